Background: an optimization exercise with open tools, aiming at small area, a short achievable clock period and few clock cycles per item. Do not read the settings as production practice.
RTL that was checked went through simulation tests only; none was proved equivalent to the original.
Runs are listed by start time; runs that overlapped did not see each other's results, and the first one shown may already differ from the original design.
The series may have gaps, and a smaller design here may also do less where the tests do not look.
For runs 2 to 17, 20 and 21, only the layout was checked, not whether the RTL still works.
Power is estimated from default activity; no workload was simulated.

==> design.v <==
package smpo_pkg;
  localparam int POSE_COUNT  = 5;
  localparam int COORD_BITS  = 10;
  localparam int SHAPE_COUNT = 5;
  localparam int ADX_SPAN    = 19;
  localparam int QDEPTH      = 4;
  localparam logic [3:0]  POSE_MAX         = 4'(POSE_COUNT - 1);
  localparam logic [3:0]  SHAPE_MAX        = 4'(SHAPE_COUNT - 1);
  localparam logic [47:0] STEP_INTERVAL_US = 48'd40000;
  localparam logic [47:0] SILENCE_DELAY_US = 48'd200000;
  localparam logic [7:0]  BRIGHT_MIN       = 8'd20;
  localparam logic [4:0]  ADX_LAST         = 5'(ADX_SPAN - 1);
  typedef enum logic [1:0] {
    ACT_PIXEL  = 2'd0,
    ACT_LEVEL  = 2'd1,
    ACT_ACTIVE = 2'd2,
    ACT_FRAME  = 2'd3
  } act_e;
  typedef enum logic [2:0] {
    REG_LEFT     = 3'd0,
    REG_TOP      = 3'd1,
    REG_RIGHT    = 3'd2,
    REG_BOTTOM   = 3'd3,
    REG_CENTER_X = 3'd4,
    REG_CENTER_Y = 3'd5,
    REG_BLACK    = 3'd6,
    REG_WHITE    = 3'd7
  } cfg_idx_e;
  typedef struct packed {
    logic [1:0]            action;
    logic [COORD_BITS-1:0] pixel_x;
    logic [COORD_BITS-1:0] pixel_y;
    logic [15:0]           pixel_in;
    logic [7:0]            level;
    logic                  active_flag;
    logic [47:0]           now_us;
  } in_item_t;
  typedef struct packed {
    logic [15:0] pixel_out;
    logic [3:0]  shown_pose;
  } out_item_t;
  typedef struct packed {
    logic [9:0]  mouth_left;
    logic [9:0]  mouth_top;
    logic [10:0] mouth_right;
    logic [10:0] mouth_bottom;
    logic [9:0]  mouth_center_x;
    logic [9:0]  mouth_center_y;
    logic [15:0] black_color;
    logic [15:0] white_color;
  } cfg_t;
  localparam cfg_t CFG_RESET = {
    10'd0,       
    10'd0,       
    11'd0,       
    11'd0,       
    10'd0,       
    10'd0,       
    16'h0000,    
    16'hFFFF     
  };
  typedef struct packed {
    logic                  compose;
    logic [COORD_BITS-1:0] pixel_x;
    logic [COORD_BITS-1:0] pixel_y;
    logic [15:0]           pixel_in;
    logic [3:0]            pose;
  } work_t;
endpackage
import smpo_pkg::*;
module smpo_fifo (
  input  logic          clk_i,
  input  logic          rst_ni,
  input  logic          push_i,
  input  smpo_pkg::work_t push_item_i,
  output logic          full_o,
  input  logic          pop_i,
  output logic          valid_o,
  output smpo_pkg::work_t head_o
);
  localparam int PTR_W = $clog2(QDEPTH);
  localparam int CNT_W = $clog2(QDEPTH + 1);
  localparam int WORK_BITS = 1 + 2 * COORD_BITS + 16 + 4;   
  logic [WORK_BITS-1:0] mem_q [0:QDEPTH-1];
  logic [PTR_W-1:0]   wr_q, wr_d, rd_q, rd_d;
  logic [CNT_W-1:0]   cnt_q, cnt_d;
  logic               do_push, do_pop;
  assign full_o  = (cnt_q == CNT_W'(QDEPTH));
  assign valid_o = (cnt_q != '0);
  assign head_o  = mem_q[rd_q];
  assign do_push = push_i && !full_o;
  assign do_pop  = pop_i && valid_o;
  always_comb begin
    wr_d  = do_push ? wr_q + 1'b1 : wr_q;
    rd_d  = do_pop ? rd_q + 1'b1 : rd_q;
    cnt_d = cnt_q;
    if (do_push && !do_pop) begin
      cnt_d = cnt_q + 1'b1;
    end else if (do_pop && !do_push) begin
      cnt_d = cnt_q - 1'b1;
    end
  end
  always_ff @(posedge clk_i or negedge rst_ni) begin
    if (!rst_ni) begin
      wr_q  <= '0;
      rd_q  <= '0;
      cnt_q <= '0;
    end else begin
      wr_q  <= wr_d;
      rd_q  <= rd_d;
      cnt_q <= cnt_d;
    end
  end
  always_ff @(posedge clk_i) begin
    if (do_push) begin
      mem_q[wr_q] <= push_item_i;
    end
  end
endmodule
import smpo_pkg::*;
module smpo_front (
  input  logic               clk_i,
  input  logic               rst_ni,
  input  logic               in_valid_i,
  output logic               in_stall_o,
  input  smpo_pkg::in_item_t in_item_i,
  input  logic               q_full_i,
  output logic               push_o,
  output smpo_pkg::work_t    push_item_o
);
  logic        active_q, active_d;
  logic [3:0]  target_q, target_d;
  logic [3:0]  render_q, render_d;
  logic [47:0] voice_t_q, voice_t_d;
  logic [47:0] step_t_q, step_t_d;
  logic        accept;
  logic [3:0]  req_pose;
  logic [47:0] voice_gap, step_gap;
  assign in_stall_o = q_full_i;
  assign accept     = in_valid_i && !q_full_i;
  assign push_o     = accept;
  assign voice_gap  = in_item_i.now_us - voice_t_q;
  assign step_gap   = in_item_i.now_us - step_t_q;
  assign req_pose   = (in_item_i.level > {4'd0, POSE_MAX}) ? POSE_MAX : in_item_i.level[3:0];
  always_comb begin
    active_d  = active_q;
    target_d  = target_q;
    render_d  = render_q;
    voice_t_d = voice_t_q;
    step_t_d  = step_t_q;
    if (accept) begin
      case (in_item_i.action)
        ACT_PIXEL: begin
        end
        ACT_LEVEL: begin
          if (active_q) begin
            if (req_pose != 4'd0) begin
              voice_t_d = in_item_i.now_us;
              target_d  = req_pose;
            end else if (voice_gap >= SILENCE_DELAY_US) begin
              target_d = 4'd0;
            end
          end
        end
        ACT_ACTIVE: begin
          active_d  = in_item_i.active_flag;
          target_d  = 4'd0;
          render_d  = 4'd0;
          voice_t_d = in_item_i.active_flag ? in_item_i.now_us : 48'd0;
          step_t_d  = in_item_i.active_flag ? in_item_i.now_us : 48'd0;
        end
        ACT_FRAME: begin
          if (active_q && step_gap >= STEP_INTERVAL_US) begin
            if (render_q < target_q) begin
              render_d = render_q + 4'd1;
            end else if (render_q > target_q) begin
              render_d = render_q - 4'd1;
            end
            step_t_d = in_item_i.now_us;
          end
        end
        default: begin
        end
      endcase
    end
  end
  always_comb begin
    push_item_o.compose  = active_q && (in_item_i.action == ACT_PIXEL);
    push_item_o.pixel_x  = in_item_i.pixel_x;
    push_item_o.pixel_y  = in_item_i.pixel_y;
    push_item_o.pixel_in = in_item_i.pixel_in;
    push_item_o.pose     = render_d;
  end
  always_ff @(posedge clk_i or negedge rst_ni) begin
    if (!rst_ni) begin
      active_q  <= 1'b0;
      target_q  <= 4'd0;
      render_q  <= 4'd0;
      voice_t_q <= 48'd0;
      step_t_q  <= 48'd0;
    end else begin
      active_q  <= active_d;
      target_q  <= target_d;
      render_q  <= render_d;
      voice_t_q <= voice_t_d;
      step_t_q  <= step_t_d;
    end
  end
endmodule
import smpo_pkg::*;
module smpo_back (
  input  logic                clk_i,
  input  logic                rst_ni,
  input  smpo_pkg::cfg_t      cfg_i,
  input  logic                q_valid_i,
  input  smpo_pkg::work_t     q_head_i,
  output logic                q_pop_o,
  output logic                out_valid_o,
  input  logic                out_stall_i,
  output smpo_pkg::out_item_t out_item_o
);
  localparam logic [4*ADX_SPAN-1:0] ARC_DROP_0 = 76'h0000000021100000000;
  localparam logic [4*ADX_SPAN-1:0] ARC_DROP_1 = 76'h0000003221110000000;
  localparam logic [4*ADX_SPAN-1:0] ARC_DROP_2 = 76'h0000543322110000000;
  localparam logic [4*ADX_SPAN-1:0] ARC_DROP_3 = 76'h0076543322110000000;
  localparam logic [4*ADX_SPAN-1:0] ARC_DROP_4 = 76'h9876544322111000000;
  function automatic [2:0] shape_of;
    input [3:0] pose;
    shape_of = (pose > SHAPE_MAX) ? SHAPE_MAX[2:0] : pose[2:0];
  endfunction
  function automatic [4:0] arc_half;
    input [2:0] s;
    reg [4:0] r;
    case (s)
      3'd0:    r = 5'd10;
      3'd1:    r = 5'd12;
      3'd2:    r = 5'd14;
      3'd3:    r = 5'd16;
      default: r = 5'd18;
    endcase
    arc_half = r;
  endfunction
  function automatic [3:0] arc_depth;
    input [2:0] s;
    reg [3:0] r;
    case (s)
      3'd0:    r = 4'd2;
      3'd1:    r = 4'd3;
      3'd2:    r = 4'd5;
      3'd3:    r = 4'd7;
      default: r = 4'd9;
    endcase
    arc_depth = r;
  endfunction
  function automatic [2:0] arc_thick;
    input [2:0] s;
    reg [2:0] r;
    case (s)
      3'd0:    r = 3'd2;
      3'd1:    r = 3'd2;
      3'd2:    r = 3'd3;
      3'd3:    r = 3'd3;
      default: r = 3'd4;
    endcase
    arc_thick = r;
  endfunction
  function automatic [3:0] arc_drop;
    input [2:0] s;
    input [4:0] adx;
    reg [3:0] r;
    if (adx > ADX_LAST || s > SHAPE_MAX[2:0]) begin
      r = 4'd0;
    end else begin
      case (s)
        3'd0:    r = ARC_DROP_0[4*adx +: 4];
        3'd1:    r = ARC_DROP_1[4*adx +: 4];
        3'd2:    r = ARC_DROP_2[4*adx +: 4];
        3'd3:    r = ARC_DROP_3[4*adx +: 4];
        default: r = ARC_DROP_4[4*adx +: 4];
      endcase
    end
    arc_drop = r;
  endfunction
  logic        adv;
  logic        a_valid_q;
  logic        a_erase_q, a_erase_d;
  logic        a_arc_q, a_arc_d;
  logic [4:0]  a_adx_q;
  logic [2:0]  a_shape_q, a_shape_d;
  logic [9:0]  a_y_q;
  logic [15:0] a_pix_q;
  logic [3:0]  a_pose_q;
  logic        in_rect, bright;
  logic [7:0]  weight;
  logic [10:0] adx;
  logic [10:0] base, y_ext, off;
  logic        on_arc;
  smpo_pkg::out_item_t   out_q, out_d;
  logic        out_valid_q;
  assign adv         = !out_valid_q || !out_stall_i;
  assign q_pop_o     = adv && q_valid_i;
  assign out_valid_o = out_valid_q;
  assign out_item_o  = out_q;
  always_comb begin
    in_rect = (q_head_i.pixel_x >= cfg_i.mouth_left)
           && ({1'b0, q_head_i.pixel_x} < cfg_i.mouth_right)
           && (q_head_i.pixel_y >= cfg_i.mouth_top)
           && ({1'b0, q_head_i.pixel_y} < cfg_i.mouth_bottom);
    weight  = {2'b0, q_head_i.pixel_in[15:11], 1'b0}
            + {2'b0, q_head_i.pixel_in[10:5]}
            + {2'b0, q_head_i.pixel_in[4:0], 1'b0};
    bright  = (weight >= BRIGHT_MIN);
    if (q_head_i.pixel_x < cfg_i.mouth_center_x) begin
      adx = {1'b0, cfg_i.mouth_center_x} - {1'b0, q_head_i.pixel_x};
    end else begin
      adx = {1'b0, q_head_i.pixel_x} - {1'b0, cfg_i.mouth_center_x};
    end
    a_shape_d = shape_of(q_head_i.pose);
    a_erase_d = q_head_i.compose && in_rect && bright;
    a_arc_d   = q_head_i.compose && (adx <= {6'd0, arc_half(a_shape_d)});
  end
  always_comb begin
    base   = {1'b0, cfg_i.mouth_center_y} + {7'd0, arc_depth(a_shape_q)}
           - {7'd0, arc_drop(a_shape_q, a_adx_q)};
    y_ext  = {1'b0, a_y_q};
    off    = y_ext - base;
    on_arc = a_arc_q && (y_ext >= base) && (off < {8'd0, arc_thick(a_shape_q)});
    out_d.shown_pose = a_pose_q;
    if (on_arc) begin
      out_d.pixel_out = cfg_i.white_color;
    end else if (a_erase_q) begin
      out_d.pixel_out = cfg_i.black_color;
    end else begin
      out_d.pixel_out = a_pix_q;
    end
  end
  always_ff @(posedge clk_i or negedge rst_ni) begin
    if (!rst_ni) begin
      a_valid_q   <= 1'b0;
      out_valid_q <= 1'b0;
    end else if (adv) begin
      a_valid_q   <= q_valid_i;
      out_valid_q <= a_valid_q;
    end
  end
  always_ff @(posedge clk_i) begin
    if (adv) begin
      a_erase_q <= a_erase_d;
      a_arc_q   <= a_arc_d;
      a_adx_q   <= adx[4:0];
      a_shape_q <= a_shape_d;
      a_y_q     <= q_head_i.pixel_y;
      a_pix_q   <= q_head_i.pixel_in;
      a_pose_q  <= q_head_i.pose;
      out_q     <= out_d;
    end
  end
endmodule
import smpo_pkg::*;
module speech_mouth_pixel_overlay (
  input  logic                clk_i,
  input  logic                rst_ni,
  input  logic                in_valid_i,
  output logic                in_stall_o,
  input  logic [94:0]         in_item_i,
  output logic                out_valid_o,
  input  logic                out_stall_i,
  output logic [19:0]         out_item_o,
  input  logic                cfg_we_i,
  input  logic [2:0]          cfg_idx_i,
  input  logic [15:0]         cfg_data_i
);
  smpo_pkg::cfg_t      cfg_q;
  smpo_pkg::in_item_t  in_item;
  smpo_pkg::out_item_t out_item;
  assign in_item    = smpo_pkg::in_item_t'(in_item_i);
  assign out_item_o = 20'(out_item);
  logic  push, q_full, q_valid, q_pop;
  smpo_pkg::work_t push_item, q_head;
  always_ff @(posedge clk_i or negedge rst_ni) begin
    if (!rst_ni) begin
      cfg_q <= CFG_RESET;
    end else if (cfg_we_i) begin
      case (cfg_idx_i)
        REG_LEFT:     cfg_q.mouth_left     <= cfg_data_i[9:0];
        REG_TOP:      cfg_q.mouth_top      <= cfg_data_i[9:0];
        REG_RIGHT:    cfg_q.mouth_right    <= cfg_data_i[10:0];
        REG_BOTTOM:   cfg_q.mouth_bottom   <= cfg_data_i[10:0];
        REG_CENTER_X: cfg_q.mouth_center_x <= cfg_data_i[9:0];
        REG_CENTER_Y: cfg_q.mouth_center_y <= cfg_data_i[9:0];
        REG_BLACK:    cfg_q.black_color    <= cfg_data_i;
        REG_WHITE:    cfg_q.white_color    <= cfg_data_i;
        default: begin
        end
      endcase
    end
  end
  smpo_front u_front (
    .clk_i       (clk_i),
    .rst_ni      (rst_ni),
    .in_valid_i  (in_valid_i),
    .in_stall_o  (in_stall_o),
    .in_item_i   (in_item),
    .q_full_i    (q_full),
    .push_o      (push),
    .push_item_o (push_item)
  );
  smpo_fifo u_fifo (
    .clk_i       (clk_i),
    .rst_ni      (rst_ni),
    .push_i      (push),
    .push_item_i (push_item),
    .full_o      (q_full),
    .pop_i       (q_pop),
    .valid_o     (q_valid),
    .head_o      (q_head)
  );
  smpo_back u_back (
    .clk_i       (clk_i),
    .rst_ni      (rst_ni),
    .cfg_i       (cfg_q),
    .q_valid_i   (q_valid),
    .q_head_i    (q_head),
    .q_pop_o     (q_pop),
    .out_valid_o (out_valid_o),
    .out_stall_i (out_stall_i),
    .out_item_o  (out_item)
  );
endmodule
==> run.sh <==
#!/bin/bash
# synth_recipe.tcl (not shown) runs the flow's synth.tcl, then flattens the netlist and writes it again
# the make line also repeats each setting of config.mk as NAME=value (left out here)
make -C /OpenROAD-flow-scripts/flow DESIGN_CONFIG=/design/flow/config.mk WORK_HOME=/design/flow/orfs CLKGATE_MAP_FILE= SYNTH_SCRIPT=/design/flow/synth_recipe.tcl finish
==> config.mk <==
export PLATFORM = sky130hd
export DESIGN_NAME = speech_mouth_pixel_overlay
export DESIGN_NICKNAME = speech_mouth_pixel_overlay
export VERILOG_FILES = /design/flow/design.v
export SDC_FILE = /design/flow/constraint.sdc
export NUM_CORES = 4
export LEC_CHECK = 0
export CAP_MARGIN = 20
export CORE_MARGIN = 2
export CORE_UTILIZATION = 40
export SLEW_MARGIN = 20
==> constraint.sdc <==
create_clock -name core_clock -period 6.0 [get_ports {clk_i}]
set_input_delay 1.2000 -clock core_clock [delete_from_list [all_inputs] [get_ports {clk_i}]]
set_output_delay 1.2000 -clock core_clock [all_outputs]
set_load 0.01 [all_outputs]
==> impl_metrics.env, run 1 <==
export IMPL_status="no timing/DRC/antenna violations"
export IMPL_clkLatencyLatePin_ps=630
export IMPL_ys_seq_elements=432
export IMPL_netlist_area_um2=26700
export IMPL_place_inst=3571
export IMPL_syn_to_final_growth_pct=18.1
export IMPL_worst_slew_pin_slew_ps=1060
export IMPL_drt_first_iter_violations=1188
export IMPL_grt_pass1_vias=21000
export IMPL_seq_area_um2=12000
export IMPL_cp_max_fo=16
export IMPL_initial_utilization_pct=40.5
export IMPL_viasPerCell=5.53
export IMPL_cts_root_buf="clkbuf_16"
export IMPL_fin_setup_tns_ps=0
export IMPL_clock_path_buffers=3
export IMPL_finalCritPeriodShare_pct=94.4
export IMPL_dp_hpwl_um=55400
export IMPL_numPortBuffers=140
export IMPL_powerDensity_nw_per_um2=544
export IMPL_drt_pass1_iter_count=6
export IMPL_synth_edff_count=224
export IMPL_synth_warnings=4
export IMPL_syn_nets=2911
export IMPL_io_pins=141
export IMPL_avgSynthCellArea_um2=10.4
export IMPL_required_ps=6360
export IMPL_grt_pass1_wl_um=116000
export IMPL_hold_class="reg -> reg"
export IMPL_cap_violations=0
export IMPL_numClockSinks=432
export IMPL_syn_inst=2575
export IMPL_async_flop_share_pct=48.1
export IMPL_ctsHoldBuffers=0
export IMPL_setup_viol=0
export IMPL_die_area_um2=68800
export IMPL_antenna_found_initial=3
export IMPL_hold_ws_ps=419
export IMPL_grt_max_degree=126
export IMPL_finalClockSkew_ps=40.0
export IMPL_wl_per_cell_um=19.8
export IMPL_finalHoldViolations=0
export IMPL_die_y_um=262
export IMPL_yosysSeqAreaShare_pct=44.8
export IMPL_drv_slew=0
export IMPL_fin_cells=3681
export IMPL_crit_type="reg -> reg"
export IMPL_route_detailed_drc=0
export IMPL_yosysTopAreaCell="edfxtp_1"
export IMPL_cp_arrival_ps=6030
export IMPL_num_vias=20400
export IMPL_die_w_um=262
export IMPL_clkTransAtPathRegs_ps=60
export IMPL_cts_tree="done"
export IMPL_startpoint_type="register"
export IMPL_yosysTopAreaCellShare_pct=25.2
export IMPL_place_ws_ps=37.3
export IMPL_fin_nets=3109
export IMPL_slew_headroom_pct=29.5
export IMPL_n_fill_cell=6001
export IMPL_drtAntennaViolNets=0
export IMPL_synthFlopType="edfxtp_1"
export IMPL_synth_commonest_cells="inv_1 (270), nand2_1 (263), edfxtp_1 (224)"
export IMPL_drive_gt1_share_pct=14.5
export IMPL_post_route_min_period_ps=5670
export IMPL_max_vdd_ir_drop_mv=0.304
export IMPL_rows=94
export IMPL_core_um2=65900
export IMPL_cts_made_buffers=52
export IMPL_endpoint_kind="register"
export IMPL_multi_input_area_um2=13400
export IMPL_synth_most_common_cell="inv_1"
export IMPL_grt_ovfl_total=0
export IMPL_track_usage_pct=21.0
export IMPL_synth_cell_types=88
export IMPL_cts_max_level=2
export IMPL_max_freq_ghz=0.176
export IMPL_ys_top_cells_by_area="edfxtp_1 (25%), dfrtp_1 (18%), ha_1 (9.6%), mux2_2 (4.2%), inv_1 (3.8%)"
export IMPL_routabilityCongestion=0.926
export IMPL_p_leak_nw=13.2
export IMPL_n_antenna_cell=0
export IMPL_finalWorstSetupSlack_ps=334
export IMPL_detail_route_wirelength_um=73000
## worst paths after layout
path	start	endpoint	slack, ps	cells past startpoint
max in group asynchronous	rst_ni	cfg_q[3]	4580	2
min	u_back.a_pose_q[0]	u_back.out_q[0]	420	0
min in group asynchronous	rst_ni	u_front.voice_t_q[9]	480	1
min reg2reg	u_back.a_pose_q[0]	u_back.out_q[0]	420	0
max reg2reg	u_back.a_adx_q[1]	u_back.out_q[14]	330	27
max	u_back.a_adx_q[1]	u_back.out_q[14]	330	27
## power breakdown
| group | leakage, nW | internal [mW] | switching, mW | total [mW] |
|---|---|---|---|---|
| sequential | 4.66 | 4.16 | 0.475 | 4.64 |
| clock | 0.883 | 1.94 | 1.34 | 3.28 |
| combinational | 7.69 | 4.03 | 5.20 | 9.23 |
| total | 13.2 | 10.1 | 7.02 | 17.1 |
## what timing repair did
action	CTS	global route
setup endpoints to repair	0	16
setup buffers	0	10
endpoints found under the hold margin	0	0
gates resized for setup	0	9
## placed cells by master (no fill, tap or decap), types with 11 or more instances in the layout
master           Yosys  final
buf_4                3    102
mux4_2              41     41
clkdlybuf4s50_1      0    139
ha_1               205    205
nand3_1             55     55
nand2_1            263    262
a211oi_1            15     15
nor4_1              19     18
o21bai_1            22     22
o31ai_1             11     11
nor2_1             111    111
inv_1              270    270
a31oi_1             19     19
xor2_1              34     34
o21ai_0            173    172
nor3_1              26     23
nor2b_1             18     18
a21oi_1            155    149
edfxtp_1           224    224
o21a_1              23     23
dfstp_2             16     16
nand4_1             26     26
o2bb2ai_1           30     30
fa_1                12     12
xnor2_1             43     43
o211ai_1            16     16
a21o_1              71     71
mux2i_1             18     18
dfrtp_1            192    190
mux2_2              99     99
or3_1               24     24
clkbuf_16            0     52
a22oi_1             13     13
nand2b_1            31     29
## registers in the layout, summed over array words and instances, names as in the netlist, 2 cells and up
name,flops
u_back.a_pix_q,16
u_fifo.cnt_q,3
u_fifo.wr_q,2
u_front.voice_t_q,48
u_back.a_pose_q,4
u_fifo.mem_q,164
u_fifo.rd_q,2
u_back.out_q,20
u_front.step_t_q,48
cfg_q,94
u_front.target_q,4
u_back.a_shape_q,3
u_back.a_y_q,10
u_back.a_adx_q,5
u_front.render_q,4
## per-stage QoR
| step | total power [mW] | util, % | instance area [um^2] |
|---|---|---|---|
| after floorplan | 11.0 | - | 26700 |
| after global placement | 13.5 | 44.9 | 29500 |
| after detailed placement | 13.8 | 44.9 | 29600 |
| after CTS | 17.1 | 47.6 | 31400 |
| after global routing | 18.5 | 47.9 | 31500 |
| final | 17.1 | 47.9 | 31500 |
## kinds of logic after synthesis
kind of cell | Yosys count | synth area share, %
xor+xnor | 77 | 2.53
flops | 432 | 44.8
mux | 158 | 8.31
simple gates | 646 | 11.6
compound gates | 669 | 16.7
fa+ha+maj | 217 | 10.5
buf+inv | 376 | 5.58
## critical path, stage by stage (launching register included)
cell and delay (ps):
edfxtp_1 460, buf_4 190, buf_4 150, o21ai_0 280
o21ai_0 150, a31oi_1 190, nor2_1 80, fa_1 480
inv_1 50, ha_1 340, a21o_1 190, a21oi_2 170
o21bai_1 100, a21oi_2 180, nor2b_1 60, o21a_1 180
o21ai_1 170, nand2_1 80, ha_1 330, o21ai_0 100
nand3b_1 80, o21ai_0 100, a21oi_1 130, nand4b_1 130
nor4_2 330, o2111ai_2 160, buf_4 240, mux2_2 300
## area by class of cell
cell class                 count  share of cell area, %
clock buffer                  69                   4.58
clock inverter                29                   1.18
tap                          864                   3.43
inverter                     271                   3.23
sequential                   432                   37.9
timing repair buffer         249                   7.30
multi-input combinational   1767                   42.4
## routing by layer
layer  part of all wire (%)  up-vias  track usage, %
met5                  0.045        -               0
met4                    3.3        6            7.05
met3                    3.8      150            2.71
met2                     51      429            38.2
met1                     42    10000            25.5
li1                       -     9760               -
Testbench counts, summed over its fixed seeds: cycles 26,770, items 24,000.
==> run 2, diff against run 1 <==
==> design.v (replaced) <==
module smpo_gap #(
  parameter logic [17:0] C = 18'd0
) (
  input  logic [47:0] now_i,
  input  logic [47:0] t_i,
  output logic        lt_o
);
  logic [18:0] u;
  logic        borrow, lt_u;
  logic [29:0] eqb, carry;
  logic        hi_eq, hi_inc;
  assign u      = {1'b0, t_i[17:0]} + {1'b0, C};
  assign borrow = now_i[17:0] < t_i[17:0];
  assign lt_u   = now_i[17:0] < u[17:0];
  assign eqb    = ~(now_i[47:18] ^ t_i[47:18]);
  assign hi_eq  = &eqb;
  assign carry  = {now_i[46:18] | ~t_i[46:18], 1'b0};
  assign hi_inc = &(eqb ~^ carry);
  assign lt_o   = borrow ? (hi_inc & u[18] & lt_u) : (hi_eq & (u[18] | lt_u));
endmodule
module speech_mouth_pixel_overlay (
  input  logic        clk_i,
  input  logic        rst_ni,
  input  logic        in_valid_i,
  output logic        in_stall_o,
  input  logic [94:0] in_item_i,
  output logic        out_valid_o,
  input  logic        out_stall_i,
  output logic [19:0] out_item_o,
  input  logic        cfg_we_i,
  input  logic [2:0]  cfg_idx_i,
  input  logic [15:0] cfg_data_i
);
  localparam logic [1:0] ACT_PIXEL  = 2'd0;
  localparam logic [1:0] ACT_LEVEL  = 2'd1;
  localparam logic [1:0] ACT_ACTIVE = 2'd2;
  localparam logic [1:0] ACT_FRAME  = 2'd3;
  function automatic [15:0] arc_mask;
    input [2:0] pose;
    input [5:0] dx;
    reg [12:0] m;
    begin
      case ({pose, dx})
      {3'd0, 6'h36}: m = 13'h0003;
      {3'd0, 6'h37}: m = 13'h0006;
      {3'd0, 6'h38}: m = 13'h0006;
      {3'd0, 6'h39}: m = 13'h000c;
      {3'd0, 6'h3a}: m = 13'h000c;
      {3'd0, 6'h3b}: m = 13'h000c;
      {3'd0, 6'h3c}: m = 13'h000c;
      {3'd0, 6'h3d}: m = 13'h000c;
      {3'd0, 6'h3e}: m = 13'h000c;
      {3'd0, 6'h3f}: m = 13'h000c;
      {3'd0, 6'h00}: m = 13'h000c;
      {3'd0, 6'h01}: m = 13'h000c;
      {3'd0, 6'h02}: m = 13'h000c;
      {3'd0, 6'h03}: m = 13'h000c;
      {3'd0, 6'h04}: m = 13'h000c;
      {3'd0, 6'h05}: m = 13'h000c;
      {3'd0, 6'h06}: m = 13'h000c;
      {3'd0, 6'h07}: m = 13'h000c;
      {3'd0, 6'h08}: m = 13'h0006;
      {3'd0, 6'h09}: m = 13'h0006;
      {3'd0, 6'h0a}: m = 13'h0003;
      {3'd1, 6'h34}: m = 13'h0003;
      {3'd1, 6'h35}: m = 13'h0006;
      {3'd1, 6'h36}: m = 13'h0006;
      {3'd1, 6'h37}: m = 13'h000c;
      {3'd1, 6'h38}: m = 13'h000c;
      {3'd1, 6'h39}: m = 13'h000c;
      {3'd1, 6'h3a}: m = 13'h0018;
      {3'd1, 6'h3b}: m = 13'h0018;
      {3'd1, 6'h3c}: m = 13'h0018;
      {3'd1, 6'h3d}: m = 13'h0018;
      {3'd1, 6'h3e}: m = 13'h0018;
      {3'd1, 6'h3f}: m = 13'h0018;
      {3'd1, 6'h00}: m = 13'h0018;
      {3'd1, 6'h01}: m = 13'h0018;
      {3'd1, 6'h02}: m = 13'h0018;
      {3'd1, 6'h03}: m = 13'h0018;
      {3'd1, 6'h04}: m = 13'h0018;
      {3'd1, 6'h05}: m = 13'h0018;
      {3'd1, 6'h06}: m = 13'h0018;
      {3'd1, 6'h07}: m = 13'h000c;
      {3'd1, 6'h08}: m = 13'h000c;
      {3'd1, 6'h09}: m = 13'h000c;
      {3'd1, 6'h0a}: m = 13'h0006;
      {3'd1, 6'h0b}: m = 13'h0006;
      {3'd1, 6'h0c}: m = 13'h0003;
      {3'd2, 6'h32}: m = 13'h0007;
      {3'd2, 6'h33}: m = 13'h000e;
      {3'd2, 6'h34}: m = 13'h001c;
      {3'd2, 6'h35}: m = 13'h001c;
      {3'd2, 6'h36}: m = 13'h0038;
      {3'd2, 6'h37}: m = 13'h0038;
      {3'd2, 6'h38}: m = 13'h0070;
      {3'd2, 6'h39}: m = 13'h0070;
      {3'd2, 6'h3a}: m = 13'h00e0;
      {3'd2, 6'h3b}: m = 13'h00e0;
      {3'd2, 6'h3c}: m = 13'h00e0;
      {3'd2, 6'h3d}: m = 13'h00e0;
      {3'd2, 6'h3e}: m = 13'h00e0;
      {3'd2, 6'h3f}: m = 13'h00e0;
      {3'd2, 6'h00}: m = 13'h00e0;
      {3'd2, 6'h01}: m = 13'h00e0;
      {3'd2, 6'h02}: m = 13'h00e0;
      {3'd2, 6'h03}: m = 13'h00e0;
      {3'd2, 6'h04}: m = 13'h00e0;
      {3'd2, 6'h05}: m = 13'h00e0;
      {3'd2, 6'h06}: m = 13'h00e0;
      {3'd2, 6'h07}: m = 13'h0070;
      {3'd2, 6'h08}: m = 13'h0070;
      {3'd2, 6'h09}: m = 13'h0038;
      {3'd2, 6'h0a}: m = 13'h0038;
      {3'd2, 6'h0b}: m = 13'h001c;
      {3'd2, 6'h0c}: m = 13'h001c;
      {3'd2, 6'h0d}: m = 13'h000e;
      {3'd2, 6'h0e}: m = 13'h0007;
      {3'd3, 6'h30}: m = 13'h0007;
      {3'd3, 6'h31}: m = 13'h000e;
      {3'd3, 6'h32}: m = 13'h001c;
      {3'd3, 6'h33}: m = 13'h0038;
      {3'd3, 6'h34}: m = 13'h0070;
      {3'd3, 6'h35}: m = 13'h0070;
      {3'd3, 6'h36}: m = 13'h00e0;
      {3'd3, 6'h37}: m = 13'h00e0;
      {3'd3, 6'h38}: m = 13'h01c0;
      {3'd3, 6'h39}: m = 13'h01c0;
      {3'd3, 6'h3a}: m = 13'h0380;
      {3'd3, 6'h3b}: m = 13'h0380;
      {3'd3, 6'h3c}: m = 13'h0380;
      {3'd3, 6'h3d}: m = 13'h0380;
      {3'd3, 6'h3e}: m = 13'h0380;
      {3'd3, 6'h3f}: m = 13'h0380;
      {3'd3, 6'h00}: m = 13'h0380;
      {3'd3, 6'h01}: m = 13'h0380;
      {3'd3, 6'h02}: m = 13'h0380;
      {3'd3, 6'h03}: m = 13'h0380;
      {3'd3, 6'h04}: m = 13'h0380;
      {3'd3, 6'h05}: m = 13'h0380;
      {3'd3, 6'h06}: m = 13'h0380;
      {3'd3, 6'h07}: m = 13'h01c0;
      {3'd3, 6'h08}: m = 13'h01c0;
      {3'd3, 6'h09}: m = 13'h00e0;
      {3'd3, 6'h0a}: m = 13'h00e0;
      {3'd3, 6'h0b}: m = 13'h0070;
      {3'd3, 6'h0c}: m = 13'h0070;
      {3'd3, 6'h0d}: m = 13'h0038;
      {3'd3, 6'h0e}: m = 13'h001c;
      {3'd3, 6'h0f}: m = 13'h000e;
      {3'd3, 6'h10}: m = 13'h0007;
      {3'd4, 6'h2e}: m = 13'h000f;
      {3'd4, 6'h2f}: m = 13'h001e;
      {3'd4, 6'h30}: m = 13'h003c;
      {3'd4, 6'h31}: m = 13'h0078;
      {3'd4, 6'h32}: m = 13'h00f0;
      {3'd4, 6'h33}: m = 13'h01e0;
      {3'd4, 6'h34}: m = 13'h01e0;
      {3'd4, 6'h35}: m = 13'h03c0;
      {3'd4, 6'h36}: m = 13'h0780;
      {3'd4, 6'h37}: m = 13'h0780;
      {3'd4, 6'h38}: m = 13'h0f00;
      {3'd4, 6'h39}: m = 13'h0f00;
      {3'd4, 6'h3a}: m = 13'h0f00;
      {3'd4, 6'h3b}: m = 13'h1e00;
      {3'd4, 6'h3c}: m = 13'h1e00;
      {3'd4, 6'h3d}: m = 13'h1e00;
      {3'd4, 6'h3e}: m = 13'h1e00;
      {3'd4, 6'h3f}: m = 13'h1e00;
      {3'd4, 6'h00}: m = 13'h1e00;
      {3'd4, 6'h01}: m = 13'h1e00;
      {3'd4, 6'h02}: m = 13'h1e00;
      {3'd4, 6'h03}: m = 13'h1e00;
      {3'd4, 6'h04}: m = 13'h1e00;
      {3'd4, 6'h05}: m = 13'h1e00;
      {3'd4, 6'h06}: m = 13'h0f00;
      {3'd4, 6'h07}: m = 13'h0f00;
      {3'd4, 6'h08}: m = 13'h0f00;
      {3'd4, 6'h09}: m = 13'h0780;
      {3'd4, 6'h0a}: m = 13'h0780;
      {3'd4, 6'h0b}: m = 13'h03c0;
      {3'd4, 6'h0c}: m = 13'h01e0;
      {3'd4, 6'h0d}: m = 13'h01e0;
      {3'd4, 6'h0e}: m = 13'h00f0;
      {3'd4, 6'h0f}: m = 13'h0078;
      {3'd4, 6'h10}: m = 13'h003c;
      {3'd4, 6'h11}: m = 13'h001e;
      {3'd4, 6'h12}: m = 13'h000f;
        default: m = 13'h0000;
      endcase
      arc_mask = {3'b000, m};
    end
  endfunction
  logic [1:0]  act;
  logic [9:0]  px, py;
  logic [15:0] pin;
  logic [7:0]  level;
  logic        flag;
  logic [47:0] now;
  assign act   = in_item_i[94:93];
  assign px    = in_item_i[92:83];
  assign py    = in_item_i[82:73];
  assign pin   = in_item_i[72:57];
  assign level = in_item_i[56:49];
  assign flag  = in_item_i[48];
  assign now   = in_item_i[47:0];
  logic [9:0]  left_q, top_q, cx_q, cy_q;
  logic [10:0] right_q, bottom_q;
  logic [15:0] black_q, white_q;
  always_ff @(posedge clk_i or negedge rst_ni) begin
    if (!rst_ni) begin
      left_q   <= 10'd0;
      top_q    <= 10'd0;
      right_q  <= 11'd0;
      bottom_q <= 11'd0;
      cx_q     <= 10'd0;
      cy_q     <= 10'd0;
      black_q  <= 16'h0000;
      white_q  <= 16'hFFFF;
    end else if (cfg_we_i) begin
      case (cfg_idx_i)
        3'd0:    left_q   <= cfg_data_i[9:0];
        3'd1:    top_q    <= cfg_data_i[9:0];
        3'd2:    right_q  <= cfg_data_i[10:0];
        3'd3:    bottom_q <= cfg_data_i[10:0];
        3'd4:    cx_q     <= cfg_data_i[9:0];
        3'd5:    cy_q     <= cfg_data_i[9:0];
        3'd6:    black_q  <= cfg_data_i;
        default: white_q  <= cfg_data_i;
      endcase
    end
  end
  logic s1_valid_q, s1_hit_q;
  logic [15:0] s1_pix_q;
  logic adv, accept;
  assign adv        = !(s1_valid_q && out_stall_i);
  assign in_stall_o = !adv;
  assign accept     = in_valid_i && adv;
  logic        active_q;
  logic [2:0]  target_q, render_q;
  logic [47:0] voice_q, step_q;
  logic        voice_recent, step_recent;
  logic        level_nz;
  logic [2:0]  req;
  smpo_gap #(.C(18'd200000)) u_voice_gap (.now_i(now), .t_i(voice_q), .lt_o(voice_recent));
  smpo_gap #(.C(18'd40000))  u_step_gap  (.now_i(now), .t_i(step_q),  .lt_o(step_recent));
  assign level_nz = (level != 8'd0);
  assign req      = (level > 8'd4) ? 3'd4 : level[2:0];
  always_ff @(posedge clk_i or negedge rst_ni) begin
    if (!rst_ni) begin
      active_q <= 1'b0;
      target_q <= 3'd0;
      render_q <= 3'd0;
    end else if (accept) begin
      case (act)
        ACT_LEVEL: begin
          if (active_q) begin
            if (level_nz) begin
              target_q <= req;
            end else if (!voice_recent) begin
              target_q <= 3'd0;
            end
          end
        end
        ACT_ACTIVE: begin
          active_q <= flag;
          target_q <= 3'd0;
          render_q <= 3'd0;
        end
        ACT_FRAME: begin
          if (active_q && !step_recent) begin
            if (render_q < target_q) begin
              render_q <= render_q + 3'd1;
            end else if (render_q > target_q) begin
              render_q <= render_q - 3'd1;
            end
          end
        end
        default: begin
        end
      endcase
    end
  end
  always_ff @(posedge clk_i) begin
    if (accept && (act == ACT_ACTIVE || (act == ACT_LEVEL && active_q && level_nz))) begin
      voice_q <= now;
    end
    if (accept && (act == ACT_ACTIVE || (act == ACT_FRAME && active_q && !step_recent))) begin
      step_q <= now;
    end
  end
  logic        compose, in_rect, bright, erase, hit;
  logic [10:0] dx, dy;
  logic [7:0]  weight;
  logic [15:0] mask;
  assign compose = active_q && (act == ACT_PIXEL);
  assign in_rect = (px >= left_q) && ({1'b0, px} < right_q)
                && (py >= top_q) && ({1'b0, py} < bottom_q);
  assign weight  = {2'b0, pin[15:11], 1'b0} + {2'b0, pin[10:5]} + {2'b0, pin[4:0], 1'b0};
  assign bright  = (weight >= 8'd20);
  assign erase   = compose && in_rect && bright;
  assign dx   = {1'b0, px} - {1'b0, cx_q};
  assign dy   = {1'b0, py} - {1'b0, cy_q};
  assign mask = arc_mask(render_q, dx[5:0]);
  assign hit  = compose && (dx[10:5] == 6'h00 || dx[10:5] == 6'h3f) && (dy[10:4] == 7'h00)
             && mask[dy[3:0]];
  always_ff @(posedge clk_i or negedge rst_ni) begin
    if (!rst_ni) begin
      s1_valid_q <= 1'b0;
    end else if (adv) begin
      s1_valid_q <= in_valid_i;
    end
  end
  always_ff @(posedge clk_i) begin
    if (adv) begin
      s1_hit_q <= hit;
      s1_pix_q <= erase ? black_q : pin;
    end
  end
  assign out_valid_o = s1_valid_q;
  assign out_item_o  = {s1_hit_q ? white_q : s1_pix_q, 1'b0, render_q};
endmodule
--- a/config.mk
+++ b/config.mk
@@ -10,2 +10,3 @@
 export CORE_UTILIZATION = 40
+export SETUP_SLACK_MARGIN = 3.0
 export SLEW_MARGIN = 20
==> impl_metrics.env, run 2 <==
export IMPL_synth_warnings=1
export IMPL_status="did not finish"
export IMPL_failed_stage="1_2_yosys"
export IMPL_error="ERROR: TCL interpreter returned an error: Source files actually used in the design:"
==> run 3, diff against run 2 <==
--- a/design.v
+++ b/design.v
@@ -37,2 +37,7 @@
   localparam logic [1:0] ACT_FRAME  = 2'd3;
+  localparam logic [64*13-1:0] ARC_P0 = 832'h006003001800c0060030018006003000c0000000000000000000000000000000000000000000000000000000000000000000000000000000000000000000000000000000000000000000000000000000000000000000000c00c006006003001800c006003001800c;
+  localparam logic [64*13-1:0] ARC_P1 = 832'h00c006003001800c006001800c006001800c0030000000000000000000000000000000000000000000000000000000000000000000000000000000000000000000000000000000000000000000000000000000003003001801800c006006003001800c0060030018;
+  localparam logic [64*13-1:0] ARC_P2 = 832'h07003801c00e007003800e007001c00e003801c007001c00000000000000000000000000000000000000000000000000000000000000000000000000000000000000000000000000000000000000000001c01c01c00e00e007007003803801c00e007003801c00e0;
+  localparam logic [64*13-1:0] ARC_P3 = 832'h1c00e007003801c00e003801c007003800e007001c007001c00700000000000000000000000000000000000000000000000000000000000000000000000000000000000000000000000000000007007007007007003803801c01c00e00e007003801c00e00700380;
+  localparam logic [64*13-1:0] ARC_P4 = 832'hf007803c01e00f003c01e00f003c01e007801e00f003c00f003c00f003c000000000000000000000000000000000000000000000000000000000000000000000000000000000000000003c03c03c03c03c03c01e01e01e00f00f007803c03c01e00f007803c01e00;
   function automatic [15:0] arc_mask;
@@ -42,149 +47,8 @@
     begin
-      case ({pose, dx})
-      {3'd0, 6'h36}: m = 13'h0003;
-      {3'd0, 6'h37}: m = 13'h0006;
-      {3'd0, 6'h38}: m = 13'h0006;
-      {3'd0, 6'h39}: m = 13'h000c;
-      {3'd0, 6'h3a}: m = 13'h000c;
-      {3'd0, 6'h3b}: m = 13'h000c;
-      {3'd0, 6'h3c}: m = 13'h000c;
-      {3'd0, 6'h3d}: m = 13'h000c;
-      {3'd0, 6'h3e}: m = 13'h000c;
-      {3'd0, 6'h3f}: m = 13'h000c;
-      {3'd0, 6'h00}: m = 13'h000c;
-      {3'd0, 6'h01}: m = 13'h000c;
-      {3'd0, 6'h02}: m = 13'h000c;
-      {3'd0, 6'h03}: m = 13'h000c;
-      {3'd0, 6'h04}: m = 13'h000c;
-      {3'd0, 6'h05}: m = 13'h000c;
-      {3'd0, 6'h06}: m = 13'h000c;
-      {3'd0, 6'h07}: m = 13'h000c;
-      {3'd0, 6'h08}: m = 13'h0006;
-      {3'd0, 6'h09}: m = 13'h0006;
-      {3'd0, 6'h0a}: m = 13'h0003;
-      {3'd1, 6'h34}: m = 13'h0003;
-      {3'd1, 6'h35}: m = 13'h0006;
-      {3'd1, 6'h36}: m = 13'h0006;
-      {3'd1, 6'h37}: m = 13'h000c;
-      {3'd1, 6'h38}: m = 13'h000c;
-      {3'd1, 6'h39}: m = 13'h000c;
-      {3'd1, 6'h3a}: m = 13'h0018;
-      {3'd1, 6'h3b}: m = 13'h0018;
-      {3'd1, 6'h3c}: m = 13'h0018;
-      {3'd1, 6'h3d}: m = 13'h0018;
-      {3'd1, 6'h3e}: m = 13'h0018;
-      {3'd1, 6'h3f}: m = 13'h0018;
-      {3'd1, 6'h00}: m = 13'h0018;
-      {3'd1, 6'h01}: m = 13'h0018;
-      {3'd1, 6'h02}: m = 13'h0018;
-      {3'd1, 6'h03}: m = 13'h0018;
-      {3'd1, 6'h04}: m = 13'h0018;
-      {3'd1, 6'h05}: m = 13'h0018;
-      {3'd1, 6'h06}: m = 13'h0018;
-      {3'd1, 6'h07}: m = 13'h000c;
-      {3'd1, 6'h08}: m = 13'h000c;
-      {3'd1, 6'h09}: m = 13'h000c;
-      {3'd1, 6'h0a}: m = 13'h0006;
-      {3'd1, 6'h0b}: m = 13'h0006;
-      {3'd1, 6'h0c}: m = 13'h0003;
-      {3'd2, 6'h32}: m = 13'h0007;
-      {3'd2, 6'h33}: m = 13'h000e;
-      {3'd2, 6'h34}: m = 13'h001c;
-      {3'd2, 6'h35}: m = 13'h001c;
-      {3'd2, 6'h36}: m = 13'h0038;
-      {3'd2, 6'h37}: m = 13'h0038;
-      {3'd2, 6'h38}: m = 13'h0070;
-      {3'd2, 6'h39}: m = 13'h0070;
-      {3'd2, 6'h3a}: m = 13'h00e0;
-      {3'd2, 6'h3b}: m = 13'h00e0;
-      {3'd2, 6'h3c}: m = 13'h00e0;
-      {3'd2, 6'h3d}: m = 13'h00e0;
-      {3'd2, 6'h3e}: m = 13'h00e0;
-      {3'd2, 6'h3f}: m = 13'h00e0;
-      {3'd2, 6'h00}: m = 13'h00e0;
-      {3'd2, 6'h01}: m = 13'h00e0;
-      {3'd2, 6'h02}: m = 13'h00e0;
-      {3'd2, 6'h03}: m = 13'h00e0;
-      {3'd2, 6'h04}: m = 13'h00e0;
-      {3'd2, 6'h05}: m = 13'h00e0;
-      {3'd2, 6'h06}: m = 13'h00e0;
-      {3'd2, 6'h07}: m = 13'h0070;
-      {3'd2, 6'h08}: m = 13'h0070;
-      {3'd2, 6'h09}: m = 13'h0038;
-      {3'd2, 6'h0a}: m = 13'h0038;
-      {3'd2, 6'h0b}: m = 13'h001c;
-      {3'd2, 6'h0c}: m = 13'h001c;
-      {3'd2, 6'h0d}: m = 13'h000e;
-      {3'd2, 6'h0e}: m = 13'h0007;
-      {3'd3, 6'h30}: m = 13'h0007;
-      {3'd3, 6'h31}: m = 13'h000e;
-      {3'd3, 6'h32}: m = 13'h001c;
-      {3'd3, 6'h33}: m = 13'h0038;
-      {3'd3, 6'h34}: m = 13'h0070;
-      {3'd3, 6'h35}: m = 13'h0070;
-      {3'd3, 6'h36}: m = 13'h00e0;
-      {3'd3, 6'h37}: m = 13'h00e0;
-      {3'd3, 6'h38}: m = 13'h01c0;
-      {3'd3, 6'h39}: m = 13'h01c0;
-      {3'd3, 6'h3a}: m = 13'h0380;
-      {3'd3, 6'h3b}: m = 13'h0380;
-      {3'd3, 6'h3c}: m = 13'h0380;
-      {3'd3, 6'h3d}: m = 13'h0380;
-      {3'd3, 6'h3e}: m = 13'h0380;
-      {3'd3, 6'h3f}: m = 13'h0380;
-      {3'd3, 6'h00}: m = 13'h0380;
-      {3'd3, 6'h01}: m = 13'h0380;
-      {3'd3, 6'h02}: m = 13'h0380;
-      {3'd3, 6'h03}: m = 13'h0380;
-      {3'd3, 6'h04}: m = 13'h0380;
-      {3'd3, 6'h05}: m = 13'h0380;
-      {3'd3, 6'h06}: m = 13'h0380;
-      {3'd3, 6'h07}: m = 13'h01c0;
-      {3'd3, 6'h08}: m = 13'h01c0;
-      {3'd3, 6'h09}: m = 13'h00e0;
-      {3'd3, 6'h0a}: m = 13'h00e0;
-      {3'd3, 6'h0b}: m = 13'h0070;
-      {3'd3, 6'h0c}: m = 13'h0070;
-      {3'd3, 6'h0d}: m = 13'h0038;
-      {3'd3, 6'h0e}: m = 13'h001c;
-      {3'd3, 6'h0f}: m = 13'h000e;
-      {3'd3, 6'h10}: m = 13'h0007;
-      {3'd4, 6'h2e}: m = 13'h000f;
-      {3'd4, 6'h2f}: m = 13'h001e;
-      {3'd4, 6'h30}: m = 13'h003c;
-      {3'd4, 6'h31}: m = 13'h0078;
-      {3'd4, 6'h32}: m = 13'h00f0;
-      {3'd4, 6'h33}: m = 13'h01e0;
-      {3'd4, 6'h34}: m = 13'h01e0;
-      {3'd4, 6'h35}: m = 13'h03c0;
-      {3'd4, 6'h36}: m = 13'h0780;
-      {3'd4, 6'h37}: m = 13'h0780;
-      {3'd4, 6'h38}: m = 13'h0f00;
-      {3'd4, 6'h39}: m = 13'h0f00;
-      {3'd4, 6'h3a}: m = 13'h0f00;
-      {3'd4, 6'h3b}: m = 13'h1e00;
-      {3'd4, 6'h3c}: m = 13'h1e00;
-      {3'd4, 6'h3d}: m = 13'h1e00;
-      {3'd4, 6'h3e}: m = 13'h1e00;
-      {3'd4, 6'h3f}: m = 13'h1e00;
-      {3'd4, 6'h00}: m = 13'h1e00;
-      {3'd4, 6'h01}: m = 13'h1e00;
-      {3'd4, 6'h02}: m = 13'h1e00;
-      {3'd4, 6'h03}: m = 13'h1e00;
-      {3'd4, 6'h04}: m = 13'h1e00;
-      {3'd4, 6'h05}: m = 13'h1e00;
-      {3'd4, 6'h06}: m = 13'h0f00;
-      {3'd4, 6'h07}: m = 13'h0f00;
-      {3'd4, 6'h08}: m = 13'h0f00;
-      {3'd4, 6'h09}: m = 13'h0780;
-      {3'd4, 6'h0a}: m = 13'h0780;
-      {3'd4, 6'h0b}: m = 13'h03c0;
-      {3'd4, 6'h0c}: m = 13'h01e0;
-      {3'd4, 6'h0d}: m = 13'h01e0;
-      {3'd4, 6'h0e}: m = 13'h00f0;
-      {3'd4, 6'h0f}: m = 13'h0078;
-      {3'd4, 6'h10}: m = 13'h003c;
-      {3'd4, 6'h11}: m = 13'h001e;
-      {3'd4, 6'h12}: m = 13'h000f;
-        default: m = 13'h0000;
+      case (pose)
+        3'd0:    m = ARC_P0[13*dx +: 13];
+        3'd1:    m = ARC_P1[13*dx +: 13];
+        3'd2:    m = ARC_P2[13*dx +: 13];
+        3'd3:    m = ARC_P3[13*dx +: 13];
+        default: m = ARC_P4[13*dx +: 13];
       endcase
--- a/config.mk
+++ b/config.mk
@@ -10,3 +10,2 @@
 export CORE_UTILIZATION = 40
-export SETUP_SLACK_MARGIN = 3.0
 export SLEW_MARGIN = 20
==> impl_metrics.env, run 3 <==
export IMPL_yosysTopAreaCellShare_pct=23.1
export IMPL_syn_inst=1401
export IMPL_numPortBuffers=139
export IMPL_synth_cell_types=74
export IMPL_synth_commonest_cells="ha_1 (193), inv_1 (143), edfxtp_1 (113)"
export IMPL_clkTransAtPathRegs_ps=60
export IMPL_synth_warnings=1
export IMPL_max_freq_ghz=0.211
export IMPL_finalClockSkew_ps=26.1
export IMPL_p_sw_mw=1.79
export IMPL_cp_arrival_ps=4970
export IMPL_finalCritPeriodShare_pct=78.8
export IMPL_antenna_found_initial=0
export IMPL_final_common_cell="ha_1"
export IMPL_dp_hpwl_um=28000
export IMPL_final_cell_mix="ha_1 (193), inv_1 (143), clkdlybuf4s50_1 (138), edfxtp_1 (113), nand2_1 (97)"
export IMPL_clkLatencyLatePin_ps=550
export IMPL_core_um2=36400
export IMPL_detail_route_wirelength_um=37600
export IMPL_yosysSeqAreaShare_pct=40.6
export IMPL_cts_made_buffers=25
export IMPL_drtAntennaViolNets=0
export IMPL_reg_top3="step_q x48, voice_q x48"
export IMPL_avgSynthCellArea_um2=10.5
export IMPL_finalHoldViolations=0
export IMPL_internal_power_mw=3.48
export IMPL_fin_setup_tns_ps=0
export IMPL_synthFlopType="edfxtp_1"
export IMPL_cp_max_fo=33
export IMPL_syn_nets=1721
export IMPL_syn_to_final_growth_pct=19.5
export IMPL_powerDensity_nw_per_um2=300
export IMPL_rows=70
export IMPL_switching_share_pct=33.9
export IMPL_drv_slew=0
export IMPL_n_fill_cell=3371
export IMPL_endpoint_kind="register"
export IMPL_ys_top_cells_by_area="edfxtp_1 (23%), ha_1 (16%), dfrtp_1 (15%), mux2_2 (7.2%), inv_1 (3.7%)"
export IMPL_drive_gt1_share_pct=12.0
export IMPL_die_area_um2=38300
export IMPL_cap_violations=0
export IMPL_drt_first_iter_violations=761
export IMPL_initial_utilization_pct=40.3
export IMPL_clock_path_buffers=3
export IMPL_setup_viol=0
export IMPL_drt_pass1_iter_count=7
export IMPL_startpoint_type="register"
export IMPL_die_y_um=196
export IMPL_track_usage_pct=19.8
export IMPL_cts_root_buf="clkbuf_16"
export IMPL_grt_ovfl_total=0
export IMPL_power_frac_comb_pct=34.6
export IMPL_grt_pass1_wl_um=60400
export IMPL_wl_per_cell_um=18.5
export IMPL_worst_slew_pin_slew_ps=1130
export IMPL_routabilityCongestion=0.887
export IMPL_io_pins=141
export IMPL_reg2regPathDepth=15
export IMPL_grt_setup_unrepaired="no"
export IMPL_grt_pass1_vias=11200
export IMPL_cts_tree="done"
export IMPL_crit_type="reg -> reg"
export IMPL_grt_max_degree=66
export IMPL_viasPerCell=5.41
export IMPL_status="no timing/DRC/antenna violations"
export IMPL_post_route_min_period_ps=4730
export IMPL_ys_seq_elements=215
export IMPL_fin_nets=1863
export IMPL_seqPwrFrac_pct=35.0
export IMPL_required_ps=6240
export IMPL_numClockSinks=215
export IMPL_yosysTopAreaCell="edfxtp_1"
export IMPL_postCtsSetupBuffers=0
export IMPL_cts_max_level=1
export IMPL_slew_headroom_pct=24.4
export IMPL_p_leak_nw=7.42
export IMPL_die_w_um=196
export IMPL_route_detailed_drc=0
export IMPL_num_vias=11000
export IMPL_hold_class="reg -> reg"
export IMPL_clkPwrFrac_pct=30.3
export IMPL_ctsHoldBuffers=0
export IMPL_netlist_area_um2=14700
export IMPL_async_flop_share_pct=47.4
export IMPL_holdPathStages=1
export IMPL_synth_most_common_cell="ha_1"
export IMPL_n_antenna_cell=0
export IMPL_synth_edff_count=113
export IMPL_max_vdd_ir_drop_mv=0.204
export IMPL_hold_ws_ps=504
export IMPL_ctsResizeCount=0
-- run 3: cell type report --
| cell class | instances | area, um^2 | share of cell area [%] |
|---|---|---|---|
| clock inverters | 11 | 87.6 | 0.499 |
| inverters | 145 | 544 | 3.10 |
| repair buffers | 158 | 1560 | 8.86 |
| multi-input cells | 998 | 8040 | 45.8 |
| clock buffers | 35 | 778 | 4.43 |
| flip-flops and latches | 215 | 5970 | 34.0 |
| well taps | 468 | 586 | 3.34 |
-- run 3: metrics by stage --
stage | instances | utilization [%] | instance area (um^2) | total power [mW] | worst slack (ps)
2_1_floorplan | 1401 | - | 14700 | 3.09 | 1420
3_3_place_gp | 1981 | 45.7 | 16600 | 3.64 | 733
3_5_place_dp | 1982 | 45.7 | 16700 | 3.66 | 648
4_1_cts | 2028 | 48.1 | 17500 | 5.28 | 1210
5_1_grt | 2030 | 48.2 | 17600 | 5.56 | 1000
6_report | 2030 | 48.2 | 17600 | 5.26 | 1270
-- run 3: power groups by stage --
stage / clock network, mW / registers (mW) / logic (mW)
after floorplan: 0 / 1.85 / 1.25
after global placement: 0 / 1.87 / 1.77
after detailed placement: 0 / 1.87 / 1.79
after CTS: 1.63 / 1.85 / 1.80
after global routing: 1.68 / 1.87 / 2.02
final: 1.60 / 1.84 / 1.82
-- run 3: path summary, 6_finish.rpt --
kind	start	endpoint	slack, ps
max in group asynchronous	rst_ni	white_q[10]	4160
min	black_q[13]	black_q[13]	500
max	step_q[6]	step_q[30]	1270
max reg2reg	step_q[6]	step_q[30]	1270
min reg2reg	black_q[13]	black_q[13]	500
min in group asynchronous	rst_ni	left_q[5]	780
-- run 3: layer usage --
metal / share of wire (%) / GRT usage [%] / vias up
met2: 48 / 33.7 / 283
met5: 0 / 0 / -
met4: 3.0 / 6.51 / 0
li1: - / - / 5366
met3: 4.3 / 2.53 / 68
met1: 44 / 26.2 / 5271
-- run 3: kinds of logic (layout without fill, tap and decap cells) --
group / Yosys count / after routing / synth area share (%)
other: 1 / 1 / 0.0255
buffers and inverters: 188 / 349 / 4.91
muxes: 105 / 105 / 8.12
xor gates and xnor gates: 95 / 95 / 5.82
adders and majority gates: 201 / 201 / 17.5
and+or+nand+nor: 311 / 311 / 10.7
DFF: 215 / 215 / 40.6
AOI/OAI and AO/OA: 285 / 285 / 12.3
-- run 3: critical path, cell delays in order (launching register included) --
cell and delay [ps]:
edfxtp_1 440, ha_1 260, a31oi_1 300, nand2_1 130, a31oi_1 250, xnor2_1 100
ha_1 280, and3_1 210, nand3_1 110, or4_1 500, o211ai_1 180, o22a_1 200
a211oi_1 80, a211oi_1 510, o21a_2 520, buf_12 290
==> run 4, diff against run 3 <==
--- a/config.mk
+++ b/config.mk
@@ -10,2 +10,3 @@
 export CORE_UTILIZATION = 40
+export SETUP_SLACK_MARGIN = 3.0
 export SLEW_MARGIN = 20
==> impl_metrics.env, run 4 <==
export IMPL_rows=70
export IMPL_timing_rr_end="step_q[15]"
export IMPL_hp_start="cy_q[6]"
export IMPL_ff2ff_setup_slack_ps=2170
export IMPL_initial_utilization_pct=40.3
export IMPL_grt_pass1_wl_um=65800
export IMPL_grt_max_degree=74
export IMPL_power_frac_comb_pct=38.7
export IMPL_slew_headroom_pct=39.0
export IMPL_finalCritPeriodShare_pct=64.1
export IMPL_place_inst=1977
export IMPL_synthFlopType="edfxtp_1"
export IMPL_core_um2=36400
export IMPL_hold_class="reg -> reg"
export IMPL_clkLatencyLatePin_ps=520
export IMPL_worst_slew_pin_slew_ps=912
export IMPL_drtAntennaViolNets=0
export IMPL_clock_path_buffers=3
export IMPL_clkPwrFrac_pct=27.2
export IMPL_cts_max_level=1
export IMPL_multi_input_area_um2=9040
export IMPL_p_sw_mw=1.89
export IMPL_n_fill_cell=3278
export IMPL_detail_route_wirelength_um=41600
export IMPL_max_freq_ghz=0.260
export IMPL_netlist_area_um2=14700
export IMPL_yosysTopAreaCell="edfxtp_1"
export IMPL_route_detailed_drc=0
export IMPL_timing_rr_start="step_q[6]"
export IMPL_cts_root_buf="clkbuf_16"
export IMPL_max_vdd_ir_drop_mv=0.253
export IMPL_fin_cells=2080
export IMPL_holdPathStages=1
export IMPL_num_vias=11400
export IMPL_grt_ovfl_total=0
export IMPL_die_w_um=196
export IMPL_fin_setup_tns_ps=0
export IMPL_io_pins=141
export IMPL_synth_commonest_cells="ha_1 (193), inv_1 (143), edfxtp_1 (113)"
export IMPL_final_common_cell="ha_1"
export IMPL_die_y_um=196
export IMPL_synth_warnings=1
export IMPL_ctsHoldBuffers=0
export IMPL_track_usage_pct=21.7
export IMPL_cap_violations=0
export IMPL_cts_tree="done"
export IMPL_fin_nets=1913
export IMPL_numPortBuffers=139
export IMPL_seq_area_um2=5970
export IMPL_drive_gt1_share_pct=22.7
export IMPL_numClockSinks=215
export IMPL_cp_max_fo=6
export IMPL_drt_pass1_iter_count=5
export IMPL_finalClockSkew_ps=15.6
export IMPL_ys_seq_elements=215
export IMPL_reg2regPathDepth=17
export IMPL_antenna_found_initial=3
export IMPL_cp_arrival_ps=4100
export IMPL_die_area_um2=38300
export IMPL_cts_made_buffers=24
export IMPL_syn_inst=1401
export IMPL_yosysTopAreaCellShare_pct=23.1
export IMPL_post_route_min_period_ps=3840
export IMPL_yosysSeqAreaShare_pct=40.6
export IMPL_drt_first_iter_violations=668
export IMPL_powerDensity_nw_per_um2=288
export IMPL_final_cell_mix="ha_1 (164), inv_1 (123), edfxtp_1 (113), nand2_1 (94), dfrtp_1 (85)"
export IMPL_finalPower_mw=5.44
export IMPL_switching_share_pct=34.8
export IMPL_synth_cell_types=74
export IMPL_ys_top_cells_by_area="edfxtp_1 (23%), ha_1 (16%), dfrtp_1 (15%), mux2_2 (7.2%), inv_1 (3.7%)"
export IMPL_wl_per_cell_um=20.0
export IMPL_dp_hpwl_um=28500
export IMPL_drv_slew=0
export IMPL_async_flop_share_pct=47.4
export IMPL_clkTransAtPathRegs_ps=60
export IMPL_hold_end="cy_q[6]"
export IMPL_synth_most_common_cell="ha_1"
export IMPL_status="no timing/DRC/antenna violations"
export IMPL_syn_nets=1721
export IMPL_startpoint_type="primary input"
export IMPL_avgSynthCellArea_um2=10.5
export IMPL_grt_setup_unrepaired="yes"
export IMPL_syn_to_final_growth_pct=28.5
export IMPL_synth_edff_count=113
export IMPL_routabilityCongestion=0.872
export IMPL_viasPerCell=5.48
export IMPL_endpoint_kind="register"
export IMPL_required_ps=6260
export IMPL_crit_type="in -> reg"
export IMPL_setup_viol=0
export IMPL_p_leak_nw=7.90
export IMPL_reg_top3="step_q x48, voice_q x48"
export IMPL_seqPwrFrac_pct=34.0
export IMPL_grt_pass1_vias=11700
export IMPL_internal_power_mw=3.55
export IMPL_finalHoldViolations=0
[run 4: changes by cell type in the layout (fill, tap and decap cells not counted), sizes merged, moves of 5 or more]
cell	before	now
buf	20	79
clkdlybuf4s15	0	11
clkdlybuf4s50	138	65
dlygate4sd2	0	37
dlymetal6s2s	0	5
o21a	6	13
[run 4: metal layers]
layer,track usage (%),vias up,part of all wire (%)
met5,0,-,0
met4,5.75,0,2.0
met3,2.39,56,4.1
met2,35.9,253,47
met1,30.4,5597,47
li1,-,5493,-
[run 4: power by group through the flow]
| stage | Sequential (mW) | Combinational [mW] | Clock, mW |
|---|---|---|---|
| 3_3_place_gp | 1.87 | 1.82 | 0 |
| 4_1_cts | 1.85 | 2.04 | 1.52 |
| 5_1_grt | 1.87 | 2.31 | 1.57 |
| 2_1_floorplan | 1.85 | 1.30 | 0 |
| 3_5_place_dp | 1.88 | 1.83 | 0 |
| 6_report | 1.85 | 2.11 | 1.48 |
[run 4: what timing repair did]
action	in CTS	in global routing
gates resized for setup	251	57
pin swaps	51	30
cloned	11	0
setup buffers	40	7
setup endpoints to repair	89	148
[run 4: worst max path at each step]
stage          slack, ps     startpoint  depth (start not counted)            to
5_1_grt             1990  in_item_i[83]                         14      s1_hit_q
4_1_cts             2190  in_item_i[64]                         11   s1_pix_q[3]
3_3_place_gp         870  in_item_i[83]                         13      s1_hit_q
2_1_floorplan       2170  in_item_i[69]                          9  s1_pix_q[10]
6_report            2160  in_item_i[83]                         14      s1_hit_q
3_5_place_dp         860  in_item_i[83]                         14      s1_hit_q
[run 4: stage by stage]
step / utilization [%] / cell area [um^2] / hold WS, ps / setup slack [ps]
6_report: 51.8 / 18900 / 502 / 2160
5_1_grt: 51.8 / 18900 / 515 / 1990
4_1_cts: 51.1 / 18600 / 507 / 2190
3_5_place_dp: 46.2 / 16800 / 492 / 857
3_3_place_gp: 46.1 / 16800 / 482 / 868
2_1_floorplan: - / 14900 / 474 / 2170
[run 4: kinds of logic (layout without fill, tap and decap cells)]
| family | Yosys count | after routing | share of synthesized area [%] |
|---|---|---|---|
| flip-flops | 215 | 215 | 40.6 |
| XOR/XNOR | 95 | 97 | 5.82 |
| AO/OA/AOI/OAI | 285 | 292 | 12.3 |
| buffers and inverters | 188 | 387 | 4.91 |
| AND/OR/NAND/NOR | 311 | 311 | 10.7 |
| other | 1 | 4 | 0.0255 |
| adder cells (fa/ha/maj) | 201 | 201 | 17.5 |
| multiplexers | 105 | 105 | 8.12 |
[run 4: layout make-up]
cell class,count,share of cell area (%)
Clock buffer,31,3.54
Tap cell,468,3.10
Multi-Input combinational cell,1007,47.9
Sequential cell,215,31.6
Clock inverter,11,0.583
Inverter,145,2.95
Antenna cell,3,0.0397
Timing Repair Buffer,200,10.3
[run 4: critical path: stages]
cell	delay (ps)
clkdlybuf4s15_2	260
inv_12	80
ha_4	120
inv_2	40
fa_2	510
xnor2_4	320
mux2i_1	270
a31oi_1	120
o2111ai_1	190
o31ai_1	100
mux4_2	470
a31oi_1	210
a41o_1	160
nor4_2	50
==> run 5, diff against run 4 <==
--- a/design.v
+++ b/design.v
@@ -1 +1,62 @@
+module smpo_lt #(
+  parameter int N = 8
+) (
+  input  logic [N-1:0] a_i,
+  input  logic [N-1:0] b_i,
+  output logic         lt_o
+);
+  localparam int L = (N > 1) ? $clog2(N) : 0;
+  localparam int P = 1 << L;
+  logic [(L+1)*P-1:0] lt_t, gt_t;
+  always_comb begin
+    lt_t = '0;
+    gt_t = '0;
+    for (int i = 0; i < N; i++) begin
+      lt_t[i] = ~a_i[i] & b_i[i];
+      gt_t[i] = a_i[i] & ~b_i[i];
+    end
+    for (int l = 1; l <= L; l++) begin
+      for (int j = 0; j < (P >> l); j++) begin
+        lt_t[l*P+j] = lt_t[(l-1)*P+2*j+1] | (~gt_t[(l-1)*P+2*j+1] & lt_t[(l-1)*P+2*j]);
+        gt_t[l*P+j] = gt_t[(l-1)*P+2*j+1] | (~lt_t[(l-1)*P+2*j+1] & gt_t[(l-1)*P+2*j]);
+      end
+    end
+    lt_o = lt_t[L*P];
+  end
+endmodule
+module smpo_add #(
+  parameter int N = 8
+) (
+  input  logic [N-1:0] a_i,
+  input  logic [N-1:0] b_i,
+  input  logic         ci_i,
+  output logic [N:0]   s_o
+);
+  localparam int L = (N > 1) ? $clog2(N) : 0;
+  logic [N-1:0] g, p, gg, pp, g_n, p_n;
+  always_comb begin
+    g  = a_i & b_i;
+    p  = a_i | b_i;
+    g[0] = (a_i[0] & b_i[0]) | (ci_i & (a_i[0] | b_i[0]));
+    gg = g;
+    pp = p;
+    for (int l = 0; l < L; l++) begin
+      g_n = gg;
+      p_n = pp;
+      for (int i = 0; i < N; i++) begin
+        if ((i >> l) % 2 == 1) begin
+          g_n[i] = gg[i] | (pp[i] & gg[((i >> l) << l) - 1]);
+          p_n[i] = pp[i] & pp[((i >> l) << l) - 1];
+        end
+      end
+      gg = g_n;
+      pp = p_n;
+    end
+    s_o[0] = a_i[0] ^ b_i[0] ^ ci_i;
+    for (int i = 1; i < N; i++) begin
+      s_o[i] = a_i[i] ^ b_i[i] ^ gg[i-1];
+    end
+    s_o[N] = gg[N-1];
+  end
+endmodule
 module smpo_gap #(
@@ -10,11 +71,11 @@
   logic [29:0] eqb, carry;
-  logic        hi_eq, hi_inc;
-  assign u      = {1'b0, t_i[17:0]} + {1'b0, C};
-  assign borrow = now_i[17:0] < t_i[17:0];
-  assign lt_u   = now_i[17:0] < u[17:0];
+  logic        hi_up, hi_zero;
+  smpo_add #(.N(18)) u_u (.a_i(t_i[17:0]), .b_i(C), .ci_i(1'b0), .s_o(u));
+  smpo_lt #(.N(18)) u_borrow (.a_i(now_i[17:0]), .b_i(t_i[17:0]), .lt_o(borrow));
+  smpo_lt #(.N(18)) u_ltu (.a_i(now_i[17:0]), .b_i(u[17:0]), .lt_o(lt_u));
   assign eqb    = ~(now_i[47:18] ^ t_i[47:18]);
-  assign hi_eq  = &eqb;
   assign carry  = {now_i[46:18] | ~t_i[46:18], 1'b0};
-  assign hi_inc = &(eqb ~^ carry);
-  assign lt_o   = borrow ? (hi_inc & u[18] & lt_u) : (hi_eq & (u[18] | lt_u));
+  assign hi_up  = &(eqb[29:1] ~^ carry[29:1]);
+  assign hi_zero = hi_up && (eqb[0] != borrow);
+  assign lt_o   = hi_zero && (borrow ? (u[18] && lt_u) : (u[18] || lt_u));
 endmodule
@@ -56,2 +117,12 @@
     end
+  endfunction
+  function automatic sum_zero5;
+    input [4:0] a;
+    input [4:0] b;
+    sum_zero5 = ((a ^ b) == {a[3:0] | b[3:0], 1'b0});
+  endfunction
+  function automatic sum_zero6;
+    input [5:0] a;
+    input [5:0] b;
+    sum_zero6 = ((a ^ b) == {a[4:0] | b[4:0], 1'b0});
   endfunction
@@ -156,16 +227,38 @@
   logic        compose, in_rect, bright, erase, hit;
-  logic [10:0] dx, dy;
+  logic        x_lt_left, x_lt_right, y_lt_top, y_lt_bottom, dim;
   logic [7:0]  weight;
+  logic        bx, x_eq, x_up, x_dn, dx_small;
+  logic        by, y_eq, y_up, dy_small;
+  logic [5:0]  dx;
+  logic [6:0]  dx_s;
+  logic [4:0]  dy_s;
+  logic [5:0]  rb;
+  logic [3:0]  dy;
   logic [15:0] mask;
   assign compose = active_q && (act == ACT_PIXEL);
-  assign in_rect = (px >= left_q) && ({1'b0, px} < right_q)
-                && (py >= top_q) && ({1'b0, py} < bottom_q);
-  assign weight  = {2'b0, pin[15:11], 1'b0} + {2'b0, pin[10:5]} + {2'b0, pin[4:0], 1'b0};
-  assign bright  = (weight >= 8'd20);
+  smpo_lt #(.N(10)) u_x_left   (.a_i(px), .b_i(left_q), .lt_o(x_lt_left));
+  smpo_lt #(.N(11)) u_x_right  (.a_i({1'b0, px}), .b_i(right_q), .lt_o(x_lt_right));
+  smpo_lt #(.N(10)) u_y_top    (.a_i(py), .b_i(top_q), .lt_o(y_lt_top));
+  smpo_lt #(.N(11)) u_y_bottom (.a_i({1'b0, py}), .b_i(bottom_q), .lt_o(y_lt_bottom));
+  assign in_rect = !x_lt_left && x_lt_right && !y_lt_top && y_lt_bottom;
+  smpo_add #(.N(5)) u_rb (.a_i(pin[15:11]), .b_i(pin[4:0]), .ci_i(1'b0), .s_o(rb));
+  smpo_add #(.N(7)) u_w (.a_i({rb, 1'b0}), .b_i({1'b0, pin[10:5]}), .ci_i(1'b0), .s_o(weight));
+  smpo_lt #(.N(8)) u_dim (.a_i(weight), .b_i(8'd20), .lt_o(dim));
+  assign bright  = !dim;
   assign erase   = compose && in_rect && bright;
-  assign dx   = {1'b0, px} - {1'b0, cx_q};
-  assign dy   = {1'b0, py} - {1'b0, cy_q};
-  assign mask = arc_mask(render_q, dx[5:0]);
-  assign hit  = compose && (dx[10:5] == 6'h00 || dx[10:5] == 6'h3f) && (dy[10:4] == 7'h00)
-             && mask[dy[3:0]];
+  smpo_lt #(.N(5)) u_bx (.a_i(px[4:0]), .b_i(cx_q[4:0]), .lt_o(bx));
+  assign x_eq     = (px[9:5] == cx_q[9:5]);
+  assign x_up     = sum_zero5(px[9:5], ~cx_q[9:5]) && !(&cx_q[9:5]);    
+  assign x_dn     = sum_zero5(~px[9:5], cx_q[9:5]) && !(&px[9:5]);      
+  assign dx_small = x_eq || (bx ? x_up : x_dn);
+  smpo_add #(.N(6)) u_dx (.a_i(px[5:0]), .b_i(~cx_q[5:0]), .ci_i(1'b1), .s_o(dx_s));
+  assign dx       = dx_s[5:0];
+  smpo_lt #(.N(4)) u_by (.a_i(py[3:0]), .b_i(cy_q[3:0]), .lt_o(by));
+  assign y_eq     = (py[9:4] == cy_q[9:4]);
+  assign y_up     = sum_zero6(py[9:4], ~cy_q[9:4]) && !(&cy_q[9:4]);    
+  assign dy_small = by ? y_up : y_eq;
+  smpo_add #(.N(4)) u_dy (.a_i(py[3:0]), .b_i(~cy_q[3:0]), .ci_i(1'b1), .s_o(dy_s));
+  assign dy       = dy_s[3:0];
+  assign mask = arc_mask(render_q, dx);
+  assign hit  = compose && dx_small && dy_small && mask[dy];
   always_ff @(posedge clk_i or negedge rst_ni) begin
==> impl_metrics.env, run 5 <==
export IMPL_status="no timing/DRC/antenna violations"
export IMPL_cp_arrival_ps=4370
export IMPL_grt_ovfl_total=0
export IMPL_cap_violations=0
export IMPL_yosysTopAreaCell="edfxtp_1"
export IMPL_synthFlopType="edfxtp_1"
export IMPL_synthAdderAreaFrac_pct=15.3
export IMPL_finalWorstSetupSlack_ps=1910
export IMPL_hp_start="black_q[6]"
export IMPL_avgSynthCellArea_um2=10.7
export IMPL_track_usage_pct=21.1
export IMPL_yosysTopAreaCellShare_pct=23.7
export IMPL_synth_most_common_cell="inv_1"
export IMPL_seq_area_um2=5970
export IMPL_cts_tree="done"
export IMPL_syn_to_final_growth_pct=33.9
export IMPL_num_vias=11300
export IMPL_timing_rr_start="step_q[7]"
export IMPL_final_cell_mix="edfxtp_1 (113), inv_1 (104), mux2_2 (99), ha_1 (88), dfrtp_1 (84)"
export IMPL_p_leak_nw=7.76
export IMPL_dp_hpwl_um=26400
export IMPL_detail_route_wirelength_um=40200
export IMPL_synth_comb_area_leader="adder cells"
export IMPL_drive_gt1_share_pct=33.3
export IMPL_setup_viol=0
export IMPL_clkLatencyLatePin_ps=540
export IMPL_n_fill_cell=3094
export IMPL_cts_root_buf="clkbuf_16"
export IMPL_max_vdd_ir_drop_mv=0.255
export IMPL_slew_headroom_pct=40.9
export IMPL_cts_made_buffers=27
export IMPL_netlist_area_um2=14300
export IMPL_numClockSinks=215
export IMPL_async_flop_share_pct=47.4
export IMPL_antenna_found_initial=2
export IMPL_die_y_um=193
export IMPL_reg_top3="step_q x48, voice_q x48"
export IMPL_initial_utilization_pct=40.4
export IMPL_die_area_um2=37300
export IMPL_finalClockSkew_ps=15.7
export IMPL_grt_pass1_wl_um=61400
export IMPL_final_common_cell="edfxtp_1"
export IMPL_ys_seq_elements=215
export IMPL_rows=69
export IMPL_syn_inst=1343
export IMPL_synth_compound_area_share_pct=12.3
export IMPL_clkTransAtPathRegs_ps=60
export IMPL_clock_path_buffers=3
export IMPL_multi_input_area_um2=8790
export IMPL_finalHoldViolations=0
export IMPL_route_detailed_drc=0
export IMPL_wl_per_cell_um=19.6
export IMPL_synth_xor_area_share_pct=5.51
export IMPL_synth_warnings=12
export IMPL_powerDensity_nw_per_um2=293
export IMPL_drt_first_iter_violations=715
export IMPL_fin_nets=1820
export IMPL_viasPerCell=5.52
export IMPL_synth_commonest_cells="inv_1 (134), ha_1 (122), edfxtp_1 (113)"
export IMPL_synth_cell_types=73
export IMPL_finalPower_mw=5.62
export IMPL_required_ps=6280
export IMPL_place_ws_ps=750
export IMPL_endpoint_kind="register"
export IMPL_numPortBuffers=139
export IMPL_die_w_um=193
export IMPL_crit_type="in -> reg"
export IMPL_cp_max_fo=8
export IMPL_grt_setup_unrepaired="yes"
export IMPL_syn_nets=1594
export IMPL_drt_pass1_iter_count=7
export IMPL_drv_slew=0
export IMPL_grt_max_degree=69
export IMPL_fin_setup_tns_ps=0
export IMPL_io_pins=141
export IMPL_max_freq_ghz=0.245
export IMPL_cts_max_level=1
export IMPL_grt_pass1_vias=11100
export IMPL_finalCritPeriodShare_pct=68.1
export IMPL_synth_simple_area_share_pct=9.85
export IMPL_post_route_min_period_ps=4090
export IMPL_startpoint_type="primary input"
export IMPL_yosysSeqAreaShare_pct=41.7
export IMPL_muxShareOfSynthArea_pct=10.3
export IMPL_crit_start="in_item_i[74]"
export IMPL_core_um2=35400
export IMPL_ys_top_cells_by_area="edfxtp_1 (24%), dfrtp_1 (15%), ha_1 (11%), mux2_2 (8.7%), inv_1 (3.5%)"
export IMPL_routabilityCongestion=0.855
export IMPL_worst_slew_pin_slew_ps=886
export IMPL_synth_edff_count=113
export IMPL_hold_class="reg -> reg"
export IMPL_drtAntennaViolNets=0
run 5: cell count changes after synthesis, moves of 9 or more:
cell and delta:
ha_1 -71, maj3_1 +40, nand2_1 -29, a21o_1 -24, nor2b_1 +19, o21ai_0 -19
mux2_2 +16, nand3_1 -15, nand4_1 -13, mux2_4 +10, o22ai_1 +10, inv_1 -9
run 5: routing by layer:
| metal | routed length [um] | GRT usage, % | up-vias | part of all wire (%) |
|---|---|---|---|---|
| met5 | 12 | 0 | - | 0.030 |
| met4 | 1070 | 6.21 | 2 | 2.7 |
| met3 | 1870 | 2.44 | 71 | 4.7 |
| met2 | 19600 | 35.5 | 338 | 49 |
| met1 | 17600 | 28.6 | 5594 | 44 |
| li1 | - | - | 5329 | - |
run 5: layout make-up:
cell class                      instances  share of cell area [%]
Antenna cell                            2                  0.0261
Timing Repair Buffer                  240                    12.3
Multi-Input combinational cell        951                    45.9
Inverter                              134                    2.85
Clock inverter                         15                   0.738
Clock buffer                           35                    4.12
Sequential cell                       215                    31.1
Tap cell                              461                    3.01
run 5: final timing paths:
| kind | end | slack (ps) | depth (start not counted) |
|---|---|---|---|
| max | s1_pix_q[7] | 1910 | 12 |
| min | black_q[6] | 510 | 1 |
| max reg2reg | step_q[37] | 2410 | 16 |
| min reg2reg | black_q[6] | 510 | 1 |
| max in group asynchronous | render_q[1] | 4150 | 2 |
| min in group asynchronous | black_q[1] | 780 | 1 |
run 5: logic make-up (layout without fill, tap and decap cells):
group,Yosys count,in the layout
flops,215,215
fa+ha+maj,178,178
mux,129,129
buf+inv,185,424
compound gates,271,278
other cells,1,3
xor+xnor,90,90
simple gates,274,275
run 5: worst max-delay path, cell delays in order:
cell             delay, ps
clkdlybuf4s15_1        290
inv_1                  110
maj3_1                 370
maj3_1                 370
maj3_1                 370
maj3_1                 360
maj3_1                 370
nand3b_1               180
nand4b_4               150
buf_12                 160
buf_16                 140
mux2_4                 290
run 5: through the flow:
step / utilization (%) / hold slack (ps) / cell area [um^2] / instances
final: 54.2 / 506 / 19200 / 2053
after global routing: 54.1 / 524 / 19200 / 2052
after CTS: 52.4 / 508 / 18600 / 2028
after detailed placement: 46.3 / 489 / 16400 / 1910
after global placement: 46.3 / 485 / 16400 / 1910
after floorplan: - / 473 / 14500 / 1343
run 5: repair_timing:
item	in CTS	in global routing
setup buffers	58	23
endpoints found under the setup margin	130	129
hold buffers	0	0
pin swaps	92	83
resized for setup	356	174
cloned	10	0
run 5: power breakdown:
| group | internal (mW) | switching [mW] | leakage (nW) |
|---|---|---|---|
| sequential | 1.77 | 0.135 | 2.26 |
| combinational | 0.945 | 1.10 | 5.05 |
| clock | 1.02 | 0.651 | 0.463 |
| total | 3.73 | 1.88 | 7.76 |
==> run 6, diff against run 5 <==
--- a/config.mk
+++ b/config.mk
@@ -10,3 +10,3 @@
 export CORE_UTILIZATION = 40
-export SETUP_SLACK_MARGIN = 3.0
+export SETUP_SLACK_MARGIN = 2.5
 export SLEW_MARGIN = 20
==> impl_metrics.env, run 6 <==
export IMPL_synthFlopType="edfxtp_1"
export IMPL_max_freq_ghz=0.242
export IMPL_m1WireLength_um=16900
export IMPL_antenna_found_initial=1
export IMPL_io_pins=141
export IMPL_detail_route_wirelength_um=37800
export IMPL_endpoint_kind="register"
export IMPL_finalPower_mw=5.37
export IMPL_max_vdd_ir_drop_mv=0.215
export IMPL_hold_end="bottom_q[6]"
export IMPL_cp_cell_sequence="dlygate4sd2_1, fa_2, inv_2, fa_1, ha_2, inv_2, a21oi_4, fa_2, a21oi_2, nor4b_2, a221oi_1, o21ai_1, nand4b_4, buf_12, buf_16, mux2_4"
export IMPL_finalHoldViolations=0
export IMPL_synth_edff_count=113
export IMPL_crit_slowest_cell="fa_1"
export IMPL_p_leak_nw=7.55
export IMPL_viasPerCell=5.46
export IMPL_path_delay_family="adder cells"
export IMPL_drt_first_iter_violations=596
export IMPL_place_inst=1908
export IMPL_p_sw_mw=1.80
export IMPL_n_antenna_cell=0
export IMPL_cts_root_buf="clkbuf_16"
export IMPL_cts_made_buffers=27
export IMPL_n_fill_cell=3227
export IMPL_fin_setup_tns_ps=0
export IMPL_slew_headroom_pct=32.4
export IMPL_syn_inst=1343
export IMPL_wl_met3_um=1730
export IMPL_clock_path_buffers=3
export IMPL_finalClockSkew_ps=14.8
export IMPL_syn_to_final_growth_pct=27.8
export IMPL_grt_pass1_vias=11000
export IMPL_cts_max_level=1
export IMPL_wl_per_cell_um=18.9
export IMPL_core_um2=35400
export IMPL_clkPwrFrac_pct=28.2
export IMPL_rows=69
export IMPL_reg_top3="step_q x48, voice_q x48"
export IMPL_crit_start="in_item_i[69]"
export IMPL_clkLatencyLatePin_ps=540
export IMPL_netlist_area_um2=14300
export IMPL_avgSynthCellArea_um2=10.7
export IMPL_max_stage_delay_ps=530
export IMPL_worst_slew_pin_slew_ps=1010
export IMPL_hp_start="bottom_q[6]"
export IMPL_yosysTopAreaCell="edfxtp_1"
export IMPL_die_w_um=193
export IMPL_num_vias=10900
export IMPL_dpl_cell_area_um2=16300
export IMPL_clkTransAtPathRegs_ps=60
export IMPL_ys_top_cells_by_area="edfxtp_1 (24%), dfrtp_1 (15%), ha_1 (11%), mux2_2 (8.7%), inv_1 (3.5%)"
export IMPL_track_usage_pct=20.4
export IMPL_synth_cell_types=73
export IMPL_die_area_um2=37300
export IMPL_synth_warnings=12
export IMPL_cp_arrival_ps=4420
export IMPL_route_detailed_drc=0
export IMPL_synth_commonest_cells="inv_1 (134), ha_1 (122), edfxtp_1 (113)"
export IMPL_startpoint_type="primary input"
export IMPL_grt_ovfl_total=0
export IMPL_wl_met2_um=18200
export IMPL_setup_viol=0
export IMPL_drv_slew=0
export IMPL_synth_most_common_cell="inv_1"
export IMPL_seqPwrFrac_pct=35.4
export IMPL_cp_max_fo=8
export IMPL_drt_pass1_iter_count=5
export IMPL_grt_max_degree=65
export IMPL_numClockSinks=215
export IMPL_async_flop_share_pct=47.4
export IMPL_grt_pass1_wl_um=59700
export IMPL_drive_gt1_share_pct=23.5
export IMPL_fin_cells=2001
export IMPL_holdPathStages=1
export IMPL_timing_critical_path_buf_inv=5
export IMPL_post_route_min_period_ps=4140
export IMPL_status="no timing/DRC/antenna violations"
export IMPL_final_common_cell="inv_1"
export IMPL_timing_rr_end="s1_pix_q[15]"
export IMPL_reg2regPathDepth=11
export IMPL_numPortBuffers=139
export IMPL_yosysTopAreaCellShare_pct=23.7
export IMPL_fin_nets=1770
export IMPL_drtAntennaViolNets=0
export IMPL_initial_utilization_pct=40.4
export IMPL_finalCritPeriodShare_pct=69.0
export IMPL_internal_power_mw=3.57
export IMPL_yosysSeqAreaShare_pct=41.7
export IMPL_hold_class="reg -> reg"
export IMPL_cap_violations=0
export IMPL_timing_rr_start="right_q[0]"
export IMPL_syn_nets=1594
export IMPL_final_area_um2=18300
export IMPL_switching_share_pct=33.5
export IMPL_routabilityCongestion=0.889
export IMPL_final_cell_mix="inv_1 (117), edfxtp_1 (113), mux2_2 (102), ha_1 (101), dfrtp_1 (86)"
export IMPL_ff2ff_setup_slack_ps=2470
export IMPL_powerDensity_nw_per_um2=293
export IMPL_crit_type="in -> reg"
export IMPL_power_frac_comb_pct=36.5
export IMPL_dp_hpwl_um=26100
export IMPL_cts_tree="done"
export IMPL_required_ps=6290
export IMPL_highest_layer="met5"
export IMPL_die_y_um=193
export IMPL_grt_setup_unrepaired="yes"
export IMPL_ys_seq_elements=215
[run 6: how the worst max path moves through the flow]
stage               slack [ps]            to  cells after the start
global placement           830  s1_pix_q[11]                     15
detailed placement         780   s1_pix_q[8]                     15
finish                    1860  s1_pix_q[14]                     16
CTS                       1850  s1_pix_q[14]                     17
floorplan                 1690  s1_pix_q[10]                     15
global route              1710   s1_pix_q[4]                     17
[run 6: power by group through the flow]
stage                     combinational [mW]  sequential, mW  clock (mW)
final                                   1.96            1.90        1.51
after global routing                    2.15            1.92        1.61
after CTS                               1.90            1.90        1.56
after detailed placement                1.68            1.93           0
after global placement                  1.67            1.92           0
after floorplan                         1.21            1.88           0
[run 6: what timing repair did]
item                       in CTS  in global routing
cloned                          9                  0
hold buffers                    0                  0
gates resized for setup       152                 81
setup endpoints to repair      88                102
setup buffers                  30                  3
pin swaps                      55                 48
[run 6: kinds of logic (layout without fill, tap and decap cells)]
kind of cell,count (synthesis),in the layout,share of synthesized area [%]
other,1,1,0.0262
and+or+nand+nor,274,274,9.85
muxes,129,129,10.3
DFF,215,215,41.7
AOI/OAI and AO/OA,271,278,12.3
buffers and inverters,185,375,4.96
adders and majority gates,178,178,15.3
xor gates and xnor gates,90,90,5.51
[run 6: cell type report]
| cell class | count | area [um^2] | area share [%] |
|---|---|---|---|
| Sequential cell | 215 | 5970 | 32.6 |
| Timing Repair Buffer | 191 | 2010 | 11.0 |
| Clock buffer | 38 | 737 | 4.03 |
| Tap cell | 461 | 577 | 3.15 |
| Multi-Input combinational cell | 950 | 8410 | 46.0 |
| Clock inverter | 12 | 83.8 | 0.458 |
| Inverter | 134 | 515 | 2.82 |
[run 6: metrics by stage]
stage / setup WS, ps / hold slack, ps / utilization, %
after global placement: 833 / 485 / 46.1
after CTS: 1850 / 508 / 50.8
final: 1860 / 501 / 51.7
after detailed placement: 776 / 490 / 46.1
after floorplan: 1690 / 473 / -
after global routing: 1710 / 526 / 51.7
[run 6: routing by layer]
metal,track usage (%),vias up
met5,0,-
met4,5.59,2
met3,2.71,58
met2,34.4,258
met1,27.6,5399
li1,-,5217
==> run 7, diff against run 6 <==
--- a/design.v
+++ b/design.v
@@ -72,5 +72,5 @@
   logic        hi_up, hi_zero;
-  smpo_add #(.N(18)) u_u (.a_i(t_i[17:0]), .b_i(C), .ci_i(1'b0), .s_o(u));
-  smpo_lt #(.N(18)) u_borrow (.a_i(now_i[17:0]), .b_i(t_i[17:0]), .lt_o(borrow));
-  smpo_lt #(.N(18)) u_ltu (.a_i(now_i[17:0]), .b_i(u[17:0]), .lt_o(lt_u));
+  assign u      = {1'b0, t_i[17:0]} + {1'b0, C};
+  assign borrow = now_i[17:0] < t_i[17:0];
+  assign lt_u   = now_i[17:0] < u[17:0];
   assign eqb    = ~(now_i[47:18] ^ t_i[47:18]);
@@ -227,4 +227,4 @@
   logic        compose, in_rect, bright, erase, hit;
-  logic        x_lt_left, x_lt_right, y_lt_top, y_lt_bottom, dim;
-  logic [7:0]  weight;
+  logic        x_lt_left, x_lt_right, y_lt_top, y_lt_bottom;
+  logic [6:0]  weight;
   logic        bx, x_eq, x_up, x_dn, dx_small;
@@ -232,5 +232,2 @@
   logic [5:0]  dx;
-  logic [6:0]  dx_s;
-  logic [4:0]  dy_s;
-  logic [5:0]  rb;
   logic [3:0]  dy;
@@ -238,13 +235,11 @@
   assign compose = active_q && (act == ACT_PIXEL);
-  smpo_lt #(.N(10)) u_x_left   (.a_i(px), .b_i(left_q), .lt_o(x_lt_left));
-  smpo_lt #(.N(11)) u_x_right  (.a_i({1'b0, px}), .b_i(right_q), .lt_o(x_lt_right));
-  smpo_lt #(.N(10)) u_y_top    (.a_i(py), .b_i(top_q), .lt_o(y_lt_top));
-  smpo_lt #(.N(11)) u_y_bottom (.a_i({1'b0, py}), .b_i(bottom_q), .lt_o(y_lt_bottom));
+  assign x_lt_left   = px < left_q;
+  assign x_lt_right  = {1'b0, px} < right_q;
+  assign y_lt_top    = py < top_q;
+  assign y_lt_bottom = {1'b0, py} < bottom_q;
   assign in_rect = !x_lt_left && x_lt_right && !y_lt_top && y_lt_bottom;
-  smpo_add #(.N(5)) u_rb (.a_i(pin[15:11]), .b_i(pin[4:0]), .ci_i(1'b0), .s_o(rb));
-  smpo_add #(.N(7)) u_w (.a_i({rb, 1'b0}), .b_i({1'b0, pin[10:5]}), .ci_i(1'b0), .s_o(weight));
-  smpo_lt #(.N(8)) u_dim (.a_i(weight), .b_i(8'd20), .lt_o(dim));
-  assign bright  = !dim;
+  assign weight  = {2'b0, pin[15:11]} + {2'b0, pin[4:0]} + {2'b0, pin[10:6]};
+  assign bright  = (weight >= 7'd10);
   assign erase   = compose && in_rect && bright;
-  smpo_lt #(.N(5)) u_bx (.a_i(px[4:0]), .b_i(cx_q[4:0]), .lt_o(bx));
+  assign bx       = px[4:0] < cx_q[4:0];
   assign x_eq     = (px[9:5] == cx_q[9:5]);
@@ -253,5 +248,4 @@
   assign dx_small = x_eq || (bx ? x_up : x_dn);
-  smpo_add #(.N(6)) u_dx (.a_i(px[5:0]), .b_i(~cx_q[5:0]), .ci_i(1'b1), .s_o(dx_s));
-  assign dx       = dx_s[5:0];
-  smpo_lt #(.N(4)) u_by (.a_i(py[3:0]), .b_i(cy_q[3:0]), .lt_o(by));
+  assign dx       = px[5:0] - cx_q[5:0];
+  assign by       = py[3:0] < cy_q[3:0];
   assign y_eq     = (py[9:4] == cy_q[9:4]);
@@ -259,4 +253,3 @@
   assign dy_small = by ? y_up : y_eq;
-  smpo_add #(.N(4)) u_dy (.a_i(py[3:0]), .b_i(~cy_q[3:0]), .ci_i(1'b1), .s_o(dy_s));
-  assign dy       = dy_s[3:0];
+  assign dy       = py[3:0] - cy_q[3:0];
   assign mask = arc_mask(render_q, dx);
--- a/config.mk
+++ b/config.mk
@@ -10,3 +10,3 @@
 export CORE_UTILIZATION = 40
-export SETUP_SLACK_MARGIN = 2.5
+export SETUP_SLACK_MARGIN = 3.0
 export SLEW_MARGIN = 20
==> impl_metrics.env, run 7 <==
export IMPL_status="no timing/DRC/antenna violations"
export IMPL_seqPwrFrac_pct=34.1
export IMPL_fin_nets=1895
export IMPL_final_common_cell="ha_1"
export IMPL_multi_input_area_um2=8570
export IMPL_synth_cell_types=77
export IMPL_grt_max_degree=67
export IMPL_cts_root_buf="clkbuf_16"
export IMPL_n_fill_cell=3142
export IMPL_final_cell_mix="ha_1 (181), inv_1 (143), edfxtp_1 (113), clkdlybuf4s50_1 (85), dfrtp_1 (84)"
export IMPL_path_delay_family="buffers and inverters"
export IMPL_cts_made_buffers=26
export IMPL_timing_critical_path_buf_inv=3
export IMPL_cp_max_fo=12
export IMPL_ys_seq_elements=215
export IMPL_numPortBuffers=139
export IMPL_setup_viol=0
export IMPL_synth_most_common_cell="ha_1"
export IMPL_grt_ovfl_total=0
export IMPL_num_vias=11200
export IMPL_grt_setup_unrepaired="yes"
export IMPL_max_freq_ghz=0.272
export IMPL_post_route_min_period_ps=3680
export IMPL_viasPerCell=5.46
export IMPL_detail_route_wirelength_um=40500
export IMPL_drtAntennaViolNets=0
export IMPL_initial_utilization_pct=40.7
export IMPL_drv_slew=0
export IMPL_hold_class="reg -> reg"
export IMPL_worst_slew_pin_slew_ps=980
export IMPL_endpoint_kind="register"
export IMPL_finalClockSkew_ps=24.2
export IMPL_finalPower_mw=5.42
export IMPL_yosysTopAreaCellShare_pct=23.4
export IMPL_place_ws_ps=948
export IMPL_die_y_um=194
export IMPL_synth_edff_count=113
export IMPL_netlist_area_um2=14500
export IMPL_synth_warnings=1
export IMPL_cts_max_level=1
export IMPL_synthFlopType="edfxtp_1"
export IMPL_clock_path_buffers=3
export IMPL_crit_slowest_cell="clkdlybuf4s50_1"
export IMPL_fin_setup_tns_ps=0
export IMPL_yosysSeqAreaShare_pct=41.2
export IMPL_reg_top3="step_q x48, voice_q x48"
export IMPL_syn_nets=1680
export IMPL_finalHoldViolations=0
export IMPL_cp_cell_sequence="clkdlybuf4s50_1, ha_1, nand4_1, nor3_1, a21oi_1, o211ai_1, o221ai_1, a211oi_4, nor2_2, nor2_2, nor2_4, buf_12, buf_16"
export IMPL_drt_pass1_iter_count=19
export IMPL_wl_per_cell_um=19.7
export IMPL_finalWorstSetupSlack_ps=2320
export IMPL_die_area_um2=37800
export IMPL_numClockSinks=215
export IMPL_grt_pass1_wl_um=64700
export IMPL_drive_gt1_share_pct=23.6
export IMPL_crit_type="in -> reg"
export IMPL_cp_arrival_ps=3980
export IMPL_drt_first_iter_violations=806
export IMPL_grt_pass1_vias=11600
export IMPL_rows=69
export IMPL_cpMostUsedCell="nor2_2"
export IMPL_max_stage_delay_ps=550
export IMPL_slew_headroom_pct=34.4
export IMPL_route_detailed_drc=0
export IMPL_async_flop_share_pct=47.4
export IMPL_avgSynthCellArea_um2=10.7
export IMPL_synth_commonest_cells="ha_1 (193), inv_1 (150), edfxtp_1 (113)"
export IMPL_required_ps=6300
export IMPL_seq_area_um2=5970
export IMPL_switching_share_pct=32.9
export IMPL_powerDensity_nw_per_um2=287
export IMPL_dp_hpwl_um=27600
export IMPL_internal_power_mw=3.64
export IMPL_p_leak_nw=8.10
export IMPL_routabilityCongestion=0.901
export IMPL_p_sw_mw=1.78
export IMPL_syn_to_final_growth_pct=30.3
export IMPL_syn_inst=1360
export IMPL_cts_tree="done"
export IMPL_core_um2=35700
export IMPL_die_w_um=194
export IMPL_max_vdd_ir_drop_mv=0.253
export IMPL_clkPwrFrac_pct=28.9
export IMPL_startpoint_type="primary input"
export IMPL_ys_top_cells_by_area="edfxtp_1 (23%), ha_1 (17%), dfrtp_1 (15%), mux2_2 (7.1%), xnor2_1 (4.1%)"
export IMPL_yosysTopAreaCell="edfxtp_1"
export IMPL_antenna_found_initial=1
export IMPL_io_pins=141
export IMPL_power_frac_comb_pct=37.0
export IMPL_cap_violations=0
export IMPL_clkTransAtPathRegs_ps=60
export IMPL_clkLatencyLatePin_ps=550
export IMPL_finalCritPeriodShare_pct=61.3
export IMPL_track_usage_pct=21.5
-- run 7: cell types whose count changed after synthesis, moves of 8 or more --
cell      before  now
ha_1         122  193
maj3_1        40    1
nor2b_1       34   10
a21o_1         5   24
mux2_2       110   92
inv_1        134  150
nand2_1       68   84
xnor2_1       55   68
clkbuf_1      42   30
mux2_4        10    0
nor2_1        59   49
buf_2          0    8
nand3_1       11   19
-- run 7: logic make-up (layout without fill, tap and decap cells) --
group                      count (synthesis)  count (layout)  share of synthesized area (%)
AOI/OAI and AO/OA                        283             283                           12.8
xor gates and xnor gates                  99             100                           6.03
adders and majority gates                202             202                           17.8
buffers and inverters                    193             425                           5.14
DFF                                      215             215                           41.2
muxes                                     98              98                           7.65
other                                      1               2                         0.0259
and+or+nand+nor                          269             271                           9.33
-- run 7: worst reg2reg max path, cell delays in order, from the launching register on --
cell	delay [ps]
edfxtp_1	460
nand3_2	130
o21a_1	180
nand2_2	80
and3_4	200
o21ai_4	160
xnor2_2	130
ha_1	260
nand4_1	180
nor2_1	70
o2bb2ai_2	120
a211oi_2	230
nand4bb_1	200
a211oi_4	390
nor2_2	80
nor2_2	160
nor2_4	50
buf_12	160
buf_16	170
-- run 7: area by class of cell --
cell class | count | share of cell area (%)
multi-input combinational | 955 | 45.4
sequential | 215 | 31.6
timing repair buffer | 226 | 12.4
clock buffer | 41 | 4.34
tap | 461 | 3.05
inverter | 151 | 3.02
clock inverter | 7 | 0.219
antenna | 1 | 0.0132
-- run 7: power groups by stage --
stage	Combinational [mW]	Clock, mW	Sequential [mW]
after global routing	2.18	1.66	1.87
after CTS	1.89	1.61	1.85
after floorplan	1.10	0	1.84
after global placement	1.57	0	1.87
final	2.01	1.57	1.85
after detailed placement	1.57	0	1.88
-- run 7: metal layers --
layer / global-route usage [%] / vias up / routed length, um
met1: 29.1 / 5443 / 18100
met2: 36.2 / 360 / 19100
met3: 3.45 / 80 / 2330
li1: - / 5349 / -
met5: 0 / - / 0
met4: 5.30 / 0 / 980
-- run 7: path summary, 6_finish.rpt --
check,from,endpoint,depth (start not counted),slack (ps)
max in group asynchronous,rst_ni,white_q[3],2,4110
max reg2reg,step_q[6],step_q[2],18,2340
min reg2reg,bottom_q[2],bottom_q[2],1,500
max,in_item_i[16],step_q[2],13,2320
min in group asynchronous,rst_ni,s1_valid_q,1,790
min,bottom_q[2],bottom_q[2],1,500
-- run 7: repair_timing --
item	4_1_cts	5_1_grt
endpoints found under the setup margin	122	87
hold buffers	0	0
setup buffers	48	15
pin swaps	52	32
resized for setup	236	73
cloned	11	1
-- run 7: metrics by stage --
step | utilization (%) | hold WS (ps) | cell area (um^2) | std cells
2_1_floorplan | - | 475 | 14600 | 1360
3_3_place_gp | 46.3 | 483 | 16500 | 1931
3_5_place_dp | 46.4 | 489 | 16500 | 1933
4_1_cts | 52.1 | 507 | 18600 | 2040
5_1_grt | 53.0 | 520 | 18900 | 2057
6_report | 53.0 | 504 | 18900 | 2057
==> run 8, diff against run 7 <==
--- a/config.mk
+++ b/config.mk
@@ -7,2 +7,3 @@
 export LEC_CHECK = 0
+export ABC_AREA = 1
 export CAP_MARGIN = 20
==> impl_metrics.env, run 8 <==
export IMPL_status="no timing/DRC/antenna violations"
export IMPL_netlist_area_um2=14800
export IMPL_cts_made_buffers=26
export IMPL_grt_ovfl_total=0
export IMPL_p_leak_nw=8.78
export IMPL_cap_violations=0
export IMPL_ctsHoldBuffers=0
export IMPL_dpl_cell_area_um2=16900
export IMPL_synth_edff_count=113
export IMPL_grt_util_met1_pct=28.1
export IMPL_finalWorstSetupSlack_ps=2790
export IMPL_cp_max_fo=8
export IMPL_finalCritPeriodShare_pct=53.5
export IMPL_synth_xor_area_share_pct=3.55
export IMPL_track_usage_pct=21.6
export IMPL_synth_warnings=1
export IMPL_clkLatencyLatePin_ps=540
export IMPL_drv_slew=0
export IMPL_drive_gt1_share_pct=16.3
export IMPL_cp_cell_sequence="clkdlybuf4s50_1, fa_1, ha_1, inv_1, o2111ai_4, nand3_4, nand2_2, o21ai_2"
export IMPL_syn_inst=1758
export IMPL_endpoint_kind="register"
export IMPL_cts_root_buf="clkbuf_16"
export IMPL_syn_to_final_growth_pct=28.6
export IMPL_synth_cell_types=51
export IMPL_max_freq_ghz=0.311
export IMPL_yosysTopAreaCellShare_pct=22.9
export IMPL_grt_pass1_wl_um=66000
export IMPL_hold_class="reg -> reg"
export IMPL_final_common_cell="nand2_1"
export IMPL_post_route_min_period_ps=3210
export IMPL_core_um2=36500
export IMPL_use_met3_pct=3.59
export IMPL_setup_viol=0
export IMPL_grt_setup_unrepaired="yes"
export IMPL_crit_type="in -> reg"
export IMPL_grt_max_degree=54
export IMPL_die_y_um=196
export IMPL_antenna_found_initial=6
export IMPL_final_cell_mix="nand2_1 (369), inv_1 (240), ha_1 (166), o21ai_0 (130), edfxtp_1 (113)"
export IMPL_num_vias=12700
export IMPL_cts_max_level=1
export IMPL_required_ps=6280
export IMPL_route_detailed_drc=0
export IMPL_cts_tree="done"
export IMPL_wl_per_cell_um=17.0
export IMPL_clock_path_buffers=3
export IMPL_detail_route_wirelength_um=41800
export IMPL_finalClockSkew_ps=16.2
export IMPL_fin_setup_tns_ps=0
export IMPL_ys_top_cells_by_area="edfxtp_1 (23%), ha_1 (16%), dfrtp_1 (15%), nand2_1 (9.8%), inv_1 (6.6%)"
export IMPL_viasPerCell=5.15
export IMPL_routabilityCongestion=0.930
export IMPL_drtAntennaViolNets=0
export IMPL_cp_arrival_ps=3490
export IMPL_muxShareOfSynthArea_pct=0.152
export IMPL_ys_seq_elements=215
export IMPL_io_pins=141
export IMPL_synthFlopType="edfxtp_1"
export IMPL_place_ws_ps=1500
export IMPL_synth_comb_area_leader="simple AND/OR/NAND/NOR gates"
export IMPL_synth_compound_area_share_pct=11.6
export IMPL_rows=70
export IMPL_avgSynthCellArea_um2=8.41
export IMPL_fin_nets=2287
export IMPL_numClockSinks=215
export IMPL_initial_utilization_pct=40.5
export IMPL_die_w_um=196
export IMPL_finalHoldViolations=0
export IMPL_grt_pass1_vias=12700
export IMPL_busiest_layer="met2"
export IMPL_slew_headroom_pct=32.7
export IMPL_yosysSeqAreaShare_pct=40.3
export IMPL_synth_commonest_cells="nand2_1 (387), inv_1 (259), ha_1 (193)"
export IMPL_max_vdd_ir_drop_mv=0.239
export IMPL_numPortBuffers=139
export IMPL_yosysTopAreaCell="edfxtp_1"
export IMPL_synth_most_common_cell="nand2_1"
export IMPL_use_met2_pct=36.6
export IMPL_max_stage_delay_ps=550
export IMPL_syn_nets=2078
export IMPL_drt_first_iter_violations=757
export IMPL_finalPower_mw=5.54
export IMPL_crit_slowest_cell="clkdlybuf4s50_1"
export IMPL_dp_hpwl_um=29900
export IMPL_die_area_um2=38500
export IMPL_n_fill_cell=3398
export IMPL_drt_pass1_iter_count=5
export IMPL_synth_simple_area_share_pct=18.9
export IMPL_reg_top3="step_q x48, voice_q x48"
export IMPL_worst_slew_pin_slew_ps=1010
export IMPL_async_flop_share_pct=47.4
export IMPL_clkTransAtPathRegs_ps=60
export IMPL_final_area_um2=19000
export IMPL_startpoint_type="primary input"
export IMPL_synthAdderAreaFrac_pct=17.4
export IMPL_powerDensity_nw_per_um2=291
run 8: cell types whose count changed after synthesis, moves of 11 or more:
cell	before	now
nand2_1	84	387
inv_1	150	259
mux2_2	92	2
o21ai_0	71	160
nand3_1	19	98
nor2_1	49	115
xnor2_1	68	19
a21oi_1	59	94
a21o_1	24	1
nand2b_1	18	0
nor4_1	19	3
a211oi_1	16	4
xor2_1	30	41
run 8: worst paths after layout:
path / endpoint / startpoint / cells after the start / slack (ps)
max: s1_pix_q[10] / in_item_i[67] / 8 / 2790
min: cy_q[1] / cy_q[1] / 2 / 480
max reg2reg: step_q[13] / step_q[6] / 19 / 2910
min reg2reg: cy_q[1] / cy_q[1] / 2 / 480
max in group asynchronous: render_q[0] / rst_ni / 2 / 4120
min in group asynchronous: cx_q[8] / rst_ni / 1 / 710
run 8: critical path, delay by kind of cell:
kind	cells	cell delay [ps]
buf+inv	2	630
fa+ha+maj	2	750
simple gates	2	450
compound gates	2	460
run 8: cell type report:
cell class	count	area, um^2	area share [%]
Timing Repair Buffer	211	2020	10.6
Clock inverter	14	119	0.625
Sequential cell	215	5970	31.4
Timing Repair inverter	2	13.8	0.0724
Antenna cell	3	7.51	0.0395
Clock buffer	34	712	3.74
Multi-Input combinational cell	1248	8570	45.1
Tap cell	468	586	3.08
Inverter	263	1020	5.36
run 8: stage by stage:
stage	utilization [%]	std cells	hold slack, ps
floorplan	-	1758	448
global placement	46.4	2332	466
detailed placement	46.4	2332	473
CTS	51.3	2442	488
global route	52.1	2457	499
finish	52.1	2458	482
run 8: metal layers:
layer	wire length, um	part of all wire (%)	up-vias
met5	40	0.096	-
met4	1280	3.1	6
met3	2620	6.3	86
met2	19900	48	386
met1	17900	43	5880
li1	-	-	6301
run 8: what timing repair did:
item | 4_1_cts | 5_1_grt
setup endpoints to repair | 136 | 72
setup buffers | 51 | 12
gates resized for setup | 232 | 49
pin swaps | 49 | 36
cloned | 11 | 1
run 8: report_power, final:
part	internal, mW	total [mW]	switching [mW]
clock	0.917	1.54	0.624
combinational	0.830	2.15	1.32
sequential	1.75	1.85	0.0998
total	3.50	5.54	2.04
run 8: cell families (layout without fill, tap and decap cells):
kind of cell             Yosys count  after routing
adder cells (fa/ha/maj)          201            201
AND/OR/NAND/NOR                  663            668
AO/OA/AOI/OAI                    314            316
flip-flops                       215            215
other                              1              4
buffers and inverters            302            524
multiplexers                       2              2
XOR/XNOR                          60             60
==> run 9, diff against run 8 <==
--- a/config.mk
+++ b/config.mk
@@ -11,3 +11,3 @@
 export CORE_UTILIZATION = 40
-export SETUP_SLACK_MARGIN = 3.0
+export SETUP_SLACK_MARGIN = 3.3
 export SLEW_MARGIN = 20
==> impl_metrics.env, run 9 <==
export IMPL_status="no timing/DRC/antenna violations"
export IMPL_antenna_found_initial=3
export IMPL_die_area_um2=38500
export IMPL_route_detailed_drc=0
export IMPL_crit_slowest_cell="fa_1"
export IMPL_drt_pass1_iter_count=6
export IMPL_seqPwrFrac_pct=33.0
export IMPL_viasPerCell=5.19
export IMPL_synth_edff_count=113
export IMPL_cpMostUsedCell="fa_1"
export IMPL_highest_layer="met4"
export IMPL_grt_pass1_vias=12500
export IMPL_synth_comb_area_leader="simple AND/OR/NAND/NOR gates"
export IMPL_num_vias=12900
export IMPL_syn_to_final_growth_pct=32.9
export IMPL_finalClockSkew_ps=16.5
export IMPL_synth_xor_area_share_pct=3.55
export IMPL_timing_rr_start="step_q[6]"
export IMPL_initial_utilization_pct=40.5
export IMPL_timing_critical_path_buf_inv=4
export IMPL_powerDensity_nw_per_um2=286
export IMPL_multi_input_area_um2=8810
export IMPL_setup_viol=0
export IMPL_netlist_area_um2=14800
export IMPL_crit_type="in -> reg"
export IMPL_synth_compound_area_share_pct=11.6
export IMPL_n_fill_cell=3320
export IMPL_grt_pass1_wl_um=66600
export IMPL_core_um2=36500
export IMPL_synthAdderAreaFrac_pct=17.4
export IMPL_ff2ff_setup_slack_ps=2810
export IMPL_synthFlopType="edfxtp_1"
export IMPL_final_core_util_pct=53.8
export IMPL_synth_cell_types=51
export IMPL_muxShareOfSynthArea_pct=0.152
export IMPL_hold_ws_ps=484
export IMPL_final_common_cell="nand2_1"
export IMPL_reg_top3="step_q x48, voice_q x48"
export IMPL_final_area_um2=19600
export IMPL_slew_headroom_pct=37.3
export IMPL_synth_most_common_cell="nand2_1"
export IMPL_numClockSinks=215
export IMPL_worst_slew_pin_slew_ps=940
export IMPL_clkLatencyLatePin_ps=540
export IMPL_wl_per_cell_um=17.4
export IMPL_required_ps=6280
export IMPL_synth_warnings=1
export IMPL_power_frac_comb_pct=39.8
export IMPL_routabilityCongestion=0.935
export IMPL_reg2regPathDepth=21
export IMPL_switching_share_pct=37.3
export IMPL_yosysTopAreaCellShare_pct=22.9
export IMPL_die_y_um=196
export IMPL_clkTransAtPathRegs_ps=60
export IMPL_endpoint_kind="register"
export IMPL_cp_cell_sequence="buf_8, fa_1, ha_4, inv_2, fa_1, inv_1, o211ai_1, o2111ai_4, buf_6, nand3_4, o21ai_1"
export IMPL_wl_met2_um=21100
export IMPL_max_vdd_ir_drop_mv=0.182
export IMPL_dpl_cell_area_um2=17000
export IMPL_cts_max_level=1
export IMPL_holdPathStages=2
export IMPL_die_w_um=196
export IMPL_final_cell_mix="nand2_1 (361), inv_1 (233), ha_1 (160), o21ai_0 (123), edfxtp_1 (113)"
export IMPL_drv_slew=0
export IMPL_p_leak_nw=9.05
export IMPL_io_pins=141
export IMPL_hold_class="reg -> reg"
export IMPL_p_sw_mw=2.10
export IMPL_dp_hpwl_um=29700
export IMPL_yosysTopAreaCell="edfxtp_1"
export IMPL_cts_root_buf="clkbuf_16"
export IMPL_post_route_min_period_ps=3200
export IMPL_synth_simple_area_share_pct=18.9
export IMPL_drive_gt1_share_pct=21.0
export IMPL_ctsHoldBuffers=0
export IMPL_seq_area_um2=5970
export IMPL_ys_seq_elements=215
export IMPL_cp_arrival_ps=3480
export IMPL_timing_rr_end="step_q[8]"
export IMPL_startpoint_type="primary input"
export IMPL_path_delay_family="adder cells"
export IMPL_hp_start="left_q[0]"
export IMPL_finalHoldViolations=0
export IMPL_synth_commonest_cells="nand2_1 (387), inv_1 (259), ha_1 (193)"
export IMPL_grt_setup_unrepaired="yes"
export IMPL_clock_path_buffers=3
export IMPL_hold_end="left_q[0]"
export IMPL_cts_tree="done"
export IMPL_finalPower_mw=5.62
export IMPL_track_usage_pct=21.9
export IMPL_grt_ovfl_total=0
export IMPL_drtAntennaViolNets=0
export IMPL_drt_first_iter_violations=829
export IMPL_numPortBuffers=139
export IMPL_cp_max_fo=8
export IMPL_wl_met3_um=2160
export IMPL_detail_route_wirelength_um=43300
export IMPL_fin_setup_tns_ps=0
export IMPL_cap_violations=0
export IMPL_syn_inst=1758
export IMPL_syn_nets=2078
export IMPL_finalCritPeriodShare_pct=53.3
export IMPL_max_freq_ghz=0.313
export IMPL_internal_power_mw=3.52
export IMPL_yosysSeqAreaShare_pct=40.3
export IMPL_cts_made_buffers=26
export IMPL_rows=70
export IMPL_clkPwrFrac_pct=27.2
export IMPL_grt_max_degree=72
export IMPL_async_flop_share_pct=47.4
export IMPL_ys_top_cells_by_area="edfxtp_1 (23%), ha_1 (16%), dfrtp_1 (15%), nand2_1 (9.8%), inv_1 (6.6%)"
export IMPL_avgSynthCellArea_um2=8.41
export IMPL_m1WireLength_um=18800
export IMPL_max_stage_delay_ps=590
export IMPL_fin_nets=2314
[run 9: changes by cell type in the layout (fill, tap and decap cells not counted), sizes merged, moves of 2 or more]
cell           change
buf               +45
dlymetal6s2s       +6
dlygate4sd2       -13
clkdlybuf4s50     -10
clkbuf             +8
clkinv             -5
bufinv             -2
[run 9: metal layers]
metal | vias to the layer above | global-route usage (%)
met4 | 0 | 6.40
met1 | 6105 | 29.1
met3 | 87 | 2.56
li1 | 6332 | -
met2 | 380 | 37.4
met5 | - | 0
[run 9: logic make-up after synthesis]
group                    Yosys count
AND/OR/NAND/NOR                  663
AO/OA/AOI/OAI                    314
buffers and inverters            302
flip-flops                       215
adder cells (fa/ha/maj)          201
XOR/XNOR                          60
multiplexers                       2
other                              1
[run 9: power groups by stage]
stage	combinational (mW)	clock [mW]	sequential [mW]
after floorplan	1.32	0	1.85
after global placement	1.83	0	1.87
after detailed placement	1.84	0	1.88
after CTS	2.08	1.56	1.85
after global routing	2.47	1.62	1.87
final	2.24	1.53	1.85
[run 9: cell type report]
class / count / share of cell area (%)
Multi-Input combinational cell: 1246 / 44.9
Sequential cell: 215 / 30.4
Timing Repair Buffer: 240 / 12.3
Inverter: 263 / 5.20
Clock buffer: 42 / 4.03
Tap cell: 468 / 2.98
Clock inverter: 6 / 0.166
Timing Repair inverter: 2 / 0.0701
Antenna cell: 3 / 0.0382
[run 9: repair_timing]
action | 4_1_cts | 5_1_grt
setup buffers | 57 | 32
gates cloned | 13 | 2
pin swaps | 63 | 39
resized for setup | 296 | 134
setup endpoints to repair | 138 | 146
[run 9: per-stage QoR]
stage / std cells / worst slack, ps
final: 2485 / 2800
after global routing: 2485 / 2560
after CTS: 2448 / 2860
after detailed placement: 2330 / 1620
after global placement: 2330 / 1650
after floorplan: 1758 / 2600
[run 9: worst min-delay path, cell delays in order, from the launching register on]
cell and delay, ps:
dfrtp_1 340, nand2_1 50, o21ai_0 60
[run 9: how the worst max path moves through the flow]
stage | startpoint | to | slack, ps | cells past startpoint
floorplan | in_item_i[3] | step_q[0] | 2600 | 11
global placement | in_item_i[83] | s1_hit_q | 1650 | 18
detailed placement | in_item_i[9] | step_q[32] | 1620 | 13
CTS | in_item_i[58] | s1_pix_q[9] | 2860 | 10
global route | step_q[6] | step_q[8] | 2560 | 21
finish | in_item_i[58] | s1_pix_q[10] | 2800 | 11
==> run 10, diff against run 9 <==
--- a/design.v
+++ b/design.v
@@ -1,62 +1 @@
-module smpo_lt #(
-  parameter int N = 8
-) (
-  input  logic [N-1:0] a_i,
-  input  logic [N-1:0] b_i,
-  output logic         lt_o
-);
-  localparam int L = (N > 1) ? $clog2(N) : 0;
-  localparam int P = 1 << L;
-  logic [(L+1)*P-1:0] lt_t, gt_t;
-  always_comb begin
-    lt_t = '0;
-    gt_t = '0;
-    for (int i = 0; i < N; i++) begin
-      lt_t[i] = ~a_i[i] & b_i[i];
-      gt_t[i] = a_i[i] & ~b_i[i];
-    end
-    for (int l = 1; l <= L; l++) begin
-      for (int j = 0; j < (P >> l); j++) begin
-        lt_t[l*P+j] = lt_t[(l-1)*P+2*j+1] | (~gt_t[(l-1)*P+2*j+1] & lt_t[(l-1)*P+2*j]);
-        gt_t[l*P+j] = gt_t[(l-1)*P+2*j+1] | (~lt_t[(l-1)*P+2*j+1] & gt_t[(l-1)*P+2*j]);
-      end
-    end
-    lt_o = lt_t[L*P];
-  end
-endmodule
-module smpo_add #(
-  parameter int N = 8
-) (
-  input  logic [N-1:0] a_i,
-  input  logic [N-1:0] b_i,
-  input  logic         ci_i,
-  output logic [N:0]   s_o
-);
-  localparam int L = (N > 1) ? $clog2(N) : 0;
-  logic [N-1:0] g, p, gg, pp, g_n, p_n;
-  always_comb begin
-    g  = a_i & b_i;
-    p  = a_i | b_i;
-    g[0] = (a_i[0] & b_i[0]) | (ci_i & (a_i[0] | b_i[0]));
-    gg = g;
-    pp = p;
-    for (int l = 0; l < L; l++) begin
-      g_n = gg;
-      p_n = pp;
-      for (int i = 0; i < N; i++) begin
-        if ((i >> l) % 2 == 1) begin
-          g_n[i] = gg[i] | (pp[i] & gg[((i >> l) << l) - 1]);
-          p_n[i] = pp[i] & pp[((i >> l) << l) - 1];
-        end
-      end
-      gg = g_n;
-      pp = p_n;
-    end
-    s_o[0] = a_i[0] ^ b_i[0] ^ ci_i;
-    for (int i = 1; i < N; i++) begin
-      s_o[i] = a_i[i] ^ b_i[i] ^ gg[i-1];
-    end
-    s_o[N] = gg[N-1];
-  end
-endmodule
 module smpo_gap #(
@@ -98,22 +37,2 @@
   localparam logic [1:0] ACT_FRAME  = 2'd3;
-  localparam logic [64*13-1:0] ARC_P0 = 832'h006003001800c0060030018006003000c0000000000000000000000000000000000000000000000000000000000000000000000000000000000000000000000000000000000000000000000000000000000000000000000c00c006006003001800c006003001800c;
-  localparam logic [64*13-1:0] ARC_P1 = 832'h00c006003001800c006001800c006001800c0030000000000000000000000000000000000000000000000000000000000000000000000000000000000000000000000000000000000000000000000000000000003003001801800c006006003001800c0060030018;
-  localparam logic [64*13-1:0] ARC_P2 = 832'h07003801c00e007003800e007001c00e003801c007001c00000000000000000000000000000000000000000000000000000000000000000000000000000000000000000000000000000000000000000001c01c01c00e00e007007003803801c00e007003801c00e0;
-  localparam logic [64*13-1:0] ARC_P3 = 832'h1c00e007003801c00e003801c007003800e007001c007001c00700000000000000000000000000000000000000000000000000000000000000000000000000000000000000000000000000000007007007007007003803801c01c00e00e007003801c00e00700380;
-  localparam logic [64*13-1:0] ARC_P4 = 832'hf007803c01e00f003c01e00f003c01e007801e00f003c00f003c00f003c000000000000000000000000000000000000000000000000000000000000000000000000000000000000000003c03c03c03c03c03c01e01e01e00f00f007803c03c01e00f007803c01e00;
-  function automatic [15:0] arc_mask;
-    input [2:0] pose;
-    input [5:0] dx;
-    reg [12:0] m;
-    begin
-      case (pose)
-        3'd0:    m = ARC_P0[13*dx +: 13];
-        3'd1:    m = ARC_P1[13*dx +: 13];
-        3'd2:    m = ARC_P2[13*dx +: 13];
-        3'd3:    m = ARC_P3[13*dx +: 13];
-        default: m = ARC_P4[13*dx +: 13];
-      endcase
-      arc_mask = {3'b000, m};
-    end
-  endfunction
   function automatic sum_zero5;
@@ -233,3 +152,5 @@
   logic [3:0]  dy;
-  logic [15:0] mask;
+  logic [19:0] ga;
+  logic [13:0] gy;
+  logic [4:0]  on_pose;
   assign compose = active_q && (act == ACT_PIXEL);
@@ -254,4 +175,42 @@
   assign dy       = py[3:0] - cy_q[3:0];
-  assign mask = arc_mask(render_q, dx);
-  assign hit  = compose && dx_small && dy_small && mask[dy];
+  always_comb begin
+    for (int m = 0; m < 20; m++) begin
+      ga[m] = dx[5] ? ({1'b0, dx[4:0]} <= 6'(32 - m)) : ({1'b0, dx[4:0]} >= 6'(m));
+    end
+    for (int j = 0; j < 14; j++) begin
+      gy[j] = ({1'b0, dy} >= 5'(j));
+    end
+  end
+  assign on_pose[0] = (ga[0] & ~ga[8] & gy[2] & ~gy[4])
+                     | (ga[8] & ~ga[10] & gy[1] & ~gy[3])
+                     | (ga[10] & ~ga[11] & gy[0] & ~gy[2]);
+  assign on_pose[1] = (ga[0] & ~ga[7] & gy[3] & ~gy[5])
+                     | (ga[7] & ~ga[10] & gy[2] & ~gy[4])
+                     | (ga[10] & ~ga[12] & gy[1] & ~gy[3])
+                     | (ga[12] & ~ga[13] & gy[0] & ~gy[2]);
+  assign on_pose[2] = (ga[0] & ~ga[7] & gy[5] & ~gy[8])
+                     | (ga[7] & ~ga[9] & gy[4] & ~gy[7])
+                     | (ga[9] & ~ga[11] & gy[3] & ~gy[6])
+                     | (ga[11] & ~ga[13] & gy[2] & ~gy[5])
+                     | (ga[13] & ~ga[14] & gy[1] & ~gy[4])
+                     | (ga[14] & ~ga[15] & gy[0] & ~gy[3]);
+  assign on_pose[3] = (ga[0] & ~ga[7] & gy[7] & ~gy[10])
+                     | (ga[7] & ~ga[9] & gy[6] & ~gy[9])
+                     | (ga[9] & ~ga[11] & gy[5] & ~gy[8])
+                     | (ga[11] & ~ga[13] & gy[4] & ~gy[7])
+                     | (ga[13] & ~ga[14] & gy[3] & ~gy[6])
+                     | (ga[14] & ~ga[15] & gy[2] & ~gy[5])
+                     | (ga[15] & ~ga[16] & gy[1] & ~gy[4])
+                     | (ga[16] & ~ga[17] & gy[0] & ~gy[3]);
+  assign on_pose[4] = (ga[0] & ~ga[6] & gy[9] & ~gy[13])
+                     | (ga[6] & ~ga[9] & gy[8] & ~gy[12])
+                     | (ga[9] & ~ga[11] & gy[7] & ~gy[11])
+                     | (ga[11] & ~ga[12] & gy[6] & ~gy[10])
+                     | (ga[12] & ~ga[14] & gy[5] & ~gy[9])
+                     | (ga[14] & ~ga[15] & gy[4] & ~gy[8])
+                     | (ga[15] & ~ga[16] & gy[3] & ~gy[7])
+                     | (ga[16] & ~ga[17] & gy[2] & ~gy[6])
+                     | (ga[17] & ~ga[18] & gy[1] & ~gy[5])
+                     | (ga[18] & ~ga[19] & gy[0] & ~gy[4]);
+  assign hit = compose && dx_small && dy_small && on_pose[(render_q > 3'd4) ? 3'd4 : render_q];
   always_ff @(posedge clk_i or negedge rst_ni) begin
==> flow/run.sh (new file) <==
#!/bin/bash
# Layout flow: the standard flow, with the port buffers that placement
# inserts made sky130_fd_sc_hd__buf_2 cells instead of the default choice.
set -euo pipefail
bash standard.sh "BUFFER_PORTS_ARGS=-buffer_cell sky130_fd_sc_hd__buf_2" finish > standard.log 2>&1
==> standard.sh (new file) <==
#!/bin/bash
# synth_recipe.tcl (not shown) runs the flow's synth.tcl, then flattens the netlist and writes it again
# the make line also repeats each setting of config.mk as NAME=value (left out here)
make -C /OpenROAD-flow-scripts/flow DESIGN_CONFIG=/design/flow/config.mk WORK_HOME=/design/flow/orfs CLKGATE_MAP_FILE= SYNTH_SCRIPT=/design/flow/synth_recipe.tcl "${@:-finish}"
--- a/config.mk
+++ b/config.mk
@@ -11,3 +11,3 @@
 export CORE_UTILIZATION = 40
-export SETUP_SLACK_MARGIN = 3.3
+export SETUP_SLACK_MARGIN = 3.0
 export SLEW_MARGIN = 20
removed: run.sh
==> impl_metrics.env, run 10 <==
export IMPL_die_area_um2=37200
export IMPL_yosysSeqAreaShare_pct=41.8
export IMPL_place_inst=2217
export IMPL_required_ps=6280
export IMPL_finalClockSkew_ps=20.3
export IMPL_track_usage_pct=20.1
export IMPL_syn_inst=1642
export IMPL_ys_top_cells_by_area="edfxtp_1 (24%), ha_1 (16%), dfrtp_1 (15%), nand2_1 (9.2%), inv_1 (6.3%)"
export IMPL_grt_pass1_vias=11400
export IMPL_core_um2=35300
export IMPL_ff2ff_setup_slack_ps=2930
export IMPL_initial_utilization_pct=40.4
export IMPL_synthFlopType="edfxtp_1"
export IMPL_syn_nets=1957
export IMPL_synth_warnings=1
export IMPL_ys_seq_elements=215
export IMPL_final_cell_mix="nand2_1 (322), inv_1 (228), ha_1 (175), buf_2 (137), o21ai_0 (120)"
export IMPL_finalHoldViolations=0
export IMPL_route_detailed_drc=0
export IMPL_drt_pass1_iter_count=5
export IMPL_cts_tree="done"
export IMPL_detail_route_wirelength_um=37500
export IMPL_crit_slowest_cell="fa_1"
export IMPL_fin_nets=2154
export IMPL_grt_pass1_wl_um=58500
export IMPL_max_vdd_ir_drop_mv=0.228
export IMPL_netlist_area_um2=14300
export IMPL_drv_slew=0
export IMPL_setup_viol=0
export IMPL_synth_commonest_cells="nand2_1 (350), inv_1 (240), ha_1 (187)"
export IMPL_dpl_cell_area_um2=15600
export IMPL_crit_type="in -> reg"
export IMPL_cp_arrival_ps=3380
export IMPL_startpoint_type="primary input"
export IMPL_fin_setup_tns_ps=0
export IMPL_grt_ovfl_total=0
export IMPL_status="no timing/DRC/antenna violations"
export IMPL_cp_cell_sequence="buf_2, fa_1, ha_1, inv_1, fa_1, inv_1, o211ai_1, o2111ai_4, buf_12, nand3_1, nand2_1"
export IMPL_p_leak_nw=8.31
export IMPL_final_core_util_pct=50.0
export IMPL_fin_cells=2321
export IMPL_hold_ws_ps=482
export IMPL_path_delay_family="adder cells"
export IMPL_cts_root_buf="clkbuf_16"
export IMPL_powerDensity_nw_per_um2=300
export IMPL_finalPower_mw=5.30
export IMPL_synth_edff_count=113
export IMPL_numClockSinks=215
export IMPL_synth_cell_types=54
export IMPL_viasPerCell=5.09
export IMPL_slew_headroom_pct=36.8
export IMPL_avgSynthCellArea_um2=8.68
export IMPL_drive_gt1_share_pct=22.3
export IMPL_routabilityCongestion=0.883
export IMPL_syn_to_final_growth_pct=23.8
export IMPL_cts_max_level=1
export IMPL_endpoint_kind="register"
export IMPL_num_vias=11800
export IMPL_cap_violations=0
export IMPL_clock_path_buffers=3
export IMPL_final_area_um2=17700
export IMPL_max_stage_delay_ps=540
export IMPL_clkTransAtPathRegs_ps=60
export IMPL_yosysTopAreaCell="edfxtp_1"
export IMPL_wl_per_cell_um=16.2
export IMPL_cp_max_fo=17
export IMPL_die_w_um=193
export IMPL_io_pins=141
export IMPL_drt_first_iter_violations=605
export IMPL_worst_slew_pin_slew_ps=946
export IMPL_cts_made_buffers=26
export IMPL_hold_class="reg -> reg"
export IMPL_max_freq_ghz=0.323
export IMPL_place_ws_ps=1980
export IMPL_yosysTopAreaCellShare_pct=23.8
export IMPL_grt_setup_unrepaired="yes"
export IMPL_die_y_um=193
export IMPL_reg_top3="step_q x48, voice_q x48"
export IMPL_synth_most_common_cell="nand2_1"
export IMPL_post_route_min_period_ps=3100
export IMPL_finalWorstSetupSlack_ps=2900
export IMPL_final_common_cell="nand2_1"
export IMPL_async_flop_share_pct=47.4
export IMPL_drtAntennaViolNets=0
export IMPL_finalCritPeriodShare_pct=51.6
export IMPL_antenna_found_initial=4
export IMPL_clkLatencyLatePin_ps=540
export IMPL_numPortBuffers=139
export IMPL_rows=69
export IMPL_grt_max_degree=69
export IMPL_dp_hpwl_um=26900
export IMPL_timing_critical_path_buf_inv=4
==> run 10: changes by cell type after synthesis, sizes merged, moves of 6 or more <==
| cell | change |
|---|---|
| a21oi | -19 |
| buf | -9 |
| ha | -6 |
| inv | -15 |
| nand2 | -42 |
| nor2 | -6 |
| nor4 | +8 |
| o211ai | -9 |
| o21ai | -29 |
| xnor2 | +15 |
| xor2 | -13 |
==> run 10: layout make-up <==
class	instances	area [um^2]
Multi-Input combinational cell	1162	8070
Inverter	247	953
Clock buffer	35	810
Antenna cell	1	2.50
Clock inverter	13	151
Timing Repair Buffer	187	1120
Tap cell	461	577
Sequential cell	215	5970
Fill cell	3283	17700
==> run 10: path summary, 6_finish.rpt <==
kind,from,end,depth (start not counted)
min in group asynchronous,rst_ni,bottom_q[9],1
max in group asynchronous,rst_ni,right_q[4],2
worst max register to register,step_q[8],step_q[43],17
worst min-delay path,target_q[2],target_q[2],2
worst max-delay path,in_item_i[58],s1_pix_q[7],11
worst min register to register,target_q[2],target_q[2],2
==> run 10: worst min-delay path, stage by stage (launching register included) <==
cell	delay, ps
dfrtp_1	350
nand2_1	50
nand2_1	50
==> run 10: cells by family after synthesis <==
group	Yosys count	share of synthesized area (%)
other	1	0.0263
AOI/OAI and AO/OA	255	9.87
buffers and inverters	275	7.43
DFF	215	41.8
xor gates and xnor gates	62	3.86
and+or+nand+nor	633	18.9
muxes	5	0.395
adders and majority gates	196	17.7
==> run 10: what timing repair did <==
item                                    in CTS  in global routing
hold buffers                                 0                  0
setup buffers                               26                 19
endpoints found under the setup margin     131                 71
gates cloned                                 7                  3
gates resized for setup                     71                 83
pin swaps                                   26                 48
==> run 10: power breakdown <==
part           switching (mW)  internal, mW  total, mW
Sequential              0.103          1.75       1.85
Combinational            1.06         0.666       1.73
Clock                   0.646          1.08       1.72
==> run 10: per-layer routing <==
layer	track usage [%]	part of all wire (%)	routed length (um)
met2	36.1	49	18500
met3	2.64	4.4	1640
met4	5.78	3.0	1130
met5	0	0.11	41
met1	25.0	43	16200
==> run 11, diff against run 10 <==
==> flow/run.sh (replaced) <==
#!/bin/bash
# Layout flow: the standard flow, with the port buffers that placement
# inserts made sky130_fd_sc_hd__buf_1 cells instead of the default choice.
set -euo pipefail
bash standard.sh "BUFFER_PORTS_ARGS=-buffer_cell sky130_fd_sc_hd__buf_1" finish > standard.log 2>&1
==> impl_metrics.env, run 11 <==
export IMPL_status="no timing/DRC/antenna violations"
export IMPL_cts_max_level=1
export IMPL_core_um2=35300
export IMPL_required_ps=6290
export IMPL_rows=69
export IMPL_synth_warnings=1
export IMPL_io_pins=141
export IMPL_fin_nets=2148
export IMPL_ff2ff_setup_slack_ps=2930
export IMPL_drt_first_iter_violations=481
export IMPL_final_common_cell="nand2_1"
export IMPL_hp_start="top_q[9]"
export IMPL_max_stage_delay_ps=540
export IMPL_num_vias=11700
export IMPL_finalHoldViolations=0
export IMPL_drv_slew=0
export IMPL_synth_commonest_cells="nand2_1 (350), inv_1 (240), ha_1 (187)"
export IMPL_yosysSeqAreaShare_pct=41.8
export IMPL_setup_viol=0
export IMPL_clkTransAtPathRegs_ps=60
export IMPL_hold_ws_ps=483
export IMPL_reg2regPathDepth=19
export IMPL_worst_slew_pin_slew_ps=941
export IMPL_syn_nets=1957
export IMPL_synth_cell_types=54
export IMPL_p_leak_nw=7.84
export IMPL_reg_top3="step_q x48, voice_q x48"
export IMPL_max_freq_ghz=0.321
export IMPL_detail_route_wirelength_um=37500
export IMPL_netlist_area_um2=14300
export IMPL_yosysTopAreaCell="edfxtp_1"
export IMPL_cp_arrival_ps=3400
export IMPL_viasPerCell=5.06
export IMPL_cts_made_buffers=26
export IMPL_clkLatencyLatePin_ps=540
export IMPL_numClockSinks=215
export IMPL_track_usage_pct=20.3
export IMPL_cts_root_buf="clkbuf_16"
export IMPL_endpoint_kind="register"
export IMPL_timing_rr_start="step_q[7]"
export IMPL_clock_path_buffers=3
export IMPL_drive_gt1_share_pct=14.1
export IMPL_die_y_um=193
export IMPL_cp_cell_sequence="buf_6, fa_1, ha_2, inv_2, fa_1, inv_1, o211ai_1, o2111ai_4, clkbuf_16, nand3_4, nand2_2"
export IMPL_cp_max_fo=5
export IMPL_holdPathStages=2
export IMPL_synth_edff_count=113
export IMPL_die_w_um=193
export IMPL_cap_violations=0
export IMPL_grt_pass1_wl_um=59700
export IMPL_timing_rr_end="step_q[6]"
export IMPL_final_cell_mix="nand2_1 (323), inv_1 (231), ha_1 (176), buf_1 (134), o21ai_0 (120)"
export IMPL_max_vdd_ir_drop_mv=0.272
export IMPL_fin_setup_tns_ps=0
export IMPL_finalCritPeriodShare_pct=52.0
export IMPL_antenna_found_initial=2
export IMPL_slew_headroom_pct=37.1
export IMPL_hold_end="top_q[9]"
export IMPL_die_area_um2=37200
export IMPL_yosysTopAreaCellShare_pct=23.8
export IMPL_syn_to_final_growth_pct=21.6
export IMPL_route_detailed_drc=0
export IMPL_async_flop_share_pct=47.4
export IMPL_routabilityCongestion=0.899
export IMPL_hold_class="reg -> reg"
export IMPL_wl_per_cell_um=16.2
export IMPL_grt_setup_unrepaired="yes"
export IMPL_n_antenna_cell=0
export IMPL_cpMostUsedCell="fa_1"
export IMPL_post_route_min_period_ps=3120
export IMPL_grt_pass1_vias=11700
export IMPL_numPortBuffers=139
export IMPL_crit_slowest_cell="fa_1"
export IMPL_crit_type="in -> reg"
export IMPL_synthFlopType="edfxtp_1"
export IMPL_dp_hpwl_um=27300
export IMPL_startpoint_type="primary input"
export IMPL_finalClockSkew_ps=10.3
export IMPL_ys_seq_elements=215
export IMPL_powerDensity_nw_per_um2=287
export IMPL_n_fill_cell=3332
export IMPL_drtAntennaViolNets=0
export IMPL_synth_most_common_cell="nand2_1"
export IMPL_syn_inst=1642
export IMPL_grt_ovfl_total=0
export IMPL_initial_utilization_pct=40.4
export IMPL_drt_pass1_iter_count=6
export IMPL_cts_tree="done"
export IMPL_grt_max_degree=55
export IMPL_ys_top_cells_by_area="edfxtp_1 (24%), ha_1 (16%), dfrtp_1 (15%), nand2_1 (9.2%), inv_1 (6.3%)"
export IMPL_avgSynthCellArea_um2=8.68
==> run 11: cell counts after synthesis <==
Identical to the previous run, type by type.
==> run 11: worst max path at each step <==
stage / startpoint / endpoint / slack (ps) / cells after the start
6_report: in_item_i[58] / s1_pix_q[2] / 2880 / 11
5_1_grt: step_q[6] / step_q[1] / 2750 / 19
4_1_cts: in_item_i[58] / s1_pix_q[6] / 2870 / 11
3_5_place_dp: in_item_i[89] / s1_pix_q[4] / 1910 / 12
3_3_place_gp: in_item_i[89] / s1_pix_q[1] / 2010 / 12
2_1_floorplan: in_item_i[58] / s1_pix_q[10] / 2590 / 10
==> run 11: worst max-delay path, delay by kind of cell <==
| family | cells | cell delay, ps |
|---|---|---|
| adder cells (fa/ha/maj) | 3 | 1190 |
| AO/OA/AOI/OAI | 2 | 460 |
| buffers and inverters | 4 | 420 |
| AND/OR/NAND/NOR | 2 | 140 |
==> run 11: per-stage QoR <==
stage               cells  setup WS [ps]  power [mW]  utilization, %  instance area (um^2)
floorplan            1642           2590        2.89               -                 14500
global placement     2217           2010        3.26            43.8                 15400
detailed placement   2217           1910        3.28            43.8                 15400
CTS                  2302           2870        4.96            48.3                 17100
global route         2313           2750        5.31            49.1                 17300
finish               2313           2880        4.98            49.1                 17300
==> run 11: what timing repair did <==
item                                    4_1_cts  5_1_grt
gates resized for setup                      93       58
gates cloned                                  9        1
pin swaps                                    34       21
endpoints found under the setup margin      118       71
hold buffers                                  0        0
setup buffers                                29       10
==> run 11: kinds of logic (layout without fill, tap and decap cells) <==
family	after synthesis	in the layout	share of synthesized area (%)
AOI/OAI and AO/OA	255	255	9.87
xor gates and xnor gates	62	62	3.86
adders and majority gates	196	196	17.7
buffers and inverters	275	477	7.43
DFF	215	215	41.8
muxes	5	5	0.395
other	1	1	0.0263
and+or+nand+nor	633	641	18.9
==> run 11: metal layers <==
layer  up-vias  track usage (%)  share of wire (%)
met2       252             35.9                 49
li1       5894                -                  -
met4         4             5.52                2.8
met1      5491             26.1                 44
met5         -                0              0.064
met3        72             2.64                4.1
==> run 11: layout make-up <==
cell class,count,area (um^2),share of cell area (%)
clock inverters,18,116,0.671
inverters,247,946,5.45
clock buffers,29,693,4.00
well taps,461,577,3.33
repair buffers,183,972,5.61
flip-flops and latches,215,5970,34.4
multi-input cells,1160,8070,46.5
==> run 11: power breakdown <==
part           total (mW)  internal, mW  switching (mW)
registers            1.86          1.75           0.111
logic                1.61         0.606            1.01
clock network        1.51         0.870           0.639
total                4.98          3.22            1.76
==> run 12, diff against run 11 <==
--- a/config.mk
+++ b/config.mk
@@ -11,2 +11,3 @@
 export CORE_UTILIZATION = 40
+export CTS_BUF_LIST = sky130_fd_sc_hd__clkbuf_4 sky130_fd_sc_hd__clkbuf_8
 export SETUP_SLACK_MARGIN = 3.0
==> impl_metrics.env, run 12 <==
export IMPL_yosysSeqAreaShare_pct=41.8
export IMPL_cts_root_buf="clkbuf_8"
export IMPL_crit_type="reg -> reg"
export IMPL_hold_class="reg -> reg"
export IMPL_final_common_cell="nand2_1"
export IMPL_viasPerCell=5.02
export IMPL_synth_most_common_cell="nand2_1"
export IMPL_hold_end="top_q[8]"
export IMPL_fin_nets=2161
export IMPL_grt_ovfl_total=0
export IMPL_synth_commonest_cells="nand2_1 (350), inv_1 (240), ha_1 (187)"
export IMPL_p_leak_nw=7.89
export IMPL_yosysTopAreaCell="edfxtp_1"
export IMPL_avgSynthCellArea_um2=8.68
export IMPL_io_pins=141
export IMPL_synth_edff_count=113
export IMPL_endpoint_kind="register"
export IMPL_setup_viol=0
export IMPL_hold_ws_ps=481
export IMPL_cts_max_level=2
export IMPL_drv_slew=0
export IMPL_ys_seq_elements=215
export IMPL_cap_violations=0
export IMPL_grt_pass1_wl_um=59000
export IMPL_synthFlopType="edfxtp_1"
export IMPL_yosysTopAreaCellShare_pct=23.8
export IMPL_slew_headroom_pct=6.25
export IMPL_drt_pass1_iter_count=5
export IMPL_rows=69
export IMPL_synth_warnings=1
export IMPL_fin_cells=2340
export IMPL_grt_util_met1_pct=25.7
export IMPL_powerDensity_nw_per_um2=289
export IMPL_finalCritPeriodShare_pct=52.9
export IMPL_drtAntennaViolNets=0
export IMPL_syn_inst=1642
export IMPL_syn_nets=1957
export IMPL_async_flop_share_pct=47.4
export IMPL_ys_top_cells_by_area="edfxtp_1 (24%), ha_1 (16%), dfrtp_1 (15%), nand2_1 (9.2%), inv_1 (6.3%)"
export IMPL_core_um2=35300
export IMPL_use_met2_pct=35.1
export IMPL_netlist_area_um2=14300
export IMPL_required_ps=6250
export IMPL_max_vdd_ir_drop_mv=0.211
export IMPL_finalHoldViolations=0
export IMPL_n_fill_cell=3383
export IMPL_worst_slew_pin_slew_ps=1400
export IMPL_final_cell_mix="nand2_1 (315), inv_1 (231), ha_1 (175), buf_1 (133), o21ai_0 (119)"
export IMPL_reg_top3="step_q x48, voice_q x48"
export IMPL_track_usage_pct=20.4
export IMPL_num_vias=11800
export IMPL_ff2ff_setup_slack_ps=2830
export IMPL_grt_setup_unrepaired="yes"
export IMPL_wl_per_cell_um=16.3
export IMPL_reg2regPathDepth=19
export IMPL_cts_made_buffers=41
export IMPL_die_w_um=193
export IMPL_use_met3_pct=4.06
export IMPL_n_antenna_cell=0
export IMPL_busiest_layer="met2"
export IMPL_place_ws_ps=1910
export IMPL_max_freq_ghz=0.315
export IMPL_drive_gt1_share_pct=16.5
export IMPL_cts_tree="done"
export IMPL_status="no timing/DRC/antenna violations"
export IMPL_ctsHoldBuffers=0
export IMPL_clkTransAtPathRegs_ps=60
export IMPL_place_inst=2217
export IMPL_numPortBuffers=139
export IMPL_synth_cell_types=54
export IMPL_die_area_um2=37200
export IMPL_dp_hpwl_um=27300
export IMPL_cp_arrival_ps=3430
export IMPL_clock_path_buffers=3
export IMPL_numClockSinks=215
export IMPL_finalWorstSetupSlack_ps=2830
export IMPL_startpoint_type="register"
export IMPL_finalClockSkew_ps=15.1
export IMPL_fin_setup_tns_ps=0
export IMPL_holdPathStages=2
export IMPL_timing_rr_start="step_q[8]"
export IMPL_detail_route_wirelength_um=38100
export IMPL_routabilityCongestion=0.899
export IMPL_timing_rr_end="step_q[2]"
export IMPL_post_route_min_period_ps=3170
export IMPL_syn_to_final_growth_pct=21.9
export IMPL_hp_start="top_q[8]"
export IMPL_drt_first_iter_violations=562
export IMPL_initial_utilization_pct=40.4
export IMPL_die_y_um=193
export IMPL_clkLatencyLatePin_ps=590
export IMPL_cp_max_fo=6
export IMPL_grt_max_degree=55
export IMPL_grt_pass1_vias=11600
export IMPL_antenna_found_initial=2
export IMPL_route_detailed_drc=0
run 12: cell count changes in the layout (fill, tap and decap cells not counted), moves of 6 or more:
cell,previous run,this run
nand3_2,25,32
clkbuf_16,29,2
clkinv_1,7,1
nand2_1,323,315
clkbuf_8,1,43
clkbuf_4,1,26
nand2_2,26,32
run 12: critical path, cell delays in order, from the launching register on:
cell      delay, ps
edfxtp_1        400
inv_2            80
nor3_4          210
nand2_2          80
nand4_1         130
nand3_2         120
buf_4           150
xor2_1          130
ha_1            350
nand2_1          80
inv_1            40
o21ai_1         100
nand2_1          90
a21oi_2         130
nand3_2         110
nand2_2          70
nand3_2          80
nand4_1         130
buf_6           230
nand2_8         120
run 12: per-layer routing:
layer / part of all wire (%) / vias up
li1: - / 5924
met1: 44 / 5539
met2: 50 / 232
met3: 4.4 / 56
met4: 1.9 / 4
met5: 0.063 / -
run 12: cells by family after synthesis:
family / Yosys count / synth area share [%]
AOI/OAI and AO/OA: 255 / 9.87
xor gates and xnor gates: 62 / 3.86
adders and majority gates: 196 / 17.7
buffers and inverters: 275 / 7.43
DFF: 215 / 41.8
muxes: 5 / 0.395
other: 1 / 0.0263
and+or+nand+nor: 633 / 18.9
run 12: cell type report:
| class | count | area, um^2 | share of cell area [%] |
|---|---|---|---|
| timing repair buffer | 180 | 953 | 5.48 |
| inverter | 247 | 942 | 5.42 |
| clock buffer | 68 | 779 | 4.48 |
| sequential | 215 | 5970 | 34.3 |
| multi-input combinational | 1161 | 8090 | 46.5 |
| clock inverter | 8 | 77.6 | 0.446 |
| tap | 461 | 577 | 3.32 |
run 12: report_power, final:
| group | switching [mW] | internal, mW | leakage [nW] |
|---|---|---|---|
| Sequential | 0.110 | 1.75 | 2.30 |
| Clock | 0.666 | 0.866 | 0.454 |
| Combinational | 1.02 | 0.611 | 5.14 |
run 12: what timing repair did:
item                                    in CTS  in global routing
gates resized for setup                     41                130
setup buffers                               14                 22
pin swaps                                   15                 70
endpoints found under the setup margin     118                 71
gates cloned                                 6                  5
run 12: stage by stage:
stage / utilization, % / area [um^2] / power [mW]
after detailed placement: 43.8 / 15400 / 3.28
after global placement: 43.8 / 15400 / 3.26
final: 49.2 / 17400 / 5.02
after CTS: 47.3 / 16700 / 4.92
after floorplan: - / 14500 / 2.89
after global routing: 49.2 / 17400 / 5.36
run 12: worst max path at each step:
stage | end | startpoint | slack (ps) | cells after the start
floorplan | s1_pix_q[10] | in_item_i[58] | 2590 | 10
global placement | s1_pix_q[1] | in_item_i[89] | 2010 | 12
detailed placement | s1_pix_q[4] | in_item_i[89] | 1910 | 12
CTS | step_q[44] | step_q[6] | 2840 | 18
global route | step_q[25] | step_q[8] | 2660 | 19
finish | step_q[2] | step_q[8] | 2830 | 19
==> run 13, diff against run 12 <==
--- a/config.mk
+++ b/config.mk
@@ -11,4 +11,3 @@
 export CORE_UTILIZATION = 40
-export CTS_BUF_LIST = sky130_fd_sc_hd__clkbuf_4 sky130_fd_sc_hd__clkbuf_8
-export SETUP_SLACK_MARGIN = 3.0
+export SETUP_SLACK_MARGIN = 2.8
 export SLEW_MARGIN = 20
==> impl_metrics.env, run 13 <==
export IMPL_status="no timing/DRC/antenna violations"
export IMPL_finalClockSkew_ps=9.73
export IMPL_ctsHoldBuffers=0
export IMPL_setup_viol=0
export IMPL_syn_inst=1642
export IMPL_final_common_cell="nand2_1"
export IMPL_crit_slowest_cell="fa_1"
export IMPL_cts_tree="done"
export IMPL_num_vias=11600
export IMPL_path_delay_family="adder cells"
export IMPL_viasPerCell=5.05
export IMPL_cp_max_fo=5
export IMPL_startpoint_type="primary input"
export IMPL_synth_edff_count=113
export IMPL_max_freq_ghz=0.324
export IMPL_cts_made_buffers=27
export IMPL_powerDensity_nw_per_um2=299
export IMPL_required_ps=6310
export IMPL_synthFlopType="edfxtp_1"
export IMPL_reg_top3="step_q x48, voice_q x48"
export IMPL_grt_setup_unrepaired="yes"
export IMPL_drtAntennaViolNets=0
export IMPL_yosysTopAreaCellShare_pct=23.8
export IMPL_grt_ovfl_total=0
export IMPL_cpMostUsedCell="fa_1"
export IMPL_track_usage_pct=19.2
export IMPL_clkTransAtPathRegs_ps=60
export IMPL_finalHoldViolations=0
export IMPL_max_stage_delay_ps=540
export IMPL_avgSynthCellArea_um2=8.68
export IMPL_wl_per_cell_um=15.6
export IMPL_finalWorstSetupSlack_ps=2910
export IMPL_clock_path_buffers=3
export IMPL_finalCritPeriodShare_pct=51.5
export IMPL_yosysSeqAreaShare_pct=41.8
export IMPL_cp_arrival_ps=3390
export IMPL_crit_type="in -> reg"
export IMPL_netlist_area_um2=14300
export IMPL_numClockSinks=215
export IMPL_timing_critical_path_buf_inv=4
export IMPL_grt_pass1_vias=11400
export IMPL_route_detailed_drc=0
export IMPL_max_vdd_ir_drop_mv=0.232
export IMPL_fin_nets=2128
export IMPL_synth_cell_types=54
export IMPL_drt_pass1_iter_count=5
export IMPL_syn_to_final_growth_pct=18.2
export IMPL_final_core_util_pct=47.7
export IMPL_io_pins=141
export IMPL_cts_root_buf="clkbuf_16"
export IMPL_synth_warnings=1
export IMPL_clkLatencyLatePin_ps=550
export IMPL_drive_gt1_share_pct=10.3
export IMPL_place_ws_ps=1950
export IMPL_cp_cell_sequence="clkbuf_2, fa_1, ha_2, inv_2, fa_1, inv_1, o211ai_1, o2111ai_4, buf_4, nand3_1, nand2_1"
export IMPL_die_area_um2=37200
export IMPL_post_route_min_period_ps=3090
export IMPL_syn_nets=1957
export IMPL_fin_setup_tns_ps=0
export IMPL_endpoint_kind="register"
export IMPL_initial_utilization_pct=40.4
export IMPL_antenna_found_initial=2
export IMPL_numPortBuffers=139
export IMPL_slew_headroom_pct=35.7
export IMPL_drv_slew=0
export IMPL_cts_max_level=1
export IMPL_hold_class="reg -> reg"
export IMPL_die_w_um=193
export IMPL_cap_violations=0
export IMPL_synth_commonest_cells="nand2_1 (350), inv_1 (240), ha_1 (187)"
export IMPL_drt_first_iter_violations=483
export IMPL_synth_most_common_cell="nand2_1"
export IMPL_grt_pass1_wl_um=56900
export IMPL_p_leak_nw=7.73
export IMPL_die_y_um=193
export IMPL_ys_top_cells_by_area="edfxtp_1 (24%), ha_1 (16%), dfrtp_1 (15%), nand2_1 (9.2%), inv_1 (6.3%)"
export IMPL_ys_seq_elements=215
export IMPL_dp_hpwl_um=26500
export IMPL_async_flop_share_pct=47.4
export IMPL_place_inst=2218
export IMPL_grt_max_degree=55
export IMPL_ff2ff_setup_slack_ps=2950
export IMPL_rows=69
export IMPL_detail_route_wirelength_um=35800
export IMPL_fin_cells=2296
export IMPL_routabilityCongestion=0.936
export IMPL_core_um2=35300
export IMPL_final_cell_mix="nand2_1 (337), inv_1 (232), ha_1 (182), buf_1 (135), o21ai_0 (124)"
export IMPL_yosysTopAreaCell="edfxtp_1"
export IMPL_worst_slew_pin_slew_ps=962
==> run 13: cell counts after synthesis <==
No cell type changed its count.
==> run 13: final cells by class <==
cell class | instances | area, um^2
fill | 3385 | 18500
multi-input combinational | 1161 | 7700
sequential | 215 | 5970
inverter | 247 | 946
clock buffer | 34 | 743
timing repair buffer | 161 | 743
tap | 461 | 577
clock inverter | 16 | 171
antenna | 1 | 2.50
==> run 13: cells by family (layout without fill, tap and decap cells) <==
family	after synthesis	after routing	synth area share, %
adders and majority gates	196	196	17.7
and+or+nand+nor	633	642	18.9
muxes	5	5	0.395
AOI/OAI and AO/OA	255	255	9.87
buffers and inverters	275	458	7.43
xor gates and xnor gates	62	62	3.86
other	1	2	0.0263
DFF	215	215	41.8
==> run 13: what timing repair did <==
item                       CTS  global route
cloned                       2             8
setup endpoints to repair  113           100
hold endpoints to repair     0             0
setup buffers                5            12
pin swaps                    2            19
resized for setup           13            66
==> run 13: metal layers <==
layer / part of all wire [%] / track usage, % / up-vias
li1: - / - / 5845
met1: 45 / 24.4 / 5437
met2: 48 / 33.5 / 235
met3: 4.0 / 2.69 / 69
met4: 2.9 / 6.14 / 2
met5: 0.036 / 0 / -
==> run 13: worst paths after layout <==
path	from	endpoint	cells after the start
max	in_item_i[69]	s1_pix_q[11]	11
min reg2reg	right_q[1]	right_q[1]	2
min in group asynchronous	rst_ni	black_q[8]	1
max in group asynchronous	rst_ni	bottom_q[2]	2
max reg2reg	step_q[6]	step_q[4]	18
min	right_q[1]	right_q[1]	2
==> run 13: through the flow <==
step / hold WS [ps] / power, mW / area, um^2
floorplan: 442 / 2.88 / 14400
global placement: 466 / 3.24 / 15400
detailed placement: 473 / 3.26 / 15400
CTS: 487 / 4.97 / 16400
global route: 500 / 5.37 / 16800
finish: 484 / 5.03 / 16900
==> run 13: worst register-to-register path: cells and delay by family, from the launching register on <==
family	cells	cell delay, ps
flops	1	430
compound gates	2	250
simple gates	11	1110
xor+xnor	1	160
buf+inv	2	290
fa+ha+maj	2	530
==> run 13: power by group <==
group,internal [mW],switching (mW),leakage (nW)
logic,0.552,0.963,4.98
registers,1.75,0.103,2.30
clock network,1.01,0.658,0.450
==> run 14, diff against run 13 <==
--- a/design.v
+++ b/design.v
@@ -19,2 +19,16 @@
   assign lt_o   = hi_zero && (borrow ? (u[18] && lt_u) : (u[18] || lt_u));
+endmodule
+module smpo_lt #(
+  parameter int N = 8
+) (
+  input  logic [N-1:0] a_i,
+  input  logic [N-1:0] b_i,
+  output logic         lt_o
+);
+  always_comb begin
+    lt_o = 1'b0;
+    for (int i = 0; i < N; i++) begin
+      lt_o = (~a_i[i] & b_i[i]) | (~(a_i[i] & ~b_i[i]) & lt_o);
+    end
+  end
 endmodule
@@ -86,3 +100,3 @@
   end
-  logic s1_valid_q, s1_hit_q;
+  logic s1_valid_q, s1_hit_q, s1_erase_q;
   logic [15:0] s1_pix_q;
@@ -156,6 +170,6 @@
   assign compose = active_q && (act == ACT_PIXEL);
-  assign x_lt_left   = px < left_q;
-  assign x_lt_right  = {1'b0, px} < right_q;
-  assign y_lt_top    = py < top_q;
-  assign y_lt_bottom = {1'b0, py} < bottom_q;
+  smpo_lt #(.N(10)) u_x_left   (.a_i(px), .b_i(left_q), .lt_o(x_lt_left));
+  smpo_lt #(.N(11)) u_x_right  (.a_i({1'b0, px}), .b_i(right_q), .lt_o(x_lt_right));
+  smpo_lt #(.N(10)) u_y_top    (.a_i(py), .b_i(top_q), .lt_o(y_lt_top));
+  smpo_lt #(.N(11)) u_y_bottom (.a_i({1'b0, py}), .b_i(bottom_q), .lt_o(y_lt_bottom));
   assign in_rect = !x_lt_left && x_lt_right && !y_lt_top && y_lt_bottom;
@@ -224,4 +238,5 @@
     if (adv) begin
-      s1_hit_q <= hit;
-      s1_pix_q <= erase ? black_q : pin;
+      s1_hit_q   <= hit;
+      s1_erase_q <= erase;
+      s1_pix_q   <= pin;
     end
@@ -229,3 +244,3 @@
   assign out_valid_o = s1_valid_q;
-  assign out_item_o  = {s1_hit_q ? white_q : s1_pix_q, 1'b0, render_q};
+  assign out_item_o  = {s1_hit_q ? white_q : (s1_erase_q ? black_q : s1_pix_q), 1'b0, render_q};
 endmodule
==> impl_metrics.env, run 14 <==
export IMPL_p_leak_nw=7.41
export IMPL_netlist_area_um2=13800
export IMPL_routabilityCongestion=0.893
export IMPL_finalClockSkew_ps=26.2
export IMPL_final_common_cell="nand2_1"
export IMPL_clkTransAtPathRegs_ps=60
export IMPL_route_detailed_drc=0
export IMPL_synth_edff_count=114
export IMPL_synth_most_common_cell="nand2_1"
export IMPL_die_y_um=190
export IMPL_rows=68
export IMPL_cp_arrival_ps=3480
export IMPL_clock_path_buffers=3
export IMPL_numClockSinks=216
export IMPL_final_core_util_pct=47.3
export IMPL_avgSynthCellArea_um2=8.70
export IMPL_die_area_um2=36100
export IMPL_core_um2=34300
export IMPL_reg_top3="step_q x48, voice_q x48"
export IMPL_cp_max_fo=5
export IMPL_numPortBuffers=139
export IMPL_fin_nets=2038
export IMPL_crit_type="in -> reg"
export IMPL_async_flop_share_pct=47.2
export IMPL_grt_pass1_vias=10900
export IMPL_cts_made_buffers=25
export IMPL_startpoint_type="primary input"
export IMPL_viasPerCell=5.01
export IMPL_grt_setup_unrepaired="yes"
export IMPL_dp_hpwl_um=26100
export IMPL_endpoint_kind="register"
export IMPL_required_ps=6380
export IMPL_syn_nets=1868
export IMPL_synth_warnings=3
export IMPL_io_pins=141
export IMPL_powerDensity_nw_per_um2=294
export IMPL_num_vias=11200
export IMPL_clkLatencyLatePin_ps=550
export IMPL_finalHoldViolations=0
export IMPL_synth_commonest_cells="nand2_1 (364), inv_1 (232), ha_1 (151)"
export IMPL_drt_first_iter_violations=760
export IMPL_ys_top_cells_by_area="edfxtp_1 (25%), dfrtp_1 (16%), ha_1 (14%), nand2_1 (9.9%), inv_1 (6.3%)"
export IMPL_drtAntennaViolNets=0
export IMPL_status="no timing/DRC/antenna violations"
export IMPL_setup_viol=0
export IMPL_finalPower_mw=4.77
export IMPL_cts_tree="done"
export IMPL_yosysTopAreaCellShare_pct=24.8
export IMPL_syn_to_final_growth_pct=17.4
export IMPL_synth_cell_types=47
export IMPL_drive_gt1_share_pct=10.0
export IMPL_grt_max_degree=67
export IMPL_initial_utilization_pct=40.3
export IMPL_grt_ovfl_total=0
export IMPL_wl_per_cell_um=15.6
export IMPL_drt_pass1_iter_count=5
export IMPL_yosysSeqAreaShare_pct=43.4
export IMPL_n_antenna_cell=0
export IMPL_fin_setup_tns_ps=0
export IMPL_track_usage_pct=19.4
export IMPL_hold_class="reg -> reg"
export IMPL_ctsHoldBuffers=0
export IMPL_antenna_found_initial=1
export IMPL_die_w_um=190
export IMPL_cap_violations=0
export IMPL_slew_headroom_pct=33.7
export IMPL_final_cell_mix="nand2_1 (352), inv_1 (224), ha_1 (146), buf_1 (136), o21ai_0 (134)"
export IMPL_max_freq_ghz=0.322
export IMPL_max_vdd_ir_drop_mv=0.237
export IMPL_drv_slew=0
export IMPL_worst_slew_pin_slew_ps=992
export IMPL_detail_route_wirelength_um=34700
export IMPL_syn_inst=1589
export IMPL_cts_max_level=1
export IMPL_grt_pass1_wl_um=56300
export IMPL_yosysTopAreaCell="edfxtp_1"
export IMPL_cts_root_buf="clkbuf_16"
export IMPL_ys_seq_elements=216
export IMPL_finalCritPeriodShare_pct=51.7
export IMPL_post_route_min_period_ps=3100
export IMPL_synthFlopType="edfxtp_1"
==> run 14: cell types whose count changed in the layout (fill, tap and decap cells not counted), sizes merged, moves of 15 or more <==
cell | before | now
ha | 187 | 151
o21ai | 137 | 155
xor2 | 28 | 43
nor2 | 113 | 76
inv | 249 | 234
nand3 | 102 | 80
==> run 14: repair_timing <==
item,4_1_cts,5_1_grt
endpoints found under the setup margin,72,57
setup buffers,12,12
gates cloned,1,2
resized for setup,30,34
pin swaps,7,18
==> run 14: layout make-up <==
type / instances / area, um^2
inverters: 232 / 890
flip-flops and latches: 216 / 6000
clock inverters: 10 / 71.3
clock buffers: 34 / 732
multi-input cells: 1114 / 7120
well taps: 455 / 569
repair buffers: 170 / 846
fillers: 3370 / 18100
==> run 14: critical path: stages <==
cell and delay, ps:
buf_1 130, inv_1 100, ha_1 200, inv_1 80, fa_1 490, nor2_4 200, inv_1 120, nand2_1 100
nand2_1 100, a21oi_1 190, nand3_1 100, o21ai_1 90, nor2_1 50, nand3b_1 90, nand2_2 80, a21oi_4 180
==> run 14: final timing paths <==
kind	from	endpoint	slack, ps	cells past startpoint
hold / removal	cy_q[2]	cy_q[2]	480	2
setup / recovery	in_item_i[73]	s1_hit_q	2900	16
max in group asynchronous	rst_ni	white_q[12]	4130	2
setup reg to reg	step_q[6]	step_q[40]	2900	20
min in group asynchronous	rst_ni	bottom_q[7]	830	1
hold reg to reg	cy_q[2]	cy_q[2]	480	2
==> run 14: through the flow <==
| stage | hold slack [ps] | cell area (um^2) | cells | worst slack, ps |
|---|---|---|---|---|
| 2_1_floorplan | 453 | 13900 | 1589 | 2390 |
| 3_3_place_gp | 467 | 15000 | 2160 | 1760 |
| 3_5_place_dp | 475 | 15000 | 2160 | 1710 |
| 4_1_cts | 488 | 16000 | 2217 | 2810 |
| 5_1_grt | 501 | 16200 | 2231 | 2700 |
| 6_report | 482 | 16200 | 2231 | 2900 |
==> run 14: cells by family (layout without fill, tap and decap cells) <==
group,count (synthesis),in the layout,share of synthesized area (%)
AND/OR/NAND/NOR,594,594,18.3
AO/OA/AOI/OAI,291,292,11.8
buffers and inverters,260,446,7.25
flip-flops,216,216,43.4
adder cells (fa/ha/maj),160,160,15.0
XOR/XNOR,66,66,4.18
other,1,1,0.0271
multiplexers,1,1,0.0814
==> run 14: metal layers <==
layer | wire length, um | vias up | track usage, % | share of wire [%]
met5 | 13 | - | 0 | 0.037
li1 | - | 5682 | - | -
met3 | 1400 | 45 | 2.20 | 4.0
met4 | 811 | 2 | 4.92 | 2.3
met2 | 16700 | 199 | 33.0 | 48
met1 | 15800 | 5251 | 26.4 | 46
==> run 14: where the power goes <==
group / internal [mW] / leakage [nW] / switching [mW]
clock network: 0.859 / 0.401 / 0.634
logic: 0.520 / 4.71 / 0.887
registers: 1.76 / 2.31 / 0.109
total: 3.14 / 7.41 / 1.63
==> run 15, diff against run 14 <==
--- a/design.v
+++ b/design.v
@@ -5,2 +5,3 @@
   input  logic [47:0] t_i,
+  input  logic [12:0] u_hi_i,
   output logic        lt_o
@@ -11,3 +12,3 @@
   logic        hi_up, hi_zero;
-  assign u      = {1'b0, t_i[17:0]} + {1'b0, C};
+  assign u      = {u_hi_i, t_i[5:0]};
   assign borrow = now_i[17:0] < t_i[17:0];
@@ -112,4 +113,5 @@
   logic [2:0]  req;
-  smpo_gap #(.C(18'd200000)) u_voice_gap (.now_i(now), .t_i(voice_q), .lt_o(voice_recent));
-  smpo_gap #(.C(18'd40000))  u_step_gap  (.now_i(now), .t_i(step_q),  .lt_o(step_recent));
+  logic [12:0] voice_u_q, step_u_q;
+  smpo_gap #(.C(18'd200000)) u_voice_gap (.now_i(now), .t_i(voice_q), .u_hi_i(voice_u_q), .lt_o(voice_recent));
+  smpo_gap #(.C(18'd40000))  u_step_gap  (.now_i(now), .t_i(step_q), .u_hi_i(step_u_q), .lt_o(step_recent));
   assign level_nz = (level != 8'd0);
@@ -153,6 +155,8 @@
     if (accept && (act == ACT_ACTIVE || (act == ACT_LEVEL && active_q && level_nz))) begin
-      voice_q <= now;
+      voice_q   <= now;
+      voice_u_q <= {1'b0, now[17:6]} + 13'(200000 / 64);
     end
     if (accept && (act == ACT_ACTIVE || (act == ACT_FRAME && active_q && !step_recent))) begin
-      step_q <= now;
+      step_q   <= now;
+      step_u_q <= {1'b0, now[17:6]} + 13'(40000 / 64);
     end
==> impl_metrics.env, run 15 <==
export IMPL_place_ws_ps=1900
export IMPL_reg_top3="step_q x48, voice_q x48"
export IMPL_drt_pass1_iter_count=6
export IMPL_hp_start="black_q[5]"
export IMPL_post_route_min_period_ps=3140
export IMPL_finalPower_mw=5.31
export IMPL_clkLatencyLatePin_ps=550
export IMPL_worst_slew_pin_slew_ps=728
export IMPL_rows=70
export IMPL_hold_class="reg -> reg"
export IMPL_grt_pass1_vias=11400
export IMPL_holdPathStages=2
export IMPL_die_y_um=196
export IMPL_ys_seq_elements=242
export IMPL_max_freq_ghz=0.319
export IMPL_yosysSeqAreaShare_pct=45.9
export IMPL_track_usage_pct=19.6
export IMPL_timing_critical_path_buf_inv=5
export IMPL_internal_power_mw=3.55
export IMPL_yosysTopAreaCell="edfxtp_1"
export IMPL_final_cell_mix="nand2_1 (355), inv_1 (268), ha_1 (143), edfxtp_1 (140), o21ai_0 (137)"
export IMPL_cts_root_buf="clkbuf_16"
export IMPL_switching_share_pct=33.3
export IMPL_die_w_um=196
export IMPL_dp_hpwl_um=28200
export IMPL_setup_viol=0
export IMPL_drv_slew=0
export IMPL_hold_ws_ps=486
export IMPL_ff2ff_setup_slack_ps=3320
export IMPL_yosysTopAreaCellShare_pct=28.5
export IMPL_power_frac_comb_pct=28.5
export IMPL_drive_gt1_share_pct=8.85
export IMPL_fin_cells=2322
export IMPL_final_area_um2=17200
export IMPL_endpoint_kind="register"
export IMPL_drtAntennaViolNets=0
export IMPL_max_stage_delay_ps=640
export IMPL_viasPerCell=5.01
export IMPL_synth_commonest_cells="nand2_1 (364), inv_1 (272), ha_1 (150)"
export IMPL_clock_path_buffers=3
export IMPL_cp_max_fo=5
export IMPL_final_core_util_pct=47.1
export IMPL_routabilityCongestion=0.861
export IMPL_io_pins=141
export IMPL_wl_met3_um=1880
export IMPL_synth_cell_types=46
export IMPL_synth_most_common_cell="nand2_1"
export IMPL_cap_violations=0
export IMPL_cts_tree="done"
export IMPL_finalClockSkew_ps=12.4
export IMPL_drt_first_iter_violations=746
export IMPL_cts_made_buffers=28
export IMPL_finalCritPeriodShare_pct=52.3
export IMPL_fin_nets=2109
export IMPL_wl_met2_um=17900
export IMPL_max_vdd_ir_drop_mv=0.223
export IMPL_num_vias=11600
export IMPL_netlist_area_um2=14800
export IMPL_wl_per_cell_um=16.0
export IMPL_path_delay_family="simple AND/OR/NAND/NOR gates"
export IMPL_timing_rr_start="cx_q[0]"
export IMPL_finalHoldViolations=0
export IMPL_core_um2=36500
export IMPL_synth_warnings=3
export IMPL_syn_nets=1944
export IMPL_crit_type="in -> reg"
export IMPL_numClockSinks=242
export IMPL_timing_rr_end="s1_hit_q"
export IMPL_finalWorstSetupSlack_ps=2860
export IMPL_hold_end="black_q[5]"
export IMPL_synth_edff_count=140
export IMPL_syn_to_final_growth_pct=16.6
export IMPL_startpoint_type="primary input"
export IMPL_status="no timing/DRC/antenna violations"
export IMPL_route_detailed_drc=0
export IMPL_m1WireLength_um=16600
export IMPL_die_area_um2=38500
export IMPL_ctsHoldBuffers=0
export IMPL_initial_utilization_pct=40.4
export IMPL_cp_arrival_ps=3440
export IMPL_highest_layer="met5"
export IMPL_clkTransAtPathRegs_ps=60
export IMPL_cp_cell_sequence="clkbuf_2, inv_12, ha_4, inv_4, fa_2, inv_2, nor2_4, inv_1, nand2_1, nand2_1, nor2_4, nand2_1, nand2_2, nor2_1, nor2_1, nor2_1, a21oi_2, a21oi_2"
export IMPL_grt_setup_unrepaired="yes"
export IMPL_p_leak_nw=7.93
export IMPL_synthFlopType="edfxtp_1"
export IMPL_cts_max_level=1
export IMPL_reg2regPathDepth=16
export IMPL_antenna_found_initial=4
export IMPL_avgSynthCellArea_um2=8.86
export IMPL_grt_ovfl_total=0
export IMPL_final_common_cell="nand2_1"
export IMPL_seqPwrFrac_pct=39.0
export IMPL_powerDensity_nw_per_um2=309
export IMPL_grt_max_degree=62
export IMPL_detail_route_wirelength_um=37100
export IMPL_numPortBuffers=139
export IMPL_required_ps=6300
export IMPL_slew_headroom_pct=51.4
export IMPL_p_sw_mw=1.77
export IMPL_crit_slowest_cell="fa_2"
export IMPL_async_flop_share_pct=42.1
export IMPL_fin_setup_tns_ps=0
export IMPL_ys_top_cells_by_area="edfxtp_1 (28%), dfrtp_1 (15%), ha_1 (13%), nand2_1 (9.3%), inv_1 (6.9%)"
export IMPL_grt_pass1_wl_um=60000
export IMPL_syn_inst=1666
export IMPL_place_inst=2254
export IMPL_clkPwrFrac_pct=32.6
export IMPL_dpl_cell_area_um2=16000
run 15: kinds of logic after synthesis:
logic type,share of synthesized area [%]
muxes,0.0763
and+or+nand+nor,18.0
AOI/OAI and AO/OA,10.4
DFF,45.9
other,0.0254
adders and majority gates,13.9
buffers and inverters,7.70
xor gates and xnor gates,4.03
run 15: repair_timing:
| action | 4_1_cts | 5_1_grt |
|---|---|---|
| cloned | 0 | 0 |
| pin swaps | 1 | 9 |
| setup buffers | 4 | 10 |
| resized for setup | 6 | 38 |
| setup endpoints to repair | 78 | 63 |
run 15: cell type report:
cell class,instances,area [um^2]
tap,468,586
inverter,272,1040
multi-input combinational,1126,7090
clock inverter,18,144
sequential,242,6780
timing repair buffer,161,781
clock buffer,34,797
antenna,1,2.50
fill,3524,19300
run 15: worst max path at each step:
stage                        startpoint          to  slack, ps  cells after the start
after floorplan            in_item_i[5]   step_q[0]       2350                     12
after detailed placement   in_item_i[9]  step_q[31]       1900                     12
after global placement     in_item_i[9]  step_q[39]       1950                     12
after global routing      in_item_i[83]    s1_hit_q       2740                     18
after CTS                 in_item_i[73]    s1_hit_q       2810                     18
final                     in_item_i[83]    s1_hit_q       2860                     18
run 15: layer usage:
metal	GRT usage [%]	up-vias
met4	4.91	6
met3	2.89	59
li1	-	5852
met5	0	-
met1	26.6	5458
met2	33.0	259
run 15: worst reg2reg max path, delay by kind of cell, from the launching register on:
family	cells	cell delay [ps]
buffers and inverters	3	160
and+or+nand+nor	9	850
DFF	1	390
AOI/OAI and AO/OA	2	220
adders and majority gates	2	800
run 15: power by group through the flow:
stage	Sequential, mW	Combinational [mW]	Clock [mW]
after floorplan	2.08	1.01	0
after global placement	2.10	1.37	0
after detailed placement	2.11	1.39	0
after CTS	2.07	1.42	1.77
after global routing	2.10	1.72	1.84
final	2.07	1.51	1.73
==> run 16, diff against run 15 <==
--- a/design.v
+++ b/design.v
@@ -5,3 +5,2 @@
   input  logic [47:0] t_i,
-  input  logic [12:0] u_hi_i,
   output logic        lt_o
@@ -12,3 +11,3 @@
   logic        hi_up, hi_zero;
-  assign u      = {u_hi_i, t_i[5:0]};
+  assign u      = {1'b0, t_i[17:0]} + {1'b0, C};
   assign borrow = now_i[17:0] < t_i[17:0];
@@ -113,5 +112,4 @@
   logic [2:0]  req;
-  logic [12:0] voice_u_q, step_u_q;
-  smpo_gap #(.C(18'd200000)) u_voice_gap (.now_i(now), .t_i(voice_q), .u_hi_i(voice_u_q), .lt_o(voice_recent));
-  smpo_gap #(.C(18'd40000))  u_step_gap  (.now_i(now), .t_i(step_q), .u_hi_i(step_u_q), .lt_o(step_recent));
+  smpo_gap #(.C(18'd200000)) u_voice_gap (.now_i(now), .t_i(voice_q), .lt_o(voice_recent));
+  smpo_gap #(.C(18'd40000))  u_step_gap  (.now_i(now), .t_i(step_q),  .lt_o(step_recent));
   assign level_nz = (level != 8'd0);
@@ -155,8 +153,6 @@
     if (accept && (act == ACT_ACTIVE || (act == ACT_LEVEL && active_q && level_nz))) begin
-      voice_q   <= now;
-      voice_u_q <= {1'b0, now[17:6]} + 13'(200000 / 64);
+      voice_q <= now;
     end
     if (accept && (act == ACT_ACTIVE || (act == ACT_FRAME && active_q && !step_recent))) begin
-      step_q   <= now;
-      step_u_q <= {1'b0, now[17:6]} + 13'(40000 / 64);
+      step_q <= now;
     end
==> flow/run.sh (replaced) <==
#!/bin/bash
# Layout flow: the standard flow, with the port buffers that placement
# inserts made sky130_fd_sc_hd__buf_1 cells instead of the default choice, and
# clock tree synthesis run without dummy loads and with larger sink clusters.
set -euo pipefail
bash standard.sh "BUFFER_PORTS_ARGS=-buffer_cell sky130_fd_sc_hd__buf_1" \
  "CTS_ARGS=-sink_clustering_enable -repair_clock_nets -dont_use_dummy_load -sink_clustering_size 20 -sink_clustering_max_diameter 100" \
  finish > standard.log 2>&1
==> impl_metrics.env, run 16 <==
export IMPL_synth_warnings=3
export IMPL_num_vias=11100
export IMPL_seq_area_um2=6000
export IMPL_required_ps=6240
export IMPL_fin_setup_tns_ps=0
export IMPL_cp_max_fo=11
export IMPL_cap_violations=0
export IMPL_cp_arrival_ps=3390
export IMPL_dpl_cell_area_um2=15000
export IMPL_hp_start="cy_q[2]"
export IMPL_die_y_um=190
export IMPL_cts_root_buf="clkbuf_16"
export IMPL_clkTransAtPathRegs_ps=80
export IMPL_setup_viol=0
export IMPL_holdPathStages=2
export IMPL_numPortBuffers=139
export IMPL_n_antenna_cell=0
export IMPL_final_core_util_pct=46.2
export IMPL_cp_cell_sequence="clkbuf_2, inv_12, ha_4, inv_4, fa_2, nand2_2, nand3_1, nand3_1, nand2_4, o211ai_1, nand2_2, nand3b_1, nand2_1, inv_1, nand2_1, nor2_1, nor2_1, nor2_2, a21oi_4"
export IMPL_grt_pass1_vias=10800
export IMPL_avgSynthCellArea_um2=8.70
export IMPL_timing_rr_start="step_q[6]"
export IMPL_crit_start="in_item_i[83]"
export IMPL_syn_nets=1868
export IMPL_powerDensity_nw_per_um2=266
export IMPL_place_ws_ps=1710
export IMPL_ff2ff_setup_slack_ps=2900
export IMPL_final_area_um2=15800
export IMPL_drv_slew=0
export IMPL_hold_end="cy_q[2]"
export IMPL_core_um2=34300
export IMPL_drt_pass1_iter_count=5
export IMPL_synth_commonest_cells="nand2_1 (364), inv_1 (232), ha_1 (151)"
export IMPL_yosysSeqAreaShare_pct=43.4
export IMPL_startpoint_type="primary input"
export IMPL_antenna_found_initial=1
export IMPL_drt_first_iter_violations=745
export IMPL_place_inst=2160
export IMPL_routabilityCongestion=0.893
export IMPL_reg2regPathDepth=20
export IMPL_rows=68
export IMPL_yosysTopAreaCellShare_pct=24.8
export IMPL_reg_top3="step_q x48, voice_q x48"
export IMPL_fin_nets=2028
export IMPL_die_w_um=190
export IMPL_final_cell_mix="nand2_1 (350), inv_1 (224), ha_1 (146), buf_1 (136), o21ai_0 (134)"
export IMPL_wl_per_cell_um=15.6
export IMPL_finalCritPeriodShare_pct=52.5
export IMPL_endpoint_kind="register"
export IMPL_cts_max_level=1
export IMPL_dp_hpwl_um=26100
export IMPL_max_freq_ghz=0.317
export IMPL_viasPerCell=5.03
export IMPL_netlist_area_um2=13800
export IMPL_drtAntennaViolNets=0
export IMPL_initial_utilization_pct=40.3
export IMPL_syn_inst=1589
export IMPL_cts_made_buffers=14
export IMPL_async_flop_share_pct=47.2
export IMPL_synth_edff_count=114
export IMPL_finalHoldViolations=0
export IMPL_max_stage_delay_ps=400
export IMPL_hold_ws_ps=490
export IMPL_finalWorstSetupSlack_ps=2850
export IMPL_cts_tree="done"
export IMPL_grt_setup_unrepaired="yes"
export IMPL_path_delay_family="simple AND/OR/NAND/NOR gates"
export IMPL_die_area_um2=36100
export IMPL_finalClockSkew_ps=19.9
export IMPL_numClockSinks=216
export IMPL_max_vdd_ir_drop_mv=0.203
export IMPL_post_route_min_period_ps=3150
export IMPL_yosysTopAreaCell="edfxtp_1"
export IMPL_route_detailed_drc=0
export IMPL_synthFlopType="edfxtp_1"
export IMPL_detail_route_wirelength_um=34400
export IMPL_drive_gt1_share_pct=9.27
export IMPL_grt_pass1_wl_um=55500
export IMPL_grt_ovfl_total=0
export IMPL_ys_top_cells_by_area="edfxtp_1 (25%), dfrtp_1 (16%), ha_1 (14%), nand2_1 (9.9%), inv_1 (6.3%)"
export IMPL_crit_slowest_cell="fa_2"
export IMPL_finalPower_mw=4.21
export IMPL_fin_cells=2202
export IMPL_status="no timing/DRC/antenna violations"
export IMPL_syn_to_final_growth_pct=14.6
export IMPL_grt_max_degree=67
export IMPL_hold_class="reg -> reg"
export IMPL_synth_most_common_cell="nand2_1"
export IMPL_clock_path_buffers=3
export IMPL_io_pins=141
export IMPL_worst_slew_pin_slew_ps=1010
export IMPL_timing_critical_path_buf_inv=4
export IMPL_n_fill_cell=3394
export IMPL_track_usage_pct=19.2
export IMPL_clkLatencyLatePin_ps=490
export IMPL_crit_type="in -> reg"
export IMPL_ys_seq_elements=216
export IMPL_timing_rr_end="step_q[42]"
export IMPL_p_leak_nw=7.21
export IMPL_slew_headroom_pct=32.5
export IMPL_final_common_cell="nand2_1"
export IMPL_synth_cell_types=47
export IMPL_multi_input_area_um2=7160
## run 16: changes by cell type after synthesis, sizes merged, moves of 3 or more
cell,before,now
nand4,23,17
nand3,74,80
xnor2,27,23
o21a,2,5
o21ai,150,154
a21oi,66,73
nor3,14,24
inv,272,232
o221ai,0,3
nor2,109,76
edfxtp,140,114
## run 16: power by group
| part | switching (mW) | internal (mW) | total [mW] |
|---|---|---|---|
| clock | 0.497 | 0.419 | 0.916 |
| combinational | 0.899 | 0.529 | 1.43 |
| sequential | 0.109 | 1.75 | 1.86 |
| total | 1.50 | 2.70 | 4.21 |
## run 16: what timing repair did
item,4_1_cts,5_1_grt
cloned,1,2
setup buffers,11,14
gates resized for setup,36,37
pin swaps,9,18
endpoints found under the setup margin,72,59
hold buffers,0,0
## run 16: layer usage
metal / vias up / track usage [%] / part of all wire (%)
li1: 5631 / - / -
met1: 5186 / 26.1 / 45
met2: 208 / 32.7 / 48
met3: 39 / 2.18 / 4.1
met4: 2 / 4.65 / 2.2
met5: - / 0 / 0.032
## run 16: cell families after synthesis
logic type	after synthesis	share of synthesized area [%]
compound gates	291	11.8
xor+xnor	66	4.18
fa+ha+maj	160	15.0
buf+inv	260	7.25
flops	216	43.4
mux	1	0.0814
other cells	1	0.0271
simple gates	594	18.3
## run 16: final cells by class
| cell class | count | area share [%] |
|---|---|---|
| well taps | 455 | 3.59 |
| inverters | 232 | 5.59 |
| repair buffers | 171 | 5.55 |
| multi-input cells | 1114 | 45.2 |
| clock buffers | 14 | 2.21 |
| flip-flops and latches | 216 | 37.9 |
## run 16: worst reg2reg max path: stages (launching register included)
cell,delay [ps]
edfxtp_1,390
inv_2,70
nor3_4,210
nand2_2,80
nand4_1,130
nand3_2,110
a21oi_2,160
xor2_1,90
ha_1,300
nand2_1,70
inv_1,70
nand3_2,90
nor3_4,140
nand3_1,80
nand3_1,70
nand2_1,60
nand3_2,90
nand2_4,80
o21ai_4,170
buf_12,160
clkbuf_16,160
## run 16: worst max path at each step
stage	endpoint	slack, ps	cells after the start
2_1_floorplan	step_q[0]	2390	10
3_3_place_gp	step_q[10]	1760	12
3_5_place_dp	step_q[11]	1710	14
4_1_cts	s1_hit_q	2800	18
5_1_grt	s1_hit_q	2680	19
6_report	s1_hit_q	2850	19
==> run 17, diff against run 16 <==
==> flow/run.sh (replaced) <==
#!/bin/bash
# Layout flow: the standard flow, with the port buffers that placement
# inserts made sky130_fd_sc_hd__buf_1 cells instead of the default choice.
set -euo pipefail
bash standard.sh "BUFFER_PORTS_ARGS=-buffer_cell sky130_fd_sc_hd__buf_1" finish > standard.log 2>&1
--- a/config.mk
+++ b/config.mk
@@ -11,3 +11,3 @@
 export CORE_UTILIZATION = 40
-export SETUP_SLACK_MARGIN = 2.8
+export SETUP_SLACK_MARGIN = 3.0
 export SLEW_MARGIN = 20
==> impl_metrics.env, run 17 <==
export IMPL_status="no timing/DRC/antenna violations"
export IMPL_finalCritPeriodShare_pct=53.7
export IMPL_n_antenna_cell=0
export IMPL_cts_root_buf="clkbuf_16"
export IMPL_die_y_um=190
export IMPL_max_vdd_ir_drop_mv=0.256
export IMPL_syn_nets=1868
export IMPL_slew_headroom_pct=33.8
export IMPL_fin_cells=2274
export IMPL_dp_hpwl_um=26200
export IMPL_timing_critical_path_buf_inv=7
export IMPL_grt_ovfl_total=0
export IMPL_cts_made_buffers=26
export IMPL_worst_slew_pin_slew_ps=990
export IMPL_synth_most_common_cell="nand2_1"
export IMPL_cap_violations=0
export IMPL_drtAntennaViolNets=0
export IMPL_num_vias=11400
export IMPL_die_area_um2=36100
export IMPL_max_stage_delay_ps=430
export IMPL_drive_gt1_share_pct=16.6
export IMPL_max_freq_ghz=0.310
export IMPL_clkLatencyLatePin_ps=530
export IMPL_grt_setup_unrepaired="yes"
export IMPL_wl_per_cell_um=15.8
export IMPL_netlist_area_um2=13800
export IMPL_crit_type="reg -> reg"
export IMPL_core_um2=34300
export IMPL_detail_route_wirelength_um=36000
export IMPL_path_delay_family="simple AND/OR/NAND/NOR gates"
export IMPL_ys_top_cells_by_area="edfxtp_1 (25%), dfrtp_1 (16%), ha_1 (14%), nand2_1 (9.9%), inv_1 (6.3%)"
export IMPL_async_flop_share_pct=47.2
export IMPL_cts_max_level=1
export IMPL_post_route_min_period_ps=3220
export IMPL_dpl_cell_area_um2=15000
export IMPL_cpMostUsedCell="buf_4"
export IMPL_synth_commonest_cells="nand2_1 (364), inv_1 (232), ha_1 (151)"
export IMPL_powerDensity_nw_per_um2=297
export IMPL_crit_slowest_cell="edfxtp_1"
export IMPL_io_pins=141
export IMPL_synth_edff_count=114
export IMPL_track_usage_pct=19.6
export IMPL_fin_setup_tns_ps=0
export IMPL_finalClockSkew_ps=16.4
export IMPL_final_core_util_pct=49.7
export IMPL_cp_arrival_ps=3470
export IMPL_n_fill_cell=3214
export IMPL_hold_class="reg -> reg"
export IMPL_yosysSeqAreaShare_pct=43.4
export IMPL_grt_max_degree=64
export IMPL_cts_tree="done"
export IMPL_reg_top3="step_q x48, voice_q x48"
export IMPL_final_cell_mix="nand2_1 (335), inv_1 (212), ha_1 (142), o21ai_0 (128), buf_1 (125)"
export IMPL_yosysTopAreaCellShare_pct=24.8
export IMPL_antenna_found_initial=1
export IMPL_syn_to_final_growth_pct=23.4
export IMPL_yosysTopAreaCell="edfxtp_1"
export IMPL_synth_cell_types=47
export IMPL_final_area_um2=17100
export IMPL_finalHoldViolations=0
export IMPL_drt_first_iter_violations=726
export IMPL_startpoint_type="register"
export IMPL_die_w_um=190
export IMPL_place_inst=2159
export IMPL_syn_inst=1589
export IMPL_avgSynthCellArea_um2=8.70
export IMPL_required_ps=6250
export IMPL_final_common_cell="nand2_1"
export IMPL_synth_warnings=3
export IMPL_route_detailed_drc=0
export IMPL_viasPerCell=5.00
export IMPL_rows=68
export IMPL_drt_pass1_iter_count=5
export IMPL_setup_viol=0
export IMPL_p_leak_nw=7.75
export IMPL_fin_nets=2080
export IMPL_endpoint_kind="register"
export IMPL_clkTransAtPathRegs_ps=60
export IMPL_cp_max_fo=5
export IMPL_synthFlopType="edfxtp_1"
export IMPL_ys_seq_elements=216
export IMPL_grt_pass1_vias=11400
export IMPL_initial_utilization_pct=40.3
export IMPL_numPortBuffers=139
export IMPL_finalPower_mw=5.07
export IMPL_routabilityCongestion=0.892
export IMPL_cp_cell_sequence="inv_2, nor3_4, buf_4, buf_4, buf_4, xor2_1, ha_4, nand2_2, or3b_4, nor3_2, nand3_1, nand3_1, nand2_1, nand3_2, nand2_2, o21ai_4, buf_6, buf_6, clkbuf_16"
export IMPL_grt_pass1_wl_um=57000
export IMPL_drv_slew=0
export IMPL_clock_path_buffers=3
export IMPL_numClockSinks=216
-- run 17: cell families after synthesis --
group	Yosys count	share of synthesized area, %
flops	216	43.4
other cells	1	0.0271
compound gates	291	11.8
mux	1	0.0814
simple gates	594	18.3
fa+ha+maj	160	15.0
buf+inv	260	7.25
xor+xnor	66	4.18
-- run 17: report_power, final --
group / internal [mW] / total [mW] / switching, mW / leakage (nW)
logic: 0.658 / 1.67 / 1.01 / 5.02
clock network: 0.921 / 1.53 / 0.609 / 0.423
registers: 1.76 / 1.87 / 0.112 / 2.31
-- run 17: final timing paths --
path,slack (ps),end,start,cells past startpoint
setup / recovery,2780,step_q[28],step_q[6],19
hold / removal,490,right_q[0],right_q[0],2
min in group asynchronous,820,black_q[2],rst_ni,1
hold reg to reg,490,right_q[0],right_q[0],2
setup reg to reg,2780,step_q[28],step_q[6],19
max in group asynchronous,4110,cy_q[0],rst_ni,2
-- run 17: final cells by class --
type | count | area, um^2 | share of cell area [%]
multi-input combinational | 1113 | 7450 | 43.7
sequential | 216 | 6000 | 35.2
timing repair buffer | 211 | 1290 | 7.58
inverter | 232 | 901 | 5.28
clock buffer | 36 | 759 | 4.45
tap | 455 | 569 | 3.34
clock inverter | 10 | 80.1 | 0.470
timing repair inverter | 1 | 7.51 | 0.0440
-- run 17: metrics by stage --
step | setup WS, ps | hold WS (ps)
after floorplan | 2390 | 453
after global placement | 2090 | 467
after detailed placement | 2030 | 474
after CTS | 2850 | 488
after global routing | 2620 | 515
final | 2780 | 487
-- run 17: routing by layer --
| layer | global-route usage [%] | part of all wire [%] | vias up |
|---|---|---|---|
| met5 | 0 | 0.036 | - |
| met4 | 6.41 | 2.5 | 2 |
| met3 | 2.55 | 4.0 | 55 |
| met2 | 34.2 | 49 | 196 |
| met1 | 25.2 | 44 | 5351 |
| li1 | - | - | 5769 |
-- run 17: timing repair --
item	CTS	global route
gates cloned	4	2
setup endpoints to repair	73	69
hold buffers	0	0
resized for setup	52	141
setup buffers	29	34
pin swaps	18	65
-- run 17: worst min-delay path: cells and delay by family, from the launching register on --
family | cells | cell delay (ps)
AND/OR/NAND/NOR | 1 | 50
AO/OA/AOI/OAI | 1 | 60
flip-flops | 1 | 340
==> run 18, diff against run 17 <==
--- a/design.v
+++ b/design.v
@@ -12,4 +12,4 @@
   assign u      = {1'b0, t_i[17:0]} + {1'b0, C};
-  assign borrow = now_i[17:0] < t_i[17:0];
-  assign lt_u   = now_i[17:0] < u[17:0];
+  smpo_lt #(.N(18)) u_borrow (.a_i(now_i[17:0]), .b_i(t_i[17:0]), .lt_o(borrow));
+  smpo_lt #(.N(18)) u_lt_u (.a_i(now_i[17:0]), .b_i(u[17:0]), .lt_o(lt_u));
   assign eqb    = ~(now_i[47:18] ^ t_i[47:18]);
@@ -21,3 +21,4 @@
 module smpo_lt #(
-  parameter int N = 8
+  parameter int N = 8,
+  parameter int K = 6
 ) (
@@ -27,6 +28,16 @@
 );
+  localparam int M = (N + K - 1) / K;
+  logic [M-1:0] cl, cg;
   always_comb begin
+    for (int c = 0; c < M; c++) begin
+      cl[c] = 1'b0;
+      cg[c] = 1'b0;
+      for (int i = c * K; i < c * K + K && i < N; i++) begin
+        cl[c] = (~a_i[i] & b_i[i]) | (~(a_i[i] & ~b_i[i]) & cl[c]);
+        cg[c] = (a_i[i] & ~b_i[i]) | (~(~a_i[i] & b_i[i]) & cg[c]);
+      end
+    end
     lt_o = 1'b0;
-    for (int i = 0; i < N; i++) begin
-      lt_o = (~a_i[i] & b_i[i]) | (~(a_i[i] & ~b_i[i]) & lt_o);
+    for (int c = 0; c < M; c++) begin
+      lt_o = cl[c] | (~cg[c] & lt_o);
     end
@@ -170,6 +181,6 @@
   assign compose = active_q && (act == ACT_PIXEL);
-  smpo_lt #(.N(10)) u_x_left   (.a_i(px), .b_i(left_q), .lt_o(x_lt_left));
-  smpo_lt #(.N(11)) u_x_right  (.a_i({1'b0, px}), .b_i(right_q), .lt_o(x_lt_right));
-  smpo_lt #(.N(10)) u_y_top    (.a_i(py), .b_i(top_q), .lt_o(y_lt_top));
-  smpo_lt #(.N(11)) u_y_bottom (.a_i({1'b0, py}), .b_i(bottom_q), .lt_o(y_lt_bottom));
+  smpo_lt #(.N(10), .K(10)) u_x_left   (.a_i(px), .b_i(left_q), .lt_o(x_lt_left));
+  smpo_lt #(.N(11), .K(11)) u_x_right  (.a_i({1'b0, px}), .b_i(right_q), .lt_o(x_lt_right));
+  smpo_lt #(.N(10), .K(10)) u_y_top    (.a_i(py), .b_i(top_q), .lt_o(y_lt_top));
+  smpo_lt #(.N(11), .K(11)) u_y_bottom (.a_i({1'b0, py}), .b_i(bottom_q), .lt_o(y_lt_bottom));
   assign in_rect = !x_lt_left && x_lt_right && !y_lt_top && y_lt_bottom;
@@ -197,33 +208,69 @@
   end
-  assign on_pose[0] = (ga[0] & ~ga[8] & gy[2] & ~gy[4])
-                     | (ga[8] & ~ga[10] & gy[1] & ~gy[3])
-                     | (ga[10] & ~ga[11] & gy[0] & ~gy[2]);
-  assign on_pose[1] = (ga[0] & ~ga[7] & gy[3] & ~gy[5])
-                     | (ga[7] & ~ga[10] & gy[2] & ~gy[4])
-                     | (ga[10] & ~ga[12] & gy[1] & ~gy[3])
-                     | (ga[12] & ~ga[13] & gy[0] & ~gy[2]);
-  assign on_pose[2] = (ga[0] & ~ga[7] & gy[5] & ~gy[8])
-                     | (ga[7] & ~ga[9] & gy[4] & ~gy[7])
-                     | (ga[9] & ~ga[11] & gy[3] & ~gy[6])
-                     | (ga[11] & ~ga[13] & gy[2] & ~gy[5])
-                     | (ga[13] & ~ga[14] & gy[1] & ~gy[4])
-                     | (ga[14] & ~ga[15] & gy[0] & ~gy[3]);
-  assign on_pose[3] = (ga[0] & ~ga[7] & gy[7] & ~gy[10])
-                     | (ga[7] & ~ga[9] & gy[6] & ~gy[9])
-                     | (ga[9] & ~ga[11] & gy[5] & ~gy[8])
-                     | (ga[11] & ~ga[13] & gy[4] & ~gy[7])
-                     | (ga[13] & ~ga[14] & gy[3] & ~gy[6])
-                     | (ga[14] & ~ga[15] & gy[2] & ~gy[5])
-                     | (ga[15] & ~ga[16] & gy[1] & ~gy[4])
-                     | (ga[16] & ~ga[17] & gy[0] & ~gy[3]);
-  assign on_pose[4] = (ga[0] & ~ga[6] & gy[9] & ~gy[13])
-                     | (ga[6] & ~ga[9] & gy[8] & ~gy[12])
-                     | (ga[9] & ~ga[11] & gy[7] & ~gy[11])
-                     | (ga[11] & ~ga[12] & gy[6] & ~gy[10])
-                     | (ga[12] & ~ga[14] & gy[5] & ~gy[9])
-                     | (ga[14] & ~ga[15] & gy[4] & ~gy[8])
-                     | (ga[15] & ~ga[16] & gy[3] & ~gy[7])
-                     | (ga[16] & ~ga[17] & gy[2] & ~gy[6])
-                     | (ga[17] & ~ga[18] & gy[1] & ~gy[5])
-                     | (ga[18] & ~ga[19] & gy[0] & ~gy[4]);
+  assign on_pose[0] = ~ga[11]
+                     & ( (ga[0] & gy[2])
+                       | (ga[8] & gy[1])
+                       | (ga[10] & gy[0]))
+                     & ~( (ga[0] & gy[4])
+                       | (ga[8] & gy[3])
+                       | (ga[10] & gy[2]));
+  assign on_pose[1] = ~ga[13]
+                     & ( (ga[0] & gy[3])
+                       | (ga[7] & gy[2])
+                       | (ga[10] & gy[1])
+                       | (ga[12] & gy[0]))
+                     & ~( (ga[0] & gy[5])
+                       | (ga[7] & gy[4])
+                       | (ga[10] & gy[3])
+                       | (ga[12] & gy[2]));
+  assign on_pose[2] = ~ga[15]
+                     & ( (ga[0] & gy[5])
+                       | (ga[7] & gy[4])
+                       | (ga[9] & gy[3])
+                       | (ga[11] & gy[2])
+                       | (ga[13] & gy[1])
+                       | (ga[14] & gy[0]))
+                     & ~( (ga[0] & gy[8])
+                       | (ga[7] & gy[7])
+                       | (ga[9] & gy[6])
+                       | (ga[11] & gy[5])
+                       | (ga[13] & gy[4])
+                       | (ga[14] & gy[3]));
+  assign on_pose[3] = ~ga[17]
+                     & ( (ga[0] & gy[7])
+                       | (ga[7] & gy[6])
+                       | (ga[9] & gy[5])
+                       | (ga[11] & gy[4])
+                       | (ga[13] & gy[3])
+                       | (ga[14] & gy[2])
+                       | (ga[15] & gy[1])
+                       | (ga[16] & gy[0]))
+                     & ~( (ga[0] & gy[10])
+                       | (ga[7] & gy[9])
+                       | (ga[9] & gy[8])
+                       | (ga[11] & gy[7])
+                       | (ga[13] & gy[6])
+                       | (ga[14] & gy[5])
+                       | (ga[15] & gy[4])
+                       | (ga[16] & gy[3]));
+  assign on_pose[4] = ~ga[19]
+                     & ( (ga[0] & gy[9])
+                       | (ga[6] & gy[8])
+                       | (ga[9] & gy[7])
+                       | (ga[11] & gy[6])
+                       | (ga[12] & gy[5])
+                       | (ga[14] & gy[4])
+                       | (ga[15] & gy[3])
+                       | (ga[16] & gy[2])
+                       | (ga[17] & gy[1])
+                       | (ga[18] & gy[0]))
+                     & ~( (ga[0] & gy[13])
+                       | (ga[6] & gy[12])
+                       | (ga[9] & gy[11])
+                       | (ga[11] & gy[10])
+                       | (ga[12] & gy[9])
+                       | (ga[14] & gy[8])
+                       | (ga[15] & gy[7])
+                       | (ga[16] & gy[6])
+                       | (ga[17] & gy[5])
+                       | (ga[18] & gy[4]));
   assign hit = compose && dx_small && dy_small && on_pose[(render_q > 3'd4) ? 3'd4 : render_q];
==> flow/run.sh (replaced) <==
#!/bin/bash
# Layout flow: the standard flow, with the port buffers that placement
# inserts made sky130_fd_sc_hd__buf_1 cells instead of the default choice, and
# clock tree synthesis run without dummy loads and with larger sink clusters.
set -euo pipefail
bash standard.sh "BUFFER_PORTS_ARGS=-buffer_cell sky130_fd_sc_hd__buf_1" \
  "CTS_ARGS=-sink_clustering_enable -repair_clock_nets -dont_use_dummy_load -sink_clustering_size 20 -sink_clustering_max_diameter 100" \
  finish > standard.log 2>&1
--- a/config.mk
+++ b/config.mk
@@ -11,3 +11,3 @@
 export CORE_UTILIZATION = 40
-export SETUP_SLACK_MARGIN = 3.0
+export SETUP_SLACK_MARGIN = 2.8
 export SLEW_MARGIN = 20
==> impl_metrics.env, run 18 <==
export IMPL_die_w_um=189
export IMPL_numClockSinks=216
export IMPL_syn_inst=1666
export IMPL_setup_viol=0
export IMPL_yosysTopAreaCellShare_pct=25.1
export IMPL_synth_most_common_cell="nand2_1"
export IMPL_p_leak_nw=7.16
export IMPL_die_y_um=189
export IMPL_synth_cell_types=50
export IMPL_status="no timing/DRC/antenna violations"
export IMPL_dp_hpwl_um=26000
export IMPL_synthFlopType="edfxtp_1"
export IMPL_netlist_area_um2=13600
export IMPL_synth_commonest_cells="nand2_1 (467), inv_1 (236), o21ai_0 (132)"
export IMPL_async_flop_share_pct=47.2
export IMPL_place_ws_ps=1700
export IMPL_reg2regPathDepth=17
export IMPL_drt_first_iter_violations=763
export IMPL_grt_setup_unrepaired="yes"
export IMPL_drv_slew=0
export IMPL_max_freq_ghz=0.314
export IMPL_fin_cells=2270
export IMPL_clkLatencyLatePin_ps=500
export IMPL_slew_headroom_pct=35.9
export IMPL_crit_slowest_cell="fa_2"
export IMPL_grt_max_degree=58
export IMPL_grt_pass1_vias=11200
export IMPL_path_delay_family="adder cells"
export IMPL_finalHoldViolations=0
export IMPL_cts_max_level=1
export IMPL_yosysTopAreaCell="edfxtp_1"
export IMPL_ctsHoldBuffers=0
export IMPL_clkTransAtPathRegs_ps=90
export IMPL_drtAntennaViolNets=0
export IMPL_max_vdd_ir_drop_mv=0.205
export IMPL_synth_warnings=4
export IMPL_cp_num_cells=14
export IMPL_grt_ovfl_total=0
export IMPL_routabilityCongestion=0.892
export IMPL_ys_top_cells_by_area="edfxtp_1 (25%), dfrtp_1 (16%), nand2_1 (13%), ha_1 (8.5%), inv_1 (6.5%)"
export IMPL_reg_top3="step_q x48, voice_q x48"
export IMPL_rows=67
export IMPL_cts_root_buf="clkbuf_16"
export IMPL_startpoint_type="primary input"
export IMPL_fin_nets=2044
export IMPL_avgSynthCellArea_um2=8.18
export IMPL_cp_max_fo=2
export IMPL_finalClockSkew_ps=62.3
export IMPL_cap_violations=0
export IMPL_cts_made_buffers=15
export IMPL_timing_critical_path_buf_inv=5
export IMPL_timing_rr_end="step_q[20]"
export IMPL_ff2ff_setup_slack_ps=3120
export IMPL_final_common_cell="nand2_1"
export IMPL_initial_utilization_pct=40.6
export IMPL_drt_pass1_iter_count=5
export IMPL_crit_type="in -> reg"
export IMPL_num_vias=11600
export IMPL_crit_end="s1_erase_q"
export IMPL_synth_edff_count=114
export IMPL_cp_cell_sequence="buf_1, inv_1, fa_1, inv_1, ha_2, inv_2, fa_2, inv_2, nor2_2, o211ai_1, nand3_1, a21oi_1, nand3_1, nor2_1"
export IMPL_numPortBuffers=139
export IMPL_crit_start="in_item_i[68]"
export IMPL_grt_pass1_wl_um=55800
export IMPL_wl_per_cell_um=15.2
export IMPL_endpoint_kind="register"
export IMPL_fin_setup_tns_ps=0
export IMPL_syn_nets=1887
export IMPL_timing_rr_start="step_q[6]"
export IMPL_antenna_found_initial=1
export IMPL_finalCritPeriodShare_pct=53.2
export IMPL_n_fill_cell=3289
export IMPL_route_detailed_drc=0
export IMPL_track_usage_pct=19.2
export IMPL_powerDensity_nw_per_um2=277
export IMPL_final_core_util_pct=46.4
export IMPL_finalWorstSetupSlack_ps=2810
export IMPL_final_cell_mix="nand2_1 (454), inv_1 (215), buf_1 (132), o21ai_0 (129), edfxtp_1 (114)"
export IMPL_cts_tree="done"
export IMPL_die_area_um2=35500
export IMPL_required_ps=6350
export IMPL_viasPerCell=5.09
export IMPL_syn_to_final_growth_pct=14.3
export IMPL_yosysSeqAreaShare_pct=44.0
export IMPL_hold_class="reg -> reg"
export IMPL_post_route_min_period_ps=3190
export IMPL_hold_ws_ps=475
export IMPL_ys_seq_elements=216
export IMPL_core_um2=33500
export IMPL_clock_path_buffers=3
export IMPL_worst_slew_pin_slew_ps=960
export IMPL_drive_gt1_share_pct=9.72
export IMPL_max_stage_delay_ps=430
export IMPL_detail_route_wirelength_um=34500
export IMPL_cp_arrival_ps=3540
export IMPL_place_inst=2232
export IMPL_io_pins=141
==> run 18: cell types whose count changed in the layout (fill, tap and decap cells not counted), moves of 8 or more <==
| cell | before | now |
|---|---|---|
| nand3_2 | 22 | 10 |
| nand3_1 | 54 | 95 |
| buf_4 | 51 | 22 |
| nor2_1 | 64 | 92 |
| clkbuf_16 | 29 | 15 |
| nand2_1 | 335 | 454 |
| ha_1 | 142 | 84 |
| o22ai_1 | 15 | 25 |
| inv_2 | 13 | 21 |
| nand2_2 | 25 | 15 |
| nor3_1 | 19 | 6 |
| buf_6 | 12 | 2 |
==> run 18: final cells by class <==
class                      count  area, um^2  area share [%]
multi-input combinational   1186        6960            44.7
antenna                        1        2.50          0.0161
clock buffer                  15         375            2.41
sequential                   216        6000            38.5
inverter                     240         931            5.98
timing repair buffer         164         751            4.82
tap                          448         561            3.60
==> run 18: tightest hold or removal path: stages, from the launching register on <==
cell and delay (ps):
dfrtp_1 350, nand2_1 50, nand2_1 40
==> run 18: repair_timing <==
action	4_1_cts	5_1_grt
gates resized for setup	9	65
setup buffers	12	8
pin swaps	5	28
endpoints found under the setup margin	66	53
gates cloned	1	1
==> run 18: cells by family after synthesis <==
kind of cell / share of synthesized area, %
xor gates and xnor gates: 3.60
AOI/OAI and AO/OA: 12.2
muxes: 0.0827
buffers and inverters: 7.47
adders and majority gates: 9.86
DFF: 44.0
other: 0.0275
and+or+nand+nor: 22.7
==> run 18: worst min path at each step <==
stage | startpoint | cells after the start | end
finish | target_q[2] | 2 | target_q[2]
floorplan | target_q[1] | 2 | target_q[1]
global route | target_q[2] | 2 | target_q[2]
global placement | target_q[2] | 2 | target_q[2]
CTS | target_q[2] | 2 | target_q[2]
detailed placement | target_q[2] | 2 | target_q[2]
==> run 18: through the flow <==
step,area [um^2],power [mW]
CTS,15300,4.24
floorplan,13800,2.88
detailed placement,14800,3.25
finish,15600,4.31
global route,15600,4.63
global placement,14800,3.22
==> run 18: per-layer routing <==
layer / GRT usage (%) / wire length [um] / vias to the layer above
li1: - / - / 5831
met5: 0 / 0 / -
met2: 32.4 / 16300 / 249
met1: 26.3 / 16000 / 5439
met3: 2.12 / 1340 / 42
met4: 5.47 / 862 / 0
==> run 18: power breakdown <==
group	total, mW	internal (mW)	switching [mW]	leakage (nW)
sequential	1.87	1.75	0.120	2.30
combinational	1.49	0.550	0.944	4.67
clock	0.944	0.446	0.497	0.185
Testbench counts for the RTL of run 18, summed over its fixed seeds: cycles 26,745, items 24,000.
==> run 19, diff against run 18 <==
==> flow/run.sh (replaced) <==
#!/bin/bash
# Layout flow: the standard flow, with the port buffers that placement
# inserts made sky130_fd_sc_hd__buf_1 cells instead of the default choice.
set -euo pipefail
bash standard.sh "BUFFER_PORTS_ARGS=-buffer_cell sky130_fd_sc_hd__buf_1" finish > standard.log 2>&1
==> impl_metrics.env, run 19 <==
export IMPL_status="no timing/DRC/antenna violations"
export IMPL_yosysSeqAreaShare_pct=44.0
export IMPL_worst_slew_pin_slew_ps=942
export IMPL_synthFlopType="edfxtp_1"
export IMPL_synth_comb_area_leader="simple AND/OR/NAND/NOR gates"
export IMPL_drive_gt1_share_pct=9.52
export IMPL_crit_type="in -> reg"
export IMPL_initial_utilization_pct=40.6
export IMPL_synth_edff_count=114
export IMPL_final_cell_mix="nand2_1 (457), inv_1 (218), buf_1 (133), o21ai_0 (129), edfxtp_1 (114)"
export IMPL_use_met2_pct=32.4
export IMPL_cts_made_buffers=26
export IMPL_viasPerCell=5.08
export IMPL_cts_root_buf="clkbuf_16"
export IMPL_startpoint_type="primary input"
export IMPL_drt_pass1_iter_count=5
export IMPL_num_vias=11700
export IMPL_core_um2=33500
export IMPL_max_freq_ghz=0.314
export IMPL_yosysTopAreaCellShare_pct=25.1
export IMPL_numClockSinks=216
export IMPL_routabilityCongestion=0.892
export IMPL_detail_route_wirelength_um=34600
export IMPL_avgSynthCellArea_um2=8.18
export IMPL_synth_cell_types=50
export IMPL_drt_first_iter_violations=781
export IMPL_post_route_min_period_ps=3190
export IMPL_final_core_util_pct=47.6
export IMPL_finalClockSkew_ps=18.3
export IMPL_drtAntennaViolNets=0
export IMPL_endpoint_kind="register"
export IMPL_powerDensity_nw_per_um2=306
export IMPL_clock_path_buffers=3
export IMPL_synthAdderAreaFrac_pct=9.86
export IMPL_grt_setup_unrepaired="yes"
export IMPL_syn_to_final_growth_pct=17.1
export IMPL_setup_viol=0
export IMPL_syn_inst=1666
export IMPL_clkLatencyLatePin_ps=530
export IMPL_clkTransAtPathRegs_ps=60
export IMPL_async_flop_share_pct=47.2
export IMPL_synth_xor_area_share_pct=3.60
export IMPL_synth_most_common_cell="nand2_1"
export IMPL_max_vdd_ir_drop_mv=0.248
export IMPL_die_y_um=189
export IMPL_cts_tree="done"
export IMPL_numPortBuffers=139
export IMPL_grt_ovfl_total=0
export IMPL_synth_simple_area_share_pct=22.7
export IMPL_die_w_um=189
export IMPL_track_usage_pct=19.4
export IMPL_cp_arrival_ps=3460
export IMPL_fin_setup_tns_ps=0
export IMPL_netlist_area_um2=13600
export IMPL_required_ps=6270
export IMPL_use_met3_pct=2.31
export IMPL_yosysTopAreaCell="edfxtp_1"
export IMPL_busiest_layer="met2"
export IMPL_ctsHoldBuffers=0
export IMPL_synth_warnings=4
export IMPL_n_fill_cell=3267
export IMPL_p_leak_nw=7.35
export IMPL_finalCritPeriodShare_pct=53.1
export IMPL_grt_max_degree=58
export IMPL_wl_per_cell_um=15.1
export IMPL_ys_seq_elements=216
export IMPL_die_area_um2=35500
export IMPL_drv_slew=0
export IMPL_hold_ws_ps=466
export IMPL_fin_nets=2050
export IMPL_route_detailed_drc=0
export IMPL_cts_max_level=1
export IMPL_finalHoldViolations=0
export IMPL_final_common_cell="nand2_1"
export IMPL_grt_util_met1_pct=26.4
export IMPL_cap_violations=0
export IMPL_slew_headroom_pct=37.0
export IMPL_reg_top3="step_q x48, voice_q x48"
export IMPL_synth_commonest_cells="nand2_1 (467), inv_1 (236), o21ai_0 (132)"
export IMPL_rows=67
export IMPL_grt_pass1_wl_um=56300
export IMPL_hold_class="reg -> reg"
export IMPL_ys_top_cells_by_area="edfxtp_1 (25%), dfrtp_1 (16%), nand2_1 (13%), ha_1 (8.5%), inv_1 (6.5%)"
export IMPL_muxShareOfSynthArea_pct=0.0827
export IMPL_dp_hpwl_um=26000
export IMPL_syn_nets=1887
export IMPL_antenna_found_initial=1
export IMPL_synth_compound_area_share_pct=12.2
export IMPL_grt_pass1_vias=11300
export IMPL_io_pins=141
export IMPL_cp_max_fo=8
[run 19: routing by layer]
metal	part of all wire, %	vias to the layer above	wire length, um
met1	46	5456	15800
met4	3.0	0	1050
met3	4.3	61	1500
met2	47	281	16200
met5	0	-	0
li1	-	5871	-
[run 19: layout make-up]
type | count | area (um^2) | area share, %
antenna | 1 | 2.50 | 0.0157
sequential | 216 | 6000 | 37.6
tap | 448 | 561 | 3.51
timing repair buffer | 159 | 706 | 4.42
clock inverter | 9 | 85.1 | 0.533
clock buffer | 38 | 777 | 4.87
multi-input combinational | 1186 | 6890 | 43.2
inverter | 240 | 931 | 5.84
[run 19: kinds of logic (layout without fill, tap and decap cells)]
logic type | Yosys count | after routing
other | 1 | 2
AO/OA/AOI/OAI | 292 | 293
AND/OR/NAND/NOR | 732 | 733
buffers and inverters | 266 | 446
flip-flops | 216 | 216
multiplexers | 1 | 1
XOR/XNOR | 56 | 56
adder cells (fa/ha/maj) | 102 | 102
[run 19: path summary, 6_finish.rpt]
check | from | to | slack [ps] | cells past startpoint
worst min-delay path | target_q[2] | target_q[2] | 470 | 2
worst min register to register | target_q[2] | target_q[2] | 470 | 2
max in group asynchronous | rst_ni | black_q[13] | 4020 | 2
worst max register to register | step_q[6] | step_q[30] | 3100 | 17
min in group asynchronous | rst_ni | left_q[2] | 730 | 1
worst max-delay path | in_item_i[86] | s1_hit_q | 2810 | 16
[run 19: critical path: stages]
cell     delay (ps)
buf_1           110
ha_1            390
a21oi_1         330
nand2_1         140
nand2_1         100
nand2_2         130
nor2_1          180
nand3_1          90
nand2_1         140
nand2_1         110
o21ai_0         180
nand2_1          80
nand2_1          70
nor2_1           40
nand3_1         110
a21oi_2          60
[run 19: metrics by stage]
step | std cells | power [mW] | worst slack [ps] | area [um^2]
after floorplan | 1666 | 2.88 | 2660 | 13800
after global placement | 2232 | 3.22 | 1800 | 14800
after detailed placement | 2232 | 3.25 | 1700 | 14800
after CTS | 2290 | 4.86 | 2810 | 15800
after global routing | 2297 | 5.23 | 2670 | 15900
final | 2297 | 4.88 | 2810 | 15900
[run 19: repair_timing]
action                     in CTS  in global routing
cloned                          1                  1
setup buffers                  10                  5
setup endpoints to repair      66                 52
resized for setup               8                 41
pin swaps                       3                 18
[run 19: where the power goes]
part	internal, mW	switching [mW]
sequential	1.76	0.119
combinational	0.529	0.924
clock	0.939	0.615
total	3.22	1.66
==> run 20, diff against run 19 <==
--- a/design.v
+++ b/design.v
@@ -208,69 +208,33 @@
   end
-  assign on_pose[0] = ~ga[11]
-                     & ( (ga[0] & gy[2])
-                       | (ga[8] & gy[1])
-                       | (ga[10] & gy[0]))
-                     & ~( (ga[0] & gy[4])
-                       | (ga[8] & gy[3])
-                       | (ga[10] & gy[2]));
-  assign on_pose[1] = ~ga[13]
-                     & ( (ga[0] & gy[3])
-                       | (ga[7] & gy[2])
-                       | (ga[10] & gy[1])
-                       | (ga[12] & gy[0]))
-                     & ~( (ga[0] & gy[5])
-                       | (ga[7] & gy[4])
-                       | (ga[10] & gy[3])
-                       | (ga[12] & gy[2]));
-  assign on_pose[2] = ~ga[15]
-                     & ( (ga[0] & gy[5])
-                       | (ga[7] & gy[4])
-                       | (ga[9] & gy[3])
-                       | (ga[11] & gy[2])
-                       | (ga[13] & gy[1])
-                       | (ga[14] & gy[0]))
-                     & ~( (ga[0] & gy[8])
-                       | (ga[7] & gy[7])
-                       | (ga[9] & gy[6])
-                       | (ga[11] & gy[5])
-                       | (ga[13] & gy[4])
-                       | (ga[14] & gy[3]));
-  assign on_pose[3] = ~ga[17]
-                     & ( (ga[0] & gy[7])
-                       | (ga[7] & gy[6])
-                       | (ga[9] & gy[5])
-                       | (ga[11] & gy[4])
-                       | (ga[13] & gy[3])
-                       | (ga[14] & gy[2])
-                       | (ga[15] & gy[1])
-                       | (ga[16] & gy[0]))
-                     & ~( (ga[0] & gy[10])
-                       | (ga[7] & gy[9])
-                       | (ga[9] & gy[8])
-                       | (ga[11] & gy[7])
-                       | (ga[13] & gy[6])
-                       | (ga[14] & gy[5])
-                       | (ga[15] & gy[4])
-                       | (ga[16] & gy[3]));
-  assign on_pose[4] = ~ga[19]
-                     & ( (ga[0] & gy[9])
-                       | (ga[6] & gy[8])
-                       | (ga[9] & gy[7])
-                       | (ga[11] & gy[6])
-                       | (ga[12] & gy[5])
-                       | (ga[14] & gy[4])
-                       | (ga[15] & gy[3])
-                       | (ga[16] & gy[2])
-                       | (ga[17] & gy[1])
-                       | (ga[18] & gy[0]))
-                     & ~( (ga[0] & gy[13])
-                       | (ga[6] & gy[12])
-                       | (ga[9] & gy[11])
-                       | (ga[11] & gy[10])
-                       | (ga[12] & gy[9])
-                       | (ga[14] & gy[8])
-                       | (ga[15] & gy[7])
-                       | (ga[16] & gy[6])
-                       | (ga[17] & gy[5])
-                       | (ga[18] & gy[4]));
+  assign on_pose[0] = (ga[0] & ~ga[8] & gy[2] & ~gy[4])
+                     | (ga[8] & ~ga[10] & gy[1] & ~gy[3])
+                     | (ga[10] & ~ga[11] & gy[0] & ~gy[2]);
+  assign on_pose[1] = (ga[0] & ~ga[7] & gy[3] & ~gy[5])
+                     | (ga[7] & ~ga[10] & gy[2] & ~gy[4])
+                     | (ga[10] & ~ga[12] & gy[1] & ~gy[3])
+                     | (ga[12] & ~ga[13] & gy[0] & ~gy[2]);
+  assign on_pose[2] = (ga[0] & ~ga[7] & gy[5] & ~gy[8])
+                     | (ga[7] & ~ga[9] & gy[4] & ~gy[7])
+                     | (ga[9] & ~ga[11] & gy[3] & ~gy[6])
+                     | (ga[11] & ~ga[13] & gy[2] & ~gy[5])
+                     | (ga[13] & ~ga[14] & gy[1] & ~gy[4])
+                     | (ga[14] & ~ga[15] & gy[0] & ~gy[3]);
+  assign on_pose[3] = (ga[0] & ~ga[7] & gy[7] & ~gy[10])
+                     | (ga[7] & ~ga[9] & gy[6] & ~gy[9])
+                     | (ga[9] & ~ga[11] & gy[5] & ~gy[8])
+                     | (ga[11] & ~ga[13] & gy[4] & ~gy[7])
+                     | (ga[13] & ~ga[14] & gy[3] & ~gy[6])
+                     | (ga[14] & ~ga[15] & gy[2] & ~gy[5])
+                     | (ga[15] & ~ga[16] & gy[1] & ~gy[4])
+                     | (ga[16] & ~ga[17] & gy[0] & ~gy[3]);
+  assign on_pose[4] = (ga[0] & ~ga[6] & gy[9] & ~gy[13])
+                     | (ga[6] & ~ga[9] & gy[8] & ~gy[12])
+                     | (ga[9] & ~ga[11] & gy[7] & ~gy[11])
+                     | (ga[11] & ~ga[12] & gy[6] & ~gy[10])
+                     | (ga[12] & ~ga[14] & gy[5] & ~gy[9])
+                     | (ga[14] & ~ga[15] & gy[4] & ~gy[8])
+                     | (ga[15] & ~ga[16] & gy[3] & ~gy[7])
+                     | (ga[16] & ~ga[17] & gy[2] & ~gy[6])
+                     | (ga[17] & ~ga[18] & gy[1] & ~gy[5])
+                     | (ga[18] & ~ga[19] & gy[0] & ~gy[4]);
   assign hit = compose && dx_small && dy_small && on_pose[(render_q > 3'd4) ? 3'd4 : render_q];
==> flow/run.sh (replaced) <==
#!/bin/bash
# Layout flow: the standard flow, with the port buffers that placement
# inserts made sky130_fd_sc_hd__buf_1 cells instead of the default choice, and
# clock tree synthesis run without dummy loads and with larger sink clusters.
set -euo pipefail
bash standard.sh "BUFFER_PORTS_ARGS=-buffer_cell sky130_fd_sc_hd__buf_1" \
  "CTS_ARGS=-sink_clustering_enable -repair_clock_nets -dont_use_dummy_load -sink_clustering_size 20 -sink_clustering_max_diameter 100" \
  finish > standard.log 2>&1
==> impl_metrics.env, run 20 <==
export IMPL_status="no timing/DRC/antenna violations"
export IMPL_cts_max_level=1
export IMPL_clock_path_buffers=3
export IMPL_endpoint_kind="register"
export IMPL_yosysTopAreaCell="edfxtp_1"
export IMPL_muxShareOfSynthArea_pct=0
export IMPL_fin_nets=2061
export IMPL_startpoint_type="primary input"
export IMPL_syn_to_final_growth_pct=15.0
export IMPL_cts_root_buf="clkbuf_16"
export IMPL_drt_pass1_iter_count=5
export IMPL_route_detailed_drc=0
export IMPL_syn_inst=1677
export IMPL_syn_nets=1898
export IMPL_reg_top3="step_q x48, voice_q x48"
export IMPL_p_leak_nw=7.29
export IMPL_grt_pass1_vias=11000
export IMPL_avgSynthCellArea_um2=8.07
export IMPL_grt_max_degree=57
export IMPL_cts_made_buffers=15
export IMPL_num_vias=11700
export IMPL_synth_simple_area_share_pct=22.6
export IMPL_drv_slew=0
export IMPL_required_ps=6160
export IMPL_clkLatencyLatePin_ps=490
export IMPL_synth_comb_area_leader="simple AND/OR/NAND/NOR gates"
export IMPL_core_um2=33400
export IMPL_synthFlopType="edfxtp_1"
export IMPL_final_area_um2=15600
export IMPL_cap_violations=0
export IMPL_max_vdd_ir_drop_mv=0.195
export IMPL_grt_setup_unrepaired="yes"
export IMPL_async_flop_share_pct=47.2
export IMPL_slew_headroom_pct=26.3
export IMPL_finalHoldViolations=0
export IMPL_final_common_cell="nand2_1"
export IMPL_die_area_um2=35300
export IMPL_routabilityCongestion=0.890
export IMPL_worst_slew_pin_slew_ps=1100
export IMPL_viasPerCell=5.10
export IMPL_ys_seq_elements=216
export IMPL_rows=67
export IMPL_synth_xor_area_share_pct=3.35
export IMPL_clkTransAtPathRegs_ps=90
export IMPL_grt_ovfl_total=0
export IMPL_finalCritPeriodShare_pct=52.1
export IMPL_fin_setup_tns_ps=0
export IMPL_crit_type="in -> reg"
export IMPL_cp_max_fo=12
export IMPL_drt_first_iter_violations=797
export IMPL_timing_rr_start="step_q[6]"
export IMPL_die_w_um=188
export IMPL_dpl_cell_area_um2=14600
export IMPL_numClockSinks=216
export IMPL_yosysTopAreaCellShare_pct=25.3
export IMPL_hold_class="reg -> reg"
export IMPL_io_pins=141
export IMPL_crit_start="in_item_i[36]"
export IMPL_antenna_found_initial=1
export IMPL_die_y_um=188
export IMPL_finalClockSkew_ps=38.8
export IMPL_cts_tree="done"
export IMPL_cp_arrival_ps=3290
export IMPL_yosysSeqAreaShare_pct=44.3
export IMPL_synth_edff_count=114
export IMPL_final_cell_mix="nand2_1 (483), inv_1 (231), o21ai_0 (137), buf_1 (127), edfxtp_1 (114)"
export IMPL_initial_utilization_pct=40.5
export IMPL_detail_route_wirelength_um=36400
export IMPL_hold_ws_ps=479
export IMPL_wl_per_cell_um=15.9
export IMPL_track_usage_pct=20.0
export IMPL_synth_commonest_cells="nand2_1 (492), inv_1 (241), o21ai_0 (141)"
export IMPL_synth_cell_types=50
export IMPL_grt_pass1_wl_um=57000
export IMPL_synth_compound_area_share_pct=12.2
export IMPL_ys_top_cells_by_area="edfxtp_1 (25%), dfrtp_1 (16%), nand2_1 (14%), ha_1 (8.6%), inv_1 (6.7%)"
export IMPL_netlist_area_um2=13500
export IMPL_drtAntennaViolNets=0
export IMPL_synthAdderAreaFrac_pct=9.93
export IMPL_hp_start="target_q[2]"
export IMPL_dp_hpwl_um=26800
export IMPL_synth_warnings=4
export IMPL_synth_most_common_cell="nand2_1"
export IMPL_post_route_min_period_ps=3130
export IMPL_setup_viol=0
export IMPL_powerDensity_nw_per_um2=273
export IMPL_numPortBuffers=139
export IMPL_drive_gt1_share_pct=8.22
export IMPL_max_freq_ghz=0.320
==> run 20: changes by cell type after synthesis, moves of 6 or more <==
cell and delta:
nand2_1 +25, a211oi_1 -6, nor2_1 +9, xnor2_1 -7
o21ai_0 +9, nand4_1 +11, nand3_1 -7
==> run 20: metrics by stage <==
| step | worst slack [ps] | util, % | std cells | power, mW |
|---|---|---|---|---|
| 3_3_place_gp | 2090 | 43.7 | 2238 | 3.18 |
| 3_5_place_dp | 2070 | 43.7 | 2238 | 3.18 |
| 5_1_grt | 2740 | 46.5 | 2287 | 4.54 |
| 6_report | 2870 | 46.5 | 2287 | 4.25 |
| 4_1_cts | 2720 | 45.1 | 2258 | 4.15 |
| 2_1_floorplan | 2720 | - | 1677 | 2.82 |
==> run 20: kinds of logic after synthesis <==
family	count (synthesis)
xor gates and xnor gates	50
buffers and inverters	271
DFF	216
other	1
and+or+nand+nor	748
AOI/OAI and AO/OA	289
adders and majority gates	102
==> run 20: critical path, cell delays in order <==
cell and delay (ps):
buf_1 120, inv_1 80, ha_1 310, xor2_1 230, nand4_1 140, nor4_2 230
nand3_1 110, nor2_1 130, nand2_1 60, nor2_1 90, nand2_1 100, nand4_1 130
buf_12 210, nand2_8 120
==> run 20: repair_timing <==
action | 4_1_cts | 5_1_grt
pin swaps | 3 | 26
gates cloned | 2 | 8
setup buffers | 3 | 20
hold buffers | 0 | 0
gates resized for setup | 12 | 65
endpoints found under the setup margin | 88 | 67
==> run 20: layer usage <==
metal,track usage (%),up-vias,wire (um)
li1,-,5868,-
met1,26.9,5444,16400
met2,34.3,282,17300
met3,2.19,62,1840
met4,5.00,0,922
met5,0,-,0
==> run 20: power by group <==
part	internal, mW	switching [mW]	leakage (nW)
clock	0.446	0.489	0.185
combinational	0.535	0.919	4.80
sequential	1.75	0.111	2.30
==> run 20: layout make-up <==
| class | instances | area (um^2) |
|---|---|---|
| Fill cell | 3306 | 17900 |
| Tap cell | 448 | 561 |
| Antenna cell | 1 | 2.50 |
| Timing Repair Buffer | 165 | 764 |
| Clock buffer | 15 | 375 |
| Multi-Input combinational cell | 1200 | 6940 |
| Sequential cell | 216 | 6000 |
| Inverter | 242 | 927 |
==> run 20: path summary, 6_finish.rpt <==
path,to,slack [ps],cells past startpoint
max reg2reg,step_q[26],3260,17
min reg2reg,target_q[2],480,2
min in group asynchronous,cy_q[1],810,1
min,target_q[2],480,2
max,step_q[26],2870,14
max in group asynchronous,bottom_q[2],4100,2
==> run 21, diff against run 20 <==
--- a/config.mk
+++ b/config.mk
@@ -10,3 +10,3 @@
 export CORE_MARGIN = 2
-export CORE_UTILIZATION = 40
+export CORE_UTILIZATION = 60
 export SETUP_SLACK_MARGIN = 2.8
==> impl_metrics.env, run 21 <==
export IMPL_crit_slowest_cell="fa_1"
export IMPL_ys_seq_elements=216
export IMPL_synth_commonest_cells="nand2_1 (492), inv_1 (241), o21ai_0 (141)"
export IMPL_grt_setup_unrepaired="yes"
export IMPL_antenna_found_initial=0
export IMPL_num_vias=11600
export IMPL_finalCritPeriodShare_pct=53.2
export IMPL_endpoint_kind="register"
export IMPL_grt_pass1_vias=11100
export IMPL_crit_type="in -> reg"
export IMPL_setup_viol=0
export IMPL_required_ps=6230
export IMPL_netlist_area_um2=13500
export IMPL_io_pins=141
export IMPL_startpoint_type="primary input"
export IMPL_cp_cell_sequence="buf_1, inv_1, ha_1, inv_1, fa_1, inv_1, nand2_1, nand2_1, o211ai_1, nand3b_1, nand2_1, inv_1, nand2_1, nor2_1, nor2_1, nor2_1, a21oi_2"
export IMPL_yosysTopAreaCell="edfxtp_1"
export IMPL_clkLatencyLatePin_ps=470
export IMPL_clock_path_buffers=3
export IMPL_synth_warnings=4
export IMPL_timing_rr_end="s1_hit_q"
export IMPL_synth_edff_count=114
export IMPL_status="no timing/DRC/antenna violations"
export IMPL_seq_area_um2=6000
export IMPL_syn_to_final_growth_pct=11.0
export IMPL_synthFlopType="edfxtp_1"
export IMPL_drt_first_iter_violations=900
export IMPL_p_sw_mw=1.47
export IMPL_rows=54
export IMPL_final_common_cell="nand2_1"
export IMPL_grt_max_degree=59
export IMPL_crit_start="in_item_i[73]"
export IMPL_n_fill_cell=1819
export IMPL_viasPerCell=5.54
export IMPL_multi_input_area_um2=6750
export IMPL_yosysSeqAreaShare_pct=44.3
export IMPL_grt_pass1_wl_um=53900
export IMPL_route_detailed_drc=0
export IMPL_ff2ff_setup_slack_ps=3270
export IMPL_die_area_um2=23800
export IMPL_drv_slew=0
export IMPL_reg2regPathDepth=19
export IMPL_avgSynthCellArea_um2=8.07
export IMPL_crit_end="s1_hit_q"
export IMPL_wl_per_cell_um=15.6
export IMPL_initial_utilization_pct=61.6
export IMPL_syn_nets=1898
export IMPL_n_antenna_cell=0
export IMPL_timing_rr_start="cx_q[0]"
export IMPL_synth_most_common_cell="nand2_1"
export IMPL_clkTransAtPathRegs_ps=90
export IMPL_max_stage_delay_ps=660
export IMPL_track_usage_pct=27.8
export IMPL_grt_ovfl_total=0
export IMPL_cts_root_buf="clkbuf_16"
export IMPL_max_vdd_ir_drop_mv=0.212
export IMPL_final_cell_mix="nand2_1 (484), inv_1 (235), o21ai_0 (139), buf_1 (137), edfxtp_1 (114)"
export IMPL_cts_tree="done"
export IMPL_numPortBuffers=139
export IMPL_numClockSinks=216
export IMPL_p_leak_nw=7.14
export IMPL_ys_top_cells_by_area="edfxtp_1 (25%), dfrtp_1 (16%), nand2_1 (14%), ha_1 (8.6%), inv_1 (6.7%)"
export IMPL_drt_pass1_iter_count=5
export IMPL_synth_cell_types=50
export IMPL_worst_slew_pin_slew_ps=975
export IMPL_powerDensity_nw_per_um2=275
export IMPL_cp_arrival_ps=3420
export IMPL_clkPwrFrac_pct=21.6
export IMPL_drtAntennaViolNets=0
export IMPL_max_freq_ghz=0.313
export IMPL_core_um2=22000
export IMPL_cap_violations=0
export IMPL_cts_max_level=1
export IMPL_switching_share_pct=35.6
export IMPL_routabilityCongestion=0.882
export IMPL_die_w_um=154
export IMPL_async_flop_share_pct=47.2
export IMPL_detail_route_wirelength_um=32800
export IMPL_cp_max_fo=5
export IMPL_hold_class="reg -> reg"
export IMPL_syn_inst=1677
export IMPL_finalClockSkew_ps=12.8
export IMPL_internal_power_mw=2.67
export IMPL_die_y_um=154
export IMPL_reg_top3="step_q x48, voice_q x48"
export IMPL_cts_made_buffers=14
export IMPL_dp_hpwl_um=24300
export IMPL_fin_setup_tns_ps=0
export IMPL_yosysTopAreaCellShare_pct=25.3
export IMPL_fin_nets=2042
export IMPL_slew_headroom_pct=34.8
export IMPL_seqPwrFrac_pct=45.0
export IMPL_post_route_min_period_ps=3190
export IMPL_finalHoldViolations=0
export IMPL_hold_ws_ps=486
export IMPL_drive_gt1_share_pct=6.10
export IMPL_power_frac_comb_pct=33.4
run 21: cell counts after synthesis:
Identical to the previous run, type by type.
run 21: power groups by stage:
stage / logic (mW) / registers (mW) / clock network, mW
detailed placement: 1.27 / 1.89 / 0
finish: 1.38 / 1.86 / 0.895
global placement: 1.25 / 1.89 / 0
CTS: 1.32 / 1.86 / 0.911
global route: 1.58 / 1.88 / 0.951
floorplan: 0.959 / 1.86 / 0
run 21: what timing repair did:
action	4_1_cts	5_1_grt
gates cloned	1	1
pin swaps	7	14
setup buffers	6	7
hold buffers	0	0
setup endpoints to repair	72	63
resized for setup	11	31
run 21: routing by layer:
layer / global-route usage (%) / share of wire, % / routed length, um
met3: 3.05 / 5.1 / 1680
met2: 48.4 / 49 / 16100
met1: 36.9 / 43 / 14100
met4: 8.46 / 2.8 / 934
met5: 0 / 0 / 0
run 21: cells by family after synthesis:
kind of cell,count (synthesis),synth area share (%)
AND/OR/NAND/NOR,748,22.6
AO/OA/AOI/OAI,289,12.2
buffers and inverters,271,7.61
flip-flops,216,44.3
adder cells (fa/ha/maj),102,9.93
XOR/XNOR,50,3.35
other,1,0.0277
run 21: layout make-up:
type | instances | area share [%]
clock buffers | 14 | 2.33
inverters | 242 | 6.14
multi-input cells | 1192 | 44.9
flip-flops and latches | 216 | 39.9
well taps | 280 | 2.33
repair buffers | 155 | 4.37
run 21: how the worst min path moves through the flow:
stage,cells after the start,to,slack (ps),from
2_1_floorplan,2,target_q[1],440,target_q[1]
3_3_place_gp,2,target_q[1],460,target_q[1]
3_5_place_dp,2,target_q[1],460,target_q[1]
4_1_cts,2,target_q[2],490,target_q[2]
5_1_grt,2,target_q[0],500,target_q[0]
6_report,2,target_q[2],490,target_q[2]
run 21: metrics by stage:
stage | power (mW) | instance area, um^2 | std cells | setup slack, ps | utilization [%]
4_1_cts | 4.09 | 14900 | 2091 | 2790 | 67.6
2_1_floorplan | 2.82 | 13600 | 1677 | 2720 | -
5_1_grt | 4.41 | 15000 | 2099 | 2710 | 68.4
3_3_place_gp | 3.14 | 14400 | 2070 | 2150 | 65.6
6_report | 4.14 | 15000 | 2099 | 2810 | 68.4
3_5_place_dp | 3.17 | 14400 | 2070 | 2100 | 65.6
run 21: worst max-delay path: cells and delay by family:
family,cells,cell delay [ps]
compound gates,2,210
fa+ha+maj,2,820
buf+inv,5,420
simple gates,8,760
==> run 22, diff against run 21 <==
--- a/design.v
+++ b/design.v
@@ -9,4 +9,4 @@
   logic        borrow, lt_u;
-  logic [29:0] eqb, carry;
-  logic        hi_up, hi_zero;
+  logic [29:0] eqb, cond;
+  logic        hi_zero;
   assign u      = {1'b0, t_i[17:0]} + {1'b0, C};
@@ -14,6 +14,10 @@
   smpo_lt #(.N(18)) u_lt_u (.a_i(now_i[17:0]), .b_i(u[17:0]), .lt_o(lt_u));
-  assign eqb    = ~(now_i[47:18] ^ t_i[47:18]);
-  assign carry  = {now_i[46:18] | ~t_i[46:18], 1'b0};
-  assign hi_up  = &(eqb[29:1] ~^ carry[29:1]);
-  assign hi_zero = hi_up && (eqb[0] != borrow);
+  always_comb begin
+    eqb = ~(now_i[47:18] ^ t_i[47:18]);
+    cond[0] = eqb[0] != borrow;
+    for (int i = 1; i < 30; i++) begin
+      cond[i] = t_i[17+i] ? (eqb[i] ~^ now_i[17+i]) : eqb[i];
+    end
+  end
+  assign hi_zero = &cond;
   assign lt_o   = hi_zero && (borrow ? (u[18] && lt_u) : (u[18] || lt_u));
@@ -65,3 +69,12 @@
     input [4:0] b;
-    sum_zero5 = ((a ^ b) == {a[3:0] | b[3:0], 1'b0});
+    reg [4:0] x;
+    reg ok;
+    begin
+      x = a ^ b;
+      ok = !x[0];
+      for (int i = 1; i < 5; i++) begin
+        ok = ok & (b[i-1] ? x[i] : (x[i] ~^ a[i-1]));
+      end
+      sum_zero5 = ok;
+    end
   endfunction
@@ -70,3 +83,12 @@
     input [5:0] b;
-    sum_zero6 = ((a ^ b) == {a[4:0] | b[4:0], 1'b0});
+    reg [5:0] x;
+    reg ok;
+    begin
+      x = a ^ b;
+      ok = !x[0];
+      for (int i = 1; i < 6; i++) begin
+        ok = ok & (b[i-1] ? x[i] : (x[i] ~^ a[i-1]));
+      end
+      sum_zero6 = ok;
+    end
   endfunction
--- a/config.mk
+++ b/config.mk
@@ -10,4 +10,4 @@
 export CORE_MARGIN = 2
-export CORE_UTILIZATION = 60
-export SETUP_SLACK_MARGIN = 2.8
+export CORE_UTILIZATION = 55
+export SETUP_SLACK_MARGIN = 2.9
 export SLEW_MARGIN = 20
==> impl_metrics.env, run 22 <==
export IMPL_syn_to_final_growth_pct=14.4
export IMPL_syn_nets=1912
export IMPL_synth_comb_area_leader="simple AND/OR/NAND/NOR gates"
export IMPL_final_cell_mix="nand2_1 (534), inv_1 (261), o21ai_0 (146), buf_1 (130), edfxtp_1 (114)"
export IMPL_reg2regPathDepth=18
export IMPL_startpoint_type="primary input"
export IMPL_crit_slowest_cell="fa_2"
export IMPL_die_y_um=159
export IMPL_max_vdd_ir_drop_mv=0.253
export IMPL_route_detailed_drc=0
export IMPL_timing_rr_end="s1_hit_q"
export IMPL_synthFlopType="edfxtp_1"
export IMPL_ys_seq_elements=216
export IMPL_highest_layer="met4"
export IMPL_core_um2=23600
export IMPL_drive_gt1_share_pct=8.48
export IMPL_grt_ovfl_total=0
export IMPL_setup_viol=0
export IMPL_drtAntennaViolNets=0
export IMPL_cts_root_buf="clkbuf_16"
export IMPL_grt_pass1_wl_um=53200
export IMPL_yosysTopAreaCellShare_pct=25.8
export IMPL_finalHoldViolations=0
export IMPL_timing_rr_start="cx_q[0]"
export IMPL_initial_utilization_pct=56.2
export IMPL_syn_inst=1766
export IMPL_synth_warnings=6
export IMPL_hold_ws_ps=487
export IMPL_max_freq_ghz=0.312
export IMPL_fin_nets=2071
export IMPL_p_leak_nw=7.12
export IMPL_cap_violations=0
export IMPL_cts_made_buffers=15
export IMPL_status="no timing/DRC/antenna violations"
export IMPL_numClockSinks=216
export IMPL_finalClockSkew_ps=45.0
export IMPL_netlist_area_um2=13300
export IMPL_antenna_found_initial=0
export IMPL_synth_simple_area_share_pct=25.4
export IMPL_timing_critical_path_buf_inv=5
export IMPL_die_area_um2=25400
export IMPL_drt_pass1_iter_count=8
export IMPL_wl_met2_um=14900
export IMPL_m1WireLength_um=15700
export IMPL_cp_cell_sequence="buf_8, inv_12, ha_4, inv_4, fa_2, nand3_2, nand2_4, xnor2_4, buf_6, o21ai_2, inv_1, nand2_1, nor2_2, nor2_4, nand3_2, nand2_1, nor2_1, nand2_1, nand3_2, a21oi_2"
export IMPL_yosysTopAreaCell="edfxtp_1"
export IMPL_dp_hpwl_um=23900
export IMPL_worst_slew_pin_slew_ps=950
export IMPL_cts_max_level=1
export IMPL_grt_pass1_vias=11000
export IMPL_crit_end="s1_hit_q"
export IMPL_powerDensity_nw_per_um2=291
export IMPL_place_ws_ps=1940
export IMPL_muxShareOfSynthArea_pct=0
export IMPL_synth_cell_types=47
export IMPL_rows=56
export IMPL_cp_arrival_ps=3390
export IMPL_cp_num_cells=20
export IMPL_final_core_util_pct=64.4
export IMPL_async_flop_share_pct=47.2
export IMPL_hold_class="reg -> reg"
export IMPL_die_w_um=159
export IMPL_n_antenna_cell=0
export IMPL_clock_path_buffers=3
export IMPL_num_vias=12100
export IMPL_grt_setup_unrepaired="yes"
export IMPL_routabilityCongestion=0.857
export IMPL_clkLatencyLatePin_ps=490
export IMPL_finalWorstSetupSlack_ps=2800
export IMPL_clkTransAtPathRegs_ps=80
export IMPL_final_common_cell="nand2_1"
export IMPL_max_stage_delay_ps=380
export IMPL_synth_xor_area_share_pct=2.89
export IMPL_path_delay_family="simple AND/OR/NAND/NOR gates"
export IMPL_drt_first_iter_violations=856
export IMPL_io_pins=141
export IMPL_finalPower_mw=4.42
export IMPL_dpl_cell_area_um2=14200
export IMPL_viasPerCell=5.39
export IMPL_detail_route_wirelength_um=33300
export IMPL_crit_start="in_item_i[83]"
export IMPL_ctsHoldBuffers=0
export IMPL_cp_max_fo=6
export IMPL_required_ps=6190
export IMPL_track_usage_pct=25.3
export IMPL_drv_slew=0
export IMPL_numPortBuffers=139
export IMPL_synth_compound_area_share_pct=14.7
export IMPL_ff2ff_setup_slack_ps=3270
export IMPL_synth_commonest_cells="nand2_1 (543), inv_1 (273), o21ai_0 (160)"
export IMPL_avgSynthCellArea_um2=7.52
export IMPL_endpoint_kind="register"
export IMPL_slew_headroom_pct=36.5
export IMPL_wl_per_cell_um=14.8
export IMPL_fin_setup_tns_ps=0
export IMPL_crit_type="in -> reg"
export IMPL_synth_most_common_cell="nand2_1"
export IMPL_synth_edff_count=114
export IMPL_post_route_min_period_ps=3200
export IMPL_reg_top3="step_q x48, voice_q x48"
export IMPL_fin_cells=2242
export IMPL_place_inst=2198
export IMPL_yosysSeqAreaShare_pct=45.2
export IMPL_finalCritPeriodShare_pct=53.3
export IMPL_grt_max_degree=58
export IMPL_cts_tree="done"
export IMPL_final_area_um2=15200
export IMPL_ys_top_cells_by_area="edfxtp_1 (26%), dfrtp_1 (16%), nand2_1 (15%), inv_1 (7.7%), o21ai_0 (6.0%)"
export IMPL_synthAdderAreaFrac_pct=3.05
export IMPL_wl_met3_um=2250
==> run 22: cell count changes after synthesis, sizes merged, moves of 4 or more <==
cell and delta:
nor2 +19, o21ai +22, a21oi +21, ha -75, inv +33, nand2 +50
nand3b +4, nand3 +6, o22ai +30, xor2 -10
==> run 22: timing repair <==
action	4_1_cts	5_1_grt
endpoints found under the setup margin	70	57
pin swaps	11	39
cloned	1	4
resized for setup	19	84
setup buffers	10	14
==> run 22: worst register-to-register path, delay by kind of cell (launching register included) <==
kind                     cells  cell delay, ps
AO/OA/AOI/OAI                2             110
XOR/XNOR                     1             320
adder cells (fa/ha/maj)      2             540
buffers and inverters        3             270
flip-flops                   1             400
AND/OR/NAND/NOR             10             830
==> run 22: area by class of cell <==
type / instances / area, um^2
Timing Repair Buffer: 166 / 788
Inverter: 275 / 1060
Fill cell: 2107 / 8420
Clock buffer: 15 / 375
Multi-Input combinational cell: 1251 / 6580
Tap cell: 319 / 399
Sequential cell: 216 / 6000
==> run 22: metal layers <==
metal	up-vias	global-route usage, %
met5	-	0
met4	0	4.46
met3	36	4.04
met2	374	40.6
met1	5585	36.8
li1	6094	-
==> run 22: kinds of logic after synthesis <==
| group | after synthesis |
|---|---|
| and+or+nand+nor | 826 |
| AOI/OAI and AO/OA | 349 |
| buffers and inverters | 304 |
| DFF | 216 |
| xor gates and xnor gates | 43 |
| adders and majority gates | 27 |
| other | 1 |
==> run 22: worst min path at each step <==
stage,end,cells after the start,from
after floorplan,target_q[1],2,target_q[1]
after global placement,target_q[2],2,target_q[2]
after detailed placement,target_q[1],2,target_q[1]
after CTS,cy_q[3],2,cy_q[3]
after global routing,target_q[1],2,target_q[1]
final,cx_q[3],2,cx_q[3]
==> run 22: report_power, final <==
part / total [mW] / internal [mW] / switching (mW)
Clock: 0.931 / 0.446 / 0.484
Sequential: 1.89 / 1.76 / 0.125
Combinational: 1.60 / 0.603 / 1.00
Testbench counts for the RTL of run 22, summed over its fixed seeds: cycles 26,745, items 24,000.
==> run 23, diff against run 22 <==
--- a/config.mk
+++ b/config.mk
@@ -10,4 +10,4 @@
 export CORE_MARGIN = 2
-export CORE_UTILIZATION = 55
-export SETUP_SLACK_MARGIN = 2.9
+export CORE_UTILIZATION = 40
+export SETUP_SLACK_MARGIN = 2.8
 export SLEW_MARGIN = 20
==> impl_metrics.env, run 23 <==
export IMPL_cts_tree="done"
export IMPL_max_stage_delay_ps=540
export IMPL_cts_made_buffers=15
export IMPL_initial_utilization_pct=40.7
export IMPL_clkTransAtPathRegs_ps=90
export IMPL_core_um2=32600
export IMPL_grt_max_degree=61
export IMPL_io_pins=141
export IMPL_cts_root_buf="clkbuf_16"
export IMPL_drt_first_iter_violations=788
export IMPL_dpl_cell_area_um2=14300
export IMPL_status="no timing/DRC/antenna violations"
export IMPL_finalWorstSetupSlack_ps=2820
export IMPL_grt_setup_unrepaired="yes"
export IMPL_ctsHoldBuffers=0
export IMPL_syn_inst=1766
export IMPL_wl_per_cell_um=14.7
export IMPL_grt_pass1_wl_um=54600
export IMPL_slew_headroom_pct=38.1
export IMPL_synth_compound_area_share_pct=14.7
export IMPL_crit_type="in -> reg"
export IMPL_use_met3_pct=3.49
export IMPL_required_ps=6340
export IMPL_routabilityCongestion=0.873
export IMPL_worst_slew_pin_slew_ps=926
export IMPL_netlist_area_um2=13300
export IMPL_synthFlopType="edfxtp_1"
export IMPL_rows=66
export IMPL_num_vias=11900
export IMPL_drv_slew=0
export IMPL_place_ws_ps=1940
export IMPL_synth_warnings=6
export IMPL_yosysTopAreaCellShare_pct=25.8
export IMPL_ys_seq_elements=216
export IMPL_drt_pass1_iter_count=5
export IMPL_fin_cells=2358
export IMPL_drive_gt1_share_pct=7.31
export IMPL_finalPower_mw=4.30
export IMPL_route_detailed_drc=0
export IMPL_yosysTopAreaCell="edfxtp_1"
export IMPL_synth_cell_types=47
export IMPL_finalCritPeriodShare_pct=52.9
export IMPL_synth_edff_count=114
export IMPL_syn_nets=1912
export IMPL_finalHoldViolations=0
export IMPL_max_freq_ghz=0.315
export IMPL_grt_pass1_vias=11000
export IMPL_detail_route_wirelength_um=34600
export IMPL_fin_nets=2064
export IMPL_cts_max_level=1
export IMPL_numClockSinks=216
export IMPL_clkLatencyLatePin_ps=490
export IMPL_powerDensity_nw_per_um2=284
export IMPL_cpMostUsedCell="inv_2"
export IMPL_p_leak_nw=7.05
export IMPL_crit_slowest_cell="fa_1"
export IMPL_max_vdd_ir_drop_mv=0.129
export IMPL_clock_path_buffers=3
export IMPL_grt_util_met1_pct=27.8
export IMPL_synth_comb_area_leader="simple AND/OR/NAND/NOR gates"
export IMPL_syn_to_final_growth_pct=14.1
export IMPL_seq_area_um2=6000
export IMPL_yosysSeqAreaShare_pct=45.2
export IMPL_place_inst=2321
export IMPL_n_fill_cell=3273
export IMPL_post_route_min_period_ps=3180
export IMPL_n_antenna_cell=0
export IMPL_drtAntennaViolNets=0
export IMPL_holdPathStages=2
export IMPL_startpoint_type="primary input"
export IMPL_final_cell_mix="nand2_1 (535), inv_1 (263), o21ai_0 (151), buf_1 (132), nor2_1 (115)"
export IMPL_track_usage_pct=19.7
export IMPL_endpoint_kind="register"
export IMPL_dp_hpwl_um=25100
export IMPL_setup_viol=0
export IMPL_muxShareOfSynthArea_pct=0
export IMPL_fin_setup_tns_ps=0
export IMPL_synth_commonest_cells="nand2_1 (543), inv_1 (273), o21ai_0 (160)"
export IMPL_async_flop_share_pct=47.2
export IMPL_avgSynthCellArea_um2=7.52
export IMPL_final_area_um2=15200
export IMPL_viasPerCell=5.05
export IMPL_final_common_cell="nand2_1"
export IMPL_ys_top_cells_by_area="edfxtp_1 (26%), dfrtp_1 (16%), nand2_1 (15%), inv_1 (7.7%), o21ai_0 (6.0%)"
export IMPL_die_area_um2=34700
export IMPL_multi_input_area_um2=6460
export IMPL_antenna_found_initial=0
export IMPL_hold_class="reg -> reg"
export IMPL_synthAdderAreaFrac_pct=3.05
export IMPL_grt_ovfl_total=0
export IMPL_die_y_um=186
export IMPL_reg2regPathDepth=19
export IMPL_synth_xor_area_share_pct=2.89
export IMPL_cp_arrival_ps=3510
export IMPL_synth_most_common_cell="nand2_1"
export IMPL_cp_cell_sequence="buf_8, fa_1, ha_2, inv_2, fa_2, inv_2, o21ai_2, o211ai_1, nand4_1, a21oi_1, nand3_1, nor2_2"
export IMPL_die_w_um=186
export IMPL_numPortBuffers=139
export IMPL_use_met2_pct=31.9
export IMPL_synth_simple_area_share_pct=25.4
export IMPL_busiest_layer="met2"
export IMPL_reg_top3="step_q x48, voice_q x48"
export IMPL_finalClockSkew_ps=42.3
export IMPL_cap_violations=0
export IMPL_cp_max_fo=2
==> run 23: cell types whose count changed in the layout (fill, tap and decap cells not counted), moves of 2 or more <==
cell and change:
nor2_4 -2, o21ai_0 +5, buf_6 -4, nand2_8 -3
inv_1 +2, inv_2 -2, nor2_1 +6, nor2_2 -4
o21ai_2 -2, clkbuf_2 -2, o21ai_1 -3, buf_1 +2
==> run 23: kinds of logic after synthesis <==
kind of cell / count (synthesis)
buffers and inverters: 304
DFF: 216
AOI/OAI and AO/OA: 349
xor gates and xnor gates: 43
and+or+nand+nor: 826
other: 1
adders and majority gates: 27
==> run 23: layout make-up <==
class / count / area share [%]
clock buffers: 15 / 2.48
inverters: 275 / 6.97
multi-input cells: 1249 / 42.6
flip-flops and latches: 216 / 39.6
well taps: 442 / 3.65
repair buffers: 161 / 4.74
==> run 23: worst max-delay path, delay by kind of cell <==
| family | cells | cell delay (ps) |
|---|---|---|
| adders and majority gates | 3 | 1160 |
| buffers and inverters | 3 | 200 |
| AOI/OAI and AO/OA | 3 | 530 |
| and+or+nand+nor | 3 | 400 |
==> run 23: metrics by stage <==
stage,hold WS [ps],utilization (%)
finish,482,46.5
global route,508,46.5
CTS,485,45.6
detailed placement,462,44.0
global placement,461,44.0
floorplan,442,-
==> run 23: routing by layer <==
layer / vias up / part of all wire (%)
li1: 6079 / -
met1: 5518 / 48
met2: 283 / 45
met3: 37 / 5.8
met4: 0 / 1.7
met5: - / 0
==> run 23: power by group <==
group	internal (mW)	total, mW	switching [mW]
sequential	1.76	1.89	0.124
clock	0.447	0.939	0.492
combinational	0.531	1.48	0.948
total	2.74	4.30	1.57
==> run 23: worst paths after layout <==
check                               from           to  slack [ps]
setup / recovery           in_item_i[69]   s1_erase_q        2820
hold / removal               target_q[2]  target_q[2]         480
setup reg to reg                 cx_q[0]     s1_hit_q        3290
hold reg to reg              target_q[2]  target_q[2]         480
max in group asynchronous         rst_ni   white_q[0]        4020
min in group asynchronous         rst_ni     active_q         860
==> run 23: repair_timing <==
item	CTS	global route
pin swaps	4	27
setup buffers	8	11
endpoints found under the setup margin	68	66
gates resized for setup	14	57
gates cloned	0	3
==> run 24, diff against run 23 <==
--- a/config.mk
+++ b/config.mk
@@ -11,3 +11,3 @@
 export CORE_UTILIZATION = 40
-export SETUP_SLACK_MARGIN = 2.8
+export SETUP_SLACK_MARGIN = 2.7
 export SLEW_MARGIN = 20
==> impl_metrics.env, run 24 <==
export IMPL_m1WireLength_um=17000
export IMPL_n_fill_cell=3279
export IMPL_internal_power_mw=2.76
export IMPL_antenna_found_initial=1
export IMPL_avgSynthCellArea_um2=7.52
export IMPL_drive_gt1_share_pct=7.13
export IMPL_grt_pass1_vias=10900
export IMPL_holdPathStages=2
export IMPL_slew_headroom_pct=35.5
export IMPL_max_freq_ghz=0.311
export IMPL_routabilityCongestion=0.909
export IMPL_yosysSeqAreaShare_pct=45.2
export IMPL_ctsHoldBuffers=0
export IMPL_hold_class="reg -> reg"
export IMPL_seqPwrFrac_pct=43.7
export IMPL_setup_viol=0
export IMPL_p_leak_nw=7.07
export IMPL_dp_hpwl_um=26200
export IMPL_finalClockSkew_ps=34.0
export IMPL_yosysTopAreaCellShare_pct=25.8
export IMPL_synthFlopType="edfxtp_1"
export IMPL_power_frac_comb_pct=34.6
export IMPL_clock_path_buffers=3
export IMPL_finalCritPeriodShare_pct=53.5
export IMPL_clkTransAtPathRegs_ps=80
export IMPL_finalPower_mw=4.33
export IMPL_grt_ovfl_total=0
export IMPL_syn_inst=1766
export IMPL_wl_per_cell_um=14.8
export IMPL_reg_top3="step_q x48, voice_q x48"
export IMPL_highest_layer="met4"
export IMPL_cts_max_level=1
export IMPL_wl_met2_um=15600
export IMPL_crit_type="in -> reg"
export IMPL_yosysTopAreaCell="edfxtp_1"
export IMPL_worst_slew_pin_slew_ps=965
export IMPL_initial_utilization_pct=40.7
export IMPL_numPortBuffers=139
export IMPL_route_detailed_drc=0
export IMPL_synth_most_common_cell="nand2_1"
export IMPL_fin_setup_tns_ps=0
export IMPL_drv_slew=0
export IMPL_endpoint_kind="register"
export IMPL_syn_to_final_growth_pct=14.2
export IMPL_grt_pass1_wl_um=55100
export IMPL_cap_violations=0
export IMPL_core_um2=32600
export IMPL_powerDensity_nw_per_um2=285
export IMPL_num_vias=11900
export IMPL_clkLatencyLatePin_ps=480
export IMPL_clkPwrFrac_pct=21.7
export IMPL_max_vdd_ir_drop_mv=0.157
export IMPL_cts_tree="done"
export IMPL_ys_seq_elements=216
export IMPL_ys_top_cells_by_area="edfxtp_1 (26%), dfrtp_1 (16%), nand2_1 (15%), inv_1 (7.7%), o21ai_0 (6.0%)"
export IMPL_p_sw_mw=1.57
export IMPL_synth_commonest_cells="nand2_1 (543), inv_1 (273), o21ai_0 (160)"
export IMPL_viasPerCell=5.02
export IMPL_drtAntennaViolNets=0
export IMPL_cp_max_fo=6
export IMPL_startpoint_type="primary input"
export IMPL_required_ps=6200
export IMPL_synth_cell_types=47
export IMPL_detail_route_wirelength_um=35000
export IMPL_numClockSinks=216
export IMPL_grt_max_degree=56
export IMPL_cts_made_buffers=15
export IMPL_async_flop_share_pct=47.2
export IMPL_io_pins=141
export IMPL_post_route_min_period_ps=3210
export IMPL_die_area_um2=34700
export IMPL_drt_pass1_iter_count=5
export IMPL_reg2regPathDepth=16
export IMPL_final_cell_mix="nand2_1 (538), inv_1 (267), o21ai_0 (152), buf_1 (132)"
export IMPL_netlist_area_um2=13300
export IMPL_hold_ws_ps=480
export IMPL_fin_nets=2069
export IMPL_syn_nets=1912
export IMPL_switching_share_pct=36.3
export IMPL_synth_edff_count=114
export IMPL_die_w_um=186
export IMPL_wl_met3_um=1750
export IMPL_die_y_um=186
export IMPL_cp_arrival_ps=3410
export IMPL_finalHoldViolations=0
export IMPL_grt_setup_unrepaired="yes"
export IMPL_cts_root_buf="clkbuf_16"
export IMPL_synth_warnings=6
export IMPL_status="no timing/DRC/antenna violations"
export IMPL_track_usage_pct=19.9
export IMPL_drt_first_iter_violations=858
export IMPL_rows=66
export IMPL_final_common_cell="nand2_1"
[run 24: cell counts after synthesis]
Identical to the previous run, type by type.
[run 24: cell families (layout without fill, tap and decap cells)]
logic type	count (synthesis)	count (layout)	synth area share, %
simple gates	826	828	25.4
compound gates	349	350	14.7
buf+inv	304	454	8.75
flops	216	216	45.2
xor+xnor	43	45	2.89
fa+ha+maj	27	27	3.05
other cells	1	2	0.0282
[run 24: per-layer routing]
metal / up-vias / track usage (%)
met5: - / 0
met2: 267 / 32.4
met3: 38 / 2.53
met1: 5472 / 28.7
met4: 0 / 3.97
li1: 6083 / -
[run 24: final timing paths]
path | start | end | slack [ps]
worst min register to register | target_q[1] | target_q[1] | 480
worst max-delay path | in_item_i[86] | s1_hit_q | 2790
max in group asynchronous | rst_ni | top_q[3] | 4060
worst max register to register | step_q[6] | render_q[1] | 3230
worst min-delay path | target_q[1] | target_q[1] | 480
min in group asynchronous | rst_ni | cy_q[9] | 780
[run 24: timing repair]
action | 4_1_cts | 5_1_grt
gates cloned | 1 | 4
pin swaps | 2 | 14
resized for setup | 5 | 51
endpoints found under the setup margin | 84 | 58
setup buffers | 10 | 11
[run 24: critical path, cell delays in order]
cell	delay [ps]
buf_1	220
ha_4	270
nand2_1	140
inv_1	60
nand4_1	130
o211ai_4	210
xor2_4	230
buf_4	190
buf_4	120
nand2_1	50
o21ai_0	90
nand3_1	90
nand2_1	50
nor2_1	120
nand4_1	100
nand2_1	90
a21oi_2	40
[run 24: final cells by class]
class,instances,area [um^2],area share (%)
sequential,216,6000,39.5
inverter,275,1030,6.82
multi-input combinational,1251,6440,42.5
antenna,1,2.50,0.0165
timing repair buffer,164,766,5.05
clock buffer,15,375,2.48
tap,442,553,3.65
[run 24: power by group through the flow]
stage | logic (mW) | clock network, mW | registers (mW)
floorplan | 1.00 | 0 | 1.88
global placement | 1.31 | 0 | 1.92
detailed placement | 1.33 | 0 | 1.92
CTS | 1.40 | 0.972 | 1.89
global route | 1.70 | 1.02 | 1.91
finish | 1.50 | 0.938 | 1.89
[run 24: per-stage QoR]
stage / std cells / area [um^2] / util (%) / setup slack, ps
after floorplan: 1766 / 13400 / - / 2700
after global placement: 2322 / 14300 / 43.9 / 2030
after detailed placement: 2322 / 14300 / 43.9 / 2030
after CTS: 2348 / 14900 / 45.6 / 2710
after global routing: 2364 / 15200 / 46.5 / 2590
final: 2364 / 15200 / 46.5 / 2790
==> run 25, diff against run 24 <==
--- a/config.mk
+++ b/config.mk
@@ -11,3 +11,4 @@
 export CORE_UTILIZATION = 40
-export SETUP_SLACK_MARGIN = 2.7
+export PLACE_DENSITY = 0.75
+export SETUP_SLACK_MARGIN = 2.8
 export SLEW_MARGIN = 20
==> impl_metrics.env, run 25 <==
export IMPL_path_delay_family="simple AND/OR/NAND/NOR gates"
export IMPL_clkLatencyLatePin_ps=500
export IMPL_worst_slew_pin_slew_ps=1020
export IMPL_cts_max_level=1
export IMPL_numClockSinks=216
export IMPL_timing_critical_path_buf_inv=3
export IMPL_drt_pass1_iter_count=5
export IMPL_ys_seq_elements=216
export IMPL_antenna_found_initial=1
export IMPL_finalClockSkew_ps=45.4
export IMPL_hp_start="target_q[2]"
export IMPL_hold_class="reg -> reg"
export IMPL_cts_tree="done"
export IMPL_clkTransAtPathRegs_ps=70
export IMPL_hold_end="target_q[2]"
export IMPL_holdPathStages=2
export IMPL_ctsHoldBuffers=0
export IMPL_num_vias=12100
export IMPL_die_area_um2=34700
export IMPL_die_y_um=186
export IMPL_synthFlopType="edfxtp_1"
export IMPL_synth_most_common_cell="nand2_1"
export IMPL_route_detailed_drc=0
export IMPL_timing_rr_start="cx_q[4]"
export IMPL_setup_viol=0
export IMPL_cp_cell_sequence="buf_1, ha_1, nand2_1, inv_1, nand4_1, o211ai_4, xor2_4, nand3_2, nand2_2, inv_2, nor2_1, nand2_1, nand3_1, nand2_1, nor2_1, nor2_1, a21oi_2"
export IMPL_timing_rr_end="s1_hit_q"
export IMPL_detail_route_wirelength_um=33900
export IMPL_final_common_cell="nand2_1"
export IMPL_cts_root_buf="clkbuf_16"
export IMPL_post_route_min_period_ps=3220
export IMPL_syn_inst=1766
export IMPL_io_pins=141
export IMPL_cap_violations=0
export IMPL_async_flop_share_pct=47.2
export IMPL_multi_input_area_um2=6400
export IMPL_numPortBuffers=139
export IMPL_slew_headroom_pct=31.9
export IMPL_crit_start="in_item_i[87]"
export IMPL_final_cell_mix="nand2_1 (537), inv_1 (267), o21ai_0 (152), buf_1 (135), nor2_1 (115)"
export IMPL_synth_cell_types=47
export IMPL_drt_first_iter_violations=949
export IMPL_clock_path_buffers=3
export IMPL_grt_ovfl_total=0
export IMPL_initial_utilization_pct=40.7
export IMPL_finalWorstSetupSlack_ps=2780
export IMPL_synth_edff_count=114
export IMPL_status="no timing/DRC/antenna violations"
export IMPL_viasPerCell=5.15
export IMPL_grt_setup_unrepaired="yes"
export IMPL_place_inst=2321
export IMPL_fin_cells=2352
export IMPL_drtAntennaViolNets=0
export IMPL_dp_hpwl_um=25000
export IMPL_powerDensity_nw_per_um2=285
export IMPL_required_ps=6310
export IMPL_grt_pass1_vias=11400
export IMPL_reg_top3="step_q x48, voice_q x48"
export IMPL_synth_commonest_cells="nand2_1 (543), inv_1 (273), o21ai_0 (160)"
export IMPL_max_freq_ghz=0.310
export IMPL_ff2ff_setup_slack_ps=3170
export IMPL_grt_pass1_wl_um=54200
export IMPL_crit_slowest_cell="ha_1"
export IMPL_p_leak_nw=7.00
export IMPL_cp_arrival_ps=3530
export IMPL_finalHoldViolations=0
export IMPL_yosysTopAreaCellShare_pct=25.8
export IMPL_cts_made_buffers=15
export IMPL_die_w_um=186
export IMPL_rows=66
export IMPL_grt_max_degree=70
export IMPL_ys_top_cells_by_area="edfxtp_1 (26%), dfrtp_1 (16%), nand2_1 (15%), inv_1 (7.7%), o21ai_0 (6.0%)"
export IMPL_netlist_area_um2=13300
export IMPL_reg2regPathDepth=17
export IMPL_syn_nets=1912
export IMPL_core_um2=32600
export IMPL_endpoint_kind="register"
export IMPL_yosysTopAreaCell="edfxtp_1"
export IMPL_drv_slew=0
export IMPL_routabilityCongestion=0.866
export IMPL_fin_nets=2057
export IMPL_avgSynthCellArea_um2=7.52
export IMPL_seq_area_um2=6000
export IMPL_cp_max_fo=9
export IMPL_n_fill_cell=3165
export IMPL_track_usage_pct=19.2
export IMPL_drive_gt1_share_pct=6.18
export IMPL_finalCritPeriodShare_pct=53.7
export IMPL_max_stage_delay_ps=410
export IMPL_place_ws_ps=1860
export IMPL_startpoint_type="primary input"
export IMPL_syn_to_final_growth_pct=13.1
export IMPL_max_vdd_ir_drop_mv=0.258
export IMPL_crit_type="in -> reg"
export IMPL_wl_per_cell_um=14.4
export IMPL_fin_setup_tns_ps=0
export IMPL_yosysSeqAreaShare_pct=45.2
export IMPL_synth_warnings=6
run 25: worst max-delay path by stage:
stage / end / slack [ps] / cells past startpoint
floorplan: s1_hit_q / 2730 / 19
global placement: s1_hit_q / 1950 / 19
detailed placement: s1_hit_q / 1860 / 19
CTS: s1_hit_q / 2650 / 19
global route: s1_hit_q / 2610 / 18
finish: s1_hit_q / 2780 / 17
run 25: through the flow:
step	hold slack [ps]	cell area [um^2]	utilization, %	total power, mW
after global placement	464	14300	44.0	3.21
after global routing	505	15000	46.0	4.56
after CTS	487	14800	45.4	4.21
final	487	15000	46.0	4.27
after floorplan	442	13400	-	2.89
after detailed placement	469	14300	44.0	3.24
run 25: cells by family after synthesis:
group,count (synthesis),synth area share (%)
AND/OR/NAND/NOR,826,25.4
buffers and inverters,304,8.75
flip-flops,216,45.2
AO/OA/AOI/OAI,349,14.7
other,1,0.0282
adder cells (fa/ha/maj),27,3.05
XOR/XNOR,43,2.89
run 25: worst register-to-register path: stages, from the launching register on:
cell      delay, ps
dfrtp_1         380
inv_1            50
ha_1            400
nand2_1         150
inv_1            80
nand4_1         120
o211ai_4        200
xor2_4          320
nand3_2         120
nand2_2         150
inv_2            60
nor2_1          100
nand2_1          60
nand3_1          60
nand2_1          50
nor2_1          110
nor2_1           60
a21oi_2         160
run 25: routing by layer:
layer  GRT usage [%]  part of all wire (%)  wire length, um  vias to the layer above
li1                -                     -                -                     6067
met1            25.2                    44            14900                     5613
met2            33.1                    47            15900                      369
met3            3.02                   6.6             2250                       55
met4            4.88                   2.5              834                        0
met5               0                     0                0                        -
run 25: final cells by class:
class / instances / share of cell area (%)
inverters: 275 / 6.97
well taps: 442 / 3.68
flip-flops and latches: 216 / 39.9
clock buffers: 15 / 2.50
repair buffers: 154 / 4.27
diodes: 1 / 0.0167
multi-input cells: 1249 / 42.6
run 25: report_power, final:
group	leakage, nW	switching, mW	internal (mW)
combinational	4.50	0.937	0.514
sequential	2.31	0.126	1.76
clock	0.185	0.490	0.446
total	7.00	1.55	2.72
run 25: what timing repair did:
| action | in CTS | in global routing |
|---|---|---|
| gates cloned | 0 | 3 |
| setup endpoints to repair | 68 | 59 |
| setup buffers | 5 | 7 |
| pin swaps | 1 | 13 |
| endpoints found under the hold margin | 0 | 0 |
| gates resized for setup | 5 | 38 |
==> run 26, diff against run 25 <==
--- a/flow/run.sh
+++ b/flow/run.sh
@@ -6,3 +6,3 @@
 bash standard.sh "BUFFER_PORTS_ARGS=-buffer_cell sky130_fd_sc_hd__buf_1" \
-  "CTS_ARGS=-sink_clustering_enable -repair_clock_nets -dont_use_dummy_load -sink_clustering_size 20 -sink_clustering_max_diameter 100" \
+  "CTS_ARGS=-sink_clustering_enable -repair_clock_nets -dont_use_dummy_load -sink_clustering_size 14 -sink_clustering_max_diameter 80 -buf_list {sky130_fd_sc_hd__clkbuf_8}" \
   finish > standard.log 2>&1
--- a/config.mk
+++ b/config.mk
@@ -11,3 +11,2 @@
 export CORE_UTILIZATION = 40
-export PLACE_DENSITY = 0.75
 export SETUP_SLACK_MARGIN = 2.8
==> impl_metrics.env, run 26 <==
export IMPL_clock_path_buffers=3
export IMPL_place_ws_ps=1940
export IMPL_ys_seq_elements=216
export IMPL_grt_pass1_vias=10900
export IMPL_post_route_min_period_ps=3150
export IMPL_avgSynthCellArea_um2=7.52
export IMPL_die_y_um=186
export IMPL_yosysTopAreaCellShare_pct=25.8
export IMPL_endpoint_kind="register"
export IMPL_max_freq_ghz=0.318
export IMPL_ys_top_cells_by_area="edfxtp_1 (26%), dfrtp_1 (16%), nand2_1 (15%), inv_1 (7.7%), o21ai_0 (6.0%)"
export IMPL_drt_first_iter_violations=775
export IMPL_reg_top3="step_q x48, voice_q x48"
export IMPL_setup_viol=0
export IMPL_highest_layer="met4"
export IMPL_routabilityCongestion=0.873
export IMPL_rows=66
export IMPL_numPortBuffers=139
export IMPL_hp_start="target_q[2]"
export IMPL_drtAntennaViolNets=0
export IMPL_synth_edff_count=114
export IMPL_wl_per_cell_um=14.7
export IMPL_clkTransAtPathRegs_ps=80
export IMPL_synth_warnings=6
export IMPL_hold_class="reg -> reg"
export IMPL_syn_nets=1912
export IMPL_finalCritPeriodShare_pct=52.4
export IMPL_syn_inst=1766
export IMPL_numClockSinks=216
export IMPL_max_vdd_ir_drop_mv=0.153
export IMPL_slew_headroom_pct=37.6
export IMPL_io_pins=141
export IMPL_cts_made_buffers=21
export IMPL_max_stage_delay_ps=410
export IMPL_crit_slowest_cell="fa_2"
export IMPL_yosysTopAreaCell="edfxtp_1"
export IMPL_finalWorstSetupSlack_ps=2850
export IMPL_fin_nets=2070
export IMPL_clkLatencyLatePin_ps=550
export IMPL_m1WireLength_um=16500
export IMPL_grt_ovfl_total=0
export IMPL_grt_setup_unrepaired="yes"
export IMPL_synth_cell_types=47
export IMPL_status="no timing/DRC/antenna violations"
export IMPL_wl_met3_um=2160
export IMPL_route_detailed_drc=0
export IMPL_n_antenna_cell=0
export IMPL_initial_utilization_pct=40.7
export IMPL_hold_ws_ps=481
export IMPL_syn_to_final_growth_pct=13.6
export IMPL_cts_root_buf="clkbuf_8"
export IMPL_final_common_cell="nand2_1"
export IMPL_drive_gt1_share_pct=8.01
export IMPL_num_vias=11900
export IMPL_cap_violations=0
export IMPL_powerDensity_nw_per_um2=280
export IMPL_detail_route_wirelength_um=34800
export IMPL_cp_cell_sequence="buf_8, inv_12, ha_4, inv_4, fa_2, nand3_2, nand2_4, xnor2_4, buf_4, a21oi_2, nand2_1, nand2_4, inv_2, nor2_1, nand2_1, nand3_1, nand2_1, nor2_1, nor2_1, a21oi_2"
export IMPL_ctsHoldBuffers=0
export IMPL_required_ps=6250
export IMPL_track_usage_pct=19.8
export IMPL_yosysSeqAreaShare_pct=45.2
export IMPL_fin_setup_tns_ps=0
export IMPL_finalClockSkew_ps=56.4
export IMPL_startpoint_type="primary input"
export IMPL_wl_met2_um=15500
export IMPL_drv_slew=0
export IMPL_synth_most_common_cell="nand2_1"
export IMPL_finalHoldViolations=0
export IMPL_grt_max_degree=61
export IMPL_grt_pass1_wl_um=54700
export IMPL_synthFlopType="edfxtp_1"
export IMPL_cts_tree="done"
export IMPL_antenna_found_initial=0
export IMPL_n_fill_cell=3282
export IMPL_die_w_um=186
export IMPL_synth_commonest_cells="nand2_1 (543), inv_1 (273), o21ai_0 (160)"
export IMPL_cp_max_fo=7
export IMPL_viasPerCell=5.03
export IMPL_core_um2=32600
export IMPL_seq_area_um2=6000
export IMPL_cp_arrival_ps=3390
export IMPL_multi_input_area_um2=6470
export IMPL_async_flop_share_pct=47.2
export IMPL_timing_rr_start="cx_q[0]"
export IMPL_dp_hpwl_um=25100
export IMPL_drt_pass1_iter_count=5
export IMPL_worst_slew_pin_slew_ps=934
export IMPL_cts_max_level=1
export IMPL_crit_type="in -> reg"
export IMPL_final_cell_mix="nand2_1 (533), inv_1 (261), o21ai_0 (150), buf_1 (132), edfxtp_1 (114)"
export IMPL_final_core_util_pct=46.3
export IMPL_netlist_area_um2=13300
export IMPL_crit_start="in_item_i[83]"
export IMPL_die_area_um2=34700
export IMPL_p_leak_nw=7.02
-- run 26: cell counts after synthesis --
Identical to the previous run, type by type.
-- run 26: power by group --
part,switching (mW),internal [mW],leakage (nW)
Combinational,0.971,0.558,4.55
Sequential,0.124,1.76,2.31
Clock,0.496,0.312,0.151
-- run 26: layout make-up --
cell class	count	area share, %
clock buffer	21	1.92
inverter	275	6.97
multi-input combinational	1248	42.9
sequential	216	39.7
tap	442	3.66
timing repair buffer	162	4.81
-- run 26: logic make-up (layout without fill, tap and decap cells) --
family,after synthesis,count (layout),share of synthesized area (%)
simple gates,826,827,25.4
compound gates,349,349,14.7
buf+inv,304,458,8.75
flops,216,216,45.2
xor+xnor,43,44,2.89
fa+ha+maj,27,27,3.05
other cells,1,1,0.0282
-- run 26: what timing repair did --
item,in CTS,in global routing
setup buffers,9,11
endpoints found under the setup margin,23,54
pin swaps,4,30
cloned,0,2
gates resized for setup,14,69
-- run 26: worst max-delay path, delay by kind of cell --
family / cells / cell delay, ps
AND/OR/NAND/NOR: 10 / 750
adder cells (fa/ha/maj): 2 / 530
buffers and inverters: 5 / 490
XOR/XNOR: 1 / 310
AO/OA/AOI/OAI: 2 / 100
-- run 26: metrics by stage --
step / cells / area (um^2) / total power [mW]
final: 2364 / 15100 / 4.22
after global routing: 2364 / 15100 / 4.54
after CTS: 2351 / 14800 / 4.11
after detailed placement: 2321 / 14300 / 3.24
after global placement: 2321 / 14300 / 3.22
after floorplan: 1766 / 13400 / 2.89
-- run 26: final timing paths --
check / to / slack, ps / cells past startpoint
setup / recovery: s1_hit_q / 2850 / 20
setup reg to reg: s1_hit_q / 3240 / 18
min in group asynchronous: cy_q[2] / 800 / 1
max in group asynchronous: right_q[2] / 4100 / 2
hold / removal: target_q[2] / 480 / 2
hold reg to reg: target_q[2] / 480 / 2
-- run 26: per-layer routing --
metal / global-route usage, % / up-vias
li1: - / 6077
met1: 27.8 / 5482
met2: 31.8 / 291
met3: 3.66 / 39
met4: 4.47 / 0
met5: 0 / -
==> run 27, diff against run 26 <==
--- a/config.mk
+++ b/config.mk
@@ -10,3 +10,3 @@
 export CORE_MARGIN = 2
-export CORE_UTILIZATION = 40
+export CORE_UTILIZATION = 50
 export SETUP_SLACK_MARGIN = 2.8
==> impl_metrics.env, run 27 <==
export IMPL_synthFlopType="edfxtp_1"
export IMPL_crit_start="in_item_i[69]"
export IMPL_crit_slowest_cell="fa_1"
export IMPL_die_y_um=167
export IMPL_io_pins=141
export IMPL_grt_ovfl_total=0
export IMPL_place_ws_ps=1890
export IMPL_core_um2=26100
export IMPL_required_ps=6380
export IMPL_wl_per_cell_um=14.9
export IMPL_crit_type="in -> reg"
export IMPL_detail_route_wirelength_um=33600
export IMPL_die_area_um2=27900
export IMPL_max_vdd_ir_drop_mv=0.208
export IMPL_status="no timing/DRC/antenna violations"
export IMPL_post_route_min_period_ps=3140
export IMPL_syn_to_final_growth_pct=13.1
export IMPL_num_vias=11900
export IMPL_drt_pass1_iter_count=8
export IMPL_n_antenna_cell=0
export IMPL_reg_top3="step_q x48, voice_q x48"
export IMPL_cts_made_buffers=20
export IMPL_powerDensity_nw_per_um2=282
export IMPL_die_w_um=167
export IMPL_hold_class="reg -> reg"
export IMPL_clkLatencyLatePin_ps=520
export IMPL_startpoint_type="primary input"
export IMPL_syn_inst=1766
export IMPL_avgSynthCellArea_um2=7.52
export IMPL_grt_setup_unrepaired="yes"
export IMPL_route_detailed_drc=0
export IMPL_cp_arrival_ps=3520
export IMPL_p_leak_nw=7.02
export IMPL_slew_headroom_pct=37.1
export IMPL_hp_start="target_q[1]"
export IMPL_cpMostUsedCell="inv_2"
export IMPL_yosysTopAreaCellShare_pct=25.8
export IMPL_syn_nets=1912
export IMPL_yosysTopAreaCell="edfxtp_1"
export IMPL_synth_warnings=6
export IMPL_final_common_cell="nand2_1"
export IMPL_initial_utilization_pct=51.0
export IMPL_final_area_um2=15000
export IMPL_endpoint_kind="register"
export IMPL_grt_pass1_vias=11100
export IMPL_max_freq_ghz=0.318
export IMPL_track_usage_pct=23.6
export IMPL_finalHoldViolations=0
export IMPL_clock_path_buffers=3
export IMPL_max_stage_delay_ps=540
export IMPL_synth_cell_types=47
export IMPL_fin_setup_tns_ps=0
export IMPL_synth_edff_count=114
export IMPL_routabilityCongestion=0.861
export IMPL_drive_gt1_share_pct=8.43
export IMPL_netlist_area_um2=13300
export IMPL_drv_slew=0
export IMPL_ys_top_cells_by_area="edfxtp_1 (26%), dfrtp_1 (16%), nand2_1 (15%), inv_1 (7.7%), o21ai_0 (6.0%)"
export IMPL_drtAntennaViolNets=0
export IMPL_fin_nets=2069
export IMPL_finalWorstSetupSlack_ps=2860
export IMPL_timing_rr_start="cx_q[4]"
export IMPL_finalCritPeriodShare_pct=52.4
export IMPL_finalClockSkew_ps=26.2
export IMPL_setup_viol=0
export IMPL_synth_commonest_cells="nand2_1 (543), inv_1 (273), o21ai_0 (160)"
export IMPL_dp_hpwl_um=24600
export IMPL_cp_max_fo=2
export IMPL_finalPower_mw=4.24
export IMPL_final_cell_mix="nand2_1 (535), inv_1 (261), o21ai_0 (147), buf_1 (131), edfxtp_1 (114)"
export IMPL_yosysSeqAreaShare_pct=45.2
export IMPL_cts_max_level=1
export IMPL_antenna_found_initial=0
export IMPL_synth_most_common_cell="nand2_1"
export IMPL_cp_cell_sequence="buf_8, fa_1, ha_2, inv_2, fa_2, inv_2, o21ai_2, o211ai_1, nand4_1, a21oi_2, nand3_1, nor2_1"
export IMPL_drt_first_iter_violations=888
export IMPL_rows=59
export IMPL_cts_tree="done"
export IMPL_ys_seq_elements=216
export IMPL_ctsHoldBuffers=0
export IMPL_cts_root_buf="clkbuf_8"
export IMPL_viasPerCell=5.27
export IMPL_grt_max_degree=54
export IMPL_worst_slew_pin_slew_ps=941
export IMPL_dpl_cell_area_um2=14200
export IMPL_cap_violations=0
export IMPL_clkTransAtPathRegs_ps=90
export IMPL_grt_pass1_wl_um=54300
export IMPL_async_flop_share_pct=47.2
export IMPL_numClockSinks=216
export IMPL_numPortBuffers=139
## run 27: cell counts after synthesis
Identical to the previous run, type by type.
## run 27: cell families after synthesis
| logic type | synth area share, % |
|---|---|
| AOI/OAI and AO/OA | 14.7 |
| xor gates and xnor gates | 2.89 |
| adders and majority gates | 3.05 |
| buffers and inverters | 8.75 |
| DFF | 45.2 |
| other | 0.0282 |
| and+or+nand+nor | 25.4 |
## run 27: power by group
part / internal (mW) / switching [mW] / total [mW]
logic: 0.584 / 0.992 / 1.58
clock network: 0.299 / 0.481 / 0.780
registers: 1.76 / 0.125 / 1.89
total: 2.64 / 1.60 / 4.24
## run 27: final timing paths
path                       cells after the start     endpoint  slack (ps)
setup / recovery                              12   s1_erase_q        2860
hold / removal                                 2  target_q[1]         490
setup reg to reg                              16     s1_hit_q        3310
hold reg to reg                                2  target_q[1]         490
max in group asynchronous                      2     top_q[3]        4080
min in group asynchronous                      1  target_q[1]         760
## run 27: stage by stage
step,std cells,hold WS (ps),util (%)
after floorplan,1766,442,-
after global placement,2214,466,54.5
after detailed placement,2214,467,54.5
after CTS,2244,488,56.3
after global routing,2256,509,57.7
final,2256,492,57.7
## run 27: per-layer routing
layer	up-vias	GRT usage [%]	wire length (um)
met4	0	4.12	477
met2	310	37.5	14700
met1	5463	35.1	16500
met5	-	0	0
li1	6083	-	-
met3	38	3.30	2000
## run 27: final cells by class
class | instances | area, um^2
tap | 335 | 419
inverter | 275 | 1050
fill | 2529 | 11000
multi-input combinational | 1248 | 6540
sequential | 216 | 6000
clock buffer | 20 | 275
timing repair buffer | 162 | 743
## run 27: repair_timing
item	in CTS	in global routing
gates cloned	0	2
endpoints found under the setup margin	68	54
pin swaps	5	37
setup buffers	10	10
resized for setup	15	83
## run 27: worst max-delay path, delay by kind of cell
| kind | cells | cell delay, ps |
|---|---|---|
| simple gates | 3 | 390 |
| fa+ha+maj | 3 | 1160 |
| buf+inv | 3 | 200 |
| compound gates | 3 | 560 |
==> run 28, diff against run 27 <==
--- a/config.mk
+++ b/config.mk
@@ -8,6 +8,6 @@
 export ABC_AREA = 1
-export CAP_MARGIN = 20
+export CAP_MARGIN = 10
 export CORE_MARGIN = 2
-export CORE_UTILIZATION = 50
+export CORE_UTILIZATION = 40
 export SETUP_SLACK_MARGIN = 2.8
-export SLEW_MARGIN = 20
+export SLEW_MARGIN = 10
==> impl_metrics.env, run 28 <==
export IMPL_status="no timing/DRC/antenna violations"
export IMPL_slew_headroom_pct=37.6
export IMPL_yosysTopAreaCellShare_pct=25.8
export IMPL_max_freq_ghz=0.318
export IMPL_die_area_um2=34700
export IMPL_fin_cells=2364
export IMPL_drv_slew=0
export IMPL_wl_per_cell_um=14.7
export IMPL_synthFlopType="edfxtp_1"
export IMPL_syn_to_final_growth_pct=13.6
export IMPL_die_y_um=186
export IMPL_cp_max_fo=7
export IMPL_cts_tree="done"
export IMPL_synth_most_common_cell="nand2_1"
export IMPL_place_ws_ps=1940
export IMPL_num_vias=11900
export IMPL_finalHoldViolations=0
export IMPL_die_w_um=186
export IMPL_required_ps=6250
export IMPL_fin_setup_tns_ps=0
export IMPL_synth_warnings=6
export IMPL_drt_first_iter_violations=775
export IMPL_route_detailed_drc=0
export IMPL_startpoint_type="primary input"
export IMPL_antenna_found_initial=0
export IMPL_io_pins=141
export IMPL_p_leak_nw=7.02
export IMPL_finalCritPeriodShare_pct=52.4
export IMPL_finalClockSkew_ps=56.4
export IMPL_ys_top_cells_by_area="edfxtp_1 (26%), dfrtp_1 (16%), nand2_1 (15%), inv_1 (7.7%), o21ai_0 (6.0%)"
export IMPL_yosysTopAreaCell="edfxtp_1"
export IMPL_holdPathStages=2
export IMPL_grt_setup_unrepaired="yes"
export IMPL_cts_made_buffers=21
export IMPL_cp_arrival_ps=3390
export IMPL_cts_max_level=1
export IMPL_ctsHoldBuffers=0
export IMPL_powerDensity_nw_per_um2=280
export IMPL_hold_class="reg -> reg"
export IMPL_use_met2_pct=31.8
export IMPL_max_vdd_ir_drop_mv=0.153
export IMPL_final_common_cell="nand2_1"
export IMPL_clock_path_buffers=3
export IMPL_n_antenna_cell=0
export IMPL_grt_ovfl_total=0
export IMPL_synth_commonest_cells="nand2_1 (543), inv_1 (273), o21ai_0 (160)"
export IMPL_use_met3_pct=3.66
export IMPL_drive_gt1_share_pct=8.01
export IMPL_crit_slowest_cell="fa_2"
export IMPL_crit_type="in -> reg"
export IMPL_initial_utilization_pct=40.7
export IMPL_yosysSeqAreaShare_pct=45.2
export IMPL_place_inst=2321
export IMPL_grt_max_degree=61
export IMPL_fin_nets=2070
export IMPL_final_cell_mix="nand2_1 (533), inv_1 (261), o21ai_0 (150), buf_1 (132), edfxtp_1 (114)"
export IMPL_viasPerCell=5.03
export IMPL_reg_top3="step_q x48, voice_q x48"
export IMPL_clkLatencyLatePin_ps=550
export IMPL_finalWorstSetupSlack_ps=2850
export IMPL_drt_pass1_iter_count=5
export IMPL_core_um2=32600
export IMPL_post_route_min_period_ps=3150
export IMPL_cts_root_buf="clkbuf_8"
export IMPL_routabilityCongestion=0.873
export IMPL_avgSynthCellArea_um2=7.52
export IMPL_reg2regPathDepth=18
export IMPL_max_stage_delay_ps=410
export IMPL_drtAntennaViolNets=0
export IMPL_track_usage_pct=19.8
export IMPL_synth_cell_types=47
export IMPL_clkTransAtPathRegs_ps=80
export IMPL_numClockSinks=216
export IMPL_dp_hpwl_um=25100
export IMPL_synth_edff_count=114
export IMPL_endpoint_kind="register"
export IMPL_syn_inst=1766
export IMPL_rows=66
export IMPL_cp_cell_sequence="buf_8, inv_12, ha_4, inv_4, fa_2, nand3_2, nand2_4, xnor2_4, buf_4, a21oi_2, nand2_1, nand2_4, inv_2, nor2_1, nand2_1, nand3_1, nand2_1, nor2_1, nor2_1, a21oi_2"
export IMPL_grt_pass1_vias=10900
export IMPL_cap_violations=0
export IMPL_grt_pass1_wl_um=54700
export IMPL_worst_slew_pin_slew_ps=934
export IMPL_ys_seq_elements=216
export IMPL_numPortBuffers=139
export IMPL_async_flop_share_pct=47.2
export IMPL_syn_nets=1912
export IMPL_busiest_layer="met2"
export IMPL_setup_viol=0
export IMPL_netlist_area_um2=13300
export IMPL_grt_util_met1_pct=27.8
export IMPL_detail_route_wirelength_um=34800
run 28: cell counts after synthesis:
No cell type changed its count.
run 28: report_power, final:
| part | switching [mW] | internal [mW] |
|---|---|---|
| registers | 0.124 | 1.76 |
| clock network | 0.496 | 0.312 |
| logic | 0.971 | 0.558 |
run 28: per-stage QoR:
stage / hold WS, ps / utilization (%) / power, mW / cell area, um^2
5_1_grt: 506 / 46.3 / 4.54 / 15100
2_1_floorplan: 442 / - / 2.89 / 13400
3_3_place_gp: 461 / 44.0 / 3.22 / 14300
6_report: 481 / 46.3 / 4.22 / 15100
4_1_cts: 482 / 45.3 / 4.11 / 14800
3_5_place_dp: 462 / 44.0 / 3.24 / 14300
run 28: what timing repair did:
item / 4_1_cts / 5_1_grt
endpoints found under the setup margin: 23 / 54
gates resized for setup: 14 / 69
gates cloned: 0 / 2
pin swaps: 4 / 30
setup buffers: 9 / 11
run 28: routing by layer:
metal,part of all wire [%],wire [um],vias to the layer above
met2,44,15500,291
met4,2.0,698,0
li1,-,-,6077
met3,6.2,2160,39
met5,0,0,-
met1,47,16500,5482
run 28: kinds of logic (layout without fill, tap and decap cells):
family | after synthesis | in the layout | share of synthesized area, %
xor+xnor | 43 | 44 | 2.89
buf+inv | 304 | 458 | 8.75
flops | 216 | 216 | 45.2
compound gates | 349 | 349 | 14.7
simple gates | 826 | 827 | 25.4
other cells | 1 | 1 | 0.0282
fa+ha+maj | 27 | 27 | 3.05
run 28: worst max-delay path, delay by kind of cell:
kind / cells / cell delay, ps
AO/OA/AOI/OAI: 2 / 100
XOR/XNOR: 1 / 310
adder cells (fa/ha/maj): 2 / 530
buffers and inverters: 5 / 490
AND/OR/NAND/NOR: 10 / 750
run 28: layout make-up:
cell class | instances | area, um^2
Fill cell | 3282 | 17500
Multi-Input combinational cell | 1248 | 6470
Sequential cell | 216 | 6000
Inverter | 275 | 1050
Timing Repair Buffer | 162 | 726
Tap cell | 442 | 553
Clock buffer | 21 | 289
run 28: final timing paths:
path / startpoint / endpoint / slack (ps)
worst max register to register: cx_q[0] / s1_hit_q / 3240
min in group asynchronous: rst_ni / cy_q[2] / 800
worst min-delay path: target_q[2] / target_q[2] / 480
worst max-delay path: in_item_i[83] / s1_hit_q / 2850
max in group asynchronous: rst_ni / right_q[2] / 4100
worst min register to register: target_q[2] / target_q[2] / 480
==> run 29, diff against run 28 <==
--- a/design.v
+++ b/design.v
@@ -194,3 +194,3 @@
   logic        x_lt_left, x_lt_right, y_lt_top, y_lt_bottom;
-  logic [6:0]  weight;
+  logic [4:0]  ws, wc;
   logic        bx, x_eq, x_up, x_dn, dx_small;
@@ -208,4 +208,10 @@
   assign in_rect = !x_lt_left && x_lt_right && !y_lt_top && y_lt_bottom;
-  assign weight  = {2'b0, pin[15:11]} + {2'b0, pin[4:0]} + {2'b0, pin[10:6]};
-  assign bright  = (weight >= 7'd10);
+  assign ws = pin[15:11] ^ pin[4:0] ^ pin[10:6];
+  assign wc = (pin[15:11] & pin[4:0]) | (pin[15:11] & pin[10:6]) | (pin[4:0] & pin[10:6]);
+  always_comb begin
+    bright = (ws >= 5'd10) || (wc >= 5'd5);
+    for (int k = 0; k <= 4; k++) begin
+      bright = bright || ((wc == 5'(k)) && (ws >= 5'(10 - 2 * k)));
+    end
+  end
   assign erase   = compose && in_rect && bright;
--- a/config.mk
+++ b/config.mk
@@ -8,3 +8,3 @@
 export ABC_AREA = 1
-export CAP_MARGIN = 10
+export CAP_MARGIN = 20
 export CORE_MARGIN = 2
@@ -12,2 +12,2 @@
 export SETUP_SLACK_MARGIN = 2.8
-export SLEW_MARGIN = 10
+export SLEW_MARGIN = 20
==> impl_metrics.env, run 29 <==
export IMPL_status="no timing/DRC/antenna violations"
export IMPL_crit_type="in -> out"
export IMPL_numPortBuffers=139
export IMPL_initial_utilization_pct=40.8
export IMPL_ys_seq_elements=216
export IMPL_post_route_min_period_ps=3150
export IMPL_n_fill_cell=3336
export IMPL_max_freq_ghz=0.317
export IMPL_clock_path_buffers=3
export IMPL_grt_pass1_wl_um=57500
export IMPL_hold_end="target_q[1]"
export IMPL_drv_slew=0
export IMPL_route_detailed_drc=0
export IMPL_num_vias=11900
export IMPL_clkTransAtPathRegs_ps=70
export IMPL_die_w_um=187
export IMPL_setup_viol=0
export IMPL_cp_arrival_ps=1950
export IMPL_powerDensity_nw_per_um2=276
export IMPL_io_pins=141
export IMPL_synth_warnings=6
export IMPL_required_ps=4800
export IMPL_hp_start="target_q[1]"
export IMPL_synth_most_common_cell="nand2_1"
export IMPL_timing_rr_end="step_q[34]"
export IMPL_max_vdd_ir_drop_mv=0.155
export IMPL_grt_pass1_vias=11300
export IMPL_power_frac_comb_pct=35.7
export IMPL_clkPwrFrac_pct=18.9
export IMPL_syn_to_final_growth_pct=12.7
export IMPL_syn_nets=1931
export IMPL_cts_root_buf="clkbuf_8"
export IMPL_drtAntennaViolNets=0
export IMPL_ff2ff_setup_slack_ps=3250
export IMPL_core_um2=32700
export IMPL_finalCritPeriodShare_pct=52.6
export IMPL_finalPower_mw=4.16
export IMPL_endpoint_kind="output port"
export IMPL_synth_cell_types=49
export IMPL_numClockSinks=216
export IMPL_grt_ovfl_total=0
export IMPL_grt_max_degree=71
export IMPL_drt_pass1_iter_count=7
export IMPL_clkLatencyLatePin_ps=540
export IMPL_finalHoldViolations=0
export IMPL_netlist_area_um2=13400
export IMPL_die_area_um2=34900
export IMPL_synth_edff_count=114
export IMPL_switching_share_pct=37.7
export IMPL_ys_top_cells_by_area="edfxtp_1 (26%), dfrtp_1 (16%), nand2_1 (16%), inv_1 (7.7%), o21ai_0 (5.9%)"
export IMPL_cts_tree="done"
export IMPL_yosysTopAreaCellShare_pct=25.6
export IMPL_track_usage_pct=20.1
export IMPL_async_flop_share_pct=47.2
export IMPL_slew_headroom_pct=32.4
export IMPL_fin_nets=2084
export IMPL_p_sw_mw=1.57
export IMPL_rows=66
export IMPL_grt_setup_unrepaired="yes"
export IMPL_yosysTopAreaCell="edfxtp_1"
export IMPL_p_leak_nw=7.01
export IMPL_wl_per_cell_um=15.0
export IMPL_internal_power_mw=2.59
export IMPL_cts_made_buffers=20
export IMPL_yosysSeqAreaShare_pct=44.9
export IMPL_cap_violations=0
export IMPL_routabilityCongestion=0.920
export IMPL_finalClockSkew_ps=57.5
export IMPL_holdPathStages=2
export IMPL_startpoint_type="primary input"
export IMPL_hold_class="reg -> reg"
export IMPL_synthFlopType="edfxtp_1"
export IMPL_final_core_util_pct=46.0
export IMPL_seqPwrFrac_pct=45.4
export IMPL_avgSynthCellArea_um2=7.46
export IMPL_synth_commonest_cells="nand2_1 (561), inv_1 (273), o21ai_0 (158)"
export IMPL_antenna_found_initial=4
export IMPL_reg_top3="step_q x48, voice_q x48"
export IMPL_timing_rr_start="step_q[6]"
export IMPL_drt_first_iter_violations=832
export IMPL_final_cell_mix="nand2_1 (555), inv_1 (264), o21ai_0 (155), buf_1 (136), edfxtp_1 (114)"
export IMPL_worst_slew_pin_slew_ps=1010
export IMPL_final_common_cell="nand2_1"
export IMPL_cts_max_level=1
export IMPL_syn_inst=1790
export IMPL_fin_setup_tns_ps=0
export IMPL_dp_hpwl_um=26500
export IMPL_detail_route_wirelength_um=35800
export IMPL_reg2regPathDepth=16
export IMPL_drive_gt1_share_pct=8.24
export IMPL_viasPerCell=5.00
export IMPL_cp_max_fo=20
export IMPL_die_y_um=187
run 29: cells by family (layout without fill, tap and decap cells):
logic type | count (synthesis) | after routing | synth area share, %
compound gates | 318 | 318 | 13.3
xor+xnor | 45 | 45 | 3.09
fa+ha+maj | 22 | 22 | 2.51
buf+inv | 309 | 459 | 8.78
flops | 216 | 216 | 44.9
other cells | 1 | 3 | 0.0281
simple gates | 879 | 880 | 27.4
run 29: cell type report:
type,count,area [um^2],area share (%)
Timing Repair Buffer,159,704,4.68
Antenna cell,2,5.00,0.0333
Inverter,280,1060,7.04
Multi-Input combinational cell,1266,6460,42.9
Clock buffer,20,275,1.83
Sequential cell,216,6000,39.8
Tap cell,442,553,3.67
run 29: through the flow:
stage | hold slack [ps] | instances | setup WS [ps] | area (um^2)
after floorplan | 442 | 1790 | 2710 | 13400
after global placement | 461 | 2347 | 2020 | 14400
after detailed placement | 466 | 2347 | 2010 | 14400
after CTS | 485 | 2372 | 2810 | 14700
after global routing | 495 | 2385 | 2730 | 15100
final | 480 | 2385 | 2850 | 15100
run 29: worst max-delay path by stage:
stage                              from          to  slack, ps  cells after the start
after floorplan           in_item_i[83]    s1_hit_q       2710                     20
after global placement     in_item_i[7]  step_q[30]       2020                     20
after detailed placement   in_item_i[7]  step_q[31]       2010                     20
after CTS                 in_item_i[83]    s1_hit_q       2810                     21
after global routing      in_item_i[83]    s1_hit_q       2730                     21
final                       out_stall_i  in_stall_o       2850                      4
run 29: what timing repair did:
item	CTS	global route
gates resized for setup	6	56
setup buffers	5	10
gates cloned	0	1
setup endpoints to repair	43	29
pin swaps	0	21
endpoints found under the hold margin	0	0
hold buffers	0	0
run 29: power groups by stage:
stage	Clock [mW]	Combinational [mW]	Sequential, mW
2_1_floorplan	0	0.989	1.88
3_3_place_gp	0	1.31	1.92
3_5_place_dp	0	1.33	1.92
4_1_cts	0.819	1.35	1.89
5_1_grt	0.873	1.68	1.91
6_report	0.785	1.49	1.89
run 29: worst max-delay path: stages:
cell	delay, ps
buf_1	120
nand2_4	210
inv_1	130
buf_1	280
run 29: layer usage:
layer	wire (um)	up-vias	share of wire, %	GRT usage (%)
met5	27	-	0.075	0
met4	822	4	2.3	4.76
met3	1910	59	5.3	3.10
met2	16300	313	45	33.5
met1	16800	5435	47	27.7
li1	-	6121	-	-
Testbench counts for the RTL of run 29, summed over its fixed seeds: cycles 26,745, items 24,000.
==> run 30, diff against run 29 <==
--- a/config.mk
+++ b/config.mk
@@ -11,3 +11,3 @@
 export CORE_UTILIZATION = 40
-export SETUP_SLACK_MARGIN = 2.8
+export SETUP_SLACK_MARGIN = 2.95
 export SLEW_MARGIN = 20
==> impl_metrics.env, run 30 <==
export IMPL_hold_class="reg -> reg"
export IMPL_p_leak_nw=7.18
export IMPL_seqPwrFrac_pct=44.8
export IMPL_cts_made_buffers=21
export IMPL_synth_cell_types=49
export IMPL_clkTransAtPathRegs_ps=80
export IMPL_io_pins=141
export IMPL_drt_pass1_iter_count=5
export IMPL_final_cell_mix="nand2_1 (544), inv_1 (268), o21ai_0 (145), nor2_1 (115), edfxtp_1 (114)"
export IMPL_endpoint_kind="register"
export IMPL_clock_path_buffers=3
export IMPL_dp_hpwl_um=26700
export IMPL_crit_slowest_cell="fa_2"
export IMPL_drtAntennaViolNets=0
export IMPL_numPortBuffers=139
export IMPL_num_vias=12000
export IMPL_rows=66
export IMPL_clkPwrFrac_pct=19.3
export IMPL_cts_root_buf="clkbuf_8"
export IMPL_n_fill_cell=3347
export IMPL_grt_max_degree=71
export IMPL_timing_critical_path_buf_inv=5
export IMPL_internal_power_mw=2.63
export IMPL_synth_commonest_cells="nand2_1 (561), inv_1 (273), o21ai_0 (158)"
export IMPL_p_sw_mw=1.60
export IMPL_drt_first_iter_violations=732
export IMPL_async_flop_share_pct=47.2
export IMPL_ys_seq_elements=216
export IMPL_grt_pass1_vias=11600
export IMPL_yosysSeqAreaShare_pct=44.9
export IMPL_cp_cell_sequence="buf_8, inv_12, ha_4, inv_4, fa_2, nor2_4, nor2_4, nor2_4, inv_1, o21ai_1, nand2_1, nand2_2, inv_2, nand3_2, nand3_1, nor2_1, nand2_1, nand2_1, nor2_2, nor2_1, nor2_1"
export IMPL_synth_edff_count=114
export IMPL_fin_setup_tns_ps=0
export IMPL_syn_to_final_growth_pct=15.1
export IMPL_detail_route_wirelength_um=36600
export IMPL_netlist_area_um2=13400
export IMPL_finalClockSkew_ps=64.2
export IMPL_cts_tree="done"
export IMPL_powerDensity_nw_per_um2=275
export IMPL_syn_inst=1790
export IMPL_ys_top_cells_by_area="edfxtp_1 (26%), dfrtp_1 (16%), nand2_1 (16%), inv_1 (7.7%), o21ai_0 (5.9%)"
export IMPL_grt_pass1_wl_um=59300
export IMPL_syn_nets=1931
export IMPL_required_ps=6250
export IMPL_drive_gt1_share_pct=11.2
export IMPL_power_frac_comb_pct=35.9
export IMPL_status="no timing/DRC/antenna violations"
export IMPL_reg_top3="step_q x48, voice_q x48"
export IMPL_switching_share_pct=37.9
export IMPL_max_vdd_ir_drop_mv=0.190
export IMPL_max_freq_ghz=0.321
export IMPL_synth_warnings=6
export IMPL_final_common_cell="nand2_1"
export IMPL_track_usage_pct=20.8
export IMPL_ctsHoldBuffers=0
export IMPL_numClockSinks=216
export IMPL_core_um2=32700
export IMPL_cp_max_fo=4
export IMPL_post_route_min_period_ps=3120
export IMPL_max_stage_delay_ps=400
export IMPL_antenna_found_initial=4
export IMPL_die_area_um2=34900
export IMPL_avgSynthCellArea_um2=7.46
export IMPL_synthFlopType="edfxtp_1"
export IMPL_grt_ovfl_total=0
export IMPL_wl_per_cell_um=15.3
export IMPL_worst_slew_pin_slew_ps=923
export IMPL_setup_viol=0
export IMPL_crit_type="in -> reg"
export IMPL_routabilityCongestion=0.891
export IMPL_viasPerCell=5.02
export IMPL_cp_arrival_ps=3360
export IMPL_finalCritPeriodShare_pct=52.0
export IMPL_die_y_um=187
export IMPL_finalHoldViolations=0
export IMPL_initial_utilization_pct=40.8
export IMPL_grt_setup_unrepaired="yes"
export IMPL_cap_violations=0
export IMPL_cts_max_level=1
export IMPL_place_inst=2345
export IMPL_fin_cells=2394
export IMPL_die_w_um=187
export IMPL_drv_slew=0
export IMPL_clkLatencyLatePin_ps=550
export IMPL_startpoint_type="primary input"
export IMPL_path_delay_family="simple AND/OR/NAND/NOR gates"
export IMPL_slew_headroom_pct=38.5
export IMPL_route_detailed_drc=0
export IMPL_yosysTopAreaCell="edfxtp_1"
export IMPL_yosysTopAreaCellShare_pct=25.6
export IMPL_synth_most_common_cell="nand2_1"
export IMPL_fin_nets=2094
-- run 30: repair_timing --
| action | 4_1_cts | 5_1_grt |
|---|---|---|
| cloned | 2 | 3 |
| resized for setup | 41 | 100 |
| pin swaps | 15 | 15 |
| setup endpoints to repair | 70 | 71 |
| setup buffers | 16 | 6 |
-- run 30: path summary, 6_finish.rpt --
path,startpoint,slack [ps],end,cells after the start
worst max-delay path,in_item_i[83],2880,s1_hit_q,21
worst min-delay path,cx_q[4],490,cx_q[4],2
worst max register to register,s1_valid_q,3230,voice_q[19],6
worst min register to register,cx_q[4],490,cx_q[4],2
max in group asynchronous,rst_ni,4160,active_q,2
min in group asynchronous,rst_ni,750,bottom_q[1],1
-- run 30: stage by stage --
stage	area [um^2]	setup slack [ps]	power [mW]	util (%)	hold slack (ps)
6_report	15400	2880	4.23	47.0	492
4_1_cts	15000	2920	4.19	45.9	496
3_5_place_dp	14400	2150	3.26	44.1	473
2_1_floorplan	13400	2720	2.88	-	442
5_1_grt	15400	2690	4.54	47.0	521
3_3_place_gp	14400	2200	3.25	44.1	464
-- run 30: per-layer routing --
metal,up-vias,wire (um),global-route usage (%)
met3,49,2070,4.02
met4,6,706,5.16
li1,6136,-,-
met1,5566,17100,28.3
met5,-,42,0
met2,260,16700,34.0
-- run 30: final cells by class --
| type | count | area [um^2] | area share, % |
|---|---|---|---|
| sequential | 216 | 6000 | 39.0 |
| antenna | 1 | 2.50 | 0.0163 |
| clock buffer | 21 | 289 | 1.88 |
| timing repair inverter | 1 | 7.51 | 0.0488 |
| timing repair buffer | 165 | 825 | 5.36 |
| tap | 442 | 553 | 3.60 |
| inverter | 280 | 1070 | 6.96 |
| multi-input combinational | 1268 | 6630 | 43.1 |
-- run 30: kinds of logic (layout without fill, tap and decap cells) --
family / count (synthesis) / after routing / share of synthesized area, %
other: 1 / 2 / 0.0281
flip-flops: 216 / 216 / 44.9
buffers and inverters: 309 / 467 / 8.78
adder cells (fa/ha/maj): 22 / 22 / 2.51
AO/OA/AOI/OAI: 318 / 318 / 13.3
AND/OR/NAND/NOR: 879 / 882 / 27.4
XOR/XNOR: 45 / 45 / 3.09
-- run 30: power groups by stage --
stage / sequential [mW] / clock, mW / combinational [mW]
after floorplan: 1.88 / 0 / 0.999
after global placement: 1.92 / 0 / 1.33
after detailed placement: 1.92 / 0 / 1.34
after CTS: 1.89 / 0.845 / 1.45
after global routing: 1.92 / 0.902 / 1.72
final: 1.90 / 0.816 / 1.52
-- run 30: tightest hold or removal path, stage by stage, from the launching register on --
cell     delay [ps]
dfrtp_1         350
nand2_1          50
o21ai_0          60
==> run 31, diff against run 30 <==
--- a/config.mk
+++ b/config.mk
@@ -7,3 +7,2 @@
 export LEC_CHECK = 0
-export ABC_AREA = 1
 export CAP_MARGIN = 20
@@ -11,3 +10,3 @@
 export CORE_UTILIZATION = 40
-export SETUP_SLACK_MARGIN = 2.95
+export SETUP_SLACK_MARGIN = 2.8
 export SLEW_MARGIN = 20
==> impl_metrics.env, run 31 <==
export IMPL_fin_nets=1733
export IMPL_viasPerCell=5.58
export IMPL_initial_utilization_pct=40.4
export IMPL_routabilityCongestion=0.892
export IMPL_cts_tree="done"
export IMPL_fin_setup_tns_ps=0
export IMPL_drt_first_iter_violations=786
export IMPL_setup_viol=0
export IMPL_track_usage_pct=20.3
export IMPL_async_flop_share_pct=47.2
export IMPL_avgSynthCellArea_um2=9.83
export IMPL_synth_edff_count=114
export IMPL_numClockSinks=216
export IMPL_die_w_um=191
export IMPL_crit_slowest_cell="fa_2"
export IMPL_netlist_area_um2=13900
export IMPL_worst_slew_pin_slew_ps=1010
export IMPL_io_pins=141
export IMPL_syn_nets=1558
export IMPL_cts_max_level=1
export IMPL_yosysTopAreaCellShare_pct=24.6
export IMPL_hold_class="reg -> reg"
export IMPL_drive_gt1_share_pct=20.5
export IMPL_place_ws_ps=1270
export IMPL_max_freq_ghz=0.264
export IMPL_cp_cell_sequence="buf_12, inv_12, ha_4, inv_2, fa_2, a21o_1, a21oi_4, buf_12, xor2_4, nand2_4, buf_6, o32ai_4, a211oi_2, o41ai_2, o21ai_2, a31oi_1, a221oi_2"
export IMPL_slew_headroom_pct=32.4
export IMPL_numPortBuffers=139
export IMPL_rows=68
export IMPL_cpMostUsedCell="buf_12"
export IMPL_powerDensity_nw_per_um2=267
export IMPL_crit_type="in -> reg"
export IMPL_cp_arrival_ps=4040
export IMPL_ys_top_cells_by_area="edfxtp_1 (25%), dfrtp_1 (15%), mux2_2 (5.7%), nand2_1 (3.4%), o21ai_0 (3.3%)"
export IMPL_cp_max_fo=7
export IMPL_ys_seq_elements=216
export IMPL_route_detailed_drc=0
export IMPL_synth_cell_types=96
export IMPL_endpoint_kind="register"
export IMPL_antenna_found_initial=2
export IMPL_place_inst=1967
export IMPL_num_vias=11400
export IMPL_yosysSeqAreaShare_pct=43.0
export IMPL_clock_path_buffers=3
export IMPL_drv_slew=0
export IMPL_cap_violations=0
export IMPL_p_leak_nw=6.04
export IMPL_final_cell_mix="nand2_1 (122), buf_1 (119), edfxtp_1 (114), inv_1 (94), o21ai_0 (89)"
export IMPL_syn_to_final_growth_pct=18.4
export IMPL_fin_cells=2046
export IMPL_grt_pass1_vias=11100
export IMPL_grt_setup_unrepaired="yes"
export IMPL_finalPower_mw=4.41
export IMPL_synth_commonest_cells="nand2_1 (125), edfxtp_1 (114), inv_1 (100)"
export IMPL_reg_top3="step_q x48, voice_q x48"
export IMPL_finalCritPeriodShare_pct=63.1
export IMPL_syn_inst=1417
export IMPL_clkTransAtPathRegs_ps=100
export IMPL_drt_pass1_iter_count=5
export IMPL_grt_pass1_wl_um=59000
export IMPL_status="no timing/DRC/antenna violations"
export IMPL_synthFlopType="edfxtp_1"
export IMPL_cts_made_buffers=20
export IMPL_grt_ovfl_total=0
export IMPL_drtAntennaViolNets=0
export IMPL_cts_root_buf="clkbuf_8"
export IMPL_seq_area_um2=6000
export IMPL_synth_most_common_cell="nand2_1"
export IMPL_detail_route_wirelength_um=37300
export IMPL_finalClockSkew_ps=50.7
export IMPL_die_area_um2=36300
export IMPL_yosysTopAreaCell="edfxtp_1"
export IMPL_max_vdd_ir_drop_mv=0.172
export IMPL_ctsHoldBuffers=0
export IMPL_startpoint_type="primary input"
export IMPL_grt_max_degree=56
export IMPL_core_um2=34500
export IMPL_max_stage_delay_ps=420
export IMPL_required_ps=6250
export IMPL_final_common_cell="nand2_1"
export IMPL_clkLatencyLatePin_ps=560
export IMPL_synth_warnings=6
export IMPL_finalHoldViolations=0
export IMPL_wl_per_cell_um=18.2
export IMPL_n_fill_cell=3221
export IMPL_multi_input_area_um2=7940
export IMPL_die_y_um=191
export IMPL_dp_hpwl_um=26500
export IMPL_finalWorstSetupSlack_ps=2220
export IMPL_post_route_min_period_ps=3780
-- run 31: cell types whose count changed after synthesis, sizes merged, moves of 26 or more --
cell	change
o22ai	-26
o21ai	-71
mux2	+71
nand2	-451
nand2b	+60
xnor2	+38
maj3	+49
nor2	-73
nor2b	+47
nand3	-72
inv	-180
mux2i	+30
-- run 31: worst paths after layout --
kind | to | start | slack (ps) | cells after the start
min in group asynchronous | s1_valid_q | rst_ni | 760 | 1
max | s1_hit_q | in_item_i[83] | 2220 | 17
max in group asynchronous | cx_q[2] | rst_ni | 4100 | 2
max reg2reg | step_q[5] | step_q[12] | 2580 | 13
min reg2reg | bottom_q[3] | bottom_q[3] | 510 | 1
min | bottom_q[3] | bottom_q[3] | 510 | 1
-- run 31: logic make-up (layout without fill, tap and decap cells) --
kind of cell	after synthesis	after routing	synth area share [%]
buffers and inverters	156	328	4.30
XOR/XNOR	82	83	5.21
AND/OR/NAND/NOR	448	448	17.0
other	1	2	0.0269
multiplexers	101	101	7.90
AO/OA/AOI/OAI	342	342	16.5
adder cells (fa/ha/maj)	71	71	6.04
flip-flops	216	216	43.0
-- run 31: metal layers --
metal  wire, um  part of all wire [%]  global-route usage, %
met5          9                 0.024                      0
met2      17500                    47                   33.4
met1      16900                    45                   27.7
met3       1780                   4.8                   2.65
met4       1070                   2.9                   6.56
-- run 31: critical path: cells and delay by family --
kind            cells  cell delay [ps]
compound gates      8             1500
xor+xnor            1              200
simple gates        1              110
buf+inv             5              480
fa+ha+maj           2              540
-- run 31: cell type report --
type	count	share of cell area, %
clock buffers	20	1.67
repair buffers	208	7.97
inverters	100	2.35
diodes	1	0.0152
multi-input cells	1046	48.2
flip-flops and latches	216	36.4
well taps	455	3.45
-- run 31: per-stage QoR --
stage / hold WS, ps / utilization [%] / area [um^2]
finish: 512 / 47.8 / 16500
detailed placement: 493 / 43.7 / 15100
global placement: 487 / 43.7 / 15100
floorplan: 479 / - / 14100
global route: 518 / 47.8 / 16500
CTS: 514 / 46.7 / 16100
-- run 31: repair_timing --
action | 4_1_cts | 5_1_grt
resized for setup | 96 | 40
setup buffers | 34 | 18
pin swaps | 44 | 20
cloned | 4 | 2
setup endpoints to repair | 71 | 65
-- run 31: power by group --
part | switching [mW] | internal [mW]
combinational | 0.964 | 0.747
sequential | 0.131 | 1.77
clock | 0.494 | 0.299
total | 1.59 | 2.82
==> run 32, diff against run 31 <==
==> flow/run.sh (replaced) <==
#!/bin/bash
# Layout flow: the standard flow, with the port buffers that placement
# inserts made sky130_fd_sc_hd__buf_1 cells instead of the default choice (the
# output ones then sky130_fd_sc_hd__buf_4, by flow/out_bufs.tcl after global
# placement), and clock tree synthesis run without dummy loads, with larger
# sink clusters and sky130_fd_sc_hd__clkbuf_8 buffers.
set -euo pipefail
bash standard.sh "BUFFER_PORTS_ARGS=-buffer_cell sky130_fd_sc_hd__buf_1" \
  "POST_GLOBAL_PLACE_TCL=$PWD/flow/out_bufs.tcl" \
  "CTS_ARGS=-sink_clustering_enable -repair_clock_nets -dont_use_dummy_load -sink_clustering_size 14 -sink_clustering_max_diameter 80 -buf_list {sky130_fd_sc_hd__clkbuf_8}" \
  finish > standard.log 2>&1
==> flow/out_bufs.tcl (new file) <==
# After global placement: the output port buffers that buffer_ports inserted
# (instances named output*) become sky130_fd_sc_hd__buf_4 cells, since they
# drive the ports' external load.
foreach inst [get_cells output*] {
  replace_cell $inst sky130_fd_sc_hd__buf_4
}
--- a/config.mk
+++ b/config.mk
@@ -7,2 +7,3 @@
 export LEC_CHECK = 0
+export ABC_AREA = 1
 export CAP_MARGIN = 20
==> impl_metrics.env, run 32 <==
export IMPL_status="no timing/DRC/antenna violations"
export IMPL_clock_path_buffers=3
export IMPL_timing_critical_path_buf_inv=3
export IMPL_cts_root_buf="clkbuf_8"
export IMPL_clkPwrFrac_pct=18.7
export IMPL_slew_headroom_pct=30.9
export IMPL_max_freq_ghz=0.317
export IMPL_ctsHoldBuffers=0
export IMPL_internal_power_mw=2.63
export IMPL_hold_ws_ps=480
export IMPL_fin_cells=2394
export IMPL_cts_max_level=1
export IMPL_powerDensity_nw_per_um2=277
export IMPL_rows=66
export IMPL_detail_route_wirelength_um=36300
export IMPL_place_inst=2347
export IMPL_switching_share_pct=37.6
export IMPL_die_w_um=187
export IMPL_ys_seq_elements=216
export IMPL_antenna_found_initial=2
export IMPL_timing_rr_end="step_q[34]"
export IMPL_drtAntennaViolNets=0
export IMPL_power_frac_comb_pct=36.4
export IMPL_hold_class="reg -> reg"
export IMPL_crit_type="in -> reg"
export IMPL_seqPwrFrac_pct=44.9
export IMPL_path_delay_family="simple AND/OR/NAND/NOR gates"
export IMPL_final_common_cell="nand2_1"
export IMPL_yosysSeqAreaShare_pct=44.9
export IMPL_post_route_min_period_ps=3150
export IMPL_max_vdd_ir_drop_mv=0.168
export IMPL_reg2regPathDepth=16
export IMPL_die_y_um=187
export IMPL_highest_layer="met4"
export IMPL_endpoint_kind="register"
export IMPL_required_ps=6290
export IMPL_syn_nets=1931
export IMPL_synthFlopType="edfxtp_1"
export IMPL_startpoint_type="primary input"
export IMPL_fin_nets=2093
export IMPL_hp_start="target_q[1]"
export IMPL_timing_rr_start="step_q[6]"
export IMPL_reg_top3="step_q x48, voice_q x48"
export IMPL_cp_max_fo=5
export IMPL_final_area_um2=15200
export IMPL_dp_hpwl_um=26600
export IMPL_drive_gt1_share_pct=9.59
export IMPL_synth_commonest_cells="nand2_1 (561), inv_1 (273), o21ai_0 (158)"
export IMPL_grt_setup_unrepaired="yes"
export IMPL_ff2ff_setup_slack_ps=3150
export IMPL_final_cell_mix="nand2_1 (556), inv_1 (267), o21ai_0 (155), buf_1 (115), edfxtp_1 (114)"
export IMPL_grt_ovfl_total=0
export IMPL_finalWorstSetupSlack_ps=2850
export IMPL_route_detailed_drc=0
export IMPL_grt_pass1_wl_um=57600
export IMPL_clkLatencyLatePin_ps=550
export IMPL_cp_cell_sequence="buf_1, ha_4, a21oi_1, nand2_4, xor2_4, buf_6, a21oi_4, nand3_2, o21ai_4, inv_2, nand3b_1, nand2_1, nor2_1, nand2_1, nand2_1, nor2_2, nor2_1, nor2_1"
export IMPL_cts_made_buffers=20
export IMPL_hold_end="target_q[1]"
export IMPL_initial_utilization_pct=40.8
export IMPL_setup_viol=0
export IMPL_netlist_area_um2=13400
export IMPL_die_area_um2=34900
export IMPL_grt_pass1_vias=11300
export IMPL_synth_most_common_cell="nand2_1"
export IMPL_cts_tree="done"
export IMPL_yosysTopAreaCellShare_pct=25.6
export IMPL_drt_pass1_iter_count=7
export IMPL_clkTransAtPathRegs_ps=100
export IMPL_drv_slew=0
export IMPL_async_flop_share_pct=47.2
export IMPL_ys_top_cells_by_area="edfxtp_1 (26%), dfrtp_1 (16%), nand2_1 (16%), inv_1 (7.7%), o21ai_0 (5.9%)"
export IMPL_syn_inst=1790
export IMPL_finalPower_mw=4.21
export IMPL_p_leak_nw=7.13
export IMPL_m1WireLength_um=16900
export IMPL_num_vias=12000
export IMPL_track_usage_pct=20.2
export IMPL_wl_met3_um=1850
export IMPL_dpl_cell_area_um2=14500
export IMPL_worst_slew_pin_slew_ps=1030
export IMPL_synth_warnings=6
export IMPL_cp_arrival_ps=3440
export IMPL_final_core_util_pct=46.5
export IMPL_viasPerCell=5.01
export IMPL_max_stage_delay_ps=280
export IMPL_io_pins=141
export IMPL_finalClockSkew_ps=56.9
export IMPL_finalCritPeriodShare_pct=52.5
export IMPL_syn_to_final_growth_pct=13.8
export IMPL_wl_met2_um=16700
export IMPL_wl_per_cell_um=15.2
export IMPL_yosysTopAreaCell="edfxtp_1"
export IMPL_holdPathStages=2
export IMPL_numClockSinks=216
export IMPL_drt_first_iter_violations=854
export IMPL_avgSynthCellArea_um2=7.46
export IMPL_grt_max_degree=71
export IMPL_p_sw_mw=1.58
export IMPL_synth_edff_count=114
export IMPL_crit_slowest_cell="ha_4"
export IMPL_place_ws_ps=2010
export IMPL_core_um2=32700
export IMPL_fin_setup_tns_ps=0
export IMPL_finalHoldViolations=0
export IMPL_numPortBuffers=139
export IMPL_synth_cell_types=49
export IMPL_cap_violations=0
## run 32: cell count changes after synthesis, moves of 20 or more
cell	change
mux2i_1	-30
nor2_1	+70
o22ai_1	+26
inv_1	+173
nor2b_1	-47
maj3_1	-37
clkbuf_1	-20
nand2_1	+436
nand2b_1	-60
xnor2_1	-38
o21ai_0	+65
mux2_2	-70
nand3_1	+70
## run 32: worst max-delay path by stage
stage          depth (start not counted)  slack [ps]    endpoint     startpoint
2_1_floorplan                         20        2710    s1_hit_q  in_item_i[83]
3_3_place_gp                          20        2020  step_q[30]   in_item_i[7]
3_5_place_dp                          20        2010  step_q[31]   in_item_i[7]
4_1_cts                               19        2810    s1_hit_q  in_item_i[83]
5_1_grt                               18        2710    s1_hit_q  in_item_i[86]
6_report                              18        2850    s1_hit_q  in_item_i[86]
## run 32: cell type report
cell class                 count  area (um^2)
clock buffer                  20          275
inverter                     280         1060
timing repair buffer         167          838
antenna                        2         5.00
sequential                   216         6000
fill                        3320        17500
multi-input combinational   1267         6470
tap                          442          553
## run 32: timing repair
item                       4_1_cts  5_1_grt
setup buffers                    5       18
cloned                           0        2
pin swaps                        0       22
gates resized for setup          7       52
setup endpoints to repair       44       30
## run 32: worst min-delay path, stage by stage, from the launching register on
cell,delay [ps]
dfrtp_1,350
nand2_1,50
nand2_1,50
## run 32: cells by family (layout without fill, tap and decap cells)
kind of cell / count (synthesis) / in the layout / share of synthesized area (%)
AND/OR/NAND/NOR: 879 / 881 / 27.4
AO/OA/AOI/OAI: 318 / 318 / 13.3
flip-flops: 216 / 216 / 44.9
buffers and inverters: 309 / 467 / 8.78
other: 1 / 3 / 0.0281
XOR/XNOR: 45 / 45 / 3.09
adder cells (fa/ha/maj): 22 / 22 / 2.51
## run 32: power groups by stage
| stage | clock network [mW] | logic (mW) | registers, mW |
|---|---|---|---|
| after global routing | 0.871 | 1.72 | 1.91 |
| after global placement | 0 | 1.31 | 1.92 |
| final | 0.788 | 1.53 | 1.89 |
| after floorplan | 0 | 0.989 | 1.88 |
| after detailed placement | 0 | 1.35 | 1.92 |
| after CTS | 0.819 | 1.37 | 1.89 |
## run 32: layer usage
layer / vias up / global-route usage [%]
met1: 5520 / 28.0
met3: 48 / 2.95
li1: 6134 / -
met4: 0 / 4.79
met5: - / 0
met2: 298 / 33.5

static timing again, ports no longer ideal:
In the flow no input, the clock included, has a driving cell. The finished layouts below were timed again as built, in two steps. Step 1 sets driving cells, clkbuf_16 on the clock port and buf_2 on the other inputs (assumed; they add their load-dependent delay and slew). Step 2 moves the port delays by t, midway between the first and last clock arrival at a register: inputs arrive t later, outputs are due t later. That takes back most of the time a late clock gives input paths. Slacks: no drivers / after step 1 / after step 2; pairs: no drivers / after step 1.
run	shift t [ns]	setup slack, ns	hold slack, ns	worst register clock-pin slew, ns	worst slew at a driven data input, ns
run 1	0.669	0.334 / 0.334 / -0.030	0.419 / 0.419 / 0.419	0.06 / 0.06	0.14
run 3	0.593	1.271 / 1.271 / 0.817	0.504 / 0.504 / 0.504	0.06 / 0.06	0.07
run 4	0.564	2.156 / 2.168 / 1.615	0.502 / 0.502 / 0.502	0.06 / 0.06	0.09
run 5	0.577	1.913 / 1.932 / 1.355	0.506 / 0.506 / 0.506	0.06 / 0.06	0.10
run 6	0.585	1.861 / 1.885 / 1.300	0.501 / 0.501 / 0.501	0.06 / 0.06	0.07
run 7	0.585	2.323 / 2.345 / 1.763	0.504 / 0.504 / 0.504	0.07 / 0.07	0.07
run 8	0.577	2.789 / 2.812 / 2.236	0.482 / 0.482 / 0.482	0.06 / 0.06	0.09
run 9	0.585	2.805 / 2.812 / 2.233	0.484 / 0.484 / 0.484	0.06 / 0.06	0.08
run 10	0.585	2.904 / 2.932 / 2.349	0.482 / 0.482 / 0.482	0.06 / 0.06	0.07
run 11	0.580	2.883 / 2.895 / 2.315	0.483 / 0.483 / 0.483	0.06 / 0.06	0.07
run 12	0.633	2.825 / 2.825 / 2.245	0.481 / 0.481 / 0.481	0.07 / 0.07	0.07
run 13	0.593	2.912 / 2.944 / 2.351	0.484 / 0.484 / 0.484	0.07 / 0.07	0.08
run 14	0.580	2.898 / 2.880 / 2.334	0.482 / 0.482 / 0.482	0.06 / 0.06	0.08
run 15	0.595	2.864 / 2.895 / 2.299	0.486 / 0.486 / 0.486	0.06 / 0.06	0.08
run 16	0.525	2.849 / 2.874 / 2.349	0.490 / 0.490 / 0.490	0.09 / 0.09	0.08
run 17	0.573	2.777 / 2.777 / 2.351	0.487 / 0.487 / 0.487	0.07 / 0.07	0.07
run 18	0.518	2.810 / 2.826 / 2.307	0.475 / 0.475 / 0.475	0.09 / 0.09	0.08
run 19	0.574	2.813 / 2.842 / 2.269	0.466 / 0.466 / 0.466	0.06 / 0.06	0.08
run 20	0.522	2.874 / 2.885 / 2.363	0.479 / 0.479 / 0.479	0.09 / 0.09	0.08
run 21	0.518	2.808 / 2.822 / 2.304	0.486 / 0.486 / 0.486	0.09 / 0.09	0.06
run 22	0.510	2.800 / 2.804 / 2.293	0.487 / 0.487 / 0.487	0.08 / 0.08	0.07
run 23	0.514	2.823 / 2.779 / 2.306	0.482 / 0.482 / 0.482	0.09 / 0.09	0.08
run 24	0.507	2.789 / 2.812 / 2.305	0.480 / 0.480 / 0.480	0.09 / 0.09	0.07
run 25	0.522	2.779 / 2.804 / 2.282	0.487 / 0.487 / 0.487	0.09 / 0.09	0.08
run 26	0.569	2.853 / 2.830 / 2.262	0.481 / 0.481 / 0.481	0.10 / 0.10	0.09
run 27	0.559	2.858 / 2.864 / 2.305	0.492 / 0.492 / 0.492	0.10 / 0.10	0.06
run 28	0.569	2.853 / 2.830 / 2.262	0.481 / 0.481 / 0.481	0.10 / 0.10	0.09
run 29	0.561	2.846 / 2.822 / 2.347	0.480 / 0.480 / 0.480	0.10 / 0.10	0.08
run 30	0.569	2.882 / 2.847 / 2.320	0.492 / 0.492 / 0.492	0.10 / 0.10	0.08
run 31	0.583	2.215 / 2.213 / 1.630	0.512 / 0.512 / 0.512	0.10 / 0.10	0.09
run 32	0.566	2.850 / 2.864 / 2.298	0.480 / 0.480 / 0.480	0.10 / 0.10	0.09
With both steps, setup timing fails in run 1, where it was met with ideal ports.
